This design comes from an exercise in tuning for small area, a short achievable clock period and few clock cycles per item on the open sky130 flow, not from production work.
Where RTL was checked, it was by simulation tests only, not by an equivalence proof against the original.
Order is by start time. A run may have started before the one above it ended, and the first run may already hold edits.
Not every run is shown, and edits may drop behaviour that the tests do not exercise.
Only the layout flow was run in runs 6, 7 and 15; the RTL was not checked for function there.
Power is estimated from default activity; no workload was simulated.

--- design/flow/run.sh ---
#!/bin/bash
# synth_recipe.tcl (not shown) runs the flow's synth.tcl, then flattens the netlist and writes it again
# the make line also repeats each setting of config.mk as NAME=value (left out here)
make -C /OpenROAD-flow-scripts/flow DESIGN_CONFIG=/design/flow/config.mk WORK_HOME=/design/flow/orfs CLKGATE_MAP_FILE= SYNTH_SCRIPT=/design/flow/synth_recipe.tcl finish
--- design/flow/config.mk ---
export PLATFORM = sky130hd
export DESIGN_NAME = psg_top
export DESIGN_NICKNAME = psg_top
export VERILOG_FILES = /design/flow/design.v
export SDC_FILE = /design/flow/constraint.sdc
export NUM_CORES = 4
export LEC_CHECK = 0
export CAP_MARGIN = 20
export CORE_MARGIN = 2
export CORE_UTILIZATION = 40
export SLEW_MARGIN = 20
--- design/flow/constraint.sdc ---
create_clock -name core_clock -period 11.0 [get_ports {clk_i}]
set_input_delay 2.2000 -clock core_clock [delete_from_list [all_inputs] [get_ports {clk_i}]]
set_output_delay 2.2000 -clock core_clock [all_outputs]
set_load 0.01 [all_outputs]
--- design/flow/design.v ---
package psg_pkg;
	localparam int NVOICE     = 4;
	localparam int VOICE_W    = 2;
	localparam int ACC_W      = 24;
	localparam int FREQ_W     = 16;
	localparam int WAVE_W     = 12;
	localparam int ENV_W      = 8;
	localparam int MIX_W      = 14;
	localparam int SAMPLE_W   = 16;
	localparam int CREDIT_MAX = 4;
	localparam int CREDIT_W   = 3;
	localparam int ADR_W      = 5;
	localparam int DATA_W     = 32;
	localparam int VOL_W      = 4;
	localparam logic [1:0] REG_FREQ = 2'd0;
	localparam logic [1:0] REG_PW   = 2'd1;
	localparam logic [1:0] REG_CTRL = 2'd2;
	localparam logic [1:0] REG_ENV  = 2'd3;
	localparam logic [ADR_W-1:0] REG_VOLUME = 5'd16;
	localparam logic [1:0] WAVE_SAW   = 2'd0;
	localparam logic [1:0] WAVE_PULSE = 2'd1;
	localparam logic [1:0] WAVE_TRI   = 2'd2;
	typedef struct packed {
		logic [22:0] rsvd2;
		logic        enable;
		logic        test;
		logic [1:0]  rsvd1;
		logic        gate;
		logic [1:0]  rsvd0;
		logic [1:0]  wave;
	} ctrl_word_t;
	typedef struct packed {
		logic [ENV_W-1:0] relese;
		logic [ENV_W-1:0] sustain;
		logic [ENV_W-1:0] decay;
		logic [ENV_W-1:0] attack;
	} env_word_t;
	typedef union packed {
		ctrl_word_t ctrl;
		env_word_t  env;
	} reg_word_u;
	typedef struct packed {
		logic [FREQ_W-1:0] freq;
		logic [WAVE_W-1:0] pw;
		logic [1:0]        wave;
		logic              gate;
		logic              test;
		logic              enable;
		logic [ENV_W-1:0]  attack;
		logic [ENV_W-1:0]  decay;
		logic [ENV_W-1:0]  sustain;
		logic [ENV_W-1:0]  relese;
	} voice_cfg_t;
	localparam int CFG_W = FREQ_W + WAVE_W + 2 + 3 + 4 * ENV_W;
	typedef enum logic [1:0] {
		ENV_IDLE,
		ENV_ATTACK,
		ENV_DECAY_SUSTAIN,
		ENV_RELEASE
	} env_state_e;
endpackage
`timescale 1ns/1ps
import psg_pkg::*;
module voice_regs
(
	input  logic              clk_i,
	input  logic              rst_i,
	input  logic              wr_i,
	input  logic [ADR_W-1:0]  adr_i,
	input  logic [DATA_W-1:0] dat_i,
	output logic [NVOICE*CFG_W-1:0] cfg_o,
	output logic [VOL_W-1:0]  volume_o
);
	psg_pkg::ctrl_word_t word_ctrl;
	psg_pkg::env_word_t  word_env;
	logic [VOICE_W-1:0] sel;
	logic voice_hit;
	logic [FREQ_W-1:0] freq_q    [NVOICE];
	logic [WAVE_W-1:0] pw_q      [NVOICE];
	logic [1:0]        wave_q    [NVOICE];
	logic              gate_q    [NVOICE];
	logic              test_q    [NVOICE];
	logic              enable_q  [NVOICE];
	logic [ENV_W-1:0]  attack_q  [NVOICE];
	logic [ENV_W-1:0]  decay_q   [NVOICE];
	logic [ENV_W-1:0]  sustain_q [NVOICE];
	logic [ENV_W-1:0]  relese_q  [NVOICE];
	assign word_ctrl = dat_i;
	assign word_env  = dat_i;
	assign sel = adr_i[VOICE_W+1:2];
	assign voice_hit = adr_i < ADR_W'(NVOICE * 4);
	for (genvar g = 0; g < NVOICE; g++) begin : g_out
		psg_pkg::voice_cfg_t c;
		assign c.freq    = freq_q[g];
		assign c.pw      = pw_q[g];
		assign c.wave    = wave_q[g];
		assign c.gate    = gate_q[g];
		assign c.test    = test_q[g];
		assign c.enable  = enable_q[g];
		assign c.attack  = attack_q[g];
		assign c.decay   = decay_q[g];
		assign c.sustain = sustain_q[g];
		assign c.relese  = relese_q[g];
		assign cfg_o[g*CFG_W +: CFG_W] = c;
	end
	always_ff @(posedge clk_i) begin
		if (rst_i) begin
			for (int i = 0; i < NVOICE; i++) begin
				freq_q[i]    <= '0;
				pw_q[i]      <= '0;
				wave_q[i]    <= '0;
				gate_q[i]    <= '0;
				test_q[i]    <= '0;
				enable_q[i]  <= '0;
				attack_q[i]  <= '0;
				decay_q[i]   <= '0;
				sustain_q[i] <= '0;
				relese_q[i]  <= '0;
			end
			volume_o <= '0;
		end else if (wr_i) begin
			if (voice_hit) begin
				case (adr_i[1:0])
				REG_FREQ: begin
					freq_q[sel] <= dat_i[FREQ_W-1:0];
				end
				REG_PW: begin
					pw_q[sel] <= dat_i[WAVE_W-1:0];
				end
				REG_CTRL: begin
					wave_q[sel]   <= word_ctrl.wave;
					gate_q[sel]   <= word_ctrl.gate;
					test_q[sel]   <= word_ctrl.test;
					enable_q[sel] <= word_ctrl.enable;
				end
				REG_ENV: begin
					attack_q[sel]  <= word_env.attack;
					decay_q[sel]   <= word_env.decay;
					sustain_q[sel] <= word_env.sustain;
					relese_q[sel]  <= word_env.relese;
				end
				endcase
			end else if (adr_i == REG_VOLUME) begin
				volume_o <= dat_i[VOL_W-1:0];
			end
		end
	end
endmodule
`timescale 1ns/1ps
import psg_pkg::*;
module frame_sequencer
(
	input  logic               clk_i,
	input  logic               rst_i,
	input  logic               credit_i,
	output logic               iss_valid_o,
	output logic [VOICE_W-1:0] iss_voice_o
);
	logic [CREDIT_W-1:0] credit_cnt;
	logic busy;
	logic [VOICE_W-1:0] voice_cnt;
	logic start;
	logic credit_ok;
	assign start = (credit_cnt != '0) && !busy;
	assign credit_ok = credit_i && (credit_cnt != CREDIT_W'(CREDIT_MAX));
	assign iss_valid_o = start || busy;
	assign iss_voice_o = voice_cnt;
	always_ff @(posedge clk_i) begin
		if (rst_i) begin
			credit_cnt <= '0;
			busy       <= 1'b0;
			voice_cnt  <= '0;
		end else begin
			credit_cnt <= credit_cnt + CREDIT_W'(credit_ok) - CREDIT_W'(start);
			if (start) begin
				busy      <= 1'b1;
				voice_cnt <= VOICE_W'(1);
			end else if (busy) begin
				voice_cnt <= voice_cnt + 1'b1;
				if (voice_cnt == VOICE_W'(NVOICE - 1)) begin
					busy <= 1'b0;
				end
			end
		end
	end
endmodule
`timescale 1ns/1ps
import psg_pkg::*;
module phase_stage
(
	input  logic               clk_i,
	input  logic               rst_i,
	input  logic [NVOICE*CFG_W-1:0] cfg_i,
	input  logic               iss_valid_i,
	input  logic [VOICE_W-1:0] iss_voice_i,
	output logic               ph_valid_o,
	output logic [VOICE_W-1:0] ph_voice_o,
	output logic [WAVE_W-1:0]  ph_wave_o
);
	logic [ACC_W-1:0] acc [NVOICE];
	logic [ACC_W-1:0] cur;
	logic [WAVE_W-1:0] top;
	logic [WAVE_W-2:0] fold;
	logic [WAVE_W-1:0] wave;
	psg_pkg::voice_cfg_t cfg;
	assign cfg = cfg_i[iss_voice_i*CFG_W +: CFG_W];
	assign cur = acc[iss_voice_i];
	assign top = cur[ACC_W-1 -: WAVE_W];
	assign fold = cur[ACC_W-1] ? ~top[WAVE_W-2:0] : top[WAVE_W-2:0];
	always_comb begin
		case (cfg.wave)
		WAVE_SAW:   wave = top;
		WAVE_PULSE: wave = (top < cfg.pw) ? '1 : '0;
		WAVE_TRI:   wave = {fold, 1'b0};
		default:    wave = '0;
		endcase
	end
	always_ff @(posedge clk_i) begin
		if (rst_i) begin
			for (int i = 0; i < NVOICE; i++) begin
				acc[i] <= '0;
			end
		end else if (iss_valid_i) begin
			acc[iss_voice_i] <= cfg.test ? '0 : cur + ACC_W'(cfg.freq);
		end
	end
	always_ff @(posedge clk_i) begin
		if (rst_i) begin
			ph_valid_o <= 1'b0;
		end else begin
			ph_valid_o <= iss_valid_i;
		end
	end
	always_ff @(posedge clk_i) begin
		if (iss_valid_i) begin
			ph_voice_o <= iss_voice_i;
			ph_wave_o  <= wave;
		end
	end
endmodule
`timescale 1ns/1ps
import psg_pkg::*;
module envelope_stage
(
	input  logic               clk_i,
	input  logic               rst_i,
	input  logic [NVOICE*CFG_W-1:0] cfg_i,
	input  logic               ph_valid_i,
	input  logic [VOICE_W-1:0] ph_voice_i,
	input  logic [WAVE_W-1:0]  ph_wave_i,
	output logic               sh_valid_o,
	output logic [VOICE_W-1:0] sh_voice_o,
	output logic [WAVE_W-1:0]  sh_value_o
);
	psg_pkg::env_state_e state [NVOICE];
	logic [ENV_W-1:0] level [NVOICE];
	psg_pkg::voice_cfg_t cfg;
	psg_pkg::env_state_e cur_st;
	psg_pkg::env_state_e nxt_st;
	logic [ENV_W-1:0] cur_lvl;
	logic [ENV_W-1:0] nxt_lvl;
	logic [ENV_W:0] att_sum;
	logic [WAVE_W+ENV_W-1:0] product;
	assign cfg = cfg_i[ph_voice_i*CFG_W +: CFG_W];
	assign cur_lvl = level[ph_voice_i];
	assign att_sum = {1'b0, cur_lvl} + {1'b0, cfg.attack};
	always_comb begin
		cur_st = state[ph_voice_i];
		if (cfg.gate && (cur_st == ENV_IDLE || cur_st == ENV_RELEASE)) begin
			cur_st = ENV_ATTACK;
		end else if (!cfg.gate && cur_st != ENV_IDLE) begin
			cur_st = ENV_RELEASE;
		end
	end
	always_comb begin
		nxt_st  = cur_st;
		nxt_lvl = cur_lvl;
		case (cur_st)
		ENV_ATTACK: begin
			if (att_sum >= {1'b0, {ENV_W{1'b1}}}) begin
				nxt_lvl = '1;
				nxt_st  = ENV_DECAY_SUSTAIN;
			end else begin
				nxt_lvl = att_sum[ENV_W-1:0];
			end
		end
		ENV_DECAY_SUSTAIN: begin
			if (cur_lvl > cfg.sustain) begin
				if (cur_lvl - cfg.sustain > cfg.decay) begin
					nxt_lvl = cur_lvl - cfg.decay;
				end else begin
					nxt_lvl = cfg.sustain;
				end
			end
		end
		ENV_RELEASE: begin
			if (cur_lvl > cfg.relese) begin
				nxt_lvl = cur_lvl - cfg.relese;
			end else begin
				nxt_lvl = '0;
				nxt_st  = ENV_IDLE;
			end
		end
		default: begin
			nxt_lvl = cur_lvl;
		end
		endcase
	end
	assign product = ph_wave_i * nxt_lvl;
	always_ff @(posedge clk_i) begin
		if (rst_i) begin
			for (int i = 0; i < NVOICE; i++) begin
				state[i] <= ENV_IDLE;
				level[i] <= '0;
			end
			sh_valid_o <= 1'b0;
		end else begin
			sh_valid_o <= ph_valid_i;
			if (ph_valid_i) begin
				state[ph_voice_i] <= nxt_st;
				level[ph_voice_i] <= nxt_lvl;
			end
		end
	end
	always_ff @(posedge clk_i) begin
		if (ph_valid_i) begin
			sh_voice_o <= ph_voice_i;
			sh_value_o <= product[WAVE_W+ENV_W-1:ENV_W];
		end
	end
endmodule
`timescale 1ns/1ps
import psg_pkg::*;
module mix_stage
(
	input  logic                clk_i,
	input  logic                rst_i,
	input  logic [NVOICE*CFG_W-1:0] cfg_i,
	input  logic [VOL_W-1:0]    volume_i,
	input  logic                sh_valid_i,
	input  logic [VOICE_W-1:0]  sh_voice_i,
	input  logic [WAVE_W-1:0]   sh_value_i,
	output logic                sample_valid_o,
	output logic [SAMPLE_W-1:0] aud_o
);
	logic [MIX_W-1:0] sum_q;
	logic [MIX_W-1:0] sum_d;
	logic [WAVE_W-1:0] add;
	logic [MIX_W+VOL_W-1:0] scaled;
	logic last;
	psg_pkg::voice_cfg_t cfg;
	assign cfg = cfg_i[sh_voice_i*CFG_W +: CFG_W];
	assign add = cfg.enable ? sh_value_i : '0;
	assign sum_d = (sh_voice_i == '0) ? MIX_W'(add) : sum_q + MIX_W'(add);
	assign last = sh_voice_i == VOICE_W'(NVOICE - 1);
	assign scaled = sum_d * volume_i;
	always_ff @(posedge clk_i) begin
		if (sh_valid_i) begin
			sum_q <= sum_d;
		end
	end
	always_ff @(posedge clk_i) begin
		if (rst_i) begin
			sample_valid_o <= 1'b0;
			aud_o          <= '0;
		end else begin
			sample_valid_o <= sh_valid_i && last;
			if (sh_valid_i && last) begin
				aud_o <= scaled[MIX_W+VOL_W-1:2];
			end
		end
	end
endmodule
`timescale 1ns/1ps
import psg_pkg::*;
module psg_top
(
	input  logic                clk_i,
	input  logic                rst_i,
	input  logic                wr_i,
	input  logic [ADR_W-1:0]    adr_i,
	input  logic [DATA_W-1:0]   dat_i,
	input  logic                credit_i,
	output logic                sample_valid_o,
	output logic [SAMPLE_W-1:0] aud_o
);
	logic [NVOICE*CFG_W-1:0] cfg;
	logic [VOL_W-1:0] volume;
	logic               iss_valid;
	logic [VOICE_W-1:0] iss_voice;
	logic               ph_valid;
	logic [VOICE_W-1:0] ph_voice;
	logic [WAVE_W-1:0]  ph_wave;
	logic               sh_valid;
	logic [VOICE_W-1:0] sh_voice;
	logic [WAVE_W-1:0]  sh_value;
	voice_regs u_regs (
		.clk_i    (clk_i),
		.rst_i    (rst_i),
		.wr_i     (wr_i),
		.adr_i    (adr_i),
		.dat_i    (dat_i),
		.cfg_o    (cfg),
		.volume_o (volume)
	);
	frame_sequencer u_seq (
		.clk_i       (clk_i),
		.rst_i       (rst_i),
		.credit_i    (credit_i),
		.iss_valid_o (iss_valid),
		.iss_voice_o (iss_voice)
	);
	phase_stage u_phase (
		.clk_i       (clk_i),
		.rst_i       (rst_i),
		.cfg_i       (cfg),
		.iss_valid_i (iss_valid),
		.iss_voice_i (iss_voice),
		.ph_valid_o  (ph_valid),
		.ph_voice_o  (ph_voice),
		.ph_wave_o   (ph_wave)
	);
	envelope_stage u_env (
		.clk_i      (clk_i),
		.rst_i      (rst_i),
		.cfg_i      (cfg),
		.ph_valid_i (ph_valid),
		.ph_voice_i (ph_voice),
		.ph_wave_i  (ph_wave),
		.sh_valid_o (sh_valid),
		.sh_voice_o (sh_voice),
		.sh_value_o (sh_value)
	);
	mix_stage u_mix (
		.clk_i          (clk_i),
		.rst_i          (rst_i),
		.cfg_i          (cfg),
		.volume_i       (volume),
		.sh_valid_i     (sh_valid),
		.sh_voice_i     (sh_voice),
		.sh_value_i     (sh_value),
		.sample_valid_o (sample_valid_o),
		.aud_o          (aud_o)
	);
endmodule
==> results of run 1 <==
-- cells in the final DEF, fill, tap and decap left out, types with 6 or more instances in the layout --
master and instances:
mux2i_1 9, nand3_1 21, clkbuf_16 53, and2_1 114
clkbuf_1 15, fa_1 90, a211o_1 6, edfxtp_1 438
o211ai_1 16, or3_1 13, a31o_2 6, clkinv_2 7
mux4_2 93, xor2_1 28, nand2_1 239, ha_1 139
a21oi_1 64, nor3_1 20, or2_2 8, inv_1 253
a21o_1 40, nand4_1 8, nand2b_1 13, nor2b_1 17
a31oi_1 10, and3_1 39, o21bai_1 16, clkinv_1 8
o21ai_0 47, buf_4 21, xnor2_1 55, o21a_1 14
dfxtp_1 29, nor2_1 321, clkdlybuf4s50_1 56
-- worst min path at each step --
stage,startpoint,end,slack [ns]
final,u_mix.aud_o[8],u_mix.aud_o[8],0.45
after global routing,u_mix.aud_o[4],u_mix.aud_o[4],0.48
after CTS,u_mix.aud_o[8],u_mix.aud_o[8],0.46
after detailed placement,u_mix.aud_o[8],u_mix.aud_o[8],0.45
after global placement,u_mix.aud_o[3],u_mix.aud_o[3],0.44
after floorplan,u_seq.voice_cnt[0],u_phase.ph_voice_o[0],0.43
-- metrics by stage --
step / util [%] / worst slack, ns
2_1_floorplan: - / 1.539
3_3_place_gp: 42.39 / 1.457
3_5_place_dp: 42.52 / 1.229
4_1_cts: 45.03 / 1.218
5_1_grt: 45.03 / 0.6587
6_report: 45.03 / 1.245
-- worst max-delay path, delay by kind of cell, from the launching register on --
| kind | cells | cell delay, ns |
|---|---|---|
| AOI/OAI and AO/OA | 16 | 3.01 |
| DFF | 1 | 0.61 |
| xor gates and xnor gates | 1 | 0.14 |
| muxes | 2 | 0.83 |
| and+or+nand+nor | 4 | 1.10 |
| buffers and inverters | 6 | 0.83 |
| adders and majority gates | 7 | 2.94 |
-- cell families (layout without fill, tap and decap cells) --
group                      Yosys count  count (layout)  share of synthesized area [%]
other                                0               1                              0
AOI/OAI and AO/OA                  275             275                          6.664
buffers and inverters              359             430                          5.017
muxes                              110             110                          8.543
and+or+nand+nor                    846             846                          14.18
xor gates and xnor gates            83              83                          2.643
DFF                                469             469                          50.08
adders and majority gates          229             229                          12.87
-- area by class of cell --
type,instances,share of cell area [%]
multi-input combinational,1543,40.36
clock inverter,27,1.077
clock buffer,68,4.492
antenna,1,0.008130
tap,882,3.586
timing repair buffer,81,2.618
inverter,254,3.098
sequential,469,44.77
-- registers in the layout (all words and copies together), names as in the netlist, 2 cells and up, named ones only --
| name | cells |
|---|---|
| u_env.level | 32 |
| u_env.sh_value_o | 12 |
| u_env.sh_voice_o | 2 |
| u_env.state | 8 |
| u_mix.aud_o | 16 |
| u_mix.sum_q | 14 |
| u_phase.acc | 96 |
| u_phase.ph_voice_o | 2 |
| u_phase.ph_wave_o | 12 |
| u_regs.attack_q | 32 |
| u_regs.decay_q | 32 |
| u_regs.enable_q | 4 |
| u_regs.freq_q | 64 |
| u_regs.gate_q | 4 |
| u_regs.pw_q | 48 |
| u_regs.relese_q | 32 |
| u_regs.sustain_q | 32 |
| u_regs.test_q | 4 |
| u_regs.volume_o | 4 |
| u_regs.wave_q | 8 |
| u_seq.credit_cnt | 3 |
| u_seq.voice_cnt | 2 |
-- cell usage after synthesis (7+ instances only) --
| master | number |
|---|---|
| o21ai_0 | 47 |
| mux2i_1 | 9 |
| nor3_1 | 20 |
| buf_2 | 7 |
| a21oi_1 | 64 |
| nand2_1 | 239 |
| ha_1 | 139 |
| nand3_1 | 21 |
| nand4_1 | 8 |
| clkbuf_1 | 78 |
| o211ai_1 | 16 |
| a21o_1 | 40 |
| a31oi_1 | 10 |
| and3_1 | 39 |
| buf_1 | 16 |
| xnor2_1 | 55 |
| mux4_2 | 93 |
| or2_2 | 8 |
| or3_1 | 13 |
| nor2_1 | 323 |
| o21bai_1 | 20 |
| fa_1 | 90 |
| nor2b_1 | 18 |
| xor2_1 | 28 |
| inv_1 | 253 |
| nand2b_1 | 17 |
| dfxtp_1 | 31 |
| o21a_1 | 14 |
| and2_1 | 114 |
| edfxtp_1 | 438 |
-- per-layer routing --
layer	track usage, %	share of wire [%]
met1	25.69	44
met2	31.59	48
met3	2.431	4.9
met4	5.679	2.7
met5	0	0
==> impl_metrics.yaml, run 1 <==
cts:
  tritoncts: "done"
  clk_pin_slew_ns: 0.06
  root_buffer: "clkbuf_16"
  cts.sinks: 469
  cts-buffers-inserted: 53
  cts_setup_buffers: 0
  insertion_delay_ns: 0.63
  cts_resized: 0
  clock_path_buffers: 3
  ctsHtreeMaxLevel: 2
  hold_buffers: 0
place:
  place_congestion: 0.8821
  placed_cells: 3229
  dpl_cell_area_sq_um: 29060
  dpl.hpwl_um: 45420
  io_buffer_count: 57
global_route:
  grt_usage_pct: 18.88
  grt_pass1_wl_um: 104300
  grt_max_degree: 58
  antenna_found_initial: 0
  gr-total-overflow: 0
  grt_pass1_vias: 18750
finish:
  layout-drive-gt1-share_pct: 9.541
  seqCellArea_sq_um: 13780
  nFillCells: 6261
  stdcell_area_sq_um: 30780
  area_growth_pct: 11.90
  stdcell_count: 3325
  multi_input_area_sq_um: 12420
  fin_nets: 2672
routing:
  drt_iter0_markers: 1244
  num_vias: 17840
  ant_nets: 0
  wl_per_cell_um: 19.74
  drc: 0
  vias_per_cell: 5.367
  finalWirelength_um: 65630
  first_pass_iters: 5
timing:
  setup_violations: 0
  period_share_pct: 88.68
  slew_viol_final: 0
  tightestPinTransition_ns: 0.9662
  hold_viol: 0
  slew_headroom_pct: 35.59
  period_needed_ns: 9.755
  rsz0062_at_grt: "false"
  fmax_ghz: 0.1025
  clock_skew_ns: 0.04487
  tns_ns: 0
  fin_hold_ws_ns: 0.4536
critical_path:
  crit_end: "u_env.sh_value_o[6]"
  critical_path_arrival_ns: 10.11
  crit_top_cell: "a21o_1"
  worst-path-max-fanout: 10
  rrSetupSlack_ns: 1.25
  cp_slowest_cell: "mux4_1"
  start_kind: "register"
  rr_endpoint: "u_env.sh_value_o[6]"
  worstPathRequired_ns: 11.35
  crit_type: "reg -> reg"
  reg2reg_depth: 36
  slowest_delay_ns: 0.63
  end_kind: "register"
yosys:
  synthCells: 2371
  seq_area_frac_synth_pct: 50.08
  ys_seq_elements: 469
  netlist_area_sq_um: 27510
  synth_flop_cell: "edfxtp_1"
  yosys-top-cells-area: "edfxtp_1, mux4_2, fa_1"
  synth_top_area_share_pct: 47.82
  avgSynthCellArea_sq_um: 11.60
  ys_warn_count: 5
  synth_top_area_cell: "edfxtp_1"
  synthArstFlopShare_pct: 0
  synth_fp_nets: 2641
  ys_types: 75
  synth_edf_count: 438
die:
  fp.dieW_um: 266.2
  die_h_um: 266.2
  initial_utilization_pct: 40.24
  rows: 96
  io_pins: 58
  core_area_sq_um: 68350
  die-area_sq_um: 70880
min_path:
  hold_path_class: "reg -> reg"
  min_path_cells: 2
job:
  maxCapViolCount: 0
run_status:
  status: "finished clean"
Testbench counts, summed over its fixed seeds: cycles 17,252, items 4,079.
Power of run 1 is not shown: default switching activity piles up to over one toggle a cycle in this logic, so the estimate is an artifact.
==> run 2: changes to the inputs <==
==> design/flow/design.v (replaced) <==
package psg_pkg;
	localparam int NVOICE     = 4;
	localparam int VOICE_W    = 2;
	localparam int ACC_W      = 24;
	localparam int FREQ_W     = 16;
	localparam int WAVE_W     = 12;
	localparam int ENV_W      = 8;
	localparam int MIX_W      = 14;
	localparam int SAMPLE_W   = 16;
	localparam int CREDIT_MAX = 4;
	localparam int CREDIT_W   = 3;
	localparam int ADR_W      = 5;
	localparam int DATA_W     = 32;
	localparam int VOL_W      = 4;
	localparam logic [1:0] REG_FREQ = 2'd0;
	localparam logic [1:0] REG_PW   = 2'd1;
	localparam logic [1:0] REG_CTRL = 2'd2;
	localparam logic [1:0] REG_ENV  = 2'd3;
	localparam logic [ADR_W-1:0] REG_VOLUME = 5'd16;
	localparam logic [1:0] WAVE_SAW   = 2'd0;
	localparam logic [1:0] WAVE_PULSE = 2'd1;
	localparam logic [1:0] WAVE_TRI   = 2'd2;
	typedef struct packed {
		logic [22:0] rsvd2;
		logic        enable;
		logic        test;
		logic [1:0]  rsvd1;
		logic        gate;
		logic [1:0]  rsvd0;
		logic [1:0]  wave;
	} ctrl_word_t;
	typedef struct packed {
		logic [ENV_W-1:0] relese;
		logic [ENV_W-1:0] sustain;
		logic [ENV_W-1:0] decay;
		logic [ENV_W-1:0] attack;
	} env_word_t;
	typedef union packed {
		ctrl_word_t ctrl;
		env_word_t  env;
	} reg_word_u;
	typedef struct packed {
		logic [FREQ_W-1:0] freq;
		logic [WAVE_W-1:0] pw;
		logic [1:0]        wave;
		logic              gate;
		logic              test;
		logic              enable;
		logic [ENV_W-1:0]  attack;
		logic [ENV_W-1:0]  decay;
		logic [ENV_W-1:0]  sustain;
		logic [ENV_W-1:0]  relese;
	} voice_cfg_t;
	localparam int CFG_W = FREQ_W + WAVE_W + 2 + 3 + 4 * ENV_W;
	typedef enum logic [1:0] {
		ENV_IDLE,
		ENV_ATTACK,
		ENV_DECAY_SUSTAIN,
		ENV_RELEASE
	} env_state_e;
endpackage
`timescale 1ns/1ps
import psg_pkg::*;
module voice_regs
(
	input  logic              clk_i,
	input  logic              rst_i,
	input  logic              wr_i,
	input  logic [ADR_W-1:0]  adr_i,
	input  logic [DATA_W-1:0] dat_i,
	output logic [NVOICE*CFG_W-1:0] cfg_o,
	output logic [VOL_W-1:0]  volume_o
);
	logic [FREQ_W-1:0] freq_q    [NVOICE];
	logic [WAVE_W-1:0] pw_q      [NVOICE];
	logic [1:0]        wave_q    [NVOICE];
	logic              gate_q    [NVOICE];
	logic              test_q    [NVOICE];
	logic              enable_q  [NVOICE];
	logic [ENV_W-1:0]  attack_q  [NVOICE];
	logic [ENV_W-1:0]  decay_q   [NVOICE];
	logic [ENV_W-1:0]  sustain_q [NVOICE];
	logic [ENV_W-1:0]  relese_q  [NVOICE];
	logic [DATA_W-1:0] d;
	assign d = rst_i ? '0 : dat_i;
	for (genvar g = 0; g < NVOICE; g++) begin : g_v
		psg_pkg::voice_cfg_t c;
		logic hit;
		assign hit = wr_i && (adr_i[4:2] == 3'(g));
		always_ff @(posedge clk_i) begin
			if (rst_i || (hit && adr_i[1:0] == REG_FREQ)) begin
				freq_q[g] <= d[FREQ_W-1:0];
			end
			if (rst_i || (hit && adr_i[1:0] == REG_PW)) begin
				pw_q[g] <= d[WAVE_W-1:0];
			end
			if (rst_i || (hit && adr_i[1:0] == REG_CTRL)) begin
				wave_q[g]   <= d[1:0];
				gate_q[g]   <= d[4];
				test_q[g]   <= d[7];
				enable_q[g] <= d[8];
			end
			if (rst_i || (hit && adr_i[1:0] == REG_ENV)) begin
				attack_q[g]  <= d[7:0];
				decay_q[g]   <= d[15:8];
				sustain_q[g] <= d[23:16];
				relese_q[g]  <= d[31:24];
			end
		end
		assign c.freq    = freq_q[g];
		assign c.pw      = pw_q[g];
		assign c.wave    = wave_q[g];
		assign c.gate    = gate_q[g];
		assign c.test    = test_q[g];
		assign c.enable  = enable_q[g];
		assign c.attack  = attack_q[g];
		assign c.decay   = decay_q[g];
		assign c.sustain = sustain_q[g];
		assign c.relese  = relese_q[g];
		assign cfg_o[g*CFG_W +: CFG_W] = c;
	end
	always_ff @(posedge clk_i) begin
		if (rst_i || (wr_i && adr_i == REG_VOLUME)) begin
			volume_o <= d[VOL_W-1:0];
		end
	end
endmodule
`timescale 1ns/1ps
import psg_pkg::*;
module frame_sequencer
(
	input  logic clk_i,
	input  logic rst_i,
	input  logic credit_i,
	output logic mul_valid_o,
	output logic vol_valid_o,
	output logic out_valid_o
);
	always_ff @(posedge clk_i) begin
		if (rst_i) begin
			mul_valid_o <= 1'b0;
			vol_valid_o <= 1'b0;
			out_valid_o <= 1'b0;
		end else begin
			mul_valid_o <= credit_i;
			vol_valid_o <= mul_valid_o;
			out_valid_o <= vol_valid_o;
		end
	end
endmodule
`timescale 1ns/1ps
import psg_pkg::*;
module phase_stage
(
	input  logic               clk_i,
	input  logic               rst_i,
	input  logic [NVOICE*CFG_W-1:0] cfg_i,
	input  logic               step_i,
	output logic [NVOICE*WAVE_W-1:0] wave_o
);
	for (genvar g = 0; g < NVOICE; g++) begin : g_v
		psg_pkg::voice_cfg_t cfg;
		logic [ACC_W-1:0] acc;
		logic [WAVE_W-1:0] top;
		logic [WAVE_W-1:0] wave;
		assign cfg = cfg_i[g*CFG_W +: CFG_W];
		assign top = acc[ACC_W-1 -: WAVE_W];
		always_comb begin
			wave = '0;
			if (cfg.enable) begin
				case (cfg.wave)
				WAVE_SAW:   wave = top;
				WAVE_PULSE: wave = (top < cfg.pw) ? '1 : '0;
				WAVE_TRI:   wave = {top[WAVE_W-2:0] ^ {(WAVE_W-1){top[WAVE_W-1]}}, 1'b0};
				default:    wave = '0;
				endcase
			end
		end
		always_ff @(posedge clk_i) begin
			if (rst_i) begin
				acc <= '0;
			end else if (step_i) begin
				acc <= cfg.test ? '0 : acc + ACC_W'(cfg.freq);
			end
		end
		assign wave_o[g*WAVE_W +: WAVE_W] = wave;
	end
endmodule
`timescale 1ns/1ps
import psg_pkg::*;
module envelope_stage
(
	input  logic               clk_i,
	input  logic               rst_i,
	input  logic [NVOICE*CFG_W-1:0] cfg_i,
	input  logic               step_i,
	output logic [NVOICE*ENV_W-1:0] level_o
);
	for (genvar g = 0; g < NVOICE; g++) begin : g_v
		psg_pkg::voice_cfg_t cfg;
		psg_pkg::env_state_e state;
		psg_pkg::env_state_e cur_st;
		psg_pkg::env_state_e nxt_st;
		logic [ENV_W-1:0] level;
		logic [ENV_W-1:0] nxt_lvl;
		logic [ENV_W:0] att_sum;
		logic [ENV_W:0] dec_dif;
		logic [ENV_W:0] rel_dif;
		assign cfg = cfg_i[g*CFG_W +: CFG_W];
		assign att_sum = {1'b0, level} + {1'b0, cfg.attack};
		assign dec_dif = {1'b0, level} - {1'b0, cfg.decay};
		assign rel_dif = {1'b0, level} - {1'b0, cfg.relese};
		always_comb begin
			cur_st = state;
			if (cfg.gate && (state == ENV_IDLE || state == ENV_RELEASE)) begin
				cur_st = ENV_ATTACK;
			end else if (!cfg.gate && state != ENV_IDLE) begin
				cur_st = ENV_RELEASE;
			end
		end
		always_comb begin
			nxt_st  = cur_st;
			nxt_lvl = level;
			case (cur_st)
			ENV_ATTACK: begin
				if (att_sum >= {1'b0, {ENV_W{1'b1}}}) begin
					nxt_lvl = '1;
					nxt_st  = ENV_DECAY_SUSTAIN;
				end else begin
					nxt_lvl = att_sum[ENV_W-1:0];
				end
			end
			ENV_DECAY_SUSTAIN: begin
				if (level > cfg.sustain) begin
					if (!dec_dif[ENV_W] && dec_dif[ENV_W-1:0] > cfg.sustain) begin
						nxt_lvl = dec_dif[ENV_W-1:0];
					end else begin
						nxt_lvl = cfg.sustain;
					end
				end
			end
			ENV_RELEASE: begin
				if (level > cfg.relese) begin
					nxt_lvl = rel_dif[ENV_W-1:0];
				end else begin
					nxt_lvl = '0;
					nxt_st  = ENV_IDLE;
				end
			end
			default: begin
				nxt_lvl = level;
			end
			endcase
		end
		always_ff @(posedge clk_i) begin
			if (rst_i) begin
				state <= ENV_IDLE;
				level <= '0;
			end else if (step_i) begin
				state <= nxt_st;
				level <= nxt_lvl;
			end
		end
		assign level_o[g*ENV_W +: ENV_W] = level;
	end
endmodule
`timescale 1ns/1ps
import psg_pkg::*;
module mix_stage
(
	input  logic                clk_i,
	input  logic [NVOICE*WAVE_W-1:0] wave_i,
	input  logic [NVOICE*ENV_W-1:0]  level_i,
	input  logic [VOL_W-1:0]    volume_i,
	output logic [SAMPLE_W-1:0] aud_o
);
	logic [MIX_W-1:0] sum_d;
	logic [MIX_W-1:0] sum_q;
	logic [MIX_W+VOL_W-1:0] scaled;
	logic [WAVE_W+ENV_W-1:0] prod [NVOICE];
	always_comb begin
		sum_d = '0;
		for (int v = 0; v < NVOICE; v++) begin
			prod[v] = (WAVE_W+ENV_W)'(wave_i[v*WAVE_W +: WAVE_W]) * (WAVE_W+ENV_W)'(level_i[v*ENV_W +: ENV_W]);
			sum_d = sum_d + MIX_W'(prod[v][WAVE_W+ENV_W-1:ENV_W]);
		end
	end
	assign scaled = sum_q * volume_i;
	always_ff @(posedge clk_i) begin
		sum_q <= sum_d;
		aud_o <= scaled[MIX_W+VOL_W-1:2];
	end
endmodule
`timescale 1ns/1ps
import psg_pkg::*;
module psg_top
(
	input  logic                clk_i,
	input  logic                rst_i,
	input  logic                wr_i,
	input  logic [ADR_W-1:0]    adr_i,
	input  logic [DATA_W-1:0]   dat_i,
	input  logic                credit_i,
	output logic                sample_valid_o,
	output logic [SAMPLE_W-1:0] aud_o
);
	logic [NVOICE*CFG_W-1:0] cfg;
	logic [VOL_W-1:0] volume;
	logic mul_valid;
	logic vol_valid;
	logic [NVOICE*WAVE_W-1:0] wave;
	logic [NVOICE*ENV_W-1:0]  level;
	voice_regs u_regs (
		.clk_i    (clk_i),
		.rst_i    (rst_i),
		.wr_i     (wr_i),
		.adr_i    (adr_i),
		.dat_i    (dat_i),
		.cfg_o    (cfg),
		.volume_o (volume)
	);
	frame_sequencer u_seq (
		.clk_i       (clk_i),
		.rst_i       (rst_i),
		.credit_i    (credit_i),
		.mul_valid_o (mul_valid),
		.vol_valid_o (vol_valid),
		.out_valid_o (sample_valid_o)
	);
	envelope_stage u_env (
		.clk_i   (clk_i),
		.rst_i   (rst_i),
		.cfg_i   (cfg),
		.step_i  (credit_i),
		.level_o (level)
	);
	phase_stage u_phase (
		.clk_i  (clk_i),
		.rst_i  (rst_i),
		.cfg_i  (cfg),
		.step_i (mul_valid),
		.wave_o (wave)
	);
	mix_stage u_mix (
		.clk_i    (clk_i),
		.wave_i   (wave),
		.level_i  (level),
		.volume_i (volume),
		.aud_o    (aud_o)
	);
endmodule
==> impl_metrics.yaml, run 2 <==
cts:
  hold_buffers: 0
  clock_path_buffers: 3
  cts.sinks: 433
  cts_setup_buffers: 0
  cts_resized: 0
  cts-buffers-inserted: 52
  tritoncts: "done"
  clk_pin_slew_ns: 0.06
  root_buffer: "clkbuf_16"
  insertion_delay_ns: 0.62
  ctsHtreeMaxLevel: 2
critical_path:
  crit_top_cell: "fa_1"
  rrSetupSlack_ns: 0.88
  reg2reg_depth: 40
  start_kind: "register"
  cp_top_family: "compound AO/OA/AOI/OAI gates"
  cp.depth: 40
  r2r-start: "u_phase.g_v[0].acc[18]"
  slowest_delay_ns: 0.52
  worst-path-max-fanout: 9
  worstPathRequired_ns: 11.48
  crit_start: "u_phase.g_v[0].acc[18]"
  crit_type: "reg -> reg"
  rr_endpoint: "u_mix.sum_q[13]"
  end_kind: "register"
  critical_path_arrival_ns: 10.60
  cp_slowest_cell: "fa_1"
  crit_buf_inv: 2
global_route:
  grt_pass1_vias: 29830
  gr-total-overflow: 0
  grt_usage_pct: 21.09
  grt_pass1_wl_um: 166000
  antenna_found_initial: 8
  grt_max_degree: 68
die:
  rows: 114
  die_h_um: 317.3
  fp.dieW_um: 317.3
  initial_utilization_pct: 40.48
  io_pins: 58
  die-area_sq_um: 100700
  core_area_sq_um: 96990
finish:
  post-route-util_pct: 44.31
  layout-drive-gt1-share_pct: 3.877
  final_common_cell: "inv_1"
  area_growth_pct: 9.468
  n_antenna_cell: 0
  reg.largest.list: "u_phase.g_v.acc (96), u_regs.freq_q (64), u_regs.pw_q (48)"
  final_cell_mix: "inv_1, ha_1, nand2_1"
  largest_reg_flops: 96
  largest-register: "u_phase.g_v.acc"
  fin_nets: 4979
place:
  io_buffer_count: 57
  place_congestion: 0.8892
  dpl_worst_slack_ns: 0.9237
  dpl.hpwl_um: 78070
job:
  maxCapViolCount: 0
pwr:
  vdd_drop_max_v: 0.0001165
  leakagePower_nw: 20.54
  p_per_area_nw_per_um2: 128.1
timing:
  tightestPinTransition_ns: 1.142
  final.setup.worst_slack_ns: 0.8818
  hold_viol: 0
  setup_violations: 0
  fmax_ghz: 0.09883
  fin_hold_ws_ns: 0.4354
  slew_headroom_pct: 23.73
  period_share_pct: 91.98
  slew_viol_final: 0
  rsz0062_at_grt: "false"
  period_needed_ns: 10.12
  clock_skew_ns: 0.02718
  tns_ns: 0
yosys:
  synth_flop_cell: "edfxtp_1"
  synth_top_area_share_pct: 20.19
  synth_fp_nets: 4947
  synthArstFlopShare_pct: 0
  synthCells: 4155
  synth_common_cells: "inv_1, ha_1, nand2_1"
  seq_area_frac_synth_pct: 28.81
  yosys-top-cells-area: "edfxtp_1, fa_1, ha_1"
  ys_warn_count: 16
  netlist_area_sq_um: 39260
  avgSynthCellArea_sq_um: 9.449
  synth.most_common_cell: "inv_1"
  ys_seq_elements: 433
  synth_top_area_cell: "edfxtp_1"
  ys_types: 85
  synth_edf_count: 264
run_status:
  status: "finished clean"
min_path:
  hold_path_end: "u_seq.out_valid_o"
  min_path_cells: 1
  min_from: "u_seq.vol_valid_o"
  hold_path_class: "reg -> reg"
routing:
  ant_nets: 0
  wl_per_cell_um: 19.02
  vias_per_cell: 5.391
  drc: 0
  finalWirelength_um: 104700
  drt_iter0_markers: 1890
  num_vias: 29680
  first_pass_iters: 5
==> run 2: cell type report <==
class	count	area, sq um
Clock buffer	74	1425
Clock inverter	23	176.4
Fill cell	9354	54010
Inverter	541	2031
Multi-Input combinational cell	3056	25510
Sequential cell	433	11310
Tap cell	1276	1597
Timing Repair Buffer	103	928.4
==> run 2: logic make-up after synthesis <==
| group | Yosys count | share of synthesized area (%) |
|---|---|---|
| mux | 31 | 0.7935 |
| simple gates | 1195 | 15.04 |
| buf+inv | 666 | 6.367 |
| xor+xnor | 256 | 5.711 |
| fa+ha+maj | 751 | 29.48 |
| flops | 433 | 28.81 |
| compound gates | 823 | 13.81 |
==> run 2: metrics by stage <==
stage | area [sq um] | instances | power [mW]
2_1_floorplan | 39260 | 4155 | 3.349
3_3_place_gp | 41350 | 5407 | 3.876
3_5_place_dp | 41350 | 5407 | 3.903
4_1_cts | 42950 | 5504 | 5.547
5_1_grt | 42980 | 5506 | 5.864
6_report | 42980 | 5506 | 5.505
==> run 2: layer usage <==
metal	up-vias	routed length, um	track usage [%]
met2	709	48660	35.25
met3	170	5232	2.302
met4	0	3388	6.797
li1	14380	-	-
met5	-	0	0
met1	14420	47430	28.59
==> run 2: worst max path at each step <==
stage,slack [ns],end
2_1_floorplan,1.80,u_mix.sum_q[12]
3_3_place_gp,1.03,u_mix.sum_q[12]
3_5_place_dp,0.92,u_mix.sum_q[13]
4_1_cts,0.87,u_mix.sum_q[13]
5_1_grt,0.13,u_mix.sum_q[13]
6_report,0.88,u_mix.sum_q[13]
==> run 2: worst register-to-register path, delay by kind of cell, from the launching register on <==
family | cells | cell delay, ns
xor gates and xnor gates | 2 | 0.48
adders and majority gates | 9 | 3.59
DFF | 1 | 0.49
AOI/OAI and AO/OA | 18 | 4.02
and+or+nand+nor | 9 | 1.14
buffers and inverters | 2 | 0.27
==> run 2: report_power, final <==
part	switching (mW)	total, mW	internal, mW
clock	0.718	1.63	0.911
sequential	0.156	2.05	1.89
combinational	1.07	1.83	0.756
total	1.95	5.51	3.56
Testbench counts for the RTL of run 2, summed over its fixed seeds: cycles 4,887, items 4,079.
==> run 3: changes to the inputs <==
--- a/design/flow/design.v
+++ b/design/flow/design.v
@@ -161,27 +161,31 @@
 	for (genvar g = 0; g < NVOICE; g++) begin : g_v
 		psg_pkg::voice_cfg_t cfg;
 		logic [ACC_W-1:0] acc;
+		logic [ACC_W-1:0] acc_sum;
+		logic [ACC_W-1:0] acc_d;
+		logic             zero;
 		logic [WAVE_W-1:0] top;
 		logic [WAVE_W-1:0] wave;
+		logic pulse_q;
 		assign cfg = cfg_i[g*CFG_W +: CFG_W];
 		assign top = acc[ACC_W-1 -: WAVE_W];
+		assign acc_sum = acc + (step_i ? ACC_W'(cfg.freq) : '0);
+		assign zero    = rst_i || (step_i && cfg.test);
+		assign acc_d   = zero ? '0 : acc_sum;
 		always_comb begin
 			wave = '0;
 			if (cfg.enable) begin
 				case (cfg.wave)
 				WAVE_SAW:   wave = top;
-				WAVE_PULSE: wave = (top < cfg.pw) ? '1 : '0;
+				WAVE_PULSE: wave = {WAVE_W{pulse_q}};
 				WAVE_TRI:   wave = {top[WAVE_W-2:0] ^ {(WAVE_W-1){top[WAVE_W-1]}}, 1'b0};
 				default:    wave = '0;
 				endcase
 			end
 		end
 		always_ff @(posedge clk_i) begin
-			if (rst_i) begin
-				acc <= '0;
-			end else if (step_i) begin
-				acc <= cfg.test ? '0 : acc + ACC_W'(cfg.freq);
-			end
+			acc     <= acc_d;
+			pulse_q <= zero ? (cfg.pw != '0) : (acc_sum[ACC_W-1 -: WAVE_W] < cfg.pw);
 		end
 		assign wave_o[g*WAVE_W +: WAVE_W] = wave;
 	end
@@ -203,13 +207,12 @@
 		psg_pkg::env_state_e nxt_st;
 		logic [ENV_W-1:0] level;
 		logic [ENV_W-1:0] nxt_lvl;
-		logic [ENV_W:0] att_sum;
-		logic [ENV_W:0] dec_dif;
-		logic [ENV_W:0] rel_dif;
+		logic [ENV_W:0]   att_sum;
+		logic [ENV_W:0]   sub_dif;
+		logic [ENV_W+1:0] ds_cmp;
+		logic             above_sus;
+		logic             above_dec;
 		assign cfg = cfg_i[g*CFG_W +: CFG_W];
-		assign att_sum = {1'b0, level} + {1'b0, cfg.attack};
-		assign dec_dif = {1'b0, level} - {1'b0, cfg.decay};
-		assign rel_dif = {1'b0, level} - {1'b0, cfg.relese};
 		always_comb begin
 			cur_st = state;
 			if (cfg.gate && (state == ENV_IDLE || state == ENV_RELEASE)) begin
@@ -218,12 +221,17 @@
 				cur_st = ENV_RELEASE;
 			end
 		end
+		assign att_sum   = {1'b0, level} + {1'b0, cfg.attack};
+		assign sub_dif   = {1'b0, level} - {1'b0, cfg.gate ? cfg.decay : cfg.relese};
+		assign above_sus = level > cfg.sustain;
+		assign ds_cmp    = {2'b0, level} + {2'b0, ~cfg.decay} + {2'b0, ~cfg.sustain} + (ENV_W+2)'(1);
+		assign above_dec = ds_cmp[ENV_W+1];
 		always_comb begin
 			nxt_st  = cur_st;
 			nxt_lvl = level;
 			case (cur_st)
 			ENV_ATTACK: begin
-				if (att_sum >= {1'b0, {ENV_W{1'b1}}}) begin
+				if (att_sum[ENV_W] || &att_sum[ENV_W-1:0]) begin
 					nxt_lvl = '1;
 					nxt_st  = ENV_DECAY_SUSTAIN;
 				end else begin
@@ -231,17 +239,13 @@
 				end
 			end
 			ENV_DECAY_SUSTAIN: begin
-				if (level > cfg.sustain) begin
-					if (!dec_dif[ENV_W] && dec_dif[ENV_W-1:0] > cfg.sustain) begin
-						nxt_lvl = dec_dif[ENV_W-1:0];
-					end else begin
-						nxt_lvl = cfg.sustain;
-					end
+				if (above_sus) begin
+					nxt_lvl = above_dec ? sub_dif[ENV_W-1:0] : cfg.sustain;
 				end
 			end
 			ENV_RELEASE: begin
-				if (level > cfg.relese) begin
-					nxt_lvl = rel_dif[ENV_W-1:0];
+				if (!sub_dif[ENV_W] && sub_dif[ENV_W-1:0] != '0) begin
+					nxt_lvl = sub_dif[ENV_W-1:0];
 				end else begin
 					nxt_lvl = '0;
 					nxt_st  = ENV_IDLE;
@@ -268,27 +272,869 @@
 import psg_pkg::*;
 module mix_stage
 (
-	input  logic                clk_i,
+	input  logic                     clk_i,
 	input  logic [NVOICE*WAVE_W-1:0] wave_i,
 	input  logic [NVOICE*ENV_W-1:0]  level_i,
-	input  logic [VOL_W-1:0]    volume_i,
-	output logic [SAMPLE_W-1:0] aud_o
+	input  logic [VOL_W-1:0]         volume_i,
+	output logic [SAMPLE_W-1:0]      aud_o
 );
-	logic [MIX_W-1:0] sum_d;
-	logic [MIX_W-1:0] sum_q;
-	logic [MIX_W+VOL_W-1:0] scaled;
-	logic [WAVE_W+ENV_W-1:0] prod [NVOICE];
+	logic [NVOICE*WAVE_W*ENV_W-1:0] pp;
+	logic [ENV_W-1:0] lo_a0, lo_b0, lo_a1, lo_b1, lo_a2, lo_b2, lo_a3, lo_b3;
+	logic [ENV_W:0]   lo_s0, lo_s1, lo_s2, lo_s3;
+	logic [MIX_W-1:0] row_d0, row_q0, row_d1, row_q1, row_d2, row_q2;
+	logic [NVOICE-1:0] cy_d;
+	logic [NVOICE-1:0] cy_q;
+	logic [MIX_W-1:0] sum_a, sum_b, sum;
+	logic [MIX_W+VOL_W-1:0] vol_a, vol_b;
+	logic [SAMPLE_W-1:0] out_a_q, out_b_q;
+	logic out_c_q;
+	logic s1, c2, s3, c4, s5, c6, s7, c8, s9, c10, s11, c12, s13, c14, s15, c16;
+	logic s17, c18, s19, c20, s21, c22, s23, c24, s25, c26, s27, c28, s29, c30, s31, c32;
+	logic s33, c34, s35, c36, s37, c38, s39, c40, s41, c42, s43, c44, s45, c46, s47, c48;
+	logic s49, c50, s51, c52, s53, c54, s55, c56, s57, c58, s59, c60, s61, c62, s63, c64;
+	logic s65, c66, s67, c68, s69, c70, s71, c72, s73, c74, s75, c76, s77, c78, s79, c80;
+	logic s81, c82, s83, c84, s85, c86, s87, c88, s89, c90, s91, c92, s93, c94, s95, c96;
+	logic s97, c98, s99, c100, s101, c102, s103, c104, s105, c106, s107, c108, s109, c110, s111, c112;
+	logic s113, c114, s115, c116, s117, c118, s119, c120, s121, c122, s123, c124, s125, c126, s127, c128;
+	logic s129, c130, s131, c132, s133, c134, s135, c136, s137, c138, s139, c140, s141, c142, s143, c144;
+	logic s145, c146, s147, c148, s149, c150, s151, c152, s153, c154, s155, c156, s157, c158, s159, c160;
+	logic s161, c162, s163, c164, s165, c166, s167, c168, s169, c170, s171, c172, s173, c174, s175, c176;
+	logic s177, c178, s179, c180, s181, c182, s183, c184, s185, c186, s187, c188, s189, c190, s191, c192;
+	logic s193, c194, s195, c196, s197, c198, s199, c200, s201, c202, s203, c204, s205, c206, s207, c208;
+	logic s209, c210, s211, c212, s213, c214, s215, c216, s217, c218, s219, c220, s221, c222, s223, c224;
+	logic s225, c226, s227, c228, s229, c230, s231, c232, s233, c234, s235, c236, s237, c238, s239, c240;
+	logic s241, c242, s243, c244, s245, c246, s247, c248, s249, c250, s251, c252, s253, c254, s255, c256;
+	logic s257, c258, s259, c260, s261, c262, s263, c264, s265, c266, s267, c268, s269, c270, s271, c272;
+	logic s273, c274, s275, c276, s277, c278, s279, c280, s281, c282, s283, c284, s285, c286, s287, c288;
+	logic s289, c290, s291, c292, s293, c294, s295, c296, s297, c298, s299, c300, s301, c302, s303, c304;
+	logic s305, c306, s307, c308, s309, c310, s311, c312, s313, c314, s315, c316, s317, c318, s319, c320;
+	logic s321, c322, s323, c324, s325, c326, s327, c328, s329, c330, s331, c332, s333, c334, s335, c336;
+	logic s337, c338, s339, c340, s341, c342, s343, c344, s345, c346, s347, c348, s349, c350, s351, c352;
+	logic s353, c354, s355, c356, s357, c358, s359, c360, s361, c362, s363, c364, s365, c366, s367, c368;
+	logic s369, c370, s371, c372, s373, c374, s375, c376, s377, c378, s379, c380, s381, c382, s383, c384;
+	logic s385, c386, s387, c388, s389, c390, s391, c392, s393, c394, s395, c396, s397, c398, s399, c400;
+	logic s401, c402, s403, c404, s405, c406, s407, c408, s409, c410, s411, c412, s413, c414, s415, c416;
+	logic s417, c418, s419, c420, s421, c422, s423, c424, s425, c426, s427, c428, s429, c430, s431, c432;
+	logic s433, c434, s435, c436, s437, c438, s439, c440, s441, c442, s443, c444, s445, c446, s447, c448;
+	logic s449, c450, s451, c452, s453, c454, s455, c456, s457, c458, s459, c460, s461, c462, s463, c464;
+	logic s465, c466, s467, c468, s469, c470, s471, c472, s473, c474, s475, c476, s477, c478, s479, c480;
+	logic s481, c482, s483, c484, s485, c486, s487, c488, s489, c490, s491, c492, s493, c494, s495, c496;
+	logic s497, c498, s499, c500, s501, c502, s503, c504, s505, c506, s507, c508, s509, c510, s511, c512;
+	logic s513, c514, s515, c516, s517, c518, s519, c520, s521, c522, s523, c524, s525, c526, s527, c528;
+	logic s529, c530, s531, c532, s533, c534, s535, c536, s537, c538, s539, c540, s541, c542, s543, c544;
+	logic s545, c546, s547, c548, s549, c550, s551, c552, s553, c554, s555, c556, s557, c558, s559, c560;
+	logic s561, c562, s563, c564, s565, c566, s567, c568, s569, c570, s571, c572, s573, c574, s575, c576;
+	logic s577, c578, s579, c580, s581, c582, s583, c584, s585, c586, s587, c588, s589, c590, s591, c592;
+	logic s593, c594, s595, c596, s597, c598, s599, c600, s601, c602, s603, c604, s605, c606, s607, c608;
+	logic s609, c610, s611, c612, s613, c614, s615, c616, s617, c618, s619, c620, s621, c622, s623, c624;
+	logic s625, c626, s627, c628, s629, c630, s631, c632, s633, c634, s635, c636, s637, c638, s639, c640;
+	logic s641, c642, s643, c644, s645, c646, s647, c648, s649, c650, s651, c652, s653, c654, s655, c656;
+	logic s657, c658, s659, c660, s661, c662, s663, c664, s665, c666, s667, c668, s669, c670, s671, c672;
+	logic s673, c674, s675, c676, s677, c678, s679, c680, s681, c682, s683, c684, s685, c686, s687, c688;
+	logic s689, c690, s691, c692, s693, c694, s695, c696, s697, c698, s699, c700, s701, c702, s703, c704;
+	logic s705, c706, s707, c708, s709, c710, s711, c712, s713, c714, s715, c716, s717, c718, s719, c720;
+	logic s721, c722, s723, c724, s725, c726, s727, c728, s729, c730, s731, c732, s733, c734, s735, c736;
+	logic s737, c738, s739, c740, s741, c742, s743, c744, s745, c746, s747, c748, s749, c750, s751, c752;
+	logic s753, c754, s755, c756, s757, c758, s759, c760;
 	always_comb begin
-		sum_d = '0;
 		for (int v = 0; v < NVOICE; v++) begin
-			prod[v] = (WAVE_W+ENV_W)'(wave_i[v*WAVE_W +: WAVE_W]) * (WAVE_W+ENV_W)'(level_i[v*ENV_W +: ENV_W]);
-			sum_d = sum_d + MIX_W'(prod[v][WAVE_W+ENV_W-1:ENV_W]);
+			for (int i = 0; i < WAVE_W; i++) begin
+				for (int j = 0; j < ENV_W; j++) begin
+					pp[(v*WAVE_W + i)*ENV_W + j] = wave_i[v*WAVE_W + i] & level_i[v*ENV_W + j];
+				end
+			end
 		end
 	end
-	assign scaled = sum_q * volume_i;
+	assign s1 = pp[13] ^ pp[20];
+	assign c2 = pp[13] & pp[20];
+	assign s3 = pp[14] ^ pp[21] ^ pp[28];
+	assign c4 = (pp[14] & pp[21]) | (pp[14] & pp[28]) | (pp[21] & pp[28]);
+	assign s5 = pp[35] ^ pp[42];
+	assign c6 = pp[35] & pp[42];
+	assign s7 = pp[11] ^ pp[18];
+	assign c8 = pp[11] & pp[18];
+	assign s9 = pp[12] ^ pp[19] ^ pp[26];
+	assign c10 = (pp[12] & pp[19]) | (pp[12] & pp[26]) | (pp[19] & pp[26]);
+	assign s11 = pp[33] ^ pp[40];
+	assign c12 = pp[33] & pp[40];
+	assign s13 = pp[27] ^ pp[34] ^ pp[41];
+	assign c14 = (pp[27] & pp[34]) | (pp[27] & pp[41]) | (pp[34] & pp[41]);
+	assign s15 = pp[48] ^ pp[6] ^ s1;
+	assign c16 = (pp[48] & pp[6]) | (pp[48] & s1) | (pp[6] & s1);
+	assign s17 = pp[49] ^ pp[56] ^ pp[7];
+	assign c18 = (pp[49] & pp[56]) | (pp[49] & pp[7]) | (pp[56] & pp[7]);
+	assign s19 = c2 ^ s5 ^ s3;
+	assign c20 = (c2 & s5) | (c2 & s3) | (s5 & s3);
+	assign s21 = pp[10] ^ pp[17];
+	assign c22 = pp[10] & pp[17];
+	assign s23 = pp[25] ^ pp[32] ^ pp[4];
+	assign c24 = (pp[25] & pp[32]) | (pp[25] & pp[4]) | (pp[32] & pp[4]);
+	assign s25 = pp[5] ^ c8 ^ s11;
+	assign c26 = (pp[5] & c8) | (pp[5] & s11) | (c8 & s11);
+	assign s27 = c12 ^ c10 ^ s13;
+	assign c28 = (c12 & c10) | (c12 & s13) | (c10 & s13);
+	assign s29 = c14 ^ s17 ^ c16;
+	assign c30 = (c14 & s17) | (c14 & c16) | (s17 & c16);
+	assign s31 = pp[16] ^ pp[2];
+	assign c32 = pp[16] & pp[2];
+	assign s33 = pp[24] ^ pp[3] ^ s21;
+	assign c34 = (pp[24] & pp[3]) | (pp[24] & s21) | (pp[3] & s21);
+	assign s35 = c22 ^ s7 ^ s23;
+	assign c36 = (c22 & s7) | (c22 & s23) | (s7 & s23);
+	assign s37 = c24 ^ s9 ^ s25;
+	assign c38 = (c24 & s9) | (c24 & s25) | (s9 & s25);
+	assign s39 = c26 ^ s15 ^ s27;
+	assign c40 = (c26 & s15) | (c26 & s27) | (s15 & s27);
+	assign s41 = c28 ^ s19 ^ s29;
+	assign c42 = (c28 & s19) | (c28 & s29) | (s19 & s29);
+	assign lo_a0 = {c40, c38, c36, c34, c32, pp[9], pp[1], pp[0]};
+	assign lo_b0 = {s41, s39, s37, s35, s33, s31, pp[8], 1'b0};
+	assign lo_s0 = {1'b0, lo_a0} + {1'b0, lo_b0};
+	assign s43 = pp[102] ^ pp[109];
+	assign c44 = pp[102] & pp[109];
+	assign s45 = pp[103] ^ pp[110] ^ pp[117];
+	assign c46 = (pp[103] & pp[110]) | (pp[103] & pp[117]) | (pp[110] & pp[117]);
+	assign s47 = pp[124] ^ pp[131];
+	assign c48 = pp[124] & pp[131];
+	assign s49 = pp[100] ^ pp[107];
+	assign c50 = pp[100] & pp[107];
+	assign s51 = pp[101] ^ pp[108] ^ pp[115];
+	assign c52 = (pp[101] & pp[108]) | (pp[101] & pp[115]) | (pp[108] & pp[115]);
+	assign s53 = pp[122] ^ pp[129];
+	assign c54 = pp[122] & pp[129];
+	assign s55 = pp[116] ^ pp[123] ^ pp[130];
+	assign c56 = (pp[116] & pp[123]) | (pp[116] & pp[130]) | (pp[123] & pp[130]);
+	assign s57 = pp[137] ^ pp[144] ^ s43;
+	assign c58 = (pp[137] & pp[144]) | (pp[137] & s43) | (pp[144] & s43);
+	assign s59 = pp[138] ^ pp[145] ^ pp[152];
+	assign c60 = (pp[138] & pp[145]) | (pp[138] & pp[152]) | (pp[145] & pp[152]);
+	assign s61 = c44 ^ s47 ^ s45;
+	assign c62 = (c44 & s47) | (c44 & s45) | (s47 & s45);
+	assign s63 = pp[106] ^ pp[113];
+	assign c64 = pp[106] & pp[113];
+	assign s65 = pp[114] ^ pp[121] ^ pp[128];
+	assign c66 = (pp[114] & pp[121]) | (pp[114] & pp[128]) | (pp[121] & pp[128]);
+	assign s67 = pp[136] ^ c50 ^ s53;
+	assign c68 = (pp[136] & c50) | (pp[136] & s53) | (c50 & s53);
+	assign s69 = c54 ^ c52 ^ s55;
+	assign c70 = (c54 & c52) | (c54 & s55) | (c52 & s55);
+	assign s71 = c56 ^ s59 ^ c58;
+	assign c72 = (c56 & s59) | (c56 & c58) | (s59 & c58);
+	assign s73 = pp[105] ^ pp[112];
+	assign c74 = pp[105] & pp[112];
+	assign s75 = pp[120] ^ pp[99] ^ s63;
+	assign c76 = (pp[120] & pp[99]) | (pp[120] & s63) | (pp[99] & s63);
+	assign s77 = c64 ^ s49 ^ s65;
+	assign c78 = (c64 & s49) | (c64 & s65) | (s49 & s65);
+	assign s79 = c66 ^ s51 ^ s67;
+	assign c80 = (c66 & s51) | (c66 & s67) | (s51 & s67);
+	assign s81 = c68 ^ s57 ^ s69;
+	assign c82 = (c68 & s57) | (c68 & s69) | (s57 & s69);
+	assign s83 = c70 ^ s61 ^ s71;
+	assign c84 = (c70 & s61) | (c70 & s71) | (s61 & s71);
+	assign lo_a1 = {c82, c80, c78, c76, c74, pp[98], pp[104], pp[96]};
+	assign lo_b1 = {s83, s81, s79, s77, s75, s73, pp[97], 1'b0};
+	assign lo_s1 = {1'b0, lo_a1} + {1'b0, lo_b1};
+	assign s85 = pp[198] ^ pp[205];
+	assign c86 = pp[198] & pp[205];
+	assign s87 = pp[199] ^ pp[206] ^ pp[213];
+	assign c88 = (pp[199] & pp[206]) | (pp[199] & pp[213]) | (pp[206] & pp[213]);
+	assign s89 = pp[220] ^ pp[227];
+	assign c90 = pp[220] & pp[227];
+	assign s91 = pp[196] ^ pp[203];
+	assign c92 = pp[196] & pp[203];
+	assign s93 = pp[197] ^ pp[204] ^ pp[211];
+	assign c94 = (pp[197] & pp[204]) | (pp[197] & pp[211]) | (pp[204] & pp[211]);
+	assign s95 = pp[218] ^ pp[225];
+	assign c96 = pp[218] & pp[225];
+	assign s97 = pp[212] ^ pp[219] ^ pp[226];
+	assign c98 = (pp[212] & pp[219]) | (pp[212] & pp[226]) | (pp[219] & pp[226]);
+	assign s99 = pp[233] ^ pp[240] ^ s85;
+	assign c100 = (pp[233] & pp[240]) | (pp[233] & s85) | (pp[240] & s85);
+	assign s101 = pp[234] ^ pp[241] ^ pp[248];
+	assign c102 = (pp[234] & pp[241]) | (pp[234] & pp[248]) | (pp[241] & pp[248]);
+	assign s103 = c86 ^ s89 ^ s87;
+	assign c104 = (c86 & s89) | (c86 & s87) | (s89 & s87);
+	assign s105 = pp[195] ^ pp[202];
+	assign c106 = pp[195] & pp[202];
+	assign s107 = pp[210] ^ pp[217] ^ pp[224];
+	assign c108 = (pp[210] & pp[217]) | (pp[210] & pp[224]) | (pp[217] & pp[224]);
+	assign s109 = pp[232] ^ c92 ^ s95;
+	assign c110 = (pp[232] & c92) | (pp[232] & s95) | (c92 & s95);
+	assign s111 = c96 ^ c94 ^ s97;
+	assign c112 = (c96 & c94) | (c96 & s97) | (c94 & s97);
+	assign s113 = c98 ^ s101 ^ c100;
+	assign c114 = (c98 & s101) | (c98 & c100) | (s101 & c100);
+	assign s115 = pp[194] ^ pp[201];
+	assign c116 = pp[194] & pp[201];
+	assign s117 = pp[209] ^ pp[216] ^ s105;
+	assign c118 = (pp[209] & pp[216]) | (pp[209] & s105) | (pp[216] & s105);
+	assign s119 = c106 ^ s91 ^ s107;
+	assign c120 = (c106 & s91) | (c106 & s107) | (s91 & s107);
+	assign s121 = c108 ^ s93 ^ s109;
+	assign c122 = (c108 & s93) | (c108 & s109) | (s93 & s109);
+	assign s123 = c110 ^ s99 ^ s111;
+	assign c124 = (c110 & s99) | (c110 & s111) | (s99 & s111);
+	assign s125 = c112 ^ s103 ^ s113;
+	assign c126 = (c112 & s103) | (c112 & s113) | (s103 & s113);
+	assign lo_a2 = {c124, c122, c120, c118, c116, pp[208], pp[193], pp[192]};
+	assign lo_b2 = {s125, s123, s121, s119, s117, s115, pp[200], 1'b0};
+	assign lo_s2 = {1'b0, lo_a2} + {1'b0, lo_b2};
+	assign s127 = pp[294] ^ pp[301];
+	assign c128 = pp[294] & pp[301];
+	assign s129 = pp[295] ^ pp[302] ^ pp[309];
+	assign c130 = (pp[295] & pp[302]) | (pp[295] & pp[309]) | (pp[302] & pp[309]);
+	assign s131 = pp[316] ^ pp[323];
+	assign c132 = pp[316] & pp[323];
+	assign s133 = pp[292] ^ pp[299];
+	assign c134 = pp[292] & pp[299];
+	assign s135 = pp[293] ^ pp[300] ^ pp[307];
+	assign c136 = (pp[293] & pp[300]) | (pp[293] & pp[307]) | (pp[300] & pp[307]);
+	assign s137 = pp[314] ^ pp[321];
+	assign c138 = pp[314] & pp[321];
+	assign s139 = pp[308] ^ pp[315] ^ pp[322];
+	assign c140 = (pp[308] & pp[315]) | (pp[308] & pp[322]) | (pp[315] & pp[322]);
+	assign s141 = pp[329] ^ pp[336] ^ s127;
+	assign c142 = (pp[329] & pp[336]) | (pp[329] & s127) | (pp[336] & s127);
+	assign s143 = pp[330] ^ pp[337] ^ pp[344];
+	assign c144 = (pp[330] & pp[337]) | (pp[330] & pp[344]) | (pp[337] & pp[344]);
+	assign s145 = c128 ^ s131 ^ s129;
+	assign c146 = (c128 & s131) | (c128 & s129) | (s131 & s129);
+	assign s147 = pp[291] ^ pp[298];
+	assign c148 = pp[291] & pp[298];
+	assign s149 = pp[306] ^ pp[313] ^ pp[320];
+	assign c150 = (pp[306] & pp[313]) | (pp[306] & pp[320]) | (pp[313] & pp[320]);
+	assign s151 = pp[328] ^ c134 ^ s137;
+	assign c152 = (pp[328] & c134) | (pp[328] & s137) | (c134 & s137);
+	assign s153 = c138 ^ c136 ^ s139;
+	assign c154 = (c138 & c136) | (c138 & s139) | (c136 & s139);
+	assign s155 = c140 ^ s143 ^ c142;
+	assign c156 = (c140 & s143) | (c140 & c142) | (s143 & c142);
+	assign s157 = pp[290] ^ pp[297];
+	assign c158 = pp[290] & pp[297];
+	assign s159 = pp[305] ^ pp[312] ^ s147;
+	assign c160 = (pp[305] & pp[312]) | (pp[305] & s147) | (pp[312] & s147);
+	assign s161 = c148 ^ s133 ^ s149;
+	assign c162 = (c148 & s133) | (c148 & s149) | (s133 & s149);
+	assign s163 = c150 ^ s135 ^ s151;
+	assign c164 = (c150 & s135) | (c150 & s151) | (s135 & s151);
+	assign s165 = c152 ^ s141 ^ s153;
+	assign c166 = (c152 & s141) | (c152 & s153) | (s141 & s153);
+	assign s167 = c154 ^ s145 ^ s155;
+	assign c168 = (c154 & s145) | (c154 & s155) | (s145 & s155);
+	assign lo_a3 = {c166, c164, c162, c160, c158, pp[304], pp[289], pp[288]};
+	assign lo_b3 = {s167, s165, s163, s161, s159, s157, pp[296], 1'b0};
+	assign lo_s3 = {1'b0, lo_a3} + {1'b0, lo_b3};
+	assign s169 = pp[111] ^ pp[118] ^ pp[125];
+	assign c170 = (pp[111] & pp[118]) | (pp[111] & pp[125]) | (pp[118] & pp[125]);
+	assign s171 = pp[132] ^ pp[139] ^ pp[146];
+	assign c172 = (pp[132] & pp[139]) | (pp[132] & pp[146]) | (pp[139] & pp[146]);
+	assign s173 = pp[153] ^ pp[15] ^ pp[160];
+	assign c174 = (pp[153] & pp[15]) | (pp[153] & pp[160]) | (pp[15] & pp[160]);
+	assign s175 = pp[207] ^ pp[214] ^ pp[221];
+	assign c176 = (pp[207] & pp[214]) | (pp[207] & pp[221]) | (pp[214] & pp[221]);
+	assign s177 = pp[228] ^ pp[22] ^ pp[235];
+	assign c178 = (pp[228] & pp[22]) | (pp[228] & pp[235]) | (pp[22] & pp[235]);
+	assign s179 = pp[242] ^ pp[249] ^ pp[256];
+	assign c180 = (pp[242] & pp[249]) | (pp[242] & pp[256]) | (pp[249] & pp[256]);
+	assign s181 = pp[29] ^ pp[303] ^ pp[310];
+	assign c182 = (pp[29] & pp[303]) | (pp[29] & pp[310]) | (pp[303] & pp[310]);
+	assign s183 = pp[317] ^ pp[324] ^ pp[331];
+	assign c184 = (pp[317] & pp[324]) | (pp[317] & pp[331]) | (pp[324] & pp[331]);
+	assign s185 = pp[338] ^ pp[345] ^ pp[352];
+	assign c186 = (pp[338] & pp[345]) | (pp[338] & pp[352]) | (pp[345] & pp[352]);
+	assign s187 = pp[36] ^ pp[43] ^ pp[50];
+	assign c188 = (pp[36] & pp[43]) | (pp[36] & pp[50]) | (pp[43] & pp[50]);
+	assign s189 = pp[57] ^ pp[64] ^ c132;
+	assign c190 = (pp[57] & pp[64]) | (pp[57] & c132) | (pp[64] & c132);
+	assign s191 = c48 ^ c6 ^ c90;
+	assign c192 = (c48 & c6) | (c48 & c90) | (c6 & c90);
+	assign s193 = c102 ^ c130 ^ c144;
+	assign c194 = (c102 & c130) | (c102 & c144) | (c130 & c144);
+	assign s195 = c18 ^ c4 ^ c46;
+	assign c196 = (c18 & c4) | (c18 & c46) | (c4 & c46);
+	assign s197 = pp[119] ^ pp[126] ^ pp[133];
+	assign c198 = (pp[119] & pp[126]) | (pp[119] & pp[133]) | (pp[126] & pp[133]);
+	assign s199 = pp[140] ^ pp[147] ^ pp[154];
+	assign c200 = (pp[140] & pp[147]) | (pp[140] & pp[154]) | (pp[147] & pp[154]);
+	assign s201 = pp[161] ^ pp[168] ^ pp[215];
+	assign c202 = (pp[161] & pp[168]) | (pp[161] & pp[215]) | (pp[168] & pp[215]);
+	assign s203 = pp[222] ^ pp[229] ^ pp[236];
+	assign c204 = (pp[222] & pp[229]) | (pp[222] & pp[236]) | (pp[229] & pp[236]);
+	assign s205 = pp[23] ^ pp[243] ^ pp[250];
+	assign c206 = (pp[23] & pp[243]) | (pp[23] & pp[250]) | (pp[243] & pp[250]);
+	assign s207 = pp[257] ^ pp[264] ^ pp[30];
+	assign c208 = (pp[257] & pp[264]) | (pp[257] & pp[30]) | (pp[264] & pp[30]);
+	assign s209 = pp[311] ^ pp[318] ^ pp[325];
+	assign c210 = (pp[311] & pp[318]) | (pp[311] & pp[325]) | (pp[318] & pp[325]);
+	assign s211 = pp[332] ^ pp[339] ^ pp[346];
+	assign c212 = (pp[332] & pp[339]) | (pp[332] & pp[346]) | (pp[339] & pp[346]);
+	assign s213 = pp[353] ^ pp[360] ^ pp[37];
+	assign c214 = (pp[353] & pp[360]) | (pp[353] & pp[37]) | (pp[360] & pp[37]);
+	assign s215 = pp[127] ^ pp[134] ^ pp[141];
+	assign c216 = (pp[127] & pp[134]) | (pp[127] & pp[141]) | (pp[134] & pp[141]);
+	assign s217 = pp[148] ^ pp[155] ^ pp[162];
+	assign c218 = (pp[148] & pp[155]) | (pp[148] & pp[162]) | (pp[155] & pp[162]);
+	assign s219 = pp[169] ^ pp[176] ^ pp[223];
+	assign c220 = (pp[169] & pp[176]) | (pp[169] & pp[223]) | (pp[176] & pp[223]);
+	assign s221 = pp[230] ^ pp[237] ^ pp[244];
+	assign c222 = (pp[230] & pp[237]) | (pp[230] & pp[244]) | (pp[237] & pp[244]);
+	assign s223 = pp[251] ^ pp[258] ^ pp[265];
+	assign c224 = (pp[251] & pp[258]) | (pp[251] & pp[265]) | (pp[258] & pp[265]);
+	assign s225 = pp[272] ^ pp[319] ^ pp[31];
+	assign c226 = (pp[272] & pp[319]) | (pp[272] & pp[31]) | (pp[319] & pp[31]);
+	assign s227 = pp[326] ^ pp[333];
+	assign c228 = pp[326] & pp[333];
+	assign s229 = pp[135] ^ pp[142] ^ pp[149];
+	assign c230 = (pp[135] & pp[142]) | (pp[135] & pp[149]) | (pp[142] & pp[149]);
+	assign s231 = pp[156] ^ pp[163] ^ pp[170];
+	assign c232 = (pp[156] & pp[163]) | (pp[156] & pp[170]) | (pp[163] & pp[170]);
+	assign s233 = pp[177] ^ pp[184] ^ pp[231];
+	assign c234 = (pp[177] & pp[184]) | (pp[177] & pp[231]) | (pp[184] & pp[231]);
+	assign s235 = pp[238] ^ pp[245] ^ pp[252];
+	assign c236 = (pp[238] & pp[245]) | (pp[238] & pp[252]) | (pp[245] & pp[252]);
+	assign s237 = pp[259] ^ pp[266] ^ pp[273];
+	assign c238 = (pp[259] & pp[266]) | (pp[259] & pp[273]) | (pp[266] & pp[273]);
+	assign s239 = pp[280] ^ pp[327];
+	assign c240 = pp[280] & pp[327];
+	assign s241 = pp[143] ^ pp[150] ^ pp[157];
+	assign c242 = (pp[143] & pp[150]) | (pp[143] & pp[157]) | (pp[150] & pp[157]);
+	assign s243 = pp[164] ^ pp[171] ^ pp[178];
+	assign c244 = (pp[164] & pp[171]) | (pp[164] & pp[178]) | (pp[171] & pp[178]);
+	assign s245 = pp[185] ^ pp[239] ^ pp[246];
+	assign c246 = (pp[185] & pp[239]) | (pp[185] & pp[246]) | (pp[239] & pp[246]);
+	assign s247 = c60 ^ c88 ^ s169;
+	assign c248 = (c60 & c88) | (c60 & s169) | (c88 & s169);
+	assign s249 = s171 ^ s173 ^ s175;
+	assign c250 = (s171 & s173) | (s171 & s175) | (s173 & s175);
+	assign s251 = s177 ^ s179 ^ s181;
+	assign c252 = (s177 & s179) | (s177 & s181) | (s179 & s181);
+	assign s253 = s183 ^ s185 ^ s187;
+	assign c254 = (s183 & s185) | (s183 & s187) | (s185 & s187);
+	assign s255 = s189 ^ s191;
+	assign c256 = s189 & s191;
+	assign s257 = pp[44] ^ pp[51] ^ pp[58];
+	assign c258 = (pp[44] & pp[51]) | (pp[44] & pp[58]) | (pp[51] & pp[58]);
+	assign s259 = pp[65] ^ pp[72] ^ c170;
+	assign c260 = (pp[65] & pp[72]) | (pp[65] & c170) | (pp[72] & c170);
+	assign s261 = c172 ^ c174 ^ c176;
+	assign c262 = (c172 & c174) | (c172 & c176) | (c174 & c176);
+	assign s263 = c178 ^ c180 ^ c182;
+	assign c264 = (c178 & c180) | (c178 & c182) | (c180 & c182);
+	assign s265 = c184 ^ c186 ^ c188;
+	assign c266 = (c184 & c186) | (c184 & c188) | (c186 & c188);
+	assign s267 = s197 ^ s199 ^ s201;
+	assign c268 = (s197 & s199) | (s197 & s201) | (s199 & s201);
+	assign s269 = s203 ^ s205 ^ s207;
+	assign c270 = (s203 & s205) | (s203 & s207) | (s205 & s207);
+	assign s271 = pp[340] ^ pp[347] ^ pp[354];
+	assign c272 = (pp[340] & pp[347]) | (pp[340] & pp[354]) | (pp[347] & pp[354]);
+	assign s273 = pp[361] ^ pp[368] ^ pp[38];
+	assign c274 = (pp[361] & pp[368]) | (pp[361] & pp[38]) | (pp[368] & pp[38]);
+	assign s275 = pp[45] ^ pp[52] ^ pp[59];
+	assign c276 = (pp[45] & pp[52]) | (pp[45] & pp[59]) | (pp[52] & pp[59]);
+	assign s277 = pp[66] ^ pp[73] ^ pp[80];
+	assign c278 = (pp[66] & pp[73]) | (pp[66] & pp[80]) | (pp[73] & pp[80]);
+	assign s279 = s227 ^ c198 ^ c200;
+	assign c280 = (s227 & c198) | (s227 & c200) | (c198 & c200);
+	assign s281 = c202 ^ c204 ^ c206;
+	assign c282 = (c202 & c204) | (c202 & c206) | (c204 & c206);
+	assign s283 = c208 ^ c210 ^ c212;
+	assign c284 = (c208 & c210) | (c208 & c212) | (c210 & c212);
+	assign s285 = c214 ^ s215 ^ s217;
+	assign c286 = (c214 & s215) | (c214 & s217) | (s215 & s217);
+	assign s287 = pp[334] ^ pp[341] ^ pp[348];
+	assign c288 = (pp[334] & pp[341]) | (pp[334] & pp[348]) | (pp[341] & pp[348]);
+	assign s289 = pp[355] ^ pp[362] ^ pp[369];
+	assign c290 = (pp[355] & pp[362]) | (pp[355] & pp[369]) | (pp[362] & pp[369]);
+	assign s291 = pp[376] ^ pp[39] ^ pp[46];
+	assign c292 = (pp[376] & pp[39]) | (pp[376] & pp[46]) | (pp[39] & pp[46]);
+	assign s293 = pp[53] ^ pp[60] ^ pp[67];
+	assign c294 = (pp[53] & pp[60]) | (pp[53] & pp[67]) | (pp[60] & pp[67]);
+	assign s295 = pp[74] ^ pp[81] ^ pp[88];
+	assign c296 = (pp[74] & pp[81]) | (pp[74] & pp[88]) | (pp[81] & pp[88]);
+	assign s297 = c228 ^ s239 ^ c216;
+	assign c298 = (c228 & s239) | (c228 & c216) | (s239 & c216);
+	assign s299 = c218 ^ c220 ^ c222;
+	assign c300 = (c218 & c220) | (c218 & c222) | (c220 & c222);
+	assign s301 = c224 ^ c226 ^ s229;
+	assign c302 = (c224 & c226) | (c224 & s229) | (c226 & s229);
+	assign s303 = s231 ^ s233;
+	assign c304 = s231 & s233;
+	assign s305 = pp[253] ^ pp[260] ^ pp[267];
+	assign c306 = (pp[253] & pp[260]) | (pp[253] & pp[267]) | (pp[260] & pp[267]);
+	assign s307 = pp[274] ^ pp[281] ^ pp[335];
+	assign c308 = (pp[274] & pp[281]) | (pp[274] & pp[335]) | (pp[281] & pp[335]);
+	assign s309 = pp[342] ^ pp[349] ^ pp[356];
+	assign c310 = (pp[342] & pp[349]) | (pp[342] & pp[356]) | (pp[349] & pp[356]);
+	assign s311 = pp[363] ^ pp[370] ^ pp[377];
+	assign c312 = (pp[363] & pp[370]) | (pp[363] & pp[377]) | (pp[370] & pp[377]);
+	assign s313 = pp[47] ^ pp[54] ^ pp[61];
+	assign c314 = (pp[47] & pp[54]) | (pp[47] & pp[61]) | (pp[54] & pp[61]);
+	assign s315 = pp[68] ^ pp[75] ^ pp[82];
+	assign c316 = (pp[68] & pp[75]) | (pp[68] & pp[82]) | (pp[75] & pp[82]);
+	assign s317 = pp[89] ^ c240 ^ c230;
+	assign c318 = (pp[89] & c240) | (pp[89] & c230) | (c240 & c230);
+	assign s319 = c232 ^ c234 ^ c236;
+	assign c320 = (c232 & c234) | (c232 & c236) | (c234 & c236);
+	assign s321 = c238 ^ s241 ^ s243;
+	assign c322 = (c238 & s241) | (c238 & s243) | (s241 & s243);
+	assign s323 = pp[151] ^ pp[158] ^ pp[165];
+	assign c324 = (pp[151] & pp[158]) | (pp[151] & pp[165]) | (pp[158] & pp[165]);
+	assign s325 = pp[172] ^ pp[179] ^ pp[186];
+	assign c326 = (pp[172] & pp[179]) | (pp[172] & pp[186]) | (pp[179] & pp[186]);
+	assign s327 = pp[247] ^ pp[254] ^ pp[261];
+	assign c328 = (pp[247] & pp[254]) | (pp[247] & pp[261]) | (pp[254] & pp[261]);
+	assign s329 = pp[268] ^ pp[275] ^ pp[282];
+	assign c330 = (pp[268] & pp[275]) | (pp[268] & pp[282]) | (pp[275] & pp[282]);
+	assign s331 = pp[343] ^ pp[350] ^ pp[357];
+	assign c332 = (pp[343] & pp[350]) | (pp[343] & pp[357]) | (pp[350] & pp[357]);
+	assign s333 = pp[364] ^ pp[371] ^ pp[378];
+	assign c334 = (pp[364] & pp[371]) | (pp[364] & pp[378]) | (pp[371] & pp[378]);
+	assign s335 = pp[55] ^ pp[62] ^ pp[69];
+	assign c336 = (pp[55] & pp[62]) | (pp[55] & pp[69]) | (pp[62] & pp[69]);
+	assign s337 = pp[76] ^ pp[83] ^ pp[90];
+	assign c338 = (pp[76] & pp[83]) | (pp[76] & pp[90]) | (pp[83] & pp[90]);
+	assign s339 = c242 ^ c244;
+	assign c340 = c242 & c244;
+	assign s341 = pp[159] ^ pp[166] ^ pp[173];
+	assign c342 = (pp[159] & pp[166]) | (pp[159] & pp[173]) | (pp[166] & pp[173]);
+	assign s343 = pp[180] ^ pp[187] ^ pp[255];
+	assign c344 = (pp[180] & pp[187]) | (pp[180] & pp[255]) | (pp[187] & pp[255]);
+	assign s345 = pp[262] ^ pp[269] ^ pp[276];
+	assign c346 = (pp[262] & pp[269]) | (pp[262] & pp[276]) | (pp[269] & pp[276]);
+	assign s347 = pp[283] ^ pp[351] ^ pp[358];
+	assign c348 = (pp[283] & pp[351]) | (pp[283] & pp[358]) | (pp[351] & pp[358]);
+	assign s349 = pp[365] ^ pp[372] ^ pp[379];
+	assign c350 = (pp[365] & pp[372]) | (pp[365] & pp[379]) | (pp[372] & pp[379]);
+	assign s351 = pp[167] ^ pp[174] ^ pp[181];
+	assign c352 = (pp[167] & pp[174]) | (pp[167] & pp[181]) | (pp[174] & pp[181]);
+	assign s353 = c104 ^ c146 ^ c20;
+	assign c354 = (c104 & c146) | (c104 & c20) | (c146 & c20);
+	assign s355 = c62 ^ s193 ^ s195;
+	assign c356 = (c62 & s193) | (c62 & s195) | (s193 & s195);
+	assign s357 = s247 ^ s249 ^ s251;
+	assign c358 = (s247 & s249) | (s247 & s251) | (s249 & s251);
+	assign s359 = s209 ^ s211 ^ s213;
+	assign c360 = (s209 & s211) | (s209 & s213) | (s211 & s213);
+	assign s361 = s257 ^ c190 ^ c192;
+	assign c362 = (s257 & c190) | (s257 & c192) | (c190 & c192);
+	assign s363 = c194 ^ c196 ^ c248;
+	assign c364 = (c194 & c196) | (c194 & c248) | (c196 & c248);
+	assign s365 = c250 ^ c252 ^ c254;
+	assign c366 = (c250 & c252) | (c250 & c254) | (c252 & c254);
+	assign s367 = s259 ^ s261;
+	assign c368 = s259 & s261;
+	assign s369 = c258 ^ s219 ^ s221;
+	assign c370 = (c258 & s219) | (c258 & s221) | (s219 & s221);
+	assign s371 = s223 ^ s225 ^ s271;
+	assign c372 = (s223 & s225) | (s223 & s271) | (s225 & s271);
+	assign s373 = s273 ^ s275 ^ s277;
+	assign c374 = (s273 & s275) | (s273 & s277) | (s275 & s277);
+	assign s375 = c260 ^ c262 ^ c264;
+	assign c376 = (c260 & c262) | (c260 & c264) | (c262 & c264);
+	assign s377 = c266 ^ c268 ^ c270;
+	assign c378 = (c266 & c268) | (c266 & c270) | (c268 & c270);
+	assign s379 = s279 ^ s281;
+	assign c380 = s279 & s281;
+	assign s381 = c272 ^ c274 ^ c276;
+	assign c382 = (c272 & c274) | (c272 & c276) | (c274 & c276);
+	assign s383 = c278 ^ s235 ^ s237;
+	assign c384 = (c278 & s235) | (c278 & s237) | (s235 & s237);
+	assign s385 = s287 ^ s289 ^ s291;
+	assign c386 = (s287 & s289) | (s287 & s291) | (s289 & s291);
+	assign s387 = s293 ^ s295 ^ s303;
+	assign c388 = (s293 & s295) | (s293 & s303) | (s295 & s303);
+	assign s389 = c280 ^ c282 ^ c284;
+	assign c390 = (c280 & c282) | (c280 & c284) | (c282 & c284);
+	assign s391 = c286 ^ s297 ^ s299;
+	assign c392 = (c286 & s297) | (c286 & s299) | (s297 & s299);
+	assign s393 = c288 ^ c290 ^ c292;
+	assign c394 = (c288 & c290) | (c288 & c292) | (c290 & c292);
+	assign s395 = c294 ^ c296 ^ s245;
+	assign c396 = (c294 & c296) | (c294 & s245) | (c296 & s245);
+	assign s397 = s305 ^ s307 ^ s309;
+	assign c398 = (s305 & s307) | (s305 & s309) | (s307 & s309);
+	assign s399 = s311 ^ s313 ^ s315;
+	assign c400 = (s311 & s313) | (s311 & s315) | (s313 & s315);
+	assign s401 = c304 ^ c298 ^ c300;
+	assign c402 = (c304 & c298) | (c304 & c300) | (c298 & c300);
+	assign s403 = c302 ^ s317 ^ s319;
+	assign c404 = (c302 & s317) | (c302 & s319) | (s317 & s319);
+	assign s405 = c246 ^ c306 ^ c308;
+	assign c406 = (c246 & c306) | (c246 & c308) | (c306 & c308);
+	assign s407 = c310 ^ c312 ^ c314;
+	assign c408 = (c310 & c312) | (c310 & c314) | (c312 & c314);
+	assign s409 = c316 ^ s323 ^ s325;
+	assign c410 = (c316 & s323) | (c316 & s325) | (s323 & s325);
+	assign s411 = s327 ^ s329 ^ s331;
+	assign c412 = (s327 & s329) | (s327 & s331) | (s329 & s331);
+	assign s413 = s333 ^ s335 ^ s337;
+	assign c414 = (s333 & s335) | (s333 & s337) | (s335 & s337);
+	assign s415 = s339 ^ c318 ^ c320;
+	assign c416 = (s339 & c318) | (s339 & c320) | (c318 & c320);
+	assign s417 = pp[63] ^ pp[70] ^ pp[77];
+	assign c418 = (pp[63] & pp[70]) | (pp[63] & pp[77]) | (pp[70] & pp[77]);
+	assign s419 = pp[84] ^ pp[91] ^ c324;
+	assign c420 = (pp[84] & pp[91]) | (pp[84] & c324) | (pp[91] & c324);
+	assign s421 = c326 ^ c328 ^ c330;
+	assign c422 = (c326 & c328) | (c326 & c330) | (c328 & c330);
+	assign s423 = c332 ^ c334 ^ c336;
+	assign c424 = (c332 & c334) | (c332 & c336) | (c334 & c336);
+	assign s425 = c338 ^ s341 ^ s343;
+	assign c426 = (c338 & s341) | (c338 & s343) | (s341 & s343);
+	assign s427 = s345 ^ s347 ^ s349;
+	assign c428 = (s345 & s347) | (s345 & s349) | (s347 & s349);
+	assign s429 = pp[188] ^ pp[263] ^ pp[270];
+	assign c430 = (pp[188] & pp[263]) | (pp[188] & pp[270]) | (pp[263] & pp[270]);
+	assign s431 = pp[277] ^ pp[284] ^ pp[359];
+	assign c432 = (pp[277] & pp[284]) | (pp[277] & pp[359]) | (pp[284] & pp[359]);
+	assign s433 = pp[366] ^ pp[373] ^ pp[380];
+	assign c434 = (pp[366] & pp[373]) | (pp[366] & pp[380]) | (pp[373] & pp[380]);
+	assign s435 = pp[71] ^ pp[78] ^ pp[85];
+	assign c436 = (pp[71] & pp[78]) | (pp[71] & pp[85]) | (pp[78] & pp[85]);
+	assign s437 = pp[92] ^ c342 ^ c344;
+	assign c438 = (pp[92] & c342) | (pp[92] & c344) | (c342 & c344);
+	assign s439 = c346 ^ c348 ^ c350;
+	assign c440 = (c346 & c348) | (c346 & c350) | (c348 & c350);
+	assign s441 = pp[175] ^ pp[182] ^ pp[189];
+	assign c442 = (pp[175] & pp[182]) | (pp[175] & pp[189]) | (pp[182] & pp[189]);
+	assign s443 = pp[271] ^ pp[278] ^ pp[285];
+	assign c444 = (pp[271] & pp[278]) | (pp[271] & pp[285]) | (pp[278] & pp[285]);
+	assign s445 = pp[367] ^ pp[374] ^ pp[381];
+	assign c446 = (pp[367] & pp[374]) | (pp[367] & pp[381]) | (pp[374] & pp[381]);
+	assign s447 = s253 ^ s255 ^ c114;
+	assign c448 = (s253 & s255) | (s253 & c114) | (s255 & c114);
+	assign s449 = c156 ^ c30 ^ c72;
+	assign c450 = (c156 & c30) | (c156 & c72) | (c30 & c72);
+	assign s451 = s263 ^ s265 ^ c256;
+	assign c452 = (s263 & s265) | (s263 & c256) | (s265 & c256);
+	assign s453 = s267 ^ s269 ^ s359;
+	assign c454 = (s267 & s269) | (s267 & s359) | (s269 & s359);
+	assign s455 = s361 ^ s367 ^ c354;
+	assign c456 = (s361 & s367) | (s361 & c354) | (s367 & c354);
+	assign s457 = c360 ^ s283 ^ s285;
+	assign c458 = (c360 & s283) | (c360 & s285) | (s283 & s285);
+	assign s459 = s369 ^ s371 ^ s373;
+	assign c460 = (s369 & s371) | (s369 & s373) | (s371 & s373);
+	assign s461 = c362 ^ c368 ^ s379;
+	assign c462 = (c362 & c368) | (c362 & s379) | (c368 & s379);
+	assign s463 = c364 ^ c366;
+	assign c464 = c364 & c366;
+	assign s465 = c370 ^ c372 ^ c374;
+	assign c466 = (c370 & c372) | (c370 & c374) | (c372 & c374);
+	assign s467 = s381 ^ s301 ^ s383;
+	assign c468 = (s381 & s301) | (s381 & s383) | (s301 & s383);
+	assign s469 = s385 ^ c380 ^ s387;
+	assign c470 = (s385 & c380) | (s385 & s387) | (c380 & s387);
+	assign s471 = c376 ^ c378 ^ s389;
+	assign c472 = (c376 & c378) | (c376 & s389) | (c378 & s389);
+	assign s473 = c382 ^ c384 ^ c386;
+	assign c474 = (c382 & c384) | (c382 & c386) | (c384 & c386);
+	assign s475 = s393 ^ s321 ^ s395;
+	assign c476 = (s393 & s321) | (s393 & s395) | (s321 & s395);
+	assign s477 = s397 ^ s399 ^ c388;
+	assign c478 = (s397 & s399) | (s397 & c388) | (s399 & c388);
+	assign s479 = c390 ^ c392 ^ s401;
+	assign c480 = (c390 & c392) | (c390 & s401) | (c392 & s401);
+	assign s481 = c394 ^ c322 ^ c396;
+	assign c482 = (c394 & c322) | (c394 & c396) | (c322 & c396);
+	assign s483 = c398 ^ c400 ^ s405;
+	assign c484 = (c398 & c400) | (c398 & s405) | (c400 & s405);
+	assign s485 = s407 ^ s409 ^ s411;
+	assign c486 = (s407 & s409) | (s407 & s411) | (s409 & s411);
+	assign s487 = s413 ^ c402 ^ c404;
+	assign c488 = (s413 & c402) | (s413 & c404) | (c402 & c404);
+	assign s489 = s417 ^ c340 ^ c406;
+	assign c490 = (s417 & c340) | (s417 & c406) | (c340 & c406);
+	assign s491 = c408 ^ c410 ^ c412;
+	assign c492 = (c408 & c410) | (c408 & c412) | (c410 & c412);
+	assign s493 = c414 ^ s419 ^ s421;
+	assign c494 = (c414 & s419) | (c414 & s421) | (s419 & s421);
+	assign s495 = s423 ^ s425 ^ s427;
+	assign c496 = (s423 & s425) | (s423 & s427) | (s425 & s427);
+	assign s497 = c418 ^ s351 ^ s429;
+	assign c498 = (c418 & s351) | (c418 & s429) | (s351 & s429);
+	assign s499 = s431 ^ s433 ^ s435;
+	assign c500 = (s431 & s433) | (s431 & s435) | (s433 & s435);
+	assign s501 = c420 ^ c422 ^ c424;
+	assign c502 = (c420 & c422) | (c420 & c424) | (c422 & c424);
+	assign s503 = c426 ^ c428 ^ s437;
+	assign c504 = (c426 & c428) | (c426 & s437) | (c428 & s437);
+	assign s505 = pp[79] ^ pp[86] ^ pp[93];
+	assign c506 = (pp[79] & pp[86]) | (pp[79] & pp[93]) | (pp[86] & pp[93]);
+	assign s507 = c352 ^ c430 ^ c432;
+	assign c508 = (c352 & c430) | (c352 & c432) | (c430 & c432);
+	assign s509 = c434 ^ c436 ^ s441;
+	assign c510 = (c434 & c436) | (c434 & s441) | (c436 & s441);
+	assign s511 = s443 ^ s445 ^ c438;
+	assign c512 = (s443 & s445) | (s443 & c438) | (s445 & c438);
+	assign s513 = pp[183] ^ pp[190] ^ pp[279];
+	assign c514 = (pp[183] & pp[190]) | (pp[183] & pp[279]) | (pp[190] & pp[279]);
+	assign s515 = pp[286] ^ pp[375] ^ pp[382];
+	assign c516 = (pp[286] & pp[375]) | (pp[286] & pp[382]) | (pp[375] & pp[382]);
+	assign s517 = pp[87] ^ pp[94] ^ c442;
+	assign c518 = (pp[87] & pp[94]) | (pp[87] & c442) | (pp[94] & c442);
+	assign s519 = s353 ^ s355 ^ s357;
+	assign c520 = (s353 & s355) | (s353 & s357) | (s355 & s357);
+	assign s521 = c126 ^ c168;
+	assign c522 = c126 & c168;
+	assign s523 = c356 ^ c358 ^ s363;
+	assign c524 = (c356 & c358) | (c356 & s363) | (c358 & s363);
+	assign s525 = s365 ^ s451 ^ s453;
+	assign c526 = (s365 & s451) | (s365 & s453) | (s451 & s453);
+	assign s527 = c448 ^ c450;
+	assign c528 = c448 & c450;
+	assign s529 = s375 ^ c452 ^ c454;
+	assign c530 = (s375 & c452) | (s375 & c454) | (c452 & c454);
+	assign s531 = s377 ^ s457 ^ s459;
+	assign c532 = (s377 & s457) | (s377 & s459) | (s457 & s459);
+	assign s533 = s463 ^ s461 ^ c456;
+	assign c534 = (s463 & s461) | (s463 & c456) | (s461 & c456);
+	assign s535 = c458 ^ c460 ^ s391;
+	assign c536 = (c458 & c460) | (c458 & s391) | (c460 & s391);
+	assign s537 = s465 ^ s467 ^ c464;
+	assign c538 = (s465 & s467) | (s465 & c464) | (s467 & c464);
+	assign s539 = c462 ^ s469 ^ s471;
+	assign c540 = (c462 & s469) | (c462 & s471) | (s469 & s471);
+	assign s541 = c466 ^ c468 ^ s403;
+	assign c542 = (c466 & c468) | (c466 & s403) | (c468 & s403);
+	assign s543 = s473 ^ s475 ^ c470;
+	assign c544 = (s473 & s475) | (s473 & c470) | (s475 & c470);
+	assign s545 = s477 ^ c472 ^ s479;
+	assign c546 = (s477 & c472) | (s477 & s479) | (c472 & s479);
+	assign s547 = c474 ^ s415 ^ c476;
+	assign c548 = (c474 & s415) | (c474 & c476) | (s415 & c476);
+	assign s549 = s481 ^ s483 ^ s485;
+	assign c550 = (s481 & s483) | (s481 & s485) | (s483 & s485);
+	assign s551 = c478 ^ c480 ^ s487;
+	assign c552 = (c478 & c480) | (c478 & s487) | (c480 & s487);
+	assign s553 = c416 ^ c482 ^ c484;
+	assign c554 = (c416 & c482) | (c416 & c484) | (c482 & c484);
+	assign s555 = s489 ^ c486 ^ s491;
+	assign c556 = (s489 & c486) | (s489 & s491) | (c486 & s491);
+	assign s557 = s493 ^ s495 ^ c488;
+	assign c558 = (s493 & s495) | (s493 & c488) | (s495 & c488);
+	assign s559 = s439 ^ s497 ^ s499;
+	assign c560 = (s439 & s497) | (s439 & s499) | (s497 & s499);
+	assign s561 = c490 ^ c492 ^ c494;
+	assign c562 = (c490 & c492) | (c490 & c494) | (c492 & c494);
+	assign s563 = s501 ^ c496 ^ s503;
+	assign c564 = (s501 & c496) | (s501 & s503) | (c496 & s503);
+	assign s565 = s505 ^ c440 ^ c498;
+	assign c566 = (s505 & c440) | (s505 & c498) | (c440 & c498);
+	assign s567 = c500 ^ s507 ^ s509;
+	assign c568 = (c500 & s507) | (c500 & s509) | (s507 & s509);
+	assign s569 = c502 ^ c504 ^ s511;
+	assign c570 = (c502 & c504) | (c502 & s511) | (c504 & s511);
+	assign s571 = c444 ^ c446 ^ c506;
+	assign c572 = (c444 & c446) | (c444 & c506) | (c446 & c506);
+	assign s573 = s513 ^ s515 ^ c508;
+	assign c574 = (s513 & s515) | (s513 & c508) | (s515 & c508);
+	assign s575 = c510 ^ s517 ^ c512;
+	assign c576 = (c510 & s517) | (c510 & c512) | (s517 & c512);
+	assign s577 = pp[191] ^ pp[287] ^ pp[383];
+	assign c578 = (pp[191] & pp[287]) | (pp[191] & pp[383]) | (pp[287] & pp[383]);
+	assign s579 = pp[95] ^ c514 ^ c516;
+	assign c580 = (pp[95] & c514) | (pp[95] & c516) | (c514 & c516);
+	assign s581 = c42 ^ c84 ^ s447;
+	assign c582 = (c42 & c84) | (c42 & s447) | (c84 & s447);
+	assign s583 = s455 ^ c520 ^ c522;
+	assign c584 = (s455 & c520) | (s455 & c522) | (c520 & c522);
+	assign s585 = s523 ^ s527;
+	assign c586 = s523 & s527;
+	assign s587 = c524 ^ c528 ^ c526;
+	assign c588 = (c524 & c528) | (c524 & c526) | (c528 & c526);
+	assign s589 = s529 ^ s531 ^ s533;
+	assign c590 = (s529 & s531) | (s529 & s533) | (s531 & s533);
+	assign s591 = c530 ^ c532 ^ s535;
+	assign c592 = (c530 & c532) | (c530 & s535) | (c532 & s535);
+	assign s593 = s537 ^ c534 ^ s539;
+	assign c594 = (s537 & c534) | (s537 & s539) | (c534 & s539);
+	assign s595 = c536 ^ s541 ^ c538;
+	assign c596 = (c536 & s541) | (c536 & c538) | (s541 & c538);
+	assign s597 = s543 ^ c540 ^ s545;
+	assign c598 = (s543 & c540) | (s543 & s545) | (c540 & s545);
+	assign s599 = c542 ^ s547 ^ s549;
+	assign c600 = (c542 & s547) | (c542 & s549) | (s547 & s549);
+	assign s601 = c544 ^ c546 ^ s551;
+	assign c602 = (c544 & c546) | (c544 & s551) | (c546 & s551);
+	assign s603 = c548 ^ s553 ^ c550;
+	assign c604 = (c548 & s553) | (c548 & c550) | (s553 & c550);
+	assign s605 = s555 ^ c552 ^ s557;
+	assign c606 = (s555 & c552) | (s555 & s557) | (c552 & s557);
+	assign s607 = s559 ^ c554 ^ c556;
+	assign c608 = (s559 & c554) | (s559 & c556) | (c554 & c556);
+	assign s609 = s561 ^ s563 ^ c558;
+	assign c610 = (s561 & s563) | (s561 & c558) | (s563 & c558);
+	assign s611 = c560 ^ s565 ^ s567;
+	assign c612 = (c560 & s565) | (c560 & s567) | (s565 & s567);
+	assign s613 = c562 ^ c564 ^ s569;
+	assign c614 = (c562 & c564) | (c562 & s569) | (c564 & s569);
+	assign s615 = s571 ^ c566 ^ s573;
+	assign c616 = (s571 & c566) | (s571 & s573) | (c566 & s573);
+	assign s617 = c568 ^ c570 ^ s575;
+	assign c618 = (c568 & c570) | (c568 & s575) | (c570 & s575);
+	assign s619 = s577 ^ c518 ^ c572;
+	assign c620 = (s577 & c518) | (s577 & c572) | (c518 & c572);
+	assign s621 = s579 ^ c574 ^ c576;
+	assign c622 = (s579 & c574) | (s579 & c576) | (c574 & c576);
+	assign s623 = s449 ^ s519;
+	assign c624 = s449 & s519;
+	assign s625 = s525 ^ c582 ^ s585;
+	assign c626 = (s525 & c582) | (s525 & s585) | (c582 & s585);
+	assign s627 = c586 ^ c584 ^ s587;
+	assign c628 = (c586 & c584) | (c586 & s587) | (c584 & s587);
+	assign s629 = c588 ^ s591 ^ c590;
+	assign c630 = (c588 & s591) | (c588 & c590) | (s591 & c590);
+	assign s631 = c592 ^ s595 ^ c594;
+	assign c632 = (c592 & s595) | (c592 & c594) | (s595 & c594);
+	assign s633 = s599 ^ c596 ^ c598;
+	assign c634 = (s599 & c596) | (s599 & c598) | (c596 & c598);
+	assign s635 = c600 ^ s603 ^ c602;
+	assign c636 = (c600 & s603) | (c600 & c602) | (s603 & c602);
+	assign s637 = c604 ^ s607 ^ c606;
+	assign c638 = (c604 & s607) | (c604 & c606) | (s607 & c606);
+	assign s639 = s611 ^ c608 ^ s613;
+	assign c640 = (s611 & c608) | (s611 & s613) | (c608 & s613);
+	assign s641 = s615 ^ c612 ^ c614;
+	assign c642 = (s615 & c612) | (s615 & c614) | (c612 & c614);
+	assign s643 = s619 ^ c616 ^ c618;
+	assign c644 = (s619 & c616) | (s619 & c618) | (c616 & c618);
+	assign s645 = c578 ^ c580 ^ c620;
+	assign c646 = (c578 & c580) | (c578 & c620) | (c580 & c620);
+	assign s647 = cy_q[0] ^ cy_q[1];
+	assign c648 = cy_q[0] & cy_q[1];
+	assign s649 = cy_q[2] ^ cy_q[3] ^ row_q0[0];
+	assign c650 = (cy_q[2] & cy_q[3]) | (cy_q[2] & row_q0[0]) | (cy_q[3] & row_q0[0]);
+	assign s651 = row_q0[1] ^ row_q1[1];
+	assign c652 = row_q0[1] & row_q1[1];
+	assign s653 = row_q1[0] ^ row_q2[0];
+	assign c654 = row_q1[0] & row_q2[0];
+	assign s655 = row_q2[1] ^ c648 ^ s651;
+	assign c656 = (row_q2[1] & c648) | (row_q2[1] & s651) | (c648 & s651);
+	assign s657 = row_q0[2] ^ row_q1[2] ^ row_q2[2];
+	assign c658 = (row_q0[2] & row_q1[2]) | (row_q0[2] & row_q2[2]) | (row_q1[2] & row_q2[2]);
+	assign s659 = row_q0[3] ^ row_q1[3];
+	assign c660 = row_q0[3] & row_q1[3];
+	assign s661 = row_q0[4] ^ row_q1[4];
+	assign c662 = row_q0[4] & row_q1[4];
+	assign s663 = row_q0[5] ^ row_q1[5];
+	assign c664 = row_q0[5] & row_q1[5];
+	assign s665 = row_q0[6] ^ row_q1[6];
+	assign c666 = row_q0[6] & row_q1[6];
+	assign s667 = row_q0[7] ^ row_q1[7];
+	assign c668 = row_q0[7] & row_q1[7];
+	assign s669 = row_q0[8] ^ row_q1[8];
+	assign c670 = row_q0[8] & row_q1[8];
+	assign s671 = row_q0[9] ^ row_q1[9];
+	assign c672 = row_q0[9] & row_q1[9];
+	assign s673 = row_q0[10] ^ row_q1[10];
+	assign c674 = row_q0[10] & row_q1[10];
+	assign s675 = row_q0[11] ^ row_q1[11];
+	assign c676 = row_q0[11] & row_q1[11];
+	assign s677 = row_q0[12] ^ row_q1[12];
+	assign c678 = row_q0[12] & row_q1[12];
+	assign s679 = row_q0[13] ^ row_q1[13];
+	assign c680 = row_q0[13] & row_q1[13];
+	assign s681 = s647 ^ s653;
+	assign c682 = s647 & s653;
+	assign s683 = c654 ^ c650 ^ s655;
+	assign c684 = (c654 & c650) | (c654 & s655) | (c650 & s655);
+	assign s685 = c652 ^ s657 ^ c656;
+	assign c686 = (c652 & s657) | (c652 & c656) | (s657 & c656);
+	assign s687 = row_q2[3] ^ s659 ^ c658;
+	assign c688 = (row_q2[3] & s659) | (row_q2[3] & c658) | (s659 & c658);
+	assign s689 = row_q2[4] ^ c660 ^ s661;
+	assign c690 = (row_q2[4] & c660) | (row_q2[4] & s661) | (c660 & s661);
+	assign s691 = row_q2[5] ^ c662 ^ s663;
+	assign c692 = (row_q2[5] & c662) | (row_q2[5] & s663) | (c662 & s663);
+	assign s693 = row_q2[6] ^ c664 ^ s665;
+	assign c694 = (row_q2[6] & c664) | (row_q2[6] & s665) | (c664 & s665);
+	assign s695 = row_q2[7] ^ c666 ^ s667;
+	assign c696 = (row_q2[7] & c666) | (row_q2[7] & s667) | (c666 & s667);
+	assign s697 = row_q2[8] ^ c668 ^ s669;
+	assign c698 = (row_q2[8] & c668) | (row_q2[8] & s669) | (c668 & s669);
+	assign s699 = row_q2[9] ^ c670 ^ s671;
+	assign c700 = (row_q2[9] & c670) | (row_q2[9] & s671) | (c670 & s671);
+	assign s701 = row_q2[10] ^ c672 ^ s673;
+	assign c702 = (row_q2[10] & c672) | (row_q2[10] & s673) | (c672 & s673);
+	assign s703 = row_q2[11] ^ c674 ^ s675;
+	assign c704 = (row_q2[11] & c674) | (row_q2[11] & s675) | (c674 & s675);
+	assign s705 = row_q2[12] ^ c676 ^ s677;
+	assign c706 = (row_q2[12] & c676) | (row_q2[12] & s677) | (c676 & s677);
+	assign s707 = row_q2[13] ^ c678 ^ s679;
+	assign c708 = (row_q2[13] & c678) | (row_q2[13] & s679) | (c678 & s679);
+	assign s709 = (sum[0] & volume_i[3]) ^ (sum[1] & volume_i[2]);
+	assign c710 = (sum[0] & volume_i[3]) & (sum[1] & volume_i[2]);
+	assign s711 = (sum[1] & volume_i[3]) ^ (sum[2] & volume_i[2]) ^ (sum[3] & volume_i[1]);
+	assign c712 = ((sum[1] & volume_i[3]) & (sum[2] & volume_i[2])) | ((sum[1] & volume_i[3]) & (sum[3] & volume_i[1])) | ((sum[2] & volume_i[2]) & (sum[3] & volume_i[1]));
+	assign s713 = (sum[2] & volume_i[3]) ^ (sum[3] & volume_i[2]) ^ (sum[4] & volume_i[1]);
+	assign c714 = ((sum[2] & volume_i[3]) & (sum[3] & volume_i[2])) | ((sum[2] & volume_i[3]) & (sum[4] & volume_i[1])) | ((sum[3] & volume_i[2]) & (sum[4] & volume_i[1]));
+	assign s715 = (sum[3] & volume_i[3]) ^ (sum[4] & volume_i[2]) ^ (sum[5] & volume_i[1]);
+	assign c716 = ((sum[3] & volume_i[3]) & (sum[4] & volume_i[2])) | ((sum[3] & volume_i[3]) & (sum[5] & volume_i[1])) | ((sum[4] & volume_i[2]) & (sum[5] & volume_i[1]));
+	assign s717 = (sum[4] & volume_i[3]) ^ (sum[5] & volume_i[2]) ^ (sum[6] & volume_i[1]);
+	assign c718 = ((sum[4] & volume_i[3]) & (sum[5] & volume_i[2])) | ((sum[4] & volume_i[3]) & (sum[6] & volume_i[1])) | ((sum[5] & volume_i[2]) & (sum[6] & volume_i[1]));
+	assign s719 = (sum[5] & volume_i[3]) ^ (sum[6] & volume_i[2]) ^ (sum[7] & volume_i[1]);
+	assign c720 = ((sum[5] & volume_i[3]) & (sum[6] & volume_i[2])) | ((sum[5] & volume_i[3]) & (sum[7] & volume_i[1])) | ((sum[6] & volume_i[2]) & (sum[7] & volume_i[1]));
+	assign s721 = (sum[6] & volume_i[3]) ^ (sum[7] & volume_i[2]) ^ (sum[8] & volume_i[1]);
+	assign c722 = ((sum[6] & volume_i[3]) & (sum[7] & volume_i[2])) | ((sum[6] & volume_i[3]) & (sum[8] & volume_i[1])) | ((sum[7] & volume_i[2]) & (sum[8] & volume_i[1]));
+	assign s723 = (sum[10] & volume_i[0]) ^ (sum[7] & volume_i[3]) ^ (sum[8] & volume_i[2]);
+	assign c724 = ((sum[10] & volume_i[0]) & (sum[7] & volume_i[3])) | ((sum[10] & volume_i[0]) & (sum[8] & volume_i[2])) | ((sum[7] & volume_i[3]) & (sum[8] & volume_i[2]));
+	assign s725 = (sum[10] & volume_i[1]) ^ (sum[11] & volume_i[0]) ^ (sum[8] & volume_i[3]);
+	assign c726 = ((sum[10] & volume_i[1]) & (sum[11] & volume_i[0])) | ((sum[10] & volume_i[1]) & (sum[8] & volume_i[3])) | ((sum[11] & volume_i[0]) & (sum[8] & volume_i[3]));
+	assign s727 = (sum[10] & volume_i[2]) ^ (sum[11] & volume_i[1]) ^ (sum[12] & volume_i[0]);
+	assign c728 = ((sum[10] & volume_i[2]) & (sum[11] & volume_i[1])) | ((sum[10] & volume_i[2]) & (sum[12] & volume_i[0])) | ((sum[11] & volume_i[1]) & (sum[12] & volume_i[0]));
+	assign s729 = (sum[10] & volume_i[3]) ^ (sum[11] & volume_i[2]) ^ (sum[12] & volume_i[1]);
+	assign c730 = ((sum[10] & volume_i[3]) & (sum[11] & volume_i[2])) | ((sum[10] & volume_i[3]) & (sum[12] & volume_i[1])) | ((sum[11] & volume_i[2]) & (sum[12] & volume_i[1]));
+	assign s731 = (sum[11] & volume_i[3]) ^ (sum[12] & volume_i[2]);
+	assign c732 = (sum[11] & volume_i[3]) & (sum[12] & volume_i[2]);
+	assign s733 = (sum[0] & volume_i[2]) ^ (sum[1] & volume_i[1]);
+	assign c734 = (sum[0] & volume_i[2]) & (sum[1] & volume_i[1]);
+	assign s735 = (sum[2] & volume_i[1]) ^ (sum[3] & volume_i[0]) ^ s709;
+	assign c736 = ((sum[2] & volume_i[1]) & (sum[3] & volume_i[0])) | ((sum[2] & volume_i[1]) & s709) | ((sum[3] & volume_i[0]) & s709);
+	assign s737 = (sum[4] & volume_i[0]) ^ c710 ^ s711;
+	assign c738 = ((sum[4] & volume_i[0]) & c710) | ((sum[4] & volume_i[0]) & s711) | (c710 & s711);
+	assign s739 = (sum[5] & volume_i[0]) ^ c712 ^ s713;
+	assign c740 = ((sum[5] & volume_i[0]) & c712) | ((sum[5] & volume_i[0]) & s713) | (c712 & s713);
+	assign s741 = (sum[6] & volume_i[0]) ^ c714 ^ s715;
+	assign c742 = ((sum[6] & volume_i[0]) & c714) | ((sum[6] & volume_i[0]) & s715) | (c714 & s715);
+	assign s743 = (sum[7] & volume_i[0]) ^ c716 ^ s717;
+	assign c744 = ((sum[7] & volume_i[0]) & c716) | ((sum[7] & volume_i[0]) & s717) | (c716 & s717);
+	assign s745 = (sum[8] & volume_i[0]) ^ c718 ^ s719;
+	assign c746 = ((sum[8] & volume_i[0]) & c718) | ((sum[8] & volume_i[0]) & s719) | (c718 & s719);
+	assign s747 = (sum[9] & volume_i[0]) ^ c720 ^ s721;
+	assign c748 = ((sum[9] & volume_i[0]) & c720) | ((sum[9] & volume_i[0]) & s721) | (c720 & s721);
+	assign s749 = (sum[9] & volume_i[1]) ^ c722 ^ s723;
+	assign c750 = ((sum[9] & volume_i[1]) & c722) | ((sum[9] & volume_i[1]) & s723) | (c722 & s723);
+	assign s751 = (sum[9] & volume_i[2]) ^ c724 ^ s725;
+	assign c752 = ((sum[9] & volume_i[2]) & c724) | ((sum[9] & volume_i[2]) & s725) | (c724 & s725);
+	assign s753 = (sum[9] & volume_i[3]) ^ c726 ^ s727;
+	assign c754 = ((sum[9] & volume_i[3]) & c726) | ((sum[9] & volume_i[3]) & s727) | (c726 & s727);
+	assign s755 = (sum[13] & volume_i[0]) ^ c728 ^ s729;
+	assign c756 = ((sum[13] & volume_i[0]) & c728) | ((sum[13] & volume_i[0]) & s729) | (c728 & s729);
+	assign s757 = (sum[13] & volume_i[1]) ^ s731 ^ c730;
+	assign c758 = ((sum[13] & volume_i[1]) & s731) | ((sum[13] & volume_i[1]) & c730) | (s731 & c730);
+	assign s759 = (sum[12] & volume_i[3]) ^ (sum[13] & volume_i[2]) ^ c732;
+	assign c760 = ((sum[12] & volume_i[3]) & (sum[13] & volume_i[2])) | ((sum[12] & volume_i[3]) & c732) | ((sum[13] & volume_i[2]) & c732);
+	assign row_d0 = {1'b0, c646, s645, s621, s617, c610, s609, s605, s601, s597, c628, c626, c624, s521};
+	assign row_d1 = {1'b0, 1'b0, c622, c642, c640, s639, c636, c634, c632, c630, s593, s589, s583, s581};
+	assign row_d2 = {1'b0, 1'b0, c644, s643, s641, c638, s637, s635, s633, s631, s629, s627, s625, s623};
+	assign cy_d = {lo_s3[8], lo_s2[8], lo_s1[8], lo_s0[8]};
+	assign sum_a = {c706, c704, c702, c700, c698, c696, c694, c692, c690, s689, s687, s685, c682, s649};
+	assign sum_b = {s707, s705, s703, s701, s699, s697, s695, s693, s691, c688, c686, c684, s683, s681};
+	assign sum = sum_a + sum_b;
+	assign vol_a = {1'b0, (sum[13] & volume_i[3]), s759, c756, c754, c752, c750, c748, c746, c744, c742, c740, c738, c736, c734, (sum[2] & volume_i[0]), (sum[0] & volume_i[1]), (sum[0] & volume_i[0])};
+	assign vol_b = {1'b0, c760, c758, s757, s755, s753, s751, s749, s747, s745, s743, s741, s739, s737, s735, s733, (sum[1] & volume_i[0]), 1'b0};
+	assign aud_o = out_a_q + out_b_q + SAMPLE_W'(out_c_q);
 	always_ff @(posedge clk_i) begin
-		sum_q <= sum_d;
-		aud_o <= scaled[MIX_W+VOL_W-1:2];
+		row_q0 <= row_d0;
+		row_q1 <= row_d1;
+		row_q2 <= row_d2;
+		cy_q  <= cy_d;
+		out_a_q <= vol_a[MIX_W+VOL_W-1:2];
+		out_b_q <= vol_b[MIX_W+VOL_W-1:2];
+		out_c_q <= (vol_a[1] & vol_b[1]) | ((vol_a[1] ^ vol_b[1]) & vol_a[0] & vol_b[0]);
 	end
 endmodule
 `timescale 1ns/1ps
==> impl_metrics.yaml, run 3 <==
place:
  dpl_worst_slack_ns: 5.396
  dpl.hpwl_um: 84280
  place_congestion: 0.9564
  io_buffer_count: 57
  placed_cells: 5369
timing:
  slew_headroom_pct: 25.97
  final.setup.worst_slack_ns: 4.825
  period_share_pct: 56.14
  setup_violations: 0
  period_needed_ns: 6.175
  hold_viol: 0
  tightestPinTransition_ns: 1.110
  clock_skew_ns: 0.03239
  slew_viol_final: 0
  rsz0062_at_grt: "false"
  fmax_ghz: 0.1619
  tns_ns: 0
yosys:
  yosys-top-cells-area: "edfxtp_1, fa_1, ha_1"
  ys_seq_elements: 479
  netlist_area_sq_um: 39850
  ys_types: 82
  synth_fp_nets: 4865
  synth.most_common_cell: "inv_1"
  seq_area_frac_synth_pct: 30.69
  ys_warn_count: 15
  synth_edf_count: 264
  synth_flop_cell: "edfxtp_1"
  avgSynthCellArea_sq_um: 9.689
  synthArstFlopShare_pct: 0
  synth_common_cells: "inv_1, ha_1, fa_1"
  synth_top_area_cell: "edfxtp_1"
  synthCells: 4113
  synth_top_area_share_pct: 19.89
critical_path:
  worst-path-max-fanout: 4
  reg2reg_depth: 14
  crit_start: "u_mix.out_c_q"
  crit_type: "reg -> out"
  rrSetupSlack_ns: 5.62
  worstPathRequired_ns: 8.80
  cp_slowest_cell: "a2111oi_0"
  start_kind: "register"
  end_kind: "output pin"
  rr_endpoint: "u_mix.row_q2[4]"
  critical_path_arrival_ns: 3.98
  crit_top_cell: "o21ai_0"
  crit_buf_inv: 2
  r2r-start: "u_regs.wave_q[3][0]"
  cp_top_family: "compound AO/OA/AOI/OAI gates"
  slowest_delay_ns: 0.90
  worstPathCellList: "inv_1 -> fa_1 -> nor2b_1 -> o21a_1 -> o21ai_0 -> a21oi_1 -> o21ai_0 -> a2111oi_0 -> a311oi_1 -> xnor2_1 -> clkdlybuf4s50_1"
finish:
  n_antenna_cell: 0
  layout-drive-gt1-share_pct: 4.940
  area_growth_pct: 10.19
  nFillCells: 9311
  largest-register: "u_phase.g_v.acc"
  final_common_cell: "inv_1"
  reg.largest.list: "u_phase.g_v.acc (96), u_regs.freq_q (64), u_regs.pw_q (48)"
  largest_reg_flops: 96
  fin_nets: 4894
  stdcell_count: 5477
  final_cell_mix: "inv_1, ha_1, fa_1"
pwr:
  p_comb_share_pct: 30.5
  power_switching_share_pct: 33.79
  p_int_mw: 4.048
  p_per_area_nw_per_um2: 139.2
  vdd_drop_max_v: 0.0001260
  p_seq_share_pct: 36.8
  leakagePower_nw: 19.89
  p_switching_mw: 2.066
  p_clk_share_pct: 32.6
min_path:
  hold_path_class: "reg -> reg"
  min_from: "u_seq.vol_valid_o"
  min_path_cells: 1
  hold_path_end: "u_seq.out_valid_o"
cts:
  ctsHtreeMaxLevel: 2
  insertion_delay_ns: 0.64
  cts.sinks: 479
  cts_resized: 0
  cts-buffers-inserted: 57
  tritoncts: "done"
  clk_pin_slew_ns: 0.06
  root_buffer: "clkbuf_16"
  clock_path_buffers: 3
  hold_buffers: 0
  cts_setup_buffers: 0
routing:
  finalWirelength_um: 109000
  vias_per_cell: 5.401
  first_pass_iters: 7
  num_vias: 29580
  drc: 0
  wl_per_cell_um: 19.90
  drt_iter0_markers: 2418
  ant_nets: 0
global_route:
  grt_usage_pct: 21.38
  antenna_found_initial: 12
  grt_pass1_vias: 29100
  gr-total-overflow: 0
  grt_pass1_wl_um: 169600
  grt_max_degree: 74
job:
  maxCapViolCount: 0
die:
  initial_utilization_pct: 40.43
  die_h_um: 319.6
  core_area_sq_um: 98560
  die-area_sq_um: 102200
  fp.dieW_um: 319.6
  rows: 115
  io_pins: 58
run_status:
  status: "finished clean"
run 3: final cells by class:
type / instances / area (sq um) / area share [%]
Tap cell: 1287 / 1610 / 3.667
Multi-Input combinational cell: 2937 / 25060 / 57.06
Inverter: 569 / 2136 / 4.864
Sequential cell: 479 / 12230 / 27.86
Timing Repair Buffer: 98 / 895.9 / 2.040
Clock buffer: 69 / 1555 / 3.542
Clock inverter: 38 / 426.7 / 0.9716
run 3: worst max-delay path by stage:
stage                            endpoint  cells past startpoint
after floorplan           u_mix.row_q2[4]                     17
after global placement          aud_o[13]                     11
after detailed placement        aud_o[13]                     11
after CTS                       aud_o[13]                     11
after global routing            aud_o[13]                     11
final                           aud_o[13]                     11
run 3: cells by family (layout without fill, tap and decap cells):
| group | count (synthesis) | after routing | synth area share [%] |
|---|---|---|---|
| flops | 479 | 479 | 30.69 |
| buf+inv | 697 | 774 | 6.581 |
| xor+xnor | 174 | 174 | 3.824 |
| simple gates | 1216 | 1216 | 15.70 |
| fa+ha+maj | 711 | 711 | 28.78 |
| compound gates | 779 | 779 | 12.93 |
| mux | 57 | 57 | 1.488 |
run 3: metal layers:
layer,routed length [um],vias up,GRT usage [%]
met4,3213,4,6.551
li1,-,14120,-
met2,47560,820,32.95
met1,51040,14480,30.99
met3,7182,158,3.103
met5,27,-,0
run 3: power groups by stage:
stage	registers [mW]	clock network [mW]	logic [mW]
3_5_place_dp	2.29	0	1.85
3_3_place_gp	2.29	0	1.84
5_1_grt	2.27	2.11	2.12
2_1_floorplan	2.19	0	1.35
6_report	2.25	2.00	1.87
4_1_cts	2.25	2.04	1.86
run 3: metrics by stage:
stage	total power, mW	instance area [sq um]	hold WS, ns	util (%)
3_5_place_dp	4.144	41900	0.4390	42.51
6_report	6.114	43910	0.4382	44.55
4_1_cts	6.157	43880	0.4416	44.52
2_1_floorplan	3.540	39850	0.4138	-
5_1_grt	6.493	43910	0.4483	44.55
3_3_place_gp	4.122	41900	0.4216	42.51
Testbench counts for the RTL of run 3, summed over its fixed seeds: cycles 4,887, items 4,079.
==> run 4: changes to the inputs <==
==> design/flow/flow/run.sh (new file) <==
#!/bin/bash
set -euo pipefail
bash standard.sh SETUP_SLACK_MARGIN=7 finish > make_finish.log 2>&1
==> design/flow/standard.sh (new file) <==
#!/bin/bash
# synth_recipe.tcl (not shown) runs the flow's synth.tcl, then flattens the netlist and writes it again
# the make line also repeats each setting of config.mk as NAME=value (left out here)
make -C /OpenROAD-flow-scripts/flow DESIGN_CONFIG=/design/flow/config.mk WORK_HOME=/design/flow/orfs CLKGATE_MAP_FILE= SYNTH_SCRIPT=/design/flow/synth_recipe.tcl "${@:-finish}"
removed: design/flow/run.sh
==> impl_metrics.yaml, run 4 <==
die:
  die_h_um: 319.6
  rows: 115
  fp.dieW_um: 319.6
  initial_utilization_pct: 40.43
  die-area_sq_um: 102200
  core_area_sq_um: 98560
  io_pins: 58
finish:
  final_common_cell: "inv_1"
  post-route-util_pct: 48.59
  largest-register: "u_phase.g_v.acc"
  layout-drive-gt1-share_pct: 20.71
  reg.largest.list: "u_phase.g_v.acc (96), u_regs.freq_q (64), u_regs.pw_q (48)"
  fin_nets: 5076
  final_cell_mix: "inv_1, ha_1, nand2_1"
  largest_reg_flops: 96
  nFillCells: 8978
  area_growth_pct: 20.16
  stdcell_area_sq_um: 47890
pwr:
  p_seq_share_pct: 35.6
  p_clk_share_pct: 29.3
  p_per_area_nw_per_um2: 131.2
  leakagePower_nw: 21.05
  p_comb_share_pct: 35.2
  p_int_mw: 4.063
  power_switching_share_pct: 35.32
  power_mw: 6.282
  vdd_drop_max_v: 0.0001220
  p_switching_mw: 2.219
critical_path:
  critical_path_arrival_ns: 2.98
  start_kind: "register"
  worstPathRequired_ns: 8.80
  worst-path-max-fanout: 2
  crit_type: "reg -> out"
  rr_endpoint: "u_mix.row_q2[4]"
  rrSetupSlack_ns: 6.18
  worstPathCellList: "inv_2 -> fa_2 -> nor2b_2 -> o21a_1 -> o21ai_2 -> a21oi_2 -> o21ai_2 -> a2111oi_4 -> buf_4 -> buf_6 -> a311oi_2 -> xnor2_1 -> buf_2"
  cp_slowest_cell: "fa_2"
  end_kind: "output pin"
  r2r-start: "u_regs.wave_q[1][0]"
  crit_buf_inv: 4
  reg2reg_depth: 18
  cp_top_family: "compound AO/OA/AOI/OAI gates"
  slowest_delay_ns: 0.40
  crit_top_cell: "o21ai_2"
routing:
  wl_per_cell_um: 21.07
  first_pass_iters: 5
  drc: 0
  finalWirelength_um: 119300
  vias_per_cell: 5.419
  drt_iter0_markers: 2342
  num_vias: 30680
  ant_nets: 0
run_status:
  status: "finished clean"
yosys:
  ys_warn_count: 15
  yosys-top-cells-area: "edfxtp_1, fa_1, ha_1"
  synth_top_area_cell: "edfxtp_1"
  netlist_area_sq_um: 39850
  synth_top_area_share_pct: 19.89
  seq_area_frac_synth_pct: 30.69
  synthCells: 4113
  synth.most_common_cell: "inv_1"
  synthArstFlopShare_pct: 0
  synth_fp_nets: 4865
  synth_edf_count: 264
  avgSynthCellArea_sq_um: 9.689
  synth_flop_cell: "edfxtp_1"
  ys_types: 82
  ys_seq_elements: 479
  synth_common_cells: "inv_1, ha_1, fa_1"
min_path:
  min_from: "u_seq.vol_valid_o"
  min_path_cells: 1
  hold_path_class: "reg -> reg"
  hold_path_end: "u_seq.out_valid_o"
global_route:
  grt_pass1_wl_um: 178200
  grt_usage_pct: 22.93
  antenna_found_initial: 13
  grt_pass1_vias: 30330
  grt_max_degree: 67
  gr-total-overflow: 0
cts:
  cts.sinks: 479
  clock_path_buffers: 3
  tritoncts: "done"
  clk_pin_slew_ns: 0.06
  insertion_delay_ns: 0.67
  ctsHtreeMaxLevel: 2
  root_buffer: "clkbuf_16"
  cts-buffers-inserted: 55
  hold_buffers: 0
job:
  maxCapViolCount: 0
timing:
  period_needed_ns: 5.179
  period_share_pct: 47.08
  slew_headroom_pct: 25.66
  fmax_ghz: 0.1931
  rsz0062_at_grt: "true"
  setup_violations: 0
  tns_ns: 0
  slew_viol_final: 0
  clock_skew_ns: 0.02715
  final.setup.worst_slack_ns: 5.821
  tightestPinTransition_ns: 1.115
  hold_viol: 0
place:
  dpl_cell_area_sq_um: 42240
  io_buffer_count: 57
  place_congestion: 0.9543
  dpl_worst_slack_ns: 5.857
  dpl.hpwl_um: 86710
## run 4: cells by family (layout without fill, tap and decap cells)
logic type / Yosys count / after routing / share of synthesized area [%]
simple gates: 1216 / 1219 / 15.70
compound gates: 779 / 779 / 12.93
fa+ha+maj: 711 / 711 / 28.78
buf+inv: 697 / 950 / 6.581
flops: 479 / 479 / 30.69
xor+xnor: 174 / 174 / 3.824
mux: 57 / 57 / 1.488
other cells: 0 / 6 / 0
## run 4: worst max-delay path by stage
stage,startpoint,endpoint,slack [ns],cells past startpoint
6_report,u_mix.out_c_q,aud_o[13],5.82,13
5_1_grt,u_mix.out_c_q,aud_o[13],5.66,13
4_1_cts,u_mix.out_c_q,aud_o[13],5.72,13
3_5_place_dp,u_regs.wave_q[3][1],u_mix.row_q2[4],5.86,13
3_3_place_gp,u_regs.wave_q[3][1],u_mix.row_q2[4],5.93,13
2_1_floorplan,u_regs.wave_q[2][0],u_mix.row_q2[4],6.55,18
## run 4: final cells by class
class                      instances  area, sq um  area share, %
clock inverter                    32        312.8         0.6532
sequential                       479        12270          25.63
timing repair inverter             1        7.507        0.01568
timing repair buffer             278         2460          5.137
multi-input combinational       2940        27590          57.61
antenna                            6        15.01        0.03135
tap                             1287         1610          3.363
inverter                         569         2153          4.497
clock buffer                      70         1464          3.057
## run 4: power by group through the flow
stage               Sequential, mW  Combinational [mW]  Clock [mW]
floorplan                     2.19                1.38           0
global placement              2.26                1.90           0
detailed placement            2.27                1.92           0
global route                  2.25                2.45        1.94
CTS                           2.23                2.07        1.87
finish                        2.23                2.21        1.84
## run 4: timing repair
| item | in CTS | in global routing |
|---|---|---|
| setup buffers | 104 | 69 |
| pin swaps | 146 | 148 |
| endpoints found under the setup margin | 98 | 110 |
| cloned | 7 | 0 |
| endpoints found under the hold margin | 0 | 0 |
| gates resized for setup | 453 | 222 |
## run 4: through the flow
stage,hold WS [ns],std cells
6_report,0.4483,5662
5_1_grt,0.4837,5656
4_1_cts,0.4470,5587
3_5_place_dp,0.4390,5374
3_3_place_gp,0.4243,5374
2_1_floorplan,0.4138,4113
## run 4: routing by layer
layer | part of all wire [%] | vias up | global-route usage (%)
met1 | 45 | 15010 | 32.04
met3 | 7.8 | 199 | 4.958
met4 | 3.0 | 2 | 7.600
li1 | - | 14480 | -
met2 | 44 | 986 | 35.23
met5 | 0.017 | - | 0
==> run 5: changes to the inputs <==
==> design/flow/run.sh (new file) <==
#!/bin/bash
# synth_recipe.tcl (not shown) runs the flow's synth.tcl, then flattens the netlist and writes it again
# the make line also repeats each setting of config.mk as NAME=value (left out here)
make -C /OpenROAD-flow-scripts/flow DESIGN_CONFIG=/design/flow/config.mk WORK_HOME=/design/flow/orfs CLKGATE_MAP_FILE= SYNTH_SCRIPT=/design/flow/synth_recipe.tcl finish
--- a/design/flow/config.mk
+++ b/design/flow/config.mk
@@ -8,4 +8,5 @@
 export CAP_MARGIN = 20
 export CORE_MARGIN = 2
 export CORE_UTILIZATION = 40
+export SETUP_SLACK_MARGIN = 5
 export SLEW_MARGIN = 20
removed: design/flow/flow/run.sh
removed: design/flow/standard.sh
==> impl_metrics.yaml, run 5 <==
yosys:
  avgSynthCellArea_sq_um: 9.689
  yosys-top-cells-area: "edfxtp_1, fa_1, ha_1"
  synthArstFlopShare_pct: 0
  netlist_area_sq_um: 39850
  synth_edf_count: 264
  synth.most_common_cell: "inv_1"
  synth_common_cells: "inv_1, ha_1, fa_1"
  ys_warn_count: 15
  synthCells: 4113
  synth_top_area_share_pct: 19.89
  seq_area_frac_synth_pct: 30.69
  synth_fp_nets: 4865
  synth_flop_cell: "edfxtp_1"
  synth_top_area_cell: "edfxtp_1"
  ys_types: 82
  ys_seq_elements: 479
place:
  dpl.hpwl_um: 84280
  dpl_cell_area_sq_um: 41900
  io_buffer_count: 57
  place_congestion: 0.9564
pwr:
  power_switching_share_pct: 33.86
  p_switching_mw: 2.073
  p_comb_share_pct: 30.6
  vdd_drop_max_v: 0.0001265
  p_per_area_nw_per_um2: 139.3
  leakagePower_nw: 19.89
  p_clk_share_pct: 32.6
  p_seq_share_pct: 36.8
  p_int_mw: 4.049
die:
  fp.dieW_um: 319.6
  rows: 115
  die_h_um: 319.6
  die-area_sq_um: 102200
  io_pins: 58
  initial_utilization_pct: 40.43
  core_area_sq_um: 98560
cts:
  hold_buffers: 0
  ctsHtreeMaxLevel: 2
  clock_path_buffers: 3
  root_buffer: "clkbuf_16"
  cts.sinks: 479
  clk_pin_slew_ns: 0.06
  cts-buffers-inserted: 57
  insertion_delay_ns: 0.64
  tritoncts: "done"
critical_path:
  crit_type: "reg -> out"
  worstPathCellList: "inv_1 -> fa_1 -> inv_1 -> fa_1 -> a21o_1 -> a21oi_2 -> o21ai_0 -> nand3_1 -> a31oi_2 -> a21o_1 -> a21oi_1 -> xnor2_1 -> clkdlybuf4s50_1"
  start_kind: "register"
  end_kind: "output pin"
  crit_start: "u_mix.out_c_q"
  worst-path-max-fanout: 3
  crit_end: "aud_o[14]"
  critical_path_arrival_ns: 3.46
  crit_buf_inv: 3
  rr_endpoint: "u_mix.row_q2[4]"
  reg2reg_depth: 14
  rrSetupSlack_ns: 5.61
  r2r-start: "u_regs.wave_q[3][0]"
  cp.depth: 13
  cp_slowest_cell: "clkdlybuf4s50_1"
  cp_top_family: "compound AO/OA/AOI/OAI gates"
  worstPathRequired_ns: 8.80
  slowest_delay_ns: 0.55
global_route:
  antenna_found_initial: 12
  gr-total-overflow: 0
  grt_pass1_vias: 29110
  met3_usage_pct: 3.103
  grt_pass1_wl_um: 169700
  grt_usage_pct: 21.38
  grt_max_degree: 74
  grt_use_met1_pct: 30.99
  grt_most_used_layer: "met2"
  grt_use_met2_pct: 32.96
finish:
  stdcell_area_sq_um: 43940
  fin_nets: 4894
  layout-drive-gt1-share_pct: 5.012
  seqCellArea_sq_um: 12230
  largest-register: "u_phase.g_v.acc"
  post-route-util_pct: 44.59
  area_growth_pct: 10.27
  nFillCells: 9313
  final_common_cell: "inv_1"
  multi_input_area_sq_um: 25090
  largest_reg_flops: 96
  final_cell_mix: "inv_1, ha_1, fa_1"
  reg.largest.list: "u_phase.g_v.acc (96), u_regs.freq_q (64), u_regs.pw_q (48)"
min_path:
  min_from: "u_seq.vol_valid_o"
  hold_path_class: "reg -> reg"
timing:
  slew_headroom_pct: 26.80
  period_share_pct: 51.47
  tightestPinTransition_ns: 1.098
  rsz0062_at_grt: "false"
  tns_ns: 0
  clock_skew_ns: 0.03427
  setup_violations: 0
  period_needed_ns: 5.662
  fmax_ghz: 0.1766
  slew_viol_final: 0
  hold_viol: 0
routing:
  finalWirelength_um: 109000
  first_pass_iters: 6
  num_vias: 29530
  drc: 0
  vias_per_cell: 5.391
  drt_iter0_markers: 2514
  wl_per_cell_um: 19.90
  ant_nets: 0
run_status:
  status: "finished clean"
job:
  maxCapViolCount: 0
==> run 5: changes by cell type in the layout (fill, tap and decap cells not counted), sizes merged, moves of 2 or more <==
| cell | change |
|---|---|
| and2 | -3 |
| buf | -194 |
| bufinv | +3 |
| clkdlybuf4s50 | +16 |
| diode | -5 |
| inv | +2 |
==> run 5: through the flow <==
| stage | std cells | setup slack (ns) | power (mW) | hold slack [ns] |
|---|---|---|---|---|
| 3_5_place_dp | 5369 | 5.396 | 4.144 | 0.4390 |
| 3_3_place_gp | 5369 | 5.410 | 4.122 | 0.4216 |
| 5_1_grt | 5477 | 5.043 | 6.500 | 0.4483 |
| 4_1_cts | 5476 | 5.168 | 6.158 | 0.4416 |
| 6_report | 5478 | 5.338 | 6.121 | 0.4376 |
| 2_1_floorplan | 4113 | 6.227 | 3.540 | 0.4138 |
==> run 5: area by class of cell <==
| type | instances | share of cell area [%] |
|---|---|---|
| clock buffers | 69 | 3.539 |
| multi-input cells | 2937 | 57.08 |
| well taps | 1287 | 3.664 |
| clock inverters | 38 | 0.9709 |
| diodes | 1 | 0.005694 |
| inverters | 569 | 4.860 |
| flip-flops and latches | 479 | 27.84 |
| repair buffers | 98 | 2.039 |
==> run 5: logic make-up after synthesis <==
group | after synthesis | synth area share [%]
xor gates and xnor gates | 174 | 3.824
muxes | 57 | 1.488
and+or+nand+nor | 1216 | 15.70
buffers and inverters | 697 | 6.581
AOI/OAI and AO/OA | 779 | 12.93
adders and majority gates | 711 | 28.78
DFF | 479 | 30.69
==> run 5: repair_timing <==
action	in CTS	in global routing
gates resized for setup	2	4
endpoints found under the setup margin	3	2
setup buffers	0	0
==> run 5: how the worst min path moves through the flow <==
stage | end | slack, ns | cells after the start
final | u_seq.out_valid_o | 0.44 | 1
after floorplan | u_seq.out_valid_o | 0.41 | 1
after detailed placement | u_seq.out_valid_o | 0.44 | 1
after global placement | u_seq.out_valid_o | 0.42 | 1
after global routing | u_seq.out_valid_o | 0.45 | 1
after CTS | u_seq.out_valid_o | 0.44 | 1
==> run 5: power groups by stage <==
stage | clock network (mW) | logic (mW) | registers (mW)
finish | 2.00 | 1.87 | 2.25
global route | 2.11 | 2.12 | 2.27
CTS | 2.04 | 1.87 | 2.25
detailed placement | 0 | 1.85 | 2.29
global placement | 0 | 1.84 | 2.29
floorplan | 0 | 1.35 | 2.19
==> run 5: routing by layer <==
layer,wire (um),vias to the layer above
li1,-,14130
met1,51320,14440
met2,47430,803
met3,7036,154
met4,3200,4
met5,27,-
==> run 6: changes to the inputs <==
--- a/design/flow/design.v
+++ b/design/flow/design.v
@@ -129,22 +129,36 @@
 import psg_pkg::*;
 module frame_sequencer
 (
-	input  logic clk_i,
-	input  logic rst_i,
-	input  logic credit_i,
-	output logic mul_valid_o,
-	output logic vol_valid_o,
-	output logic out_valid_o
+	input  logic             clk_i,
+	input  logic             rst_i,
+	input  logic             wr_i,
+	input  logic [ADR_W-1:0] adr_i,
+	input  logic             credit_i,
+	output logic [NVOICE-1:0] renew_o,
+	output logic             issue_o,
+	output logic             out_valid_o
 );
+	logic [NVOICE-1:0] renew;
+	logic pend;
+	logic sum_valid;
+	logic vol_valid;
+	assign renew_o = renew;
+	assign issue_o = !(|renew) && (credit_i || pend);
 	always_ff @(posedge clk_i) begin
 		if (rst_i) begin
-			mul_valid_o <= 1'b0;
-			vol_valid_o <= 1'b0;
+			renew       <= '0;
+			pend        <= 1'b0;
+			sum_valid   <= 1'b0;
+			vol_valid   <= 1'b0;
 			out_valid_o <= 1'b0;
 		end else begin
-			mul_valid_o <= credit_i;
-			vol_valid_o <= mul_valid_o;
-			out_valid_o <= vol_valid_o;
+			for (int v = 0; v < NVOICE; v++) begin
+				renew[v] <= wr_i && adr_i[4:2] == 3'(v) && adr_i[1:0] != REG_FREQ;
+			end
+			pend        <= (|renew) ? (credit_i || pend) : (credit_i && pend);
+			sum_valid   <= issue_o;
+			vol_valid   <= sum_valid;
+			out_valid_o <= vol_valid;
 		end
 	end
 endmodule
@@ -155,23 +169,23 @@
 	input  logic               clk_i,
 	input  logic               rst_i,
 	input  logic [NVOICE*CFG_W-1:0] cfg_i,
-	input  logic               step_i,
+	input  logic               issue_i,
 	output logic [NVOICE*WAVE_W-1:0] wave_o
 );
 	for (genvar g = 0; g < NVOICE; g++) begin : g_v
 		psg_pkg::voice_cfg_t cfg;
 		logic [ACC_W-1:0] acc;
-		logic [ACC_W-1:0] acc_sum;
-		logic [ACC_W-1:0] acc_d;
-		logic             zero;
+		logic [ACC_W-1:0] acc_step;
 		logic [WAVE_W-1:0] top;
 		logic [WAVE_W-1:0] wave;
 		logic pulse_q;
+		logic lt_step;
+		logic lt_hold;
 		assign cfg = cfg_i[g*CFG_W +: CFG_W];
 		assign top = acc[ACC_W-1 -: WAVE_W];
-		assign acc_sum = acc + (step_i ? ACC_W'(cfg.freq) : '0);
-		assign zero    = rst_i || (step_i && cfg.test);
-		assign acc_d   = zero ? '0 : acc_sum;
+		assign acc_step = cfg.test ? '0 : acc + ACC_W'(cfg.freq);
+		assign lt_step  = acc_step[ACC_W-1 -: WAVE_W] < cfg.pw;
+		assign lt_hold  = top < cfg.pw;
 		always_comb begin
 			wave = '0;
 			if (cfg.enable) begin
@@ -184,8 +198,18 @@
 			end
 		end
 		always_ff @(posedge clk_i) begin
-			acc     <= acc_d;
-			pulse_q <= zero ? (cfg.pw != '0) : (acc_sum[ACC_W-1 -: WAVE_W] < cfg.pw);
+			if (rst_i) begin
+				acc <= '0;
+			end else if (issue_i) begin
+				acc <= acc_step;
+			end
+		end
+		always_ff @(posedge clk_i) begin
+			if (rst_i) begin
+				pulse_q <= 1'b0;
+			end else begin
+				pulse_q <= issue_i ? lt_step : lt_hold;
+			end
 		end
 		assign wave_o[g*WAVE_W +: WAVE_W] = wave;
 	end
@@ -197,75 +221,88 @@
 	input  logic               clk_i,
 	input  logic               rst_i,
 	input  logic [NVOICE*CFG_W-1:0] cfg_i,
-	input  logic               step_i,
+	input  logic [NVOICE-1:0]  renew_i,
+	input  logic               issue_i,
 	output logic [NVOICE*ENV_W-1:0] level_o
 );
 	for (genvar g = 0; g < NVOICE; g++) begin : g_v
 		psg_pkg::voice_cfg_t cfg;
-		psg_pkg::env_state_e state;
 		psg_pkg::env_state_e cur_st;
 		psg_pkg::env_state_e nxt_st;
-		logic [ENV_W-1:0] level;
+		logic [ENV_W-1:0] cur_lvl;
 		logic [ENV_W-1:0] nxt_lvl;
+		psg_pkg::env_state_e in_st;
+		psg_pkg::env_state_e gate_st;
+		psg_pkg::env_state_e st_d;
+		logic [ENV_W-1:0] in_lvl;
+		logic [ENV_W-1:0] lvl_d;
 		logic [ENV_W:0]   att_sum;
 		logic [ENV_W:0]   sub_dif;
 		logic [ENV_W+1:0] ds_cmp;
 		logic             above_sus;
 		logic             above_dec;
 		assign cfg = cfg_i[g*CFG_W +: CFG_W];
+		assign in_st  = renew_i[g] ? cur_st : nxt_st;
+		assign in_lvl = renew_i[g] ? cur_lvl : nxt_lvl;
 		always_comb begin
-			cur_st = state;
-			if (cfg.gate && (state == ENV_IDLE || state == ENV_RELEASE)) begin
-				cur_st = ENV_ATTACK;
-			end else if (!cfg.gate && state != ENV_IDLE) begin
-				cur_st = ENV_RELEASE;
+			gate_st = in_st;
+			if (cfg.gate && (in_st == ENV_IDLE || in_st == ENV_RELEASE)) begin
+				gate_st = ENV_ATTACK;
+			end else if (!cfg.gate && in_st != ENV_IDLE) begin
+				gate_st = ENV_RELEASE;
 			end
 		end
-		assign att_sum   = {1'b0, level} + {1'b0, cfg.attack};
-		assign sub_dif   = {1'b0, level} - {1'b0, cfg.gate ? cfg.decay : cfg.relese};
-		assign above_sus = level > cfg.sustain;
-		assign ds_cmp    = {2'b0, level} + {2'b0, ~cfg.decay} + {2'b0, ~cfg.sustain} + (ENV_W+2)'(1);
+		assign att_sum   = {1'b0, in_lvl} + {1'b0, cfg.attack};
+		assign sub_dif   = {1'b0, in_lvl} - {1'b0, cfg.gate ? cfg.decay : cfg.relese};
+		assign above_sus = in_lvl > cfg.sustain;
+		assign ds_cmp    = {2'b0, in_lvl} + {2'b0, ~cfg.decay} + {2'b0, ~cfg.sustain} + (ENV_W+2)'(1);
 		assign above_dec = ds_cmp[ENV_W+1];
 		always_comb begin
-			nxt_st  = cur_st;
-			nxt_lvl = level;
-			case (cur_st)
+			st_d  = gate_st;
+			lvl_d = in_lvl;
+			case (gate_st)
 			ENV_ATTACK: begin
 				if (att_sum[ENV_W] || &att_sum[ENV_W-1:0]) begin
-					nxt_lvl = '1;
-					nxt_st  = ENV_DECAY_SUSTAIN;
+					lvl_d = '1;
+					st_d  = ENV_DECAY_SUSTAIN;
 				end else begin
-					nxt_lvl = att_sum[ENV_W-1:0];
+					lvl_d = att_sum[ENV_W-1:0];
 				end
 			end
 			ENV_DECAY_SUSTAIN: begin
 				if (above_sus) begin
-					nxt_lvl = above_dec ? sub_dif[ENV_W-1:0] : cfg.sustain;
+					lvl_d = above_dec ? sub_dif[ENV_W-1:0] : cfg.sustain;
 				end
 			end
 			ENV_RELEASE: begin
 				if (!sub_dif[ENV_W] && sub_dif[ENV_W-1:0] != '0) begin
-					nxt_lvl = sub_dif[ENV_W-1:0];
+					lvl_d = sub_dif[ENV_W-1:0];
 				end else begin
-					nxt_lvl = '0;
-					nxt_st  = ENV_IDLE;
+					lvl_d = '0;
+					st_d  = ENV_IDLE;
 				end
 			end
 			default: begin
-				nxt_lvl = level;
+				lvl_d = in_lvl;
 			end
 			endcase
 		end
 		always_ff @(posedge clk_i) begin
 			if (rst_i) begin
-				state <= ENV_IDLE;
-				level <= '0;
-			end else if (step_i) begin
-				state <= nxt_st;
-				level <= nxt_lvl;
+				cur_st  <= ENV_IDLE;
+				cur_lvl <= '0;
+				nxt_st  <= ENV_IDLE;
+				nxt_lvl <= '0;
+			end else if (renew_i[g] || issue_i) begin
+				nxt_st  <= st_d;
+				nxt_lvl <= lvl_d;
+				if (issue_i) begin
+					cur_st  <= nxt_st;
+					cur_lvl <= nxt_lvl;
+				end
 			end
 		end
-		assign level_o[g*ENV_W +: ENV_W] = level;
+		assign level_o[g*ENV_W +: ENV_W] = nxt_lvl;
 	end
 endmodule
 `timescale 1ns/1ps
@@ -281,13 +318,11 @@
 	logic [NVOICE*WAVE_W*ENV_W-1:0] pp;
 	logic [ENV_W-1:0] lo_a0, lo_b0, lo_a1, lo_b1, lo_a2, lo_b2, lo_a3, lo_b3;
 	logic [ENV_W:0]   lo_s0, lo_s1, lo_s2, lo_s3;
-	logic [MIX_W-1:0] row_d0, row_q0, row_d1, row_q1, row_d2, row_q2;
+	logic [MIX_W-1:0] row_d0, row_q0, row_d1, row_q1, row_d2, row_q2, row_d3, row_q3;
 	logic [NVOICE-1:0] cy_d;
 	logic [NVOICE-1:0] cy_q;
-	logic [MIX_W-1:0] sum_a, sum_b, sum;
-	logic [MIX_W+VOL_W-1:0] vol_a, vol_b;
-	logic [SAMPLE_W-1:0] out_a_q, out_b_q;
-	logic out_c_q;
+	logic [MIX_W-1:0] sum_a, sum_b, sum_q;
+	logic [MIX_W+VOL_W-1:0] vol_a, vol_b, scaled;
 	logic s1, c2, s3, c4, s5, c6, s7, c8, s9, c10, s11, c12, s13, c14, s15, c16;
 	logic s17, c18, s19, c20, s21, c22, s23, c24, s25, c26, s27, c28, s29, c30, s31, c32;
 	logic s33, c34, s35, c36, s37, c38, s39, c40, s41, c42, s43, c44, s45, c46, s47, c48;
@@ -979,162 +1014,162 @@
 	assign c620 = (s577 & c518) | (s577 & c572) | (c518 & c572);
 	assign s621 = s579 ^ c574 ^ c576;
 	assign c622 = (s579 & c574) | (s579 & c576) | (c574 & c576);
-	assign s623 = s449 ^ s519;
-	assign c624 = s449 & s519;
-	assign s625 = s525 ^ c582 ^ s585;
-	assign c626 = (s525 & c582) | (s525 & s585) | (c582 & s585);
-	assign s627 = c586 ^ c584 ^ s587;
-	assign c628 = (c586 & c584) | (c586 & s587) | (c584 & s587);
-	assign s629 = c588 ^ s591 ^ c590;
-	assign c630 = (c588 & s591) | (c588 & c590) | (s591 & c590);
-	assign s631 = c592 ^ s595 ^ c594;
-	assign c632 = (c592 & s595) | (c592 & c594) | (s595 & c594);
-	assign s633 = s599 ^ c596 ^ c598;
-	assign c634 = (s599 & c596) | (s599 & c598) | (c596 & c598);
-	assign s635 = c600 ^ s603 ^ c602;
-	assign c636 = (c600 & s603) | (c600 & c602) | (s603 & c602);
-	assign s637 = c604 ^ s607 ^ c606;
-	assign c638 = (c604 & s607) | (c604 & c606) | (s607 & c606);
-	assign s639 = s611 ^ c608 ^ s613;
-	assign c640 = (s611 & c608) | (s611 & s613) | (c608 & s613);
-	assign s641 = s615 ^ c612 ^ c614;
-	assign c642 = (s615 & c612) | (s615 & c614) | (c612 & c614);
-	assign s643 = s619 ^ c616 ^ c618;
-	assign c644 = (s619 & c616) | (s619 & c618) | (c616 & c618);
-	assign s645 = c578 ^ c580 ^ c620;
-	assign c646 = (c578 & c580) | (c578 & c620) | (c580 & c620);
-	assign s647 = cy_q[0] ^ cy_q[1];
-	assign c648 = cy_q[0] & cy_q[1];
-	assign s649 = cy_q[2] ^ cy_q[3] ^ row_q0[0];
-	assign c650 = (cy_q[2] & cy_q[3]) | (cy_q[2] & row_q0[0]) | (cy_q[3] & row_q0[0]);
-	assign s651 = row_q0[1] ^ row_q1[1];
-	assign c652 = row_q0[1] & row_q1[1];
-	assign s653 = row_q1[0] ^ row_q2[0];
-	assign c654 = row_q1[0] & row_q2[0];
-	assign s655 = row_q2[1] ^ c648 ^ s651;
-	assign c656 = (row_q2[1] & c648) | (row_q2[1] & s651) | (c648 & s651);
-	assign s657 = row_q0[2] ^ row_q1[2] ^ row_q2[2];
-	assign c658 = (row_q0[2] & row_q1[2]) | (row_q0[2] & row_q2[2]) | (row_q1[2] & row_q2[2]);
-	assign s659 = row_q0[3] ^ row_q1[3];
-	assign c660 = row_q0[3] & row_q1[3];
-	assign s661 = row_q0[4] ^ row_q1[4];
-	assign c662 = row_q0[4] & row_q1[4];
-	assign s663 = row_q0[5] ^ row_q1[5];
-	assign c664 = row_q0[5] & row_q1[5];
-	assign s665 = row_q0[6] ^ row_q1[6];
-	assign c666 = row_q0[6] & row_q1[6];
-	assign s667 = row_q0[7] ^ row_q1[7];
-	assign c668 = row_q0[7] & row_q1[7];
-	assign s669 = row_q0[8] ^ row_q1[8];
-	assign c670 = row_q0[8] & row_q1[8];
-	assign s671 = row_q0[9] ^ row_q1[9];
-	assign c672 = row_q0[9] & row_q1[9];
-	assign s673 = row_q0[10] ^ row_q1[10];
-	assign c674 = row_q0[10] & row_q1[10];
-	assign s675 = row_q0[11] ^ row_q1[11];
-	assign c676 = row_q0[11] & row_q1[11];
-	assign s677 = row_q0[12] ^ row_q1[12];
-	assign c678 = row_q0[12] & row_q1[12];
-	assign s679 = row_q0[13] ^ row_q1[13];
-	assign c680 = row_q0[13] & row_q1[13];
-	assign s681 = s647 ^ s653;
-	assign c682 = s647 & s653;
-	assign s683 = c654 ^ c650 ^ s655;
-	assign c684 = (c654 & c650) | (c654 & s655) | (c650 & s655);
-	assign s685 = c652 ^ s657 ^ c656;
-	assign c686 = (c652 & s657) | (c652 & c656) | (s657 & c656);
-	assign s687 = row_q2[3] ^ s659 ^ c658;
-	assign c688 = (row_q2[3] & s659) | (row_q2[3] & c658) | (s659 & c658);
-	assign s689 = row_q2[4] ^ c660 ^ s661;
-	assign c690 = (row_q2[4] & c660) | (row_q2[4] & s661) | (c660 & s661);
-	assign s691 = row_q2[5] ^ c662 ^ s663;
-	assign c692 = (row_q2[5] & c662) | (row_q2[5] & s663) | (c662 & s663);
-	assign s693 = row_q2[6] ^ c664 ^ s665;
-	assign c694 = (row_q2[6] & c664) | (row_q2[6] & s665) | (c664 & s665);
-	assign s695 = row_q2[7] ^ c666 ^ s667;
-	assign c696 = (row_q2[7] & c666) | (row_q2[7] & s667) | (c666 & s667);
-	assign s697 = row_q2[8] ^ c668 ^ s669;
-	assign c698 = (row_q2[8] & c668) | (row_q2[8] & s669) | (c668 & s669);
-	assign s699 = row_q2[9] ^ c670 ^ s671;
-	assign c700 = (row_q2[9] & c670) | (row_q2[9] & s671) | (c670 & s671);
-	assign s701 = row_q2[10] ^ c672 ^ s673;
-	assign c702 = (row_q2[10] & c672) | (row_q2[10] & s673) | (c672 & s673);
-	assign s703 = row_q2[11] ^ c674 ^ s675;
-	assign c704 = (row_q2[11] & c674) | (row_q2[11] & s675) | (c674 & s675);
-	assign s705 = row_q2[12] ^ c676 ^ s677;
-	assign c706 = (row_q2[12] & c676) | (row_q2[12] & s677) | (c676 & s677);
-	assign s707 = row_q2[13] ^ c678 ^ s679;
-	assign c708 = (row_q2[13] & c678) | (row_q2[13] & s679) | (c678 & s679);
-	assign s709 = (sum[0] & volume_i[3]) ^ (sum[1] & volume_i[2]);
-	assign c710 = (sum[0] & volume_i[3]) & (sum[1] & volume_i[2]);
-	assign s711 = (sum[1] & volume_i[3]) ^ (sum[2] & volume_i[2]) ^ (sum[3] & volume_i[1]);
-	assign c712 = ((sum[1] & volume_i[3]) & (sum[2] & volume_i[2])) | ((sum[1] & volume_i[3]) & (sum[3] & volume_i[1])) | ((sum[2] & volume_i[2]) & (sum[3] & volume_i[1]));
-	assign s713 = (sum[2] & volume_i[3]) ^ (sum[3] & volume_i[2]) ^ (sum[4] & volume_i[1]);
-	assign c714 = ((sum[2] & volume_i[3]) & (sum[3] & volume_i[2])) | ((sum[2] & volume_i[3]) & (sum[4] & volume_i[1])) | ((sum[3] & volume_i[2]) & (sum[4] & volume_i[1]));
-	assign s715 = (sum[3] & volume_i[3]) ^ (sum[4] & volume_i[2]) ^ (sum[5] & volume_i[1]);
-	assign c716 = ((sum[3] & volume_i[3]) & (sum[4] & volume_i[2])) | ((sum[3] & volume_i[3]) & (sum[5] & volume_i[1])) | ((sum[4] & volume_i[2]) & (sum[5] & volume_i[1]));
-	assign s717 = (sum[4] & volume_i[3]) ^ (sum[5] & volume_i[2]) ^ (sum[6] & volume_i[1]);
-	assign c718 = ((sum[4] & volume_i[3]) & (sum[5] & volume_i[2])) | ((sum[4] & volume_i[3]) & (sum[6] & volume_i[1])) | ((sum[5] & volume_i[2]) & (sum[6] & volume_i[1]));
-	assign s719 = (sum[5] & volume_i[3]) ^ (sum[6] & volume_i[2]) ^ (sum[7] & volume_i[1]);
-	assign c720 = ((sum[5] & volume_i[3]) & (sum[6] & volume_i[2])) | ((sum[5] & volume_i[3]) & (sum[7] & volume_i[1])) | ((sum[6] & volume_i[2]) & (sum[7] & volume_i[1]));
-	assign s721 = (sum[6] & volume_i[3]) ^ (sum[7] & volume_i[2]) ^ (sum[8] & volume_i[1]);
-	assign c722 = ((sum[6] & volume_i[3]) & (sum[7] & volume_i[2])) | ((sum[6] & volume_i[3]) & (sum[8] & volume_i[1])) | ((sum[7] & volume_i[2]) & (sum[8] & volume_i[1]));
-	assign s723 = (sum[10] & volume_i[0]) ^ (sum[7] & volume_i[3]) ^ (sum[8] & volume_i[2]);
-	assign c724 = ((sum[10] & volume_i[0]) & (sum[7] & volume_i[3])) | ((sum[10] & volume_i[0]) & (sum[8] & volume_i[2])) | ((sum[7] & volume_i[3]) & (sum[8] & volume_i[2]));
-	assign s725 = (sum[10] & volume_i[1]) ^ (sum[11] & volume_i[0]) ^ (sum[8] & volume_i[3]);
-	assign c726 = ((sum[10] & volume_i[1]) & (sum[11] & volume_i[0])) | ((sum[10] & volume_i[1]) & (sum[8] & volume_i[3])) | ((sum[11] & volume_i[0]) & (sum[8] & volume_i[3]));
-	assign s727 = (sum[10] & volume_i[2]) ^ (sum[11] & volume_i[1]) ^ (sum[12] & volume_i[0]);
-	assign c728 = ((sum[10] & volume_i[2]) & (sum[11] & volume_i[1])) | ((sum[10] & volume_i[2]) & (sum[12] & volume_i[0])) | ((sum[11] & volume_i[1]) & (sum[12] & volume_i[0]));
-	assign s729 = (sum[10] & volume_i[3]) ^ (sum[11] & volume_i[2]) ^ (sum[12] & volume_i[1]);
-	assign c730 = ((sum[10] & volume_i[3]) & (sum[11] & volume_i[2])) | ((sum[10] & volume_i[3]) & (sum[12] & volume_i[1])) | ((sum[11] & volume_i[2]) & (sum[12] & volume_i[1]));
-	assign s731 = (sum[11] & volume_i[3]) ^ (sum[12] & volume_i[2]);
-	assign c732 = (sum[11] & volume_i[3]) & (sum[12] & volume_i[2]);
-	assign s733 = (sum[0] & volume_i[2]) ^ (sum[1] & volume_i[1]);
-	assign c734 = (sum[0] & volume_i[2]) & (sum[1] & volume_i[1]);
-	assign s735 = (sum[2] & volume_i[1]) ^ (sum[3] & volume_i[0]) ^ s709;
-	assign c736 = ((sum[2] & volume_i[1]) & (sum[3] & volume_i[0])) | ((sum[2] & volume_i[1]) & s709) | ((sum[3] & volume_i[0]) & s709);
-	assign s737 = (sum[4] & volume_i[0]) ^ c710 ^ s711;
-	assign c738 = ((sum[4] & volume_i[0]) & c710) | ((sum[4] & volume_i[0]) & s711) | (c710 & s711);
-	assign s739 = (sum[5] & volume_i[0]) ^ c712 ^ s713;
-	assign c740 = ((sum[5] & volume_i[0]) & c712) | ((sum[5] & volume_i[0]) & s713) | (c712 & s713);
-	assign s741 = (sum[6] & volume_i[0]) ^ c714 ^ s715;
-	assign c742 = ((sum[6] & volume_i[0]) & c714) | ((sum[6] & volume_i[0]) & s715) | (c714 & s715);
-	assign s743 = (sum[7] & volume_i[0]) ^ c716 ^ s717;
-	assign c744 = ((sum[7] & volume_i[0]) & c716) | ((sum[7] & volume_i[0]) & s717) | (c716 & s717);
-	assign s745 = (sum[8] & volume_i[0]) ^ c718 ^ s719;
-	assign c746 = ((sum[8] & volume_i[0]) & c718) | ((sum[8] & volume_i[0]) & s719) | (c718 & s719);
-	assign s747 = (sum[9] & volume_i[0]) ^ c720 ^ s721;
-	assign c748 = ((sum[9] & volume_i[0]) & c720) | ((sum[9] & volume_i[0]) & s721) | (c720 & s721);
-	assign s749 = (sum[9] & volume_i[1]) ^ c722 ^ s723;
-	assign c750 = ((sum[9] & volume_i[1]) & c722) | ((sum[9] & volume_i[1]) & s723) | (c722 & s723);
-	assign s751 = (sum[9] & volume_i[2]) ^ c724 ^ s725;
-	assign c752 = ((sum[9] & volume_i[2]) & c724) | ((sum[9] & volume_i[2]) & s725) | (c724 & s725);
-	assign s753 = (sum[9] & volume_i[3]) ^ c726 ^ s727;
-	assign c754 = ((sum[9] & volume_i[3]) & c726) | ((sum[9] & volume_i[3]) & s727) | (c726 & s727);
-	assign s755 = (sum[13] & volume_i[0]) ^ c728 ^ s729;
-	assign c756 = ((sum[13] & volume_i[0]) & c728) | ((sum[13] & volume_i[0]) & s729) | (c728 & s729);
-	assign s757 = (sum[13] & volume_i[1]) ^ s731 ^ c730;
-	assign c758 = ((sum[13] & volume_i[1]) & s731) | ((sum[13] & volume_i[1]) & c730) | (s731 & c730);
-	assign s759 = (sum[12] & volume_i[3]) ^ (sum[13] & volume_i[2]) ^ c732;
-	assign c760 = ((sum[12] & volume_i[3]) & (sum[13] & volume_i[2])) | ((sum[12] & volume_i[3]) & c732) | ((sum[13] & volume_i[2]) & c732);
-	assign row_d0 = {1'b0, c646, s645, s621, s617, c610, s609, s605, s601, s597, c628, c626, c624, s521};
-	assign row_d1 = {1'b0, 1'b0, c622, c642, c640, s639, c636, c634, c632, c630, s593, s589, s583, s581};
-	assign row_d2 = {1'b0, 1'b0, c644, s643, s641, c638, s637, s635, s633, s631, s629, s627, s625, s623};
+	assign s623 = cy_q[0] ^ cy_q[1] ^ cy_q[2];
+	assign c624 = (cy_q[0] & cy_q[1]) | (cy_q[0] & cy_q[2]) | (cy_q[1] & cy_q[2]);
+	assign s625 = cy_q[3] ^ row_q0[0] ^ row_q1[0];
+	assign c626 = (cy_q[3] & row_q0[0]) | (cy_q[3] & row_q1[0]) | (row_q0[0] & row_q1[0]);
+	assign s627 = row_q0[1] ^ row_q1[1] ^ row_q2[1];
+	assign c628 = (row_q0[1] & row_q1[1]) | (row_q0[1] & row_q2[1]) | (row_q1[1] & row_q2[1]);
+	assign s629 = row_q0[2] ^ row_q1[2];
+	assign c630 = row_q0[2] & row_q1[2];
+	assign s631 = row_q0[3] ^ row_q1[3];
+	assign c632 = row_q0[3] & row_q1[3];
+	assign s633 = row_q0[4] ^ row_q1[4];
+	assign c634 = row_q0[4] & row_q1[4];
+	assign s635 = row_q0[5] ^ row_q1[5];
+	assign c636 = row_q0[5] & row_q1[5];
+	assign s637 = row_q0[6] ^ row_q1[6];
+	assign c638 = row_q0[6] & row_q1[6];
+	assign s639 = row_q0[7] ^ row_q1[7];
+	assign c640 = row_q0[7] & row_q1[7];
+	assign s641 = row_q0[8] ^ row_q1[8];
+	assign c642 = row_q0[8] & row_q1[8];
+	assign s643 = row_q0[9] ^ row_q1[9];
+	assign c644 = row_q0[9] & row_q1[9];
+	assign s645 = row_q0[10] ^ row_q1[10];
+	assign c646 = row_q0[10] & row_q1[10];
+	assign s647 = row_q0[11] ^ row_q1[11];
+	assign c648 = row_q0[11] & row_q1[11];
+	assign s649 = row_q0[12] ^ row_q1[12];
+	assign c650 = row_q0[12] & row_q1[12];
+	assign s651 = row_q0[13] ^ row_q1[13];
+	assign c652 = row_q0[13] & row_q1[13];
+	assign s653 = row_q2[0] ^ row_q3[0];
+	assign c654 = row_q2[0] & row_q3[0];
+	assign s655 = row_q3[1] ^ c624 ^ c626;
+	assign c656 = (row_q3[1] & c624) | (row_q3[1] & c626) | (c624 & c626);
+	assign s657 = row_q2[2] ^ row_q3[2] ^ s629;
+	assign c658 = (row_q2[2] & row_q3[2]) | (row_q2[2] & s629) | (row_q3[2] & s629);
+	assign s659 = row_q2[3] ^ row_q3[3] ^ c630;
+	assign c660 = (row_q2[3] & row_q3[3]) | (row_q2[3] & c630) | (row_q3[3] & c630);
+	assign s661 = row_q2[4] ^ row_q3[4] ^ c632;
+	assign c662 = (row_q2[4] & row_q3[4]) | (row_q2[4] & c632) | (row_q3[4] & c632);
+	assign s663 = row_q2[5] ^ row_q3[5] ^ c634;
+	assign c664 = (row_q2[5] & row_q3[5]) | (row_q2[5] & c634) | (row_q3[5] & c634);
+	assign s665 = row_q2[6] ^ row_q3[6] ^ c636;
+	assign c666 = (row_q2[6] & row_q3[6]) | (row_q2[6] & c636) | (row_q3[6] & c636);
+	assign s667 = row_q2[7] ^ row_q3[7] ^ c638;
+	assign c668 = (row_q2[7] & row_q3[7]) | (row_q2[7] & c638) | (row_q3[7] & c638);
+	assign s669 = row_q2[8] ^ row_q3[8] ^ c640;
+	assign c670 = (row_q2[8] & row_q3[8]) | (row_q2[8] & c640) | (row_q3[8] & c640);
+	assign s671 = row_q2[9] ^ row_q3[9] ^ c642;
+	assign c672 = (row_q2[9] & row_q3[9]) | (row_q2[9] & c642) | (row_q3[9] & c642);
+	assign s673 = row_q2[10] ^ row_q3[10] ^ c644;
+	assign c674 = (row_q2[10] & row_q3[10]) | (row_q2[10] & c644) | (row_q3[10] & c644);
+	assign s675 = row_q2[11] ^ row_q3[11] ^ c646;
+	assign c676 = (row_q2[11] & row_q3[11]) | (row_q2[11] & c646) | (row_q3[11] & c646);
+	assign s677 = row_q2[12] ^ row_q3[12] ^ c648;
+	assign c678 = (row_q2[12] & row_q3[12]) | (row_q2[12] & c648) | (row_q3[12] & c648);
+	assign s679 = row_q2[13] ^ row_q3[13] ^ c650;
+	assign c680 = (row_q2[13] & row_q3[13]) | (row_q2[13] & c650) | (row_q3[13] & c650);
+	assign s681 = s653 ^ s623;
+	assign c682 = s653 & s623;
+	assign s683 = c654 ^ s627 ^ s655;
+	assign c684 = (c654 & s627) | (c654 & s655) | (s627 & s655);
+	assign s685 = c628 ^ s657 ^ c656;
+	assign c686 = (c628 & s657) | (c628 & c656) | (s657 & c656);
+	assign s687 = s631 ^ s659 ^ c658;
+	assign c688 = (s631 & s659) | (s631 & c658) | (s659 & c658);
+	assign s689 = s633 ^ c660 ^ s661;
+	assign c690 = (s633 & c660) | (s633 & s661) | (c660 & s661);
+	assign s691 = s635 ^ c662 ^ s663;
+	assign c692 = (s635 & c662) | (s635 & s663) | (c662 & s663);
+	assign s693 = s637 ^ c664 ^ s665;
+	assign c694 = (s637 & c664) | (s637 & s665) | (c664 & s665);
+	assign s695 = s639 ^ c666 ^ s667;
+	assign c696 = (s639 & c666) | (s639 & s667) | (c666 & s667);
+	assign s697 = s641 ^ c668 ^ s669;
+	assign c698 = (s641 & c668) | (s641 & s669) | (c668 & s669);
+	assign s699 = s643 ^ c670 ^ s671;
+	assign c700 = (s643 & c670) | (s643 & s671) | (c670 & s671);
+	assign s701 = s645 ^ c672 ^ s673;
+	assign c702 = (s645 & c672) | (s645 & s673) | (c672 & s673);
+	assign s703 = s647 ^ c674 ^ s675;
+	assign c704 = (s647 & c674) | (s647 & s675) | (c674 & s675);
+	assign s705 = s649 ^ c676 ^ s677;
+	assign c706 = (s649 & c676) | (s649 & s677) | (c676 & s677);
+	assign s707 = s651 ^ c678 ^ s679;
+	assign c708 = (s651 & c678) | (s651 & s679) | (c678 & s679);
+	assign s709 = (sum_q[0] & volume_i[3]) ^ (sum_q[1] & volume_i[2]);
+	assign c710 = (sum_q[0] & volume_i[3]) & (sum_q[1] & volume_i[2]);
+	assign s711 = (sum_q[1] & volume_i[3]) ^ (sum_q[2] & volume_i[2]) ^ (sum_q[3] & volume_i[1]);
+	assign c712 = ((sum_q[1] & volume_i[3]) & (sum_q[2] & volume_i[2])) | ((sum_q[1] & volume_i[3]) & (sum_q[3] & volume_i[1])) | ((sum_q[2] & volume_i[2]) & (sum_q[3] & volume_i[1]));
+	assign s713 = (sum_q[2] & volume_i[3]) ^ (sum_q[3] & volume_i[2]) ^ (sum_q[4] & volume_i[1]);
+	assign c714 = ((sum_q[2] & volume_i[3]) & (sum_q[3] & volume_i[2])) | ((sum_q[2] & volume_i[3]) & (sum_q[4] & volume_i[1])) | ((sum_q[3] & volume_i[2]) & (sum_q[4] & volume_i[1]));
+	assign s715 = (sum_q[3] & volume_i[3]) ^ (sum_q[4] & volume_i[2]) ^ (sum_q[5] & volume_i[1]);
+	assign c716 = ((sum_q[3] & volume_i[3]) & (sum_q[4] & volume_i[2])) | ((sum_q[3] & volume_i[3]) & (sum_q[5] & volume_i[1])) | ((sum_q[4] & volume_i[2]) & (sum_q[5] & volume_i[1]));
+	assign s717 = (sum_q[4] & volume_i[3]) ^ (sum_q[5] & volume_i[2]) ^ (sum_q[6] & volume_i[1]);
+	assign c718 = ((sum_q[4] & volume_i[3]) & (sum_q[5] & volume_i[2])) | ((sum_q[4] & volume_i[3]) & (sum_q[6] & volume_i[1])) | ((sum_q[5] & volume_i[2]) & (sum_q[6] & volume_i[1]));
+	assign s719 = (sum_q[5] & volume_i[3]) ^ (sum_q[6] & volume_i[2]) ^ (sum_q[7] & volume_i[1]);
+	assign c720 = ((sum_q[5] & volume_i[3]) & (sum_q[6] & volume_i[2])) | ((sum_q[5] & volume_i[3]) & (sum_q[7] & volume_i[1])) | ((sum_q[6] & volume_i[2]) & (sum_q[7] & volume_i[1]));
+	assign s721 = (sum_q[6] & volume_i[3]) ^ (sum_q[7] & volume_i[2]) ^ (sum_q[8] & volume_i[1]);
+	assign c722 = ((sum_q[6] & volume_i[3]) & (sum_q[7] & volume_i[2])) | ((sum_q[6] & volume_i[3]) & (sum_q[8] & volume_i[1])) | ((sum_q[7] & volume_i[2]) & (sum_q[8] & volume_i[1]));
+	assign s723 = (sum_q[10] & volume_i[0]) ^ (sum_q[7] & volume_i[3]) ^ (sum_q[8] & volume_i[2]);
+	assign c724 = ((sum_q[10] & volume_i[0]) & (sum_q[7] & volume_i[3])) | ((sum_q[10] & volume_i[0]) & (sum_q[8] & volume_i[2])) | ((sum_q[7] & volume_i[3]) & (sum_q[8] & volume_i[2]));
+	assign s725 = (sum_q[10] & volume_i[1]) ^ (sum_q[11] & volume_i[0]) ^ (sum_q[8] & volume_i[3]);
+	assign c726 = ((sum_q[10] & volume_i[1]) & (sum_q[11] & volume_i[0])) | ((sum_q[10] & volume_i[1]) & (sum_q[8] & volume_i[3])) | ((sum_q[11] & volume_i[0]) & (sum_q[8] & volume_i[3]));
+	assign s727 = (sum_q[10] & volume_i[2]) ^ (sum_q[11] & volume_i[1]) ^ (sum_q[12] & volume_i[0]);
+	assign c728 = ((sum_q[10] & volume_i[2]) & (sum_q[11] & volume_i[1])) | ((sum_q[10] & volume_i[2]) & (sum_q[12] & volume_i[0])) | ((sum_q[11] & volume_i[1]) & (sum_q[12] & volume_i[0]));
+	assign s729 = (sum_q[10] & volume_i[3]) ^ (sum_q[11] & volume_i[2]) ^ (sum_q[12] & volume_i[1]);
+	assign c730 = ((sum_q[10] & volume_i[3]) & (sum_q[11] & volume_i[2])) | ((sum_q[10] & volume_i[3]) & (sum_q[12] & volume_i[1])) | ((sum_q[11] & volume_i[2]) & (sum_q[12] & volume_i[1]));
+	assign s731 = (sum_q[11] & volume_i[3]) ^ (sum_q[12] & volume_i[2]);
+	assign c732 = (sum_q[11] & volume_i[3]) & (sum_q[12] & volume_i[2]);
+	assign s733 = (sum_q[0] & volume_i[2]) ^ (sum_q[1] & volume_i[1]);
+	assign c734 = (sum_q[0] & volume_i[2]) & (sum_q[1] & volume_i[1]);
+	assign s735 = (sum_q[2] & volume_i[1]) ^ (sum_q[3] & volume_i[0]) ^ s709;
+	assign c736 = ((sum_q[2] & volume_i[1]) & (sum_q[3] & volume_i[0])) | ((sum_q[2] & volume_i[1]) & s709) | ((sum_q[3] & volume_i[0]) & s709);
+	assign s737 = (sum_q[4] & volume_i[0]) ^ c710 ^ s711;
+	assign c738 = ((sum_q[4] & volume_i[0]) & c710) | ((sum_q[4] & volume_i[0]) & s711) | (c710 & s711);
+	assign s739 = (sum_q[5] & volume_i[0]) ^ c712 ^ s713;
+	assign c740 = ((sum_q[5] & volume_i[0]) & c712) | ((sum_q[5] & volume_i[0]) & s713) | (c712 & s713);
+	assign s741 = (sum_q[6] & volume_i[0]) ^ c714 ^ s715;
+	assign c742 = ((sum_q[6] & volume_i[0]) & c714) | ((sum_q[6] & volume_i[0]) & s715) | (c714 & s715);
+	assign s743 = (sum_q[7] & volume_i[0]) ^ c716 ^ s717;
+	assign c744 = ((sum_q[7] & volume_i[0]) & c716) | ((sum_q[7] & volume_i[0]) & s717) | (c716 & s717);
+	assign s745 = (sum_q[8] & volume_i[0]) ^ c718 ^ s719;
+	assign c746 = ((sum_q[8] & volume_i[0]) & c718) | ((sum_q[8] & volume_i[0]) & s719) | (c718 & s719);
+	assign s747 = (sum_q[9] & volume_i[0]) ^ c720 ^ s721;
+	assign c748 = ((sum_q[9] & volume_i[0]) & c720) | ((sum_q[9] & volume_i[0]) & s721) | (c720 & s721);
+	assign s749 = (sum_q[9] & volume_i[1]) ^ c722 ^ s723;
+	assign c750 = ((sum_q[9] & volume_i[1]) & c722) | ((sum_q[9] & volume_i[1]) & s723) | (c722 & s723);
+	assign s751 = (sum_q[9] & volume_i[2]) ^ c724 ^ s725;
+	assign c752 = ((sum_q[9] & volume_i[2]) & c724) | ((sum_q[9] & volume_i[2]) & s725) | (c724 & s725);
+	assign s753 = (sum_q[9] & volume_i[3]) ^ c726 ^ s727;
+	assign c754 = ((sum_q[9] & volume_i[3]) & c726) | ((sum_q[9] & volume_i[3]) & s727) | (c726 & s727);
+	assign s755 = (sum_q[13] & volume_i[0]) ^ c728 ^ s729;
+	assign c756 = ((sum_q[13] & volume_i[0]) & c728) | ((sum_q[13] & volume_i[0]) & s729) | (c728 & s729);
+	assign s757 = (sum_q[13] & volume_i[1]) ^ s731 ^ c730;
+	assign c758 = ((sum_q[13] & volume_i[1]) & s731) | ((sum_q[13] & volume_i[1]) & c730) | (s731 & c730);
+	assign s759 = (sum_q[12] & volume_i[3]) ^ (sum_q[13] & volume_i[2]) ^ c732;
+	assign c760 = ((sum_q[12] & volume_i[3]) & (sum_q[13] & volume_i[2])) | ((sum_q[12] & volume_i[3]) & c732) | ((sum_q[13] & volume_i[2]) & c732);
+	assign row_d0 = {1'b0, 1'b0, c578, s619, s615, s611, c604, c600, s599, c592, c588, c586, s525, s449};
+	assign row_d1 = {1'b0, 1'b0, c580, c616, c612, c608, s607, s603, c596, s595, s591, c584, c582, s519};
+	assign row_d2 = {1'b0, 1'b0, c620, c618, c614, s613, c606, c602, c598, c594, c590, s587, s585, s521};
+	assign row_d3 = {1'b0, 1'b0, c622, s621, s617, c610, s609, s605, s601, s597, s593, s589, s583, s581};
 	assign cy_d = {lo_s3[8], lo_s2[8], lo_s1[8], lo_s0[8]};
-	assign sum_a = {c706, c704, c702, c700, c698, c696, c694, c692, c690, s689, s687, s685, c682, s649};
-	assign sum_b = {s707, s705, s703, s701, s699, s697, s695, s693, s691, c688, c686, c684, s683, s681};
-	assign sum = sum_a + sum_b;
-	assign vol_a = {1'b0, (sum[13] & volume_i[3]), s759, c756, c754, c752, c750, c748, c746, c744, c742, c740, c738, c736, c734, (sum[2] & volume_i[0]), (sum[0] & volume_i[1]), (sum[0] & volume_i[0])};
-	assign vol_b = {1'b0, c760, c758, s757, s755, s753, s751, s749, s747, s745, s743, s741, s739, s737, s735, s733, (sum[1] & volume_i[0]), 1'b0};
-	assign aud_o = out_a_q + out_b_q + SAMPLE_W'(out_c_q);
+	assign sum_a = {c706, c704, c702, c700, c698, c696, c694, c692, c690, c688, s687, c684, c682, s625};
+	assign sum_b = {s707, s705, s703, s701, s699, s697, s695, s693, s691, s689, c686, s685, s683, s681};
+	assign vol_a = {1'b0, (sum_q[13] & volume_i[3]), s759, c756, c754, c752, c750, c748, c746, c744, c742, c740, c738, c736, c734, (sum_q[2] & volume_i[0]), (sum_q[0] & volume_i[1]), (sum_q[0] & volume_i[0])};
+	assign vol_b = {1'b0, c760, c758, s757, s755, s753, s751, s749, s747, s745, s743, s741, s739, s737, s735, s733, (sum_q[1] & volume_i[0]), 1'b0};
+	assign scaled = vol_a + vol_b;
 	always_ff @(posedge clk_i) begin
 		row_q0 <= row_d0;
 		row_q1 <= row_d1;
 		row_q2 <= row_d2;
+		row_q3 <= row_d3;
 		cy_q  <= cy_d;
-		out_a_q <= vol_a[MIX_W+VOL_W-1:2];
-		out_b_q <= vol_b[MIX_W+VOL_W-1:2];
-		out_c_q <= (vol_a[1] & vol_b[1]) | ((vol_a[1] ^ vol_b[1]) & vol_a[0] & vol_b[0]);
+		sum_q <= sum_a + sum_b;
+		aud_o <= scaled[MIX_W+VOL_W-1:2];
 	end
 endmodule
 `timescale 1ns/1ps
@@ -1152,8 +1187,8 @@
 );
 	logic [NVOICE*CFG_W-1:0] cfg;
 	logic [VOL_W-1:0] volume;
-	logic mul_valid;
-	logic vol_valid;
+	logic [NVOICE-1:0] renew;
+	logic issue;
 	logic [NVOICE*WAVE_W-1:0] wave;
 	logic [NVOICE*ENV_W-1:0]  level;
 	voice_regs u_regs (
@@ -1168,24 +1203,27 @@
 	frame_sequencer u_seq (
 		.clk_i       (clk_i),
 		.rst_i       (rst_i),
+		.wr_i        (wr_i),
+		.adr_i       (adr_i),
 		.credit_i    (credit_i),
-		.mul_valid_o (mul_valid),
-		.vol_valid_o (vol_valid),
+		.renew_o     (renew),
+		.issue_o     (issue),
 		.out_valid_o (sample_valid_o)
 	);
 	envelope_stage u_env (
 		.clk_i   (clk_i),
 		.rst_i   (rst_i),
 		.cfg_i   (cfg),
-		.step_i  (credit_i),
+		.renew_i (renew),
+		.issue_i (issue),
 		.level_o (level)
 	);
 	phase_stage u_phase (
-		.clk_i  (clk_i),
-		.rst_i  (rst_i),
-		.cfg_i  (cfg),
-		.step_i (mul_valid),
-		.wave_o (wave)
+		.clk_i   (clk_i),
+		.rst_i   (rst_i),
+		.cfg_i   (cfg),
+		.issue_i (issue),
+		.wave_o  (wave)
 	);
 	mix_stage u_mix (
 		.clk_i    (clk_i),
--- a/design/flow/config.mk
+++ b/design/flow/config.mk
@@ -8,5 +8,4 @@
 export CAP_MARGIN = 20
 export CORE_MARGIN = 2
 export CORE_UTILIZATION = 40
-export SETUP_SLACK_MARGIN = 5
 export SLEW_MARGIN = 20
==> impl_metrics.yaml, run 6 <==
yosys:
  yosys-top-cells-area: "edfxtp_1, fa_1, dfxtp_1"
  avgSynthCellArea_sq_um: 9.380
  synth_top_area_share_pct: 18.14
  synthArstFlopShare_pct: 0
  ys_seq_elements: 534
  synth_top_area_cell: "edfxtp_1"
  ys_types: 84
  seq_area_frac_synth_pct: 30.50
  synth.most_common_cell: "inv_1"
  netlist_area_sq_um: 43710
  synth_common_cells: "inv_1, nand2_1, ha_1"
  synth_flop_cell: "dfxtp_1"
  ys_warn_count: 15
  synthCells: 4660
  synth_edf_count: 264
  synth_fp_nets: 5454
cts:
  cts_setup_buffers: 0
  cts-buffers-inserted: 68
  clock_path_buffers: 3
  ctsHtreeMaxLevel: 3
  clk_pin_slew_ns: 0.06
  hold_buffers: 0
  cts.sinks: 534
  insertion_delay_ns: 0.66
  cts_resized: 0
  root_buffer: "clkbuf_16"
  tritoncts: "done"
global_route:
  gr-total-overflow: 0
  grt_max_degree: 113
  grt_usage_pct: 22.92
  antenna_found_initial: 12
  grt_pass1_wl_um: 197800
  grt_pass1_vias: 33560
place:
  place_congestion: 0.9361
  io_buffer_count: 57
  dpl.hpwl_um: 94960
die:
  fp.dieW_um: 334.6
  initial_utilization_pct: 40.27
  rows: 121
  io_pins: 58
  die_h_um: 334.6
  die-area_sq_um: 111900
  core_area_sq_um: 108600
min_path:
  min_path_cells: 1
  min_from: "u_seq.vol_valid"
  hold_path_class: "reg -> reg"
finish:
  largest-register: "u_phase.g_v.acc"
  largest_reg_flops: 96
  fin_nets: 5438
  final_cell_mix: "inv_1, nand2_1, ha_1"
  final_common_cell: "inv_1"
  layout-drive-gt1-share_pct: 5.553
  reg.largest.list: "u_phase.g_v.acc (96), u_regs.freq_q (64), u_regs.pw_q (48)"
  area_growth_pct: 10.32
  post-route-util_pct: 44.42
routing:
  wl_per_cell_um: 20.83
  num_vias: 33810
  ant_nets: 0
  drc: 0
  drt_iter0_markers: 3160
  finalWirelength_um: 127400
  vias_per_cell: 5.528
  first_pass_iters: 8
critical_path:
  worst-path-max-fanout: 12
  crit_type: "reg -> reg"
  crit_top_cell: "fa_1"
  slowest_delay_ns: 0.59
  reg2reg_depth: 12
  r2r-start: "u_regs.wave_q[2][0]"
  end_kind: "register"
  crit_start: "u_regs.wave_q[2][0]"
  start_kind: "register"
  worstPathRequired_ns: 11.49
  worstPathCellList: "inv_1 -> nand2_1 -> o22ai_1 -> and2_1 -> nand2_1 -> fa_1 -> fa_1 -> fa_1 -> fa_1 -> fa_1 -> inv_1 -> fa_1"
  critical_path_arrival_ns: 5.57
  cp_slowest_cell: "o22ai_1"
timing:
  clock_skew_ns: 0.04527
  period_needed_ns: 5.075
  setup_violations: 0
  fmax_ghz: 0.1971
  slew_viol_final: 0
  tightestPinTransition_ns: 0.9906
  rsz0062_at_grt: "false"
  tns_ns: 0
  hold_viol: 0
  period_share_pct: 46.13
  slew_headroom_pct: 33.89
job:
  maxCapViolCount: 0
pwr:
  vdd_drop_max_v: 0.0001452
  leakagePower_nw: 21.74
  p_per_area_nw_per_um2: 144.1
run_status:
  status: "finished clean"
==> run 6: path summary, 6_finish.rpt <==
| kind | end | slack, ns |
|---|---|---|
| worst max-delay path | u_mix.row_q3[4] | 5.93 |
| worst min-delay path | u_seq.out_valid_o | 0.44 |
| worst max register to register | u_mix.row_q3[4] | 5.93 |
| worst min register to register | u_seq.out_valid_o | 0.44 |
==> run 6: critical path: cells and delay by family (launching register included) <==
| family | cells | cell delay, ns |
|---|---|---|
| compound gates | 1 | 0.59 |
| fa+ha+maj | 6 | 2.90 |
| buf+inv | 2 | 0.33 |
| flops | 1 | 0.42 |
| simple gates | 3 | 0.66 |
==> run 6: routing by layer <==
layer | vias up | share of wire [%] | GRT usage, %
met5 | - | 0 | 0
met4 | 0 | 4.0 | 8.875
met3 | 228 | 6.9 | 3.591
met2 | 1159 | 45 | 36.24
met1 | 16440 | 44 | 31.53
li1 | 15990 | - | -
==> run 6: logic make-up (layout without fill, tap and decap cells) <==
family,count (synthesis),after routing,synth area share (%)
adders and majority gates,753,753,27.43
and+or+nand+nor,1376,1376,15.42
xor gates and xnor gates,197,197,3.947
AOI/OAI and AO/OA,961,961,14.20
DFF,534,534,30.50
other,0,2,0
buffers and inverters,757,797,6.527
muxes,82,82,1.978
==> run 6: report_power, final <==
part / leakage [nW] / internal [mW] / switching [mW]
sequential: 4.59 / 2.30 / 0.193
combinational: 16.0 / 0.827 / 1.23
clock: 1.17 / 1.43 / 0.972
==> run 6: stage by stage <==
stage	power (mW)	worst slack (ns)	hold slack [ns]	cells	instance area [sq um]
after floorplan	3.948	6.086	0.4138	4660	43710
after global placement	4.534	5.873	0.4254	5988	45790
after detailed placement	4.566	5.858	0.4393	5988	45790
after CTS	6.991	5.998	0.4519	6114	48210
after global routing	7.348	5.564	0.4642	6114	48220
final	6.948	5.925	0.4434	6116	48220
==> run 6: final cells by class <==
type / count / area [sq um]
fillers: 10410 / 60330
diodes: 2 / 5.005
clock buffers: 82 / 1836
inverters: 565 / 2121
repair buffers: 106 / 954.7
multi-input cells: 3369 / 27620
flip-flops and latches: 534 / 13330
well taps: 1414 / 1769
clock inverters: 44 / 581.8
==> run 7: changes to the inputs <==
--- a/design/flow/config.mk
+++ b/design/flow/config.mk
@@ -8,4 +8,5 @@
 export CAP_MARGIN = 20
 export CORE_MARGIN = 2
 export CORE_UTILIZATION = 40
+export SETUP_SLACK_MARGIN = 5
 export SLEW_MARGIN = 20
==> impl_metrics.yaml, run 7 <==
run_status:
  status: "finished clean"
cts:
  insertion_delay_ns: 0.66
  cts_resized: 0
  cts-buffers-inserted: 68
  cts_setup_buffers: 0
  ctsHtreeMaxLevel: 3
  tritoncts: "done"
  hold_buffers: 0
  root_buffer: "clkbuf_16"
  cts.sinks: 534
  clock_path_buffers: 3
  clk_pin_slew_ns: 0.06
yosys:
  synthArstFlopShare_pct: 0
  synth_top_area_share_pct: 18.14
  synth.most_common_cell: "inv_1"
  ys_warn_count: 15
  synth_fp_nets: 5454
  synthCells: 4660
  synth_edf_count: 264
  synth_flop_cell: "dfxtp_1"
  synth_top_area_cell: "edfxtp_1"
  ys_types: 84
  avgSynthCellArea_sq_um: 9.380
  ys_seq_elements: 534
  yosys-top-cells-area: "edfxtp_1, fa_1, dfxtp_1"
  seq_area_frac_synth_pct: 30.50
  netlist_area_sq_um: 43710
  synth_common_cells: "inv_1, nand2_1, ha_1"
finish:
  multi_input_area_sq_um: 27620
  largest-register: "u_phase.g_v.acc"
  seqCellArea_sq_um: 13330
  area_growth_pct: 10.32
  fin_nets: 5438
  reg.largest.list: "u_phase.g_v.acc (96), u_regs.freq_q (64), u_regs.pw_q (48)"
  final_cell_mix: "inv_1, nand2_1, ha_1"
  final_common_cell: "inv_1"
  layout-drive-gt1-share_pct: 5.553
  post-route-util_pct: 44.42
  nFillCells: 10410
  largest_reg_flops: 96
timing:
  period_needed_ns: 5.075
  fmax_ghz: 0.1971
  clock_skew_ns: 0.04527
  hold_viol: 0
  slew_viol_final: 0
  rsz0062_at_grt: "false"
  tns_ns: 0
  tightestPinTransition_ns: 0.9906
  slew_headroom_pct: 33.89
  period_share_pct: 46.13
  setup_violations: 0
critical_path:
  worst-path-max-fanout: 12
  slowest_delay_ns: 0.59
  end_kind: "register"
  reg2reg_depth: 12
  cp_slowest_cell: "o22ai_1"
  critical_path_arrival_ns: 5.57
  crit_top_cell: "fa_1"
  worstPathCellList: "inv_1 -> nand2_1 -> o22ai_1 -> and2_1 -> nand2_1 -> fa_1 -> fa_1 -> fa_1 -> fa_1 -> fa_1 -> inv_1 -> fa_1"
  worstPathRequired_ns: 11.49
  crit_type: "reg -> reg"
  start_kind: "register"
die:
  io_pins: 58
  die-area_sq_um: 111900
  initial_utilization_pct: 40.27
  die_h_um: 334.6
  rows: 121
  core_area_sq_um: 108600
  fp.dieW_um: 334.6
place:
  dpl.hpwl_um: 94960
  place_congestion: 0.9361
  io_buffer_count: 57
global_route:
  grt_usage_pct: 22.92
  grt_pass1_wl_um: 197800
  grt_pass1_vias: 33560
  grt_max_degree: 113
  gr-total-overflow: 0
  antenna_found_initial: 12
pwr:
  leakagePower_nw: 21.74
  p_int_mw: 4.554
  p_per_area_nw_per_um2: 144.1
  p_comb_share_pct: 29.6
  vdd_drop_max_v: 0.0001452
  power_switching_share_pct: 34.45
  p_clk_share_pct: 34.5
  p_switching_mw: 2.394
  p_seq_share_pct: 35.9
routing:
  first_pass_iters: 8
  num_vias: 33810
  wl_per_cell_um: 20.83
  finalWirelength_um: 127400
  vias_per_cell: 5.528
  drc: 0
  drt_iter0_markers: 3160
  ant_nets: 0
min_path:
  hold_path_class: "reg -> reg"
  min_path_cells: 1
job:
  maxCapViolCount: 0
run 7: cell counts in the layout (fill, tap and decap cells not counted):
No cell type changed its count.
run 7: cell families (layout without fill, tap and decap cells):
family / Yosys count / after routing / synth area share (%)
buf+inv: 757 / 797 / 6.527
mux: 82 / 82 / 1.978
compound gates: 961 / 961 / 14.20
fa+ha+maj: 753 / 753 / 27.43
xor+xnor: 197 / 197 / 3.947
simple gates: 1376 / 1376 / 15.42
other cells: 0 / 2 / 0
flops: 534 / 534 / 30.50
run 7: layout make-up:
class / count / share of cell area (%)
Timing Repair Buffer: 106 / 1.980
Antenna cell: 2 / 0.01038
Clock inverter: 44 / 1.207
Inverter: 565 / 4.398
Multi-Input combinational cell: 3369 / 57.28
Tap cell: 1414 / 3.669
Sequential cell: 534 / 27.65
Clock buffer: 82 / 3.806
run 7: path summary, 6_finish.rpt:
| path | slack (ns) | to | startpoint |
|---|---|---|---|
| hold / removal | 0.44 | u_seq.out_valid_o | u_seq.vol_valid |
| setup / recovery | 5.93 | u_mix.row_q3[4] | u_regs.wave_q[2][0] |
| setup reg to reg | 5.93 | u_mix.row_q3[4] | u_regs.wave_q[2][0] |
| hold reg to reg | 0.44 | u_seq.out_valid_o | u_seq.vol_valid |
run 7: worst max-delay path: cells and delay by family (launching register included):
kind / cells / cell delay, ns
DFF: 1 / 0.42
buffers and inverters: 2 / 0.33
adders and majority gates: 6 / 2.90
and+or+nand+nor: 3 / 0.66
AOI/OAI and AO/OA: 1 / 0.59
run 7: power groups by stage:
stage	clock network (mW)	logic, mW	registers [mW]
floorplan	0	1.52	2.43
global placement	0	2.00	2.53
detailed placement	0	2.03	2.53
CTS	2.45	2.05	2.49
global route	2.52	2.31	2.51
finish	2.40	2.06	2.49
run 7: per-layer routing:
metal / vias to the layer above / GRT usage, % / share of wire, %
met2: 1159 / 36.24 / 45
met4: 0 / 8.875 / 4.0
li1: 15990 / - / -
met3: 228 / 3.591 / 6.9
met5: - / 0 / 0
met1: 16440 / 31.53 / 44
run 7: through the flow:
step	instances	total power, mW	area, sq um	hold WS (ns)	setup slack, ns
finish	6116	6.948	48220	0.4434	5.925
global route	6114	7.348	48220	0.4642	5.564
CTS	6114	6.991	48210	0.4519	5.998
detailed placement	5988	4.566	45790	0.4393	5.858
global placement	5988	4.534	45790	0.4254	5.873
floorplan	4660	3.948	43710	0.4138	6.086
==> run 8: changes to the inputs <==
==> design/flow/design.v (replaced) <==
package psg_pkg;
	localparam int NVOICE     = 4;
	localparam int VOICE_W    = 2;
	localparam int ACC_W      = 24;
	localparam int FREQ_W     = 16;
	localparam int WAVE_W     = 12;
	localparam int ENV_W      = 8;
	localparam int MIX_W      = 14;
	localparam int SAMPLE_W   = 16;
	localparam int CREDIT_MAX = 4;
	localparam int CREDIT_W   = 3;
	localparam int ADR_W      = 5;
	localparam int DATA_W     = 32;
	localparam int VOL_W      = 4;
	localparam logic [1:0] REG_FREQ = 2'd0;
	localparam logic [1:0] REG_PW   = 2'd1;
	localparam logic [1:0] REG_CTRL = 2'd2;
	localparam logic [1:0] REG_ENV  = 2'd3;
	localparam logic [ADR_W-1:0] REG_VOLUME = 5'd16;
	localparam logic [1:0] WAVE_SAW   = 2'd0;
	localparam logic [1:0] WAVE_PULSE = 2'd1;
	localparam logic [1:0] WAVE_TRI   = 2'd2;
	typedef struct packed {
		logic [22:0] rsvd2;
		logic        enable;
		logic        test;
		logic [1:0]  rsvd1;
		logic        gate;
		logic [1:0]  rsvd0;
		logic [1:0]  wave;
	} ctrl_word_t;
	typedef struct packed {
		logic [ENV_W-1:0] relese;
		logic [ENV_W-1:0] sustain;
		logic [ENV_W-1:0] decay;
		logic [ENV_W-1:0] attack;
	} env_word_t;
	typedef union packed {
		ctrl_word_t ctrl;
		env_word_t  env;
	} reg_word_u;
	typedef struct packed {
		logic [FREQ_W-1:0] freq;
		logic [WAVE_W-1:0] pw;
		logic [1:0]        wave;
		logic              gate;
		logic              test;
		logic              enable;
		logic [ENV_W-1:0]  attack;
		logic [ENV_W-1:0]  decay;
		logic [ENV_W-1:0]  sustain;
		logic [ENV_W-1:0]  relese;
	} voice_cfg_t;
	localparam int CFG_W = FREQ_W + WAVE_W + 2 + 3 + 4 * ENV_W;
	typedef enum logic [1:0] {
		ENV_IDLE,
		ENV_ATTACK,
		ENV_DECAY_SUSTAIN,
		ENV_RELEASE
	} env_state_e;
endpackage
`timescale 1ns/1ps
import psg_pkg::*;
module voice_regs
(
	input  logic              clk_i,
	input  logic              rst_i,
	input  logic              wr_i,
	input  logic [ADR_W-1:0]  adr_i,
	input  logic [DATA_W-1:0] dat_i,
	output logic [NVOICE*CFG_W-1:0] cfg_o,
	output logic [VOL_W-1:0]  volume_o
);
	logic [FREQ_W-1:0] freq_q    [NVOICE];
	logic [WAVE_W-1:0] pw_q      [NVOICE];
	logic [1:0]        wave_q    [NVOICE];
	logic              gate_q    [NVOICE];
	logic              test_q    [NVOICE];
	logic              enable_q  [NVOICE];
	logic [ENV_W-1:0]  attack_q  [NVOICE];
	logic [ENV_W-1:0]  decay_q   [NVOICE];
	logic [ENV_W-1:0]  sustain_q [NVOICE];
	logic [ENV_W-1:0]  relese_q  [NVOICE];
	logic [DATA_W-1:0] d;
	assign d = rst_i ? '0 : dat_i;
	for (genvar g = 0; g < NVOICE; g++) begin : g_v
		psg_pkg::voice_cfg_t c;
		logic hit;
		assign hit = wr_i && (adr_i[4:2] == 3'(g));
		always_ff @(posedge clk_i) begin
			if (rst_i || (hit && adr_i[1:0] == REG_FREQ)) begin
				freq_q[g] <= d[FREQ_W-1:0];
			end
			if (rst_i || (hit && adr_i[1:0] == REG_PW)) begin
				pw_q[g] <= d[WAVE_W-1:0];
			end
			if (rst_i || (hit && adr_i[1:0] == REG_CTRL)) begin
				wave_q[g]   <= d[1:0];
				gate_q[g]   <= d[4];
				test_q[g]   <= d[7];
				enable_q[g] <= d[8];
			end
			if (rst_i || (hit && adr_i[1:0] == REG_ENV)) begin
				attack_q[g]  <= d[7:0];
				decay_q[g]   <= d[15:8];
				sustain_q[g] <= d[23:16];
				relese_q[g]  <= d[31:24];
			end
		end
		assign c.freq    = freq_q[g];
		assign c.pw      = pw_q[g];
		assign c.wave    = wave_q[g];
		assign c.gate    = gate_q[g];
		assign c.test    = test_q[g];
		assign c.enable  = enable_q[g];
		assign c.attack  = attack_q[g];
		assign c.decay   = decay_q[g];
		assign c.sustain = sustain_q[g];
		assign c.relese  = relese_q[g];
		assign cfg_o[g*CFG_W +: CFG_W] = c;
	end
	always_ff @(posedge clk_i) begin
		if (rst_i || (wr_i && adr_i == REG_VOLUME)) begin
			volume_o <= d[VOL_W-1:0];
		end
	end
endmodule
`timescale 1ns/1ps
import psg_pkg::*;
module frame_sequencer
(
	input  logic             clk_i,
	input  logic             rst_i,
	input  logic             wr_i,
	input  logic [ADR_W-1:0] adr_i,
	input  logic             credit_i,
	output logic [NVOICE-1:0] copy_o,
	output logic [NVOICE-1:0] renew_o,
	output logic             issue_o,
	output logic             out_valid_o
);
	logic [NVOICE-1:0] renew;
	logic pend;
	logic sum_valid;
	logic vol_valid;
	for (genvar v = 0; v < NVOICE; v++) begin : g_copy
		assign copy_o[v] = wr_i && adr_i[4:2] == 3'(v) && adr_i[1:0] != REG_FREQ;
	end
	assign renew_o = renew;
	assign issue_o = !(|renew) && (credit_i || pend);
	always_ff @(posedge clk_i) begin
		if (rst_i) begin
			renew       <= '0;
			pend        <= 1'b0;
			sum_valid   <= 1'b0;
			vol_valid   <= 1'b0;
			out_valid_o <= 1'b0;
		end else begin
			renew       <= copy_o;
			pend        <= (|renew) ? (credit_i || pend) : (credit_i && pend);
			sum_valid   <= issue_o;
			vol_valid   <= sum_valid;
			out_valid_o <= vol_valid;
		end
	end
endmodule
`timescale 1ns/1ps
import psg_pkg::*;
module phase_stage
(
	input  logic               clk_i,
	input  logic               rst_i,
	input  logic [NVOICE*CFG_W-1:0] cfg_i,
	input  logic               issue_i,
	output logic [NVOICE*WAVE_W-1:0] wave_o
);
	function automatic logic [ACC_W-1:0] add_bk(input logic [ACC_W-1:0] a, input logic [ACC_W-1:0] b);
		logic [ACC_W-1:0] p0;
		logic [ACC_W-1:0] gg;
		logic [ACC_W-1:0] pp;
		p0 = a ^ b;
		gg = a & b;
		pp = p0;
		for (int l = 1; l < ACC_W; l = l * 2) begin
			for (int i = 2 * l - 1; i < ACC_W; i = i + 2 * l) begin
				gg[i] = gg[i] | (pp[i] & gg[i - l]);
				pp[i] = pp[i] & pp[i - l];
			end
		end
		for (int l = 16; l >= 1; l = l / 2) begin
			for (int i = 3 * l - 1; i < ACC_W; i = i + 2 * l) begin
				gg[i] = gg[i] | (pp[i] & gg[i - l]);
				pp[i] = pp[i] & pp[i - l];
			end
		end
		add_bk = p0 ^ {gg[ACC_W-2:0], 1'b0};
	endfunction
	for (genvar g = 0; g < NVOICE; g++) begin : g_v
		psg_pkg::voice_cfg_t cfg;
		logic [ACC_W-1:0] acc;
		logic [ACC_W-1:0] acc_step;
		logic [ACC_W-1:0] acc_d;
		logic [WAVE_W-1:0] top;
		logic [WAVE_W-1:0] wave;
		logic [WAVE_W-1:0] wave_q;
		logic pulse;
		assign cfg = cfg_i[g*CFG_W +: CFG_W];
		assign acc_step = cfg.test ? '0 : add_bk(acc, ACC_W'(cfg.freq));
		assign acc_d    = issue_i ? acc_step : acc;
		assign top      = acc_d[ACC_W-1 -: WAVE_W];
		assign pulse    = issue_i ? (acc_step[ACC_W-1 -: WAVE_W] < cfg.pw) : (acc[ACC_W-1 -: WAVE_W] < cfg.pw);
		always_comb begin
			wave = '0;
			if (cfg.enable) begin
				case (cfg.wave)
				WAVE_SAW:   wave = top;
				WAVE_PULSE: wave = {WAVE_W{pulse}};
				WAVE_TRI:   wave = {top[WAVE_W-2:0] ^ {(WAVE_W-1){top[WAVE_W-1]}}, 1'b0};
				default:    wave = '0;
				endcase
			end
		end
		always_ff @(posedge clk_i) begin
			if (rst_i) begin
				acc <= '0;
			end else begin
				acc <= acc_d;
			end
		end
		always_ff @(posedge clk_i) begin
			if (rst_i) begin
				wave_q <= '0;
			end else begin
				wave_q <= wave;
			end
		end
		assign wave_o[g*WAVE_W +: WAVE_W] = wave_q;
	end
endmodule
`timescale 1ns/1ps
import psg_pkg::*;
module envelope_stage
(
	input  logic               clk_i,
	input  logic               rst_i,
	input  logic [NVOICE*CFG_W-1:0] cfg_i,
	input  logic [NVOICE-1:0]  copy_i,
	input  logic [NVOICE-1:0]  renew_i,
	input  logic               issue_i,
	output logic [NVOICE*ENV_W-1:0] level_o
);
	for (genvar g = 0; g < NVOICE; g++) begin : g_v
		psg_pkg::voice_cfg_t cfg;
		psg_pkg::env_state_e cur_st;
		psg_pkg::env_state_e nxt_st;
		logic [ENV_W-1:0] cur_lvl;
		logic [ENV_W-1:0] nxt_lvl;
		psg_pkg::env_state_e in_st;
		psg_pkg::env_state_e gate_st;
		psg_pkg::env_state_e st_d;
		logic [ENV_W-1:0] in_lvl;
		logic [ENV_W-1:0] lvl_d;
		logic [ENV_W:0]   att_sum;
		logic [ENV_W:0]   sub_dif;
		logic [ENV_W+1:0] ds_cmp;
		logic             above_sus;
		logic             above_dec;
		assign cfg = cfg_i[g*CFG_W +: CFG_W];
		assign in_st  = nxt_st;
		assign in_lvl = nxt_lvl;
		always_comb begin
			gate_st = in_st;
			if (cfg.gate && (in_st == ENV_IDLE || in_st == ENV_RELEASE)) begin
				gate_st = ENV_ATTACK;
			end else if (!cfg.gate && in_st != ENV_IDLE) begin
				gate_st = ENV_RELEASE;
			end
		end
		assign att_sum   = {1'b0, in_lvl} + {1'b0, cfg.attack};
		assign sub_dif   = {1'b0, in_lvl} - {1'b0, cfg.gate ? cfg.decay : cfg.relese};
		assign above_sus = in_lvl > cfg.sustain;
		assign ds_cmp    = {2'b0, in_lvl} + {2'b0, ~cfg.decay} + {2'b0, ~cfg.sustain} + (ENV_W+2)'(1);
		assign above_dec = ds_cmp[ENV_W+1];
		always_comb begin
			st_d  = gate_st;
			lvl_d = in_lvl;
			case (gate_st)
			ENV_ATTACK: begin
				if (att_sum[ENV_W] || &att_sum[ENV_W-1:0]) begin
					lvl_d = '1;
					st_d  = ENV_DECAY_SUSTAIN;
				end else begin
					lvl_d = att_sum[ENV_W-1:0];
				end
			end
			ENV_DECAY_SUSTAIN: begin
				if (above_sus) begin
					lvl_d = above_dec ? sub_dif[ENV_W-1:0] : cfg.sustain;
				end
			end
			ENV_RELEASE: begin
				if (!sub_dif[ENV_W] && sub_dif[ENV_W-1:0] != '0) begin
					lvl_d = sub_dif[ENV_W-1:0];
				end else begin
					lvl_d = '0;
					st_d  = ENV_IDLE;
				end
			end
			default: begin
				lvl_d = in_lvl;
			end
			endcase
		end
		always_ff @(posedge clk_i) begin
			if (rst_i) begin
				cur_st  <= ENV_IDLE;
				cur_lvl <= '0;
				nxt_st  <= ENV_IDLE;
				nxt_lvl <= '0;
			end else begin
				if (copy_i[g]) begin
					nxt_st  <= cur_st;
					nxt_lvl <= cur_lvl;
				end else if (renew_i[g] || issue_i) begin
					nxt_st  <= st_d;
					nxt_lvl <= lvl_d;
				end
				if (issue_i) begin
					cur_st  <= nxt_st;
					cur_lvl <= nxt_lvl;
				end
			end
		end
		assign level_o[g*ENV_W +: ENV_W] = nxt_lvl;
	end
endmodule
`timescale 1ns/1ps
import psg_pkg::*;
module mix_stage
(
	input  logic                     clk_i,
	input  logic [NVOICE*WAVE_W-1:0] wave_i,
	input  logic [NVOICE*ENV_W-1:0]  level_i,
	input  logic [VOL_W-1:0]         volume_i,
	output logic [SAMPLE_W-1:0]      aud_o
);
	logic [NVOICE*WAVE_W*ENV_W-1:0] pp;
	logic [ENV_W-1:0] lo_a0, lo_b0, lo_a1, lo_b1, lo_a2, lo_b2, lo_a3, lo_b3;
	logic [ENV_W:0]   lo_s0, lo_s1, lo_s2, lo_s3;
	logic [MIX_W-1:0] row_d0, row_q0, row_d1, row_q1, row_d2, row_q2, row_d3, row_q3;
	logic [NVOICE-1:0] cy_d;
	logic [NVOICE-1:0] cy_q;
	logic [MIX_W-1:0] sum_a, sum_b, sum_q;
	logic [MIX_W+VOL_W-1:0] vol_a, vol_b, scaled;
	logic s1, c2, s3, c4, s5, c6, s7, c8, s9, c10, s11, c12, s13, c14, s15, c16;
	logic s17, c18, s19, c20, s21, c22, s23, c24, s25, c26, s27, c28, s29, c30, s31, c32;
	logic s33, c34, s35, c36, s37, c38, s39, c40, s41, c42, s43, c44, s45, c46, s47, c48;
	logic s49, c50, s51, c52, s53, c54, s55, c56, s57, c58, s59, c60, s61, c62, s63, c64;
	logic s65, c66, s67, c68, s69, c70, s71, c72, s73, c74, s75, c76, s77, c78, s79, c80;
	logic s81, c82, s83, c84, s85, c86, s87, c88, s89, c90, s91, c92, s93, c94, s95, c96;
	logic s97, c98, s99, c100, s101, c102, s103, c104, s105, c106, s107, c108, s109, c110, s111, c112;
	logic s113, c114, s115, c116, s117, c118, s119, c120, s121, c122, s123, c124, s125, c126, s127, c128;
	logic s129, c130, s131, c132, s133, c134, s135, c136, s137, c138, s139, c140, s141, c142, s143, c144;
	logic s145, c146, s147, c148, s149, c150, s151, c152, s153, c154, s155, c156, s157, c158, s159, c160;
	logic s161, c162, s163, c164, s165, c166, s167, c168, s169, c170, s171, c172, s173, c174, s175, c176;
	logic s177, c178, s179, c180, s181, c182, s183, c184, s185, c186, s187, c188, s189, c190, s191, c192;
	logic s193, c194, s195, c196, s197, c198, s199, c200, s201, c202, s203, c204, s205, c206, s207, c208;
	logic s209, c210, s211, c212, s213, c214, s215, c216, s217, c218, s219, c220, s221, c222, s223, c224;
	logic s225, c226, s227, c228, s229, c230, s231, c232, s233, c234, s235, c236, s237, c238, s239, c240;
	logic s241, c242, s243, c244, s245, c246, s247, c248, s249, c250, s251, c252, s253, c254, s255, c256;
	logic s257, c258, s259, c260, s261, c262, s263, c264, s265, c266, s267, c268, s269, c270, s271, c272;
	logic s273, c274, s275, c276, s277, c278, s279, c280, s281, c282, s283, c284, s285, c286, s287, c288;
	logic s289, c290, s291, c292, s293, c294, s295, c296, s297, c298, s299, c300, s301, c302, s303, c304;
	logic s305, c306, s307, c308, s309, c310, s311, c312, s313, c314, s315, c316, s317, c318, s319, c320;
	logic s321, c322, s323, c324, s325, c326, s327, c328, s329, c330, s331, c332, s333, c334, s335, c336;
	logic s337, c338, s339, c340, s341, c342, s343, c344, s345, c346, s347, c348, s349, c350, s351, c352;
	logic s353, c354, s355, c356, s357, c358, s359, c360, s361, c362, s363, c364, s365, c366, s367, c368;
	logic s369, c370, s371, c372, s373, c374, s375, c376, s377, c378, s379, c380, s381, c382, s383, c384;
	logic s385, c386, s387, c388, s389, c390, s391, c392, s393, c394, s395, c396, s397, c398, s399, c400;
	logic s401, c402, s403, c404, s405, c406, s407, c408, s409, c410, s411, c412, s413, c414, s415, c416;
	logic s417, c418, s419, c420, s421, c422, s423, c424, s425, c426, s427, c428, s429, c430, s431, c432;
	logic s433, c434, s435, c436, s437, c438, s439, c440, s441, c442, s443, c444, s445, c446, s447, c448;
	logic s449, c450, s451, c452, s453, c454, s455, c456, s457, c458, s459, c460, s461, c462, s463, c464;
	logic s465, c466, s467, c468, s469, c470, s471, c472, s473, c474, s475, c476, s477, c478, s479, c480;
	logic s481, c482, s483, c484, s485, c486, s487, c488, s489, c490, s491, c492, s493, c494, s495, c496;
	logic s497, c498, s499, c500, s501, c502, s503, c504, s505, c506, s507, c508, s509, c510, s511, c512;
	logic s513, c514, s515, c516, s517, c518, s519, c520, s521, c522, s523, c524, s525, c526, s527, c528;
	logic s529, c530, s531, c532, s533, c534, s535, c536, s537, c538, s539, c540, s541, c542, s543, c544;
	logic s545, c546, s547, c548, s549, c550, s551, c552, s553, c554, s555, c556, s557, c558, s559, c560;
	logic s561, c562, s563, c564, s565, c566, s567, c568, s569, c570, s571, c572, s573, c574, s575, c576;
	logic s577, c578, s579, c580, s581, c582, s583, c584, s585, c586, s587, c588, s589, c590, s591, c592;
	logic s593, c594, s595, c596, s597, c598, s599, c600, s601, c602, s603, c604, s605, c606, s607, c608;
	logic s609, c610, s611, c612, s613, c614, s615, c616, s617, c618, s619, c620, s621, c622, s623, c624;
	logic s625, c626, s627, c628, s629, c630, s631, c632, s633, c634, s635, c636, s637, c638, s639, c640;
	logic s641, c642, s643, c644, s645, c646, s647, c648, s649, c650, s651, c652, s653, c654, s655, c656;
	logic s657, c658, s659, c660, s661, c662, s663, c664, s665, c666, s667, c668, s669, c670, s671, c672;
	logic s673, c674, s675, c676, s677, c678, s679, c680, s681, c682, s683, c684, s685, c686, s687, c688;
	logic s689, c690, s691, c692, s693, c694, s695, c696, s697, c698, s699, c700, s701, c702, s703, c704;
	logic s705, c706, s707, c708, s709, c710, s711, c712, s713, c714, s715, c716, s717, c718, s719, c720;
	logic s721, c722, s723, c724, s725, c726, s727, c728, s729, c730, s731, c732, s733, c734, s735, c736;
	logic s737, c738, s739, c740, s741, c742, s743, c744, s745, c746, s747, c748, s749, c750, s751, c752;
	logic s753, c754, s755, c756, s757, c758, s759, c760;
	always_comb begin
		for (int v = 0; v < NVOICE; v++) begin
			for (int i = 0; i < WAVE_W; i++) begin
				for (int j = 0; j < ENV_W; j++) begin
					pp[(v*WAVE_W + i)*ENV_W + j] = wave_i[v*WAVE_W + i] & level_i[v*ENV_W + j];
				end
			end
		end
	end
	assign s1 = pp[13] ^ pp[20];
	assign c2 = pp[13] & pp[20];
	assign s3 = pp[14] ^ pp[21] ^ pp[28];
	assign c4 = (pp[14] & pp[21]) | (pp[28] & (pp[14] ^ pp[21]));
	assign s5 = pp[35] ^ pp[42];
	assign c6 = pp[35] & pp[42];
	assign s7 = pp[11] ^ pp[18];
	assign c8 = pp[11] & pp[18];
	assign s9 = pp[12] ^ pp[19] ^ pp[26];
	assign c10 = (pp[12] & pp[19]) | (pp[26] & (pp[12] ^ pp[19]));
	assign s11 = pp[33] ^ pp[40];
	assign c12 = pp[33] & pp[40];
	assign s13 = pp[27] ^ pp[34] ^ pp[41];
	assign c14 = (pp[27] & pp[34]) | (pp[41] & (pp[27] ^ pp[34]));
	assign s15 = pp[48] ^ pp[6] ^ s1;
	assign c16 = (pp[48] & pp[6]) | (s1 & (pp[48] ^ pp[6]));
	assign s17 = pp[49] ^ pp[56] ^ pp[7];
	assign c18 = (pp[49] & pp[56]) | (pp[7] & (pp[49] ^ pp[56]));
	assign s19 = c2 ^ s5 ^ s3;
	assign c20 = (c2 & s5) | (s3 & (c2 ^ s5));
	assign s21 = pp[10] ^ pp[17];
	assign c22 = pp[10] & pp[17];
	assign s23 = pp[25] ^ pp[32] ^ pp[4];
	assign c24 = (pp[25] & pp[32]) | (pp[4] & (pp[25] ^ pp[32]));
	assign s25 = pp[5] ^ c8 ^ s11;
	assign c26 = (pp[5] & c8) | (s11 & (pp[5] ^ c8));
	assign s27 = c12 ^ c10 ^ s13;
	assign c28 = (c12 & c10) | (s13 & (c12 ^ c10));
	assign s29 = c14 ^ s17 ^ c16;
	assign c30 = (c14 & s17) | (c16 & (c14 ^ s17));
	assign s31 = pp[16] ^ pp[2];
	assign c32 = pp[16] & pp[2];
	assign s33 = pp[24] ^ pp[3] ^ s21;
	assign c34 = (pp[24] & pp[3]) | (s21 & (pp[24] ^ pp[3]));
	assign s35 = c22 ^ s7 ^ s23;
	assign c36 = (c22 & s7) | (s23 & (c22 ^ s7));
	assign s37 = c24 ^ s9 ^ s25;
	assign c38 = (c24 & s9) | (s25 & (c24 ^ s9));
	assign s39 = c26 ^ s15 ^ s27;
	assign c40 = (c26 & s15) | (s27 & (c26 ^ s15));
	assign s41 = c28 ^ s19 ^ s29;
	assign c42 = (c28 & s19) | (s29 & (c28 ^ s19));
	assign lo_a0 = {c40, c38, c36, c34, c32, pp[9], pp[1], pp[0]};
	assign lo_b0 = {s41, s39, s37, s35, s33, s31, pp[8], 1'b0};
	assign lo_s0 = {1'b0, lo_a0} + {1'b0, lo_b0};
	assign s43 = pp[102] ^ pp[109];
	assign c44 = pp[102] & pp[109];
	assign s45 = pp[103] ^ pp[110] ^ pp[117];
	assign c46 = (pp[103] & pp[110]) | (pp[117] & (pp[103] ^ pp[110]));
	assign s47 = pp[124] ^ pp[131];
	assign c48 = pp[124] & pp[131];
	assign s49 = pp[100] ^ pp[107];
	assign c50 = pp[100] & pp[107];
	assign s51 = pp[101] ^ pp[108] ^ pp[115];
	assign c52 = (pp[101] & pp[108]) | (pp[115] & (pp[101] ^ pp[108]));
	assign s53 = pp[122] ^ pp[129];
	assign c54 = pp[122] & pp[129];
	assign s55 = pp[116] ^ pp[123] ^ pp[130];
	assign c56 = (pp[116] & pp[123]) | (pp[130] & (pp[116] ^ pp[123]));
	assign s57 = pp[137] ^ pp[144] ^ s43;
	assign c58 = (pp[137] & pp[144]) | (s43 & (pp[137] ^ pp[144]));
	assign s59 = pp[138] ^ pp[145] ^ pp[152];
	assign c60 = (pp[138] & pp[145]) | (pp[152] & (pp[138] ^ pp[145]));
	assign s61 = c44 ^ s47 ^ s45;
	assign c62 = (c44 & s47) | (s45 & (c44 ^ s47));
	assign s63 = pp[106] ^ pp[113];
	assign c64 = pp[106] & pp[113];
	assign s65 = pp[114] ^ pp[121] ^ pp[128];
	assign c66 = (pp[114] & pp[121]) | (pp[128] & (pp[114] ^ pp[121]));
	assign s67 = pp[136] ^ c50 ^ s53;
	assign c68 = (pp[136] & c50) | (s53 & (pp[136] ^ c50));
	assign s69 = c54 ^ c52 ^ s55;
	assign c70 = (c54 & c52) | (s55 & (c54 ^ c52));
	assign s71 = c56 ^ s59 ^ c58;
	assign c72 = (c56 & s59) | (c58 & (c56 ^ s59));
	assign s73 = pp[105] ^ pp[112];
	assign c74 = pp[105] & pp[112];
	assign s75 = pp[120] ^ pp[99] ^ s63;
	assign c76 = (pp[120] & pp[99]) | (s63 & (pp[120] ^ pp[99]));
	assign s77 = c64 ^ s49 ^ s65;
	assign c78 = (c64 & s49) | (s65 & (c64 ^ s49));
	assign s79 = c66 ^ s51 ^ s67;
	assign c80 = (c66 & s51) | (s67 & (c66 ^ s51));
	assign s81 = c68 ^ s57 ^ s69;
	assign c82 = (c68 & s57) | (s69 & (c68 ^ s57));
	assign s83 = c70 ^ s61 ^ s71;
	assign c84 = (c70 & s61) | (s71 & (c70 ^ s61));
	assign lo_a1 = {c82, c80, c78, c76, c74, pp[98], pp[104], pp[96]};
	assign lo_b1 = {s83, s81, s79, s77, s75, s73, pp[97], 1'b0};
	assign lo_s1 = {1'b0, lo_a1} + {1'b0, lo_b1};
	assign s85 = pp[198] ^ pp[205];
	assign c86 = pp[198] & pp[205];
	assign s87 = pp[199] ^ pp[206] ^ pp[213];
	assign c88 = (pp[199] & pp[206]) | (pp[213] & (pp[199] ^ pp[206]));
	assign s89 = pp[220] ^ pp[227];
	assign c90 = pp[220] & pp[227];
	assign s91 = pp[196] ^ pp[203];
	assign c92 = pp[196] & pp[203];
	assign s93 = pp[197] ^ pp[204] ^ pp[211];
	assign c94 = (pp[197] & pp[204]) | (pp[211] & (pp[197] ^ pp[204]));
	assign s95 = pp[218] ^ pp[225];
	assign c96 = pp[218] & pp[225];
	assign s97 = pp[212] ^ pp[219] ^ pp[226];
	assign c98 = (pp[212] & pp[219]) | (pp[226] & (pp[212] ^ pp[219]));
	assign s99 = pp[233] ^ pp[240] ^ s85;
	assign c100 = (pp[233] & pp[240]) | (s85 & (pp[233] ^ pp[240]));
	assign s101 = pp[234] ^ pp[241] ^ pp[248];
	assign c102 = (pp[234] & pp[241]) | (pp[248] & (pp[234] ^ pp[241]));
	assign s103 = c86 ^ s89 ^ s87;
	assign c104 = (c86 & s89) | (s87 & (c86 ^ s89));
	assign s105 = pp[195] ^ pp[202];
	assign c106 = pp[195] & pp[202];
	assign s107 = pp[210] ^ pp[217] ^ pp[224];
	assign c108 = (pp[210] & pp[217]) | (pp[224] & (pp[210] ^ pp[217]));
	assign s109 = pp[232] ^ c92 ^ s95;
	assign c110 = (pp[232] & c92) | (s95 & (pp[232] ^ c92));
	assign s111 = c96 ^ c94 ^ s97;
	assign c112 = (c96 & c94) | (s97 & (c96 ^ c94));
	assign s113 = c98 ^ s101 ^ c100;
	assign c114 = (c98 & s101) | (c100 & (c98 ^ s101));
	assign s115 = pp[194] ^ pp[201];
	assign c116 = pp[194] & pp[201];
	assign s117 = pp[209] ^ pp[216] ^ s105;
	assign c118 = (pp[209] & pp[216]) | (s105 & (pp[209] ^ pp[216]));
	assign s119 = c106 ^ s91 ^ s107;
	assign c120 = (c106 & s91) | (s107 & (c106 ^ s91));
	assign s121 = c108 ^ s93 ^ s109;
	assign c122 = (c108 & s93) | (s109 & (c108 ^ s93));
	assign s123 = c110 ^ s99 ^ s111;
	assign c124 = (c110 & s99) | (s111 & (c110 ^ s99));
	assign s125 = c112 ^ s103 ^ s113;
	assign c126 = (c112 & s103) | (s113 & (c112 ^ s103));
	assign lo_a2 = {c124, c122, c120, c118, c116, pp[208], pp[193], pp[192]};
	assign lo_b2 = {s125, s123, s121, s119, s117, s115, pp[200], 1'b0};
	assign lo_s2 = {1'b0, lo_a2} + {1'b0, lo_b2};
	assign s127 = pp[294] ^ pp[301];
	assign c128 = pp[294] & pp[301];
	assign s129 = pp[295] ^ pp[302] ^ pp[309];
	assign c130 = (pp[295] & pp[302]) | (pp[309] & (pp[295] ^ pp[302]));
	assign s131 = pp[316] ^ pp[323];
	assign c132 = pp[316] & pp[323];
	assign s133 = pp[292] ^ pp[299];
	assign c134 = pp[292] & pp[299];
	assign s135 = pp[293] ^ pp[300] ^ pp[307];
	assign c136 = (pp[293] & pp[300]) | (pp[307] & (pp[293] ^ pp[300]));
	assign s137 = pp[314] ^ pp[321];
	assign c138 = pp[314] & pp[321];
	assign s139 = pp[308] ^ pp[315] ^ pp[322];
	assign c140 = (pp[308] & pp[315]) | (pp[322] & (pp[308] ^ pp[315]));
	assign s141 = pp[329] ^ pp[336] ^ s127;
	assign c142 = (pp[329] & pp[336]) | (s127 & (pp[329] ^ pp[336]));
	assign s143 = pp[330] ^ pp[337] ^ pp[344];
	assign c144 = (pp[330] & pp[337]) | (pp[344] & (pp[330] ^ pp[337]));
	assign s145 = c128 ^ s131 ^ s129;
	assign c146 = (c128 & s131) | (s129 & (c128 ^ s131));
	assign s147 = pp[291] ^ pp[298];
	assign c148 = pp[291] & pp[298];
	assign s149 = pp[306] ^ pp[313] ^ pp[320];
	assign c150 = (pp[306] & pp[313]) | (pp[320] & (pp[306] ^ pp[313]));
	assign s151 = pp[328] ^ c134 ^ s137;
	assign c152 = (pp[328] & c134) | (s137 & (pp[328] ^ c134));
	assign s153 = c138 ^ c136 ^ s139;
	assign c154 = (c138 & c136) | (s139 & (c138 ^ c136));
	assign s155 = c140 ^ s143 ^ c142;
	assign c156 = (c140 & s143) | (c142 & (c140 ^ s143));
	assign s157 = pp[290] ^ pp[297];
	assign c158 = pp[290] & pp[297];
	assign s159 = pp[305] ^ pp[312] ^ s147;
	assign c160 = (pp[305] & pp[312]) | (s147 & (pp[305] ^ pp[312]));
	assign s161 = c148 ^ s133 ^ s149;
	assign c162 = (c148 & s133) | (s149 & (c148 ^ s133));
	assign s163 = c150 ^ s135 ^ s151;
	assign c164 = (c150 & s135) | (s151 & (c150 ^ s135));
	assign s165 = c152 ^ s141 ^ s153;
	assign c166 = (c152 & s141) | (s153 & (c152 ^ s141));
	assign s167 = c154 ^ s145 ^ s155;
	assign c168 = (c154 & s145) | (s155 & (c154 ^ s145));
	assign lo_a3 = {c166, c164, c162, c160, c158, pp[304], pp[289], pp[288]};
	assign lo_b3 = {s167, s165, s163, s161, s159, s157, pp[296], 1'b0};
	assign lo_s3 = {1'b0, lo_a3} + {1'b0, lo_b3};
	assign s169 = pp[111] ^ pp[118] ^ pp[125];
	assign c170 = (pp[111] & pp[118]) | (pp[125] & (pp[111] ^ pp[118]));
	assign s171 = pp[132] ^ pp[139] ^ pp[146];
	assign c172 = (pp[132] & pp[139]) | (pp[146] & (pp[132] ^ pp[139]));
	assign s173 = pp[153] ^ pp[15] ^ pp[160];
	assign c174 = (pp[153] & pp[15]) | (pp[160] & (pp[153] ^ pp[15]));
	assign s175 = pp[207] ^ pp[214] ^ pp[221];
	assign c176 = (pp[207] & pp[214]) | (pp[221] & (pp[207] ^ pp[214]));
	assign s177 = pp[228] ^ pp[22] ^ pp[235];
	assign c178 = (pp[228] & pp[22]) | (pp[235] & (pp[228] ^ pp[22]));
	assign s179 = pp[242] ^ pp[249] ^ pp[256];
	assign c180 = (pp[242] & pp[249]) | (pp[256] & (pp[242] ^ pp[249]));
	assign s181 = pp[29] ^ pp[303] ^ pp[310];
	assign c182 = (pp[29] & pp[303]) | (pp[310] & (pp[29] ^ pp[303]));
	assign s183 = pp[317] ^ pp[324] ^ pp[331];
	assign c184 = (pp[317] & pp[324]) | (pp[331] & (pp[317] ^ pp[324]));
	assign s185 = pp[338] ^ pp[345] ^ pp[352];
	assign c186 = (pp[338] & pp[345]) | (pp[352] & (pp[338] ^ pp[345]));
	assign s187 = pp[36] ^ pp[43] ^ pp[50];
	assign c188 = (pp[36] & pp[43]) | (pp[50] & (pp[36] ^ pp[43]));
	assign s189 = pp[57] ^ pp[64] ^ c132;
	assign c190 = (pp[57] & pp[64]) | (c132 & (pp[57] ^ pp[64]));
	assign s191 = c48 ^ c6 ^ c90;
	assign c192 = (c48 & c6) | (c90 & (c48 ^ c6));
	assign s193 = c102 ^ c130 ^ c144;
	assign c194 = (c102 & c130) | (c144 & (c102 ^ c130));
	assign s195 = c18 ^ c4 ^ c46;
	assign c196 = (c18 & c4) | (c46 & (c18 ^ c4));
	assign s197 = pp[119] ^ pp[126] ^ pp[133];
	assign c198 = (pp[119] & pp[126]) | (pp[133] & (pp[119] ^ pp[126]));
	assign s199 = pp[140] ^ pp[147] ^ pp[154];
	assign c200 = (pp[140] & pp[147]) | (pp[154] & (pp[140] ^ pp[147]));
	assign s201 = pp[161] ^ pp[168] ^ pp[215];
	assign c202 = (pp[161] & pp[168]) | (pp[215] & (pp[161] ^ pp[168]));
	assign s203 = pp[222] ^ pp[229] ^ pp[236];
	assign c204 = (pp[222] & pp[229]) | (pp[236] & (pp[222] ^ pp[229]));
	assign s205 = pp[23] ^ pp[243] ^ pp[250];
	assign c206 = (pp[23] & pp[243]) | (pp[250] & (pp[23] ^ pp[243]));
	assign s207 = pp[257] ^ pp[264] ^ pp[30];
	assign c208 = (pp[257] & pp[264]) | (pp[30] & (pp[257] ^ pp[264]));
	assign s209 = pp[311] ^ pp[318] ^ pp[325];
	assign c210 = (pp[311] & pp[318]) | (pp[325] & (pp[311] ^ pp[318]));
	assign s211 = pp[332] ^ pp[339] ^ pp[346];
	assign c212 = (pp[332] & pp[339]) | (pp[346] & (pp[332] ^ pp[339]));
	assign s213 = pp[353] ^ pp[360] ^ pp[37];
	assign c214 = (pp[353] & pp[360]) | (pp[37] & (pp[353] ^ pp[360]));
	assign s215 = pp[127] ^ pp[134] ^ pp[141];
	assign c216 = (pp[127] & pp[134]) | (pp[141] & (pp[127] ^ pp[134]));
	assign s217 = pp[148] ^ pp[155] ^ pp[162];
	assign c218 = (pp[148] & pp[155]) | (pp[162] & (pp[148] ^ pp[155]));
	assign s219 = pp[169] ^ pp[176] ^ pp[223];
	assign c220 = (pp[169] & pp[176]) | (pp[223] & (pp[169] ^ pp[176]));
	assign s221 = pp[230] ^ pp[237] ^ pp[244];
	assign c222 = (pp[230] & pp[237]) | (pp[244] & (pp[230] ^ pp[237]));
	assign s223 = pp[251] ^ pp[258] ^ pp[265];
	assign c224 = (pp[251] & pp[258]) | (pp[265] & (pp[251] ^ pp[258]));
	assign s225 = pp[272] ^ pp[319] ^ pp[31];
	assign c226 = (pp[272] & pp[319]) | (pp[31] & (pp[272] ^ pp[319]));
	assign s227 = pp[326] ^ pp[333];
	assign c228 = pp[326] & pp[333];
	assign s229 = pp[135] ^ pp[142] ^ pp[149];
	assign c230 = (pp[135] & pp[142]) | (pp[149] & (pp[135] ^ pp[142]));
	assign s231 = pp[156] ^ pp[163] ^ pp[170];
	assign c232 = (pp[156] & pp[163]) | (pp[170] & (pp[156] ^ pp[163]));
	assign s233 = pp[177] ^ pp[184] ^ pp[231];
	assign c234 = (pp[177] & pp[184]) | (pp[231] & (pp[177] ^ pp[184]));
	assign s235 = pp[238] ^ pp[245] ^ pp[252];
	assign c236 = (pp[238] & pp[245]) | (pp[252] & (pp[238] ^ pp[245]));
	assign s237 = pp[259] ^ pp[266] ^ pp[273];
	assign c238 = (pp[259] & pp[266]) | (pp[273] & (pp[259] ^ pp[266]));
	assign s239 = pp[280] ^ pp[327];
	assign c240 = pp[280] & pp[327];
	assign s241 = pp[143] ^ pp[150] ^ pp[157];
	assign c242 = (pp[143] & pp[150]) | (pp[157] & (pp[143] ^ pp[150]));
	assign s243 = pp[164] ^ pp[171] ^ pp[178];
	assign c244 = (pp[164] & pp[171]) | (pp[178] & (pp[164] ^ pp[171]));
	assign s245 = pp[185] ^ pp[239] ^ pp[246];
	assign c246 = (pp[185] & pp[239]) | (pp[246] & (pp[185] ^ pp[239]));
	assign s247 = c60 ^ c88 ^ s169;
	assign c248 = (c60 & c88) | (s169 & (c60 ^ c88));
	assign s249 = s171 ^ s173 ^ s175;
	assign c250 = (s171 & s173) | (s175 & (s171 ^ s173));
	assign s251 = s177 ^ s179 ^ s181;
	assign c252 = (s177 & s179) | (s181 & (s177 ^ s179));
	assign s253 = s183 ^ s185 ^ s187;
	assign c254 = (s183 & s185) | (s187 & (s183 ^ s185));
	assign s255 = s189 ^ s191;
	assign c256 = s189 & s191;
	assign s257 = pp[44] ^ pp[51] ^ pp[58];
	assign c258 = (pp[44] & pp[51]) | (pp[58] & (pp[44] ^ pp[51]));
	assign s259 = pp[65] ^ pp[72] ^ c170;
	assign c260 = (pp[65] & pp[72]) | (c170 & (pp[65] ^ pp[72]));
	assign s261 = c172 ^ c174 ^ c176;
	assign c262 = (c172 & c174) | (c176 & (c172 ^ c174));
	assign s263 = c178 ^ c180 ^ c182;
	assign c264 = (c178 & c180) | (c182 & (c178 ^ c180));
	assign s265 = c184 ^ c186 ^ c188;
	assign c266 = (c184 & c186) | (c188 & (c184 ^ c186));
	assign s267 = s197 ^ s199 ^ s201;
	assign c268 = (s197 & s199) | (s201 & (s197 ^ s199));
	assign s269 = s203 ^ s205 ^ s207;
	assign c270 = (s203 & s205) | (s207 & (s203 ^ s205));
	assign s271 = pp[340] ^ pp[347] ^ pp[354];
	assign c272 = (pp[340] & pp[347]) | (pp[354] & (pp[340] ^ pp[347]));
	assign s273 = pp[361] ^ pp[368] ^ pp[38];
	assign c274 = (pp[361] & pp[368]) | (pp[38] & (pp[361] ^ pp[368]));
	assign s275 = pp[45] ^ pp[52] ^ pp[59];
	assign c276 = (pp[45] & pp[52]) | (pp[59] & (pp[45] ^ pp[52]));
	assign s277 = pp[66] ^ pp[73] ^ pp[80];
	assign c278 = (pp[66] & pp[73]) | (pp[80] & (pp[66] ^ pp[73]));
	assign s279 = s227 ^ c198 ^ c200;
	assign c280 = (s227 & c198) | (c200 & (s227 ^ c198));
	assign s281 = c202 ^ c204 ^ c206;
	assign c282 = (c202 & c204) | (c206 & (c202 ^ c204));
	assign s283 = c208 ^ c210 ^ c212;
	assign c284 = (c208 & c210) | (c212 & (c208 ^ c210));
	assign s285 = c214 ^ s215 ^ s217;
	assign c286 = (c214 & s215) | (s217 & (c214 ^ s215));
	assign s287 = pp[334] ^ pp[341] ^ pp[348];
	assign c288 = (pp[334] & pp[341]) | (pp[348] & (pp[334] ^ pp[341]));
	assign s289 = pp[355] ^ pp[362] ^ pp[369];
	assign c290 = (pp[355] & pp[362]) | (pp[369] & (pp[355] ^ pp[362]));
	assign s291 = pp[376] ^ pp[39] ^ pp[46];
	assign c292 = (pp[376] & pp[39]) | (pp[46] & (pp[376] ^ pp[39]));
	assign s293 = pp[53] ^ pp[60] ^ pp[67];
	assign c294 = (pp[53] & pp[60]) | (pp[67] & (pp[53] ^ pp[60]));
	assign s295 = pp[74] ^ pp[81] ^ pp[88];
	assign c296 = (pp[74] & pp[81]) | (pp[88] & (pp[74] ^ pp[81]));
	assign s297 = c228 ^ s239 ^ c216;
	assign c298 = (c228 & s239) | (c216 & (c228 ^ s239));
	assign s299 = c218 ^ c220 ^ c222;
	assign c300 = (c218 & c220) | (c222 & (c218 ^ c220));
	assign s301 = c224 ^ c226 ^ s229;
	assign c302 = (c224 & c226) | (s229 & (c224 ^ c226));
	assign s303 = s231 ^ s233;
	assign c304 = s231 & s233;
	assign s305 = pp[253] ^ pp[260] ^ pp[267];
	assign c306 = (pp[253] & pp[260]) | (pp[267] & (pp[253] ^ pp[260]));
	assign s307 = pp[274] ^ pp[281] ^ pp[335];
	assign c308 = (pp[274] & pp[281]) | (pp[335] & (pp[274] ^ pp[281]));
	assign s309 = pp[342] ^ pp[349] ^ pp[356];
	assign c310 = (pp[342] & pp[349]) | (pp[356] & (pp[342] ^ pp[349]));
	assign s311 = pp[363] ^ pp[370] ^ pp[377];
	assign c312 = (pp[363] & pp[370]) | (pp[377] & (pp[363] ^ pp[370]));
	assign s313 = pp[47] ^ pp[54] ^ pp[61];
	assign c314 = (pp[47] & pp[54]) | (pp[61] & (pp[47] ^ pp[54]));
	assign s315 = pp[68] ^ pp[75] ^ pp[82];
	assign c316 = (pp[68] & pp[75]) | (pp[82] & (pp[68] ^ pp[75]));
	assign s317 = pp[89] ^ c240 ^ c230;
	assign c318 = (pp[89] & c240) | (c230 & (pp[89] ^ c240));
	assign s319 = c232 ^ c234 ^ c236;
	assign c320 = (c232 & c234) | (c236 & (c232 ^ c234));
	assign s321 = c238 ^ s241 ^ s243;
	assign c322 = (c238 & s241) | (s243 & (c238 ^ s241));
	assign s323 = pp[151] ^ pp[158] ^ pp[165];
	assign c324 = (pp[151] & pp[158]) | (pp[165] & (pp[151] ^ pp[158]));
	assign s325 = pp[172] ^ pp[179] ^ pp[186];
	assign c326 = (pp[172] & pp[179]) | (pp[186] & (pp[172] ^ pp[179]));
	assign s327 = pp[247] ^ pp[254] ^ pp[261];
	assign c328 = (pp[247] & pp[254]) | (pp[261] & (pp[247] ^ pp[254]));
	assign s329 = pp[268] ^ pp[275] ^ pp[282];
	assign c330 = (pp[268] & pp[275]) | (pp[282] & (pp[268] ^ pp[275]));
	assign s331 = pp[343] ^ pp[350] ^ pp[357];
	assign c332 = (pp[343] & pp[350]) | (pp[357] & (pp[343] ^ pp[350]));
	assign s333 = pp[364] ^ pp[371] ^ pp[378];
	assign c334 = (pp[364] & pp[371]) | (pp[378] & (pp[364] ^ pp[371]));
	assign s335 = pp[55] ^ pp[62] ^ pp[69];
	assign c336 = (pp[55] & pp[62]) | (pp[69] & (pp[55] ^ pp[62]));
	assign s337 = pp[76] ^ pp[83] ^ pp[90];
	assign c338 = (pp[76] & pp[83]) | (pp[90] & (pp[76] ^ pp[83]));
	assign s339 = c242 ^ c244;
	assign c340 = c242 & c244;
	assign s341 = pp[159] ^ pp[166] ^ pp[173];
	assign c342 = (pp[159] & pp[166]) | (pp[173] & (pp[159] ^ pp[166]));
	assign s343 = pp[180] ^ pp[187] ^ pp[255];
	assign c344 = (pp[180] & pp[187]) | (pp[255] & (pp[180] ^ pp[187]));
	assign s345 = pp[262] ^ pp[269] ^ pp[276];
	assign c346 = (pp[262] & pp[269]) | (pp[276] & (pp[262] ^ pp[269]));
	assign s347 = pp[283] ^ pp[351] ^ pp[358];
	assign c348 = (pp[283] & pp[351]) | (pp[358] & (pp[283] ^ pp[351]));
	assign s349 = pp[365] ^ pp[372] ^ pp[379];
	assign c350 = (pp[365] & pp[372]) | (pp[379] & (pp[365] ^ pp[372]));
	assign s351 = pp[167] ^ pp[174] ^ pp[181];
	assign c352 = (pp[167] & pp[174]) | (pp[181] & (pp[167] ^ pp[174]));
	assign s353 = c104 ^ c146 ^ c20;
	assign c354 = (c104 & c146) | (c20 & (c104 ^ c146));
	assign s355 = c62 ^ s193 ^ s195;
	assign c356 = (c62 & s193) | (s195 & (c62 ^ s193));
	assign s357 = s247 ^ s249 ^ s251;
	assign c358 = (s247 & s249) | (s251 & (s247 ^ s249));
	assign s359 = s209 ^ s211 ^ s213;
	assign c360 = (s209 & s211) | (s213 & (s209 ^ s211));
	assign s361 = s257 ^ c190 ^ c192;
	assign c362 = (s257 & c190) | (c192 & (s257 ^ c190));
	assign s363 = c194 ^ c196 ^ c248;
	assign c364 = (c194 & c196) | (c248 & (c194 ^ c196));
	assign s365 = c250 ^ c252 ^ c254;
	assign c366 = (c250 & c252) | (c254 & (c250 ^ c252));
	assign s367 = s259 ^ s261;
	assign c368 = s259 & s261;
	assign s369 = c258 ^ s219 ^ s221;
	assign c370 = (c258 & s219) | (s221 & (c258 ^ s219));
	assign s371 = s223 ^ s225 ^ s271;
	assign c372 = (s223 & s225) | (s271 & (s223 ^ s225));
	assign s373 = s273 ^ s275 ^ s277;
	assign c374 = (s273 & s275) | (s277 & (s273 ^ s275));
	assign s375 = c260 ^ c262 ^ c264;
	assign c376 = (c260 & c262) | (c264 & (c260 ^ c262));
	assign s377 = c266 ^ c268 ^ c270;
	assign c378 = (c266 & c268) | (c270 & (c266 ^ c268));
	assign s379 = s279 ^ s281;
	assign c380 = s279 & s281;
	assign s381 = c272 ^ c274 ^ c276;
	assign c382 = (c272 & c274) | (c276 & (c272 ^ c274));
	assign s383 = c278 ^ s235 ^ s237;
	assign c384 = (c278 & s235) | (s237 & (c278 ^ s235));
	assign s385 = s287 ^ s289 ^ s291;
	assign c386 = (s287 & s289) | (s291 & (s287 ^ s289));
	assign s387 = s293 ^ s295 ^ s303;
	assign c388 = (s293 & s295) | (s303 & (s293 ^ s295));
	assign s389 = c280 ^ c282 ^ c284;
	assign c390 = (c280 & c282) | (c284 & (c280 ^ c282));
	assign s391 = c286 ^ s297 ^ s299;
	assign c392 = (c286 & s297) | (s299 & (c286 ^ s297));
	assign s393 = c288 ^ c290 ^ c292;
	assign c394 = (c288 & c290) | (c292 & (c288 ^ c290));
	assign s395 = c294 ^ c296 ^ s245;
	assign c396 = (c294 & c296) | (s245 & (c294 ^ c296));
	assign s397 = s305 ^ s307 ^ s309;
	assign c398 = (s305 & s307) | (s309 & (s305 ^ s307));
	assign s399 = s311 ^ s313 ^ s315;
	assign c400 = (s311 & s313) | (s315 & (s311 ^ s313));
	assign s401 = c304 ^ c298 ^ c300;
	assign c402 = (c304 & c298) | (c300 & (c304 ^ c298));
	assign s403 = c302 ^ s317 ^ s319;
	assign c404 = (c302 & s317) | (s319 & (c302 ^ s317));
	assign s405 = c246 ^ c306 ^ c308;
	assign c406 = (c246 & c306) | (c308 & (c246 ^ c306));
	assign s407 = c310 ^ c312 ^ c314;
	assign c408 = (c310 & c312) | (c314 & (c310 ^ c312));
	assign s409 = c316 ^ s323 ^ s325;
	assign c410 = (c316 & s323) | (s325 & (c316 ^ s323));
	assign s411 = s327 ^ s329 ^ s331;
	assign c412 = (s327 & s329) | (s331 & (s327 ^ s329));
	assign s413 = s333 ^ s335 ^ s337;
	assign c414 = (s333 & s335) | (s337 & (s333 ^ s335));
	assign s415 = s339 ^ c318 ^ c320;
	assign c416 = (s339 & c318) | (c320 & (s339 ^ c318));
	assign s417 = pp[63] ^ pp[70] ^ pp[77];
	assign c418 = (pp[63] & pp[70]) | (pp[77] & (pp[63] ^ pp[70]));
	assign s419 = pp[84] ^ pp[91] ^ c324;
	assign c420 = (pp[84] & pp[91]) | (c324 & (pp[84] ^ pp[91]));
	assign s421 = c326 ^ c328 ^ c330;
	assign c422 = (c326 & c328) | (c330 & (c326 ^ c328));
	assign s423 = c332 ^ c334 ^ c336;
	assign c424 = (c332 & c334) | (c336 & (c332 ^ c334));
	assign s425 = c338 ^ s341 ^ s343;
	assign c426 = (c338 & s341) | (s343 & (c338 ^ s341));
	assign s427 = s345 ^ s347 ^ s349;
	assign c428 = (s345 & s347) | (s349 & (s345 ^ s347));
	assign s429 = pp[188] ^ pp[263] ^ pp[270];
	assign c430 = (pp[188] & pp[263]) | (pp[270] & (pp[188] ^ pp[263]));
	assign s431 = pp[277] ^ pp[284] ^ pp[359];
	assign c432 = (pp[277] & pp[284]) | (pp[359] & (pp[277] ^ pp[284]));
	assign s433 = pp[366] ^ pp[373] ^ pp[380];
	assign c434 = (pp[366] & pp[373]) | (pp[380] & (pp[366] ^ pp[373]));
	assign s435 = pp[71] ^ pp[78] ^ pp[85];
	assign c436 = (pp[71] & pp[78]) | (pp[85] & (pp[71] ^ pp[78]));
	assign s437 = pp[92] ^ c342 ^ c344;
	assign c438 = (pp[92] & c342) | (c344 & (pp[92] ^ c342));
	assign s439 = c346 ^ c348 ^ c350;
	assign c440 = (c346 & c348) | (c350 & (c346 ^ c348));
	assign s441 = pp[175] ^ pp[182] ^ pp[189];
	assign c442 = (pp[175] & pp[182]) | (pp[189] & (pp[175] ^ pp[182]));
	assign s443 = pp[271] ^ pp[278] ^ pp[285];
	assign c444 = (pp[271] & pp[278]) | (pp[285] & (pp[271] ^ pp[278]));
	assign s445 = pp[367] ^ pp[374] ^ pp[381];
	assign c446 = (pp[367] & pp[374]) | (pp[381] & (pp[367] ^ pp[374]));
	assign s447 = s253 ^ s255 ^ c114;
	assign c448 = (s253 & s255) | (c114 & (s253 ^ s255));
	assign s449 = c156 ^ c30 ^ c72;
	assign c450 = (c156 & c30) | (c72 & (c156 ^ c30));
	assign s451 = s263 ^ s265 ^ c256;
	assign c452 = (s263 & s265) | (c256 & (s263 ^ s265));
	assign s453 = s267 ^ s269 ^ s359;
	assign c454 = (s267 & s269) | (s359 & (s267 ^ s269));
	assign s455 = s361 ^ s367 ^ c354;
	assign c456 = (s361 & s367) | (c354 & (s361 ^ s367));
	assign s457 = c360 ^ s283 ^ s285;
	assign c458 = (c360 & s283) | (s285 & (c360 ^ s283));
	assign s459 = s369 ^ s371 ^ s373;
	assign c460 = (s369 & s371) | (s373 & (s369 ^ s371));
	assign s461 = c362 ^ c368 ^ s379;
	assign c462 = (c362 & c368) | (s379 & (c362 ^ c368));
	assign s463 = c364 ^ c366;
	assign c464 = c364 & c366;
	assign s465 = c370 ^ c372 ^ c374;
	assign c466 = (c370 & c372) | (c374 & (c370 ^ c372));
	assign s467 = s381 ^ s301 ^ s383;
	assign c468 = (s381 & s301) | (s383 & (s381 ^ s301));
	assign s469 = s385 ^ c380 ^ s387;
	assign c470 = (s385 & c380) | (s387 & (s385 ^ c380));
	assign s471 = c376 ^ c378 ^ s389;
	assign c472 = (c376 & c378) | (s389 & (c376 ^ c378));
	assign s473 = c382 ^ c384 ^ c386;
	assign c474 = (c382 & c384) | (c386 & (c382 ^ c384));
	assign s475 = s393 ^ s321 ^ s395;
	assign c476 = (s393 & s321) | (s395 & (s393 ^ s321));
	assign s477 = s397 ^ s399 ^ c388;
	assign c478 = (s397 & s399) | (c388 & (s397 ^ s399));
	assign s479 = c390 ^ c392 ^ s401;
	assign c480 = (c390 & c392) | (s401 & (c390 ^ c392));
	assign s481 = c394 ^ c322 ^ c396;
	assign c482 = (c394 & c322) | (c396 & (c394 ^ c322));
	assign s483 = c398 ^ c400 ^ s405;
	assign c484 = (c398 & c400) | (s405 & (c398 ^ c400));
	assign s485 = s407 ^ s409 ^ s411;
	assign c486 = (s407 & s409) | (s411 & (s407 ^ s409));
	assign s487 = s413 ^ c402 ^ c404;
	assign c488 = (s413 & c402) | (c404 & (s413 ^ c402));
	assign s489 = s417 ^ c340 ^ c406;
	assign c490 = (s417 & c340) | (c406 & (s417 ^ c340));
	assign s491 = c408 ^ c410 ^ c412;
	assign c492 = (c408 & c410) | (c412 & (c408 ^ c410));
	assign s493 = c414 ^ s419 ^ s421;
	assign c494 = (c414 & s419) | (s421 & (c414 ^ s419));
	assign s495 = s423 ^ s425 ^ s427;
	assign c496 = (s423 & s425) | (s427 & (s423 ^ s425));
	assign s497 = c418 ^ s351 ^ s429;
	assign c498 = (c418 & s351) | (s429 & (c418 ^ s351));
	assign s499 = s431 ^ s433 ^ s435;
	assign c500 = (s431 & s433) | (s435 & (s431 ^ s433));
	assign s501 = c420 ^ c422 ^ c424;
	assign c502 = (c420 & c422) | (c424 & (c420 ^ c422));
	assign s503 = c426 ^ c428 ^ s437;
	assign c504 = (c426 & c428) | (s437 & (c426 ^ c428));
	assign s505 = pp[79] ^ pp[86] ^ pp[93];
	assign c506 = (pp[79] & pp[86]) | (pp[93] & (pp[79] ^ pp[86]));
	assign s507 = c352 ^ c430 ^ c432;
	assign c508 = (c352 & c430) | (c432 & (c352 ^ c430));
	assign s509 = c434 ^ c436 ^ s441;
	assign c510 = (c434 & c436) | (s441 & (c434 ^ c436));
	assign s511 = s443 ^ s445 ^ c438;
	assign c512 = (s443 & s445) | (c438 & (s443 ^ s445));
	assign s513 = pp[183] ^ pp[190] ^ pp[279];
	assign c514 = (pp[183] & pp[190]) | (pp[279] & (pp[183] ^ pp[190]));
	assign s515 = pp[286] ^ pp[375] ^ pp[382];
	assign c516 = (pp[286] & pp[375]) | (pp[382] & (pp[286] ^ pp[375]));
	assign s517 = pp[87] ^ pp[94] ^ c442;
	assign c518 = (pp[87] & pp[94]) | (c442 & (pp[87] ^ pp[94]));
	assign s519 = s353 ^ s355 ^ s357;
	assign c520 = (s353 & s355) | (s357 & (s353 ^ s355));
	assign s521 = c126 ^ c168;
	assign c522 = c126 & c168;
	assign s523 = c356 ^ c358 ^ s363;
	assign c524 = (c356 & c358) | (s363 & (c356 ^ c358));
	assign s525 = s365 ^ s451 ^ s453;
	assign c526 = (s365 & s451) | (s453 & (s365 ^ s451));
	assign s527 = c448 ^ c450;
	assign c528 = c448 & c450;
	assign s529 = s375 ^ c452 ^ c454;
	assign c530 = (s375 & c452) | (c454 & (s375 ^ c452));
	assign s531 = s377 ^ s457 ^ s459;
	assign c532 = (s377 & s457) | (s459 & (s377 ^ s457));
	assign s533 = s463 ^ s461 ^ c456;
	assign c534 = (s463 & s461) | (c456 & (s463 ^ s461));
	assign s535 = c458 ^ c460 ^ s391;
	assign c536 = (c458 & c460) | (s391 & (c458 ^ c460));
	assign s537 = s465 ^ s467 ^ c464;
	assign c538 = (s465 & s467) | (c464 & (s465 ^ s467));
	assign s539 = c462 ^ s469 ^ s471;
	assign c540 = (c462 & s469) | (s471 & (c462 ^ s469));
	assign s541 = c466 ^ c468 ^ s403;
	assign c542 = (c466 & c468) | (s403 & (c466 ^ c468));
	assign s543 = s473 ^ s475 ^ c470;
	assign c544 = (s473 & s475) | (c470 & (s473 ^ s475));
	assign s545 = s477 ^ c472 ^ s479;
	assign c546 = (s477 & c472) | (s479 & (s477 ^ c472));
	assign s547 = c474 ^ s415 ^ c476;
	assign c548 = (c474 & s415) | (c476 & (c474 ^ s415));
	assign s549 = s481 ^ s483 ^ s485;
	assign c550 = (s481 & s483) | (s485 & (s481 ^ s483));
	assign s551 = c478 ^ c480 ^ s487;
	assign c552 = (c478 & c480) | (s487 & (c478 ^ c480));
	assign s553 = c416 ^ c482 ^ c484;
	assign c554 = (c416 & c482) | (c484 & (c416 ^ c482));
	assign s555 = s489 ^ c486 ^ s491;
	assign c556 = (s489 & c486) | (s491 & (s489 ^ c486));
	assign s557 = s493 ^ s495 ^ c488;
	assign c558 = (s493 & s495) | (c488 & (s493 ^ s495));
	assign s559 = s439 ^ s497 ^ s499;
	assign c560 = (s439 & s497) | (s499 & (s439 ^ s497));
	assign s561 = c490 ^ c492 ^ c494;
	assign c562 = (c490 & c492) | (c494 & (c490 ^ c492));
	assign s563 = s501 ^ c496 ^ s503;
	assign c564 = (s501 & c496) | (s503 & (s501 ^ c496));
	assign s565 = s505 ^ c440 ^ c498;
	assign c566 = (s505 & c440) | (c498 & (s505 ^ c440));
	assign s567 = c500 ^ s507 ^ s509;
	assign c568 = (c500 & s507) | (s509 & (c500 ^ s507));
	assign s569 = c502 ^ c504 ^ s511;
	assign c570 = (c502 & c504) | (s511 & (c502 ^ c504));
	assign s571 = c444 ^ c446 ^ c506;
	assign c572 = (c444 & c446) | (c506 & (c444 ^ c446));
	assign s573 = s513 ^ s515 ^ c508;
	assign c574 = (s513 & s515) | (c508 & (s513 ^ s515));
	assign s575 = c510 ^ s517 ^ c512;
	assign c576 = (c510 & s517) | (c512 & (c510 ^ s517));
	assign s577 = pp[191] ^ pp[287] ^ pp[383];
	assign c578 = (pp[191] & pp[287]) | (pp[383] & (pp[191] ^ pp[287]));
	assign s579 = pp[95] ^ c514 ^ c516;
	assign c580 = (pp[95] & c514) | (c516 & (pp[95] ^ c514));
	assign s581 = c42 ^ c84 ^ s447;
	assign c582 = (c42 & c84) | (s447 & (c42 ^ c84));
	assign s583 = s455 ^ c520 ^ c522;
	assign c584 = (s455 & c520) | (c522 & (s455 ^ c520));
	assign s585 = s523 ^ s527;
	assign c586 = s523 & s527;
	assign s587 = c524 ^ c528 ^ c526;
	assign c588 = (c524 & c528) | (c526 & (c524 ^ c528));
	assign s589 = s529 ^ s531 ^ s533;
	assign c590 = (s529 & s531) | (s533 & (s529 ^ s531));
	assign s591 = c530 ^ c532 ^ s535;
	assign c592 = (c530 & c532) | (s535 & (c530 ^ c532));
	assign s593 = s537 ^ c534 ^ s539;
	assign c594 = (s537 & c534) | (s539 & (s537 ^ c534));
	assign s595 = c536 ^ s541 ^ c538;
	assign c596 = (c536 & s541) | (c538 & (c536 ^ s541));
	assign s597 = s543 ^ c540 ^ s545;
	assign c598 = (s543 & c540) | (s545 & (s543 ^ c540));
	assign s599 = c542 ^ s547 ^ s549;
	assign c600 = (c542 & s547) | (s549 & (c542 ^ s547));
	assign s601 = c544 ^ c546 ^ s551;
	assign c602 = (c544 & c546) | (s551 & (c544 ^ c546));
	assign s603 = c548 ^ s553 ^ c550;
	assign c604 = (c548 & s553) | (c550 & (c548 ^ s553));
	assign s605 = s555 ^ c552 ^ s557;
	assign c606 = (s555 & c552) | (s557 & (s555 ^ c552));
	assign s607 = s559 ^ c554 ^ c556;
	assign c608 = (s559 & c554) | (c556 & (s559 ^ c554));
	assign s609 = s561 ^ s563 ^ c558;
	assign c610 = (s561 & s563) | (c558 & (s561 ^ s563));
	assign s611 = c560 ^ s565 ^ s567;
	assign c612 = (c560 & s565) | (s567 & (c560 ^ s565));
	assign s613 = c562 ^ c564 ^ s569;
	assign c614 = (c562 & c564) | (s569 & (c562 ^ c564));
	assign s615 = s571 ^ c566 ^ s573;
	assign c616 = (s571 & c566) | (s573 & (s571 ^ c566));
	assign s617 = c568 ^ c570 ^ s575;
	assign c618 = (c568 & c570) | (s575 & (c568 ^ c570));
	assign s619 = s577 ^ c518 ^ c572;
	assign c620 = (s577 & c518) | (c572 & (s577 ^ c518));
	assign s621 = s579 ^ c574 ^ c576;
	assign c622 = (s579 & c574) | (c576 & (s579 ^ c574));
	assign s623 = cy_q[0] ^ cy_q[1] ^ cy_q[2];
	assign c624 = (cy_q[0] & cy_q[1]) | (cy_q[2] & (cy_q[0] ^ cy_q[1]));
	assign s625 = cy_q[3] ^ row_q0[0] ^ row_q1[0];
	assign c626 = (cy_q[3] & row_q0[0]) | (row_q1[0] & (cy_q[3] ^ row_q0[0]));
	assign s627 = row_q0[1] ^ row_q1[1] ^ row_q2[1];
	assign c628 = (row_q0[1] & row_q1[1]) | (row_q2[1] & (row_q0[1] ^ row_q1[1]));
	assign s629 = row_q0[2] ^ row_q1[2];
	assign c630 = row_q0[2] & row_q1[2];
	assign s631 = row_q0[3] ^ row_q1[3];
	assign c632 = row_q0[3] & row_q1[3];
	assign s633 = row_q0[4] ^ row_q1[4];
	assign c634 = row_q0[4] & row_q1[4];
	assign s635 = row_q0[5] ^ row_q1[5];
	assign c636 = row_q0[5] & row_q1[5];
	assign s637 = row_q0[6] ^ row_q1[6];
	assign c638 = row_q0[6] & row_q1[6];
	assign s639 = row_q0[7] ^ row_q1[7];
	assign c640 = row_q0[7] & row_q1[7];
	assign s641 = row_q0[8] ^ row_q1[8];
	assign c642 = row_q0[8] & row_q1[8];
	assign s643 = row_q0[9] ^ row_q1[9];
	assign c644 = row_q0[9] & row_q1[9];
	assign s645 = row_q0[10] ^ row_q1[10];
	assign c646 = row_q0[10] & row_q1[10];
	assign s647 = row_q0[11] ^ row_q1[11];
	assign c648 = row_q0[11] & row_q1[11];
	assign s649 = row_q0[12] ^ row_q1[12];
	assign c650 = row_q0[12] & row_q1[12];
	assign s651 = row_q0[13] ^ row_q1[13];
	assign c652 = row_q0[13] & row_q1[13];
	assign s653 = row_q2[0] ^ row_q3[0];
	assign c654 = row_q2[0] & row_q3[0];
	assign s655 = row_q3[1] ^ c624 ^ c626;
	assign c656 = (row_q3[1] & c624) | (c626 & (row_q3[1] ^ c624));
	assign s657 = row_q2[2] ^ row_q3[2] ^ s629;
	assign c658 = (row_q2[2] & row_q3[2]) | (s629 & (row_q2[2] ^ row_q3[2]));
	assign s659 = row_q2[3] ^ row_q3[3] ^ c630;
	assign c660 = (row_q2[3] & row_q3[3]) | (c630 & (row_q2[3] ^ row_q3[3]));
	assign s661 = row_q2[4] ^ row_q3[4] ^ c632;
	assign c662 = (row_q2[4] & row_q3[4]) | (c632 & (row_q2[4] ^ row_q3[4]));
	assign s663 = row_q2[5] ^ row_q3[5] ^ c634;
	assign c664 = (row_q2[5] & row_q3[5]) | (c634 & (row_q2[5] ^ row_q3[5]));
	assign s665 = row_q2[6] ^ row_q3[6] ^ c636;
	assign c666 = (row_q2[6] & row_q3[6]) | (c636 & (row_q2[6] ^ row_q3[6]));
	assign s667 = row_q2[7] ^ row_q3[7] ^ c638;
	assign c668 = (row_q2[7] & row_q3[7]) | (c638 & (row_q2[7] ^ row_q3[7]));
	assign s669 = row_q2[8] ^ row_q3[8] ^ c640;
	assign c670 = (row_q2[8] & row_q3[8]) | (c640 & (row_q2[8] ^ row_q3[8]));
	assign s671 = row_q2[9] ^ row_q3[9] ^ c642;
	assign c672 = (row_q2[9] & row_q3[9]) | (c642 & (row_q2[9] ^ row_q3[9]));
	assign s673 = row_q2[10] ^ row_q3[10] ^ c644;
	assign c674 = (row_q2[10] & row_q3[10]) | (c644 & (row_q2[10] ^ row_q3[10]));
	assign s675 = row_q2[11] ^ row_q3[11] ^ c646;
	assign c676 = (row_q2[11] & row_q3[11]) | (c646 & (row_q2[11] ^ row_q3[11]));
	assign s677 = row_q2[12] ^ row_q3[12] ^ c648;
	assign c678 = (row_q2[12] & row_q3[12]) | (c648 & (row_q2[12] ^ row_q3[12]));
	assign s679 = row_q2[13] ^ row_q3[13] ^ c650;
	assign c680 = (row_q2[13] & row_q3[13]) | (c650 & (row_q2[13] ^ row_q3[13]));
	assign s681 = s653 ^ s623;
	assign c682 = s653 & s623;
	assign s683 = c654 ^ s627 ^ s655;
	assign c684 = (c654 & s627) | (s655 & (c654 ^ s627));
	assign s685 = c628 ^ s657 ^ c656;
	assign c686 = (c628 & s657) | (c656 & (c628 ^ s657));
	assign s687 = s631 ^ s659 ^ c658;
	assign c688 = (s631 & s659) | (c658 & (s631 ^ s659));
	assign s689 = s633 ^ c660 ^ s661;
	assign c690 = (s633 & c660) | (s661 & (s633 ^ c660));
	assign s691 = s635 ^ c662 ^ s663;
	assign c692 = (s635 & c662) | (s663 & (s635 ^ c662));
	assign s693 = s637 ^ c664 ^ s665;
	assign c694 = (s637 & c664) | (s665 & (s637 ^ c664));
	assign s695 = s639 ^ c666 ^ s667;
	assign c696 = (s639 & c666) | (s667 & (s639 ^ c666));
	assign s697 = s641 ^ c668 ^ s669;
	assign c698 = (s641 & c668) | (s669 & (s641 ^ c668));
	assign s699 = s643 ^ c670 ^ s671;
	assign c700 = (s643 & c670) | (s671 & (s643 ^ c670));
	assign s701 = s645 ^ c672 ^ s673;
	assign c702 = (s645 & c672) | (s673 & (s645 ^ c672));
	assign s703 = s647 ^ c674 ^ s675;
	assign c704 = (s647 & c674) | (s675 & (s647 ^ c674));
	assign s705 = s649 ^ c676 ^ s677;
	assign c706 = (s649 & c676) | (s677 & (s649 ^ c676));
	assign s707 = s651 ^ c678 ^ s679;
	assign c708 = (s651 & c678) | (s679 & (s651 ^ c678));
	assign s709 = (sum_q[0] & volume_i[3]) ^ (sum_q[1] & volume_i[2]);
	assign c710 = (sum_q[0] & volume_i[3]) & (sum_q[1] & volume_i[2]);
	assign s711 = (sum_q[1] & volume_i[3]) ^ (sum_q[2] & volume_i[2]) ^ (sum_q[3] & volume_i[1]);
	assign c712 = ((sum_q[1] & volume_i[3]) & (sum_q[2] & volume_i[2])) | ((sum_q[3] & volume_i[1]) & ((sum_q[1] & volume_i[3]) ^ (sum_q[2] & volume_i[2])));
	assign s713 = (sum_q[2] & volume_i[3]) ^ (sum_q[3] & volume_i[2]) ^ (sum_q[4] & volume_i[1]);
	assign c714 = ((sum_q[2] & volume_i[3]) & (sum_q[3] & volume_i[2])) | ((sum_q[4] & volume_i[1]) & ((sum_q[2] & volume_i[3]) ^ (sum_q[3] & volume_i[2])));
	assign s715 = (sum_q[3] & volume_i[3]) ^ (sum_q[4] & volume_i[2]) ^ (sum_q[5] & volume_i[1]);
	assign c716 = ((sum_q[3] & volume_i[3]) & (sum_q[4] & volume_i[2])) | ((sum_q[5] & volume_i[1]) & ((sum_q[3] & volume_i[3]) ^ (sum_q[4] & volume_i[2])));
	assign s717 = (sum_q[4] & volume_i[3]) ^ (sum_q[5] & volume_i[2]) ^ (sum_q[6] & volume_i[1]);
	assign c718 = ((sum_q[4] & volume_i[3]) & (sum_q[5] & volume_i[2])) | ((sum_q[6] & volume_i[1]) & ((sum_q[4] & volume_i[3]) ^ (sum_q[5] & volume_i[2])));
	assign s719 = (sum_q[5] & volume_i[3]) ^ (sum_q[6] & volume_i[2]) ^ (sum_q[7] & volume_i[1]);
	assign c720 = ((sum_q[5] & volume_i[3]) & (sum_q[6] & volume_i[2])) | ((sum_q[7] & volume_i[1]) & ((sum_q[5] & volume_i[3]) ^ (sum_q[6] & volume_i[2])));
	assign s721 = (sum_q[6] & volume_i[3]) ^ (sum_q[7] & volume_i[2]) ^ (sum_q[8] & volume_i[1]);
	assign c722 = ((sum_q[6] & volume_i[3]) & (sum_q[7] & volume_i[2])) | ((sum_q[8] & volume_i[1]) & ((sum_q[6] & volume_i[3]) ^ (sum_q[7] & volume_i[2])));
	assign s723 = (sum_q[10] & volume_i[0]) ^ (sum_q[7] & volume_i[3]) ^ (sum_q[8] & volume_i[2]);
	assign c724 = ((sum_q[10] & volume_i[0]) & (sum_q[7] & volume_i[3])) | ((sum_q[8] & volume_i[2]) & ((sum_q[10] & volume_i[0]) ^ (sum_q[7] & volume_i[3])));
	assign s725 = (sum_q[10] & volume_i[1]) ^ (sum_q[11] & volume_i[0]) ^ (sum_q[8] & volume_i[3]);
	assign c726 = ((sum_q[10] & volume_i[1]) & (sum_q[11] & volume_i[0])) | ((sum_q[8] & volume_i[3]) & ((sum_q[10] & volume_i[1]) ^ (sum_q[11] & volume_i[0])));
	assign s727 = (sum_q[10] & volume_i[2]) ^ (sum_q[11] & volume_i[1]) ^ (sum_q[12] & volume_i[0]);
	assign c728 = ((sum_q[10] & volume_i[2]) & (sum_q[11] & volume_i[1])) | ((sum_q[12] & volume_i[0]) & ((sum_q[10] & volume_i[2]) ^ (sum_q[11] & volume_i[1])));
	assign s729 = (sum_q[10] & volume_i[3]) ^ (sum_q[11] & volume_i[2]) ^ (sum_q[12] & volume_i[1]);
	assign c730 = ((sum_q[10] & volume_i[3]) & (sum_q[11] & volume_i[2])) | ((sum_q[12] & volume_i[1]) & ((sum_q[10] & volume_i[3]) ^ (sum_q[11] & volume_i[2])));
	assign s731 = (sum_q[11] & volume_i[3]) ^ (sum_q[12] & volume_i[2]);
	assign c732 = (sum_q[11] & volume_i[3]) & (sum_q[12] & volume_i[2]);
	assign s733 = (sum_q[0] & volume_i[2]) ^ (sum_q[1] & volume_i[1]);
	assign c734 = (sum_q[0] & volume_i[2]) & (sum_q[1] & volume_i[1]);
	assign s735 = (sum_q[2] & volume_i[1]) ^ (sum_q[3] & volume_i[0]) ^ s709;
	assign c736 = ((sum_q[2] & volume_i[1]) & (sum_q[3] & volume_i[0])) | (s709 & ((sum_q[2] & volume_i[1]) ^ (sum_q[3] & volume_i[0])));
	assign s737 = (sum_q[4] & volume_i[0]) ^ c710 ^ s711;
	assign c738 = ((sum_q[4] & volume_i[0]) & c710) | (s711 & ((sum_q[4] & volume_i[0]) ^ c710));
	assign s739 = (sum_q[5] & volume_i[0]) ^ c712 ^ s713;
	assign c740 = ((sum_q[5] & volume_i[0]) & c712) | (s713 & ((sum_q[5] & volume_i[0]) ^ c712));
	assign s741 = (sum_q[6] & volume_i[0]) ^ c714 ^ s715;
	assign c742 = ((sum_q[6] & volume_i[0]) & c714) | (s715 & ((sum_q[6] & volume_i[0]) ^ c714));
	assign s743 = (sum_q[7] & volume_i[0]) ^ c716 ^ s717;
	assign c744 = ((sum_q[7] & volume_i[0]) & c716) | (s717 & ((sum_q[7] & volume_i[0]) ^ c716));
	assign s745 = (sum_q[8] & volume_i[0]) ^ c718 ^ s719;
	assign c746 = ((sum_q[8] & volume_i[0]) & c718) | (s719 & ((sum_q[8] & volume_i[0]) ^ c718));
	assign s747 = (sum_q[9] & volume_i[0]) ^ c720 ^ s721;
	assign c748 = ((sum_q[9] & volume_i[0]) & c720) | (s721 & ((sum_q[9] & volume_i[0]) ^ c720));
	assign s749 = (sum_q[9] & volume_i[1]) ^ c722 ^ s723;
	assign c750 = ((sum_q[9] & volume_i[1]) & c722) | (s723 & ((sum_q[9] & volume_i[1]) ^ c722));
	assign s751 = (sum_q[9] & volume_i[2]) ^ c724 ^ s725;
	assign c752 = ((sum_q[9] & volume_i[2]) & c724) | (s725 & ((sum_q[9] & volume_i[2]) ^ c724));
	assign s753 = (sum_q[9] & volume_i[3]) ^ c726 ^ s727;
	assign c754 = ((sum_q[9] & volume_i[3]) & c726) | (s727 & ((sum_q[9] & volume_i[3]) ^ c726));
	assign s755 = (sum_q[13] & volume_i[0]) ^ c728 ^ s729;
	assign c756 = ((sum_q[13] & volume_i[0]) & c728) | (s729 & ((sum_q[13] & volume_i[0]) ^ c728));
	assign s757 = (sum_q[13] & volume_i[1]) ^ s731 ^ c730;
	assign c758 = ((sum_q[13] & volume_i[1]) & s731) | (c730 & ((sum_q[13] & volume_i[1]) ^ s731));
	assign s759 = (sum_q[12] & volume_i[3]) ^ (sum_q[13] & volume_i[2]) ^ c732;
	assign c760 = ((sum_q[12] & volume_i[3]) & (sum_q[13] & volume_i[2])) | (c732 & ((sum_q[12] & volume_i[3]) ^ (sum_q[13] & volume_i[2])));
	assign row_d0 = {1'b0, 1'b0, c578, s619, s615, s611, c604, c600, s599, c592, c588, c586, s525, s449};
	assign row_d1 = {1'b0, 1'b0, c580, c616, c612, c608, s607, s603, c596, s595, s591, c584, c582, s519};
	assign row_d2 = {1'b0, 1'b0, c620, c618, c614, s613, c606, c602, c598, c594, c590, s587, s585, s521};
	assign row_d3 = {1'b0, 1'b0, c622, s621, s617, c610, s609, s605, s601, s597, s593, s589, s583, s581};
	assign cy_d = {lo_s3[8], lo_s2[8], lo_s1[8], lo_s0[8]};
	assign sum_a = {c706, c704, c702, c700, c698, c696, c694, c692, c690, c688, s687, c684, c682, s625};
	assign sum_b = {s707, s705, s703, s701, s699, s697, s695, s693, s691, s689, c686, s685, s683, s681};
	assign vol_a = {1'b0, (sum_q[13] & volume_i[3]), s759, c756, c754, c752, c750, c748, c746, c744, c742, c740, c738, c736, c734, (sum_q[2] & volume_i[0]), (sum_q[0] & volume_i[1]), (sum_q[0] & volume_i[0])};
	assign vol_b = {1'b0, c760, c758, s757, s755, s753, s751, s749, s747, s745, s743, s741, s739, s737, s735, s733, (sum_q[1] & volume_i[0]), 1'b0};
	assign scaled = vol_a + vol_b;
	always_ff @(posedge clk_i) begin
		row_q0 <= row_d0;
		row_q1 <= row_d1;
		row_q2 <= row_d2;
		row_q3 <= row_d3;
		cy_q  <= cy_d;
		sum_q <= sum_a + sum_b;
		aud_o <= scaled[MIX_W+VOL_W-1:2];
	end
endmodule
`timescale 1ns/1ps
import psg_pkg::*;
module psg_top
(
	input  logic                clk_i,
	input  logic                rst_i,
	input  logic                wr_i,
	input  logic [ADR_W-1:0]    adr_i,
	input  logic [DATA_W-1:0]   dat_i,
	input  logic                credit_i,
	output logic                sample_valid_o,
	output logic [SAMPLE_W-1:0] aud_o
);
	logic [NVOICE*CFG_W-1:0] cfg;
	logic [VOL_W-1:0] volume;
	logic [NVOICE-1:0] copy;
	logic [NVOICE-1:0] renew;
	logic issue;
	logic [NVOICE*WAVE_W-1:0] wave;
	logic [NVOICE*ENV_W-1:0]  level;
	voice_regs u_regs (
		.clk_i    (clk_i),
		.rst_i    (rst_i),
		.wr_i     (wr_i),
		.adr_i    (adr_i),
		.dat_i    (dat_i),
		.cfg_o    (cfg),
		.volume_o (volume)
	);
	frame_sequencer u_seq (
		.clk_i       (clk_i),
		.rst_i       (rst_i),
		.wr_i        (wr_i),
		.adr_i       (adr_i),
		.credit_i    (credit_i),
		.copy_o      (copy),
		.renew_o     (renew),
		.issue_o     (issue),
		.out_valid_o (sample_valid_o)
	);
	envelope_stage u_env (
		.clk_i   (clk_i),
		.rst_i   (rst_i),
		.cfg_i   (cfg),
		.copy_i  (copy),
		.renew_i (renew),
		.issue_i (issue),
		.level_o (level)
	);
	phase_stage u_phase (
		.clk_i   (clk_i),
		.rst_i   (rst_i),
		.cfg_i   (cfg),
		.issue_i (issue),
		.wave_o  (wave)
	);
	mix_stage u_mix (
		.clk_i    (clk_i),
		.wave_i   (wave),
		.level_i  (level),
		.volume_i (volume),
		.aud_o    (aud_o)
	);
endmodule
--- a/design/flow/config.mk
+++ b/design/flow/config.mk
@@ -8,5 +8,4 @@
 export CAP_MARGIN = 20
 export CORE_MARGIN = 2
 export CORE_UTILIZATION = 40
-export SETUP_SLACK_MARGIN = 5
 export SLEW_MARGIN = 20
==> impl_metrics.yaml, run 8 <==
place:
  io_buffer_count: 57
  place_congestion: 0.8969
  dpl.hpwl_um: 89760
  placed_cells: 5854
yosys:
  ys_types: 80
  synth.most_common_cell: "inv_1"
  synth_flop_cell: "dfxtp_1"
  avgSynthCellArea_sq_um: 9.835
  synth_fp_nets: 5305
  ys_warn_count: 15
  ys_seq_elements: 578
  synth_common_cells: "inv_1, ha_1, and2_1"
  synthArstFlopShare_pct: 0
  synth_edf_count: 264
  synth_top_area_cell: "edfxtp_1"
  yosys-top-cells-area: "edfxtp_1, fa_1, dfxtp_1"
  seq_area_frac_synth_pct: 32.33
  synthCells: 4471
  synth_top_area_share_pct: 18.03
  netlist_area_sq_um: 43970
critical_path:
  critical_path_arrival_ns: 5.85
  crit_start: "credit_i"
  worstPathCellList: "clkdlybuf4s50_1 -> nor2_1 -> nor2_4 -> buf_4 -> buf_4 -> nor2_1 -> nor4_4 -> a211oi_1 -> a2111oi_0 -> nor3_1"
  cp_slowest_cell: "buf_4"
  crit_type: "in -> reg"
  slowest_delay_ns: 0.63
  r2r-start: "u_regs.freq_q[0][0]"
  worst-path-max-fanout: 54
  end_kind: "register"
  start_kind: "input port"
  worstPathRequired_ns: 11.50
pwr:
  p_int_mw: 4.476
  p_switching_mw: 2.216
  vdd_drop_max_v: 0.0001055
  p_seq_share_pct: 39.4
  p_comb_share_pct: 26.4
  power_switching_share_pct: 33.12
  p_per_area_nw_per_um2: 137.7
  leakagePower_nw: 21.59
  p_clk_share_pct: 34.2
cts:
  tritoncts: "done"
  cts_setup_buffers: 0
  insertion_delay_ns: 0.65
  clk_pin_slew_ns: 0.06
  ctsHtreeMaxLevel: 3
  cts_resized: 0
  hold_buffers: 0
  cts-buffers-inserted: 70
  root_buffer: "clkbuf_16"
  cts.sinks: 578
  clock_path_buffers: 3
routing:
  drc: 0
  vias_per_cell: 5.323
  num_vias: 31850
  ant_nets: 0
  finalWirelength_um: 122000
  drt_iter0_markers: 2225
  first_pass_iters: 5
  wl_per_cell_um: 20.38
finish:
  layout-drive-gt1-share_pct: 4.751
  stdcell_count: 5984
  largest-register: "u_phase.g_v.acc"
  largest_reg_flops: 96
  final_common_cell: "inv_1"
  nFillCells: 10430
  reg.largest.list: "u_phase.g_v.acc (96), u_regs.freq_q (64)"
  fin_nets: 5349
  final_cell_mix: "inv_1, ha_1, and2_1"
  area_growth_pct: 10.54
die:
  core_area_sq_um: 109000
  initial_utilization_pct: 40.34
  die_h_um: 335.6
  die-area_sq_um: 112600
  rows: 121
  io_pins: 58
  fp.dieW_um: 335.6
min_path:
  min_from: "u_seq.vol_valid"
  hold_path_class: "reg -> reg"
global_route:
  grt_max_degree: 69
  antenna_found_initial: 17
  grt_pass1_wl_um: 190600
  grt_pass1_vias: 32000
  grt_usage_pct: 22.04
  gr-total-overflow: 0
timing:
  clock_skew_ns: 0.04711
  fmax_ghz: 0.1870
  tightestPinTransition_ns: 1.157
  slew_viol_final: 0
  period_share_pct: 48.60
  hold_viol: 0
  tns_ns: 0
  period_needed_ns: 5.346
  setup_violations: 0
  slew_headroom_pct: 22.71
  rsz0062_at_grt: "false"
run_status:
  status: "finished clean"
job:
  maxCapViolCount: 0
## run 8: path summary, 6_finish.rpt
path	endpoint	slack, ns	cells after the start
max	u_env.g_v[2].nxt_lvl[0]	5.65	10
max reg2reg	u_phase.g_v[0].wave_q[0]	5.98	21
min reg2reg	u_seq.out_valid_o	0.44	1
min	u_seq.out_valid_o	0.44	1
## run 8: final cells by class
| type | instances | area [sq um] | area share (%) |
|---|---|---|---|
| antenna | 3 | 7.507 | 0.01544 |
| tap | 1414 | 1769 | 3.640 |
| clock inverter | 29 | 311.5 | 0.6410 |
| clock buffer | 95 | 1958 | 4.029 |
| multi-input combinational | 3154 | 27050 | 55.65 |
| timing repair buffer | 118 | 1074 | 2.209 |
| inverter | 593 | 2226 | 4.579 |
| sequential | 578 | 14210 | 29.24 |
## run 8: critical path: cells and delay by family
family | cells | cell delay [ns]
simple gates | 5 | 1.35
buf+inv | 3 | 1.67
compound gates | 2 | 0.52
## run 8: cell families after synthesis
family | synth area share, %
AND/OR/NAND/NOR | 15.26
adder cells (fa/ha/maj) | 28.88
multiplexers | 1.980
XOR/XNOR | 3.247
buffers and inverters | 6.419
flip-flops | 32.33
AO/OA/AOI/OAI | 11.89
## run 8: power groups by stage
stage               Combinational, mW  Sequential (mW)  Clock (mW)
floorplan                        1.27             2.60           0
global placement                 1.72             2.68           0
detailed placement               1.75             2.68           0
CTS                              1.76             2.64        2.34
global route                     2.00             2.66        2.43
finish                           1.76             2.64        2.29
## run 8: per-layer routing
metal  part of all wire [%]  GRT usage (%)  vias to the layer above
li1                       -              -                    15110
met1                     45          30.89                    15700
met2                     45          34.97                      901
met3                    7.8          3.673                      147
met4                    2.7          6.297                        0
met5                      0              0                        -
## run 8: through the flow
stage	total power, mW	setup WS, ns	hold WS (ns)	cell area, sq um	util [%]
global placement	4.400	5.053	0.4180	46260	42.44
floorplan	3.866	5.449	0.4138	43970	-
finish	6.692	5.654	0.4423	48610	44.59
detailed placement	4.430	5.036	0.4270	46260	42.44
CTS	6.743	5.713	0.4401	48530	44.52
global route	7.086	5.334	0.4470	48600	44.58
Testbench counts for the RTL of run 8, summed over its fixed seeds: cycles 4,970, items 4,079.
==> run 9: changes to the inputs <==
==> design/flow/flow/run.sh (new file) <==
#!/bin/bash
set -euo pipefail
bash standard.sh SETUP_SLACK_MARGIN=7 finish > make_finish.log 2>&1
==> design/flow/standard.sh (new file) <==
#!/bin/bash
# synth_recipe.tcl (not shown) runs the flow's synth.tcl, then flattens the netlist and writes it again
# the make line also repeats each setting of config.mk as NAME=value (left out here)
make -C /OpenROAD-flow-scripts/flow DESIGN_CONFIG=/design/flow/config.mk WORK_HOME=/design/flow/orfs CLKGATE_MAP_FILE= SYNTH_SCRIPT=/design/flow/synth_recipe.tcl "${@:-finish}"
removed: design/flow/run.sh
==> impl_metrics.yaml, run 9 <==
run_status:
  status: "finished clean"
pwr:
  p_per_area_nw_per_um2: 139.8
  vdd_drop_max_v: 0.0001219
  p_clk_share_pct: 35.7
  power_mw: 7.014
  leakagePower_nw: 22.13
  p_switching_mw: 2.277
  power_switching_share_pct: 32.47
  p_seq_share_pct: 37.7
  p_comb_share_pct: 26.7
  p_int_mw: 4.737
routing:
  drc: 0
  wl_per_cell_um: 20.90
  first_pass_iters: 6
  met3_length_um: 8454
  finalWirelength_um: 126400
  dr_wl_met2_um: 57940
  num_vias: 32210
  vias_per_cell: 5.324
  ant_nets: 0
  drt_iter0_markers: 2586
  dr.max_layer_used: "met5"
  wl_met1_um: 53900
yosys:
  seq_area_frac_synth_pct: 32.33
  synth_flop_cell: "dfxtp_1"
  synth_comb_area_leader: "adder cells"
  yosys.area_share.simple_pct: 15.26
  netlist_area_sq_um: 43970
  synth-xor-area-share_pct: 3.247
  ys_warn_count: 15
  synth-compound-area-share_pct: 11.89
  synthAdderAreaFrac_pct: 28.88
  yosys-top-cells-area: "edfxtp_1, fa_1, dfxtp_1"
  synth_common_cells: "inv_1, ha_1, and2_1"
  synth_top_area_share_pct: 18.03
  ys_types: 80
  synthMuxAreaShare_pct: 1.980
  synth_fp_nets: 5305
  synthCells: 4471
  synthArstFlopShare_pct: 0
  synth_top_area_cell: "edfxtp_1"
  avgSynthCellArea_sq_um: 9.835
  synth_edf_count: 264
  synth.most_common_cell: "inv_1"
  ys_seq_elements: 578
critical_path:
  critical_path_arrival_ns: 4.65
  slowest_delay_ns: 0.37
  worstPathCellList: "ha_2 -> inv_2 -> fa_2 -> nor2b_1 -> o21ai_1 -> nand2b_1 -> a211oi_2 -> o21bai_4 -> a211oi_4 -> nor2_4 -> o2111a_1 -> ha_2 -> xnor2_2 -> nor2_2 -> ha_1 -> nand4_1 -> nor2_1 -> nor3_1 -> nand3_1 -> a21oi_2 -> nor3_4 -> buf_6 -> buf_12 -> a21oi_2"
  rrSetupSlack_ns: 6.90
  reg2reg_depth: 24
  start_kind: "register"
  cp_top_family: "compound AO/OA/AOI/OAI gates"
  cp_slowest_cell: "edfxtp_1"
  end_kind: "register"
  crit_type: "reg -> reg"
  crit_buf_inv: 3
  worstPathRequired_ns: 11.55
  r2r-start: "u_regs.freq_q[3][0]"
  worst-path-max-fanout: 6
  rr_endpoint: "u_phase.g_v[3].wave_q[1]"
cts:
  root_buffer: "clkbuf_16"
  clock_path_buffers: 3
  clk_pin_slew_ns: 0.06
  insertion_delay_ns: 0.65
  tritoncts: "done"
  ctsHtreeMaxLevel: 3
  hold_buffers: 0
  cts.sinks: 578
  cts-buffers-inserted: 69
die:
  die-area_sq_um: 112600
  initial_utilization_pct: 40.34
  io_pins: 58
  fp.dieW_um: 335.6
  die_h_um: 335.6
  rows: 121
  core_area_sq_um: 109000
finish:
  final_cell_mix: "inv_1, ha_1, and2_1"
  largest-register: "u_phase.g_v.acc"
  final_common_cell: "inv_1"
  fin_nets: 5413
  multi_input_area_sq_um: 27720
  stdcell_area_sq_um: 50170
  reg.largest.list: "u_phase.g_v.acc (96), u_regs.freq_q (64)"
  seqCellArea_sq_um: 14250
  layout-drive-gt1-share_pct: 9.476
  area_growth_pct: 14.11
  stdcell_count: 6049
  largest_reg_flops: 96
  nFillCells: 10300
timing:
  period_share_pct: 37.27
  tns_ns: 0
  slew_viol_final: 0
  rsz0062_at_grt: "true"
  period_needed_ns: 4.100
  hold_viol: 0
  setup_violations: 0
  clock_skew_ns: 0.04131
  slew_headroom_pct: 18.93
  tightestPinTransition_ns: 1.214
  fmax_ghz: 0.2439
min_path:
  hold_path_end: "u_seq.vol_valid"
  min_from: "u_seq.sum_valid"
  hold_path_class: "reg -> reg"
  min_path_cells: 1
global_route:
  grt_pass1_vias: 32380
  grt_usage_pct: 22.43
  grt_max_degree: 103
  gr-total-overflow: 0
  antenna_found_initial: 13
  grt_pass1_wl_um: 191700
place:
  io_buffer_count: 57
  dpl_cell_area_sq_um: 46270
  dpl.hpwl_um: 90550
  place_congestion: 0.9010
  placed_cells: 5856
job:
  maxCapViolCount: 0
run 9: cell count changes in the layout (fill, tap and decap cells not counted), moves of 18 or more:
cell	change
buf_4	+45
o21ai_0	-28
a21oi_1	-25
a21oi_2	+24
o21ai_1	+23
dfxtp_1	-18
run 9: stage by stage:
step	setup slack, ns	hold slack (ns)	utilization, %
floorplan	6.956	0.4138	-
global placement	5.159	0.4390	42.45
detailed placement	5.171	0.4355	42.45
CTS	6.842	0.4550	45.53
global route	6.561	0.4760	46.03
finish	6.900	0.4511	46.03
run 9: cell families (layout without fill, tap and decap cells):
group / after synthesis / after routing
mux: 86 / 86
compound gates: 817 / 818
other cells: 0 / 2
simple gates: 1295 / 1298
flops: 578 / 578
buf+inv: 739 / 897
fa+ha+maj: 793 / 793
xor+xnor: 163 / 163
run 9: layout make-up:
cell class | instances | share of cell area (%)
antenna | 2 | 0.009975
clock inverter | 37 | 1.027
tap | 1414 | 3.526
timing repair buffer | 179 | 3.394
clock buffer | 88 | 3.953
sequential | 578 | 28.40
inverter | 593 | 4.436
multi-input combinational | 3158 | 55.26
run 9: layer usage:
metal	global-route usage, %	vias up
li1	-	15240
met1	28.70	15780
met2	36.68	937
met3	4.476	247
met4	9.913	8
met5	0	-
run 9: power groups by stage:
stage | Combinational, mW | Clock, mW | Sequential, mW
floorplan | 1.27 | 0 | 2.60
global route | 2.10 | 2.63 | 2.66
CTS | 1.82 | 2.55 | 2.64
global placement | 1.73 | 0 | 2.68
detailed placement | 1.76 | 0 | 2.69
finish | 1.87 | 2.50 | 2.64
run 9: repair_timing:
item	CTS	global route
gates resized for setup	130	100
setup endpoints to repair	226	119
pin swaps	49	67
setup buffers	35	22
gates cloned	7	2
run 9: how the worst max path moves through the flow:
stage | endpoint | from | slack [ns] | cells after the start
after global routing | u_phase.g_v[3].wave_q[9] | u_regs.freq_q[3][0] | 6.56 | 24
after detailed placement | u_env.g_v[1].nxt_lvl[6] | credit_i | 5.17 | 11
after CTS | u_phase.g_v[3].wave_q[3] | u_regs.freq_q[3][0] | 6.84 | 24
after floorplan | u_env.g_v[2].nxt_lvl[0] | wr_i | 6.96 | 10
after global placement | u_env.g_v[1].nxt_lvl[6] | credit_i | 5.16 | 11
final | u_phase.g_v[3].wave_q[1] | u_regs.freq_q[3][0] | 6.90 | 24
==> run 10: changes to the inputs <==
--- a/design/flow/config.mk
+++ b/design/flow/config.mk
@@ -5,6 +5,7 @@
 export SDC_FILE = /design/flow/constraint.sdc
 export NUM_CORES = 4
 export LEC_CHECK = 0
+export ABC_AREA = 1
 export CAP_MARGIN = 20
 export CORE_MARGIN = 2
 export CORE_UTILIZATION = 40
==> impl_metrics.yaml, run 10 <==
run_status:
  status: "finished clean"
yosys:
  synth_top_area_share_pct: 17.32
  synth-compound-area-share_pct: 8.837
  seq_area_frac_synth_pct: 31.06
  yosys-top-cells-area: "edfxtp_1, fa_1, dfxtp_1"
  synthArstFlopShare_pct: 0
  synthAdderAreaFrac_pct: 27.75
  avgSynthCellArea_sq_um: 8.090
  synthCells: 5656
  yosys.area_share.simple_pct: 17.98
  synth_top_area_cell: "edfxtp_1"
  synth_flop_cell: "dfxtp_1"
  synth_comb_area_leader: "adder cells"
  synth_common_cells: "inv_1, nand2_1, ha_1"
  synthMuxAreaShare_pct: 0
  synth_fp_nets: 6490
  synth-xor-area-share_pct: 1.589
  synth.most_common_cell: "inv_1"
  netlist_area_sq_um: 45760
  ys_warn_count: 15
  ys_seq_elements: 578
  ys_types: 57
  synth_edf_count: 264
critical_path:
  crit_type: "reg -> reg"
  reg2reg_depth: 11
  rr_endpoint: "u_mix.cy_q[0]"
  end_kind: "register"
  start_kind: "register"
  rrSetupSlack_ns: 7.01
  crit_start: "u_env.g_v[0].nxt_lvl[5]"
  worstPathRequired_ns: 11.43
  worst-path-max-fanout: 12
  r2r-start: "u_env.g_v[0].nxt_lvl[5]"
  critical_path_arrival_ns: 4.42
  crit_end: "u_mix.cy_q[0]"
routing:
  drt_iter0_markers: 2931
  ant_nets: 0
  first_pass_iters: 6
  wl_per_cell_um: 18.49
  vias_per_cell: 5.066
  drc: 0
  num_vias: 36940
  finalWirelength_um: 134800
timing:
  slew_headroom_pct: 23.76
  period_needed_ns: 3.992
  rsz0062_at_grt: "true"
  final.setup.worst_slack_ns: 7.008
  hold_viol: 0
  setup_violations: 0
  fin_hold_ws_ns: 0.4125
  tightestPinTransition_ns: 1.142
  clock_skew_ns: 0.05847
  slew_viol_final: 0
  tns_ns: 0
  fmax_ghz: 0.2505
  period_share_pct: 36.29
finish:
  final_common_cell: "inv_1"
  n_antenna_cell: 0
  largest-register: "u_phase.g_v.acc"
  stdcell_area_sq_um: 51770
  post-route-util_pct: 45.46
  fin_nets: 6558
  stdcell_count: 7292
  largest_reg_flops: 96
  layout-drive-gt1-share_pct: 7.820
  area_growth_pct: 13.13
  reg.largest.list: "u_phase.g_v.acc (96), u_regs.freq_q (64)"
  final_cell_mix: "inv_1, nand2_1, ha_1"
pwr:
  vdd_drop_max_v: 0.0001121
  power_mw: 7.357
  p_per_area_nw_per_um2: 142.1
  p_clk_share_pct: 32.4
  power_switching_share_pct: 36.12
  p_seq_share_pct: 36.6
  leakagePower_nw: 26.94
  p_int_mw: 4.700
  p_switching_mw: 2.657
  p_comb_share_pct: 30.9
cts:
  clock_path_buffers: 3
  ctsHtreeMaxLevel: 3
  cts.sinks: 578
  root_buffer: "clkbuf_16"
  clk_pin_slew_ns: 0.06
  tritoncts: "done"
  insertion_delay_ns: 0.66
  cts-buffers-inserted: 70
global_route:
  grt_max_degree: 72
  grt_pass1_wl_um: 207000
  grt_pass1_vias: 36250
  antenna_found_initial: 11
  grt_usage_pct: 22.91
  gr-total-overflow: 0
die:
  fp.dieW_um: 342.2
  die_h_um: 342.2
  initial_utilization_pct: 40.18
  io_pins: 58
  rows: 124
  die-area_sq_um: 117100
  core_area_sq_um: 113900
min_path:
  hold_path_class: "reg -> reg"
job:
  maxCapViolCount: 0
place:
  dpl_worst_slack_ns: 5.138
  dpl.hpwl_um: 97520
  io_buffer_count: 57
  placed_cells: 7104
  dpl_cell_area_sq_um: 47980
  place_congestion: 0.9229
[run 10: changes by cell type after synthesis, sizes merged, moves of 57 or more]
cell   change
a21oi     +57
and2     -398
o21ai     +58
a21o      -69
nor2b     -96
nor3      -61
nand2    +973
inv      +749
mux2i     -78
nand3    +235
[run 10: cell families after synthesis]
family / Yosys count
compound gates: 703
xor+xnor: 83
fa+ha+maj: 793
buf+inv: 1524
flops: 578
simple gates: 1975
[run 10: power groups by stage]
| stage | Clock [mW] | Combinational (mW) | Sequential [mW] |
|---|---|---|---|
| floorplan | 0 | 1.58 | 2.63 |
| global placement | 0 | 2.12 | 2.73 |
| detailed placement | 0 | 2.17 | 2.73 |
| CTS | 2.44 | 2.21 | 2.69 |
| global route | 2.52 | 2.58 | 2.72 |
| finish | 2.39 | 2.28 | 2.69 |
[run 10: layout make-up]
class | count | area, sq um
clock buffer | 92 | 1949
clock inverter | 36 | 431.7
fill | 11230 | 62110
inverter | 1344 | 5060
multi-input combinational | 3558 | 26550
sequential | 578 | 14240
tap | 1512 | 1892
timing repair buffer | 171 | 1640
timing repair inverter | 1 | 5.005
[run 10: worst max-delay path: stages, from the launching register on]
cell	delay [ns]
dfxtp_1	0.56
buf_4	0.32
nand2_1	0.08
inv_1	0.09
fa_1	0.41
inv_1	0.08
fa_1	0.48
inv_1	0.12
fa_1	0.42
ha_1	0.31
nand2_1	0.05
o21ai_0	0.86
[run 10: repair_timing]
item	CTS	global route
setup buffers	15	34
cloned	7	4
hold buffers	0	0
gates resized for setup	60	136
pin swaps	12	61
setup endpoints to repair	210	89
[run 10: how the worst min path moves through the flow]
stage                     cells after the start                end             from  slack [ns]
after detailed placement                      2  u_seq.out_valid_o  u_seq.vol_valid        0.40
after global routing                          2    u_seq.vol_valid  u_seq.sum_valid        0.44
after CTS                                     2  u_seq.out_valid_o  u_seq.vol_valid        0.42
after floorplan                               2  u_seq.out_valid_o  u_seq.vol_valid        0.39
after global placement                        2  u_seq.out_valid_o  u_seq.vol_valid        0.40
final                                         2  u_seq.out_valid_o  u_seq.vol_valid        0.41
[run 10: per-layer routing]
layer	track usage [%]	up-vias	part of all wire, %
met3	3.556	278	6.2
met4	8.279	2	4.0
li1	-	17780	-
met5	0	-	0.0089
met2	38.61	1081	47
met1	29.72	17800	43
==> run 11: changes to the inputs <==
==> design/flow/flow/run.sh (replaced) <==
#!/bin/bash
set -euo pipefail
bash standard.sh SETUP_SLACK_MARGIN=8 finish > make_finish.log 2>&1
--- a/design/flow/config.mk
+++ b/design/flow/config.mk
@@ -5,7 +5,6 @@
 export SDC_FILE = /design/flow/constraint.sdc
 export NUM_CORES = 4
 export LEC_CHECK = 0
-export ABC_AREA = 1
 export CAP_MARGIN = 20
 export CORE_MARGIN = 2
 export CORE_UTILIZATION = 40
==> impl_metrics.yaml, run 11 <==
cts:
  clk_pin_slew_ns: 0.06
  cts-buffers-inserted: 71
  tritoncts: "done"
  insertion_delay_ns: 0.65
  root_buffer: "clkbuf_16"
  ctsHtreeMaxLevel: 3
  clock_path_buffers: 3
  cts.sinks: 578
routing:
  wl_per_cell_um: 21.82
  vias_per_cell: 5.435
  first_pass_iters: 7
  num_vias: 34390
  drt_iter0_markers: 2648
  ant_nets: 0
  drc: 0
  finalWirelength_um: 138100
yosys:
  yosys-top-cells-area: "edfxtp_1, fa_1, dfxtp_1"
  synth_flop_cell: "dfxtp_1"
  synth.most_common_cell: "inv_1"
  synth_edf_count: 264
  synth_top_area_share_pct: 18.03
  netlist_area_sq_um: 43970
  synth_top_area_cell: "edfxtp_1"
  synth_fp_nets: 5305
  synthArstFlopShare_pct: 0
  seq_area_frac_synth_pct: 32.33
  ys_types: 80
  synthCells: 4471
  synth_common_cells: "inv_1, ha_1, and2_1"
  ys_warn_count: 15
  ys_seq_elements: 578
  avgSynthCellArea_sq_um: 9.835
pwr:
  p_int_mw: 5.001
  vdd_drop_max_v: 0.0001015
  power_switching_share_pct: 34.13
  p_comb_share_pct: 33.2
  p_seq_share_pct: 35.1
  p_clk_share_pct: 31.6
  p_per_area_nw_per_um2: 133.6
  leakagePower_nw: 24.18
  p_switching_mw: 2.591
die:
  die-area_sq_um: 112600
  initial_utilization_pct: 40.34
  io_pins: 58
  fp.dieW_um: 335.6
  core_area_sq_um: 109000
  die_h_um: 335.6
  rows: 121
finish:
  nFillCells: 9561
  reg.largest.list: "u_phase.g_v.acc (96), u_regs.freq_q (64)"
  layout-drive-gt1-share_pct: 29.74
  area_growth_pct: 29.20
  largest_reg_flops: 96
  fin_nets: 5685
  largest-register: "u_phase.g_v.acc"
  final_common_cell: "inv_1"
  final_cell_mix: "inv_1, ha_1, and2_1"
timing:
  tns_ns: 0
  final.setup.worst_slack_ns: 7.032
  tightestPinTransition_ns: 1.239
  period_share_pct: 36.08
  slew_viol_final: 0
  clock_skew_ns: 0.03040
  hold_viol: 0
  setup_violations: 0
  rsz0062_at_grt: "true"
  period_needed_ns: 3.968
  slew_headroom_pct: 17.42
  fmax_ghz: 0.2520
min_path:
  hold_path_class: "reg -> reg"
global_route:
  grt_pass1_vias: 34340
  grt_max_degree: 61
  antenna_found_initial: 15
  grt_pass1_wl_um: 206900
  grt_usage_pct: 24.13
  gr-total-overflow: 0
run_status:
  status: "finished clean"
critical_path:
  start_kind: "register"
  end_kind: "register"
  critical_path_arrival_ns: 4.54
  worst-path-max-fanout: 6
  worstPathRequired_ns: 11.57
  crit_type: "reg -> reg"
place:
  dpl_worst_slack_ns: 5.560
  place_congestion: 0.9264
  io_buffer_count: 57
  dpl.hpwl_um: 89730
job:
  maxCapViolCount: 0
[run 11: changes by cell type in the layout (fill, tap and decap cells not counted), moves of 83 or more]
| cell | delta |
|---|---|
| a21oi_1 | -141 |
| a21oi_2 | +83 |
| and2_1 | +327 |
| buf_4 | +139 |
| buf_6 | +83 |
| fa_1 | -113 |
| fa_2 | +113 |
| inv_1 | -829 |
| nand2_1 | -988 |
| nand3_1 | -231 |
[run 11: power by group through the flow]
stage	Clock [mW]	Sequential, mW	Combinational, mW
6_report	2.40	2.67	2.52
5_1_grt	2.53	2.68	2.75
4_1_cts	2.45	2.65	2.25
3_5_place_dp	0	2.78	1.73
3_3_place_gp	0	2.78	1.70
2_1_floorplan	0	2.61	1.40
[run 11: cell type report]
class	count	area, sq um	area share (%)
repair buffers	445	4697	8.268
diodes	4	10.01	0.01762
clock buffers	97	1988	3.500
inverters	593	2228	3.922
clock inverters	34	380.4	0.6695
well taps	1414	1769	3.114
multi-input cells	3162	31300	55.09
flip-flops and latches	578	14440	25.42
[run 11: metal layers]
| metal | vias up | track usage (%) | share of wire (%) |
|---|---|---|---|
| li1 | 15840 | - | - |
| met2 | 1160 | 38.58 | 45 |
| met3 | 317 | 3.869 | 7.3 |
| met5 | - | 0 | 0.020 |
| met4 | 4 | 9.646 | 4.6 |
| met1 | 17070 | 32.61 | 43 |
[run 11: logic make-up (layout without fill, tap and decap cells)]
group                    after synthesis  count (layout)  share of synthesized area [%]
AO/OA/AOI/OAI                        817             820                          11.89
XOR/XNOR                             163             163                          3.247
adder cells (fa/ha/maj)              793             793                          28.88
buffers and inverters                739            1169                          6.419
flip-flops                           578             578                          32.33
multiplexers                          86              86                          1.980
other                                  0               4                              0
AND/OR/NAND/NOR                     1295            1300                          15.26
[run 11: worst paths after layout]
path,from,endpoint,slack (ns),depth (start not counted)
max,u_regs.freq_q[0][0],u_phase.g_v[0].wave_q[0],7.03,21
min,u_seq.vol_valid,u_seq.out_valid_o,0.44,1
max reg2reg,u_regs.freq_q[0][0],u_phase.g_v[0].wave_q[0],7.03,21
min reg2reg,u_seq.vol_valid,u_seq.out_valid_o,0.44,1
[run 11: metrics by stage]
step	cells	power [mW]	hold WS (ns)	cell area, sq um	utilization [%]
after floorplan	4471	4.004	0.4138	45990	-
after global placement	5815	4.485	0.4265	47250	43.35
after detailed placement	5815	4.514	0.4296	47260	43.35
after CTS	6251	7.355	0.4442	54600	50.09
after global routing	6325	7.963	0.4732	56810	52.11
final	6327	7.592	0.4420	56810	52.12
[run 11: repair_timing]
| action | CTS | global route |
|---|---|---|
| pin swaps | 259 | 252 |
| endpoints found under the setup margin | 782 | 415 |
| setup buffers | 288 | 71 |
| gates cloned | 17 | 1 |
| gates resized for setup | 701 | 380 |
| hold buffers | 0 | 0 |
[run 11: critical path, stage by stage, from the launching register on]
cell and delay, ns:
edfxtp_1 0.37, ha_2 0.18, inv_2 0.05, fa_2 0.20
nor2b_1 0.05, o21ai_1 0.12, nand2b_1 0.11, a211oi_2 0.26
o21bai_2 0.14, a211oi_4 0.30, nor2_4 0.07, o21a_1 0.18
ha_1 0.28, nor2b_4 0.21, ha_4 0.23, a211o_1 0.26
a21oi_2 0.12, o21ai_2 0.07, a221oi_2 0.27, o21ai_2 0.16
nand2b_4 0.15, or2_4 0.12
==> run 12: changes to the inputs <==
==> design/flow/flow/run.sh (replaced) <==
#!/bin/bash
set -euo pipefail
bash standard.sh SETUP_SLACK_MARGIN=7 finish > make_finish.log 2>&1
--- a/design/flow/config.mk
+++ b/design/flow/config.mk
@@ -8,4 +8,5 @@
 export CAP_MARGIN = 20
 export CORE_MARGIN = 2
 export CORE_UTILIZATION = 40
+export CTS_BUF_LIST = sky130_fd_sc_hd__clkbuf_4 sky130_fd_sc_hd__clkbuf_8
 export SLEW_MARGIN = 20
==> impl_metrics.yaml, run 12 <==
run_status:
  status: "finished clean"
timing:
  clock_skew_ns: 0.06833
  rsz0062_at_grt: "true"
  period_needed_ns: 4.089
  hold_viol: 0
  setup_violations: 0
  period_share_pct: 37.17
  slew_headroom_pct: 17.01
  fmax_ghz: 0.2446
  tns_ns: 0
  slew_viol_final: 0
  tightestPinTransition_ns: 1.242
yosys:
  synth_edf_count: 264
  ys_seq_elements: 578
  synth_fp_nets: 5305
  ys_types: 80
  synth_flop_cell: "dfxtp_1"
  synthArstFlopShare_pct: 0
  synth.most_common_cell: "inv_1"
  synth_top_area_cell: "edfxtp_1"
  netlist_area_sq_um: 43970
  synth_common_cells: "inv_1, ha_1, and2_1"
  yosys-top-cells-area: "edfxtp_1, fa_1, dfxtp_1"
  ys_warn_count: 15
  synthCells: 4471
  avgSynthCellArea_sq_um: 9.835
  seq_area_frac_synth_pct: 32.33
  synth_top_area_share_pct: 18.03
pwr:
  vdd_drop_max_v: 0.0001301
  p_per_area_nw_per_um2: 136.5
  leakagePower_nw: 22.19
  power_mw: 6.828
place:
  dpl.hpwl_um: 90550
  placed_cells: 5856
  place_congestion: 0.9010
  dpl_cell_area_sq_um: 46270
  io_buffer_count: 57
routing:
  ant_nets: 0
  drc: 0
  vias_per_cell: 5.307
  finalWirelength_um: 126200
  num_vias: 32500
  first_pass_iters: 6
  wl_per_cell_um: 20.61
  drt_iter0_markers: 2571
die:
  fp.dieW_um: 335.6
  die_h_um: 335.6
  io_pins: 58
  core_area_sq_um: 109000
  initial_utilization_pct: 40.34
  rows: 121
  die-area_sq_um: 112600
finish:
  area_growth_pct: 13.79
  layout-drive-gt1-share_pct: 10.74
  reg.largest.list: "u_phase.g_v.acc (96), u_regs.freq_q (64)"
  fin_nets: 5445
  largest_reg_flops: 96
  largest-register: "u_phase.g_v.acc"
  final_common_cell: "inv_1"
  stdcell_area_sq_um: 50030
  stdcell_count: 6124
  final_cell_mix: "inv_1, ha_1, and2_1"
critical_path:
  worstPathCellList: "ha_2 -> inv_2 -> fa_2 -> nor2b_1 -> o21ai_1 -> nand2b_1 -> a211oi_2 -> o21bai_4 -> a21o_1 -> a21oi_1 -> fa_1 -> xor2_1 -> nor2_1 -> ha_1 -> a21o_1 -> a211oi_2 -> o21ai_2 -> a21oi_2 -> nor3_4 -> buf_6 -> buf_12 -> a21oi_2"
  end_kind: "register"
  r2r-start: "u_phase.g_v[3].acc[0]"
  worstPathRequired_ns: 11.71
  slowest_delay_ns: 0.44
  crit_type: "reg -> reg"
  start_kind: "register"
  cp_slowest_cell: "fa_1"
  critical_path_arrival_ns: 4.80
  crit_start: "u_phase.g_v[3].acc[0]"
  worst-path-max-fanout: 6
cts:
  insertion_delay_ns: 0.80
  cts-buffers-inserted: 104
  hold_buffers: 0
  clock_path_buffers: 3
  ctsHtreeMaxLevel: 3
  cts.sinks: 578
  clk_pin_slew_ns: 0.06
  tritoncts: "done"
  root_buffer: "clkbuf_8"
min_path:
  hold_path_class: "reg -> reg"
  min_from: "u_seq.sum_valid"
global_route:
  grt_max_degree: 71
  grt_use_met2_pct: 36.83
  gr-total-overflow: 0
  grt_most_used_layer: "met2"
  grt_use_met1_pct: 28.95
  grt_usage_pct: 22.45
  antenna_found_initial: 13
  met3_usage_pct: 4.152
  grt_pass1_vias: 32590
  grt_pass1_wl_um: 191900
job:
  maxCapViolCount: 0
## run 12: cell counts after synthesis
Identical to the previous run, type by type.
## run 12: path summary, 6_finish.rpt
path                          endpoint  cells past startpoint  slack [ns]
min reg2reg            u_seq.vol_valid                      1        0.44
max          u_phase.g_v[3].wave_q[11]                     22        6.91
min                    u_seq.vol_valid                      1        0.44
max reg2reg  u_phase.g_v[3].wave_q[11]                     22        6.91
## run 12: cell families (layout without fill, tap and decap cells)
logic type,count (synthesis),after routing,share of synthesized area [%]
AOI/OAI and AO/OA,817,818,11.89
DFF,578,578,32.33
buffers and inverters,739,967,6.419
muxes,86,86,1.980
xor gates and xnor gates,163,163,3.247
other,0,7,0
adders and majority gates,793,793,28.88
and+or+nand+nor,1295,1298,15.26
## run 12: final cells by class
| type | instances | area [sq um] |
|---|---|---|
| fillers | 10360 | 58970 |
| multi-input cells | 3158 | 27670 |
| flip-flops and latches | 578 | 14250 |
| inverters | 593 | 2226 |
| clock buffers | 156 | 1947 |
| well taps | 1414 | 1769 |
| repair buffers | 176 | 1702 |
| clock inverters | 42 | 444.2 |
| diodes | 7 | 17.52 |
## run 12: worst max-delay path, delay by kind of cell (launching register included)
family	cells	cell delay, ns
and+or+nand+nor	4	0.38
adders and majority gates	4	1.31
DFF	1	0.34
AOI/OAI and AO/OA	10	1.49
buffers and inverters	3	0.35
xor gates and xnor gates	1	0.15
## run 12: layer usage
layer | vias to the layer above | wire, um
li1 | 15350 | -
met1 | 15920 | 54140
met3 | 255 | 8199
met4 | 4 | 5294
met5 | - | 27
met2 | 975 | 58540
## run 12: timing repair
| item | 4_1_cts | 5_1_grt |
|---|---|---|
| pin swaps | 65 | 67 |
| endpoints found under the hold margin | 0 | 0 |
| endpoints found under the setup margin | 152 | 96 |
| resized for setup | 122 | 101 |
| gates cloned | 7 | 1 |
| setup buffers | 38 | 17 |
## run 12: power breakdown
part | internal, mW | switching, mW | leakage, nW | total (mW)
clock network | 1.31 | 1.00 | 1.27 | 2.32
logic | 0.767 | 1.10 | 15.8 | 1.87
registers | 2.45 | 0.194 | 5.12 | 2.64
## run 12: stage by stage
step / setup slack (ns) / hold slack, ns / util (%)
6_report: 6.911 / 0.4381 / 45.90
3_5_place_dp: 5.171 / 0.4355 / 42.45
3_3_place_gp: 5.159 / 0.4390 / 42.45
2_1_floorplan: 6.956 / 0.4138 / -
4_1_cts: 6.881 / 0.4451 / 45.40
5_1_grt: 6.627 / 0.4618 / 45.89
==> run 13: changes to the inputs <==
==> design/flow/flow/run.sh (replaced) <==
#!/bin/bash
set -euo pipefail
bash standard.sh SETUP_SLACK_MARGIN=7.5 finish > make_finish.log 2>&1
--- a/design/flow/config.mk
+++ b/design/flow/config.mk
@@ -8,5 +8,4 @@
 export CAP_MARGIN = 20
 export CORE_MARGIN = 2
 export CORE_UTILIZATION = 40
-export CTS_BUF_LIST = sky130_fd_sc_hd__clkbuf_4 sky130_fd_sc_hd__clkbuf_8
 export SLEW_MARGIN = 20
==> impl_metrics.yaml, run 13 <==
critical_path:
  crit_top_cell: "a21oi_2"
  end_kind: "register"
  worstPathCellList: "ha_2 -> inv_2 -> fa_2 -> nor2b_1 -> o21ai_1 -> nand2b_1 -> a211oi_2 -> o21bai_2 -> a211oi_2 -> nor2_4 -> o2111a_1 -> ha_2 -> xnor2_2 -> nor2_1 -> ha_1 -> a21oi_2 -> nor2b_1 -> o21ai_1 -> nand3_1 -> a21oi_2 -> nor3_4 -> buf_6 -> buf_12 -> a21oi_2"
  cp_top_family: "compound AO/OA/AOI/OAI gates"
  slowest_delay_ns: 0.37
  start_kind: "register"
  worstPathRequired_ns: 11.57
  critical_path_arrival_ns: 4.60
  crit_buf_inv: 3
  cp_slowest_cell: "edfxtp_1"
  worst-path-max-fanout: 6
  crit_type: "reg -> reg"
min_path:
  hold_path_class: "reg -> reg"
cts:
  ctsHtreeMaxLevel: 3
  tritoncts: "done"
  clock_path_buffers: 3
  cts.sinks: 578
  insertion_delay_ns: 0.66
  cts-buffers-inserted: 69
  clk_pin_slew_ns: 0.06
  root_buffer: "clkbuf_16"
  hold_buffers: 0
timing:
  rsz0062_at_grt: "true"
  slew_viol_final: 0
  setup_violations: 0
  clock_skew_ns: 0.04616
  hold_viol: 0
  tns_ns: 0
  period_needed_ns: 4.038
  period_share_pct: 36.71
  fmax_ghz: 0.2477
  slew_headroom_pct: 16.13
  tightestPinTransition_ns: 1.258
yosys:
  synth_top_area_cell: "edfxtp_1"
  netlist_area_sq_um: 43970
  avgSynthCellArea_sq_um: 9.835
  synth_top_area_share_pct: 18.03
  synth_edf_count: 264
  synthCells: 4471
  ys_types: 80
  synthArstFlopShare_pct: 0
  ys_warn_count: 15
  synth_flop_cell: "dfxtp_1"
  ys_seq_elements: 578
  synth_fp_nets: 5305
  seq_area_frac_synth_pct: 32.33
  yosys-top-cells-area: "edfxtp_1, fa_1, dfxtp_1"
  synth.most_common_cell: "inv_1"
  synth_common_cells: "inv_1, ha_1, and2_1"
finish:
  final_common_cell: "inv_1"
  final_cell_mix: "inv_1, ha_1, and2_1"
  largest_reg_flops: 96
  post-route-util_pct: 48.56
  multi_input_area_sq_um: 29010
  area_growth_pct: 20.38
  largest-register: "u_phase.g_v.acc"
  fin_nets: 5564
  nFillCells: 9955
  stdcell_count: 6204
  reg.largest.list: "u_phase.g_v.acc (96), u_regs.freq_q (64)"
  seqCellArea_sq_um: 14350
  layout-drive-gt1-share_pct: 17.30
global_route:
  antenna_found_initial: 14
  grt_usage_pct: 23.08
  grt_pass1_vias: 33430
  grt_pass1_wl_um: 198700
  grt_max_degree: 90
  gr-total-overflow: 0
die:
  initial_utilization_pct: 40.34
  core_area_sq_um: 109000
  die-area_sq_um: 112600
  die_h_um: 335.6
  rows: 121
  fp.dieW_um: 335.6
  io_pins: 58
routing:
  wl_per_cell_um: 21.12
  vias_per_cell: 5.395
  finalWirelength_um: 131000
  first_pass_iters: 5
  drc: 0
  num_vias: 33470
  ant_nets: 0
  drt_iter0_markers: 2590
job:
  maxCapViolCount: 0
pwr:
  leakagePower_nw: 23.21
  vdd_drop_max_v: 0.0001212
  p_per_area_nw_per_um2: 136.3
place:
  place_congestion: 0.9005
  placed_cells: 5833
  dpl.hpwl_um: 88730
  io_buffer_count: 57
run_status:
  status: "finished clean"
## run 13: cell counts after synthesis
No cell type changed its count.
## run 13: worst register-to-register path, stage by stage, from the launching register on
cell      delay, ns
edfxtp_1       0.37
ha_2           0.18
inv_2          0.05
fa_2           0.20
nor2b_1        0.05
o21ai_1        0.11
nand2b_1       0.14
a211oi_2       0.24
o21bai_2       0.14
a211oi_2       0.35
nor2_4         0.08
o2111a_1       0.24
ha_2           0.20
xnor2_2        0.13
nor2_1         0.17
ha_1           0.29
a21oi_2        0.14
nor2b_1        0.05
o21ai_1        0.12
nand3_1        0.09
a21oi_2        0.17
nor3_4         0.06
buf_6          0.14
buf_12         0.13
a21oi_2        0.12
## run 13: final timing paths
check | from | depth (start not counted) | endpoint | slack [ns]
worst max-delay path | u_regs.freq_q[3][0] | 24 | u_phase.g_v[3].wave_q[5] | 6.96
worst min register to register | u_phase.g_v[1].acc[0] | 2 | u_phase.g_v[1].acc[0] | 0.46
worst max register to register | u_regs.freq_q[3][0] | 24 | u_phase.g_v[3].wave_q[5] | 6.96
worst min-delay path | u_phase.g_v[1].acc[0] | 2 | u_phase.g_v[1].acc[0] | 0.46
## run 13: per-stage QoR
stage | area (sq um) | setup WS [ns] | total power [mW] | hold WS (ns)
final | 52930 | 6.962 | 7.216 | 0.4560
after CTS | 51260 | 6.995 | 7.060 | 0.4546
after global routing | 52930 | 6.713 | 7.578 | 0.4665
after detailed placement | 46600 | 5.146 | 4.450 | 0.4247
after floorplan | 44740 | 6.966 | 3.907 | 0.4138
after global placement | 46600 | 5.211 | 4.421 | 0.4384
## run 13: logic make-up after synthesis
family	after synthesis	synth area share (%)
muxes	86	1.980
xor gates and xnor gates	163	3.247
and+or+nand+nor	1295	15.26
AOI/OAI and AO/OA	817	11.89
adders and majority gates	793	28.88
DFF	578	32.33
buffers and inverters	739	6.419
## run 13: repair_timing
item                       4_1_cts  5_1_grt
resized for setup              251      255
pin swaps                      113      141
setup endpoints to repair      526      163
cloned                          11        0
setup buffers                  145       83
## run 13: where the power goes
part / switching, mW / total (mW) / internal [mW] / leakage, nW
Clock: 1.02 / 2.42 / 1.40 / 1.18
Combinational: 1.22 / 2.13 / 0.909 / 16.9
Sequential: 0.216 / 2.67 / 2.45 / 5.14
Total: 2.45 / 7.22 / 4.76 / 23.2
## run 13: layout make-up
cell class / count / area share (%)
clock inverters: 33 / 0.8084
diodes: 3 / 0.01418
clock buffers: 95 / 3.777
well taps: 1414 / 3.342
multi-input cells: 3160 / 54.80
repair buffers: 328 / 5.935
flip-flops and latches: 578 / 27.12
inverters: 593 / 4.205
## run 13: per-layer routing
metal	routed length (um)	vias up	GRT usage (%)
met4	4084	4	6.803
met1	58650	16630	32.29
met5	31	-	0
li1	-	15570	-
met3	9222	254	3.696
met2	59040	1010	36.73
==> run 14: changes to the inputs <==
==> design/flow/flow/run.sh (replaced) <==
#!/bin/bash
set -euo pipefail
bash standard.sh SETUP_SLACK_MARGIN=7 finish > make_finish.log 2>&1
--- a/design/flow/config.mk
+++ b/design/flow/config.mk
@@ -7,5 +7,6 @@
 export LEC_CHECK = 0
 export CAP_MARGIN = 20
 export CORE_MARGIN = 2
-export CORE_UTILIZATION = 40
+export CORE_UTILIZATION = 60
+export PLACE_DENSITY = 0.75
 export SLEW_MARGIN = 20
==> impl_metrics.yaml, run 14 <==
global_route:
  gr-total-overflow: 0
  grt_most_used_layer: "met2"
  grt_max_degree: 135
  grt_use_met1_pct: 44.03
  grt_pass1_wl_um: 191000
  grt_usage_pct: 33.27
  grt_use_met2_pct: 53.53
  antenna_found_initial: 6
  grt_pass1_vias: 33360
  met3_usage_pct: 6.005
timing:
  clock_skew_ns: 0.03187
  fmax_ghz: 0.2374
  setup_violations: 0
  tightestPinTransition_ns: 1.240
  rsz0062_at_grt: "true"
  slew_headroom_pct: 17.17
  slew_viol_final: 0
  period_share_pct: 38.30
  final.setup.worst_slack_ns: 6.787
  hold_viol: 0
  period_needed_ns: 4.213
  tns_ns: 0
cts:
  root_buffer: "clkbuf_16"
  ctsHtreeMaxLevel: 3
  clk_pin_slew_ns: 0.06
  insertion_delay_ns: 0.63
  tritoncts: "done"
  cts.sinks: 578
  clock_path_buffers: 3
  cts-buffers-inserted: 68
yosys:
  synth_edf_count: 264
  synthMuxAreaShare_pct: 1.980
  ys_types: 80
  synth_top_area_share_pct: 18.03
  synthAdderAreaFrac_pct: 28.88
  yosys-top-cells-area: "edfxtp_1, fa_1, dfxtp_1"
  seq_area_frac_synth_pct: 32.33
  ys_warn_count: 15
  synthCells: 4471
  synth_flop_cell: "dfxtp_1"
  synth-xor-area-share_pct: 3.247
  avgSynthCellArea_sq_um: 9.835
  synthArstFlopShare_pct: 0
  synth.most_common_cell: "inv_1"
  yosys.area_share.simple_pct: 15.26
  netlist_area_sq_um: 43970
  synth_common_cells: "inv_1, ha_1, and2_1"
  synth_top_area_cell: "edfxtp_1"
  synth_fp_nets: 5305
  synth_comb_area_leader: "adder cells"
  ys_seq_elements: 578
  synth-compound-area-share_pct: 11.89
pwr:
  vdd_drop_max_v: 0.0001515
  leakagePower_nw: 22.20
  p_per_area_nw_per_um2: 140.5
job:
  maxCapViolCount: 0
die:
  initial_utilization_pct: 60.47
  die_h_um: 274.7
  rows: 99
  io_pins: 58
  die-area_sq_um: 75470
  core_area_sq_um: 72710
  fp.dieW_um: 274.7
finish:
  area_growth_pct: 12.68
  fin_nets: 5417
  largest_reg_flops: 96
  final_common_cell: "inv_1"
  final_cell_mix: "inv_1, ha_1, and2_1"
  layout-drive-gt1-share_pct: 9.077
  reg.largest.list: "u_phase.g_v.acc (96), u_regs.freq_q (64)"
  stdcell_count: 5602
  largest-register: "u_phase.g_v.acc"
  nFillCells: 5521
routing:
  drc: 0
  vias_per_cell: 5.957
  num_vias: 33370
  first_pass_iters: 5
  drt_iter0_markers: 3056
  finalWirelength_um: 124300
  wl_per_cell_um: 22.19
  ant_nets: 0
critical_path:
  start_kind: "register"
  crit_type: "reg -> reg"
  critical_path_arrival_ns: 4.79
  worstPathRequired_ns: 11.58
  end_kind: "register"
  worst-path-max-fanout: 5
min_path:
  hold_path_class: "reg -> reg"
place:
  dpl_worst_slack_ns: 5.376
  placed_cells: 5393
  dpl.hpwl_um: 85930
  place_congestion: 0.9755
  io_buffer_count: 57
run_status:
  status: "finished clean"
run 14: cell counts after synthesis:
Identical to the previous run, type by type.
run 14: area by class of cell:
| cell class | count | area (sq um) | share of cell area (%) |
|---|---|---|---|
| timing repair buffer | 183 | 1758 | 3.548 |
| inverter | 593 | 2226 | 4.493 |
| sequential | 578 | 14250 | 28.77 |
| antenna | 5 | 12.51 | 0.02525 |
| clock buffer | 95 | 1999 | 4.036 |
| clock inverter | 30 | 410.4 | 0.8283 |
| multi-input combinational | 3159 | 27690 | 55.88 |
| tap | 959 | 1200 | 2.422 |
run 14: per-stage QoR:
step / util (%) / power [mW] / cell area [sq um] / hold slack (ns)
after floorplan: - / 3.867 / 44010 / 0.4138
after global placement: 62.78 / 4.377 / 45650 / 0.4383
after detailed placement: 62.78 / 4.422 / 45650 / 0.4299
after CTS: 67.38 / 6.905 / 48990 / 0.4436
after global routing: 68.13 / 7.296 / 49540 / 0.4593
final: 68.14 / 6.963 / 49550 / 0.4415
run 14: worst max-delay path: stages (launching register included):
cell	delay, ns
edfxtp_1	0.37
ha_2	0.19
inv_2	0.05
fa_2	0.19
nor2b_1	0.05
o21ai_1	0.13
nand2b_1	0.12
a211oi_2	0.29
nor2_1	0.08
nor2_2	0.16
o21bai_1	0.09
a21oi_2	0.16
fa_2	0.22
xor2_1	0.14
nor2_1	0.08
ha_1	0.35
a21o_1	0.20
a211oi_2	0.22
nor2_1	0.07
o31ai_1	0.24
nand3_1	0.21
a21oi_4	0.31
buf_16	0.15
a21o_1	0.09
run 14: power breakdown:
group | switching [mW] | internal (mW) | leakage, nW
Combinational | 1.10 | 0.776 | 15.9
Clock | 0.972 | 1.45 | 1.19
Sequential | 0.210 | 2.45 | 5.12
Total | 2.29 | 4.68 | 22.2
run 14: per-layer routing:
metal	up-vias	part of all wire (%)
met5	-	0
met4	0	4.8
met3	289	8.9
met2	1448	46
met1	16370	40
li1	15270	-
run 14: kinds of logic after synthesis:
logic type / Yosys count
AND/OR/NAND/NOR: 1295
AO/OA/AOI/OAI: 817
adder cells (fa/ha/maj): 793
buffers and inverters: 739
flip-flops: 578
XOR/XNOR: 163
multiplexers: 86
run 14: final timing paths:
| path | start | endpoint | slack (ns) | cells past startpoint |
|---|---|---|---|---|
| worst max register to register | u_regs.freq_q[2][0] | u_phase.g_v[2].wave_q[1] | 6.79 | 23 |
| worst max-delay path | u_regs.freq_q[2][0] | u_phase.g_v[2].wave_q[1] | 6.79 | 23 |
| worst min-delay path | u_seq.vol_valid | u_seq.out_valid_o | 0.44 | 1 |
| worst min register to register | u_seq.vol_valid | u_seq.out_valid_o | 0.44 | 1 |
run 14: what timing repair did:
item	CTS	global route
hold buffers	0	0
setup buffers	42	26
resized for setup	123	93
endpoints found under the setup margin	184	176
pin swaps	70	56
cloned	11	0
==> run 15: too many edits to list; what changed since run 14 <==
design/flow/design.v: 1267 -> 1289 lines; modules unchanged: 4
  phase_stage: edited, 71 -> 102 lines
  mix_stage: edited, 865 -> 856 lines, shown in part
==> module phase_stage, changes in run 15 <==
@@ -27,6 +27,36 @@
 		end
 		add_bk = p0 ^ {gg[ACC_W-2:0], 1'b0};
 	endfunction
+	function automatic logic lt_step_f(input logic [ACC_W-1:0] a24, input logic [FREQ_W-1:0] fq, input logic [WAVE_W-1:0] pw);
+		logic [11:0] a;
+		logic [11:0] f;
+		logic [11:0] np;
+		logic [11:0] r1;
+		logic [12:0] r2;
+		logic [12:0] lo;
+		logic [12:0] zs;
+		logic [12:0] xs;
+		logic c;
+		logic zc;
+		logic o;
+		a  = a24[23:12];
+		f  = {8'b0, fq[15:12]};
+		np = ~pw;
+		lo = {1'b0, a24[11:0]} + {1'b0, fq[11:0]};
+		c  = lo[12];
+		r1[0] = a[0] ^ np[0] ^ 1'b1;
+		r2[1] = a[0] | np[0];
+		r2[0] = f[0];
+		for (int i = 1; i < 12; i++) begin
+			r1[i]   = a[i] ^ f[i] ^ np[i];
+			r2[i+1] = (a[i] & f[i]) | (np[i] & (a[i] ^ f[i]));
+		end
+		zs = {1'b0, r1} + {1'b0, r2[11:0]};
+		zc = zs[12] | ((&(r1 ^ r2[11:0])) & c);
+		xs = {1'b0, a} + {1'b0, f};
+		o  = xs[12] | ((&(a ^ f)) & c);
+		lt_step_f = o ? !(r2[12] & zc) : !(r2[12] | zc);
+	endfunction
 	for (genvar g = 0; g < NVOICE; g++) begin : g_v
 		psg_pkg::voice_cfg_t cfg;
 		logic [ACC_W-1:0] acc;
@@ -40,7 +70,8 @@
 		assign acc_step = cfg.test ? '0 : add_bk(acc, ACC_W'(cfg.freq));
 		assign acc_d    = issue_i ? acc_step : acc;
 		assign top      = acc_d[ACC_W-1 -: WAVE_W];
-		assign pulse    = issue_i ? (acc_step[ACC_W-1 -: WAVE_W] < cfg.pw) : (acc[ACC_W-1 -: WAVE_W] < cfg.pw);
+		assign pulse    = issue_i ? (cfg.test ? (cfg.pw != '0) : lt_step_f(acc, cfg.freq, cfg.pw)) :
+		                            (acc[ACC_W-1 -: WAVE_W] < cfg.pw);
 		always_comb begin
 			wave = '0;
 			if (cfg.enable) begin
==> module mix_stage as of run 15, first 28 of 856 lines <==
module mix_stage
(
	input  logic                     clk_i,
	input  logic [NVOICE*WAVE_W-1:0] wave_i,
	input  logic [NVOICE*ENV_W-1:0]  level_i,
	input  logic [VOL_W-1:0]         volume_i,
	output logic [SAMPLE_W-1:0]      aud_o
);
	logic [NVOICE*WAVE_W*ENV_W-1:0] pp;
	logic [ENV_W-1:0] lo_a0, lo_b0, lo_a1, lo_b1, lo_a2, lo_b2, lo_a3, lo_b3;
	logic [ENV_W:0]   lo_s0, lo_s1, lo_s2, lo_s3;
	logic [MIX_W-1:0] row_d0, row_q0, row_d1, row_q1, row_d2, row_q2, row_d3, row_q3, row_d4, row_q4, row_d5, row_q5;
	logic [NVOICE-1:0] cy_d;
	logic [NVOICE-1:0] cy_q;
	logic [MIX_W-1:0] sum_a, sum_b, sum_q;
	logic [MIX_W+VOL_W-1:0] vol_a, vol_b, scaled;
	logic s1, c2, s3, c4, s5, c6, s7, c8, s9, c10, s11, c12, s13, c14, s15, c16;
	logic s17, c18, s19, c20, s21, c22, s23, c24, s25, c26, s27, c28, s29, c30, s31, c32;
	logic s33, c34, s35, c36, s37, c38, s39, c40, s41, c42, s43, c44, s45, c46, s47, c48;
	logic s49, c50, s51, c52, s53, c54, s55, c56, s57, c58, s59, c60, s61, c62, s63, c64;
	logic s65, c66, s67, c68, s69, c70, s71, c72, s73, c74, s75, c76, s77, c78, s79, c80;
	logic s81, c82, s83, c84, s85, c86, s87, c88, s89, c90, s91, c92, s93, c94, s95, c96;
	logic s97, c98, s99, c100, s101, c102, s103, c104, s105, c106, s107, c108, s109, c110, s111, c112;
	logic s113, c114, s115, c116, s117, c118, s119, c120, s121, c122, s123, c124, s125, c126, s127, c128;
	logic s129, c130, s131, c132, s133, c134, s135, c136, s137, c138, s139, c140, s141, c142, s143, c144;
	logic s145, c146, s147, c148, s149, c150, s151, c152, s153, c154, s155, c156, s157, c158, s159, c160;
	logic s161, c162, s163, c164, s165, c166, s167, c168, s169, c170, s171, c172, s173, c174, s175, c176;
	logic s177, c178, s179, c180, s181, c182, s183, c184, s185, c186, s187, c188, s189, c190, s191, c192;
--- a/design/flow/config.mk
+++ b/design/flow/config.mk
@@ -7,6 +7,5 @@
 export LEC_CHECK = 0
 export CAP_MARGIN = 20
 export CORE_MARGIN = 2
-export CORE_UTILIZATION = 60
-export PLACE_DENSITY = 0.75
+export CORE_UTILIZATION = 40
 export SLEW_MARGIN = 20
==> impl_metrics.yaml, run 15 <==
yosys:
  yosys-top-cells-area: "fa_1, edfxtp_1, dfxtp_1"
  synth_fp_nets: 5453
  seq_area_frac_synth_pct: 32.24
  ys_seq_elements: 594
  synth_top_area_cell: "fa_1"
  avgSynthCellArea_sq_um: 9.818
  synth_flop_cell: "dfxtp_1"
  ys_warn_count: 15
  synth_top_area_share_pct: 17.67
  synthCells: 4592
  synth_edf_count: 264
  synth.most_common_cell: "inv_1"
  netlist_area_sq_um: 45080
  synthArstFlopShare_pct: 0
  ys_types: 101
  synth_common_cells: "inv_1, ha_1, fa_1"
routing:
  finalWirelength_um: 130600
  drc: 0
  first_pass_iters: 6
  num_vias: 33510
  ant_nets: 0
  vias_per_cell: 5.361
  wl_per_cell_um: 20.90
  drt_iter0_markers: 2876
pwr:
  leakagePower_nw: 22.52
  vdd_drop_max_v: 0.0001223
  power_mw: 7.518
  p_per_area_nw_per_um2: 147.8
timing:
  tightestPinTransition_ns: 1.163
  tns_ns: 0
  fmax_ghz: 0.2538
  clock_skew_ns: 0.02918
  period_share_pct: 35.81
  slew_headroom_pct: 22.35
  slew_viol_final: 0
  setup_violations: 0
  rsz0062_at_grt: "true"
  hold_viol: 0
  period_needed_ns: 3.940
critical_path:
  end_kind: "register"
  worst-path-max-fanout: 16
  critical_path_arrival_ns: 4.21
  rr_endpoint: "u_phase.g_v[3].wave_q[1]"
  start_kind: "input port"
  reg2reg_depth: 19
  crit_end: "u_regs.freq_q[0][3]"
  crit_type: "in -> reg"
  worstPathRequired_ns: 11.27
  rrSetupSlack_ns: 7.18
  r2r-start: "u_phase.g_v[3].acc[0]"
  crit_start: "adr_i[3]"
global_route:
  grt_usage_pct: 22.39
  antenna_found_initial: 11
  grt_max_degree: 92
  grt_pass1_wl_um: 198700
  gr-total-overflow: 0
  grt_pass1_vias: 33230
finish:
  final_cell_mix: "inv_1, ha_1, fa_1"
  seqCellArea_sq_um: 14540
  fin_nets: 5552
  reg.largest.list: "u_phase.g_v.acc (96), u_regs.freq_q (64)"
  multi_input_area_sq_um: 28010
  largest_reg_flops: 96
  area_growth_pct: 12.86
  largest-register: "u_phase.g_v.acc"
  layout-drive-gt1-share_pct: 7.644
  nFillCells: 10570
  final_common_cell: "inv_1"
die:
  fp.dieW_um: 339.7
  io_pins: 58
  initial_utilization_pct: 40.18
  die-area_sq_um: 115400
  die_h_um: 339.7
  core_area_sq_um: 112200
  rows: 123
cts:
  insertion_delay_ns: 0.65
  cts.sinks: 594
  cts-buffers-inserted: 71
  root_buffer: "clkbuf_16"
  clk_pin_slew_ns: 0.06
  ctsHtreeMaxLevel: 3
  clock_path_buffers: 3
  tritoncts: "done"
min_path:
  hold_path_class: "reg -> reg"
place:
  dpl.hpwl_um: 93040
  place_congestion: 0.9204
  io_buffer_count: 57
run_status:
  status: "finished clean"
job:
  maxCapViolCount: 0
-- run 15: cell count changes in the layout (fill, tap and decap cells not counted), moves of 32 or more --
cell and change:
a21oi_1 +78, and2_1 -106, fa_1 +32, mux2i_1 -35, nand2_1 +94, o21ai_0 -37, o21ai_1 +33, xnor2_1 +37
xor2_1 -32
-- run 15: critical path: stages --
cell and delay (ns):
clkdlybuf4s50_1 0.60, nor2_1 0.27, and2_1 0.36, a21o_1 0.75
-- run 15: logic make-up after synthesis --
family | Yosys count | synth area share (%)
fa+ha+maj | 823 | 29.46
compound gates | 856 | 12.18
buf+inv | 762 | 6.478
mux | 62 | 1.440
flops | 594 | 32.24
simple gates | 1330 | 15.00
xor+xnor | 165 | 3.206
-- run 15: worst min path at each step --
| stage | startpoint | cells past startpoint | slack (ns) | to |
|---|---|---|---|---|
| finish | u_seq.vol_valid | 1 | 0.43 | u_seq.out_valid_o |
| global route | u_seq.vol_valid | 1 | 0.47 | u_seq.out_valid_o |
| CTS | u_seq.vol_valid | 1 | 0.44 | u_seq.out_valid_o |
| detailed placement | u_seq.vol_valid | 1 | 0.42 | u_seq.out_valid_o |
| global placement | u_seq.sum_valid | 1 | 0.43 | u_seq.vol_valid |
| floorplan | u_seq.vol_valid | 1 | 0.41 | u_seq.out_valid_o |
-- run 15: metal layers --
layer / up-vias / routed length [um] / global-route usage, %
li1: 15660 / - / -
met1: 16530 / 57000 / 30.85
met2: 1104 / 60020 / 36.22
met3: 217 / 9799 / 3.803
met4: 6 / 3763 / 6.324
met5: - / 35 / 0
-- run 15: cell type report --
class | count | share of cell area [%]
Antenna cell | 1 | 0.004918
Clock buffer | 89 | 3.748
Clock inverter | 42 | 1.242
Inverter | 613 | 4.522
Multi-Input combinational cell | 3238 | 55.05
Sequential cell | 594 | 28.58
Tap cell | 1500 | 3.689
Timing Repair Buffer | 173 | 3.167
-- run 15: per-stage QoR --
| step | utilization, % | cells | hold slack, ns | cell area [sq um] | setup WS (ns) |
|---|---|---|---|---|---|
| after floorplan | - | 4592 | 0.4138 | 45090 | 7.027 |
| after global placement | 42.23 | 6052 | 0.4260 | 47380 | 5.493 |
| after detailed placement | 42.23 | 6052 | 0.4220 | 47380 | 5.386 |
| after CTS | 44.80 | 6204 | 0.4399 | 50260 | 6.877 |
| after global routing | 45.35 | 6249 | 0.4671 | 50880 | 6.959 |
| final | 45.35 | 6250 | 0.4310 | 50880 | 7.060 |
-- run 15: what timing repair did --
action	in CTS	in global routing
endpoints found under the setup margin	245	187
cloned	4	2
setup buffers	17	42
hold buffers	0	0
pin swaps	11	25
hold endpoints to repair	0	0
resized for setup	28	53
-- run 15: report_power, final --
| group | switching (mW) | internal [mW] | total (mW) | leakage [nW] |
|---|---|---|---|---|
| Sequential | 0.222 | 2.52 | 2.74 | 5.24 |
| Combinational | 1.31 | 0.887 | 2.19 | 16.1 |
| Clock | 1.03 | 1.55 | 2.58 | 1.22 |
| Total | 2.56 | 4.96 | 7.52 | 22.5 |
## Run 16: large edit since run 15, in outline
design/flow/design.v: 1289 -> 1298 lines; modules unchanged: 5
  mix_stage: edited, 856 -> 865 lines, shown in part
==> module mix_stage as of run 16, first 28 of 865 lines <==
module mix_stage
(
	input  logic                     clk_i,
	input  logic [NVOICE*WAVE_W-1:0] wave_i,
	input  logic [NVOICE*ENV_W-1:0]  level_i,
	input  logic [VOL_W-1:0]         volume_i,
	output logic [SAMPLE_W-1:0]      aud_o
);
	logic [NVOICE*WAVE_W*ENV_W-1:0] pp;
	logic [ENV_W-1:0] lo_a0, lo_b0, lo_a1, lo_b1, lo_a2, lo_b2, lo_a3, lo_b3;
	logic [ENV_W:0]   lo_s0, lo_s1, lo_s2, lo_s3;
	logic [MIX_W-1:0] row_d0, row_q0, row_d1, row_q1, row_d2, row_q2, row_d3, row_q3;
	logic [NVOICE-1:0] cy_d;
	logic [NVOICE-1:0] cy_q;
	logic [MIX_W-1:0] sum_a, sum_b, sum_q;
	logic [MIX_W+VOL_W-1:0] vol_a, vol_b, scaled;
	logic s1, c2, s3, c4, s5, c6, s7, c8, s9, c10, s11, c12, s13, c14, s15, c16;
	logic s17, c18, s19, c20, s21, c22, s23, c24, s25, c26, s27, c28, s29, c30, s31, c32;
	logic s33, c34, s35, c36, s37, c38, s39, c40, s41, c42, s43, c44, s45, c46, s47, c48;
	logic s49, c50, s51, c52, s53, c54, s55, c56, s57, c58, s59, c60, s61, c62, s63, c64;
	logic s65, c66, s67, c68, s69, c70, s71, c72, s73, c74, s75, c76, s77, c78, s79, c80;
	logic s81, c82, s83, c84, s85, c86, s87, c88, s89, c90, s91, c92, s93, c94, s95, c96;
	logic s97, c98, s99, c100, s101, c102, s103, c104, s105, c106, s107, c108, s109, c110, s111, c112;
	logic s113, c114, s115, c116, s117, c118, s119, c120, s121, c122, s123, c124, s125, c126, s127, c128;
	logic s129, c130, s131, c132, s133, c134, s135, c136, s137, c138, s139, c140, s141, c142, s143, c144;
	logic s145, c146, s147, c148, s149, c150, s151, c152, s153, c154, s155, c156, s157, c158, s159, c160;
	logic s161, c162, s163, c164, s165, c166, s167, c168, s169, c170, s171, c172, s173, c174, s175, c176;
	logic s177, c178, s179, c180, s181, c182, s183, c184, s185, c186, s187, c188, s189, c190, s191, c192;
==> impl_metrics.yaml, run 16 <==
run_status:
  status: "finished clean"
yosys:
  synthArstFlopShare_pct: 0
  ys_types: 89
  synth_top_area_cell: "fa_1"
  synth_edf_count: 264
  synthCells: 4592
  ys_seq_elements: 578
  yosys-top-cells-area: "fa_1, edfxtp_1, dfxtp_1"
  synth_common_cells: "inv_1, ha_1, fa_1"
  seq_area_frac_synth_pct: 31.70
  synth_top_area_share_pct: 17.77
  netlist_area_sq_um: 44830
  synth_fp_nets: 5462
  synth.most_common_cell: "inv_1"
  ys_warn_count: 15
  synth_flop_cell: "dfxtp_1"
  avgSynthCellArea_sq_um: 9.763
die:
  die_h_um: 338.8
  core_area_sq_um: 111000
  rows: 122
  io_pins: 58
  fp.dieW_um: 338.8
  die-area_sq_um: 114800
  initial_utilization_pct: 40.40
min_path:
  min_path_cells: 1
  hold_path_class: "reg -> reg"
  hold_path_end: "u_seq.vol_valid"
  min_from: "u_seq.sum_valid"
routing:
  vias_per_cell: 5.325
  wl_per_cell_um: 20.62
  finalWirelength_um: 128200
  first_pass_iters: 5
  drt_iter0_markers: 2623
  ant_nets: 0
  drc: 0
  num_vias: 33120
critical_path:
  start_kind: "register"
  worst-path-max-fanout: 13
  critical_path_arrival_ns: 4.48
  r2r-start: "u_env.g_v[1].nxt_lvl[6]"
  worstPathRequired_ns: 11.53
  reg2reg_depth: 11
  rrSetupSlack_ns: 7.05
  end_kind: "register"
  rr_endpoint: "u_mix.row_q3[4]"
  crit_type: "reg -> reg"
finish:
  largest-register: "u_phase.g_v.acc"
  area_growth_pct: 12.78
  largest_reg_flops: 96
  layout-drive-gt1-share_pct: 8.883
  nFillCells: 10520
  final_common_cell: "inv_1"
  final_cell_mix: "inv_1, ha_1, fa_1"
  reg.largest.list: "u_phase.g_v.acc (96), u_regs.freq_q (64)"
  fin_nets: 5542
timing:
  tns_ns: 0
  final.setup.worst_slack_ns: 7.049
  slew_viol_final: 0
  period_share_pct: 35.92
  hold_viol: 0
  setup_violations: 0
  fmax_ghz: 0.2531
  period_needed_ns: 3.951
  slew_headroom_pct: 18.43
  clock_skew_ns: 0.02860
  tightestPinTransition_ns: 1.221
  rsz0062_at_grt: "true"
pwr:
  p_int_mw: 4.638
  p_clk_share_pct: 33.5
  power_switching_share_pct: 33.92
  vdd_drop_max_v: 0.0001373
  leakagePower_nw: 22.00
  p_per_area_nw_per_um2: 138.8
  p_switching_mw: 2.381
  p_comb_share_pct: 28.4
  p_seq_share_pct: 38.1
global_route:
  grt_pass1_vias: 32940
  grt_usage_pct: 22.16
  grt_max_degree: 101
  gr-total-overflow: 0
  antenna_found_initial: 15
  grt_pass1_wl_um: 195600
cts:
  ctsHtreeMaxLevel: 3
  cts-buffers-inserted: 69
  insertion_delay_ns: 0.65
  tritoncts: "done"
  hold_buffers: 0
  cts.sinks: 578
  clock_path_buffers: 3
  clk_pin_slew_ns: 0.06
  root_buffer: "clkbuf_16"
place:
  io_buffer_count: 57
  dpl.hpwl_um: 92900
  dpl_worst_slack_ns: 5.187
  place_congestion: 0.9251
job:
  maxCapViolCount: 0
[run 16: cell types whose count changed after synthesis, sizes merged, moves of 19 or more]
cell    previous run  this run
a211oi            45        25
and2             292       315
inv              612       634
nand2            355       397
nor2             281       234
nor3              74        93
o21ai            165       140
[run 16: cell families (layout without fill, tap and decap cells)]
family	after synthesis	after routing	share of synthesized area, %
XOR/XNOR	165	165	3.223
buffers and inverters	777	911	6.631
AO/OA/AOI/OAI	831	832	11.87
multiplexers	68	68	1.594
adder cells (fa/ha/maj)	833	833	29.90
flip-flops	578	578	31.70
AND/OR/NAND/NOR	1340	1341	15.08
other	0	3	0
[run 16: per-stage QoR]
stage	power, mW	area, sq um	std cells	hold slack, ns	util, %
finish	7.019	50560	6219	0.4481	45.56
global route	7.407	50560	6216	0.4683	45.56
CTS	7.005	49980	6196	0.4520	45.04
detailed placement	4.601	47190	6046	0.4333	42.52
global placement	4.569	47180	6046	0.4353	42.51
floorplan	3.989	44850	4592	0.4138	-
[run 16: layer usage]
metal	wire length (um)	vias to the layer above	global-route usage, %
li1	-	15600	-
met1	56170	16360	29.65
met2	59690	933	36.57
met3	7880	224	3.454
met4	4433	6	7.491
met5	33	-	0
[run 16: critical path, stage by stage (launching register included)]
cell     delay (ns)
dfxtp_2        0.44
buf_6          0.21
nand2_1        0.09
fa_1           0.45
fa_1           0.46
fa_1           0.49
fa_1           0.60
inv_1          0.06
fa_1           0.48
inv_1          0.05
fa_1           0.47
inv_1          0.04
[run 16: cell type report]
| class | count | area [sq um] | share of cell area (%) |
|---|---|---|---|
| Multi-Input combinational cell | 3239 | 28250 | 55.86 |
| Sequential cell | 578 | 14280 | 28.25 |
| Inverter | 634 | 2380 | 4.707 |
| Clock buffer | 93 | 1982 | 3.920 |
| Tap cell | 1488 | 1862 | 3.682 |
| Timing Repair Buffer | 150 | 1443 | 2.853 |
| Clock inverter | 34 | 360.3 | 0.7127 |
| Antenna cell | 3 | 7.507 | 0.01485 |
[run 16: worst max-delay path by stage]
stage / start / slack [ns] / to / depth (start not counted)
after floorplan: wr_i / 6.45 / u_regs.attack_q[1][0] / 4
after global placement: credit_i / 5.22 / u_phase.g_v[3].wave_q[6] / 10
after detailed placement: credit_i / 5.19 / u_phase.g_v[3].wave_q[6] / 10
after CTS: u_mix.cy_q[3] / 6.91 / u_mix.sum_q[12] / 15
after global routing: u_mix.cy_q[2] / 6.93 / u_mix.sum_q[12] / 15
final: u_env.g_v[1].nxt_lvl[6] / 7.05 / u_mix.row_q3[4] / 11
[run 16: power by group through the flow]
stage	sequential (mW)	clock [mW]	combinational, mW
6_report	2.67	2.35	1.99
5_1_grt	2.70	2.47	2.24
4_1_cts	2.67	2.40	1.93
2_1_floorplan	2.62	0	1.37
3_3_place_gp	2.71	0	1.86
3_5_place_dp	2.72	0	1.89
[run 16: what timing repair did]
action,4_1_cts,5_1_grt
gates cloned,4,0
setup buffers,19,20
endpoints found under the setup margin,216,148
resized for setup,63,119
pin swaps,10,34
Testbench counts for the RTL of run 16, summed over its fixed seeds: cycles 4,970, items 4,079.
==> run 17: changes to the inputs <==
==> design/flow/flow/run.sh (replaced) <==
#!/bin/bash
set -euo pipefail
bash standard.sh SETUP_SLACK_MARGIN=7.5 finish > make_finish.log 2>&1
==> impl_metrics.yaml, run 17 <==
routing:
  ant_nets: 0
  drt_iter0_markers: 2602
  first_pass_iters: 6
  vias_per_cell: 5.402
  drc: 0
  finalWirelength_um: 136700
  num_vias: 34720
  wl_per_cell_um: 21.27
place:
  dpl.hpwl_um: 93800
  io_buffer_count: 57
  place_congestion: 0.8863
  dpl_cell_area_sq_um: 47560
  dpl_worst_slack_ns: 5.297
min_path:
  hold_path_class: "reg -> reg"
  min_from: "u_seq.sum_valid"
  min_path_cells: 1
  hold_path_end: "u_seq.vol_valid"
critical_path:
  reg2reg_depth: 15
  r2r-start: "u_mix.cy_q[3]"
  worst-path-max-fanout: 2
  crit_type: "reg -> reg"
  end_kind: "register"
  worstPathRequired_ns: 11.49
  critical_path_arrival_ns: 4.39
  rrSetupSlack_ns: 7.09
  start_kind: "register"
  rr_endpoint: "u_mix.sum_q[12]"
timing:
  hold_viol: 0
  clock_skew_ns: 0.03870
  period_share_pct: 35.52
  slew_headroom_pct: 11.52
  fmax_ghz: 0.2559
  tns_ns: 0
  final.setup.worst_slack_ns: 7.093
  tightestPinTransition_ns: 1.317
  setup_violations: 0
  period_needed_ns: 3.907
  slew_viol_final: 0
  rsz0062_at_grt: "true"
die:
  io_pins: 58
  die-area_sq_um: 114800
  die_h_um: 338.8
  core_area_sq_um: 111000
  rows: 122
  fp.dieW_um: 338.8
  initial_utilization_pct: 40.40
global_route:
  grt_pass1_vias: 34610
  grt_pass1_wl_um: 206200
  grt_max_degree: 74
  antenna_found_initial: 13
  grt_usage_pct: 23.34
  gr-total-overflow: 0
yosys:
  synth_edf_count: 264
  synthArstFlopShare_pct: 0
  synthCells: 4592
  ys_warn_count: 15
  synth.most_common_cell: "inv_1"
  netlist_area_sq_um: 44830
  ys_types: 89
  synth_top_area_cell: "fa_1"
  synth_fp_nets: 5462
  yosys-top-cells-area: "fa_1, edfxtp_1, dfxtp_1"
  synth_top_area_share_pct: 17.77
  ys_seq_elements: 578
  avgSynthCellArea_sq_um: 9.763
  seq_area_frac_synth_pct: 31.70
  synth_common_cells: "inv_1, ha_1, fa_1"
  synth_flop_cell: "dfxtp_1"
finish:
  stdcell_area_sq_um: 54600
  final_cell_mix: "inv_1, ha_1, nand2_1"
  largest_reg_flops: 96
  layout-drive-gt1-share_pct: 20.15
  fin_nets: 5753
  area_growth_pct: 21.79
  nFillCells: 10090
  reg.largest.list: "u_phase.g_v.acc (96), u_regs.freq_q (64)"
  largest-register: "u_phase.g_v.acc"
  final_common_cell: "inv_1"
cts:
  tritoncts: "done"
  hold_buffers: 0
  cts-buffers-inserted: 67
  cts.sinks: 578
  clk_pin_slew_ns: 0.06
  insertion_delay_ns: 0.65
  clock_path_buffers: 3
  ctsHtreeMaxLevel: 3
  root_buffer: "clkbuf_16"
pwr:
  leakagePower_nw: 23.67
  power_mw: 7.455
  p_per_area_nw_per_um2: 136.5
  vdd_drop_max_v: 0.0001165
job:
  maxCapViolCount: 0
run_status:
  status: "finished clean"
## run 17: cell counts after synthesis
Identical to the previous run, type by type.
## run 17: how the worst max path moves through the flow
stage / slack [ns] / to / cells after the start / startpoint
6_report: 7.09 / u_mix.sum_q[12] / 15 / u_mix.cy_q[3]
2_1_floorplan: 7.11 / u_regs.attack_q[1][0] / 4 / wr_i
3_3_place_gp: 5.40 / u_phase.g_v[0].wave_q[10] / 9 / credit_i
3_5_place_dp: 5.30 / u_phase.g_v[0].wave_q[10] / 9 / credit_i
4_1_cts: 7.03 / u_mix.sum_q[12] / 15 / u_mix.cy_q[3]
5_1_grt: 6.89 / u_mix.sum_q[12] / 15 / u_mix.cy_q[3]
## run 17: per-stage QoR
step	util, %	hold slack (ns)	std cells
finish	49.20	0.4419	6428
detailed placement	42.86	0.4285	6030
global route	49.20	0.4614	6427
global placement	42.85	0.4261	6030
CTS	47.47	0.4427	6355
floorplan	-	0.4138	4592
## run 17: critical path: stages (launching register included)
cell,delay (ns)
dfxtp_4,0.37
fa_2,0.39
inv_2,0.06
fa_1,0.42
inv_2,0.07
fa_1,0.44
fa_2,0.36
a21o_1,0.17
a21oi_2,0.15
nor2b_1,0.06
o21a_1,0.18
o311a_1,0.32
o21a_1,0.21
o21a_1,0.20
o41ai_2,0.23
xnor2_1,0.14
## run 17: layout make-up
class	instances	area, sq um	share of cell area, %
Tap cell	1488	1862	3.410
Antenna cell	2	5.005	0.009166
Sequential cell	578	14430	26.42
Clock buffer	88	1871	3.426
Clock inverter	36	414.1	0.7585
Multi-Input combinational cell	3240	30110	55.14
Inverter	634	2392	4.381
Timing Repair Buffer	362	3523	6.453
## run 17: layer usage
layer	vias to the layer above	track usage, %	wire, um
li1	16040	-	-
met1	17250	31.36	58220
met2	1141	38.28	63490
met3	287	3.578	9557
met4	2	8.148	5466
met5	-	0	11
## run 17: cells by family after synthesis
kind of cell             after synthesis  share of synthesized area [%]
AND/OR/NAND/NOR                     1340                          15.08
adder cells (fa/ha/maj)              833                          29.90
AO/OA/AOI/OAI                        831                          11.87
buffers and inverters                777                          6.631
flip-flops                           578                          31.70
XOR/XNOR                             165                          3.223
multiplexers                          68                          1.594
## run 17: timing repair
action | in CTS | in global routing
cloned | 7 | 3
gates resized for setup | 370 | 296
pin swaps | 133 | 207
setup buffers | 194 | 67
endpoints found under the setup margin | 526 | 298
## run 17: report_power, final
group          internal (mW)  switching [mW]
registers               2.46           0.232
clock network           1.36           0.988
logic                   1.05            1.36
==> run 18: changes to the inputs <==
==> design/flow/flow/run.sh (replaced) <==
#!/bin/bash
set -euo pipefail
bash standard.sh SETUP_SLACK_MARGIN=7 finish > make_finish.log 2>&1
--- a/design/flow/config.mk
+++ b/design/flow/config.mk
@@ -8,4 +8,6 @@
 export CAP_MARGIN = 20
 export CORE_MARGIN = 2
 export CORE_UTILIZATION = 40
+export CTS_CLUSTER_DIAMETER = 120
+export CTS_CLUSTER_SIZE = 30
 export SLEW_MARGIN = 20
==> impl_metrics.yaml, run 18 <==
place:
  io_buffer_count: 57
  placed_cells: 6046
  dpl_cell_area_sq_um: 47190
  place_congestion: 0.9251
  dpl.hpwl_um: 92900
global_route:
  met3_usage_pct: 2.524
  grt_use_met1_pct: 29.51
  grt_pass1_vias: 32530
  gr-total-overflow: 0
  grt_usage_pct: 21.75
  antenna_found_initial: 14
  grt_use_met2_pct: 36.36
  grt_pass1_wl_um: 193300
  grt_most_used_layer: "met2"
  grt_max_degree: 101
critical_path:
  r2r-start: "u_phase.g_v[2].wave_q[7]"
  critical_path_arrival_ns: 4.50
  worstPathRequired_ns: 11.56
  worst-path-max-fanout: 8
  reg2reg_depth: 10
  end_kind: "register"
  rr_endpoint: "u_mix.row_q3[4]"
  rrSetupSlack_ns: 7.06
  start_kind: "register"
  crit_type: "reg -> reg"
yosys:
  synthCells: 4592
  ys_warn_count: 15
  yosys-top-cells-area: "fa_1, edfxtp_1, dfxtp_1"
  synth_top_area_share_pct: 17.77
  ys_seq_elements: 578
  synth_fp_nets: 5462
  synthArstFlopShare_pct: 0
  avgSynthCellArea_sq_um: 9.763
  synth_top_area_cell: "fa_1"
  synth_edf_count: 264
  ys_types: 89
  netlist_area_sq_um: 44830
  synth.most_common_cell: "inv_1"
  synth_flop_cell: "dfxtp_1"
  synth_common_cells: "inv_1, ha_1, fa_1"
  seq_area_frac_synth_pct: 31.70
timing:
  hold_viol: 0
  tightestPinTransition_ns: 1.220
  fmax_ghz: 0.2538
  slew_viol_final: 0
  tns_ns: 0
  period_share_pct: 35.82
  slew_headroom_pct: 18.48
  clock_skew_ns: 0.05956
  period_needed_ns: 3.940
  rsz0062_at_grt: "true"
  setup_violations: 0
  fin_hold_ws_ns: 0.4616
finish:
  fin_nets: 5504
  largest-register: "u_phase.g_v.acc"
  area_growth_pct: 9.684
  final_cell_mix: "inv_1, ha_1, fa_1"
  reg.largest.list: "u_phase.g_v.acc (96), u_regs.freq_q (64)"
  largest_reg_flops: 96
  stdcell_area_sq_um: 49170
  final_common_cell: "inv_1"
  layout-drive-gt1-share_pct: 7.522
  stdcell_count: 6145
run_status:
  status: "finished clean"
cts:
  cts.sinks: 578
  clk_pin_slew_ns: 0.12
  insertion_delay_ns: 0.67
  cts-buffers-inserted: 26
  root_buffer: "clkbuf_16"
  hold_buffers: 0
  clock_path_buffers: 3
  ctsHtreeMaxLevel: 1
  tritoncts: "done"
routing:
  first_pass_iters: 7
  num_vias: 32630
  wl_per_cell_um: 20.59
  drt_iter0_markers: 2253
  vias_per_cell: 5.310
  ant_nets: 0
  drc: 0
  finalWirelength_um: 126500
pwr:
  p_per_area_nw_per_um2: 121.3
  leakagePower_nw: 21.30
  vdd_drop_max_v: 0.0001193
min_path:
  min_from: "u_seq.sum_valid"
  hold_path_end: "u_seq.vol_valid"
  min_path_cells: 1
  hold_path_class: "reg -> reg"
die:
  fp.dieW_um: 338.8
  io_pins: 58
  initial_utilization_pct: 40.40
  core_area_sq_um: 111000
  rows: 122
  die_h_um: 338.8
  die-area_sq_um: 114800
job:
  maxCapViolCount: 0
run 18: cell counts after synthesis:
Identical to the previous run, type by type.
run 18: how the worst max path moves through the flow:
| stage | start | to | slack, ns | cells after the start |
|---|---|---|---|---|
| final | u_phase.g_v[2].wave_q[7] | u_mix.row_q3[4] | 7.06 | 10 |
| after global routing | u_mix.cy_q[2] | u_mix.sum_q[12] | 6.85 | 15 |
| after CTS | u_mix.cy_q[2] | u_mix.sum_q[12] | 6.93 | 15 |
| after detailed placement | credit_i | u_phase.g_v[3].wave_q[6] | 5.19 | 10 |
| after global placement | credit_i | u_phase.g_v[3].wave_q[6] | 5.22 | 10 |
| after floorplan | wr_i | u_regs.attack_q[1][0] | 6.45 | 4 |
run 18: worst max-delay path, stage by stage (launching register included):
cell	delay (ns)
dfxtp_1	0.71
nand2_1	0.14
fa_1	0.40
fa_1	0.41
fa_1	0.46
fa_1	0.60
inv_1	0.06
fa_1	0.48
inv_1	0.05
fa_1	0.47
inv_1	0.04
run 18: cell type report:
type / instances / area, sq um
Sequential cell: 578 / 14310
Multi-Input combinational cell: 3238 / 28190
Antenna cell: 4 / 10.01
Tap cell: 1488 / 1862
Inverter: 634 / 2380
Timing Repair Buffer: 156 / 1515
Fill cell: 10650 / 61800
Clock buffer: 37 / 723.2
Clock inverter: 10 / 187.7
run 18: logic make-up (layout without fill, tap and decap cells):
group                    count (synthesis)  count (layout)  share of synthesized area [%]
flip-flops                             578             578                          31.70
multiplexers                            68              68                          1.594
AO/OA/AOI/OAI                          831             831                          11.87
adder cells (fa/ha/maj)                833             833                          29.90
buffers and inverters                  777             837                          6.631
AND/OR/NAND/NOR                       1340            1341                          15.08
XOR/XNOR                               165             165                          3.223
other                                    0               4                              0
run 18: per-stage QoR:
step	power [mW]	util (%)	setup slack (ns)
after global placement	4.569	42.51	5.218
after detailed placement	4.601	42.52	5.187
after floorplan	3.989	-	6.449
after global routing	6.318	44.30	6.851
after CTS	5.924	43.75	6.935
final	5.967	44.31	7.060
run 18: power breakdown:
group	leakage, nW	internal, mW	total (mW)	switching [mW]
registers	5.13	2.45	2.66	0.211
logic	15.7	0.829	2.01	1.18
clock network	0.429	0.515	1.30	0.780
run 18: per-layer routing:
metal | vias up | part of all wire (%)
li1 | 15470 | -
met1 | 16140 | 44
met2 | 833 | 47
met3 | 179 | 5.8
met4 | 6 | 3.2
met5 | - | 0.027
run 18: timing repair:
action | 4_1_cts | 5_1_grt
resized for setup | 66 | 126
pin swaps | 10 | 32
endpoints found under the setup margin | 205 | 152
gates cloned | 3 | 0
setup buffers | 20 | 25
==> run 19: changes to the inputs <==
--- a/design/flow/config.mk
+++ b/design/flow/config.mk
@@ -8,6 +8,6 @@
 export CAP_MARGIN = 20
 export CORE_MARGIN = 2
 export CORE_UTILIZATION = 40
-export CTS_CLUSTER_DIAMETER = 120
-export CTS_CLUSTER_SIZE = 30
+export CTS_CLUSTER_DIAMETER = 100
+export CTS_CLUSTER_SIZE = 24
 export SLEW_MARGIN = 20
==> impl_metrics.yaml, run 19 <==
critical_path:
  slowest_delay_ns: 0.54
  r2r-start: "u_phase.g_v[2].wave_q[7]"
  worstPathRequired_ns: 11.56
  start_kind: "input port"
  cp_slowest_cell: "clkdlybuf4s50_1"
  crit_start: "wr_i"
  worstPathCellList: "clkdlybuf4s50_1 -> nor2b_4 -> nand2_1 -> nor2_1 -> nand2_2 -> and2_0 -> nor4_1 -> nor4_1"
  end_kind: "register"
  worst-path-max-fanout: 13
  crit_type: "in -> reg"
  crit_top_cell: "nor4_1"
  critical_path_arrival_ns: 4.57
timing:
  slew_headroom_pct: 23.83
  period_needed_ns: 4.010
  tns_ns: 0
  slew_viol_final: 0
  fmax_ghz: 0.2494
  tightestPinTransition_ns: 1.140
  hold_viol: 0
  clock_skew_ns: 0.04064
  period_share_pct: 36.45
  fin_hold_ws_ns: 0.4603
  setup_violations: 0
  rsz0062_at_grt: "true"
finish:
  nFillCells: 10650
  final_cell_mix: "inv_1, ha_1, fa_1"
  largest_reg_flops: 96
  fin_nets: 5516
  final_common_cell: "inv_1"
  stdcell_area_sq_um: 49320
  area_growth_pct: 10.02
  largest-register: "u_phase.g_v.acc"
  reg.largest.list: "u_phase.g_v.acc (96), u_regs.freq_q (64)"
  layout-drive-gt1-share_pct: 7.814
yosys:
  synth_fp_nets: 5462
  synth_common_cells: "inv_1, ha_1, fa_1"
  netlist_area_sq_um: 44830
  synth_top_area_share_pct: 17.77
  synth.most_common_cell: "inv_1"
  yosys-top-cells-area: "fa_1, edfxtp_1, dfxtp_1"
  seq_area_frac_synth_pct: 31.70
  synthArstFlopShare_pct: 0
  synth_flop_cell: "dfxtp_1"
  ys_types: 89
  synth_edf_count: 264
  synth_top_area_cell: "fa_1"
  avgSynthCellArea_sq_um: 9.763
  synthCells: 4592
  ys_warn_count: 15
  ys_seq_elements: 578
routing:
  first_pass_iters: 5
  drc: 0
  num_vias: 32670
  drt_iter0_markers: 2349
  finalWirelength_um: 126800
  vias_per_cell: 5.304
  wl_per_cell_um: 20.59
  ant_nets: 0
global_route:
  gr-total-overflow: 0
  grt_usage_pct: 21.85
  grt_max_degree: 101
  grt_pass1_wl_um: 193800
  grt_pass1_vias: 32540
  antenna_found_initial: 14
die:
  fp.dieW_um: 338.8
  rows: 122
  die_h_um: 338.8
  io_pins: 58
  initial_utilization_pct: 40.40
  die-area_sq_um: 114800
  core_area_sq_um: 111000
place:
  io_buffer_count: 57
  dpl_cell_area_sq_um: 47190
  place_congestion: 0.9251
  dpl.hpwl_um: 92900
cts:
  cts-buffers-inserted: 31
  hold_buffers: 0
  ctsHtreeMaxLevel: 1
  clock_path_buffers: 3
  tritoncts: "done"
  root_buffer: "clkbuf_16"
  cts.sinks: 578
  insertion_delay_ns: 0.70
  clk_pin_slew_ns: 0.10
job:
  maxCapViolCount: 0
run_status:
  status: "finished clean"
pwr:
  p_per_area_nw_per_um2: 122.3
  leakagePower_nw: 21.39
  vdd_drop_max_v: 0.0001368
min_path:
  min_from: "u_seq.vol_valid"
  hold_path_class: "reg -> reg"
[run 19: cell counts after synthesis]
Identical to the previous run, type by type.
[run 19: metal layers]
metal / vias to the layer above / global-route usage [%] / wire length, um / part of all wire [%]
li1: 15500 / - / - / -
met1: 16100 / 29.74 / 55670 / 44
met2: 869 / 36.31 / 58940 / 46
met3: 197 / 2.793 / 7865 / 6.2
met4: 6 / 6.500 / 4304 / 3.4
met5: - / 0 / 33 / 0.026
[run 19: worst max-delay path, delay by kind of cell]
family        cells  cell delay (ns)
simple gates      7             1.83
buf+inv           1             0.54
[run 19: metrics by stage]
| stage | power (mW) | std cells | util (%) | setup WS, ns |
|---|---|---|---|---|
| final | 6.035 | 6160 | 44.45 | 6.990 |
| after global routing | 6.408 | 6159 | 44.44 | 6.897 |
| after CTS | 5.999 | 6126 | 43.83 | 6.935 |
| after detailed placement | 4.601 | 6046 | 42.52 | 5.187 |
| after global placement | 4.569 | 6046 | 42.51 | 5.218 |
| after floorplan | 3.989 | 4592 | - | 6.449 |
[run 19: timing repair]
action	CTS	global route
setup buffers	18	33
resized for setup	68	125
setup endpoints to repair	175	145
pin swaps	11	34
gates cloned	4	0
[run 19: cell type report]
class	instances	area, sq um	share of cell area [%]
Antenna cell	1	2.502	0.005073
Clock buffer	45	828.3	1.679
Clock inverter	13	156.4	0.3171
Inverter	634	2380	4.825
Multi-Input combinational cell	3239	28220	57.22
Sequential cell	578	14310	29.01
Tap cell	1488	1862	3.775
Timing Repair Buffer	162	1567	3.176
[run 19: cells by family (layout without fill, tap and decap cells)]
group	Yosys count	after routing	synth area share (%)
other cells	0	1	0
xor+xnor	165	165	3.223
simple gates	1340	1341	15.08
mux	68	68	1.594
buf+inv	777	854	6.631
flops	578	578	31.70
compound gates	831	832	11.87
fa+ha+maj	833	833	29.90
[run 19: where the power goes]
group	leakage [nW]	internal (mW)	switching [mW]	total, mW
clock	0.476	0.571	0.791	1.36
sequential	5.13	2.45	0.212	2.67
combinational	15.8	0.832	1.18	2.01
[run 19: worst paths after layout]
path | to | slack [ns] | cells past startpoint
worst min-delay path | u_seq.out_valid_o | 0.46 | 1
worst min register to register | u_seq.out_valid_o | 0.46 | 1
worst max register to register | u_mix.row_q3[4] | 7.05 | 10
worst max-delay path | u_env.g_v[1].nxt_lvl[0] | 6.99 | 8
==> run 20: changes to the inputs <==
==> design/flow/flow/run.sh (replaced) <==
#!/bin/bash
set -euo pipefail
R="$PWD/orfs/results/sky130hd/psg_top/base"
bash standard.sh SETUP_SLACK_MARGIN=7 synth > make_synth.log 2>&1
cp "$R/1_2_yosys.v" "$R/1_2_yosys_std.v"
python3 flow/invopt.py "$R/1_2_yosys_std.v" "$R/1_2_yosys.v" > invopt.log 2>&1
rm -f "$R/1_synth.odb" "$R/1_synth.sdc"
bash standard.sh SETUP_SLACK_MARGIN=7 finish > make_finish.log 2>&1
==> design/flow/flow/invopt.py (new file) <==
#!/usr/bin/env python3
"""Remove inverters around full-adder cells in a mapped netlist.

A full adder with every input complemented gives complemented outputs:
FA(~a, ~b, ~c) = (~s, ~co). Synthesis often leaves a chain
FA -> inverter -> FA. For each full adder this pass looks at what flipping
its polarity would cost: inputs that come from an inverter take that
inverter's input instead, outputs that go only to inverters drive those
inverters' loads directly, and anything else gets a new inverter. A flip is
made when it removes more inverters than it adds, until no flip helps.
The function of the netlist is unchanged and no register is touched.

usage: invopt.py IN.v OUT.v
"""
import re
import sys

INV_RE = re.compile(r"sky130_fd_sc_hd__(clk)?inv_\d+$")
FA_RE = re.compile(r"sky130_fd_sc_hd__fa_\d+$")
NEW_INV = "sky130_fd_sc_hd__inv_1"

src = open(sys.argv[1]).read()
m_first = re.search(r"^  sky130_fd_sc_hd__", src, re.M)
head = src[:m_first.start()]
body = src[m_first.start():]
m_end = body.rindex("endmodule")
tail = body[m_end:]
body = body[:m_end]

ports = set()
for kind, rng, names in re.findall(r"^\s*(input|output|inout)\s*(\[[^\]]*\])?\s*([^;]+);", head, re.M):
    for n in names.split(","):
        n = n.strip()
        if rng:
            hi, lo = [int(x) for x in rng[1:-1].split(":")]
            for i in range(min(hi, lo), max(hi, lo) + 1):
                ports.add(f"{n}[{i}]")
        ports.add(n)

cells = {}   # name -> [type, {pin: net}, [pin order]]
order = []
for m in re.finditer(r"^  (sky130_fd_sc_hd__\w+) (\S+) +\((.*?)\n  \);\n", body, re.M | re.S):
    typ, name, pinstr = m.group(1), m.group(2), m.group(3)
    pins = {}
    po = []
    for pm in re.finditer(r"\.(\w+)\((.*?)\)(?:,|$)", pinstr, re.M):
        pins[pm.group(1)] = pm.group(2).strip()
        po.append(pm.group(1))
    cells[name] = [typ, pins, po]
    order.append(name)
assert len(order) == body.count("\n  );\n"), "unparsed cells"

OUTPINS = {"X", "Y", "Q", "Q_N", "SUM", "COUT", "HI", "LO"}
drv = {}
loads = {}


def add_use(name, pin, net):
    if pin in OUTPINS:
        drv[net] = (name, pin)
    else:
        loads.setdefault(net, set()).add((name, pin))


def del_use(name, pin, net):
    if pin in OUTPINS:
        if drv.get(net) == (name, pin):
            del drv[net]
    else:
        loads.get(net, set()).discard((name, pin))


for name in order:
    for pin, net in cells[name][1].items():
        add_use(name, pin, net)


def is_inv(name):
    return name in cells and INV_RE.match(cells[name][0])


def const(net):
    return "'" in net


newn = [0]
new_wires = []


def new_net():
    newn[0] += 1
    n = f"_invopt_{newn[0]}_"
    new_wires.append(n)
    return n


def new_inv(a, y):
    newn[0] += 1
    name = f"_invopt_c{newn[0]}_"
    cells[name] = [NEW_INV, {"A": a, "Y": y}, ["A", "Y"]]
    order.append(name)
    add_use(name, "A", a)
    add_use(name, "Y", y)


def remove_cell(name):
    for pin, net in cells[name][1].items():
        del_use(name, pin, net)
    del cells[name]


def set_pin(name, pin, net):
    del_use(name, pin, cells[name][1][pin])
    cells[name][1][pin] = net
    add_use(name, pin, net)


def inv_of(net):
    """An existing inverter whose input is net, and its output."""
    for (c, p) in loads.get(net, ()):
        if is_inv(c) and p == "A" and cells[c][1]["Y"] not in ports:
            return c, cells[c][1]["Y"]
    return None


def plan(fa):
    pins = cells[fa][1]
    cost = 0
    for p in ("A", "B", "CIN"):
        x = pins[p]
        if const(x) or x in ports and x not in drv:
            pass
        d = drv.get(x)
        if const(x):
            return None
        if d and is_inv(d[0]):
            # the inverter goes if this pin is its only load
            if len(loads.get(x, ())) == 1 and x not in ports:
                cost -= 1
        elif inv_of(x) is None:
            cost += 1
    for p in ("SUM", "COUT"):
        o = pins[p]
        if o in ports:
            return None
        ls = loads.get(o, set())
        invs = [c for (c, q) in ls if is_inv(c) and cells[c][1]["Y"] not in ports]
        cost -= len(invs)
        if len(ls) > len(invs):
            cost += 1
    return cost


def flip(fa):
    pins = cells[fa][1]
    for p in ("A", "B", "CIN"):
        x = pins[p]
        d = drv.get(x)
        if d and is_inv(d[0]):
            y = cells[d[0]][1]["A"]
            set_pin(fa, p, y)
            if not loads.get(x) and x not in ports:
                remove_cell(d[0])
        else:
            e = inv_of(x)
            if e:
                set_pin(fa, p, e[1])
            else:
                z = new_net()
                new_inv(x, z)
                set_pin(fa, p, z)
    for p in ("SUM", "COUT"):
        o = pins[p]
        ls = list(loads.get(o, set()))
        invs = [c for (c, q) in ls if is_inv(c) and cells[c][1]["Y"] not in ports]
        others = [(c, q) for (c, q) in ls if c not in invs]
        if invs:
            keep = cells[invs[0]][1]["Y"]
            for g in invs:
                z = cells[g][1]["Y"]
                remove_cell(g)
                if z != keep:
                    for (c, q) in list(loads.get(z, set())):
                        set_pin(c, q, keep)
            set_pin(fa, p, keep)
            if others:
                new_inv(keep, o)
        else:
            z = new_net()
            set_pin(fa, p, z)
            new_inv(z, o)


before = sum(1 for c in cells if is_inv(c))
changed = True
rounds = 0
while changed and rounds < 20:
    changed = False
    rounds += 1
    for fa in [c for c in order if c in cells and FA_RE.match(cells[c][0])]:
        c = plan(fa)
        if c is not None and c < 0:
            flip(fa)
            changed = True
after = sum(1 for c in cells if is_inv(c))

out = [head.rstrip("\n") + "\n"]
for n in new_wires:
    if n in drv or loads.get(n):
        out.append(f"  wire {n};\n")
for name in order:
    if name not in cells:
        continue
    typ, pins, po = cells[name]
    conn = ",\n".join(f"    .{p}({pins[p]}{' ' if pins[p].startswith(chr(92)) else ''})" for p in po)
    out.append(f"  {typ} {name} (\n{conn}\n  );\n")
out.append(tail)
open(sys.argv[2], "w").write("".join(out))
print(f"invopt: inverters {before} -> {after} in {rounds} rounds", file=sys.stderr)
==> impl_metrics.yaml, run 20 <==
die:
  fp.dieW_um: 334.5
  die_h_um: 334.5
  initial_utilization_pct: 40.25
  rows: 121
  die-area_sq_um: 111900
  io_pins: 58
  core_area_sq_um: 108600
critical_path:
  worst-path-max-fanout: 24
  worstPathRequired_ns: 11.53
  worstPathCellList: "dlygate4sd2_1 -> nor2_4 -> and2b_4 -> buf_12 -> nand2_1 -> mux2_2 -> o22ai_4 -> mux2_2 -> o21ai_0 -> a21oi_1"
  crit_top_cell: "mux2_2"
  cp_slowest_cell: "mux2_2"
  start_kind: "input port"
  cp_top_family: "multiplexers"
  slowest_delay_ns: 0.37
  crit_buf_inv: 2
  rrSetupSlack_ns: 7.07
  critical_path_arrival_ns: 4.47
  end_kind: "register"
  crit_type: "in -> reg"
yosys:
  netlist_area_sq_um: 43700
  synthCells: 4289
  ys_warn_count: 15
  synth_fp_nets: 5159
  avgSynthCellArea_sq_um: 10.19
cts:
  tritoncts: "done"
  ctsHtreeMaxLevel: 1
  cts-buffers-inserted: 30
  insertion_delay_ns: 0.72
  cts.sinks: 578
  root_buffer: "clkbuf_16"
  clk_pin_slew_ns: 0.10
  clock_path_buffers: 3
  hold_buffers: 0
pwr:
  p_per_area_nw_per_um2: 124.2
  leakagePower_nw: 21.43
  vdd_drop_max_v: 0.0001240
global_route:
  antenna_found_initial: 11
  grt_pass1_vias: 31630
  grt_pass1_wl_um: 191600
  grt_max_degree: 83
  grt_usage_pct: 22.35
  gr-total-overflow: 0
finish:
  reg.largest.list: "u_phase.g_v.acc (96), u_regs.freq_q (64)"
  largest-register: "u_phase.g_v.acc"
  largest_reg_flops: 96
  area_growth_pct: 9.951
  layout-drive-gt1-share_pct: 8.217
  final_common_cell: "ha_1"
  final_cell_mix: "ha_1, nand2_1, fa_1"
  nFillCells: 10220
  fin_nets: 5216
routing:
  drt_iter0_markers: 2541
  ant_nets: 0
  vias_per_cell: 5.484
  wl_per_cell_um: 21.65
  drc: 0
  first_pass_iters: 6
  finalWirelength_um: 125300
  num_vias: 31740
timing:
  rsz0062_at_grt: "true"
  tightestPinTransition_ns: 1.112
  tns_ns: 0
  setup_violations: 0
  fin_hold_ws_ns: 0.4607
  hold_viol: 0
  period_share_pct: 35.87
  period_needed_ns: 3.946
  fmax_ghz: 0.2534
  slew_headroom_pct: 25.73
  clock_skew_ns: 0.09091
  slew_viol_final: 0
place:
  io_buffer_count: 57
  place_congestion: 0.9478
  dpl.hpwl_um: 91360
job:
  maxCapViolCount: 0
run_status:
  status: "finished clean"
min_path:
  hold_path_class: "reg -> reg"
-- run 20: changes by cell type in the layout (fill, tap and decap cells not counted), moves of 4 or more --
cell	delta
inv_1	-304
nand2_1	+5
nand2_2	-5
buf_4	+4
buf_6	-4
buf_8	+4
dfxtp_4	-4
-- run 20: worst paths after layout --
path,cells past startpoint,startpoint,end
worst max-delay path,10,credit_i,u_phase.g_v[3].wave_q[10]
worst min register to register,2,u_phase.g_v[3].acc[9],u_phase.g_v[3].acc[9]
worst max register to register,9,u_env.g_v[3].nxt_lvl[6],u_mix.row_q3[3]
worst min-delay path,2,u_phase.g_v[3].acc[9],u_phase.g_v[3].acc[9]
-- run 20: tightest hold or removal path: stages, from the launching register on --
cell,delay (ns)
dfxtp_1,0.32
nand2_1,0.05
a21oi_1,0.05
-- run 20: cell type report --
| cell class | instances | area, sq um | share of cell area [%] |
|---|---|---|---|
| flip-flops and latches | 578 | 14300 | 29.75 |
| clock buffers | 48 | 828.3 | 1.724 |
| repair buffers | 165 | 1574 | 3.276 |
| clock inverters | 7 | 108.9 | 0.2266 |
| well taps | 1414 | 1769 | 3.682 |
| inverters | 331 | 1242 | 2.586 |
| multi-input cells | 3240 | 28220 | 58.73 |
| diodes | 4 | 10.01 | 0.02083 |
-- run 20: layer usage --
| metal | vias to the layer above | routed length, um | GRT usage, % |
|---|---|---|---|
| li1 | 14900 | - | - |
| met1 | 15810 | 54890 | 30.75 |
| met2 | 863 | 58650 | 37.22 |
| met3 | 166 | 7709 | 2.435 |
| met4 | 2 | 4051 | 6.383 |
| met5 | - | 13 | 0 |
-- run 20: through the flow --
stage | util, % | setup slack, ns | std cells | total power, mW | instance area (sq um)
floorplan | - | 6.449 | 4289 | 3.976 | 43710
global placement | 42.36 | 5.040 | 5675 | 4.544 | 45980
detailed placement | 42.36 | 4.969 | 5675 | 4.574 | 45990
CTS | 43.70 | 6.990 | 5762 | 5.924 | 47430
global route | 44.25 | 6.913 | 5783 | 6.324 | 48030
finish | 44.26 | 7.054 | 5787 | 5.968 | 48040
-- run 20: timing repair --
action / 4_1_cts / 5_1_grt
gates resized for setup: 75 / 122
setup endpoints to repair: 143 / 149
cloned: 4 / 0
setup buffers: 28 / 20
pin swaps: 17 / 39
-- run 20: report_power, final --
part | total [mW] | internal (mW) | switching [mW]
registers | 2.66 | 2.45 | 0.203
logic | 2.00 | 0.834 | 1.16
clock network | 1.31 | 0.539 | 0.775
==> run 21: changes to the inputs <==
==> design/flow/flow/run.sh (replaced) <==
#!/bin/bash
set -euo pipefail
R="$PWD/orfs/results/sky130hd/psg_top/base"
bash standard.sh SETUP_SLACK_MARGIN=6.5 synth > make_synth.log 2>&1
cp "$R/1_2_yosys.v" "$R/1_2_yosys_std.v"
python3 flow/invopt.py "$R/1_2_yosys_std.v" "$R/1_2_yosys.v" > invopt.log 2>&1
rm -f "$R/1_synth.odb" "$R/1_synth.sdc"
bash standard.sh SETUP_SLACK_MARGIN=6.5 finish > make_finish.log 2>&1
==> impl_metrics.yaml, run 21 <==
die:
  die-area_sq_um: 111900
  fp.dieW_um: 334.5
  io_pins: 58
  die_h_um: 334.5
  core_area_sq_um: 108600
  initial_utilization_pct: 40.25
  rows: 121
timing:
  period_needed_ns: 4.329
  tns_ns: 0
  slew_viol_final: 0
  fmax_ghz: 0.2310
  setup_violations: 0
  tightestPinTransition_ns: 1.136
  hold_viol: 0
  clock_skew_ns: 0.06396
  final.setup.worst_slack_ns: 6.671
  period_share_pct: 39.35
  slew_headroom_pct: 23.59
  rsz0062_at_grt: "true"
pwr:
  leakagePower_nw: 21.30
  power_mw: 6.168
  vdd_drop_max_v: 0.0001614
  p_per_area_nw_per_um2: 129.8
finish:
  layout-drive-gt1-share_pct: 5.272
  nFillCells: 10330
  area_growth_pct: 8.725
  largest_reg_flops: 96
  final_cell_mix: "ha_1, fa_1, nand2_1"
  largest-register: "u_phase.g_v.acc"
  stdcell_count: 5761
  final_common_cell: "ha_1"
  fin_nets: 5185
  reg.largest.list: "u_phase.g_v.acc (96), u_regs.freq_q (64)"
place:
  dpl_worst_slack_ns: 4.945
  place_congestion: 0.9490
  io_buffer_count: 57
  placed_cells: 5677
  dpl.hpwl_um: 93160
job:
  maxCapViolCount: 0
cts:
  tritoncts: "done"
  insertion_delay_ns: 0.66
  cts.sinks: 578
  clock_path_buffers: 3
  root_buffer: "clkbuf_16"
  ctsHtreeMaxLevel: 2
  cts-buffers-inserted: 37
  hold_buffers: 0
  clk_pin_slew_ns: 0.09
routing:
  ant_nets: 0
  finalWirelength_um: 126200
  drt_iter0_markers: 2457
  drc: 0
  first_pass_iters: 7
  vias_per_cell: 5.539
  wl_per_cell_um: 21.90
  num_vias: 31910
critical_path:
  worst-path-max-fanout: 57
  end_kind: "register"
  worstPathRequired_ns: 11.25
  start_kind: "input port"
  crit_top_cell: "buf_4"
  crit_type: "in -> reg"
  critical_path_arrival_ns: 4.58
  worstPathCellList: "buf_6 -> buf_4 -> buf_4 -> a41o_1"
  cp_slowest_cell: "a41o_1"
  slowest_delay_ns: 0.72
global_route:
  antenna_found_initial: 15
  gr-total-overflow: 0
  grt_usage_pct: 22.63
  grt_pass1_wl_um: 194200
  grt_pass1_vias: 32050
  grt_max_degree: 67
yosys:
  avgSynthCellArea_sq_um: 10.19
  synth_fp_nets: 5159
  synthCells: 4289
  ys_warn_count: 15
  netlist_area_sq_um: 43700
min_path:
  hold_path_class: "reg -> reg"
run_status:
  status: "finished clean"
## run 21: cell type report
type | count | area, sq um | share of cell area [%]
Antenna cell | 3 | 7.507 | 0.01580
Clock buffer | 49 | 970.9 | 2.044
Clock inverter | 19 | 326.6 | 0.6874
Inverter | 331 | 1242 | 2.615
Multi-Input combinational cell | 3240 | 27840 | 58.60
Sequential cell | 578 | 14210 | 29.92
Tap cell | 1414 | 1769 | 3.724
Timing Repair Buffer | 127 | 1136 | 2.391
## run 21: report_power, final
| group | switching, mW | total, mW | internal, mW | leakage [nW] |
|---|---|---|---|---|
| registers | 0.224 | 2.67 | 2.45 | 5.11 |
| logic | 1.13 | 1.91 | 0.784 | 15.6 |
| clock network | 0.876 | 1.58 | 0.706 | 0.618 |
## run 21: path summary, 6_finish.rpt
kind                           startpoint                       to  slack [ns]  cells past startpoint
setup reg to reg  u_env.g_v[1].nxt_lvl[1]  u_env.g_v[1].nxt_lvl[6]        6.69                     17
setup / recovery                    rst_i       u_regs.pw_q[3][11]        6.67                      4
hold / removal            u_seq.sum_valid          u_seq.vol_valid        0.46                      1
hold reg to reg           u_seq.sum_valid          u_seq.vol_valid        0.46                      1
## run 21: routing by layer
layer  wire, um  part of all wire, %  up-vias  GRT usage [%]
met1      54770                   43    15840          30.58
met3       8742                  6.9      224          3.400
met2      57950                   46      998          37.18
li1           -                    -    14840              -
met4       4653                  3.7        6          7.428
met5         38                0.030        -              0
## run 21: what timing repair did
action | CTS | global route
setup buffers | 5 | 5
setup endpoints to repair | 44 | 56
resized for setup | 7 | 15
cloned | 3 | 0
pin swaps | 3 | 1
## run 21: worst max-delay path, delay by kind of cell
| family | cells | cell delay [ns] |
|---|---|---|
| buffers and inverters | 3 | 1.54 |
| AO/OA/AOI/OAI | 1 | 0.72 |
## run 21: metrics by stage
| stage | hold slack, ns | util, % | area, sq um |
|---|---|---|---|
| 3_5_place_dp | 0.4378 | 42.37 | 45990 |
| 2_1_floorplan | 0.4138 | - | 43710 |
| 4_1_cts | 0.4584 | 43.65 | 47390 |
| 5_1_grt | 0.4757 | 43.76 | 47500 |
| 3_3_place_gp | 0.4351 | 42.37 | 45990 |
| 6_report | 0.4578 | 43.77 | 47510 |
==> run 22: changes to the inputs <==
==> design/flow/flow/run.sh (replaced) <==
#!/bin/bash
set -euo pipefail
R="$PWD/orfs/results/sky130hd/psg_top/base"
bash standard.sh SETUP_SLACK_MARGIN=7 synth > make_synth.log 2>&1
cp "$R/1_2_yosys.v" "$R/1_2_yosys_std.v"
python3 flow/invopt.py "$R/1_2_yosys_std.v" "$R/1_2_yosys.v" > invopt.log 2>&1
rm -f "$R/1_synth.odb" "$R/1_synth.sdc"
bash standard.sh SETUP_SLACK_MARGIN=7 finish > make_finish.log 2>&1
--- a/design/flow/config.mk
+++ b/design/flow/config.mk
@@ -11,3 +11,4 @@
 export CTS_CLUSTER_DIAMETER = 100
 export CTS_CLUSTER_SIZE = 24
 export SLEW_MARGIN = 20
+export TNS_END_PERCENT = 10
==> impl_metrics.yaml, run 22 <==
cts:
  cts-buffers-inserted: 37
  root_buffer: "clkbuf_16"
  tritoncts: "done"
  clk_pin_slew_ns: 0.10
  insertion_delay_ns: 0.66
  cts.sinks: 578
  hold_buffers: 0
  clock_path_buffers: 3
  ctsHtreeMaxLevel: 2
die:
  core_area_sq_um: 108600
  fp.dieW_um: 334.5
  die_h_um: 334.5
  io_pins: 58
  die-area_sq_um: 111900
  rows: 121
  initial_utilization_pct: 40.25
yosys:
  avgSynthCellArea_sq_um: 10.19
  netlist_area_sq_um: 43700
  synthCells: 4289
  synth_fp_nets: 5159
  ys_warn_count: 15
min_path:
  hold_path_class: "reg -> reg"
routing:
  finalWirelength_um: 127200
  vias_per_cell: 5.524
  drt_iter0_markers: 2360
  wl_per_cell_um: 21.89
  ant_nets: 0
  num_vias: 32100
  drc: 0
  first_pass_iters: 8
pwr:
  p_per_area_nw_per_um2: 129.3
  leakagePower_nw: 21.58
  vdd_drop_max_v: 0.0001623
critical_path:
  slowest_delay_ns: 0.88
  cp_slowest_cell: "dfxtp_1"
  end_kind: "register"
  critical_path_arrival_ns: 4.58
  start_kind: "register"
  worst-path-max-fanout: 8
  crit_top_cell: "fa_1"
  crit_type: "reg -> reg"
  worstPathCellList: "nand2_1 -> fa_1 -> fa_1 -> fa_1 -> fa_1 -> inv_1 -> fa_1 -> fa_1"
  worstPathRequired_ns: 11.49
finish:
  nFillCells: 10280
  final_common_cell: "ha_1"
  fin_nets: 5236
  stdcell_area_sq_um: 48150
  stdcell_count: 5812
  reg.largest.list: "u_phase.g_v.acc (96), u_regs.freq_q (64)"
  layout-drive-gt1-share_pct: 7.281
  largest_reg_flops: 96
  final_cell_mix: "ha_1, nand2_1, fa_1"
  seqCellArea_sq_um: 14220
  largest-register: "u_phase.g_v.acc"
  area_growth_pct: 10.19
  multi_input_area_sq_um: 28070
global_route:
  antenna_found_initial: 15
  grt_pass1_wl_um: 195000
  gr-total-overflow: 0
  grt_max_degree: 67
  grt_usage_pct: 22.74
  grt_pass1_vias: 32150
timing:
  slew_viol_final: 0
  tightestPinTransition_ns: 1.188
  fmax_ghz: 0.2444
  period_needed_ns: 4.092
  hold_viol: 0
  slew_headroom_pct: 20.78
  tns_ns: 0
  period_share_pct: 37.20
  clock_skew_ns: 0.06478
  setup_violations: 0
  rsz0062_at_grt: "true"
place:
  place_congestion: 0.9490
  io_buffer_count: 57
  dpl_cell_area_sq_um: 45990
  placed_cells: 5677
  dpl.hpwl_um: 93160
job:
  maxCapViolCount: 0
run_status:
  status: "finished clean"
==> run 22: cell count changes in the layout (fill, tap and decap cells not counted), sizes merged <==
cell and change:
buf +47, clkbuf +3, bufbuf +1, dlymetal6s2s -1, o22ai +1
==> run 22: worst paths after layout <==
check	start	endpoint	slack [ns]	depth (start not counted)
setup / recovery	u_phase.g_v[1].wave_q[6]	u_mix.row_q3[3]	6.91	8
hold / removal	u_seq.sum_valid	u_seq.vol_valid	0.46	1
setup reg to reg	u_phase.g_v[1].wave_q[6]	u_mix.row_q3[3]	6.91	8
hold reg to reg	u_seq.sum_valid	u_seq.vol_valid	0.46	1
==> run 22: power by group <==
part / internal (mW) / switching (mW)
clock network: 0.706 / 0.876
registers: 2.45 / 0.220
logic: 0.819 / 1.16
==> run 22: stage by stage <==
step                power, mW  worst slack (ns)  hold slack, ns  utilization (%)
floorplan               3.976             6.449          0.4138                -
global placement        4.564             5.023          0.4351            42.37
detailed placement      4.593             4.945          0.4378            42.37
CTS                     6.204             6.768          0.4584            43.76
global route            6.592             6.781          0.4757            44.35
finish                  6.226             6.908          0.4574            44.36
==> run 22: worst max-delay path: cells and delay by family, from the launching register on <==
kind / cells / cell delay (ns)
adder cells (fa/ha/maj): 6 / 2.84
buffers and inverters: 1 / 0.05
AND/OR/NAND/NOR: 1 / 0.16
flip-flops: 1 / 0.88
==> run 22: layout make-up <==
class,count,area share (%)
diodes,3,0.01559
clock buffers,49,2.016
clock inverters,19,0.6782
inverters,331,2.580
multi-input cells,3241,58.29
flip-flops and latches,578,29.54
well taps,1414,3.674
repair buffers,177,3.209
==> run 22: per-layer routing <==
| metal | vias to the layer above | part of all wire (%) | global-route usage [%] |
|---|---|---|---|
| li1 | 14960 | - | - |
| met1 | 15850 | 43 | 30.53 |
| met2 | 1044 | 46 | 37.16 |
| met3 | 240 | 7.2 | 3.793 |
| met4 | 10 | 3.8 | 7.811 |
| met5 | - | 0.055 | 0 |
==> run 22: timing repair <==
action | CTS | global route
setup endpoints to repair | 177 | 192
gates cloned | 5 | 0
pin swaps | 4 | 33
setup buffers | 7 | 52
resized for setup | 24 | 58
hold endpoints to repair | 0 | 0
==> run 23: changes to the inputs <==
==> design/flow/flow/run.sh (replaced) <==
#!/bin/bash
set -euo pipefail
R="$PWD/orfs/results/sky130hd/psg_top/base"
bash standard.sh SETUP_SLACK_MARGIN=7.1 synth > make_synth.log 2>&1
cp "$R/1_2_yosys.v" "$R/1_2_yosys_std.v"
python3 flow/invopt.py "$R/1_2_yosys_std.v" "$R/1_2_yosys.v" > invopt.log 2>&1
rm -f "$R/1_synth.odb" "$R/1_synth.sdc"
bash standard.sh SETUP_SLACK_MARGIN=7.1 finish > make_finish.log 2>&1
--- a/design/flow/config.mk
+++ b/design/flow/config.mk
@@ -11,4 +11,3 @@
 export CTS_CLUSTER_DIAMETER = 100
 export CTS_CLUSTER_SIZE = 24
 export SLEW_MARGIN = 20
-export TNS_END_PERCENT = 10
==> impl_metrics.yaml, run 23 <==
timing:
  rsz0062_at_grt: "true"
  period_share_pct: 35.52
  clock_skew_ns: 0.04726
  setup_violations: 0
  slew_headroom_pct: 18.06
  tns_ns: 0
  hold_viol: 0
  period_needed_ns: 3.907
  tightestPinTransition_ns: 1.229
  slew_viol_final: 0
  fmax_ghz: 0.2559
run_status:
  status: "finished clean"
cts:
  clock_path_buffers: 3
  insertion_delay_ns: 0.63
  ctsHtreeMaxLevel: 2
  cts.sinks: 578
  root_buffer: "clkbuf_16"
  clk_pin_slew_ns: 0.10
  tritoncts: "done"
  cts-buffers-inserted: 35
critical_path:
  rr_endpoint: "u_mix.sum_q[12]"
  start_kind: "register"
  reg2reg_depth: 13
  worst-path-max-fanout: 2
  crit_start: "u_mix.cy_q[3]"
  critical_path_arrival_ns: 4.42
  crit_type: "reg -> reg"
  end_kind: "register"
  rrSetupSlack_ns: 7.09
  r2r-start: "u_mix.cy_q[3]"
  worstPathRequired_ns: 11.51
finish:
  layout-drive-gt1-share_pct: 9.702
  multi_input_area_sq_um: 28450
  largest-register: "u_phase.g_v.acc"
  area_growth_pct: 11.53
  reg.largest.list: "u_phase.g_v.acc (96), u_regs.freq_q (64)"
  post-route-util_pct: 44.89
  final_common_cell: "ha_1"
  largest_reg_flops: 96
  final_cell_mix: "ha_1, nand2_1, fa_1"
  nFillCells: 10240
  stdcell_area_sq_um: 48730
  fin_nets: 5245
  seqCellArea_sq_um: 14280
yosys:
  synth_fp_nets: 5159
  netlist_area_sq_um: 43700
  ys_warn_count: 15
  synthCells: 4289
  avgSynthCellArea_sq_um: 10.19
min_path:
  min_from: "u_seq.sum_valid"
  hold_path_end: "u_seq.vol_valid"
  min_path_cells: 1
  hold_path_class: "reg -> reg"
routing:
  first_pass_iters: 5
  vias_per_cell: 5.516
  drt_iter0_markers: 2460
  num_vias: 32090
  ant_nets: 0
  finalWirelength_um: 127000
  wl_per_cell_um: 21.83
  drc: 0
global_route:
  gr-total-overflow: 0
  grt_pass1_vias: 32460
  grt_pass1_wl_um: 193400
  grt_max_degree: 119
  antenna_found_initial: 11
  grt_usage_pct: 22.51
die:
  io_pins: 58
  core_area_sq_um: 108600
  fp.dieW_um: 334.5
  rows: 121
  die_h_um: 334.5
  die-area_sq_um: 111900
  initial_utilization_pct: 40.25
pwr:
  vdd_drop_max_v: 0.0001550
  p_per_area_nw_per_um2: 127.9
  leakagePower_nw: 21.70
job:
  maxCapViolCount: 0
place:
  dpl.hpwl_um: 92400
  place_congestion: 0.9259
  dpl_cell_area_sq_um: 46000
  io_buffer_count: 57
==> run 23: area by class of cell <==
type,count,area share (%)
Multi-Input combinational cell,3241,58.39
Sequential cell,578,29.31
Timing Repair Buffer,188,3.692
Tap cell,1414,3.630
Inverter,331,2.549
Clock buffer,48,1.941
Clock inverter,15,0.4775
Antenna cell,3,0.01540
==> run 23: layer usage <==
metal | vias up | share of wire [%] | global-route usage, %
met2 | 828 | 47 | 37.74
li1 | 14970 | - | -
met5 | - | 0.039 | 0
met1 | 16060 | 43 | 29.98
met3 | 227 | 5.8 | 2.845
met4 | 8 | 3.8 | 7.773
==> run 23: how the worst max path moves through the flow <==
stage | slack [ns] | cells past startpoint | to
3_3_place_gp | 5.43 | 10 | u_phase.g_v[3].wave_q[6]
3_5_place_dp | 5.36 | 10 | u_phase.g_v[2].wave_q[6]
4_1_cts | 7.00 | 13 | u_mix.sum_q[12]
2_1_floorplan | 7.07 | 5 | u_regs.attack_q[3][0]
6_report | 7.09 | 13 | u_mix.sum_q[12]
5_1_grt | 6.95 | 13 | u_mix.sum_q[12]
==> run 23: through the flow <==
step / hold WS [ns] / cells / total power, mW / worst slack, ns
detailed placement: 0.4342 / 5675 / 4.605 / 5.356
finish: 0.4552 / 5818 / 6.235 / 7.093
floorplan: 0.4138 / 4289 / 3.977 / 7.067
global placement: 0.4231 / 5675 / 4.580 / 5.431
CTS: 0.4560 / 5773 / 6.179 / 6.995
global route: 0.4785 / 5816 / 6.597 / 6.952
==> run 23: critical path, stage by stage, from the launching register on <==
cell and delay, ns:
dfxtp_2 0.33, fa_2 0.39, fa_1 0.55, fa_2 0.45
fa_2 0.36, a21o_1 0.17, a21oi_2 0.16, nor2b_1 0.07
o21a_1 0.19, o311a_1 0.31, o21a_1 0.20, o21a_1 0.20
o41ai_2 0.31, xnor2_1 0.11
==> run 23: repair_timing <==
item,CTS,global route
hold endpoints to repair,0,0
cloned,3,3
resized for setup,87,171
setup endpoints to repair,394,184
hold buffers,0,0
setup buffers,32,39
pin swaps,18,107
==> run 23: where the power goes <==
| group | internal, mW | switching [mW] | leakage (nW) |
|---|---|---|---|
| clock network | 0.680 | 0.838 | 0.568 |
| logic | 0.855 | 1.20 | 16.0 |
| registers | 2.45 | 0.213 | 5.12 |
==> run 24: changes to the inputs <==
==> design/flow/flow/run.sh (replaced) <==
#!/bin/bash
set -euo pipefail
R="$PWD/orfs/results/sky130hd/psg_top/base"
bash standard.sh SETUP_SLACK_MARGIN=7.25 synth > make_synth.log 2>&1
cp "$R/1_2_yosys.v" "$R/1_2_yosys_std.v"
python3 flow/invopt.py "$R/1_2_yosys_std.v" "$R/1_2_yosys.v" > invopt.log 2>&1
rm -f "$R/1_synth.odb" "$R/1_synth.sdc"
bash standard.sh SETUP_SLACK_MARGIN=7.25 finish > make_finish.log 2>&1
==> impl_metrics.yaml, run 24 <==
pwr:
  vdd_drop_max_v: 0.0001194
  p_per_area_nw_per_um2: 124.4
  leakagePower_nw: 22.16
  power_mw: 6.163
routing:
  finalWirelength_um: 130000
  ant_nets: 0
  drt_iter0_markers: 2498
  vias_per_cell: 5.541
  first_pass_iters: 6
  wl_per_cell_um: 22.15
  num_vias: 32520
  drc: 0
job:
  maxCapViolCount: 0
finish:
  area_growth_pct: 13.40
  largest_reg_flops: 96
  largest-register: "u_phase.g_v.acc"
  reg.largest.list: "u_phase.g_v.acc (96), u_regs.freq_q (64)"
  layout-drive-gt1-share_pct: 12.28
  post-route-util_pct: 45.65
  fin_nets: 5291
  stdcell_area_sq_um: 49550
  final_cell_mix: "ha_1, nand2_1, fa_1"
  final_common_cell: "ha_1"
yosys:
  ys_warn_count: 15
  avgSynthCellArea_sq_um: 10.19
  synthCells: 4289
  netlist_area_sq_um: 43700
  synth_fp_nets: 5159
die:
  initial_utilization_pct: 40.25
  core_area_sq_um: 108600
  io_pins: 58
  die-area_sq_um: 111900
  rows: 121
  die_h_um: 334.5
  fp.dieW_um: 334.5
cts:
  cts-buffers-inserted: 31
  tritoncts: "done"
  root_buffer: "clkbuf_16"
  clk_pin_slew_ns: 0.10
  clock_path_buffers: 3
  ctsHtreeMaxLevel: 1
  cts.sinks: 578
  hold_buffers: 0
  insertion_delay_ns: 0.69
place:
  dpl_cell_area_sq_um: 46080
  place_congestion: 0.9216
  dpl.hpwl_um: 93390
  io_buffer_count: 57
critical_path:
  crit_top_cell: "o21a_1"
  critical_path_arrival_ns: 4.51
  start_kind: "register"
  end_kind: "register"
  slowest_delay_ns: 0.57
  r2r-start: "u_mix.cy_q[2]"
  crit_start: "u_mix.cy_q[2]"
  crit_type: "reg -> reg"
  worstPathRequired_ns: 11.57
  cp_slowest_cell: "fa_1"
  worst-path-max-fanout: 2
  worstPathCellList: "fa_2 -> fa_1 -> fa_1 -> fa_2 -> a21o_1 -> a21oi_2 -> nor2b_1 -> o21a_1 -> o311a_1 -> o21a_1 -> o21a_1 -> o41ai_4 -> xnor2_2"
timing:
  tightestPinTransition_ns: 1.086
  slew_headroom_pct: 27.44
  period_share_pct: 35.81
  fmax_ghz: 0.2539
  period_needed_ns: 3.939
  setup_violations: 0
  tns_ns: 0
  rsz0062_at_grt: "true"
  hold_viol: 0
  slew_viol_final: 0
  clock_skew_ns: 0.02773
run_status:
  status: "finished clean"
min_path:
  min_from: "u_seq.sum_valid"
  hold_path_class: "reg -> reg"
global_route:
  gr-total-overflow: 0
  grt_max_degree: 129
  antenna_found_initial: 18
  grt_pass1_wl_um: 194500
  grt_usage_pct: 22.95
  grt_pass1_vias: 32390
==> run 24: metal layers <==
layer  wire length, um  GRT usage [%]
met4              5321          8.731
met2             59220          37.00
met5                66              0
met3              9816          4.244
met1             55560          30.64
==> run 24: stage by stage <==
stage          setup WS, ns  hold WS, ns  cells
6_report              7.061       0.4591   5869
5_1_grt               6.908       0.4719   5862
2_1_floorplan         7.096       0.4138   4289
3_3_place_gp          5.336       0.4417   5669
4_1_cts               6.934       0.4602   5786
3_5_place_dp          5.290       0.4375   5669
==> run 24: path summary, 6_finish.rpt <==
check / end / slack (ns) / cells after the start
min: u_seq.vol_valid / 0.46 / 1
max: u_mix.sum_q[12] / 7.06 / 13
min reg2reg: u_seq.vol_valid / 0.46 / 1
max reg2reg: u_mix.sum_q[12] / 7.06 / 13
==> run 24: critical path, delay by kind of cell, from the launching register on <==
kind	cells	cell delay, ns
flops	1	0.34
compound gates	7	1.47
simple gates	1	0.06
fa+ha+maj	4	1.78
xor+xnor	1	0.19
==> run 24: repair_timing <==
item	CTS	global route
resized for setup	192	200
pin swaps	60	117
setup buffers	53	71
gates cloned	7	1
endpoints found under the setup margin	412	232
==> run 24: area by class of cell <==
| class | instances | area [sq um] |
|---|---|---|
| clock buffers | 46 | 842.1 |
| clock inverters | 11 | 151.4 |
| multi-input cells | 3243 | 28840 |
| repair buffers | 236 | 2345 |
| flip-flops and latches | 578 | 14330 |
| diodes | 10 | 25.02 |
| fillers | 10160 | 59000 |
| well taps | 1414 | 1769 |
| inverters | 331 | 1247 |
==> run 24: where the power goes <==
| part | switching (mW) | leakage, nW | total, mW | internal [mW] |
|---|---|---|---|---|
| registers | 0.206 | 5.14 | 2.66 | 2.45 |
| logic | 1.23 | 16.5 | 2.12 | 0.892 |
| clock network | 0.802 | 0.482 | 1.38 | 0.579 |
==> run 25: changes to the inputs <==
==> design/flow/flow/run.sh (replaced) <==
#!/bin/bash
set -euo pipefail
R="$PWD/orfs/results/sky130hd/psg_top/base"
bash standard.sh SETUP_SLACK_MARGIN=7 synth > make_synth.log 2>&1
cp "$R/1_2_yosys.v" "$R/1_2_yosys_std.v"
python3 flow/invopt.py "$R/1_2_yosys_std.v" "$R/1_2_yosys.v" > invopt.log 2>&1
rm -f "$R/1_synth.odb" "$R/1_synth.sdc"
bash standard.sh SETUP_SLACK_MARGIN=7 finish > make_finish.log 2>&1
--- a/design/flow/config.mk
+++ b/design/flow/config.mk
@@ -8,6 +8,6 @@
 export CAP_MARGIN = 20
 export CORE_MARGIN = 2
 export CORE_UTILIZATION = 40
-export CTS_CLUSTER_DIAMETER = 100
-export CTS_CLUSTER_SIZE = 24
+export CTS_CLUSTER_DIAMETER = 110
+export CTS_CLUSTER_SIZE = 27
 export SLEW_MARGIN = 20
==> impl_metrics.yaml, run 25 <==
finish:
  final_common_cell: "ha_1"
  fin_nets: 5217
  area_growth_pct: 9.713
  layout-drive-gt1-share_pct: 8.173
  stdcell_area_sq_um: 47940
  final_cell_mix: "ha_1, fa_1, nand2_1"
  largest_reg_flops: 96
  reg.largest.list: "u_phase.g_v.acc (96), u_regs.freq_q (64)"
  stdcell_count: 5785
  post-route-util_pct: 44.16
  largest-register: "u_phase.g_v.acc"
global_route:
  grt_pass1_vias: 31430
  grt_max_degree: 83
  grt_usage_pct: 22.28
  gr-total-overflow: 0
  grt_pass1_wl_um: 191000
  antenna_found_initial: 9
job:
  maxCapViolCount: 0
die:
  die-area_sq_um: 111900
  rows: 121
  fp.dieW_um: 334.5
  die_h_um: 334.5
  initial_utilization_pct: 40.25
  core_area_sq_um: 108600
  io_pins: 58
timing:
  fmax_ghz: 0.2509
  period_needed_ns: 3.986
  fin_hold_ws_ns: 0.4622
  hold_viol: 0
  rsz0062_at_grt: "true"
  setup_violations: 0
  final.setup.worst_slack_ns: 7.014
  tightestPinTransition_ns: 1.073
  tns_ns: 0
  clock_skew_ns: 0.05181
  period_share_pct: 36.23
  slew_viol_final: 0
  slew_headroom_pct: 28.30
routing:
  first_pass_iters: 5
  drc: 0
  ant_nets: 0
  drt_iter0_markers: 2524
  wl_per_cell_um: 21.58
  finalWirelength_um: 124800
  vias_per_cell: 5.462
  num_vias: 31600
critical_path:
  crit_top_cell: "fa_1"
  cp_top_family: "adder cells"
  crit_type: "reg -> reg"
  start_kind: "register"
  cp_slowest_cell: "dfxtp_1"
  end_kind: "register"
  crit_buf_inv: 1
  critical_path_arrival_ns: 4.51
  worstPathCellList: "nand2_1 -> fa_1 -> fa_1 -> fa_1 -> fa_1 -> inv_1 -> fa_1 -> fa_1"
  slowest_delay_ns: 0.74
  worstPathRequired_ns: 11.52
  worst-path-max-fanout: 8
cts:
  tritoncts: "done"
  clk_pin_slew_ns: 0.11
  cts.sinks: 578
  ctsHtreeMaxLevel: 1
  insertion_delay_ns: 0.68
  root_buffer: "clkbuf_16"
  clock_path_buffers: 3
  cts-buffers-inserted: 27
place:
  dpl.hpwl_um: 91360
  place_congestion: 0.9478
  placed_cells: 5675
  dpl_worst_slack_ns: 4.969
  dpl_cell_area_sq_um: 45990
  io_buffer_count: 57
yosys:
  avgSynthCellArea_sq_um: 10.19
  synthCells: 4289
  ys_warn_count: 15
  synth_fp_nets: 5159
  netlist_area_sq_um: 43700
pwr:
  p_per_area_nw_per_um2: 122.7
  leakagePower_nw: 21.39
  vdd_drop_max_v: 0.0001286
  power_mw: 5.884
run_status:
  status: "finished clean"
min_path:
  hold_path_class: "reg -> reg"
## run 25: changes by cell type in the layout (fill, tap and decap cells not counted), moves of 11 or more
cell             previous run  this run
clkdlybuf4s50_1            36        55
dfxtp_1                   263       277
a21oi_2                    35        19
dlygate4sd2_1              12         1
o21ai_0                   104       121
buf_12                     17         3
nand2_1                   378       390
fa_2                       21         7
fa_1                      377       391
buf_4                     126        88
a21oi_1                   301       318
## run 25: cell type report
class                           instances  area [sq um]
Tap cell                             1414          1769
Sequential cell                       578         14290
Inverter                              331          1242
Fill cell                           10250         60610
Antenna cell                            3         7.507
Clock buffer                           41         728.2
Multi-Input combinational cell       3240         28220
Clock inverter                          9         112.6
Timing Repair Buffer                  169          1575
## run 25: report_power, final
group	switching, mW	leakage (nW)	internal [mW]
Sequential	0.203	5.13	2.45
Clock	0.752	0.403	0.481
Combinational	1.16	15.9	0.834
## run 25: what timing repair did
item,4_1_cts,5_1_grt
endpoints found under the setup margin,159,159
pin swaps,16,43
hold buffers,0,0
setup buffers,28,24
cloned,4,0
resized for setup,71,113
## run 25: path summary, 6_finish.rpt
check	startpoint	to	slack, ns	cells after the start
min	u_seq.sum_valid	u_seq.vol_valid	0.46	1
min reg2reg	u_seq.sum_valid	u_seq.vol_valid	0.46	1
max reg2reg	u_phase.g_v[2].wave_q[7]	u_mix.row_q3[3]	7.01	8
max	u_phase.g_v[2].wave_q[7]	u_mix.row_q3[3]	7.01	8
## run 25: routing by layer
metal | vias to the layer above | share of wire, % | track usage (%) | routed length [um]
met5 | - | 0 | 0 | 0
met4 | 0 | 3.2 | 6.412 | 4010
met3 | 150 | 5.5 | 2.122 | 6831
met2 | 829 | 47 | 37.12 | 58380
met1 | 15720 | 45 | 30.83 | 55590
li1 | 14900 | - | - | -
==> run 26: changes to the inputs <==
--- a/design/flow/config.mk
+++ b/design/flow/config.mk
@@ -7,7 +7,7 @@
 export LEC_CHECK = 0
 export CAP_MARGIN = 20
 export CORE_MARGIN = 2
-export CORE_UTILIZATION = 40
-export CTS_CLUSTER_DIAMETER = 110
-export CTS_CLUSTER_SIZE = 27
+export CORE_UTILIZATION = 50
+export CTS_CLUSTER_DIAMETER = 100
+export CTS_CLUSTER_SIZE = 24
 export SLEW_MARGIN = 20
==> impl_metrics.yaml, run 26 <==
run_status:
  status: "finished clean"
routing:
  wl_per_cell_um: 22.36
  drc: 0
  drt_iter0_markers: 2327
  vias_per_cell: 5.776
  finalWirelength_um: 123800
  first_pass_iters: 5
  num_vias: 31980
  ant_nets: 0
pwr:
  p_switching_mw: 2.215
  power_switching_share_pct: 36.18
  p_clk_share_pct: 23.6
  power_mw: 6.122
  p_comb_share_pct: 33.1
  vdd_drop_max_v: 0.0001200
  p_int_mw: 3.907
  p_per_area_nw_per_um2: 127.7
  leakagePower_nw: 21.58
  p_seq_share_pct: 43.3
critical_path:
  worstPathRequired_ns: 11.49
  crit_type: "reg -> reg"
  critical_path_arrival_ns: 4.45
  end_kind: "register"
  worst-path-max-fanout: 8
  start_kind: "register"
global_route:
  grt_pass1_vias: 31980
  gr-total-overflow: 0
  antenna_found_initial: 11
  grt_usage_pct: 27.65
  grt_pass1_wl_um: 189900
  grt_max_degree: 97
cts:
  ctsHtreeMaxLevel: 2
  cts.sinks: 578
  hold_buffers: 0
  tritoncts: "done"
  cts-buffers-inserted: 34
  root_buffer: "clkbuf_16"
  clock_path_buffers: 3
  clk_pin_slew_ns: 0.10
  insertion_delay_ns: 0.63
timing:
  rsz0062_at_grt: "true"
  period_needed_ns: 3.956
  setup_violations: 0
  clock_skew_ns: 0.06231
  slew_headroom_pct: 29.35
  period_share_pct: 35.96
  slew_viol_final: 0
  fmax_ghz: 0.2528
  hold_viol: 0
  tightestPinTransition_ns: 1.060
  tns_ns: 0
job:
  maxCapViolCount: 0
finish:
  nFillCells: 7770
  seqCellArea_sq_um: 14230
  largest-register: "u_phase.g_v.acc"
  largest_reg_flops: 96
  layout-drive-gt1-share_pct: 8.261
  n_antenna_cell: 0
  fin_nets: 5226
  reg.largest.list: "u_phase.g_v.acc (96), u_regs.freq_q (64)"
  stdcell_area_sq_um: 47950
  multi_input_area_sq_um: 28220
  area_growth_pct: 9.744
  stdcell_count: 5537
  final_common_cell: "ha_1"
  final_cell_mix: "ha_1, nand2_1, fa_1"
yosys:
  synth_fp_nets: 5159
  netlist_area_sq_um: 43700
  avgSynthCellArea_sq_um: 10.19
  ys_warn_count: 15
  synthCells: 4289
place:
  dpl_cell_area_sq_um: 45680
  io_buffer_count: 57
  place_congestion: 0.9454
  placed_cells: 5418
  dpl.hpwl_um: 90530
die:
  rows: 108
  io_pins: 58
  die_h_um: 299.6
  core_area_sq_um: 86750
  initial_utilization_pct: 50.37
  die-area_sq_um: 89770
  fp.dieW_um: 299.6
min_path:
  hold_path_class: "reg -> reg"
## run 26: cell count changes in the layout (fill, tap and decap cells not counted), moves of 3 or more
| cell | before | now |
|---|---|---|
| dfxtp_1 | 277 | 299 |
| diode_2 | 3 | 0 |
| clkbuf_16 | 27 | 37 |
| a41oi_1 | 4 | 1 |
| a41oi_2 | 0 | 3 |
| buf_12 | 3 | 6 |
| dfxtp_2 | 26 | 14 |
| inv_6 | 0 | 4 |
| nor2b_2 | 8 | 11 |
| ha_2 | 4 | 7 |
| dfxtp_4 | 11 | 1 |
## run 26: metal layers
| metal | part of all wire, % | vias to the layer above | track usage, % |
|---|---|---|---|
| met1 | 43 | 15880 | 37.75 |
| met4 | 3.0 | 0 | 7.643 |
| met3 | 6.4 | 232 | 3.334 |
| li1 | - | 14910 | - |
| met5 | 0 | - | 0 |
| met2 | 47 | 954 | 46.56 |
## run 26: final timing paths
check / slack, ns / endpoint / depth (start not counted) / from
max reg2reg: 7.04 / u_mix.row_q3[3] / 8 / u_phase.g_v[1].wave_q[7]
min reg2reg: 0.46 / u_seq.out_valid_o / 1 / u_seq.vol_valid
min: 0.46 / u_seq.out_valid_o / 1 / u_seq.vol_valid
max: 7.04 / u_mix.row_q3[3] / 8 / u_phase.g_v[1].wave_q[7]
## run 26: final cells by class
type / instances / share of cell area, %
clock inverter: 15 / 0.3522
multi-input combinational: 3238 / 58.85
sequential: 578 / 29.68
clock buffer: 47 / 1.920
timing repair buffer: 173 / 3.585
tap: 1155 / 3.014
inverter: 331 / 2.591
## run 26: what timing repair did
item / CTS / global route
gates resized for setup: 48 / 123
gates cloned: 4 / 2
hold endpoints to repair: 0 / 0
setup buffers: 27 / 23
pin swaps: 16 / 59
setup endpoints to repair: 201 / 177
## run 26: per-stage QoR
step	utilization (%)	setup WS, ns	hold slack [ns]
floorplan	-	6.449	0.4138
global placement	52.65	5.480	0.4412
detailed placement	52.66	5.433	0.4421
CTS	54.47	6.886	0.4596
global route	55.28	6.949	0.4744
finish	55.28	7.044	0.4608
## run 26: critical path: stages, from the launching register on
cell,delay (ns)
dfxtp_1,0.70
nand2_1,0.18
fa_1,0.48
fa_1,0.47
fa_1,0.46
fa_1,0.56
inv_1,0.06
fa_1,0.50
fa_1,0.41
## run 26: power by group through the flow
| stage | registers [mW] | clock network, mW | logic [mW] |
|---|---|---|---|
| floorplan | 2.62 | 0 | 1.36 |
| finish | 2.65 | 1.45 | 2.03 |
| detailed placement | 2.70 | 0 | 1.91 |
| CTS | 2.65 | 1.48 | 1.95 |
| global placement | 2.70 | 0 | 1.88 |
| global route | 2.67 | 1.54 | 2.27 |

[separate check: timing with driven ports]
How much do the figures lean on ideal ports? The routed layouts below were timed once more, with nothing changed but the port constraints. Step 1, drivers: a clkbuf_16 drives clk_i and a buf_2 each remaining input, both assumed. Step 2 adds t to the input delays and takes it off the output delays; t is the mean of the earliest and latest rising clock arrival at the registers after step 1. Input paths then give back, and output paths get back, about the clock's delay inside the block. a / b / c = no drivers / after step 1 / after step 2; a / b = the first two.
run	t (ns)	slack for setup (ns)	worst slew at a driven data input, ns
run 1	0.674	1.245 / 1.245 / 1.245	0.06
run 2	0.681	0.882 / 0.882 / 0.882	0.05
run 3	0.689	4.825 / 4.755 / 5.444	0.05
run 4	0.718	5.821 / 5.758 / 6.178	0.07
run 5	0.690	5.338 / 5.268 / 5.613	0.05
run 6	0.704	5.925 / 5.925 / 5.843	0.05
run 7	0.704	5.925 / 5.925 / 5.843	0.05
run 8	0.698	5.654 / 5.672 / 4.975	0.20
run 9	0.696	6.900 / 6.900 / 6.311	0.15
run 10	0.699	7.008 / 7.008 / 6.364	0.05
run 11	0.703	7.032 / 7.032 / 6.893	0.09
run 12	0.836	6.911 / 6.911 / 6.304	0.14
run 13	0.714	6.962 / 6.962 / 6.662	0.13
run 14	0.689	6.787 / 6.787 / 6.305	0.05
run 15	0.705	7.060 / 7.098 / 6.393	0.06
run 16	0.703	7.049 / 7.049 / 6.392	0.07
run 17	0.708	7.093 / 7.093 / 6.733	0.06
run 18	0.711	7.060 / 7.060 / 6.412	0.07
run 19	0.743	6.990 / 7.031 / 6.288	0.07
run 20	0.750	7.054 / 7.068 / 6.341	0.06
run 21	0.699	6.671 / 6.686 / 6.007	0.09
run 22	0.702	6.908 / 6.908 / 6.253	0.09
run 23	0.681	7.093 / 7.093 / 6.547	0.05
run 24	0.749	7.061 / 7.061 / 6.562	0.08
run 25	0.734	7.014 / 7.014 / 6.374	0.06
run 26	0.671	7.044 / 7.044 / 6.426	0.07
After both steps every run listed still meets setup and hold. The setup slack of run 20, which loses most, moves by +0.014 ns with the drivers and by -0.713 ns with both steps.
